What follows belongs to an exercise in optimizing a design on an open flow for small area and a short achievable clock period; a production flow would make more cautious choices.
Where RTL was checked, it was by simulation tests only, not by an equivalence proof against the original.
Order is by start time. A run may have started before the one above it ended, and the first run may already hold edits.
Not every run is shown, and edits may drop behaviour that the tests do not exercise.
For runs 2, 3, 11, 12, 14, 25, 30 and 34 to 36, only the layout was checked, not whether the RTL still works.
The flow treats the clock pin as an ideal source, which a real chip does not have.
Power figures rest on the tool's default switching activity, not on a simulated workload.

`flow/design.v`:
```
package wallace_pkg;
  localparam int OPERAND_W = 24;
  localparam int PRODUCT_W = 2 * OPERAND_W;
  localparam int LO_W      = 8;
  localparam int HI_W      = PRODUCT_W - LO_W;
  localparam int PP_ROWS        = OPERAND_W;
  localparam int MID_ROWS       = 6;   
  localparam int STAGE_A_LEVELS = 4;
  localparam int STAGE_B_LEVELS = 3;   
  typedef logic [OPERAND_W-1:0] operand_t;
  typedef logic [PRODUCT_W-1:0] product_t;   
  typedef logic [HI_W-1:0]      hi_t;
  typedef logic [LO_W-1:0]      lo_t;
  function automatic int rows_after_layer(input int rows);
    int groups;
    int rem_rows;
    groups = rows / 3;
    rem_rows   = rows % 3;
    rows_after_layer = 2 * groups + rem_rows;
  endfunction
  function automatic int rows_after_levels(input int rows, input int levels);
    int n;
    n = rows;
    for (int l = 0; l < levels; l++) begin
      n = rows_after_layer(n);
    end
    rows_after_levels = n;
  endfunction
endpackage
`timescale 1ns/1ns
module csa_layer #(
  parameter int IN_ROWS = wallace_pkg::PP_ROWS
) (
  input  logic [IN_ROWS*wallace_pkg::PRODUCT_W-1:0]                               rows_in,
  output logic [wallace_pkg::rows_after_layer(IN_ROWS)*wallace_pkg::PRODUCT_W-1:0] rows_out
);
  localparam int GROUPS   = IN_ROWS / 3;
  localparam int LEFTOVER = IN_ROWS % 3;
  genvar g;
  genvar k;
  generate
    for (g = 0; g < GROUPS; g++) begin : grp
      wallace_pkg::product_t r0;
      wallace_pkg::product_t r1;
      wallace_pkg::product_t r2;
      wallace_pkg::product_t maj;
      assign r0 = rows_in[(3*g)*wallace_pkg::PRODUCT_W +: wallace_pkg::PRODUCT_W];
      assign r1 = rows_in[(3*g+1)*wallace_pkg::PRODUCT_W +: wallace_pkg::PRODUCT_W];
      assign r2 = rows_in[(3*g+2)*wallace_pkg::PRODUCT_W +: wallace_pkg::PRODUCT_W];
      assign maj = (r0 & r1) | (r0 & r2) | (r1 & r2);
      assign rows_out[(2*g)*wallace_pkg::PRODUCT_W +: wallace_pkg::PRODUCT_W]   = r0 ^ r1 ^ r2;   
      assign rows_out[(2*g+1)*wallace_pkg::PRODUCT_W +: wallace_pkg::PRODUCT_W] = maj << 1;       
    end
    for (k = 0; k < LEFTOVER; k++) begin : pass
      assign rows_out[(2*GROUPS+k)*wallace_pkg::PRODUCT_W +: wallace_pkg::PRODUCT_W] = rows_in[(3*GROUPS+k)*wallace_pkg::PRODUCT_W +: wallace_pkg::PRODUCT_W];
    end
  endgenerate
endmodule
`timescale 1ns/1ns
module partial_product_stage (
  input  logic                                              clk,
  input  logic                                              rst,
  input  logic                                              in_valid,
  input  wallace_pkg::operand_t                             a,
  input  wallace_pkg::operand_t                             b,
  output logic [wallace_pkg::PP_ROWS*wallace_pkg::PRODUCT_W-1:0] pp_rows,
  output logic                                              pp_valid
);
  wallace_pkg::operand_t a_q;
  wallace_pkg::operand_t b_q;
  logic     valid_q;
  always_ff @(posedge clk) begin
    a_q <= a;
    b_q <= b;
  end
  always_ff @(posedge clk) begin
    if (rst) begin
      valid_q <= 1'b0;
    end else begin
      valid_q <= in_valid;
    end
  end
  genvar i;
  generate
    for (i = 0; i < wallace_pkg::PP_ROWS; i++) begin : row
      assign pp_rows[i*wallace_pkg::PRODUCT_W +: wallace_pkg::PRODUCT_W] = wallace_pkg::product_t'(a_q & {wallace_pkg::OPERAND_W{b_q[i]}}) << i;   
    end
  endgenerate
  assign pp_valid = valid_q;
endmodule
`timescale 1ns/1ns
module reduction_stage #(
  parameter int IN_ROWS = wallace_pkg::PP_ROWS,
  parameter int LEVELS  = wallace_pkg::STAGE_A_LEVELS
) (
  input  logic                                                                          clk,
  input  logic                                                                          rst,
  input  logic [IN_ROWS*wallace_pkg::PRODUCT_W-1:0]                                     rows_in,
  input  logic                                                                          in_valid,
  output logic [wallace_pkg::rows_after_levels(IN_ROWS, LEVELS)*wallace_pkg::PRODUCT_W-1:0] rows_out,
  output logic                                                                          out_valid
);
  localparam int OUT_ROWS = wallace_pkg::rows_after_levels(IN_ROWS, LEVELS);
  genvar l;
  generate
    for (l = 0; l < LEVELS; l++) begin : level
      localparam int N_IN  = wallace_pkg::rows_after_levels(IN_ROWS, l);
      localparam int N_OUT = wallace_pkg::rows_after_layer(N_IN);
      logic [N_OUT*wallace_pkg::PRODUCT_W-1:0] lvl_out;
      if (l == 0) begin : first
        csa_layer #(
          .IN_ROWS (N_IN)
        ) u_layer (
          .rows_in  (rows_in),
          .rows_out (lvl_out)
        );
      end else begin : next
        csa_layer #(
          .IN_ROWS (N_IN)
        ) u_layer (
          .rows_in  (level[l-1].lvl_out),
          .rows_out (lvl_out)
        );
      end
    end
  endgenerate
  logic [OUT_ROWS*wallace_pkg::PRODUCT_W-1:0] rows_q;
  logic                          valid_q;
  always_ff @(posedge clk) begin
    rows_q <= level[LEVELS-1].lvl_out;   
  end
  always_ff @(posedge clk) begin
    if (rst) begin
      valid_q <= 1'b0;
    end else begin
      valid_q <= in_valid;
    end
  end
  assign rows_out  = rows_q;
  assign out_valid = valid_q;
endmodule
`timescale 1ns/1ns
module low_byte_resolver (
  input  logic                  clk,
  input  logic                  rst,
  input  logic [2*wallace_pkg::PRODUCT_W-1:0] rows_in,
  input  logic                  in_valid,
  output wallace_pkg::hi_t      x,
  output wallace_pkg::hi_t      y,
  output wallace_pkg::lo_t      z,
  output logic                  out_valid
);
  logic [wallace_pkg::LO_W:0] lo_sum;   
  wallace_pkg::hi_t           h0;
  wallace_pkg::hi_t           h1;
  wallace_pkg::hi_t           h2;
  wallace_pkg::hi_t           x_next;
  wallace_pkg::hi_t           y_next;
  assign lo_sum = {1'b0, rows_in[wallace_pkg::LO_W-1:0]} + {1'b0, rows_in[wallace_pkg::PRODUCT_W +: wallace_pkg::LO_W]};
  assign h0 = rows_in[wallace_pkg::PRODUCT_W-1:wallace_pkg::LO_W];
  assign h1 = rows_in[2*wallace_pkg::PRODUCT_W-1:wallace_pkg::PRODUCT_W+wallace_pkg::LO_W];
  assign h2 = wallace_pkg::hi_t'(lo_sum[wallace_pkg::LO_W]);
  assign x_next = h0 ^ h1 ^ h2;
  assign y_next = ((h0 & h1) | (h0 & h2) | (h1 & h2)) << 1;   
  always_ff @(posedge clk) begin
    x <= x_next;
    y <= y_next;
    z <= lo_sum[wallace_pkg::LO_W-1:0];
  end
  always_ff @(posedge clk) begin
    if (rst) begin
      out_valid <= 1'b0;
    end else begin
      out_valid <= in_valid;
    end
  end
endmodule
`timescale 1ns/1ns
module wallace_mult_24x24 (
  input  logic                  clk,
  input  logic                  rst,
  input  logic                  in_valid,
  input  wallace_pkg::operand_t a,
  input  wallace_pkg::operand_t b,
  output logic                  out_valid,
  output wallace_pkg::hi_t      x,   
  output wallace_pkg::hi_t      y,   
  output wallace_pkg::lo_t      z    
);
  logic [wallace_pkg::PP_ROWS*wallace_pkg::PRODUCT_W-1:0]  pp_rows;
  logic     pp_valid;
  logic [wallace_pkg::MID_ROWS*wallace_pkg::PRODUCT_W-1:0] mid_rows;
  logic     mid_valid;
  logic [2*wallace_pkg::PRODUCT_W-1:0]        last_rows;
  logic     last_valid;
  partial_product_stage pp_stage (
    .clk      (clk),
    .rst      (rst),
    .in_valid (in_valid),
    .a        (a),
    .b        (b),
    .pp_rows  (pp_rows),
    .pp_valid (pp_valid)
  );
  reduction_stage #(
    .IN_ROWS (wallace_pkg::PP_ROWS),
    .LEVELS  (wallace_pkg::STAGE_A_LEVELS)
  ) stage_a (
    .clk       (clk),
    .rst       (rst),
    .rows_in   (pp_rows),
    .in_valid  (pp_valid),
    .rows_out  (mid_rows),
    .out_valid (mid_valid)
  );
  reduction_stage #(
    .IN_ROWS (wallace_pkg::MID_ROWS),
    .LEVELS  (wallace_pkg::STAGE_B_LEVELS)
  ) stage_b (
    .clk       (clk),
    .rst       (rst),
    .rows_in   (mid_rows),
    .in_valid  (mid_valid),
    .rows_out  (last_rows),
    .out_valid (last_valid)
  );
  low_byte_resolver resolver (
    .clk       (clk),
    .rst       (rst),
    .rows_in   (last_rows),
    .in_valid  (last_valid),
    .x         (x),
    .y         (y),
    .z         (z),
    .out_valid (out_valid)
  );
endmodule
```
`flow/run.sh`:
```
#!/bin/bash
# synth_recipe.tcl (not shown) runs the flow's synth.tcl, then flattens the netlist and writes it again
# the make line also repeats each setting of config.mk as NAME=value (left out here)
make -C /OpenROAD-flow-scripts/flow DESIGN_CONFIG=/design/flow/config.mk WORK_HOME=/design/flow/orfs CLKGATE_MAP_FILE= SYNTH_SCRIPT=/design/flow/synth_recipe.tcl finish
```
`flow/config.mk`:
```
export PLATFORM = sky130hd
export DESIGN_NAME = wallace_mult_24x24
export DESIGN_NICKNAME = wallace_mult_24x24
export VERILOG_FILES = /design/flow/design.v
export SDC_FILE = /design/flow/constraint.sdc
export NUM_CORES = 4
export LEC_CHECK = 0
export CAP_MARGIN = 20
export CORE_MARGIN = 2
export CORE_UTILIZATION = 40
export SLEW_MARGIN = 20
```
`flow/constraint.sdc`:
```
create_clock -name core_clock -period 4.0 [get_ports {clk}]
set_input_delay 0.8000 -clock core_clock [delete_from_list [all_inputs] [get_ports {clk}]]
set_output_delay 0.8000 -clock core_clock [all_outputs]
set_load 0.01 [all_outputs]
```
==> metrics.yaml, run 1 <==
status: "no timing/DRC/antenna violations"
tns_ns: 0
slew_viol_final: 0
hold_path_depth: 0
fin_skew_ns: 0.03225
async_flop_share_pct: 0
pwr-share-comb_pct: 39.1
die_y_um: 252.9
cp_data_arrival_time_ns: 3.93
hold_buffers: 0
drt-vias-per-instance: 4.640
dp_cells: 2970
cts_tree: "built"
crit_chain: "nand2_1 > fa_1 > fa_1 > fa_1 > inv_1 > fa_1"
setup-violations-final: 0
start_util_pct: 40.30
antenna_found_initial: 1
final-seq-area_um2: 8148
crit_path_start: "pp_stage.b_q[2]$_DFF_P_"
r2r_start: "pp_stage.b_q[2]$_DFF_P_"
tightestPinTransition_ns: 1.139
port-buffer-count: 138
slowest_delay_ns: 1.07
grt_pass1_wl_um: 88380
synthTopCellsByArea: "fa_1, dfxtp_1, and2_1, ha_1, inv_1"
clock_latency_ns: 0.59
slew_headroom_pct: 23.95
synth_ff_type: "dfxtp_1"
vias: 14188
grt_pass1_vias: 16736
hold_class: "flop to flop"
worstPathMaxFanout: 24
final_nets: 2910
fin_crit_ns: 3.505
synth.top_cell.area_share_pct: 39.43
numCtsBuffers: 48
required_ns: 4.43
power_frac_seq_pct: 35.0
first_pass_iters: 4
routedWlPerCell_um: 17.25
hold_ws_ns: 0.3257
cts_sinks: 407
drc: 0
timing.fmax_mhz: 285.3
synth_seq_area_share_pct: 32.88
p_leak_nw: 13.51
fillCellCount: 5539
die_width_um: 252.9
syn_area_um2: 24780
design_power_total_mw: 17.78
multi_input_area_um2: 14590
finalCritPeriodShare_pct: 87.63
ff2ff_setup_slack_ns: 0.49
syn_inst: 2099
min_to: "stage_b.rows_q[3]$_DFF_P_"
hold_violations: 0
place_congestion: 0.8608
final_cells: 3058
reg2reg_depth: 6
syn_avg_cell_area_um2: 11.81
hold_path_startpoint: "stage_a.rows_q[3]$_DFF_P_"
placed_area_um2: 26850
slowest_stage: "dfxtp_1"
crit_family: "adder cells"
grt_remaining_overflow: 0
dieArea_um2: 63950
path_clk_slew_ns: 0.06
ys_ff_latch: 407
drt_iter0_markers: 672
cts_resized: 0
internal-power_mw: 11.71
synth.most_common_cell: "fa_1"
yosys-top-cells-count: "fa_1, dfxtp_1, inv_1, and2_1, nand2_1"
crit_path_start_kind: "flop"
p_clk_share_pct: 26.0
cap_violations: 0
rsz0062_at_grt: "false"
peakVddDrop_mv: 0.3398
ctsRootBufferMaster: "clkbuf_16"
utilization_pct: 46.42
postLayoutCellArea_um2: 28540
ant_nets: 0
crit_buf_inv: 1
layout_setup_ws_ns: 0.4948
synth.distinct_cells: 12
track_usage_pct: 17.77
rr_endpoint: "stage_a.rows_q[16]$_DFF_P_"
area_delta_synth_final_pct: 15.17
cts_buffer_depth: 3
ys.warnings.count: 4
synth-edff-count: 0
crit_type: "flop to flop"
p_sw_share_pct: 34.13
grt_max_degree: 25
p_per_area_nw_per_um2: 622.9
routed_wl_um: 52760
dp_hpwl_um: 38580
path_common_cell: "fa_1"
switchingPower_mw: 6.067
drive_gt1_share_pct: 5.293
cp-end-kind: "flop"
cts_setup_buffers: 0
cts_max_level: 2
rows: 91
coreArea_um2: 61480
dp_slack_ns: 0.5053
yosysTopAreaCell: "fa_1"
ios: 140
## flip-flops by register name, indices dropped and copies added (netlist names)
name / count
pp_stage.a_q: 24
pp_stage.b_q: 24
pp_stage.valid_q: 1
resolver.out_valid: 1
resolver.x: 40
resolver.y: 39
resolver.z: 8
stage_a.rows_q: 180
stage_a.valid_q: 1
stage_b.rows_q: 88
stage_b.valid_q: 1
## worst reg2reg max path, stage by stage, from the launching register on
cell and delay [ns]:
dfxtp_1 1.07, nand2_1 0.25, fa_1 0.61, fa_1 0.44, fa_1 0.49, inv_1 0.05
fa_1 0.45
## cell families after synthesis
logic type,Yosys count,share of synthesized area (%)
adders and majority gates,629,46.55
and+or+nand+nor,580,12.28
other,1,0.01513
DFF,407,32.88
buffers and inverters,481,8.241
xor gates and xnor gates,1,0.03535
## final cells by class
class | instances | share of cell area [%]
inverters | 384 | 5.051
flip-flops and latches | 407 | 28.55
well taps | 790 | 3.464
clock buffers | 61 | 4.590
repair buffers | 178 | 5.892
multi-input cells | 1211 | 51.12
clock inverters | 26 | 1.324
diodes | 1 | 0.008768
## power groups by stage
stage | Sequential, mW | Combinational [mW] | Clock [mW]
6_report | 6.21 | 6.95 | 4.62
5_1_grt | 6.37 | 8.31 | 4.94
4_1_cts | 6.25 | 7.28 | 4.78
3_5_place_dp | 6.32 | 7.15 | 0
3_3_place_gp | 6.30 | 7.10 | 0
2_1_floorplan | 6.27 | 4.21 | 0
## worst max-delay path by stage
stage / end / slack (ns) / cells after the start
floorplan: stage_a.rows_q[29]$_DFF_P_ / 1.10 / 9
global placement: stage_a.rows_q[131]$_DFF_P_ / 0.52 / 9
detailed placement: stage_a.rows_q[29]$_DFF_P_ / 0.51 / 8
CTS: stage_a.rows_q[131]$_DFF_P_ / 0.49 / 9
global route: stage_a.rows_q[29]$_DFF_P_ / 0.29 / 8
finish: stage_a.rows_q[16]$_DFF_P_ / 0.49 / 6
## cell usage in the layout, fill, tap and decap left out, types with 4 or more instances in the layout
cell	Yosys	layout
clkbuf_16	0	48
fa_1	488	488
nand2_1	234	234
nor2b_1	4	4
clkinv_2	0	8
clkbuf_1	0	7
inv_1	384	384
buf_4	46	40
dfxtp_1	407	407
clkbuf_8	0	6
inv_6	0	4
bufinv_16	0	8
clkdlybuf4s50_1	0	138
ha_1	141	141
and2_1	342	342
## routing by layer
layer	vias up	routed length [um]	track usage, %
met3	120	3065	3.403
met2	418	26720	30.82
li1	6275	-	-
met4	0	1955	6.881
met1	7375	21020	21.89
met5	-	0	0
## Run 2: large edit since run 1, in outline
flow/design.v: 237 -> 2731 lines; modules unchanged: 0
  wallace_mult_24x24: edited, 59 -> 2730 lines, shown in part
  removed: csa_layer, partial_product_stage, reduction_stage, low_byte_resolver
  code outside the modules changed too, not shown
==> module wallace_mult_24x24, changes in run 2, first 61 of 2787 lines <==
@@ -1,59 +1,2730 @@
 module wallace_mult_24x24 (
-  input  logic                  clk,
-  input  logic                  rst,
-  input  logic                  in_valid,
-  input  wallace_pkg::operand_t a,
-  input  wallace_pkg::operand_t b,
-  output logic                  out_valid,
-  output wallace_pkg::hi_t      x,   
-  output wallace_pkg::hi_t      y,   
-  output wallace_pkg::lo_t      z    
+  input  logic        clk,
+  input  logic        rst,
+  input  logic        in_valid,
+  input  logic [23:0] a,
+  input  logic [23:0] b,
+  output logic        out_valid,
+  output logic [39:0] x,
+  output logic [39:0] y,
+  output logic [7:0]  z
 );
-  logic [wallace_pkg::PP_ROWS*wallace_pkg::PRODUCT_W-1:0]  pp_rows;
-  logic     pp_valid;
-  logic [wallace_pkg::MID_ROWS*wallace_pkg::PRODUCT_W-1:0] mid_rows;
-  logic     mid_valid;
-  logic [2*wallace_pkg::PRODUCT_W-1:0]        last_rows;
-  logic     last_valid;
-  partial_product_stage pp_stage (
-    .clk      (clk),
-    .rst      (rst),
-    .in_valid (in_valid),
-    .a        (a),
-    .b        (b),
-    .pp_rows  (pp_rows),
-    .pp_valid (pp_valid)
-  );
-  reduction_stage #(
-    .IN_ROWS (wallace_pkg::PP_ROWS),
-    .LEVELS  (wallace_pkg::STAGE_A_LEVELS)
-  ) stage_a (
-    .clk       (clk),
-    .rst       (rst),
-    .rows_in   (pp_rows),
-    .in_valid  (pp_valid),
-    .rows_out  (mid_rows),
-    .out_valid (mid_valid)
-  );
-  reduction_stage #(
-    .IN_ROWS (wallace_pkg::MID_ROWS),
-    .LEVELS  (wallace_pkg::STAGE_B_LEVELS)
-  ) stage_b (
-    .clk       (clk),
-    .rst       (rst),
-    .rows_in   (mid_rows),
-    .in_valid  (mid_valid),
-    .rows_out  (last_rows),
-    .out_valid (last_valid)
-  );
-  low_byte_resolver resolver (
-    .clk       (clk),
-    .rst       (rst),
==> metrics.yaml, run 2 <==
slew_headroom_pct: 18.18  # -5.8 points
track_usage_pct: 19.04  # +1.3 points
postLayoutCellArea_um2: 25780  # -9.7%
vias: 13536  # -4.6%
peakVddDrop_mv: 0.4312  # +27%
start_util_pct: 40.29  # about the same
ant_nets: 0  # unchanged
coreArea_um2: 56170  # -8.6%
placed_area_um2: 24040  # -10%
drc: 0  # unchanged
numCtsBuffers: 51  # +6.3%
antenna_found_initial: 0  # -1
largest_register_ffs: 24  # -87%
synth.top_cell.area_share_pct: 40.96  # +1.5 points
fillCellCount: 5230  # -5.6%
utilization_pct: 45.90  # -0.52 points
cp_data_arrival_time_ns: 3.24  # -0.69 ns
clock_latency_ns: 0.61  # +0.02 ns
grt_remaining_overflow: 0  # unchanged
routedWlPerCell_um: 19.87  # +15%
synth.most_common_cell: "dfxtp_1"
crit_path_start: "a_q[6]$_DFF_P_"
hold_buffers: 0  # unchanged
grt_pass1_vias: 14952  # -11%
drt-vias-per-instance: 4.935  # +6.4%
syn_area_um2: 22630  # -8.7%
final_common_cell: "dfxtp_1"
die_y_um: 241.9  # -4.4%
hold_class: "flop to flop"
die_width_um: 241.9  # -4.4%
cts_resized: 0  # unchanged
tightestPinTransition_ns: 1.226  # +0.08647 ns
cts_sinks: 463  # +14%
hold_violations: 0  # unchanged
dp_hpwl_um: 37070  # -3.9%
r2r_start: "a_q[6]$_DFF_P_"
first_pass_iters: 6  # +2
drt_iter0_markers: 1132  # +68%
yosysTopAreaCell: "dfxtp_1"
hold_path_startpoint: "r3_c3_0$_DFF_P_"
required_ns: 4.47  # +0.04 ns
rows: 87  # -4.4%
finalCritPeriodShare_pct: 69.15  # -18 points
syn_inst: 1931  # -8.0%
synth.distinct_cells: 20  # +8
final_cells: 2743  # -10%
rsz0062_at_grt: "false"
synth_seq_area_share_pct: 40.96  # +8.1 points
cts_tree: "built"
tns_ns: 0  # unchanged
fin_crit_ns: 2.766  # -0.7394 ns
fin_skew_ns: 0.02951  # -0.002744 ns
cts_max_level: 2  # unchanged
ctsRootBufferMaster: "clkbuf_16"
synth-edff-count: 0  # unchanged
drive_gt1_share_pct: 8.405  # +3.1 points
async_flop_share_pct: 0  # unchanged
final-seq-area_um2: 9278  # +14%
worstPathMaxFanout: 21  # -13%
final_cell_mix: "dfxtp_1, xnor2_1, a22oi_1"
ios: 140  # unchanged
grt_max_degree: 33  # +32%
ys.warnings.count: 1  # -3
timing.fmax_mhz: 361.5  # +27%
p_leak_nw: 10.70  # -21%
crit_path_start_kind: "flop"
synthTopCellsByArea: "dfxtp_1, fa_1, xnor2_1, a22oi_1, inv_1"
cap_violations: 0  # unchanged
syn_avg_cell_area_um2: 11.72  # -0.72%
path_clk_slew_ns: 0.06  # about the same
dieArea_um2: 58500  # -8.5%
area_delta_synth_final_pct: 13.91
insertedDiodeCount: 0  # -1
cts_setup_buffers: 0  # unchanged
final_nets: 2300  # -21%
place_congestion: 0.8718  # +1.3%
dp_cells: 2651  # -11%
grt_pass1_wl_um: 86150  # -2.5%
routed_wl_um: 54510  # +3.3%
setup-violations-final: 0  # unchanged
hold_ws_ns: 0.3232  # -0.002517 ns
yosys-top-cells-count: "dfxtp_1, xnor2_1, a22oi_1, fa_1, inv_1"
cts_buffer_depth: 3  # unchanged
ys_ff_latch: 463  # +14%
cp-end-kind: "flop"
regMostFlops: "a_q"
status: "no timing/DRC/antenna violations"
crit_type: "flop to flop"
port-buffer-count: 137  # -0.72%
synth_ff_type: "dfxtp_1"
slew_viol_final: 0  # unchanged
p_per_area_nw_per_um2: 731.5  # +17%
multi_input_area_um2: 10990  # -25%
## run 2: routing by layer
| layer | part of all wire, % | GRT usage [%] | wire (um) | up-vias |
|---|---|---|---|---|
| met1 | 39 | 23.75 | 21200 | 6731 |
| met3 | 8.5 | 3.829 | 4646 | 143 |
| met5 | 0 | 0 | 0 | - |
| li1 | - | - | - | 6010 |
| met4 | 4.5 | 9.296 | 2455 | 0 |
| met2 | 48 | 31.58 | 26200 | 652 |
## run 2: final cells by class
class / instances / area share [%]
Sequential cell: 463 / 35.99
Clock inverter: 21 / 0.9367
Clock buffer: 71 / 5.785
Tap cell: 756 / 3.669
Multi-Input combinational cell: 978 / 42.64
Timing Repair Buffer: 209 / 7.416
Inverter: 245 / 3.567
## run 2: critical path, stage by stage, from the launching register on
cell and delay (ns):
dfxtp_1 1.13, a22oi_1 0.26, xnor2_1 0.22, fa_1 0.48, fa_1 0.53
## run 2: worst paths after layout
| kind | to | depth (start not counted) | slack, ns |
|---|---|---|---|
| worst min-delay path | r4_c3_0$_DFF_P_ | 0 | 0.32 |
| worst max-delay path | r2_c27_5$_DFF_P_ | 4 | 1.23 |
| worst min register to register | r4_c3_0$_DFF_P_ | 0 | 0.32 |
| worst max register to register | r2_c27_5$_DFF_P_ | 4 | 1.23 |
## run 2: kinds of logic after synthesis
group           Yosys count  synth area share (%)
compound gates          287                 9.421
mux                       1               0.04975
fa+ha+maj               301                 25.30
other cells               1               0.01657
buf+inv                 491                 10.49
xor+xnor                311                 12.04
simple gates             76                 1.730
flops                   463                 40.96
## run 2: stage by stage
stage	setup slack, ns	power [mW]
finish	1.234	18.86
global route	1.194	20.54
global placement	1.167	14.34
floorplan	1.968	11.85
detailed placement	1.311	14.41
CTS	1.299	19.33
## run 2: where the power goes
group | internal [mW] | leakage (nW) | switching [mW]
clock | 2.86 | 0.847 | 1.93
sequential | 6.59 | 3.90 | 0.920
combinational | 3.17 | 5.95 | 3.38
==> run 3: changes to the inputs <==
--- a/flow/config.mk
+++ b/flow/config.mk
@@ -8,4 +8,5 @@
 export CAP_MARGIN = 20
 export CORE_MARGIN = 2
 export CORE_UTILIZATION = 40
+export SETUP_SLACK_MARGIN = 2.0
 export SLEW_MARGIN = 20
==> metrics.yaml, run 3 <==
ctsRootBufferMaster: "clkbuf_16"
synth_compound_area_share_pct: 9.421  # unchanged
regMostFlops: "a_q"
final_cell_mix: "dfxtp_1, xnor2_1, a22oi_1"
cts_max_level: 2  # unchanged
rows: 87  # unchanged
synth_ff_type: "dfxtp_1"
vias: 14297  # +5.6%
async_flop_share_pct: 0  # unchanged
synth.distinct_cells: 20  # unchanged
insertedDiodeCount: 0  # unchanged
coreArea_um2: 56170  # unchanged
crit_path_start: "r2_c24_1$_DFF_P_"
start_util_pct: 40.29  # unchanged
synth_seq_area_share_pct: 40.96  # unchanged
crit_chain: "fa_1 > inv_1 > fa_1 > inv_1 > fa_1"
path_common_cell: "fa_1"
peakVddDrop_mv: 0.4220  # -2.1%
hold_class: "flop to flop"
ant_nets: 0  # unchanged
first_pass_iters: 6  # unchanged
clock_latency_ns: 0.62  # about the same
largest_register_ffs: 24  # unchanged
hold_path_startpoint: "r2_c2_0$_DFF_P_"
p_per_area_nw_per_um2: 701.5  # -4.1%
finalCritPeriodShare_pct: 50.93  # -18 points
track_usage_pct: 19.08  # +0.043 points
cap_violations: 0  # unchanged
synth-edff-count: 0  # unchanged
final_nets: 2389  # +3.9%
slowest_delay_ns: 0.55  # -0.58 ns
worstPathMaxFanout: 1  # -95%
cts_buffer_depth: 3  # unchanged
dieArea_um2: 58500  # unchanged
crit_type: "flop to flop"
setup-violations-final: 0  # unchanged
rsz0062_at_grt: "true"
synthTopCellsByArea: "dfxtp_1, fa_1, xnor2_1, a22oi_1, inv_1"
drt_iter0_markers: 1366  # +21%
fin_skew_ns: 0.03347  # +0.003969 ns
grt_pass1_vias: 15221  # +1.8%
status: "no timing/DRC/antenna violations"
grt_max_degree: 31  # -6.1%
dp_hpwl_um: 37880  # +2.2%
path_clk_slew_ns: 0.06  # about the same
port-buffer-count: 137  # unchanged
cp-end-kind: "flop"
ios: 140  # unchanged
routed_wl_um: 59210  # +8.6%
final_common_cell: "dfxtp_1"
synth.most_common_cell: "dfxtp_1"
syn_area_um2: 22630  # unchanged
grt_pass1_wl_um: 86790  # +0.75%
yosysTopAreaCell: "dfxtp_1"
fin_crit_ns: 2.037  # -0.7286 ns
place_congestion: 0.8628  # -1.0%
timing.fmax_mhz: 490.8  # +36%
synth_comb_area_leader: "adder cells"
slowest_stage: "fa_1"
routedWlPerCell_um: 20.89  # +5.1%
yosys.area_share.adder_pct: 25.30  # unchanged
tns_ns: 0  # unchanged
cts_tree: "built"
hold_buffers: 0  # unchanged
cp_data_arrival_time_ns: 2.51  # -0.73 ns
synth-xor-area-share_pct: 12.04  # unchanged
utilization_pct: 48.86  # +3.0 points
required_ns: 4.48  # about the same
p_leak_nw: 11.46  # +7.1%
numCtsBuffers: 51  # unchanged
die_width_um: 241.9  # unchanged
hold_violations: 0  # unchanged
yosys.area_share.simple_pct: 1.730  # unchanged
crit_path_start_kind: "flop"
ys_ff_latch: 463  # unchanged
syn_avg_cell_area_um2: 11.72  # unchanged
die_y_um: 241.9  # unchanged
drive_gt1_share_pct: 17.37  # +9.0 points
ys.warnings.count: 1  # unchanged
synthMuxAreaShare_pct: 0.04976  # unchanged
slew_viol_final: 0  # unchanged
area_delta_synth_final_pct: 21.26
synth.top_cell.area_share_pct: 40.96  # unchanged
yosys-top-cells-count: "dfxtp_1, xnor2_1, a22oi_1, fa_1, inv_1"
r2r_start: "r2_c24_1$_DFF_P_"
antenna_found_initial: 1  # +1
drt-vias-per-instance: 5.045  # +2.2%
grt_remaining_overflow: 0  # unchanged
syn_inst: 1931  # unchanged
cts_sinks: 463  # unchanged
drc: 0  # unchanged
## run 3: layer usage
| metal | vias up | wire (um) | track usage, % |
|---|---|---|---|
| met2 | 791 | 27690 | 31.84 |
| li1 | 6206 | - | - |
| met5 | - | 39 | 0 |
| met3 | 234 | 5294 | 4.118 |
| met1 | 7064 | 23100 | 23.65 |
| met4 | 2 | 3089 | 8.842 |
## run 3: report_power, final
| part | internal [mW] | total [mW] | switching [mW] |
|---|---|---|---|
| Combinational | 3.13 | 6.71 | 3.58 |
| Sequential | 6.59 | 7.43 | 0.837 |
| Clock | 3.14 | 5.11 | 1.97 |
## run 3: cell type report
cell class / count / area (um^2)
tap: 756 / 945.9
inverter: 245 / 930.9
clock buffer: 64 / 1396
timing repair buffer: 298 / 3102
clock inverter: 30 / 455.4
multi-input combinational: 978 / 11150
fill: 5030 / 28730
sequential: 463 / 9467
## run 3: cell families after synthesis
kind of cell	after synthesis
other	1
AOI/OAI and AO/OA	287
buffers and inverters	491
DFF	463
adders and majority gates	301
muxes	1
and+or+nand+nor	76
xor gates and xnor gates	311
## run 3: worst paths after layout
| check | endpoint | slack [ns] | depth (start not counted) |
|---|---|---|---|
| setup / recovery | r3_c24_1$_DFF_P_ | 1.96 | 5 |
| hold / removal | r3_c2_0$_DFF_P_ | 0.32 | 0 |
| setup reg to reg | r3_c24_1$_DFF_P_ | 1.96 | 5 |
| hold reg to reg | r3_c2_0$_DFF_P_ | 0.32 | 0 |
## run 3: what timing repair did
action | CTS | global route
gates cloned | 0 | 3
setup buffers | 28 | 57
resized for setup | 267 | 102
pin swaps | 3 | 9
endpoints found under the setup margin | 291 | 86
endpoints found under the hold margin | 0 | 0
## run 3: through the flow
step	hold slack [ns]	setup slack [ns]	instances	power (mW)	instance area [um^2]
floorplan	0.3096	2.002	1932	11.85	22640
global placement	0.3144	1.330	2652	14.35	24060
detailed placement	0.3128	1.307	2652	14.39	24060
CTS	0.3213	1.922	2774	19.46	26460
global route	0.3291	1.921	2834	20.93	27440
finish	0.3221	1.963	2834	19.25	27440
## run 3: worst max-delay path, delay by kind of cell, from the launching register on
kind	cells	cell delay, ns
buffers and inverters	2	0.11
adders and majority gates	3	1.48
DFF	1	0.32
==> run 4: changes to the inputs <==
--- a/flow/design.v
+++ b/flow/design.v
@@ -1,4 +1,15 @@
 `timescale 1ns/1ns
+module wm_fa (
+  input  logic a,
+  input  logic b,
+  input  logic c,
+  output logic s,
+  output logic co
+);
+  assign s  = a ^ b ^ c;
+  assign co = (a & b) | (a & c) | (b & c);
+endmodule
+`timescale 1ns/1ns
 module wallace_mult_24x24 (
   input  logic        clk,
   input  logic        rst,
@@ -1718,540 +1729,287 @@
   assign c2 = neg_q[0] & pp_0_0;
   assign s3 = pp_0_1 ^ c2;
   assign c4 = pp_0_1 & c2;
-  assign s5 = neg_q[1] ^ pp_0_2 ^ pp_1_0;
-  assign c6 = (neg_q[1] & pp_0_2) | (neg_q[1] & pp_1_0) | (pp_0_2 & pp_1_0);
+  wm_fa u_s5 (.a(neg_q[1]), .b(pp_0_2), .c(pp_1_0), .s(s5), .co(c6));
   assign s7 = c4 ^ s5;
   assign c8 = c4 & s5;
-  assign s9 = pp_0_3 ^ pp_1_1 ^ c6;
-  assign c10 = (pp_0_3 & pp_1_1) | (pp_0_3 & c6) | (pp_1_1 & c6);
-  assign s11 = neg_q[2] ^ pp_0_4 ^ pp_1_2;
-  assign c12 = (neg_q[2] & pp_0_4) | (neg_q[2] & pp_1_2) | (pp_0_4 & pp_1_2);
-  assign s13 = pp_0_5 ^ pp_1_3 ^ pp_2_1;
-  assign c14 = (pp_0_5 & pp_1_3) | (pp_0_5 & pp_2_1) | (pp_1_3 & pp_2_1);
+  wm_fa u_s9 (.a(pp_0_3), .b(pp_1_1), .c(c6), .s(s9), .co(c10));
+  wm_fa u_s11 (.a(neg_q[2]), .b(pp_0_4), .c(pp_1_2), .s(s11), .co(c12));
+  wm_fa u_s13 (.a(pp_0_5), .b(pp_1_3), .c(pp_2_1), .s(s13), .co(c14));
   assign s15 = c12 ^ s13;
   assign c16 = c12 & s13;
-  assign s17 = neg_q[3] ^ pp_0_6 ^ pp_1_4;
-  assign c18 = (neg_q[3] & pp_0_6) | (neg_q[3] & pp_1_4) | (pp_0_6 & pp_1_4);
-  assign s19 = pp_2_2 ^ pp_3_0 ^ c14;
-  assign c20 = (pp_2_2 & pp_3_0) | (pp_2_2 & c14) | (pp_3_0 & c14);
-  assign s21 = pp_0_7 ^ pp_1_5 ^ pp_2_3;
-  assign c22 = (pp_0_7 & pp_1_5) | (pp_0_7 & pp_2_3) | (pp_1_5 & pp_2_3);
-  assign s23 = neg_q[4] ^ pp_0_8 ^ pp_1_6;
-  assign c24 = (neg_q[4] & pp_0_8) | (neg_q[4] & pp_1_6) | (pp_0_8 & pp_1_6);
-  assign s25 = pp_2_4 ^ pp_3_2 ^ pp_4_0;
-  assign c26 = (pp_2_4 & pp_3_2) | (pp_2_4 & pp_4_0) | (pp_3_2 & pp_4_0);
-  assign s27 = pp_0_9 ^ pp_1_7 ^ pp_2_5;
-  assign c28 = (pp_0_9 & pp_1_7) | (pp_0_9 & pp_2_5) | (pp_1_7 & pp_2_5);
-  assign s29 = pp_3_3 ^ pp_4_1 ^ c24;
-  assign c30 = (pp_3_3 & pp_4_1) | (pp_3_3 & c24) | (pp_4_1 & c24);
-  assign s31 = neg_q[5] ^ pp_0_10 ^ pp_1_8;
-  assign c32 = (neg_q[5] & pp_0_10) | (neg_q[5] & pp_1_8) | (pp_0_10 & pp_1_8);
-  assign s33 = pp_2_6 ^ pp_3_4 ^ pp_4_2;
-  assign c34 = (pp_2_6 & pp_3_4) | (pp_2_6 & pp_4_2) | (pp_3_4 & pp_4_2);
-  assign s35 = pp_0_11 ^ pp_1_9 ^ pp_2_7;
-  assign c36 = (pp_0_11 & pp_1_9) | (pp_0_11 & pp_2_7) | (pp_1_9 & pp_2_7);
-  assign s37 = pp_3_5 ^ pp_4_3 ^ pp_5_1;
-  assign c38 = (pp_3_5 & pp_4_3) | (pp_3_5 & pp_5_1) | (pp_4_3 & pp_5_1);
-  assign s39 = neg_q[6] ^ pp_0_12 ^ pp_1_10;
-  assign c40 = (neg_q[6] & pp_0_12) | (neg_q[6] & pp_1_10) | (pp_0_12 & pp_1_10);
-  assign s41 = pp_2_8 ^ pp_3_6 ^ pp_4_4;
-  assign c42 = (pp_2_8 & pp_3_6) | (pp_2_8 & pp_4_4) | (pp_3_6 & pp_4_4);
-  assign s43 = pp_5_2 ^ pp_6_0 ^ c36;
-  assign c44 = (pp_5_2 & pp_6_0) | (pp_5_2 & c36) | (pp_6_0 & c36);
-  assign s45 = pp_0_13 ^ pp_1_11 ^ pp_2_9;
-  assign c46 = (pp_0_13 & pp_1_11) | (pp_0_13 & pp_2_9) | (pp_1_11 & pp_2_9);
-  assign s47 = pp_3_7 ^ pp_4_5 ^ pp_5_3;
-  assign c48 = (pp_3_7 & pp_4_5) | (pp_3_7 & pp_5_3) | (pp_4_5 & pp_5_3);
-  assign s49 = pp_6_1 ^ c40 ^ c42;
-  assign c50 = (pp_6_1 & c40) | (pp_6_1 & c42) | (c40 & c42);
-  assign s51 = neg_q[7] ^ pp_0_14 ^ pp_1_12;
-  assign c52 = (neg_q[7] & pp_0_14) | (neg_q[7] & pp_1_12) | (pp_0_14 & pp_1_12);
-  assign s53 = pp_2_10 ^ pp_3_8 ^ pp_4_6;
-  assign c54 = (pp_2_10 & pp_3_8) | (pp_2_10 & pp_4_6) | (pp_3_8 & pp_4_6);
-  assign s55 = pp_5_4 ^ pp_6_2 ^ pp_7_0;
-  assign c56 = (pp_5_4 & pp_6_2) | (pp_5_4 & pp_7_0) | (pp_6_2 & pp_7_0);
-  assign s57 = pp_0_15 ^ pp_1_13 ^ pp_2_11;
-  assign c58 = (pp_0_15 & pp_1_13) | (pp_0_15 & pp_2_11) | (pp_1_13 & pp_2_11);
-  assign s59 = pp_3_9 ^ pp_4_7 ^ pp_5_5;
-  assign c60 = (pp_3_9 & pp_4_7) | (pp_3_9 & pp_5_5) | (pp_4_7 & pp_5_5);
-  assign s61 = pp_6_3 ^ pp_7_1 ^ c52;
-  assign c62 = (pp_6_3 & pp_7_1) | (pp_6_3 & c52) | (pp_7_1 & c52);
-  assign s63 = neg_q[8] ^ pp_0_16 ^ pp_1_14;
-  assign c64 = (neg_q[8] & pp_0_16) | (neg_q[8] & pp_1_14) | (pp_0_16 & pp_1_14);
-  assign s65 = pp_2_12 ^ pp_3_10 ^ pp_4_8;
-  assign c66 = (pp_2_12 & pp_3_10) | (pp_2_12 & pp_4_8) | (pp_3_10 & pp_4_8);
-  assign s67 = pp_5_6 ^ pp_6_4 ^ pp_7_2;
-  assign c68 = (pp_5_6 & pp_6_4) | (pp_5_6 & pp_7_2) | (pp_6_4 & pp_7_2);
-  assign s69 = pp_8_0 ^ c58 ^ c60;
-  assign c70 = (pp_8_0 & c58) | (pp_8_0 & c60) | (c58 & c60);
-  assign s71 = pp_0_17 ^ pp_1_15 ^ pp_2_13;
-  assign c72 = (pp_0_17 & pp_1_15) | (pp_0_17 & pp_2_13) | (pp_1_15 & pp_2_13);
-  assign s73 = pp_3_11 ^ pp_4_9 ^ pp_5_7;
-  assign c74 = (pp_3_11 & pp_4_9) | (pp_3_11 & pp_5_7) | (pp_4_9 & pp_5_7);
-  assign s75 = pp_6_5 ^ pp_7_3 ^ pp_8_1;
-  assign c76 = (pp_6_5 & pp_7_3) | (pp_6_5 & pp_8_1) | (pp_7_3 & pp_8_1);
-  assign s77 = c64 ^ c66 ^ c68;
-  assign c78 = (c64 & c66) | (c64 & c68) | (c66 & c68);
-  assign s79 = neg_q[9] ^ pp_0_18 ^ pp_1_16;
-  assign c80 = (neg_q[9] & pp_0_18) | (neg_q[9] & pp_1_16) | (pp_0_18 & pp_1_16);
-  assign s81 = pp_2_14 ^ pp_3_12 ^ pp_4_10;
-  assign c82 = (pp_2_14 & pp_3_12) | (pp_2_14 & pp_4_10) | (pp_3_12 & pp_4_10);
-  assign s83 = pp_5_8 ^ pp_6_6 ^ pp_7_4;
-  assign c84 = (pp_5_8 & pp_6_6) | (pp_5_8 & pp_7_4) | (pp_6_6 & pp_7_4);
-  assign s85 = pp_8_2 ^ pp_9_0 ^ c72;
-  assign c86 = (pp_8_2 & pp_9_0) | (pp_8_2 & c72) | (pp_9_0 & c72);
-  assign s87 = pp_0_19 ^ pp_1_17 ^ pp_2_15;
-  assign c88 = (pp_0_19 & pp_1_17) | (pp_0_19 & pp_2_15) | (pp_1_17 & pp_2_15);
-  assign s89 = pp_3_13 ^ pp_4_11 ^ pp_5_9;
-  assign c90 = (pp_3_13 & pp_4_11) | (pp_3_13 & pp_5_9) | (pp_4_11 & pp_5_9);
-  assign s91 = pp_6_7 ^ pp_7_5 ^ pp_8_3;
-  assign c92 = (pp_6_7 & pp_7_5) | (pp_6_7 & pp_8_3) | (pp_7_5 & pp_8_3);
-  assign s93 = pp_9_1 ^ c80 ^ c82;
-  assign c94 = (pp_9_1 & c80) | (pp_9_1 & c82) | (c80 & c82);
-  assign s95 = neg_q[10] ^ pp_0_20 ^ pp_1_18;
-  assign c96 = (neg_q[10] & pp_0_20) | (neg_q[10] & pp_1_18) | (pp_0_20 & pp_1_18);
-  assign s97 = pp_2_16 ^ pp_3_14 ^ pp_4_12;
-  assign c98 = (pp_2_16 & pp_3_14) | (pp_2_16 & pp_4_12) | (pp_3_14 & pp_4_12);
-  assign s99 = pp_5_10 ^ pp_6_8 ^ pp_7_6;
-  assign c100 = (pp_5_10 & pp_6_8) | (pp_5_10 & pp_7_6) | (pp_6_8 & pp_7_6);
-  assign s101 = pp_8_4 ^ pp_9_2 ^ pp_10_0;
-  assign c102 = (pp_8_4 & pp_9_2) | (pp_8_4 & pp_10_0) | (pp_9_2 & pp_10_0);
-  assign s103 = c88 ^ c90 ^ c92;
-  assign c104 = (c88 & c90) | (c88 & c92) | (c90 & c92);
-  assign s105 = pp_0_21 ^ pp_1_19 ^ pp_2_17;
-  assign c106 = (pp_0_21 & pp_1_19) | (pp_0_21 & pp_2_17) | (pp_1_19 & pp_2_17);
-  assign s107 = pp_3_15 ^ pp_4_13 ^ pp_5_11;
-  assign c108 = (pp_3_15 & pp_4_13) | (pp_3_15 & pp_5_11) | (pp_4_13 & pp_5_11);
-  assign s109 = pp_6_9 ^ pp_7_7 ^ pp_8_5;
-  assign c110 = (pp_6_9 & pp_7_7) | (pp_6_9 & pp_8_5) | (pp_7_7 & pp_8_5);
-  assign s111 = pp_9_3 ^ pp_10_1 ^ c96;
-  assign c112 = (pp_9_3 & pp_10_1) | (pp_9_3 & c96) | (pp_10_1 & c96);
-  assign s113 = c98 ^ c100 ^ c102;
-  assign c114 = (c98 & c100) | (c98 & c102) | (c100 & c102);
-  assign s115 = neg_q[11] ^ pp_0_22 ^ pp_1_20;
-  assign c116 = (neg_q[11] & pp_0_22) | (neg_q[11] & pp_1_20) | (pp_0_22 & pp_1_20);
-  assign s117 = pp_2_18 ^ pp_3_16 ^ pp_4_14;
-  assign c118 = (pp_2_18 & pp_3_16) | (pp_2_18 & pp_4_14) | (pp_3_16 & pp_4_14);
-  assign s119 = pp_5_12 ^ pp_6_10 ^ pp_7_8;
-  assign c120 = (pp_5_12 & pp_6_10) | (pp_5_12 & pp_7_8) | (pp_6_10 & pp_7_8);
-  assign s121 = pp_8_6 ^ pp_9_4 ^ pp_10_2;
-  assign c122 = (pp_8_6 & pp_9_4) | (pp_8_6 & pp_10_2) | (pp_9_4 & pp_10_2);
-  assign s123 = pp_11_0 ^ c106 ^ c108;
-  assign c124 = (pp_11_0 & c106) | (pp_11_0 & c108) | (c106 & c108);
-  assign s125 = pp_0_23 ^ pp_1_21 ^ pp_2_19;
-  assign c126 = (pp_0_23 & pp_1_21) | (pp_0_23 & pp_2_19) | (pp_1_21 & pp_2_19);
-  assign s127 = pp_3_17 ^ pp_4_15 ^ pp_5_13;
-  assign c128 = (pp_3_17 & pp_4_15) | (pp_3_17 & pp_5_13) | (pp_4_15 & pp_5_13);
-  assign s129 = pp_6_11 ^ pp_7_9 ^ pp_8_7;
-  assign c130 = (pp_6_11 & pp_7_9) | (pp_6_11 & pp_8_7) | (pp_7_9 & pp_8_7);
-  assign s131 = pp_9_5 ^ pp_10_3 ^ pp_11_1;
-  assign c132 = (pp_9_5 & pp_10_3) | (pp_9_5 & pp_11_1) | (pp_10_3 & pp_11_1);
-  assign s133 = c116 ^ c118 ^ c120;
-  assign c134 = (c116 & c118) | (c116 & c120) | (c118 & c120);
-  assign s135 = pp_12_0 ^ pp_0_24 ^ pp_1_22;
-  assign c136 = (pp_12_0 & pp_0_24) | (pp_12_0 & pp_1_22) | (pp_0_24 & pp_1_22);
-  assign s137 = pp_2_20 ^ pp_3_18 ^ pp_4_16;
-  assign c138 = (pp_2_20 & pp_3_18) | (pp_2_20 & pp_4_16) | (pp_3_18 & pp_4_16);
-  assign s139 = pp_5_14 ^ pp_6_12 ^ pp_7_10;
-  assign c140 = (pp_5_14 & pp_6_12) | (pp_5_14 & pp_7_10) | (pp_6_12 & pp_7_10);
-  assign s141 = pp_8_8 ^ pp_9_6 ^ pp_10_4;
-  assign c142 = (pp_8_8 & pp_9_6) | (pp_8_8 & pp_10_4) | (pp_9_6 & pp_10_4);
-  assign s143 = pp_11_2 ^ c126 ^ c128;
-  assign c144 = (pp_11_2 & c126) | (pp_11_2 & c128) | (c126 & c128);
-  assign s145 = neg_q[0] ^ pp_12_1 ^ pp_1_23;
-  assign c146 = (neg_q[0] & pp_12_1) | (neg_q[0] & pp_1_23) | (pp_12_1 & pp_1_23);
-  assign s147 = pp_2_21 ^ pp_3_19 ^ pp_4_17;
-  assign c148 = (pp_2_21 & pp_3_19) | (pp_2_21 & pp_4_17) | (pp_3_19 & pp_4_17);
-  assign s149 = pp_5_15 ^ pp_6_13 ^ pp_7_11;
-  assign c150 = (pp_5_15 & pp_6_13) | (pp_5_15 & pp_7_11) | (pp_6_13 & pp_7_11);
-  assign s151 = pp_8_9 ^ pp_9_7 ^ pp_10_5;
-  assign c152 = (pp_8_9 & pp_9_7) | (pp_8_9 & pp_10_5) | (pp_9_7 & pp_10_5);
-  assign s153 = pp_11_3 ^ c136 ^ c138;
-  assign c154 = (pp_11_3 & c136) | (pp_11_3 & c138) | (c136 & c138);
-  assign s155 = neg_q[0] ^ pp_12_2 ^ pp_1_24;
-  assign c156 = (neg_q[0] & pp_12_2) | (neg_q[0] & pp_1_24) | (pp_12_2 & pp_1_24);
-  assign s157 = pp_2_22 ^ pp_3_20 ^ pp_4_18;
-  assign c158 = (pp_2_22 & pp_3_20) | (pp_2_22 & pp_4_18) | (pp_3_20 & pp_4_18);
-  assign s159 = pp_5_16 ^ pp_6_14 ^ pp_7_12;
-  assign c160 = (pp_5_16 & pp_6_14) | (pp_5_16 & pp_7_12) | (pp_6_14 & pp_7_12);
-  assign s161 = pp_8_10 ^ pp_9_8 ^ pp_10_6;
-  assign c162 = (pp_8_10 & pp_9_8) | (pp_8_10 & pp_10_6) | (pp_9_8 & pp_10_6);
-  assign s163 = pp_11_4 ^ c146 ^ c148;
-  assign c164 = (pp_11_4 & c146) | (pp_11_4 & c148) | (c146 & c148);
-  assign s165 = nneg_0 ^ nneg_1 ^ pp_12_3;
-  assign c166 = (nneg_0 & nneg_1) | (nneg_0 & pp_12_3) | (nneg_1 & pp_12_3);
-  assign s167 = pp_2_23 ^ pp_3_21 ^ pp_4_19;
-  assign c168 = (pp_2_23 & pp_3_21) | (pp_2_23 & pp_4_19) | (pp_3_21 & pp_4_19);
-  assign s169 = pp_5_17 ^ pp_6_15 ^ pp_7_13;
-  assign c170 = (pp_5_17 & pp_6_15) | (pp_5_17 & pp_7_13) | (pp_6_15 & pp_7_13);
-  assign s171 = pp_8_11 ^ pp_9_9 ^ pp_10_7;
-  assign c172 = (pp_8_11 & pp_9_9) | (pp_8_11 & pp_10_7) | (pp_9_9 & pp_10_7);
-  assign s173 = pp_11_5 ^ s165 ^ c156;
-  assign c174 = (pp_11_5 & s165) | (pp_11_5 & c156) | (s165 & c156);
-  assign s175 = c158 ^ c160 ^ c162;
-  assign c176 = (c158 & c160) | (c158 & c162) | (c160 & c162);
+  wm_fa u_s17 (.a(neg_q[3]), .b(pp_0_6), .c(pp_1_4), .s(s17), .co(c18));
+  wm_fa u_s19 (.a(pp_2_2), .b(pp_3_0), .c(c14), .s(s19), .co(c20));
+  wm_fa u_s21 (.a(pp_0_7), .b(pp_1_5), .c(pp_2_3), .s(s21), .co(c22));
+  wm_fa u_s23 (.a(neg_q[4]), .b(pp_0_8), .c(pp_1_6), .s(s23), .co(c24));
+  wm_fa u_s25 (.a(pp_2_4), .b(pp_3_2), .c(pp_4_0), .s(s25), .co(c26));
+  wm_fa u_s27 (.a(pp_0_9), .b(pp_1_7), .c(pp_2_5), .s(s27), .co(c28));
+  wm_fa u_s29 (.a(pp_3_3), .b(pp_4_1), .c(c24), .s(s29), .co(c30));
+  wm_fa u_s31 (.a(neg_q[5]), .b(pp_0_10), .c(pp_1_8), .s(s31), .co(c32));
+  wm_fa u_s33 (.a(pp_2_6), .b(pp_3_4), .c(pp_4_2), .s(s33), .co(c34));
+  wm_fa u_s35 (.a(pp_0_11), .b(pp_1_9), .c(pp_2_7), .s(s35), .co(c36));
+  wm_fa u_s37 (.a(pp_3_5), .b(pp_4_3), .c(pp_5_1), .s(s37), .co(c38));
+  wm_fa u_s39 (.a(neg_q[6]), .b(pp_0_12), .c(pp_1_10), .s(s39), .co(c40));
+  wm_fa u_s41 (.a(pp_2_8), .b(pp_3_6), .c(pp_4_4), .s(s41), .co(c42));
+  wm_fa u_s43 (.a(pp_5_2), .b(pp_6_0), .c(c36), .s(s43), .co(c44));
+  wm_fa u_s45 (.a(pp_0_13), .b(pp_1_11), .c(pp_2_9), .s(s45), .co(c46));
+  wm_fa u_s47 (.a(pp_3_7), .b(pp_4_5), .c(pp_5_3), .s(s47), .co(c48));
+  wm_fa u_s49 (.a(pp_6_1), .b(c40), .c(c42), .s(s49), .co(c50));
+  wm_fa u_s51 (.a(neg_q[7]), .b(pp_0_14), .c(pp_1_12), .s(s51), .co(c52));
+  wm_fa u_s53 (.a(pp_2_10), .b(pp_3_8), .c(pp_4_6), .s(s53), .co(c54));
+  wm_fa u_s55 (.a(pp_5_4), .b(pp_6_2), .c(pp_7_0), .s(s55), .co(c56));
+  wm_fa u_s57 (.a(pp_0_15), .b(pp_1_13), .c(pp_2_11), .s(s57), .co(c58));
+  wm_fa u_s59 (.a(pp_3_9), .b(pp_4_7), .c(pp_5_5), .s(s59), .co(c60));
+  wm_fa u_s61 (.a(pp_6_3), .b(pp_7_1), .c(c52), .s(s61), .co(c62));
+  wm_fa u_s63 (.a(neg_q[8]), .b(pp_0_16), .c(pp_1_14), .s(s63), .co(c64));
+  wm_fa u_s65 (.a(pp_2_12), .b(pp_3_10), .c(pp_4_8), .s(s65), .co(c66));
+  wm_fa u_s67 (.a(pp_5_6), .b(pp_6_4), .c(pp_7_2), .s(s67), .co(c68));
+  wm_fa u_s69 (.a(pp_8_0), .b(c58), .c(c60), .s(s69), .co(c70));
+  wm_fa u_s71 (.a(pp_0_17), .b(pp_1_15), .c(pp_2_13), .s(s71), .co(c72));
+  wm_fa u_s73 (.a(pp_3_11), .b(pp_4_9), .c(pp_5_7), .s(s73), .co(c74));
+  wm_fa u_s75 (.a(pp_6_5), .b(pp_7_3), .c(pp_8_1), .s(s75), .co(c76));
+  wm_fa u_s77 (.a(c64), .b(c66), .c(c68), .s(s77), .co(c78));
+  wm_fa u_s79 (.a(neg_q[9]), .b(pp_0_18), .c(pp_1_16), .s(s79), .co(c80));
+  wm_fa u_s81 (.a(pp_2_14), .b(pp_3_12), .c(pp_4_10), .s(s81), .co(c82));
+  wm_fa u_s83 (.a(pp_5_8), .b(pp_6_6), .c(pp_7_4), .s(s83), .co(c84));
+  wm_fa u_s85 (.a(pp_8_2), .b(pp_9_0), .c(c72), .s(s85), .co(c86));
+  wm_fa u_s87 (.a(pp_0_19), .b(pp_1_17), .c(pp_2_15), .s(s87), .co(c88));
+  wm_fa u_s89 (.a(pp_3_13), .b(pp_4_11), .c(pp_5_9), .s(s89), .co(c90));
+  wm_fa u_s91 (.a(pp_6_7), .b(pp_7_5), .c(pp_8_3), .s(s91), .co(c92));
+  wm_fa u_s93 (.a(pp_9_1), .b(c80), .c(c82), .s(s93), .co(c94));
+  wm_fa u_s95 (.a(neg_q[10]), .b(pp_0_20), .c(pp_1_18), .s(s95), .co(c96));
+  wm_fa u_s97 (.a(pp_2_16), .b(pp_3_14), .c(pp_4_12), .s(s97), .co(c98));
+  wm_fa u_s99 (.a(pp_5_10), .b(pp_6_8), .c(pp_7_6), .s(s99), .co(c100));
+  wm_fa u_s101 (.a(pp_8_4), .b(pp_9_2), .c(pp_10_0), .s(s101), .co(c102));
+  wm_fa u_s103 (.a(c88), .b(c90), .c(c92), .s(s103), .co(c104));
+  wm_fa u_s105 (.a(pp_0_21), .b(pp_1_19), .c(pp_2_17), .s(s105), .co(c106));
+  wm_fa u_s107 (.a(pp_3_15), .b(pp_4_13), .c(pp_5_11), .s(s107), .co(c108));
+  wm_fa u_s109 (.a(pp_6_9), .b(pp_7_7), .c(pp_8_5), .s(s109), .co(c110));
+  wm_fa u_s111 (.a(pp_9_3), .b(pp_10_1), .c(c96), .s(s111), .co(c112));
+  wm_fa u_s113 (.a(c98), .b(c100), .c(c102), .s(s113), .co(c114));
+  wm_fa u_s115 (.a(neg_q[11]), .b(pp_0_22), .c(pp_1_20), .s(s115), .co(c116));
+  wm_fa u_s117 (.a(pp_2_18), .b(pp_3_16), .c(pp_4_14), .s(s117), .co(c118));
+  wm_fa u_s119 (.a(pp_5_12), .b(pp_6_10), .c(pp_7_8), .s(s119), .co(c120));
+  wm_fa u_s121 (.a(pp_8_6), .b(pp_9_4), .c(pp_10_2), .s(s121), .co(c122));
+  wm_fa u_s123 (.a(pp_11_0), .b(c106), .c(c108), .s(s123), .co(c124));
+  wm_fa u_s125 (.a(pp_0_23), .b(pp_1_21), .c(pp_2_19), .s(s125), .co(c126));
+  wm_fa u_s127 (.a(pp_3_17), .b(pp_4_15), .c(pp_5_13), .s(s127), .co(c128));
+  wm_fa u_s129 (.a(pp_6_11), .b(pp_7_9), .c(pp_8_7), .s(s129), .co(c130));
+  wm_fa u_s131 (.a(pp_9_5), .b(pp_10_3), .c(pp_11_1), .s(s131), .co(c132));
+  wm_fa u_s133 (.a(c116), .b(c118), .c(c120), .s(s133), .co(c134));
+  wm_fa u_s135 (.a(pp_12_0), .b(pp_0_24), .c(pp_1_22), .s(s135), .co(c136));
+  wm_fa u_s137 (.a(pp_2_20), .b(pp_3_18), .c(pp_4_16), .s(s137), .co(c138));
+  wm_fa u_s139 (.a(pp_5_14), .b(pp_6_12), .c(pp_7_10), .s(s139), .co(c140));
+  wm_fa u_s141 (.a(pp_8_8), .b(pp_9_6), .c(pp_10_4), .s(s141), .co(c142));
+  wm_fa u_s143 (.a(pp_11_2), .b(c126), .c(c128), .s(s143), .co(c144));
+  wm_fa u_s145 (.a(neg_q[0]), .b(pp_12_1), .c(pp_1_23), .s(s145), .co(c146));
+  wm_fa u_s147 (.a(pp_2_21), .b(pp_3_19), .c(pp_4_17), .s(s147), .co(c148));
+  wm_fa u_s149 (.a(pp_5_15), .b(pp_6_13), .c(pp_7_11), .s(s149), .co(c150));
+  wm_fa u_s151 (.a(pp_8_9), .b(pp_9_7), .c(pp_10_5), .s(s151), .co(c152));
+  wm_fa u_s153 (.a(pp_11_3), .b(c136), .c(c138), .s(s153), .co(c154));
+  wm_fa u_s155 (.a(neg_q[0]), .b(pp_12_2), .c(pp_1_24), .s(s155), .co(c156));
+  wm_fa u_s157 (.a(pp_2_22), .b(pp_3_20), .c(pp_4_18), .s(s157), .co(c158));
+  wm_fa u_s159 (.a(pp_5_16), .b(pp_6_14), .c(pp_7_12), .s(s159), .co(c160));
+  wm_fa u_s161 (.a(pp_8_10), .b(pp_9_8), .c(pp_10_6), .s(s161), .co(c162));
+  wm_fa u_s163 (.a(pp_11_4), .b(c146), .c(c148), .s(s163), .co(c164));
+  wm_fa u_s165 (.a(nneg_0), .b(nneg_1), .c(pp_12_3), .s(s165), .co(c166));
+  wm_fa u_s167 (.a(pp_2_23), .b(pp_3_21), .c(pp_4_19), .s(s167), .co(c168));
+  wm_fa u_s169 (.a(pp_5_17), .b(pp_6_15), .c(pp_7_13), .s(s169), .co(c170));
+  wm_fa u_s171 (.a(pp_8_11), .b(pp_9_9), .c(pp_10_7), .s(s171), .co(c172));
+  wm_fa u_s173 (.a(pp_11_5), .b(s165), .c(c156), .s(s173), .co(c174));
+  wm_fa u_s175 (.a(c158), .b(c160), .c(c162), .s(s175), .co(c176));
   assign s177 = ~(pp_12_4 ^ pp_2_24);
   assign c178 = pp_12_4 | pp_2_24;
-  assign s179 = pp_3_22 ^ pp_4_20 ^ pp_5_18;
-  assign c180 = (pp_3_22 & pp_4_20) | (pp_3_22 & pp_5_18) | (pp_4_20 & pp_5_18);
-  assign s181 = pp_6_16 ^ pp_7_14 ^ pp_8_12;
-  assign c182 = (pp_6_16 & pp_7_14) | (pp_6_16 & pp_8_12) | (pp_7_14 & pp_8_12);
-  assign s183 = pp_9_10 ^ pp_10_8 ^ pp_11_6;
-  assign c184 = (pp_9_10 & pp_10_8) | (pp_9_10 & pp_11_6) | (pp_10_8 & pp_11_6);
-  assign s185 = c166 ^ s177 ^ c168;
-  assign c186 = (c166 & s177) | (c166 & c168) | (s177 & c168);
-  assign s187 = nneg_2 ^ pp_12_5 ^ pp_3_23;
-  assign c188 = (nneg_2 & pp_12_5) | (nneg_2 & pp_3_23) | (pp_12_5 & pp_3_23);
-  assign s189 = pp_4_21 ^ pp_5_19 ^ pp_6_17;
-  assign c190 = (pp_4_21 & pp_5_19) | (pp_4_21 & pp_6_17) | (pp_5_19 & pp_6_17);
-  assign s191 = pp_7_15 ^ pp_8_13 ^ pp_9_11;
-  assign c192 = (pp_7_15 & pp_8_13) | (pp_7_15 & pp_9_11) | (pp_8_13 & pp_9_11);
-  assign s193 = pp_10_9 ^ pp_11_7 ^ c178;
-  assign c194 = (pp_10_9 & pp_11_7) | (pp_10_9 & c178) | (pp_11_7 & c178);
-  assign s195 = c180 ^ c182 ^ c184;
-  assign c196 = (c180 & c182) | (c180 & c184) | (c182 & c184);
+  wm_fa u_s179 (.a(pp_3_22), .b(pp_4_20), .c(pp_5_18), .s(s179), .co(c180));
+  wm_fa u_s181 (.a(pp_6_16), .b(pp_7_14), .c(pp_8_12), .s(s181), .co(c182));
+  wm_fa u_s183 (.a(pp_9_10), .b(pp_10_8), .c(pp_11_6), .s(s183), .co(c184));
+  wm_fa u_s185 (.a(c166), .b(s177), .c(c168), .s(s185), .co(c186));
+  wm_fa u_s187 (.a(nneg_2), .b(pp_12_5), .c(pp_3_23), .s(s187), .co(c188));
+  wm_fa u_s189 (.a(pp_4_21), .b(pp_5_19), .c(pp_6_17), .s(s189), .co(c190));
+  wm_fa u_s191 (.a(pp_7_15), .b(pp_8_13), .c(pp_9_11), .s(s191), .co(c192));
+  wm_fa u_s193 (.a(pp_10_9), .b(pp_11_7), .c(c178), .s(s193), .co(c194));
+  wm_fa u_s195 (.a(c180), .b(c182), .c(c184), .s(s195), .co(c196));
   assign s197 = ~(pp_12_6 ^ pp_3_24);
   assign c198 = pp_12_6 | pp_3_24;
-  assign s199 = pp_4_22 ^ pp_5_20 ^ pp_6_18;
-  assign c200 = (pp_4_22 & pp_5_20) | (pp_4_22 & pp_6_18) | (pp_5_20 & pp_6_18);
-  assign s201 = pp_7_16 ^ pp_8_14 ^ pp_9_12;
-  assign c202 = (pp_7_16 & pp_8_14) | (pp_7_16 & pp_9_12) | (pp_8_14 & pp_9_12);
-  assign s203 = pp_10_10 ^ pp_11_8 ^ s197;
-  assign c204 = (pp_10_10 & pp_11_8) | (pp_10_10 & s197) | (pp_11_8 & s197);
-  assign s205 = c188 ^ c190 ^ c192;
-  assign c206 = (c188 & c190) | (c188 & c192) | (c190 & c192);
-  assign s207 = nneg_3 ^ pp_12_7 ^ pp_4_23;
-  assign c208 = (nneg_3 & pp_12_7) | (nneg_3 & pp_4_23) | (pp_12_7 & pp_4_23);
-  assign s209 = pp_5_21 ^ pp_6_19 ^ pp_7_17;
-  assign c210 = (pp_5_21 & pp_6_19) | (pp_5_21 & pp_7_17) | (pp_6_19 & pp_7_17);
-  assign s211 = pp_8_15 ^ pp_9_13 ^ pp_10_11;
-  assign c212 = (pp_8_15 & pp_9_13) | (pp_8_15 & pp_10_11) | (pp_9_13 & pp_10_11);
-  assign s213 = pp_11_9 ^ c198 ^ c200;
-  assign c214 = (pp_11_9 & c198) | (pp_11_9 & c200) | (c198 & c200);
+  wm_fa u_s199 (.a(pp_4_22), .b(pp_5_20), .c(pp_6_18), .s(s199), .co(c200));
+  wm_fa u_s201 (.a(pp_7_16), .b(pp_8_14), .c(pp_9_12), .s(s201), .co(c202));
+  wm_fa u_s203 (.a(pp_10_10), .b(pp_11_8), .c(s197), .s(s203), .co(c204));
+  wm_fa u_s205 (.a(c188), .b(c190), .c(c192), .s(s205), .co(c206));
+  wm_fa u_s207 (.a(nneg_3), .b(pp_12_7), .c(pp_4_23), .s(s207), .co(c208));
+  wm_fa u_s209 (.a(pp_5_21), .b(pp_6_19), .c(pp_7_17), .s(s209), .co(c210));
+  wm_fa u_s211 (.a(pp_8_15), .b(pp_9_13), .c(pp_10_11), .s(s211), .co(c212));
+  wm_fa u_s213 (.a(pp_11_9), .b(c198), .c(c200), .s(s213), .co(c214));
   assign s215 = ~(pp_12_8 ^ pp_4_24);
   assign c216 = pp_12_8 | pp_4_24;
-  assign s217 = pp_5_22 ^ pp_6_20 ^ pp_7_18;
-  assign c218 = (pp_5_22 & pp_6_20) | (pp_5_22 & pp_7_18) | (pp_6_20 & pp_7_18);
-  assign s219 = pp_8_16 ^ pp_9_14 ^ pp_10_12;
-  assign c220 = (pp_8_16 & pp_9_14) | (pp_8_16 & pp_10_12) | (pp_9_14 & pp_10_12);
-  assign s221 = pp_11_10 ^ s215 ^ c208;
-  assign c222 = (pp_11_10 & s215) | (pp_11_10 & c208) | (s215 & c208);
-  assign s223 = nneg_4 ^ pp_12_9 ^ pp_5_23;
-  assign c224 = (nneg_4 & pp_12_9) | (nneg_4 & pp_5_23) | (pp_12_9 & pp_5_23);
-  assign s225 = pp_6_21 ^ pp_7_19 ^ pp_8_17;
-  assign c226 = (pp_6_21 & pp_7_19) | (pp_6_21 & pp_8_17) | (pp_7_19 & pp_8_17);
-  assign s227 = pp_9_15 ^ pp_10_13 ^ pp_11_11;
-  assign c228 = (pp_9_15 & pp_10_13) | (pp_9_15 & pp_11_11) | (pp_10_13 & pp_11_11);
-  assign s229 = c216 ^ c218 ^ c220;
-  assign c230 = (c216 & c218) | (c216 & c220) | (c218 & c220);
+  wm_fa u_s217 (.a(pp_5_22), .b(pp_6_20), .c(pp_7_18), .s(s217), .co(c218));
+  wm_fa u_s219 (.a(pp_8_16), .b(pp_9_14), .c(pp_10_12), .s(s219), .co(c220));
+  wm_fa u_s221 (.a(pp_11_10), .b(s215), .c(c208), .s(s221), .co(c222));
+  wm_fa u_s223 (.a(nneg_4), .b(pp_12_9), .c(pp_5_23), .s(s223), .co(c224));
+  wm_fa u_s225 (.a(pp_6_21), .b(pp_7_19), .c(pp_8_17), .s(s225), .co(c226));
+  wm_fa u_s227 (.a(pp_9_15), .b(pp_10_13), .c(pp_11_11), .s(s227), .co(c228));
+  wm_fa u_s229 (.a(c216), .b(c218), .c(c220), .s(s229), .co(c230));
   assign s231 = ~(pp_12_10 ^ pp_5_24);
   assign c232 = pp_12_10 | pp_5_24;
-  assign s233 = pp_6_22 ^ pp_7_20 ^ pp_8_18;
-  assign c234 = (pp_6_22 & pp_7_20) | (pp_6_22 & pp_8_18) | (pp_7_20 & pp_8_18);
-  assign s235 = pp_9_16 ^ pp_10_14 ^ pp_11_12;
-  assign c236 = (pp_9_16 & pp_10_14) | (pp_9_16 & pp_11_12) | (pp_10_14 & pp_11_12);
-  assign s237 = s231 ^ c224 ^ c226;
-  assign c238 = (s231 & c224) | (s231 & c226) | (c224 & c226);
-  assign s239 = nneg_5 ^ pp_12_11 ^ pp_6_23;
-  assign c240 = (nneg_5 & pp_12_11) | (nneg_5 & pp_6_23) | (pp_12_11 & pp_6_23);
-  assign s241 = pp_7_21 ^ pp_8_19 ^ pp_9_17;
-  assign c242 = (pp_7_21 & pp_8_19) | (pp_7_21 & pp_9_17) | (pp_8_19 & pp_9_17);
-  assign s243 = pp_10_15 ^ pp_11_13 ^ c232;
-  assign c244 = (pp_10_15 & pp_11_13) | (pp_10_15 & c232) | (pp_11_13 & c232);
+  wm_fa u_s233 (.a(pp_6_22), .b(pp_7_20), .c(pp_8_18), .s(s233), .co(c234));
+  wm_fa u_s235 (.a(pp_9_16), .b(pp_10_14), .c(pp_11_12), .s(s235), .co(c236));
+  wm_fa u_s237 (.a(s231), .b(c224), .c(c226), .s(s237), .co(c238));
+  wm_fa u_s239 (.a(nneg_5), .b(pp_12_11), .c(pp_6_23), .s(s239), .co(c240));
+  wm_fa u_s241 (.a(pp_7_21), .b(pp_8_19), .c(pp_9_17), .s(s241), .co(c242));
+  wm_fa u_s243 (.a(pp_10_15), .b(pp_11_13), .c(c232), .s(s243), .co(c244));
   assign s245 = ~(pp_12_12 ^ pp_6_24);
   assign c246 = pp_12_12 | pp_6_24;
-  assign s247 = pp_7_22 ^ pp_8_20 ^ pp_9_18;
-  assign c248 = (pp_7_22 & pp_8_20) | (pp_7_22 & pp_9_18) | (pp_8_20 & pp_9_18);
-  assign s249 = pp_10_16 ^ pp_11_14 ^ s245;
-  assign c250 = (pp_10_16 & pp_11_14) | (pp_10_16 & s245) | (pp_11_14 & s245);
-  assign s251 = nneg_6 ^ pp_12_13 ^ pp_7_23;
-  assign c252 = (nneg_6 & pp_12_13) | (nneg_6 & pp_7_23) | (pp_12_13 & pp_7_23);
-  assign s253 = pp_8_21 ^ pp_9_19 ^ pp_10_17;
-  assign c254 = (pp_8_21 & pp_9_19) | (pp_8_21 & pp_10_17) | (pp_9_19 & pp_10_17);
-  assign s255 = pp_11_15 ^ c246 ^ c248;
-  assign c256 = (pp_11_15 & c246) | (pp_11_15 & c248) | (c246 & c248);
+  wm_fa u_s247 (.a(pp_7_22), .b(pp_8_20), .c(pp_9_18), .s(s247), .co(c248));
+  wm_fa u_s249 (.a(pp_10_16), .b(pp_11_14), .c(s245), .s(s249), .co(c250));
+  wm_fa u_s251 (.a(nneg_6), .b(pp_12_13), .c(pp_7_23), .s(s251), .co(c252));
+  wm_fa u_s253 (.a(pp_8_21), .b(pp_9_19), .c(pp_10_17), .s(s253), .co(c254));
+  wm_fa u_s255 (.a(pp_11_15), .b(c246), .c(c248), .s(s255), .co(c256));
   assign s257 = ~(pp_12_14 ^ pp_7_24);
   assign c258 = pp_12_14 | pp_7_24;
-  assign s259 = pp_8_22 ^ pp_9_20 ^ pp_10_18;
-  assign c260 = (pp_8_22 & pp_9_20) | (pp_8_22 & pp_10_18) | (pp_9_20 & pp_10_18);
-  assign s261 = pp_11_16 ^ s257 ^ c252;
-  assign c262 = (pp_11_16 & s257) | (pp_11_16 & c252) | (s257 & c252);
-  assign s263 = nneg_7 ^ pp_12_15 ^ pp_8_23;
-  assign c264 = (nneg_7 & pp_12_15) | (nneg_7 & pp_8_23) | (pp_12_15 & pp_8_23);
-  assign s265 = pp_9_21 ^ pp_10_19 ^ pp_11_17;
-  assign c266 = (pp_9_21 & pp_10_19) | (pp_9_21 & pp_11_17) | (pp_10_19 & pp_11_17);
+  wm_fa u_s259 (.a(pp_8_22), .b(pp_9_20), .c(pp_10_18), .s(s259), .co(c260));
+  wm_fa u_s261 (.a(pp_11_16), .b(s257), .c(c252), .s(s261), .co(c262));
+  wm_fa u_s263 (.a(nneg_7), .b(pp_12_15), .c(pp_8_23), .s(s263), .co(c264));
+  wm_fa u_s265 (.a(pp_9_21), .b(pp_10_19), .c(pp_11_17), .s(s265), .co(c266));
   assign s267 = ~(pp_12_16 ^ pp_8_24);
   assign c268 = pp_12_16 | pp_8_24;
-  assign s269 = pp_9_22 ^ pp_10_20 ^ pp_11_18;
-  assign c270 = (pp_9_22 & pp_10_20) | (pp_9_22 & pp_11_18) | (pp_10_20 & pp_11_18);
-  assign s271 = s267 ^ c264 ^ c266;
-  assign c272 = (s267 & c264) | (s267 & c266) | (c264 & c266);
-  assign s273 = nneg_8 ^ pp_12_17 ^ pp_9_23;
-  assign c274 = (nneg_8 & pp_12_17) | (nneg_8 & pp_9_23) | (pp_12_17 & pp_9_23);
-  assign s275 = pp_10_21 ^ pp_11_19 ^ c268;
-  assign c276 = (pp_10_21 & pp_11_19) | (pp_10_21 & c268) | (pp_11_19 & c268);
+  wm_fa u_s269 (.a(pp_9_22), .b(pp_10_20), .c(pp_11_18), .s(s269), .co(c270));
+  wm_fa u_s271 (.a(s267), .b(c264), .c(c266), .s(s271), .co(c272));
+  wm_fa u_s273 (.a(nneg_8), .b(pp_12_17), .c(pp_9_23), .s(s273), .co(c274));
+  wm_fa u_s275 (.a(pp_10_21), .b(pp_11_19), .c(c268), .s(s275), .co(c276));
   assign s277 = ~(pp_12_18 ^ pp_9_24);
   assign c278 = pp_12_18 | pp_9_24;
-  assign s279 = pp_10_22 ^ pp_11_20 ^ s277;
-  assign c280 = (pp_10_22 & pp_11_20) | (pp_10_22 & s277) | (pp_11_20 & s277);
-  assign s281 = nneg_9 ^ pp_12_19 ^ pp_10_23;
-  assign c282 = (nneg_9 & pp_12_19) | (nneg_9 & pp_10_23) | (pp_12_19 & pp_10_23);
+  wm_fa u_s279 (.a(pp_10_22), .b(pp_11_20), .c(s277), .s(s279), .co(c280));
+  wm_fa u_s281 (.a(nneg_9), .b(pp_12_19), .c(pp_10_23), .s(s281), .co(c282));
   assign s283 = ~(pp_12_20 ^ pp_10_24);
   assign c284 = pp_12_20 | pp_10_24;
-  assign s285 = pp_11_22 ^ s283 ^ c282;
-  assign c286 = (pp_11_22 & s283) | (pp_11_22 & c282) | (s283 & c282);
-  assign s287 = nneg_10 ^ pp_12_21 ^ pp_11_23;
-  assign c288 = (nneg_10 & pp_12_21) | (nneg_10 & pp_11_23) | (pp_12_21 & pp_11_23);
+  wm_fa u_s285 (.a(pp_11_22), .b(s283), .c(c282), .s(s285), .co(c286));
+  wm_fa u_s287 (.a(nneg_10), .b(pp_12_21), .c(pp_11_23), .s(s287), .co(c288));
   assign s289 = ~(pp_12_22 ^ pp_11_24);
   assign c290 = pp_12_22 | pp_11_24;
-  assign s291 = nneg_11 ^ pp_12_23 ^ c290;
-  assign c292 = (nneg_11 & pp_12_23) | (nneg_11 & c290) | (pp_12_23 & c290);
+  wm_fa u_s291 (.a(nneg_11), .b(pp_12_23), .c(c290), .s(s291), .co(c292));
   assign s293 = r2_c3_0 ^ r2_c3_1;
   assign c294 = r2_c3_0 & r2_c3_1;
-  assign s295 = r2_c4_0 ^ r2_c4_1 ^ r2_c4_2;
-  assign c296 = (r2_c4_0 & r2_c4_1) | (r2_c4_0 & r2_c4_2) | (r2_c4_1 & r2_c4_2);
+  wm_fa u_s295 (.a(r2_c4_0), .b(r2_c4_1), .c(r2_c4_2), .s(s295), .co(c296));
   assign s297 = c294 ^ s295;
   assign c298 = c294 & s295;
-  assign s299 = r2_c5_0 ^ c296 ^ c298;
-  assign c300 = (r2_c5_0 & c296) | (r2_c5_0 & c298) | (c296 & c298);
-  assign s301 = r2_c6_0 ^ r2_c6_1 ^ r2_c6_2;
-  assign c302 = (r2_c6_0 & r2_c6_1) | (r2_c6_0 & r2_c6_2) | (r2_c6_1 & r2_c6_2);
-  assign s303 = r2_c7_0 ^ r2_c7_1 ^ r2_c7_2;
-  assign c304 = (r2_c7_0 & r2_c7_1) | (r2_c7_0 & r2_c7_2) | (r2_c7_1 & r2_c7_2);
-  assign s305 = r2_c7_3 ^ c302 ^ s303;
-  assign c306 = (r2_c7_3 & c302) | (r2_c7_3 & s303) | (c302 & s303);
-  assign s307 = r2_c8_0 ^ r2_c8_1 ^ r2_c8_2;
-  assign c308 = (r2_c8_0 & r2_c8_1) | (r2_c8_0 & r2_c8_2) | (r2_c8_1 & r2_c8_2);
-  assign s309 = c304 ^ s307 ^ c306;
-  assign c310 = (c304 & s307) | (c304 & c306) | (s307 & c306);
-  assign s311 = r2_c9_0 ^ r2_c9_1 ^ r2_c9_2;
-  assign c312 = (r2_c9_0 & r2_c9_1) | (r2_c9_0 & r2_c9_2) | (r2_c9_1 & r2_c9_2);
-  assign s313 = r2_c10_0 ^ r2_c10_1 ^ r2_c10_2;
-  assign c314 = (r2_c10_0 & r2_c10_1) | (r2_c10_0 & r2_c10_2) | (r2_c10_1 & r2_c10_2);
-  assign s315 = r2_c10_3 ^ r2_c10_4 ^ c312;
-  assign c316 = (r2_c10_3 & r2_c10_4) | (r2_c10_3 & c312) | (r2_c10_4 & c312);
-  assign s317 = r2_c11_0 ^ r2_c11_1 ^ r2_c11_2;
-  assign c318 = (r2_c11_0 & r2_c11_1) | (r2_c11_0 & r2_c11_2) | (r2_c11_1 & r2_c11_2);
-  assign s319 = r2_c11_3 ^ c314 ^ s317;
-  assign c320 = (r2_c11_3 & c314) | (r2_c11_3 & s317) | (c314 & s317);
-  assign s321 = r2_c12_0 ^ r2_c12_1 ^ r2_c12_2;
-  assign c322 = (r2_c12_0 & r2_c12_1) | (r2_c12_0 & r2_c12_2) | (r2_c12_1 & r2_c12_2);
-  assign s323 = r2_c12_3 ^ c318 ^ s321;
-  assign c324 = (r2_c12_3 & c318) | (r2_c12_3 & s321) | (c318 & s321);
-  assign s325 = r2_c13_0 ^ r2_c13_1 ^ r2_c13_2;
-  assign c326 = (r2_c13_0 & r2_c13_1) | (r2_c13_0 & r2_c13_2) | (r2_c13_1 & r2_c13_2);
-  assign s327 = r2_c13_3 ^ c322 ^ s325;
-  assign c328 = (r2_c13_3 & c322) | (r2_c13_3 & s325) | (c322 & s325);
-  assign s329 = r2_c14_0 ^ r2_c14_1 ^ r2_c14_2;
-  assign c330 = (r2_c14_0 & r2_c14_1) | (r2_c14_0 & r2_c14_2) | (r2_c14_1 & r2_c14_2);
-  assign s331 = r2_c14_3 ^ r2_c14_4 ^ r2_c14_5;
-  assign c332 = (r2_c14_3 & r2_c14_4) | (r2_c14_3 & r2_c14_5) | (r2_c14_4 & r2_c14_5);
-  assign s333 = c326 ^ s329 ^ s331;
-  assign c334 = (c326 & s329) | (c326 & s331) | (s329 & s331);
-  assign s335 = r2_c15_0 ^ r2_c15_1 ^ r2_c15_2;
-  assign c336 = (r2_c15_0 & r2_c15_1) | (r2_c15_0 & r2_c15_2) | (r2_c15_1 & r2_c15_2);
-  assign s337 = r2_c15_3 ^ r2_c15_4 ^ c330;
-  assign c338 = (r2_c15_3 & r2_c15_4) | (r2_c15_3 & c330) | (r2_c15_4 & c330);
-  assign s339 = c332 ^ s335 ^ s337;
-  assign c340 = (c332 & s335) | (c332 & s337) | (s335 & s337);
-  assign s341 = r2_c16_0 ^ r2_c16_1 ^ r2_c16_2;
-  assign c342 = (r2_c16_0 & r2_c16_1) | (r2_c16_0 & r2_c16_2) | (r2_c16_1 & r2_c16_2);
-  assign s343 = r2_c16_3 ^ r2_c16_4 ^ c336;
-  assign c344 = (r2_c16_3 & r2_c16_4) | (r2_c16_3 & c336) | (r2_c16_4 & c336);
-  assign s345 = s341 ^ c338 ^ s343;
-  assign c346 = (s341 & c338) | (s341 & s343) | (c338 & s343);
-  assign s347 = r2_c17_0 ^ r2_c17_1 ^ r2_c17_2;
-  assign c348 = (r2_c17_0 & r2_c17_1) | (r2_c17_0 & r2_c17_2) | (r2_c17_1 & r2_c17_2);
-  assign s349 = r2_c17_3 ^ r2_c17_4 ^ c342;
-  assign c350 = (r2_c17_3 & r2_c17_4) | (r2_c17_3 & c342) | (r2_c17_4 & c342);
-  assign s351 = s347 ^ c344 ^ s349;
-  assign c352 = (s347 & c344) | (s347 & s349) | (c344 & s349);
-  assign s353 = r2_c18_0 ^ r2_c18_1 ^ r2_c18_2;
-  assign c354 = (r2_c18_0 & r2_c18_1) | (r2_c18_0 & r2_c18_2) | (r2_c18_1 & r2_c18_2);
-  assign s355 = r2_c18_3 ^ r2_c18_4 ^ r2_c18_5;
-  assign c356 = (r2_c18_3 & r2_c18_4) | (r2_c18_3 & r2_c18_5) | (r2_c18_4 & r2_c18_5);
-  assign s357 = r2_c18_6 ^ c348 ^ s353;
-  assign c358 = (r2_c18_6 & c348) | (r2_c18_6 & s353) | (c348 & s353);
-  assign s359 = s355 ^ c350 ^ s357;
-  assign c360 = (s355 & c350) | (s355 & s357) | (c350 & s357);
-  assign s361 = r2_c19_0 ^ r2_c19_1 ^ r2_c19_2;
-  assign c362 = (r2_c19_0 & r2_c19_1) | (r2_c19_0 & r2_c19_2) | (r2_c19_1 & r2_c19_2);
-  assign s363 = r2_c19_3 ^ r2_c19_4 ^ r2_c19_5;
-  assign c364 = (r2_c19_3 & r2_c19_4) | (r2_c19_3 & r2_c19_5) | (r2_c19_4 & r2_c19_5);
-  assign s365 = c354 ^ c356 ^ s361;
-  assign c366 = (c354 & c356) | (c354 & s361) | (c356 & s361);
-  assign s367 = s363 ^ c358 ^ s365;
-  assign c368 = (s363 & c358) | (s363 & s365) | (c358 & s365);
-  assign s369 = r2_c20_0 ^ r2_c20_1 ^ r2_c20_2;
-  assign c370 = (r2_c20_0 & r2_c20_1) | (r2_c20_0 & r2_c20_2) | (r2_c20_1 & r2_c20_2);
-  assign s371 = r2_c20_3 ^ r2_c20_4 ^ r2_c20_5;
-  assign c372 = (r2_c20_3 & r2_c20_4) | (r2_c20_3 & r2_c20_5) | (r2_c20_4 & r2_c20_5);
-  assign s373 = c362 ^ c364 ^ s369;
-  assign c374 = (c362 & c364) | (c362 & s369) | (c364 & s369);
-  assign s375 = s371 ^ c366 ^ s373;
-  assign c376 = (s371 & c366) | (s371 & s373) | (c366 & s373);
-  assign s377 = r2_c21_0 ^ r2_c21_1 ^ r2_c21_2;
-  assign c378 = (r2_c21_0 & r2_c21_1) | (r2_c21_0 & r2_c21_2) | (r2_c21_1 & r2_c21_2);
-  assign s379 = r2_c21_3 ^ r2_c21_4 ^ r2_c21_5;
-  assign c380 = (r2_c21_3 & r2_c21_4) | (r2_c21_3 & r2_c21_5) | (r2_c21_4 & r2_c21_5);
-  assign s381 = c370 ^ c372 ^ s377;
-  assign c382 = (c370 & c372) | (c370 & s377) | (c372 & s377);
-  assign s383 = s379 ^ c374 ^ s381;
-  assign c384 = (s379 & c374) | (s379 & s381) | (c374 & s381);
-  assign s385 = r2_c22_0 ^ r2_c22_1 ^ r2_c22_2;
-  assign c386 = (r2_c22_0 & r2_c22_1) | (r2_c22_0 & r2_c22_2) | (r2_c22_1 & r2_c22_2);
-  assign s387 = r2_c22_3 ^ r2_c22_4 ^ r2_c22_5;
-  assign c388 = (r2_c22_3 & r2_c22_4) | (r2_c22_3 & r2_c22_5) | (r2_c22_4 & r2_c22_5);
-  assign s389 = r2_c22_6 ^ r2_c22_7 ^ c378;
-  assign c390 = (r2_c22_6 & r2_c22_7) | (r2_c22_6 & c378) | (r2_c22_7 & c378);
-  assign s391 = c380 ^ s385 ^ s387;
-  assign c392 = (c380 & s385) | (c380 & s387) | (s385 & s387);
-  assign s393 = s389 ^ c382 ^ s391;
-  assign c394 = (s389 & c382) | (s389 & s391) | (c382 & s391);
-  assign s395 = r2_c23_0 ^ r2_c23_1 ^ r2_c23_2;
-  assign c396 = (r2_c23_0 & r2_c23_1) | (r2_c23_0 & r2_c23_2) | (r2_c23_1 & r2_c23_2);
-  assign s397 = r2_c23_3 ^ r2_c23_4 ^ r2_c23_5;
-  assign c398 = (r2_c23_3 & r2_c23_4) | (r2_c23_3 & r2_c23_5) | (r2_c23_4 & r2_c23_5);
-  assign s399 = r2_c23_6 ^ c386 ^ c388;
-  assign c400 = (r2_c23_6 & c386) | (r2_c23_6 & c388) | (c386 & c388);
-  assign s401 = s395 ^ s397 ^ c390;
-  assign c402 = (s395 & s397) | (s395 & c390) | (s397 & c390);
-  assign s403 = r2_c24_0 ^ r2_c24_1 ^ r2_c24_2;
-  assign c404 = (r2_c24_0 & r2_c24_1) | (r2_c24_0 & r2_c24_2) | (r2_c24_1 & r2_c24_2);
-  assign s405 = r2_c24_3 ^ r2_c24_4 ^ r2_c24_5;
-  assign c406 = (r2_c24_3 & r2_c24_4) | (r2_c24_3 & r2_c24_5) | (r2_c24_4 & r2_c24_5);
-  assign s407 = r2_c24_6 ^ r2_c24_7 ^ c396;
-  assign c408 = (r2_c24_6 & r2_c24_7) | (r2_c24_6 & c396) | (r2_c24_7 & c396);
-  assign s409 = c398 ^ s403 ^ s405;
-  assign c410 = (c398 & s403) | (c398 & s405) | (s403 & s405);
-  assign s411 = c400 ^ s407 ^ s409;
-  assign c412 = (c400 & s407) | (c400 & s409) | (s407 & s409);
-  assign s413 = r2_c25_0 ^ r2_c25_1 ^ r2_c25_2;
-  assign c414 = (r2_c25_0 & r2_c25_1) | (r2_c25_0 & r2_c25_2) | (r2_c25_1 & r2_c25_2);
-  assign s415 = r2_c25_3 ^ r2_c25_4 ^ r2_c25_5;
-  assign c416 = (r2_c25_3 & r2_c25_4) | (r2_c25_3 & r2_c25_5) | (r2_c25_4 & r2_c25_5);
-  assign s417 = r2_c25_6 ^ r2_c25_7 ^ c404;
-  assign c418 = (r2_c25_6 & r2_c25_7) | (r2_c25_6 & c404) | (r2_c25_7 & c404);
-  assign s419 = c406 ^ s413 ^ s415;
-  assign c420 = (c406 & s413) | (c406 & s415) | (s413 & s415);
-  assign s421 = c408 ^ s417 ^ c410;
-  assign c422 = (c408 & s417) | (c408 & c410) | (s417 & c410);
-  assign s423 = r2_c26_0 ^ r2_c26_1 ^ r2_c26_2;
-  assign c424 = (r2_c26_0 & r2_c26_1) | (r2_c26_0 & r2_c26_2) | (r2_c26_1 & r2_c26_2);
-  assign s425 = r2_c26_3 ^ r2_c26_4 ^ r2_c26_5;
-  assign c426 = (r2_c26_3 & r2_c26_4) | (r2_c26_3 & r2_c26_5) | (r2_c26_4 & r2_c26_5);
-  assign s427 = r2_c26_6 ^ r2_c26_7 ^ c414;
-  assign c428 = (r2_c26_6 & r2_c26_7) | (r2_c26_6 & c414) | (r2_c26_7 & c414);
-  assign s429 = c416 ^ s423 ^ s425;
-  assign c430 = (c416 & s423) | (c416 & s425) | (s423 & s425);
-  assign s431 = c418 ^ s427 ^ c420;
-  assign c432 = (c418 & s427) | (c418 & c420) | (s427 & c420);
-  assign s433 = r2_c27_0 ^ r2_c27_1 ^ r2_c27_2;
-  assign c434 = (r2_c27_0 & r2_c27_1) | (r2_c27_0 & r2_c27_2) | (r2_c27_1 & r2_c27_2);
-  assign s435 = r2_c27_3 ^ r2_c27_4 ^ r2_c27_5;
-  assign c436 = (r2_c27_3 & r2_c27_4) | (r2_c27_3 & r2_c27_5) | (r2_c27_4 & r2_c27_5);
-  assign s437 = c424 ^ c426 ^ s433;
-  assign c438 = (c424 & c426) | (c424 & s433) | (c426 & s433);
-  assign s439 = s435 ^ c428 ^ c430;
-  assign c440 = (s435 & c428) | (s435 & c430) | (c428 & c430);
-  assign s441 = r2_c28_0 ^ r2_c28_1 ^ r2_c28_2;
-  assign c442 = (r2_c28_0 & r2_c28_1) | (r2_c28_0 & r2_c28_2) | (r2_c28_1 & r2_c28_2);
-  assign s443 = r2_c28_3 ^ r2_c28_4 ^ r2_c28_5;
-  assign c444 = (r2_c28_3 & r2_c28_4) | (r2_c28_3 & r2_c28_5) | (r2_c28_4 & r2_c28_5);
-  assign s445 = r2_c28_6 ^ r2_c28_7 ^ c434;
-  assign c446 = (r2_c28_6 & r2_c28_7) | (r2_c28_6 & c434) | (r2_c28_7 & c434);
-  assign s447 = c436 ^ s441 ^ s443;
-  assign c448 = (c436 & s441) | (c436 & s443) | (s441 & s443);
-  assign s449 = s445 ^ c438 ^ s447;
-  assign c450 = (s445 & c438) | (s445 & s447) | (c438 & s447);
-  assign s451 = r2_c29_0 ^ r2_c29_1 ^ r2_c29_2;
-  assign c452 = (r2_c29_0 & r2_c29_1) | (r2_c29_0 & r2_c29_2) | (r2_c29_1 & r2_c29_2);
-  assign s453 = r2_c29_3 ^ r2_c29_4 ^ r2_c29_5;
-  assign c454 = (r2_c29_3 & r2_c29_4) | (r2_c29_3 & r2_c29_5) | (r2_c29_4 & r2_c29_5);
-  assign s455 = c442 ^ c444 ^ s451;
-  assign c456 = (c442 & c444) | (c442 & s451) | (c444 & s451);
-  assign s457 = s453 ^ c446 ^ c448;
-  assign c458 = (s453 & c446) | (s453 & c448) | (c446 & c448);
-  assign s459 = r2_c30_0 ^ r2_c30_1 ^ r2_c30_2;
-  assign c460 = (r2_c30_0 & r2_c30_1) | (r2_c30_0 & r2_c30_2) | (r2_c30_1 & r2_c30_2);
-  assign s461 = r2_c30_3 ^ r2_c30_4 ^ r2_c30_5;
-  assign c462 = (r2_c30_3 & r2_c30_4) | (r2_c30_3 & r2_c30_5) | (r2_c30_4 & r2_c30_5);
-  assign s463 = c452 ^ c454 ^ s459;
-  assign c464 = (c452 & c454) | (c452 & s459) | (c454 & s459);
-  assign s465 = s461 ^ c456 ^ s463;
-  assign c466 = (s461 & c456) | (s461 & s463) | (c456 & s463);
-  assign s467 = r2_c31_0 ^ r2_c31_1 ^ r2_c31_2;
-  assign c468 = (r2_c31_0 & r2_c31_1) | (r2_c31_0 & r2_c31_2) | (r2_c31_1 & r2_c31_2);
-  assign s469 = r2_c31_3 ^ r2_c31_4 ^ r2_c31_5;
-  assign c470 = (r2_c31_3 & r2_c31_4) | (r2_c31_3 & r2_c31_5) | (r2_c31_4 & r2_c31_5);
-  assign s471 = r2_c31_6 ^ c460 ^ c462;
-  assign c472 = (r2_c31_6 & c460) | (r2_c31_6 & c462) | (c460 & c462);
-  assign s473 = s467 ^ s469 ^ s471;
-  assign c474 = (s467 & s469) | (s467 & s471) | (s469 & s471);
-  assign s475 = r2_c32_0 ^ r2_c32_1 ^ r2_c32_2;
-  assign c476 = (r2_c32_0 & r2_c32_1) | (r2_c32_0 & r2_c32_2) | (r2_c32_1 & r2_c32_2);
-  assign s477 = r2_c32_3 ^ r2_c32_4 ^ r2_c32_5;
-  assign c478 = (r2_c32_3 & r2_c32_4) | (r2_c32_3 & r2_c32_5) | (r2_c32_4 & r2_c32_5);
-  assign s479 = c468 ^ c470 ^ s475;
-  assign c480 = (c468 & c470) | (c468 & s475) | (c470 & s475);
-  assign s481 = s477 ^ c472 ^ s479;
-  assign c482 = (s477 & c472) | (s477 & s479) | (c472 & s479);
-  assign s483 = r2_c33_0 ^ r2_c33_1 ^ r2_c33_2;
-  assign c484 = (r2_c33_0 & r2_c33_1) | (r2_c33_0 & r2_c33_2) | (r2_c33_1 & r2_c33_2);
-  assign s485 = r2_c33_3 ^ r2_c33_4 ^ c476;
-  assign c486 = (r2_c33_3 & r2_c33_4) | (r2_c33_3 & c476) | (r2_c33_4 & c476);
-  assign s487 = c478 ^ s483 ^ s485;
-  assign c488 = (c478 & s483) | (c478 & s485) | (s483 & s485);
-  assign s489 = r2_c34_0 ^ r2_c34_1 ^ r2_c34_2;
-  assign c490 = (r2_c34_0 & r2_c34_1) | (r2_c34_0 & r2_c34_2) | (r2_c34_1 & r2_c34_2);
-  assign s491 = r2_c34_3 ^ r2_c34_4 ^ c484;
-  assign c492 = (r2_c34_3 & r2_c34_4) | (r2_c34_3 & c484) | (r2_c34_4 & c484);
-  assign s493 = s489 ^ c486 ^ s491;
-  assign c494 = (s489 & c486) | (s489 & s491) | (c486 & s491);
-  assign s495 = r2_c35_0 ^ r2_c35_1 ^ r2_c35_2;
-  assign c496 = (r2_c35_0 & r2_c35_1) | (r2_c35_0 & r2_c35_2) | (r2_c35_1 & r2_c35_2);
-  assign s497 = r2_c35_3 ^ r2_c35_4 ^ r2_c35_5;
-  assign c498 = (r2_c35_3 & r2_c35_4) | (r2_c35_3 & r2_c35_5) | (r2_c35_4 & r2_c35_5);
-  assign s499 = c490 ^ s495 ^ s497;
-  assign c500 = (c490 & s495) | (c490 & s497) | (s495 & s497);
-  assign s501 = r2_c36_0 ^ r2_c36_1 ^ r2_c36_2;
-  assign c502 = (r2_c36_0 & r2_c36_1) | (r2_c36_0 & r2_c36_2) | (r2_c36_1 & r2_c36_2);
-  assign s503 = r2_c36_3 ^ r2_c36_4 ^ c496;
-  assign c504 = (r2_c36_3 & r2_c36_4) | (r2_c36_3 & c496) | (r2_c36_4 & c496);
-  assign s505 = c498 ^ s501 ^ s503;
-  assign c506 = (c498 & s501) | (c498 & s503) | (s501 & s503);
-  assign s507 = r2_c37_0 ^ r2_c37_1 ^ r2_c37_2;
-  assign c508 = (r2_c37_0 & r2_c37_1) | (r2_c37_0 & r2_c37_2) | (r2_c37_1 & r2_c37_2);
-  assign s509 = r2_c37_3 ^ c502 ^ s507;
-  assign c510 = (r2_c37_3 & c502) | (r2_c37_3 & s507) | (c502 & s507);
-  assign s511 = r2_c38_0 ^ r2_c38_1 ^ r2_c38_2;
-  assign c512 = (r2_c38_0 & r2_c38_1) | (r2_c38_0 & r2_c38_2) | (r2_c38_1 & r2_c38_2);
-  assign s513 = r2_c38_3 ^ c508 ^ s511;
-  assign c514 = (r2_c38_3 & c508) | (r2_c38_3 & s511) | (c508 & s511);
-  assign s515 = r2_c39_0 ^ r2_c39_1 ^ r2_c39_2;
-  assign c516 = (r2_c39_0 & r2_c39_1) | (r2_c39_0 & r2_c39_2) | (r2_c39_1 & r2_c39_2);
-  assign s517 = r2_c39_3 ^ r2_c39_4 ^ c512;
-  assign c518 = (r2_c39_3 & r2_c39_4) | (r2_c39_3 & c512) | (r2_c39_4 & c512);
-  assign s519 = s515 ^ s517 ^ c514;
-  assign c520 = (s515 & s517) | (s515 & c514) | (s517 & c514);
-  assign s521 = r2_c40_0 ^ r2_c40_1 ^ c516;
-  assign c522 = (r2_c40_0 & r2_c40_1) | (r2_c40_0 & c516) | (r2_c40_1 & c516);
-  assign s523 = r2_c41_0 ^ r2_c41_1 ^ r2_c41_2;
-  assign c524 = (r2_c41_0 & r2_c41_1) | (r2_c41_0 & r2_c41_2) | (r2_c41_1 & r2_c41_2);
-  assign s525 = r2_c41_3 ^ s523 ^ c522;
-  assign c526 = (r2_c41_3 & s523) | (r2_c41_3 & c522) | (s523 & c522);
-  assign s527 = r2_c42_0 ^ r2_c42_1 ^ r2_c42_2;
-  assign c528 = (r2_c42_0 & r2_c42_1) | (r2_c42_0 & r2_c42_2) | (r2_c42_1 & r2_c42_2);
-  assign s529 = r2_c43_0 ^ r2_c43_1 ^ r2_c43_2;
-  assign c530 = (r2_c43_0 & r2_c43_1) | (r2_c43_0 & r2_c43_2) | (r2_c43_1 & r2_c43_2);
-  assign s531 = r2_c43_3 ^ c528 ^ s529;
-  assign c532 = (r2_c43_3 & c528) | (r2_c43_3 & s529) | (c528 & s529);
-  assign s533 = r2_c44_0 ^ c530 ^ c532;
-  assign c534 = (r2_c44_0 & c530) | (r2_c44_0 & c532) | (c530 & c532);
-  assign s535 = r2_c45_0 ^ r2_c45_1 ^ r2_c45_2;
-  assign c536 = (r2_c45_0 & r2_c45_1) | (r2_c45_0 & r2_c45_2) | (r2_c45_1 & r2_c45_2);
-  assign s537 = r2_c46_0 ^ r2_c46_1 ^ c536;
-  assign c538 = (r2_c46_0 & r2_c46_1) | (r2_c46_0 & c536) | (r2_c46_1 & c536);
+  wm_fa u_s299 (.a(r2_c5_0), .b(c296), .c(c298), .s(s299), .co(c300));
+  wm_fa u_s301 (.a(r2_c6_0), .b(r2_c6_1), .c(r2_c6_2), .s(s301), .co(c302));
+  wm_fa u_s303 (.a(r2_c7_0), .b(r2_c7_1), .c(r2_c7_2), .s(s303), .co(c304));
+  wm_fa u_s305 (.a(r2_c7_3), .b(c302), .c(s303), .s(s305), .co(c306));
+  wm_fa u_s307 (.a(r2_c8_0), .b(r2_c8_1), .c(r2_c8_2), .s(s307), .co(c308));
+  wm_fa u_s309 (.a(c304), .b(s307), .c(c306), .s(s309), .co(c310));
+  wm_fa u_s311 (.a(r2_c9_0), .b(r2_c9_1), .c(r2_c9_2), .s(s311), .co(c312));
+  wm_fa u_s313 (.a(r2_c10_0), .b(r2_c10_1), .c(r2_c10_2), .s(s313), .co(c314));
+  wm_fa u_s315 (.a(r2_c10_3), .b(r2_c10_4), .c(c312), .s(s315), .co(c316));
+  wm_fa u_s317 (.a(r2_c11_0), .b(r2_c11_1), .c(r2_c11_2), .s(s317), .co(c318));
+  wm_fa u_s319 (.a(r2_c11_3), .b(c314), .c(s317), .s(s319), .co(c320));
+  wm_fa u_s321 (.a(r2_c12_0), .b(r2_c12_1), .c(r2_c12_2), .s(s321), .co(c322));
+  wm_fa u_s323 (.a(r2_c12_3), .b(c318), .c(s321), .s(s323), .co(c324));
+  wm_fa u_s325 (.a(r2_c13_0), .b(r2_c13_1), .c(r2_c13_2), .s(s325), .co(c326));
+  wm_fa u_s327 (.a(r2_c13_3), .b(c322), .c(s325), .s(s327), .co(c328));
+  wm_fa u_s329 (.a(r2_c14_0), .b(r2_c14_1), .c(r2_c14_2), .s(s329), .co(c330));
+  wm_fa u_s331 (.a(r2_c14_3), .b(r2_c14_4), .c(r2_c14_5), .s(s331), .co(c332));
+  wm_fa u_s333 (.a(c326), .b(s329), .c(s331), .s(s333), .co(c334));
+  wm_fa u_s335 (.a(r2_c15_0), .b(r2_c15_1), .c(r2_c15_2), .s(s335), .co(c336));
+  wm_fa u_s337 (.a(r2_c15_3), .b(r2_c15_4), .c(c330), .s(s337), .co(c338));
+  wm_fa u_s339 (.a(c332), .b(s335), .c(s337), .s(s339), .co(c340));
+  wm_fa u_s341 (.a(r2_c16_0), .b(r2_c16_1), .c(r2_c16_2), .s(s341), .co(c342));
+  wm_fa u_s343 (.a(r2_c16_3), .b(r2_c16_4), .c(c336), .s(s343), .co(c344));
+  wm_fa u_s345 (.a(s341), .b(c338), .c(s343), .s(s345), .co(c346));
+  wm_fa u_s347 (.a(r2_c17_0), .b(r2_c17_1), .c(r2_c17_2), .s(s347), .co(c348));
+  wm_fa u_s349 (.a(r2_c17_3), .b(r2_c17_4), .c(c342), .s(s349), .co(c350));
+  wm_fa u_s351 (.a(s347), .b(c344), .c(s349), .s(s351), .co(c352));
+  wm_fa u_s353 (.a(r2_c18_0), .b(r2_c18_1), .c(r2_c18_2), .s(s353), .co(c354));
+  wm_fa u_s355 (.a(r2_c18_3), .b(r2_c18_4), .c(r2_c18_5), .s(s355), .co(c356));
+  wm_fa u_s357 (.a(r2_c18_6), .b(c348), .c(s353), .s(s357), .co(c358));
+  wm_fa u_s359 (.a(s355), .b(c350), .c(s357), .s(s359), .co(c360));
+  wm_fa u_s361 (.a(r2_c19_0), .b(r2_c19_1), .c(r2_c19_2), .s(s361), .co(c362));
+  wm_fa u_s363 (.a(r2_c19_3), .b(r2_c19_4), .c(r2_c19_5), .s(s363), .co(c364));
+  wm_fa u_s365 (.a(c354), .b(c356), .c(s361), .s(s365), .co(c366));
+  wm_fa u_s367 (.a(s363), .b(c358), .c(s365), .s(s367), .co(c368));
+  wm_fa u_s369 (.a(r2_c20_0), .b(r2_c20_1), .c(r2_c20_2), .s(s369), .co(c370));
+  wm_fa u_s371 (.a(r2_c20_3), .b(r2_c20_4), .c(r2_c20_5), .s(s371), .co(c372));
+  wm_fa u_s373 (.a(c362), .b(c364), .c(s369), .s(s373), .co(c374));
+  wm_fa u_s375 (.a(s371), .b(c366), .c(s373), .s(s375), .co(c376));
+  wm_fa u_s377 (.a(r2_c21_0), .b(r2_c21_1), .c(r2_c21_2), .s(s377), .co(c378));
+  wm_fa u_s379 (.a(r2_c21_3), .b(r2_c21_4), .c(r2_c21_5), .s(s379), .co(c380));
+  wm_fa u_s381 (.a(c370), .b(c372), .c(s377), .s(s381), .co(c382));
+  wm_fa u_s383 (.a(s379), .b(c374), .c(s381), .s(s383), .co(c384));
+  wm_fa u_s385 (.a(r2_c22_0), .b(r2_c22_1), .c(r2_c22_2), .s(s385), .co(c386));
+  wm_fa u_s387 (.a(r2_c22_3), .b(r2_c22_4), .c(r2_c22_5), .s(s387), .co(c388));
+  wm_fa u_s389 (.a(r2_c22_6), .b(r2_c22_7), .c(c378), .s(s389), .co(c390));
+  wm_fa u_s391 (.a(c380), .b(s385), .c(s387), .s(s391), .co(c392));
+  wm_fa u_s393 (.a(s389), .b(c382), .c(s391), .s(s393), .co(c394));
+  wm_fa u_s395 (.a(r2_c23_0), .b(r2_c23_1), .c(r2_c23_2), .s(s395), .co(c396));
+  wm_fa u_s397 (.a(r2_c23_3), .b(r2_c23_4), .c(r2_c23_5), .s(s397), .co(c398));
+  wm_fa u_s399 (.a(r2_c23_6), .b(c386), .c(c388), .s(s399), .co(c400));
+  wm_fa u_s401 (.a(s395), .b(s397), .c(c390), .s(s401), .co(c402));
+  wm_fa u_s403 (.a(r2_c24_0), .b(r2_c24_1), .c(r2_c24_2), .s(s403), .co(c404));
+  wm_fa u_s405 (.a(r2_c24_3), .b(r2_c24_4), .c(r2_c24_5), .s(s405), .co(c406));
+  wm_fa u_s407 (.a(r2_c24_6), .b(r2_c24_7), .c(c396), .s(s407), .co(c408));
+  wm_fa u_s409 (.a(c398), .b(s403), .c(s405), .s(s409), .co(c410));
+  wm_fa u_s411 (.a(c400), .b(s407), .c(s409), .s(s411), .co(c412));
+  wm_fa u_s413 (.a(r2_c25_0), .b(r2_c25_1), .c(r2_c25_2), .s(s413), .co(c414));
+  wm_fa u_s415 (.a(r2_c25_3), .b(r2_c25_4), .c(r2_c25_5), .s(s415), .co(c416));
+  wm_fa u_s417 (.a(r2_c25_6), .b(r2_c25_7), .c(c404), .s(s417), .co(c418));
+  wm_fa u_s419 (.a(c406), .b(s413), .c(s415), .s(s419), .co(c420));
+  wm_fa u_s421 (.a(c408), .b(s417), .c(c410), .s(s421), .co(c422));
+  wm_fa u_s423 (.a(r2_c26_0), .b(r2_c26_1), .c(r2_c26_2), .s(s423), .co(c424));
+  wm_fa u_s425 (.a(r2_c26_3), .b(r2_c26_4), .c(r2_c26_5), .s(s425), .co(c426));
+  wm_fa u_s427 (.a(r2_c26_6), .b(r2_c26_7), .c(c414), .s(s427), .co(c428));
+  wm_fa u_s429 (.a(c416), .b(s423), .c(s425), .s(s429), .co(c430));
+  wm_fa u_s431 (.a(c418), .b(s427), .c(c420), .s(s431), .co(c432));
+  wm_fa u_s433 (.a(r2_c27_0), .b(r2_c27_1), .c(r2_c27_2), .s(s433), .co(c434));
+  wm_fa u_s435 (.a(r2_c27_3), .b(r2_c27_4), .c(r2_c27_5), .s(s435), .co(c436));
+  wm_fa u_s437 (.a(c424), .b(c426), .c(s433), .s(s437), .co(c438));
+  wm_fa u_s439 (.a(s435), .b(c428), .c(c430), .s(s439), .co(c440));
+  wm_fa u_s441 (.a(r2_c28_0), .b(r2_c28_1), .c(r2_c28_2), .s(s441), .co(c442));
+  wm_fa u_s443 (.a(r2_c28_3), .b(r2_c28_4), .c(r2_c28_5), .s(s443), .co(c444));
+  wm_fa u_s445 (.a(r2_c28_6), .b(r2_c28_7), .c(c434), .s(s445), .co(c446));
+  wm_fa u_s447 (.a(c436), .b(s441), .c(s443), .s(s447), .co(c448));
+  wm_fa u_s449 (.a(s445), .b(c438), .c(s447), .s(s449), .co(c450));
+  wm_fa u_s451 (.a(r2_c29_0), .b(r2_c29_1), .c(r2_c29_2), .s(s451), .co(c452));
+  wm_fa u_s453 (.a(r2_c29_3), .b(r2_c29_4), .c(r2_c29_5), .s(s453), .co(c454));
+  wm_fa u_s455 (.a(c442), .b(c444), .c(s451), .s(s455), .co(c456));
+  wm_fa u_s457 (.a(s453), .b(c446), .c(c448), .s(s457), .co(c458));
+  wm_fa u_s459 (.a(r2_c30_0), .b(r2_c30_1), .c(r2_c30_2), .s(s459), .co(c460));
+  wm_fa u_s461 (.a(r2_c30_3), .b(r2_c30_4), .c(r2_c30_5), .s(s461), .co(c462));
+  wm_fa u_s463 (.a(c452), .b(c454), .c(s459), .s(s463), .co(c464));
+  wm_fa u_s465 (.a(s461), .b(c456), .c(s463), .s(s465), .co(c466));
+  wm_fa u_s467 (.a(r2_c31_0), .b(r2_c31_1), .c(r2_c31_2), .s(s467), .co(c468));
+  wm_fa u_s469 (.a(r2_c31_3), .b(r2_c31_4), .c(r2_c31_5), .s(s469), .co(c470));
+  wm_fa u_s471 (.a(r2_c31_6), .b(c460), .c(c462), .s(s471), .co(c472));
+  wm_fa u_s473 (.a(s467), .b(s469), .c(s471), .s(s473), .co(c474));
+  wm_fa u_s475 (.a(r2_c32_0), .b(r2_c32_1), .c(r2_c32_2), .s(s475), .co(c476));
+  wm_fa u_s477 (.a(r2_c32_3), .b(r2_c32_4), .c(r2_c32_5), .s(s477), .co(c478));
+  wm_fa u_s479 (.a(c468), .b(c470), .c(s475), .s(s479), .co(c480));
+  wm_fa u_s481 (.a(s477), .b(c472), .c(s479), .s(s481), .co(c482));
+  wm_fa u_s483 (.a(r2_c33_0), .b(r2_c33_1), .c(r2_c33_2), .s(s483), .co(c484));
+  wm_fa u_s485 (.a(r2_c33_3), .b(r2_c33_4), .c(c476), .s(s485), .co(c486));
+  wm_fa u_s487 (.a(c478), .b(s483), .c(s485), .s(s487), .co(c488));
+  wm_fa u_s489 (.a(r2_c34_0), .b(r2_c34_1), .c(r2_c34_2), .s(s489), .co(c490));
+  wm_fa u_s491 (.a(r2_c34_3), .b(r2_c34_4), .c(c484), .s(s491), .co(c492));
+  wm_fa u_s493 (.a(s489), .b(c486), .c(s491), .s(s493), .co(c494));
+  wm_fa u_s495 (.a(r2_c35_0), .b(r2_c35_1), .c(r2_c35_2), .s(s495), .co(c496));
+  wm_fa u_s497 (.a(r2_c35_3), .b(r2_c35_4), .c(r2_c35_5), .s(s497), .co(c498));
+  wm_fa u_s499 (.a(c490), .b(s495), .c(s497), .s(s499), .co(c500));
+  wm_fa u_s501 (.a(r2_c36_0), .b(r2_c36_1), .c(r2_c36_2), .s(s501), .co(c502));
+  wm_fa u_s503 (.a(r2_c36_3), .b(r2_c36_4), .c(c496), .s(s503), .co(c504));
+  wm_fa u_s505 (.a(c498), .b(s501), .c(s503), .s(s505), .co(c506));
+  wm_fa u_s507 (.a(r2_c37_0), .b(r2_c37_1), .c(r2_c37_2), .s(s507), .co(c508));
+  wm_fa u_s509 (.a(r2_c37_3), .b(c502), .c(s507), .s(s509), .co(c510));
+  wm_fa u_s511 (.a(r2_c38_0), .b(r2_c38_1), .c(r2_c38_2), .s(s511), .co(c512));
+  wm_fa u_s513 (.a(r2_c38_3), .b(c508), .c(s511), .s(s513), .co(c514));
+  wm_fa u_s515 (.a(r2_c39_0), .b(r2_c39_1), .c(r2_c39_2), .s(s515), .co(c516));
+  wm_fa u_s517 (.a(r2_c39_3), .b(r2_c39_4), .c(c512), .s(s517), .co(c518));
+  wm_fa u_s519 (.a(s515), .b(s517), .c(c514), .s(s519), .co(c520));
+  wm_fa u_s521 (.a(r2_c40_0), .b(r2_c40_1), .c(c516), .s(s521), .co(c522));
+  wm_fa u_s523 (.a(r2_c41_0), .b(r2_c41_1), .c(r2_c41_2), .s(s523), .co(c524));
+  wm_fa u_s525 (.a(r2_c41_3), .b(s523), .c(c522), .s(s525), .co(c526));
+  wm_fa u_s527 (.a(r2_c42_0), .b(r2_c42_1), .c(r2_c42_2), .s(s527), .co(c528));
+  wm_fa u_s529 (.a(r2_c43_0), .b(r2_c43_1), .c(r2_c43_2), .s(s529), .co(c530));
+  wm_fa u_s531 (.a(r2_c43_3), .b(c528), .c(s529), .s(s531), .co(c532));
+  wm_fa u_s533 (.a(r2_c44_0), .b(c530), .c(c532), .s(s533), .co(c534));
+  wm_fa u_s535 (.a(r2_c45_0), .b(r2_c45_1), .c(r2_c45_2), .s(s535), .co(c536));
+  wm_fa u_s537 (.a(r2_c46_0), .b(r2_c46_1), .c(c536), .s(s537), .co(c538));
   assign s539 = r3_c23_0 ^ r3_c23_1;
   assign c540 = r3_c23_0 & r3_c23_1;
   assign s541 = r3_c9_0 ^ r3_c9_1;
@@ -2282,36 +2040,26 @@
   assign c566 = r3_c21_0 & r3_c21_1;
   assign s567 = r3_c22_0 ^ r3_c22_1;
   assign c568 = r3_c22_0 & r3_c22_1;
-  assign s569 = r3_c23_2 ^ r3_c23_3 ^ s539;
-  assign c570 = (r3_c23_2 & r3_c23_3) | (r3_c23_2 & s539) | (r3_c23_3 & s539);
-  assign s571 = r3_c24_0 ^ r3_c24_1 ^ c540;
-  assign c572 = (r3_c24_0 & r3_c24_1) | (r3_c24_0 & c540) | (r3_c24_1 & c540);
-  assign s573 = r3_c25_0 ^ r3_c25_1 ^ r3_c25_2;
-  assign c574 = (r3_c25_0 & r3_c25_1) | (r3_c25_0 & r3_c25_2) | (r3_c25_1 & r3_c25_2);
-  assign s575 = r3_c26_0 ^ r3_c26_1 ^ r3_c26_2;
-  assign c576 = (r3_c26_0 & r3_c26_1) | (r3_c26_0 & r3_c26_2) | (r3_c26_1 & r3_c26_2);
-  assign s577 = r3_c27_0 ^ r3_c27_1 ^ r3_c27_2;
-  assign c578 = (r3_c27_0 & r3_c27_1) | (r3_c27_0 & r3_c27_2) | (r3_c27_1 & r3_c27_2);
+  wm_fa u_s569 (.a(r3_c23_2), .b(r3_c23_3), .c(s539), .s(s569), .co(c570));
+  wm_fa u_s571 (.a(r3_c24_0), .b(r3_c24_1), .c(c540), .s(s571), .co(c572));
+  wm_fa u_s573 (.a(r3_c25_0), .b(r3_c25_1), .c(r3_c25_2), .s(s573), .co(c574));
+  wm_fa u_s575 (.a(r3_c26_0), .b(r3_c26_1), .c(r3_c26_2), .s(s575), .co(c576));
+  wm_fa u_s577 (.a(r3_c27_0), .b(r3_c27_1), .c(r3_c27_2), .s(s577), .co(c578));
   assign s579 = r3_c28_0 ^ r3_c28_1;
   assign c580 = r3_c28_0 & r3_c28_1;
-  assign s581 = r3_c29_0 ^ r3_c29_1 ^ r3_c29_2;
-  assign c582 = (r3_c29_0 & r3_c29_1) | (r3_c29_0 & r3_c29_2) | (r3_c29_1 & r3_c29_2);
+  wm_fa u_s581 (.a(r3_c29_0), .b(r3_c29_1), .c(r3_c29_2), .s(s581), .co(c582));
   assign s583 = r3_c30_0 ^ r3_c30_1;
   assign c584 = r3_c30_0 & r3_c30_1;
-  assign s585 = r3_c31_0 ^ r3_c31_1 ^ r3_c31_2;
-  assign c586 = (r3_c31_0 & r3_c31_1) | (r3_c31_0 & r3_c31_2) | (r3_c31_1 & r3_c31_2);
+  wm_fa u_s585 (.a(r3_c31_0), .b(r3_c31_1), .c(r3_c31_2), .s(s585), .co(c586));
   assign s587 = r3_c32_0 ^ r3_c32_1;
   assign c588 = r3_c32_0 & r3_c32_1;
-  assign s589 = r3_c33_0 ^ r3_c33_1 ^ r3_c33_2;
-  assign c590 = (r3_c33_0 & r3_c33_1) | (r3_c33_0 & r3_c33_2) | (r3_c33_1 & r3_c33_2);
+  wm_fa u_s589 (.a(r3_c33_0), .b(r3_c33_1), .c(r3_c33_2), .s(s589), .co(c590));
   assign s591 = r3_c34_0 ^ r3_c34_1;
   assign c592 = r3_c34_0 & r3_c34_1;
-  assign s593 = r3_c35_0 ^ r3_c35_1 ^ r3_c35_2;
-  assign c594 = (r3_c35_0 & r3_c35_1) | (r3_c35_0 & r3_c35_2) | (r3_c35_1 & r3_c35_2);
+  wm_fa u_s593 (.a(r3_c35_0), .b(r3_c35_1), .c(r3_c35_2), .s(s593), .co(c594));
   assign s595 = r3_c36_0 ^ r3_c36_1;
   assign c596 = r3_c36_0 & r3_c36_1;
-  assign s597 = r3_c37_0 ^ r3_c37_1 ^ r3_c37_2;
-  assign c598 = (r3_c37_0 & r3_c37_1) | (r3_c37_0 & r3_c37_2) | (r3_c37_1 & r3_c37_2);
+  wm_fa u_s597 (.a(r3_c37_0), .b(r3_c37_1), .c(r3_c37_2), .s(s597), .co(c598));
   assign s599 = r3_c38_0 ^ r3_c38_1;
   assign c600 = r3_c38_0 & r3_c38_1;
   assign s601 = r3_c40_0 ^ r3_c40_1;
==> flow/flow/run.sh (new file) <==
#!/bin/bash
# Standard ORFS layout; only the port buffers use the smallest buffer cell.
set -euo pipefail
bash standard.sh "BUFFER_PORTS_ARGS=-buffer_cell sky130_fd_sc_hd__buf_1" finish > make_finish.log 2>&1
==> flow/standard.sh (new file) <==
#!/bin/bash
# synth_recipe.tcl (not shown) runs the flow's synth.tcl, then flattens the netlist and writes it again
# the make line also repeats each setting of config.mk as NAME=value (left out here)
make -C /OpenROAD-flow-scripts/flow DESIGN_CONFIG=/design/flow/config.mk WORK_HOME=/design/flow/orfs CLKGATE_MAP_FILE= SYNTH_SCRIPT=/design/flow/synth_recipe.tcl "${@:-finish}"
--- a/flow/config.mk
+++ b/flow/config.mk
@@ -10,3 +10,5 @@
 export CORE_UTILIZATION = 40
 export SETUP_SLACK_MARGIN = 2.0
 export SLEW_MARGIN = 20
+export SYNTH_HIERARCHICAL = 1
+export SYNTH_MINIMUM_KEEP_SIZE = 0
removed: flow/run.sh
==> metrics.yaml, run 4 <==
coreArea_um2: 56060  # -0.19%
async_flop_share_pct: 0  # unchanged
status: "no timing/DRC/antenna violations"
r2r_start: "two_q[10]$_DFF_P_"
cp-end-kind: "flop"
hold_violations: 0  # unchanged
dp_hpwl_um: 37740  # -0.38%
hold_class: "primary input to flop"
synth_seq_area_share_pct: 41.11  # +0.15 points
area_delta_synth_final_pct: 12.74
cts_buffer_depth: 3  # unchanged
port-buffer-count: 137  # unchanged
syn_inst: 1719  # -11%
fin_crit_ns: 1.987  # -0.05067 ns
die_width_um: 241.4  # -0.19%
grt_pass1_wl_um: 84810  # -2.3%
vias: 13264  # -7.2%
cp_data_arrival_time_ns: 2.45  # -0.06 ns
ant_nets: 0  # unchanged
crit_type: "flop to flop"
crit_path_start: "two_q[10]$_DFF_P_"
routed_wl_um: 55860  # -5.7%
finalCritPeriodShare_pct: 49.67  # -1.3 points
die_y_um: 241.4  # -0.19%
timing.fmax_mhz: 503.4  # +2.6%
numCtsBuffers: 50  # -2.0%
grt_remaining_overflow: 0  # unchanged
place_congestion: 0.8417  # -2.4%
drive_gt1_share_pct: 17.95  # +0.58 points
cts_sinks: 463  # unchanged
grt_max_degree: 27  # -13%
p_per_area_nw_per_um2: 713.6  # +1.7%
peakVddDrop_mv: 0.3855  # -8.7%
required_ns: 4.46  # -0.02 ns
drt_iter0_markers: 1203  # -12%
yosysTopAreaCell: "dfxtp_1"
antenna_found_initial: 4  # +3
worstPathMaxFanout: 14  # +13
setup-violations-final: 0  # unchanged
ys.warnings.count: 7  # +6
regMostFlops: "a_q"
synth.top_cell.area_share_pct: 41.11  # +0.15 points
cts_max_level: 2  # unchanged
track_usage_pct: 19.34  # +0.26 points
slew_viol_final: 0  # unchanged
ys_ff_latch: 463  # unchanged
drc: 0  # unchanged
cts_tree: "built"
syn_avg_cell_area_um2: 13.12  # +12%
synth_ff_type: "dfxtp_1"
final_cells: 2612  # -7.8%
rsz0062_at_grt: "true"
first_pass_iters: 6  # unchanged
drt-vias-per-instance: 5.078  # +0.66%
largest_register_ffs: 24  # unchanged
synth.most_common_cell: "dfxtp_1"
clock_latency_ns: 0.60  # -0.02 ns
yosys-top-cells-count: "dfxtp_1, xnor2_1, fa_1, a22oi_1, buf_4"
syn_area_um2: 22550  # -0.38%
synth.distinct_cells: 21  # +5.0%
start_util_pct: 40.22  # -0.074 points
design_power_total_mw: 18.14  # -5.8%
crit_path_start_kind: "flop"
slew_headroom_pct: 66.58
path_clk_slew_ns: 0.06  # about the same
fin_skew_ns: 0.02350  # -0.009972 ns
final_nets: 2167  # -9.3%
ctsRootBufferMaster: "clkbuf_16"
dieArea_um2: 58280  # -0.37%
synthTopCellsByArea: "dfxtp_1, fa_1, xnor2_1, a22oi_1, buf_4"
cap_violations: 0  # unchanged
tns_ns: 0  # unchanged
p_leak_nw: 9.747  # -15%
tightestPinTransition_ns: 0.4977
rows: 87  # unchanged
synth-edff-count: 0  # unchanged
dp_cells: 2439  # -8.0%
final_common_cell: "dfxtp_1"
routedWlPerCell_um: 21.38  # +2.4%
final_cell_mix: "dfxtp_1, xnor2_1, fa_1"
ios: 140  # unchanged
hold_path_startpoint: "a[18]"
grt_pass1_vias: 13978  # -8.2%
run 4: changes by cell type after synthesis, moves of 7 or more:
cell     before  now
a22oi_1     275  251
a22oi_2       1   25
and2_1        8   15
buf_2       152   43
buf_4        89  127
buf_6         1   73
inv_1       245   32
xnor2_1     284  299
xor2_1       27   11
run 4: worst max-delay path, stage by stage, from the launching register on:
cell and delay [ns]:
dfxtp_2 0.61, a22oi_1 0.18, xnor2_1 0.17, fa_1 0.44, fa_1 0.44
run 4: final timing paths:
path	endpoint	slack (ns)	cells after the start
worst max-delay path	r2_c29_5$_DFF_P_	2.01	4
worst min register to register	r4_c8_0$_DFF_P_	0.33	0
worst max register to register	r2_c29_5$_DFF_P_	2.01	4
worst min-delay path	a_q[18]$_DFF_P_	0.29	1
run 4: cells by family (layout without fill, tap and decap cells):
family | after synthesis | count (layout) | synth area share, %
AO/OA/AOI/OAI | 287 | 287 | 9.989
XOR/XNOR | 310 | 310 | 12.04
adder cells (fa/ha/maj) | 303 | 303 | 25.57
buffers and inverters | 279 | 414 | 9.478
flip-flops | 463 | 463 | 41.11
other | 1 | 3 | 0.01663
AND/OR/NAND/NOR | 76 | 76 | 1.792
run 4: metrics by stage:
step                      hold slack, ns  area, um^2  setup slack (ns)  util [%]
after floorplan                   0.3096       22550             2.012         -
after global placement            0.3135       22540             1.355     40.21
after detailed placement          0.3121       22540             1.315     40.21
after CTS                         0.2578       24860             1.986     44.35
after global routing              0.2693       25420             1.972     45.34
final                             0.2884       25420             2.013     45.34
run 4: metal layers:
metal  vias to the layer above  GRT usage [%]  wire (um)
li1                       5755              -          -
met1                      6757          26.14      23470
met2                       634          30.80      25970
met3                       116          4.786       5013
met4                         2          5.668       1388
met5                         -              0         11
run 4: area by class of cell:
class | count | area [um^2]
fillers | 5088 | 30640
multi-input cells | 978 | 11220
flip-flops and latches | 463 | 9469
repair buffers | 288 | 1912
clock buffers | 71 | 1461
well taps | 756 | 945.9
clock inverters | 23 | 291.5
inverters | 32 | 120.1
diodes | 1 | 2.502
run 4: per-module statistics from Yosys, one instance, submodules excluded:
module / times used / cells / area [um^2]
wm_fa: 263 / 1 / 20.02
wallace_mult_24x24: 1 / 1456 / 17280
run 4: power breakdown:
part	switching (mW)	internal [mW]	leakage, nW
registers	1.02	6.60	3.92
logic	3.04	2.70	4.96
clock network	1.89	2.89	0.864
total	5.95	12.2	9.75
run 4: timing repair:
action,CTS,global route
setup buffers,30,47
endpoints found under the setup margin,203,41
pin swaps,0,1
gates cloned,0,1
gates resized for setup,121,31
hold buffers,0,0
==> run 5: changes to the inputs <==
==> flow/run.sh (new file) <==
#!/bin/bash
# synth_recipe.tcl (not shown) runs the flow's synth.tcl, then flattens the netlist and writes it again
# the make line also repeats each setting of config.mk as NAME=value (left out here)
make -C /OpenROAD-flow-scripts/flow DESIGN_CONFIG=/design/flow/config.mk WORK_HOME=/design/flow/orfs CLKGATE_MAP_FILE= SYNTH_SCRIPT=/design/flow/synth_recipe.tcl finish
removed: flow/flow/run.sh
removed: flow/standard.sh
==> metrics.yaml, run 5 <==
crit_path_start_kind: "flop"
status: "no timing/DRC/antenna violations"
cts_buffer_depth: 3  # unchanged
cts_tree: "built"
cts_sinks: 463  # unchanged
drive_gt1_share_pct: 18.10  # +0.15 points
rows: 87  # unchanged
grt_max_degree: 27  # unchanged
r2r_start: "two_q[6]$_DFF_P_"
multi_input_area_um2: 11170  # -0.40%
synth.top_cell.area_share_pct: 41.11  # unchanged
first_pass_iters: 6  # unchanged
synth_seq_area_share_pct: 41.11  # unchanged
drt_iter0_markers: 1211  # +0.67%
final_common_cell: "dfxtp_1"
synthTopCellsByArea: "dfxtp_1, fa_1, xnor2_1, a22oi_1, buf_4"
port-buffer-count: 137  # unchanged
fillCellCount: 5034  # -1.1%
start_util_pct: 40.22  # unchanged
p_leak_nw: 10.14  # +4.1%
cp-end-kind: "flop"
ctsRootBufferMaster: "clkbuf_16"
die_width_um: 241.4  # unchanged
area_delta_synth_final_pct: 15.57
cp_data_arrival_time_ns: 2.52  # +0.07 ns
ys_ff_latch: 463  # unchanged
layout_setup_ws_ns: 1.952  # -0.06141 ns
hold_violations: 0  # unchanged
rsz0062_at_grt: "true"
slew_viol_final: 0  # unchanged
setup-violations-final: 0  # unchanged
fin_skew_ns: 0.03165  # +0.008148 ns
yosysTopAreaCell: "dfxtp_1"
finalCritPeriodShare_pct: 51.20  # +1.5 points
hold_path_startpoint: "r3_c0_0$_DFF_P_"
syn_avg_cell_area_um2: 13.12  # unchanged
fin_crit_ns: 2.048  # +0.06141 ns
drc: 0  # unchanged
dp_hpwl_um: 37500  # -0.61%
met3_length_um: 5338  # +6.5%
synth.distinct_cells: 21  # unchanged
ys.warnings.count: 7  # unchanged
routed_wl_um: 56640  # +1.4%
die_y_um: 241.4  # unchanged
dp_cells: 2439  # unchanged
crit_path_start: "two_q[6]$_DFF_P_"
final_cells: 2609  # -0.11%
synth_ff_type: "dfxtp_1"
numCtsBuffers: 51  # +2.0%
synth-edff-count: 0  # unchanged
p_per_area_nw_per_um2: 699.4  # -2.0%
coreArea_um2: 56060  # unchanged
syn_inst: 1719  # unchanged
final-seq-area_um2: 9449  # -0.21%
regMostFlops: "a_q"
final_cell_mix: "dfxtp_1, xnor2_1, fa_1"
worstPathMaxFanout: 9  # -5
timing.fmax_mhz: 488.3  # -3.0%
cts_max_level: 2  # unchanged
required_ns: 4.47  # about the same
syn_area_um2: 22550  # unchanged
cap_violations: 0  # unchanged
dp_slack_ns: 1.391  # +0.07689 ns
ant_nets: 0  # unchanged
grt_remaining_overflow: 0  # unchanged
dr_wl_met2_um: 26090  # +0.47%
async_flop_share_pct: 0  # unchanged
dieArea_um2: 58280  # unchanged
vias: 13251  # -0.098%
hold_class: "flop to flop"
peakVddDrop_mv: 0.3815  # -1.0%
wl_met1_um: 23380  # -0.41%
track_usage_pct: 19.41  # +0.064 points
yosys-top-cells-count: "dfxtp_1, xnor2_1, fa_1, a22oi_1, buf_4"
hold_path_depth: 0  # -1
final_nets: 2163  # -0.18%
place_congestion: 0.8352  # -0.77%
drt-vias-per-instance: 5.079  # about the same
clock_latency_ns: 0.61  # about the same
placed_area_um2: 23400  # +3.8%
reg2reg_depth: 5  # +1
tns_ns: 0  # unchanged
largest_register_ffs: 24  # unchanged
utilization_pct: 46.48  # +1.1 points
synth.most_common_cell: "dfxtp_1"
routedWlPerCell_um: 21.71  # +1.5%
postLayoutCellArea_um2: 26060  # +2.5%
grt_pass1_vias: 14151  # +1.2%
ios: 140  # unchanged
grt_pass1_wl_um: 84600  # -0.25%
path_clk_slew_ns: 0.07  # about the same
top_layer: "met5"
crit_type: "flop to flop"
antenna_found_initial: 4  # unchanged
## run 5: changes by cell type in the layout (fill, tap and decap cells not counted), moves of 4 or more
cell,change
buf_4,-7
clkdlybuf4s15_2,+5
dfxtp_1,+4
bufinv_16,-4
a22oi_1,+7
clkbuf_2,+14
dfxtp_4,-6
a22oi_2,-7
clkdlybuf4s15_1,+51
clkdlybuf4s50_1,+50
dlygate4sd2_1,+16
buf_1,-137
## run 5: cell type report
cell class              count  share of cell area [%]
well taps                 756                   3.630
multi-input cells         978                   42.88
flip-flops and latches    463                   36.26
clock inverters            20                  0.6291
clock buffers              75                   5.825
repair buffers            283                   10.30
diodes                      2                 0.01921
inverters                  32                  0.4610
## run 5: through the flow
stage	hold slack, ns	power, mW
after floorplan	0.3096	11.65
after global placement	0.3125	13.99
after detailed placement	0.3136	14.09
after CTS	0.3260	18.57
after global routing	0.3319	19.74
final	0.3229	18.22
## run 5: critical path: stages, from the launching register on
cell and delay, ns:
dfxtp_4 0.48, buf_4 0.25, a22oi_1 0.12, xnor2_1 0.17, fa_1 0.43, fa_1 0.44
## run 5: cell families (layout without fill, tap and decap cells)
logic type               Yosys count  count (layout)  share of synthesized area (%)
XOR/XNOR                         310             310                          12.04
flip-flops                       463             463                          41.11
AND/OR/NAND/NOR                   76              76                          1.792
AO/OA/AOI/OAI                    287             287                          9.989
adder cells (fa/ha/maj)          303             303                          25.57
buffers and inverters            279             410                          9.478
other                              1               4                        0.01663
## run 5: what timing repair did
action | in CTS | in global routing
gates resized for setup | 249 | 72
setup buffers | 17 | 56
hold buffers | 0 | 0
pin swaps | 0 | 0
setup endpoints to repair | 292 | 77
## run 5: path summary, 6_finish.rpt
kind / endpoint / slack, ns
hold reg to reg: r4_c0_0$_DFF_P_ / 0.32
hold / removal: r4_c0_0$_DFF_P_ / 0.32
setup reg to reg: r2_c23_6$_DFF_P_ / 1.95
setup / recovery: r2_c23_6$_DFF_P_ / 1.95
## run 5: per-module statistics from Yosys, one instance, submodules excluded
module              times used  cells inside
wm_fa                      263             1
wallace_mult_24x24           1          1456
## run 5: routing by layer
layer | vias to the layer above | global-route usage (%)
met3 | 134 | 5.811
met5 | - | 0
met2 | 635 | 30.77
li1 | 5742 | -
met1 | 6736 | 25.15
met4 | 4 | 7.033
## run 5: power by group
group	total [mW]	leakage (nW)	switching, mW	internal [mW]
logic	5.98	5.39	3.01	2.97
registers	7.62	3.92	1.02	6.60
clock network	4.62	0.833	1.92	2.71
total	18.2	10.1	5.95	12.3
==> run 6: changes to the inputs <==
==> flow/flow/run.sh (new file) <==
#!/bin/bash
# Standard ORFS layout; only the port buffers use the smallest buffer cell.
set -euo pipefail
bash standard.sh "BUFFER_PORTS_ARGS=-buffer_cell sky130_fd_sc_hd__buf_1" finish > make_finish.log 2>&1
==> flow/standard.sh (new file) <==
#!/bin/bash
# synth_recipe.tcl (not shown) runs the flow's synth.tcl, then flattens the netlist and writes it again
# the make line also repeats each setting of config.mk as NAME=value (left out here)
make -C /OpenROAD-flow-scripts/flow DESIGN_CONFIG=/design/flow/config.mk WORK_HOME=/design/flow/orfs CLKGATE_MAP_FILE= SYNTH_SCRIPT=/design/flow/synth_recipe.tcl "${@:-finish}"
--- a/flow/config.mk
+++ b/flow/config.mk
@@ -7,7 +7,7 @@
 export LEC_CHECK = 0
 export CAP_MARGIN = 20
 export CORE_MARGIN = 2
-export CORE_UTILIZATION = 40
+export CORE_UTILIZATION = 60
 export SETUP_SLACK_MARGIN = 2.0
 export SLEW_MARGIN = 20
 export SYNTH_HIERARCHICAL = 1
removed: flow/run.sh
==> metrics.yaml, run 6 <==
antenna_found_initial: 2  # -2
crit_path_start: "a_q[15]$_DFF_P_"
synth.distinct_cells: 21  # unchanged
start_util_pct: 60.43  # +20 points
synth_seq_area_share_pct: 41.11  # unchanged
grt_remaining_overflow: 0  # unchanged
cts_tree: "built"
rsz0062_at_grt: "true"
grt_max_degree: 28  # +3.7%
async_flop_share_pct: 0  # unchanged
p_clk_share_pct: 24.2  # -1.2 points
grt_pass1_vias: 13800  # -2.5%
routed_wl_um: 56550  # -0.16%
ios: 140  # unchanged
drt_iter0_markers: 1372  # +13%
drive_gt1_share_pct: 16.50  # -1.6 points
rows: 71  # -18%
yosysTopAreaCell: "dfxtp_1"
p_sw_share_pct: 33.40  # +0.77 points
hold_path_startpoint: "a[23]"
die_width_um: 197.9  # -18%
utilization_pct: 66.63  # +20 points
port-buffer-count: 137  # unchanged
internal-power_mw: 11.70  # -4.7%
cap_violations: 0  # unchanged
p_per_area_nw_per_um2: 706.5  # +1.0%
final_common_cell: "dfxtp_1"
syn_inst: 1719  # unchanged
ys_ff_latch: 463  # unchanged
cp_data_arrival_time_ns: 2.49  # -0.03 ns
power_frac_seq_pct: 43.3  # +1.5 points
p_leak_nw: 9.641  # -4.9%
synth_ff_type: "dfxtp_1"
largest_register_ffs: 24  # unchanged
cts_max_level: 2  # unchanged
design_power_total_mw: 17.56  # -3.6%
cts_sinks: 463  # unchanged
final_cells: 2317  # -11%
fin_crit_ns: 2.015  # -0.03302 ns
min_to: "a_q[23]$_DFF_P_"
numCtsBuffers: 47  # -7.8%
setup-violations-final: 0  # unchanged
final_nets: 2164  # +0.046%
tns_ns: 0  # unchanged
crit_path_start_kind: "flop"
fin_skew_ns: 0.02420  # -0.007451 ns
place_congestion: 0.8661  # +3.7%
final_cell_mix: "dfxtp_1, xnor2_1, fa_1"
final-seq-area_um2: 9443  # about the same
hold_class: "primary input to flop"
use_met3_pct: 5.604  # -0.21 points
crit_type: "flop to flop"
ant_nets: 0  # unchanged
finalCritPeriodShare_pct: 50.37  # -0.83 points
dp_cells: 2157  # -12%
routedWlPerCell_um: 24.40  # +12%
path_clk_slew_ns: 0.06  # about the same
cp-end-kind: "flop"
dp_hpwl_um: 35240  # -6.0%
grtUsageMet1_pct: 38.38  # +13 points
grt_pass1_wl_um: 82340  # -2.7%
slowest_delay_ns: 0.46  # -0.02 ns
vias: 13334  # +0.63%
drt-vias-per-instance: 5.755  # +13%
timing.fmax_mhz: 496.3  # +1.6%
busiest_layer: "met2"
yosys-top-cells-count: "dfxtp_1, xnor2_1, fa_1, a22oi_1, buf_4"
required_ns: 4.47  # about the same
hold_path_depth: 1  # +1
area_delta_synth_final_pct: 10.26
drc: 0  # unchanged
peakVddDrop_mv: 0.4198  # +10%
fillCellCount: 2885  # -43%
dieArea_um2: 39140  # -33%
synth.top_cell.area_share_pct: 41.11  # unchanged
met2_usage_pct: 45.63  # +15 points
crit_chain: "buf_4 > a22oi_1 > xnor2_1 > fa_1 > fa_1"
ctsRootBufferMaster: "clkbuf_16"
status: "no timing/DRC/antenna violations"
synth-edff-count: 0  # unchanged
track_usage_pct: 28.43  # +9.0 points
hold_violations: 0  # unchanged
coreArea_um2: 37310  # -33%
worstPathMaxFanout: 7  # -2
path_common_cell: "fa_1"
synth.most_common_cell: "dfxtp_1"
first_pass_iters: 6  # unchanged
multi_input_area_um2: 11170  # about the same
pwr-share-comb_pct: 32.5  # -0.3 points
reg2reg_depth: 5  # unchanged
regMostFlops: "a_q"
switchingPower_mw: 5.866  # -1.3%
clock_latency_ns: 0.60  # about the same
ys.warnings.count: 7  # unchanged
die_y_um: 197.9  # -18%
slew_viol_final: 0  # unchanged
synthTopCellsByArea: "dfxtp_1, fa_1, xnor2_1, a22oi_1, buf_4"
rr_endpoint: "r2_c27_5$_DFF_P_"
syn_area_um2: 22550  # unchanged
syn_avg_cell_area_um2: 13.12  # unchanged
ff2ff_setup_slack_ns: 1.99  # +0.03 ns
cts_buffer_depth: 3  # unchanged
r2r_start: "a_q[15]$_DFF_P_"
slowest_stage: "fa_1"
-- run 6: cell counts after synthesis --
No cell type changed its count.
-- run 6: metal layers --
metal | vias to the layer above | share of wire, %
li1 | 5722 | -
met1 | 6705 | 41
met2 | 746 | 46
met3 | 161 | 9.1
met4 | 0 | 4.3
met5 | - | 0
-- run 6: critical path, delay by kind of cell, from the launching register on --
family	cells	cell delay [ns]
AO/OA/AOI/OAI	1	0.12
XOR/XNOR	1	0.17
adder cells (fa/ha/maj)	2	0.92
buffers and inverters	1	0.24
flip-flops	1	0.45
-- run 6: Yosys stat by module, one instance, submodules excluded --
module              flops+latches  cells inside  times used  cell area, um^2
wallace_mult_24x24            463          1456           1            17280
wm_fa                           0             1         263            20.02
-- run 6: power by group through the flow --
stage	Combinational [mW]	Sequential [mW]	Clock, mW
3_5_place_dp	5.55	7.76	0
3_3_place_gp	5.43	7.73	0
6_report	5.71	7.60	4.25
4_1_cts	5.72	7.66	4.35
5_1_grt	6.70	7.80	4.55
2_1_floorplan	4.34	7.31	0
-- run 6: worst max path at each step --
stage,to,slack [ns],cells past startpoint
final,r2_c27_5$_DFF_P_,1.99,5
after global placement,r2_c6_2$_DFF_P_,1.36,5
after floorplan,r2_c20_5$_DFF_P_,2.01,5
after detailed placement,r2_c6_2$_DFF_P_,1.40,5
after global routing,r2_c30_5$_DFF_P_,1.96,5
after CTS,r2_c17_4$_DFF_P_,2.00,5
-- run 6: final cells by class --
class / count / share of cell area, %
clock inverters: 15 / 0.6241
well taps: 474 / 2.386
clock buffers: 66 / 5.381
inverters: 32 / 0.4832
diodes: 1 / 0.01007
flip-flops and latches: 463 / 37.99
multi-input cells: 978 / 44.93
repair buffers: 288 / 8.199
-- run 6: kinds of logic (layout without fill, tap and decap cells) --
logic type	Yosys count	after routing	share of synthesized area, %
compound gates	287	287	9.989
xor+xnor	310	310	12.04
fa+ha+maj	303	303	25.57
buf+inv	279	401	9.478
flops	463	463	41.11
other cells	1	3	0.01663
simple gates	76	76	1.792
-- run 6: metrics by stage --
| step | setup slack (ns) | hold WS, ns | area, um^2 |
|---|---|---|---|
| 6_report | 1.985 | 0.2920 | 24860 |
| 5_1_grt | 1.956 | 0.2812 | 24860 |
| 4_1_cts | 2.003 | 0.2659 | 24180 |
| 3_5_place_dp | 1.400 | 0.3143 | 22190 |
| 3_3_place_gp | 1.359 | 0.3096 | 22190 |
| 2_1_floorplan | 2.012 | 0.3096 | 22550 |
-- run 6: timing repair --
| action | in CTS | in global routing |
|---|---|---|
| endpoints found under the setup margin | 203 | 33 |
| resized for setup | 103 | 31 |
| setup buffers | 28 | 48 |
| pin swaps | 0 | 1 |
| gates cloned | 0 | 2 |
| hold buffers | 0 | 0 |
==> run 7: changes to the inputs <==
--- a/flow/config.mk
+++ b/flow/config.mk
@@ -8,6 +8,7 @@
 export CAP_MARGIN = 20
 export CORE_MARGIN = 2
 export CORE_UTILIZATION = 60
+export CTS_BUF_LIST = sky130_fd_sc_hd__clkbuf_4 sky130_fd_sc_hd__clkbuf_8
 export SETUP_SLACK_MARGIN = 2.0
 export SLEW_MARGIN = 20
 export SYNTH_HIERARCHICAL = 1
==> metrics.yaml, run 7 <==
hold_violations: 0  # unchanged
hold_path_startpoint: "a[5]"
crit_path_start_kind: "flop"
status: "no timing/DRC/antenna violations"
vias: 13236  # -0.73%
synth.most_common_cell: "dfxtp_1"
min_to: "a_q[5]$_DFF_P_"
insertedDiodeCount: 0  # -1
grt_remaining_overflow: 0  # unchanged
drive_gt1_share_pct: 19.01  # +2.5 points
drc: 0  # unchanged
drt-vias-per-instance: 5.616  # -2.4%
hold_ws_ns: 0.2386  # -0.05335 ns
hold_buffers: 0  # unchanged
fin_skew_ns: 0.03647  # +0.01227 ns
worstPathMaxFanout: 21  # +14
final_nets: 2182  # +0.83%
grt_pass1_wl_um: 82590  # +0.31%
p_leak_nw: 9.725  # +0.87%
rsz0062_at_grt: "true"
grt_max_degree: 28  # unchanged
tns_ns: 0  # unchanged
fin_crit_ns: 1.998  # -0.01704 ns
synth.top_cell.area_share_pct: 41.11  # unchanged
cts_tree: "built"
setup-violations-final: 0  # unchanged
ys_ff_latch: 463  # unchanged
regMostFlops: "a_q"
drt_iter0_markers: 1266  # -7.7%
ant_nets: 0  # unchanged
numCtsBuffers: 76  # +62%
grt_pass1_vias: 13903  # +0.75%
yosys.area_share.adder_pct: 25.57  # unchanged
yosys.area_share.simple_pct: 1.792  # unchanged
routed_wl_um: 54890  # -2.9%
ios: 140  # unchanged
syn_area_um2: 22550  # unchanged
antenna_found_initial: 2  # unchanged
placed_area_um2: 22190  # unchanged
final_common_cell: "dfxtp_1"
final_cell_mix: "dfxtp_1, xnor2_1, fa_1"
cap_violations: 0  # unchanged
largest_register_ffs: 24  # unchanged
peakVddDrop_mv: 0.4492  # +7.0%
dieArea_um2: 39140  # unchanged
clock_latency_ns: 0.67  # +0.07 ns
cp-end-kind: "flop"
start_util_pct: 60.43  # unchanged
place_congestion: 0.8661  # unchanged
cts_max_level: 3  # +1
hold_path_depth: 1  # unchanged
yosysTopAreaCell: "dfxtp_1"
rows: 71  # unchanged
cts_buffer_depth: 3  # unchanged
hold_class: "primary input to flop"
syn_inst: 1719  # unchanged
required_ns: 4.51  # +0.04 ns
ctsRootBufferMaster: "clkbuf_8"
crit_type: "flop to flop"
port-buffer-count: 137  # unchanged
r2r_start: "a_q[20]$_DFF_P_"
synth_ff_type: "dfxtp_1"
die_width_um: 197.9  # unchanged
synth_seq_area_share_pct: 41.11  # unchanged
synth-xor-area-share_pct: 12.04  # unchanged
p_per_area_nw_per_um2: 711.8  # +0.75%
slew_viol_final: 0  # unchanged
ff2ff_setup_slack_ns: 2.00  # +0.02 ns
synth_comb_area_leader: "adder cells"
synth_compound_area_share_pct: 9.989  # unchanged
utilization_pct: 66.69  # about the same
area_delta_synth_final_pct: 10.36  # about the same
postLayoutCellArea_um2: 24880  # about the same
finalCritPeriodShare_pct: 49.95  # -0.43 points
synth-edff-count: 0  # unchanged
yosys-top-cells-count: "dfxtp_1, xnor2_1, fa_1, a22oi_1, buf_4"
die_y_um: 197.9  # unchanged
routedWlPerCell_um: 23.29  # -4.6%
track_usage_pct: 28.54  # +0.11 points
synthTopCellsByArea: "dfxtp_1, fa_1, xnor2_1, a22oi_1, buf_4"
syn_avg_cell_area_um2: 13.12  # unchanged
reg2reg_depth: 4  # -1
synth.distinct_cells: 21  # unchanged
timing.fmax_mhz: 500.5  # +0.85%
dp_hpwl_um: 35240  # unchanged
rr_endpoint: "r2_c26_7$_DFF_P_"
cts_sinks: 463  # unchanged
ys.warnings.count: 7  # unchanged
synthMuxAreaShare_pct: 0  # unchanged
coreArea_um2: 37310  # unchanged
path_clk_slew_ns: 0.06  # about the same
first_pass_iters: 6  # unchanged
cp_data_arrival_time_ns: 2.51  # +0.02 ns
async_flop_share_pct: 0  # unchanged
## run 7: cell families after synthesis
| family | Yosys count |
|---|---|
| compound gates | 287 |
| fa+ha+maj | 303 |
| flops | 463 |
| buf+inv | 279 |
| xor+xnor | 310 |
| simple gates | 76 |
| other cells | 1 |
## run 7: worst max-delay path, stage by stage, from the launching register on
cell and delay, ns:
dfxtp_4 0.54, a22oi_1 0.16, xnor2_1 0.17, fa_1 0.49, fa_1 0.50
## run 7: report_power, final
part | internal [mW] | switching, mW
combinational | 2.66 | 2.99
sequential | 6.60 | 1.00
clock | 2.56 | 1.90
total | 11.8 | 5.89
## run 7: layer usage
layer | share of wire, % | GRT usage (%) | vias to the layer above
met4 | 4.0 | 12.70 | 2
met3 | 8.3 | 5.825 | 129
li1 | - | - | 5782
met5 | 0.024 | 0 | -
met1 | 41 | 38.17 | 6679
met2 | 47 | 45.25 | 644
## run 7: what timing repair did
action	CTS	global route
setup buffers	25	42
resized for setup	103	32
endpoints found under the hold margin	0	0
setup endpoints to repair	200	39
pin swaps	0	2
## run 7: worst max-delay path by stage
| stage | from | endpoint | slack [ns] | cells past startpoint |
|---|---|---|---|---|
| after global routing | a_q[11]$_DFF_P_ | r2_c23_6$_DFF_P_ | 1.95 | 5 |
| after detailed placement | a_q[4]$_DFF_P_ | r2_c6_2$_DFF_P_ | 1.40 | 5 |
| after global placement | a_q[4]$_DFF_P_ | r2_c6_2$_DFF_P_ | 1.36 | 5 |
| after floorplan | neg_q[0]$_DFF_P_ | r2_c20_5$_DFF_P_ | 2.01 | 5 |
| final | a_q[20]$_DFF_P_ | r2_c26_7$_DFF_P_ | 2.00 | 4 |
| after CTS | two_q[3]$_DFF_P_ | r2_c13_3$_DFF_P_ | 2.00 | 5 |
## run 7: stage by stage
stage          power [mW]  setup slack (ns)  std cells
2_1_floorplan       11.65             2.012       1720
3_3_place_gp        13.15             1.359       2157
3_5_place_dp        13.32             1.400       2157
4_1_cts             17.90             2.003       2315
5_1_grt             19.23             1.948       2357
6_report            17.71             2.002       2357
## run 7: Yosys stat by module (local to each module, per instance)
module / area [um^2] / cells inside / times used
wm_fa: 20.02 / 1 / 263
wallace_mult_24x24: 17280 / 1456 / 1
## run 7: cell type report
| cell class | count | area (um^2) |
|---|---|---|
| Clock inverter | 15 | 198.9 |
| Inverter | 32 | 120.1 |
| Tap cell | 474 | 593.1 |
| Fill cell | 2881 | 12430 |
| Clock buffer | 118 | 1474 |
| Multi-Input combinational cell | 978 | 11180 |
| Sequential cell | 463 | 9443 |
| Timing Repair Buffer | 277 | 1871 |
==> run 8: changes to the inputs <==
--- a/flow/config.mk
+++ b/flow/config.mk
@@ -8,7 +8,8 @@
 export CAP_MARGIN = 20
 export CORE_MARGIN = 2
 export CORE_UTILIZATION = 60
-export CTS_BUF_LIST = sky130_fd_sc_hd__clkbuf_4 sky130_fd_sc_hd__clkbuf_8
+export CTS_CLUSTER_DIAMETER = 100
+export CTS_CLUSTER_SIZE = 30
 export SETUP_SLACK_MARGIN = 2.0
 export SLEW_MARGIN = 20
 export SYNTH_HIERARCHICAL = 1
==> metrics.yaml, run 8 <==
status: "no timing/DRC/antenna violations"
power_frac_seq_pct: 48.6  # +5.7 points
start_util_pct: 60.43  # unchanged
rows: 71  # unchanged
ctsRootBufferMaster: "clkbuf_16"
met2_usage_pct: 44.78  # -0.47 points
die_y_um: 197.9  # unchanged
tns_ns: 0  # unchanged
largest_register_ffs: 24  # unchanged
synth_comb_area_leader: "adder cells"
worstPathMaxFanout: 15  # -29%
pwr-share-comb_pct: 36.2  # +4.3 points
grtUsageMet1_pct: 38.41  # +0.24 points
drc: 0  # unchanged
drt_iter0_markers: 1334  # +5.4%
min_to: "a_q[7]$_DFF_P_"
reg2reg_depth: 5  # +1
cts_sinks: 463  # unchanged
dieArea_um2: 39140  # unchanged
r2r_start: "two_q[7]$_DFF_P_"
drt-vias-per-instance: 5.732  # +2.1%
use_met3_pct: 4.616  # -1.2 points
synth_compound_area_share_pct: 9.989  # unchanged
path_clk_slew_ns: 0.12  # +0.06 ns
hold_class: "primary input to flop"
cts_buffer_depth: 3  # unchanged
drive_gt1_share_pct: 14.36  # -4.7 points
port-buffer-count: 137  # unchanged
cts_tree: "built"
insertedDiodeCount: 0  # unchanged
grt_pass1_wl_um: 81280  # -1.6%
clock_latency_ns: 0.57  # -0.10 ns
synth-xor-area-share_pct: 12.04  # unchanged
coreArea_um2: 37310  # unchanged
antenna_found_initial: 1  # -1
final_cells: 2264  # -3.9%
synthTopCellsByArea: "dfxtp_1, fa_1, xnor2_1, a22oi_1, buf_4"
synth.most_common_cell: "dfxtp_1"
hold_buffers: 0  # unchanged
synth_ff_type: "dfxtp_1"
cts_max_level: 1  # -2
synth.distinct_cells: 21  # unchanged
required_ns: 4.41  # -0.10 ns
syn_inst: 1719  # unchanged
yosys.area_share.simple_pct: 1.792  # unchanged
synth-edff-count: 0  # unchanged
area_delta_synth_final_pct: 5.999
hold_path_startpoint: "a[7]"
hold_violations: 0  # unchanged
first_pass_iters: 6  # unchanged
p_sw_share_pct: 34.50  # +1.3 points
ios: 140  # unchanged
fin_skew_ns: 0.03143  # -0.005040 ns
yosys-top-cells-count: "dfxtp_1, xnor2_1, fa_1, a22oi_1, buf_4"
numCtsBuffers: 19  # -75%
hold_path_depth: 1  # unchanged
dp_slack_ns: 1.400  # unchanged
internal-power_mw: 10.21  # -14%
final_common_cell: "dfxtp_1"
yosysTopAreaCell: "dfxtp_1"
regMostFlops: "a_q"
cp-end-kind: "flop"
cap_violations: 0  # unchanged
rsz0062_at_grt: "true"
fin_crit_ns: 2.012  # +0.01366 ns
finalCritPeriodShare_pct: 50.29  # +0.34 points
utilization_pct: 64.05  # -2.6 points
ys_ff_latch: 463  # unchanged
ys.warnings.count: 7  # unchanged
track_usage_pct: 27.86  # -0.68 points
ant_nets: 0  # unchanged
die_width_um: 197.9  # unchanged
dp_hpwl_um: 35240  # unchanged
ff2ff_setup_slack_ns: 1.99  # about the same
crit_path_start_kind: "flop"
syn_area_um2: 22550  # unchanged
routed_wl_um: 54340  # -1.0%
final_nets: 2142  # -1.8%
grt_max_degree: 31  # +11%
place_congestion: 0.8661  # unchanged
dp_cells: 2157  # unchanged
design_power_total_mw: 15.59  # -12%
syn_avg_cell_area_um2: 13.12  # unchanged
grt_remaining_overflow: 0  # unchanged
peakVddDrop_mv: 0.4456  # -0.79%
synth_seq_area_share_pct: 41.11  # unchanged
p_leak_nw: 9.204  # -5.4%
vias: 12977  # -2.0%
busiest_layer: "met2"
yosys.area_share.adder_pct: 25.57  # unchanged
p_clk_share_pct: 15.3  # -9.9 points
layout_setup_ws_ns: 1.988  # -0.01366 ns
synth.top_cell.area_share_pct: 41.11  # unchanged
p_per_area_nw_per_um2: 652.1  # -8.4%
cp_data_arrival_time_ns: 2.42  # -0.09 ns
timing.fmax_mhz: 497.1  # -0.68%
setup-violations-final: 0  # unchanged
rr_endpoint: "r2_c17_4$_DFF_P_"
slew_viol_final: 0  # unchanged
grt_pass1_vias: 13465  # -3.2%
synthMuxAreaShare_pct: 0  # unchanged
routedWlPerCell_um: 24.00  # +3.1%
final_cell_mix: "dfxtp_1, xnor2_1, fa_1"
crit_type: "flop to flop"
switchingPower_mw: 5.377  # -8.7%
async_flop_share_pct: 0  # unchanged
[run 8: cell counts after synthesis]
No cell type changed its count.
[run 8: cells by family after synthesis]
kind of cell    count (synthesis)
simple gates                   76
buf+inv                       279
xor+xnor                      310
compound gates                287
other cells                     1
flops                         463
fa+ha+maj                     303
[run 8: critical path, stage by stage (launching register included)]
cell and delay (ns):
dfxtp_4 0.53, buf_4 0.19, a22oi_1 0.09, xnor2_1 0.15
fa_1 0.40, fa_1 0.49
[run 8: worst max-delay path by stage]
stage	start	end	slack [ns]	cells past startpoint
finish	two_q[7]$_DFF_P_	r2_c17_4$_DFF_P_	1.99	5
global route	a_q[1]$_DFF_P_	r2_c3_1$_DFF_P_	1.92	5
CTS	a_q[12]$_DFF_P_	r2_c23_6$_DFF_P_	2.00	5
detailed placement	a_q[4]$_DFF_P_	r2_c6_2$_DFF_P_	1.40	5
global placement	a_q[4]$_DFF_P_	r2_c6_2$_DFF_P_	1.36	5
floorplan	neg_q[0]$_DFF_P_	r2_c20_5$_DFF_P_	2.01	5
[run 8: through the flow]
stage	hold slack [ns]	instance area [um^2]
global placement	0.3096	22190
finish	0.3228	23900
detailed placement	0.3143	22190
CTS	0.3003	23320
global route	0.2974	23900
floorplan	0.3096	22550
[run 8: layout make-up]
class                      instances  area [um^2]
timing repair buffer             294         2041
multi-input combinational        978        11160
clock buffer                      21        503.0
clock inverter                     2        41.29
tap                              474        593.1
inverter                          32        120.1
fill                            2958        13410
sequential                       463         9444
[run 8: routing by layer]
metal / wire, um / share of wire, %
met4: 2086 / 3.8
met3: 4163 / 7.7
met1: 22570 / 42
met5: 13 / 0.024
met2: 25510 / 47
[run 8: power by group through the flow]
stage          combinational (mW)  sequential [mW]  clock, mW
2_1_floorplan                4.34             7.31          0
3_3_place_gp                 5.43             7.73          0
3_5_place_dp                 5.55             7.76          0
4_1_cts                      5.70             7.63       2.46
5_1_grt                      6.63             7.77       2.63
6_report                     5.64             7.57       2.38
[run 8: Yosys stat by module, one instance, submodules excluded]
module,area [um^2],cells inside,times used,flops+latches
wm_fa,20.02,1,263,0
wallace_mult_24x24,17280,1456,1,463
[run 8: what timing repair did]
item,in CTS,in global routing
setup endpoints to repair,201,35
gates cloned,0,1
setup buffers,37,46
hold endpoints to repair,0,0
gates resized for setup,102,24
==> run 9: changes to the inputs <==
--- a/flow/config.mk
+++ b/flow/config.mk
@@ -10,7 +10,7 @@
 export CORE_UTILIZATION = 60
 export CTS_CLUSTER_DIAMETER = 100
 export CTS_CLUSTER_SIZE = 30
-export SETUP_SLACK_MARGIN = 2.0
+export SETUP_SLACK_MARGIN = 1.8
 export SLEW_MARGIN = 20
 export SYNTH_HIERARCHICAL = 1
 export SYNTH_MINIMUM_KEEP_SIZE = 0
==> metrics.yaml, run 9 <==
status: "no timing/DRC/antenna violations"
slowest_stage: "dfxtp_2"
cp_data_arrival_time_ns: 2.62  # +0.20 ns
grt_pass1_vias: 13201  # -2.0%
synth-edff-count: 0  # unchanged
slew_viol_final: 0  # unchanged
hold_class: "primary input to flop"
coreArea_um2: 37310  # unchanged
drive_gt1_share_pct: 9.848  # -4.5 points
routed_wl_um: 50380  # -7.3%
async_flop_share_pct: 0  # unchanged
crit_type: "flop to flop"
crit_path_start_kind: "flop"
p_per_area_nw_per_um2: 673.2  # +3.2%
synth.top_cell.area_share_pct: 41.11  # unchanged
track_usage_pct: 26.71  # -1.1 points
setup-violations-final: 0  # unchanged
slew_headroom_pct: 57.69
ant_nets: 0  # unchanged
tightestPinTransition_ns: 0.6347
hold_violations: 0  # unchanged
cp-end-kind: "flop"
path_clk_slew_ns: 0.12  # about the same
dp_slack_ns: 1.400  # unchanged
synthTopCellsByArea: "dfxtp_1, fa_1, xnor2_1, a22oi_1, buf_4"
place_congestion: 0.8661  # unchanged
rows: 71  # unchanged
rr_endpoint: "r2_c17_4$_DFF_P_"
path_depth: 5  # unchanged
hold_buffers: 0  # unchanged
layout_setup_ws_ns: 1.793  # -0.1949 ns
rsz0062_at_grt: "true"
syn_avg_cell_area_um2: 13.12  # unchanged
critPathCapture: "r2_c17_4$_DFF_P_"
reg2reg_depth: 5  # unchanged
port-buffer-count: 137  # unchanged
design_power_total_mw: 15.39  # -1.2%
start_util_pct: 60.43  # unchanged
largest_register_ffs: 24  # unchanged
p_leak_nw: 8.670  # -5.8%
slowest_delay_ns: 0.69  # +0.16 ns
regMostFlops: "a_q"
hold_path_depth: 1  # unchanged
finalCritPeriodShare_pct: 55.16  # +4.9 points
synth_seq_area_share_pct: 41.11  # unchanged
final_common_cell: "dfxtp_1"
synth.distinct_cells: 21  # unchanged
insertedDiodeCount: 0  # unchanged
hold_path_startpoint: "a[5]"
dp_hpwl_um: 35240  # unchanged
routedWlPerCell_um: 23.11  # -3.7%
path_common_cell: "fa_1"
area_delta_synth_final_pct: 1.421
worstPathMaxFanout: 20  # +5
yosys-top-cells-count: "dfxtp_1, xnor2_1, fa_1, a22oi_1, buf_4"
timing.fmax_mhz: 453.2  # -8.8%
cts_max_level: 1  # unchanged
vias: 12472  # -3.9%
crit_buf_inv: 1  # unchanged
first_pass_iters: 8  # +2
r2r_start: "one_q[7]$_DFF_P_"
dieArea_um2: 39140  # unchanged
fin_skew_ns: 0.02819  # -0.003237 ns
syn_inst: 1719  # unchanged
yosysTopAreaCell: "dfxtp_1"
cts_buffer_depth: 3  # unchanged
cts_tree: "built"
die_y_um: 197.9  # unchanged
crit_chain: "buf_4 > a22oi_1 > xnor2_1 > fa_1 > fa_1"
crit_family: "adder cells"
final_cell_mix: "dfxtp_1, xnor2_1, fa_1"
grt_pass1_wl_um: 78420  # -3.5%
drc: 0  # unchanged
synth.most_common_cell: "dfxtp_1"
drt_iter0_markers: 1250  # -6.3%
tns_ns: 0  # unchanged
synth_ff_type: "dfxtp_1"
grt_remaining_overflow: 0  # unchanged
grt_max_degree: 31  # unchanged
required_ns: 4.42  # about the same
clock_latency_ns: 0.56  # about the same
fin_crit_ns: 2.207  # +0.1949 ns
peakVddDrop_mv: 0.4456  # about the same
drt-vias-per-instance: 5.721  # -0.19%
ys.warnings.count: 7  # unchanged
die_width_um: 197.9  # unchanged
hold_ws_ns: 0.3290  # +0.006158 ns
cap_violations: 0  # unchanged
ff2ff_setup_slack_ns: 1.79  # -0.19 ns
antenna_found_initial: 3  # +2
syn_area_um2: 22550  # unchanged
cts_sinks: 463  # unchanged
ctsRootBufferMaster: "clkbuf_16"
crit_path_start: "one_q[7]$_DFF_P_"
final_nets: 2058  # -3.9%
numCtsBuffers: 19  # unchanged
ys_ff_latch: 463  # unchanged
ios: 140  # unchanged
[run 9: cell counts after synthesis]
No cell type changed its count.
[run 9: report_power, final]
group          switching, mW  internal (mW)  leakage, nW
logic                   2.84           2.54         4.49
registers               1.06           6.59         3.91
clock network           1.40          0.977        0.269
[run 9: through the flow]
step	area [um^2]	cells	utilization [%]
3_5_place_dp	22190	2157	59.48
6_report	22870	2180	61.29
3_3_place_gp	22190	2157	59.48
5_1_grt	22870	2180	61.29
2_1_floorplan	22550	1720	-
4_1_cts	22810	2180	61.13
[run 9: final cells by class]
type	instances	area (um^2)
clock inverter	2	41.29
fill	3051	14440
inverter	32	120.1
clock buffer	21	503.0
sequential	463	9395
tap	474	593.1
multi-input combinational	978	11140
timing repair buffer	210	1070
[run 9: logic make-up after synthesis]
group / count (synthesis) / share of synthesized area (%)
other: 1 / 0.01663
DFF: 463 / 41.11
adders and majority gates: 303 / 25.57
xor gates and xnor gates: 310 / 12.04
buffers and inverters: 279 / 9.478
and+or+nand+nor: 76 / 1.792
AOI/OAI and AO/OA: 287 / 9.989
[run 9: modules after synthesis (local to each module, per instance)]
module	area [um^2]	cells	copies in the design
wm_fa	20.02	1	263
wallace_mult_24x24	17280	1456	1
[run 9: worst reg2reg max path, stage by stage, from the launching register on]
cell     delay [ns]
dfxtp_2        0.69
buf_4          0.27
a22oi_1        0.08
xnor2_1        0.15
fa_1           0.40
fa_1           0.47
[run 9: worst min path at each step]
stage | to | slack [ns]
2_1_floorplan | r3_c0_0$_DFF_P_ | 0.31
3_3_place_gp | r4_c8_0$_DFF_P_ | 0.31
3_5_place_dp | r4_c8_0$_DFF_P_ | 0.31
4_1_cts | a_q[0]$_DFF_P_ | 0.30
5_1_grt | a_q[0]$_DFF_P_ | 0.29
6_report | a_q[5]$_DFF_P_ | 0.33
[run 9: metal layers]
layer  vias up  wire [um]  track usage (%)
met3        96       3357            3.764
met2       514      23830            43.09
met5         -         13                0
met1      6385      21850            37.65
met4         2       1326            8.354
li1       5475          -                -
[run 9: what timing repair did]
| item | in CTS | in global routing |
|---|---|---|
| setup buffers | 0 | 0 |
| pin swaps | 0 | 0 |
| resized for setup | 50 | 22 |
| endpoints found under the setup margin | 97 | 24 |
==> run 10: changes to the inputs <==
--- a/flow/config.mk
+++ b/flow/config.mk
@@ -10,7 +10,7 @@
 export CORE_UTILIZATION = 60
 export CTS_CLUSTER_DIAMETER = 100
 export CTS_CLUSTER_SIZE = 30
-export SETUP_SLACK_MARGIN = 1.8
+export SETUP_SLACK_MARGIN = 1.9
 export SLEW_MARGIN = 20
 export SYNTH_HIERARCHICAL = 1
 export SYNTH_MINIMUM_KEEP_SIZE = 0
==> metrics.yaml, run 10 <==
finalCritPeriodShare_pct: 51.88  # -3.3 points
largest_register_ffs: 24  # unchanged
die_width_um: 197.9  # unchanged
cts_buffer_depth: 3  # unchanged
wl_met1_um: 21960  # +0.52%
hold_violations: 0  # unchanged
port-buffer-count: 137  # unchanged
p_per_area_nw_per_um2: 667.0  # -0.92%
cts_max_level: 1  # unchanged
peakVddDrop_mv: 0.4456  # about the same
crit_path_start: "neg_q[6]$_DFF_P_"
ys.warnings.count: 7  # unchanged
vias: 12604  # +1.1%
met3_length_um: 3487  # +3.9%
ant_nets: 0  # unchanged
drc: 0  # unchanged
final_cell_mix: "dfxtp_1, xnor2_1, fa_1"
synth_seq_area_share_pct: 41.11  # unchanged
required_ns: 4.41  # about the same
path_clk_slew_ns: 0.12  # about the same
place_congestion: 0.8661  # unchanged
routedWlPerCell_um: 23.18  # +0.30%
cp-end-kind: "flop"
dp_slack_ns: 1.400  # unchanged
start_util_pct: 60.43  # unchanged
cts_sinks: 463  # unchanged
clock_latency_ns: 0.57  # about the same
final_common_cell: "dfxtp_1"
dp_hpwl_um: 35240  # unchanged
dr_wl_met2_um: 24250  # +1.8%
hold_buffers: 0  # unchanged
syn_inst: 1719  # unchanged
rows: 71  # unchanged
synth.most_common_cell: "dfxtp_1"
synth.distinct_cells: 21  # unchanged
regMostFlops: "a_q"
fin_skew_ns: 0.03123  # +0.003043 ns
r2r_start: "neg_q[6]$_DFF_P_"
crit_type: "flop to flop"
slew_viol_final: 0  # unchanged
numCtsBuffers: 19  # unchanged
ios: 140  # unchanged
setup-violations-final: 0  # unchanged
timing.fmax_mhz: 481.9  # +6.3%
crit_path_start_kind: "flop"
fin_crit_ns: 2.075  # -0.1313 ns
reg2reg_depth: 4  # -1
tightestPinTransition_ns: 0.6042  # -0.03051 ns
dieArea_um2: 39140  # unchanged
layout_setup_ws_ns: 1.925  # +0.1313 ns
grt_pass1_wl_um: 78690  # +0.35%
rr_endpoint: "r2_c17_4$_DFF_P_"
ys_ff_latch: 463  # unchanged
fillCellCount: 3033  # -0.59%
yosysTopAreaCell: "dfxtp_1"
grt_max_degree: 31  # unchanged
hold_class: "primary input to flop"
synth_ff_type: "dfxtp_1"
rsz0062_at_grt: "false"
syn_avg_cell_area_um2: 13.12  # unchanged
cts_tree: "built"
top_layer: "met5"
synthTopCellsByArea: "dfxtp_1, fa_1, xnor2_1, a22oi_1, buf_4"
die_y_um: 197.9  # unchanged
first_pass_iters: 6  # -2
grt_pass1_vias: 13234  # +0.25%
drt-vias-per-instance: 5.737  # +0.28%
drive_gt1_share_pct: 10.69  # +0.84 points
grt_remaining_overflow: 0  # unchanged
yosys-top-cells-count: "dfxtp_1, xnor2_1, fa_1, a22oi_1, buf_4"
antenna_found_initial: 3  # unchanged
worstPathMaxFanout: 24  # +20%
final_nets: 2074  # +0.78%
tns_ns: 0  # unchanged
ctsRootBufferMaster: "clkbuf_16"
synth-edff-count: 0  # unchanged
async_flop_share_pct: 0  # unchanged
drt_iter0_markers: 1300  # +4.0%
synth.top_cell.area_share_pct: 41.11  # unchanged
cap_violations: 0  # unchanged
ff2ff_setup_slack_ns: 1.92  # +0.13 ns
coreArea_um2: 37310  # unchanged
status: "no timing/DRC/antenna violations"
cp_data_arrival_time_ns: 2.49  # -0.13 ns
slew_headroom_pct: 59.72  # +2.0 points
syn_area_um2: 22550  # unchanged
p_leak_nw: 8.783  # +1.3%
routed_wl_um: 50930  # +1.1%
area_delta_synth_final_pct: 2.497
track_usage_pct: 26.82  # +0.10 points
critPathCapture: "r2_c17_4$_DFF_P_"
==> run 10: changes by cell type in the layout (fill, tap and decap cells not counted), moves of 2 or more <==
cell and delta:
dfxtp_2 -14, buf_4 +4, buf_6 +7, dfxtp_4 +14
buf_12 +2
==> run 10: metal layers <==
layer	vias to the layer above	GRT usage [%]
li1	5511	-
met1	6464	37.91
met2	546	43.35
met3	81	3.594
met4	2	8.187
met5	-	0
==> run 10: through the flow <==
step / power, mW / cell area, um^2 / cells / util (%) / hold slack (ns)
6_report: 15.41 / 23110 / 2197 / 61.94 / 0.3269
5_1_grt: 16.90 / 23110 / 2196 / 61.93 / 0.2942
4_1_cts: 15.72 / 22890 / 2180 / 61.36 / 0.3003
3_5_place_dp: 13.32 / 22190 / 2157 / 59.48 / 0.3143
3_3_place_gp: 13.15 / 22190 / 2157 / 59.48 / 0.3096
2_1_floorplan: 11.65 / 22550 / 1720 / - / 0.3096
==> run 10: how the worst min path moves through the flow <==
stage	from	end	slack [ns]	cells after the start
final	a[5]	a_q[5]$_DFF_P_	0.33	1
after global routing	a[0]	a_q[0]$_DFF_P_	0.29	1
after CTS	a[0]	a_q[0]$_DFF_P_	0.30	1
after detailed placement	r3_c8_0$_DFF_P_	r4_c8_0$_DFF_P_	0.31	0
after global placement	r3_c8_0$_DFF_P_	r4_c8_0$_DFF_P_	0.31	0
after floorplan	r2_c0_0$_DFF_P_	r3_c0_0$_DFF_P_	0.31	0
==> run 10: power breakdown <==
part | internal, mW | switching (mW) | total [mW]
registers | 6.58 | 1.04 | 7.62
logic | 2.56 | 2.87 | 5.42
clock network | 0.977 | 1.40 | 2.37
==> run 10: worst max-delay path, cell delays in order, from the launching register on <==
cell and delay (ns):
dfxtp_1 0.44, clkbuf_8 0.37, xnor2_1 0.16, fa_1 0.42
fa_1 0.49
==> run 10: final cells by class <==
class                      instances  area (um^2)  area share, %
inverter                          32        120.1         0.5198
clock buffer                      21        503.0          2.176
clock inverter                     2        41.29         0.1787
multi-input combinational        978        11140          48.22
timing repair buffer             226         1275          5.517
tap                              474        593.1          2.566
sequential                       463         9430          40.81
antenna                            1        2.502        0.01083
==> run 10: cell families after synthesis <==
kind of cell	share of synthesized area, %
other	0.01663
flip-flops	41.11
buffers and inverters	9.478
AO/OA/AOI/OAI	9.989
adder cells (fa/ha/maj)	25.57
AND/OR/NAND/NOR	1.792
XOR/XNOR	12.04
==> run 10: repair_timing <==
action	in CTS	in global routing
setup buffers	0	16
endpoints found under the hold margin	0	0
endpoints found under the setup margin	165	35
gates resized for setup	82	15
pin swaps	0	0
==> run 10: Yosys stat by module, one instance, submodules excluded <==
module / cell area (um^2) / flops+latches
wallace_mult_24x24: 17280 / 463
wm_fa: 20.02 / 0
==> run 11: too many edits to list; what changed since run 10 <==
flow/design.v: 2479 -> 2446 lines; modules unchanged: 1
  wm_ha: new, 9 lines
  wallace_mult_24x24: edited, 2467 -> 2425 lines, shown in part
==> module wm_ha as of run 11 <==
module wm_ha (
  input  logic a,
  input  logic b,
  output logic s,
  output logic co
);
  assign s  = a ^ b;
  assign co = a & b;
endmodule
==> module wallace_mult_24x24, changes in run 11, first 92 of 3522 lines <==
@@ -9,12 +9,13 @@
   output logic [39:0] y,
   output logic [7:0]  z
 );
-  logic [23:0] a_q;
-  logic [11:0] one_q, two_q, neg_q;
-  logic        b23_q;
+  logic [23:0] a1_q;
+  logic [11:0] one1_q, two1_q, neg1_q;
+  logic        b23_1_q;
   logic        v1, v2, v3, v4;
   logic [24:0] bx;
   logic [11:0] one_d, two_d, neg_d;
+  logic [8:0]  lo_sum;
   assign bx = {b, 1'b0};
   always_comb begin
     for (int i = 0; i < 12; i++) begin
@@ -24,11 +25,11 @@
     end
   end
   always_ff @(posedge clk) begin
-    a_q   <= a;
-    one_q <= one_d;
-    two_q <= two_d;
-    neg_q <= neg_d;
-    b23_q <= b[23];
+    a1_q    <= a;
+    one1_q  <= one_d;
+    two1_q  <= two_d;
+    neg1_q  <= neg_d;
+    b23_1_q <= b[23];
   end
   always_ff @(posedge clk) begin
     if (rst) begin
@@ -38,678 +39,342 @@
     end
   end
   assign out_valid = v4;
-  logic pp_0_0;
-  logic pp_0_1;
-  logic pp_0_2;
-  logic pp_0_3;
-  logic pp_0_4;
-  logic pp_0_5;
-  logic pp_0_6;
-  logic pp_0_7;
-  logic pp_0_8;
-  logic pp_0_9;
-  logic pp_0_10;
-  logic pp_0_11;
-  logic pp_0_12;
-  logic pp_0_13;
-  logic pp_0_14;
-  logic pp_0_15;
-  logic pp_0_16;
-  logic pp_0_17;
-  logic pp_0_18;
-  logic pp_0_19;
-  logic pp_0_20;
-  logic pp_0_21;
-  logic pp_0_22;
-  logic pp_0_23;
-  logic pp_0_24;
-  logic nneg_0;
-  logic pp_1_0;
-  logic pp_1_1;
-  logic pp_1_2;
-  logic pp_1_3;
-  logic pp_1_4;
-  logic pp_1_5;
-  logic pp_1_6;
-  logic pp_1_7;
-  logic pp_1_8;
-  logic pp_1_9;
-  logic pp_1_10;
-  logic pp_1_11;
-  logic pp_1_12;
-  logic pp_1_13;
-  logic pp_1_14;
-  logic pp_1_15;
-  logic pp_1_16;
-  logic pp_1_17;
-  logic pp_1_18;
-  logic pp_1_19;
-  logic pp_1_20;
-  logic pp_1_21;
-  logic pp_1_22;
-  logic pp_1_23;
-  logic pp_1_24;
-  logic nneg_1;
-  logic pp_2_0;
-  logic pp_2_1;
--- a/flow/config.mk
+++ b/flow/config.mk
@@ -10,7 +10,7 @@
 export CORE_UTILIZATION = 60
 export CTS_CLUSTER_DIAMETER = 100
 export CTS_CLUSTER_SIZE = 30
-export SETUP_SLACK_MARGIN = 1.9
+export SETUP_SLACK_MARGIN = 2.0
 export SLEW_MARGIN = 20
 export SYNTH_HIERARCHICAL = 1
 export SYNTH_MINIMUM_KEEP_SIZE = 0
==> metrics.yaml, run 11 <==
place_congestion: 0.8740  # +0.91%
p_leak_nw: 9.071  # +3.3%
synth.distinct_cells: 25  # +19%
first_pass_iters: 6  # unchanged
start_util_pct: 61.20  # +0.77 points
final_nets: 2127  # +2.6%
routedWlPerCell_um: 23.79  # +2.6%
cts_tree: "built"
track_usage_pct: 27.33  # +0.51 points
grt_remaining_overflow: 0  # unchanged
status: "no timing/DRC/antenna violations"
cts_max_level: 1  # unchanged
hold_buffers: 0  # unchanged
drive_gt1_share_pct: 13.00  # +2.3 points
ant_nets: 0  # unchanged
numCtsBuffers: 19  # unchanged
ys.warnings.count: 7  # unchanged
syn_inst: 1733  # +0.81%
crit_type: "flop to flop"
setup-violations-final: 0  # unchanged
met2_usage_pct: 40.10  # -3.2 points
die_y_um: 197.7  # about the same
synth_ff_type: "dfxtp_1"
busiest_layer: "met1"
dieArea_um2: 39090  # -0.14%
cp-end-kind: "flop"
crit_chain: "buf_6 > a22oi_1 > xnor2_1 > fa_1 > fa_1"
async_flop_share_pct: 0  # unchanged
crit_family: "adder cells"
crit_path_start: "two1_q[2]$_DFF_P_"
worstPathMaxFanout: 11  # -54%
cap_violations: 0  # unchanged
port-buffer-count: 137  # unchanged
finalCritPeriodShare_pct: 50.20  # -1.7 points
path_common_cell: "fa_1"
rsz0062_at_grt: "true"
timing.fmax_mhz: 498.0  # +3.3%
ios: 140  # unchanged
drt_iter0_markers: 1367  # +5.2%
largest_register_ffs: 24  # unchanged
fin_skew_ns: 0.01698  # -0.01425 ns
dp_hpwl_um: 35880  # +1.8%
slowest_delay_ns: 0.50  # about the same
synth.most_common_cell: "dfxtp_1"
slew_viol_final: 0  # unchanged
final_cell_mix: "dfxtp_1, xnor2_1, fa_1"
critPathCapture: "r2_c12_3$_DFF_P_"
hold_violations: 0  # unchanged
crit_path_start_kind: "flop"
reg2reg_depth: 5  # +1
antenna_found_initial: 3  # unchanged
path_depth: 5  # +1
hold_class: "primary input to flop"
syn_area_um2: 22510  # -0.14%
rr_endpoint: "r2_c12_3$_DFF_P_"
cts_sinks: 464  # +0.22%
routed_wl_um: 53420  # +4.9%
use_met3_pct: 4.377  # +0.78 points
ys_ff_latch: 464  # +0.22%
syn_avg_cell_area_um2: 12.99  # -0.95%
coreArea_um2: 36790  # -1.4%
ctsRootBufferMaster: "clkbuf_16"
grtUsageMet1_pct: 42.02  # +4.1 points
path_clk_slew_ns: 0.11  # about the same
utilization_pct: 64.55  # +2.6 points
crit_buf_inv: 1  # unchanged
yosys-top-cells-count: "dfxtp_1, xnor2_1, fa_1, a22oi_1, buf_4"
regMostFlops: "a1_q"
peakVddDrop_mv: 0.3985  # -11%
hold_ws_ns: 0.3294  # +0.002546 ns
drc: 0  # unchanged
rows: 70  # -1.4%
synth.top_cell.area_share_pct: 41.26  # +0.15 points
clock_latency_ns: 0.55  # -0.02 ns
design_power_total_mw: 15.53  # +0.74%
ff2ff_setup_slack_ns: 1.99  # +0.07 ns
r2r_start: "two1_q[2]$_DFF_P_"
p_per_area_nw_per_um2: 653.9  # -2.0%
synth-edff-count: 0  # unchanged
die_width_um: 197.7  # about the same
vias: 12903  # +2.4%
grt_pass1_wl_um: 79690  # +1.3%
final_common_cell: "dfxtp_1"
grt_max_degree: 31  # unchanged
yosysTopAreaCell: "dfxtp_1"
synth_seq_area_share_pct: 41.26  # +0.15 points
tns_ns: 0  # unchanged
grt_pass1_vias: 13232  # -0.015%
required_ns: 4.43  # +0.02 ns
drt-vias-per-instance: 5.745  # +0.14%
cts_buffer_depth: 3  # unchanged
fin_crit_ns: 2.008  # -0.06710 ns
slowest_stage: "dfxtp_4"
synthTopCellsByArea: "dfxtp_1, fa_1, xnor2_1, a22oi_1, buf_4"
cp_data_arrival_time_ns: 2.44  # -0.05 ns
area_delta_synth_final_pct: 5.474
[run 11: cell types whose count changed after synthesis, sizes merged]
cell | previous run | this run
and2 | 15 | 14
clkbuf | 4 | 6
fa | 263 | 262
o21bai | 0 | 1
buf | 243 | 241
nand2 | 33 | 35
nor2 | 1 | 2
nand3 | 0 | 4
xor2 | 11 | 14
and3 | 0 | 1
xnor2 | 299 | 303
dfxtp | 463 | 464
ha | 40 | 38
nand4 | 0 | 1
[run 11: kinds of logic (layout without fill, tap and decap cells)]
logic type                 count (synthesis)  after routing  synth area share, %
other                                      1              3              0.01666
xor gates and xnor gates                 317            317                12.33
buffers and inverters                    279            322                9.098
adders and majority gates                300            300                25.41
and+or+nand+nor                           84             84                1.962
DFF                                      464            464                41.26
AOI/OAI and AO/OA                        288            288                9.926
[run 11: per-stage QoR]
step,instance area (um^2),setup WS (ns),instances
3_5_place_dp,22290,1.444,2170
3_3_place_gp,22290,1.467,2170
5_1_grt,23740,1.986,2245
2_1_floorplan,22520,2.056,1734
4_1_cts,23270,1.977,2213
6_report,23750,1.992,2246
[run 11: worst min-delay path by stage]
stage                            end  slack [ns]  cells after the start             start
floorplan            r3_c0_0$_DFF_P_        0.31                      0   r2_c0_0$_DFF_P_
global placement    r4_c40_0$_DFF_P_        0.31                      0  r3_c40_2$_DFF_P_
detailed placement  r4_c46_0$_DFF_P_        0.31                      0  r3_c46_0$_DFF_P_
CTS                 a1_q[10]$_DFF_P_        0.31                      1             a[10]
global route        a1_q[10]$_DFF_P_        0.32                      1             a[10]
finish              a1_q[18]$_DFF_P_        0.33                      1             a[18]
[run 11: repair_timing]
item,in CTS,in global routing
cloned,0,0
setup buffers,21,32
pin swaps,0,0
setup endpoints to repair,199,38
gates resized for setup,102,31
[run 11: routing by layer]
metal | wire length (um) | share of wire [%]
met1 | 24320 | 46
met2 | 22940 | 43
met3 | 4682 | 8.8
met4 | 1466 | 2.7
met5 | 13 | 0.024
[run 11: power by group]
part / internal (mW) / leakage (nW) / switching [mW]
Sequential: 6.58 / 3.93 / 0.990
Combinational: 2.65 / 4.89 / 2.99
Clock: 0.938 / 0.257 / 1.37
[run 11: area by class of cell]
cell class | instances | area, um^2
Antenna cell | 1 | 2.502
Clock buffer | 19 | 475.5
Clock inverter | 3 | 47.55
Fill cell | 2876 | 13040
Inverter | 32 | 120.1
Multi-Input combinational cell | 991 | 11220
Sequential cell | 464 | 9464
Tap cell | 468 | 585.6
Timing Repair Buffer | 268 | 1831
[run 11: Yosys stat by module, one instance, submodules excluded]
module | copies in the design | cells inside
wallace_mult_24x24 | 1 | 1446
wm_fa | 262 | 1
wm_ha | 25 | 1
==> run 12: changes to the inputs <==
==> flow/flow/run.sh (replaced) <==
#!/bin/bash
set -euo pipefail
K="BUFFER_PORTS_ARGS=-buffer_cell sky130_fd_sc_hd__buf_1"
bash standard.sh "$K" cts > make_cts.log 2>&1
export SKEW_DB=$PWD/orfs/results/$FLOW_PLATFORM/wallace_mult_24x24/base/4_cts.odb
export SKEW_LIB=$FLOW_HOME/platforms/$FLOW_PLATFORM/lib/sky130_fd_sc_hd__tt_025C_1v80.lib
export SKEW_RC=$FLOW_HOME/platforms/$FLOW_PLATFORM/setRC.tcl
export SKEW_SDC=$PWD/orfs/results/$FLOW_PLATFORM/wallace_mult_24x24/base/4_cts.sdc
read SKEW_D2 SKEW_D3 < flow/skew.txt
export SKEW_D2 SKEW_D3
openroad -no_init -exit flow/skew.tcl > skew.log 2>&1
bash standard.sh "$K" finish > make_finish.log 2>&1
==> flow/flow/skew.tcl (new file) <==
read_db $::env(SKEW_DB)
read_liberty $::env(SKEW_LIB)
read_sdc $::env(SKEW_SDC)
source $::env(SKEW_RC)
set_propagated_clock [all_clocks]
set db [ord::get_db]
set block [ord::get_db_block]
set sizes {sky130_fd_sc_hd__clkbuf_1 sky130_fd_sc_hd__clkbuf_2 sky130_fd_sc_hd__clkbuf_4 sky130_fd_sc_hd__clkbuf_8 sky130_fd_sc_hd__clkbuf_16}
set pre_master sky130_fd_sc_hd__clkbuf_1
set k 0

proc new_buf {master_name x y in_net} {
  global db block k
  set inst [odb::dbInst_create $block [$db findMaster $master_name] "skew_buf_$k"]
  set out [odb::dbNet_create $block "skew_net_$k"]
  $out setSigType CLOCK
  incr k
  [$inst findITerm A] connect $in_net
  [$inst findITerm X] connect $out
  $inst setLocation $x $y
  $inst setPlacementStatus PLACED
  return [list $inst $out]
}

# odb instance name -> STA clock pin of every register
set clkpin [dict create]
foreach p [get_pins -hierarchical */CLK] {
  dict set clkpin [[[sta::sta_to_db_pin $p] getInst] getName] $p
}
proc ckpin {inst} { return [dict get $::clkpin [$inst getName]] }

proc mean_arrival {insts} {
  set s 0.0; set n 0
  foreach inst $insts {
    set a [get_property [ckpin $inst] arrival_max_rise]
    set s [expr {$s + $a}]; incr n
  }
  return [expr {$s / $n}]
}

# leaf nets of the tree
set leaves {}
foreach net [$block getNets] {
  if {[$net getSigType] ne "CLOCK"} continue
  foreach it [$net getITerms] {
    if {[$it isOutputSignal] && [string match clkbuf_leaf_* [[$it getInst] getName]]} { lappend leaves $net }
  }
}

set groups {}
foreach net $leaves {
  foreach rank {r2 r3} {
    set sinks {}; set sx 0; set sy 0
    foreach it [$net getITerms] {
      set inst [$it getInst]
      if {[$it isOutputSignal]} continue
      if {[string match ${rank}_* [$inst getName]] && [[$it getMTerm] getName] eq "CLK"} {
        lappend sinks $it
        set loc [$inst getLocation]
        set sx [expr {$sx + [lindex $loc 0]}]; set sy [expr {$sy + [lindex $loc 1]}]
      }
    }
    set n [llength $sinks]
    if {$n == 0} continue
    set x [expr {int($sx / $n)}]; set y [expr {int($sy / $n)}]
    # smallest last buffer that keeps the clock-pin slew well inside the limit
    set si [expr {$n <= 3 ? 1 : ($n <= 8 ? 2 : ($n <= 16 ? 3 : 4))}]
    lassign [new_buf [lindex $sizes $si] $x $y $net] last out
    set insts {}
    foreach it $sinks { set inst [$it getInst]; lappend insts $inst; $it disconnect; $it connect $out }
    lappend groups [dict create rank $rank leaf $net insts $insts last $last si $si simin $si pre {} x $x y $y]
  }
}

set ref {}
foreach inst [$block getInsts] {
  set nm [$inst getName]
  if {[dict exists $clkpin $nm] && ![string match r2_* $nm] && ![string match r3_* $nm] && ![string match a2_* $nm] && ![string match *2_q* $nm]} { lappend ref $inst }
}
puts "reference registers (ranks 1 and 4): [llength $ref]"
for {set round 0} {$round < 10} {incr round} {
  estimate_parasitics -placement
  set base [mean_arrival $ref]
  set changed 0
  set ng {}
  foreach g $groups {
    set tgt [expr {$base + ([dict get $g rank] eq "r2" ? $::env(SKEW_D2) : $::env(SKEW_D3))}]
    set a [mean_arrival [dict get $g insts]]
    set gw 0
    foreach inst [dict get $g insts] {
      set sl [get_property [ckpin $inst] slew_max]
      if {$sl > $gw} { set gw $sl }
    }
    if {$gw > 0.105 && [dict get $g si] < 4} {
      # clock-pin slew first: a stronger last buffer, and never smaller again
      set si [expr {[dict get $g si] + 1}]
      [dict get $g last] swapMaster [$db findMaster [lindex $sizes $si]]
      dict set g si $si
      dict set g simin $si
      lappend ng $g
      set changed 1
      continue
    }
    set si [dict get $g si]
    set last [dict get $g last]
    if {$a < $tgt - 0.04} {
      if {$si > [dict get $g simin]} {
        incr si -1
        $last swapMaster [$db findMaster [lindex $sizes $si]]
      } elseif {[llength [dict get $g pre]] < 3} {
        # one more small buffer in front of the last one
        set in_it [$last findITerm A]
        set in_net [$in_it getNet]
        $in_it disconnect
        lassign [new_buf $::pre_master [dict get $g x] [dict get $g y] $in_net] p pout
        $in_it connect $pout
        dict lappend g pre $p
      }
      set changed 1
    } elseif {$a > $tgt + 0.04 && $si < 4} {
      incr si
      $last swapMaster [$db findMaster [lindex $sizes $si]]
      set changed 1
    }
    dict set g si $si
    lappend ng $g
  }
  set groups $ng
  if {!$changed} break
}
estimate_parasitics -placement
set base [mean_arrival $ref]
foreach g $groups {
  puts [format "group %s %-22s sinks %2d last %s pre %d  skew %.3f" [dict get $g rank] [[dict get $g leaf] getName] [llength [dict get $g insts]] [lindex $sizes [dict get $g si]] [llength [dict get $g pre]] [expr {[mean_arrival [dict get $g insts]] - $base}]]
}
puts "ranks 1 and 4 mean clock arrival $base"
set worst 0
foreach g $groups {
  set gw 0
  foreach inst [dict get $g insts] {
    set sl [get_property [ckpin $inst] slew_max]
    if {$sl > $worst} { set worst $sl }
    if {$sl > $gw} { set gw $sl }
  }
  puts "slew [dict get $g rank] [llength [dict get $g insts]] [lindex $sizes [dict get $g si]] $gw"
}
puts "worst skewed clock-pin slew $worst"
detailed_placement
check_placement -verbose
write_db $::env(SKEW_DB)
==> flow/flow/skew.txt (new file) <==
0.12 0.20
==> metrics.yaml, run 12 <==
synth_ff_type: "dfxtp_1"
cp_data_arrival_time_ns: 2.44  # about the same
synth-edff-count: 0  # unchanged
r2r_start: "neg1_q[4]$_DFF_P_"
grt_remaining_overflow: 0  # unchanged
rows: 70  # unchanged
reg2reg_depth: 4  # -1
place_congestion: 0.8740  # unchanged
coreArea_um2: 36790  # unchanged
crit_type: "flop to flop"
status: "no timing/DRC/antenna violations"
path_common_cell: "fa_1"
crit_chain: "buf_4 > xnor2_1 > fa_1 > fa_1"
cts_buffer_depth: 3  # unchanged
timing.fmax_mhz: 523.1  # +5.0%
drive_gt1_share_pct: 12.23  # -0.76 points
track_usage_pct: 28.09  # +0.76 points
grt_pass1_wl_um: 81850  # +2.7%
required_ns: 4.53  # +0.10 ns
largest_register_ffs: 24  # unchanged
syn_area_um2: 22510  # unchanged
dp_slack_ns: 1.444  # unchanged
slowest_delay_ns: 0.51  # about the same
grt_max_degree: 30  # -3.2%
finalCritPeriodShare_pct: 47.79  # -2.4 points
start_util_pct: 61.20  # unchanged
ff2ff_setup_slack_ns: 2.09  # +0.10 ns
routedWlPerCell_um: 23.50  # -1.2%
ios: 140  # unchanged
synth_seq_area_share_pct: 41.26  # unchanged
vias: 12868  # -0.27%
drt_iter0_markers: 1188  # -13%
slowest_stage: "fa_1"
numCtsBuffers: 19  # unchanged
clock_latency_ns: 0.81  # +0.26 ns
syn_inst: 1733  # unchanged
synth.top_cell.area_share_pct: 41.26  # unchanged
ctsRootBufferMaster: "clkbuf_16"
grt_pass1_vias: 13633  # +3.0%
rsz0062_at_grt: "false"
fin_crit_ns: 1.912  # -0.09643 ns
final_cell_mix: "dfxtp_1, xnor2_1, fa_1"
hold_violations: 0  # unchanged
layout_setup_ws_ns: 2.088  # +0.09643 ns
syn_avg_cell_area_um2: 12.99  # unchanged
worstPathMaxFanout: 10  # -1
ys.warnings.count: 7  # unchanged
synth.most_common_cell: "dfxtp_1"
yosys-top-cells-count: "dfxtp_1, xnor2_1, fa_1, a22oi_1, buf_4"
met2_usage_pct: 41.64  # +1.5 points
yosysTopAreaCell: "dfxtp_1"
ant_nets: 0  # unchanged
crit_path_start: "neg1_q[4]$_DFF_P_"
slew_headroom_pct: 59.08
antenna_found_initial: 3  # unchanged
drc: 0  # unchanged
regMostFlops: "a1_q"
cts_tree: "built"
slew_viol_final: 0  # unchanged
rr_endpoint: "r2_c30_5$_DFF_P_"
dieArea_um2: 39090  # unchanged
async_flop_share_pct: 0  # unchanged
first_pass_iters: 6  # unchanged
area_delta_synth_final_pct: 5.958
tightestPinTransition_ns: 0.6138
port-buffer-count: 137  # unchanged
path_clk_slew_ns: 0.08  # -0.03 ns
cts_sinks: 464  # unchanged
hold_buffers: 0  # unchanged
dp_hpwl_um: 35880  # unchanged
cp-end-kind: "flop"
peakVddDrop_mv: 0.4215  # +5.8%
setup-violations-final: 0  # unchanged
fin_skew_ns: 0.3134  # +0.2964 ns
p_leak_nw: 9.142  # +0.78%
final_common_cell: "dfxtp_1"
fillCellCount: 2861  # -0.52%
tns_ns: 0  # unchanged
die_width_um: 197.7  # unchanged
cap_violations: 0  # unchanged
drt-vias-per-instance: 5.694  # -0.89%
synthTopCellsByArea: "dfxtp_1, fa_1, xnor2_1, a22oi_1, buf_4"
synth.distinct_cells: 25  # unchanged
grtUsageMet1_pct: 42.77  # +0.75 points
cts_max_level: 1  # unchanged
hold_class: "flop to flop"
use_met3_pct: 4.633  # +0.26 points
busiest_layer: "met1"
routed_wl_um: 53120  # -0.57%
final_nets: 2140  # +0.61%
crit_path_start_kind: "flop"
critPathCapture: "r2_c30_5$_DFF_P_"
p_per_area_nw_per_um2: 700.5  # +7.1%
ys_ff_latch: 464  # unchanged
die_y_um: 197.7  # unchanged
[run 12: cell counts after synthesis]
Identical to the previous run, type by type.
[run 12: metal layers]
layer / wire (um) / up-vias / share of wire (%)
li1: - / 5676 / -
met5: 13 / - / 0.024
met1: 24550 / 6500 / 46
met3: 4254 / 95 / 8.0
met4: 1393 / 2 / 2.6
met2: 22910 / 595 / 43
[run 12: critical path, delay by kind of cell, from the launching register on]
| kind | cells | cell delay (ns) |
|---|---|---|
| DFF | 1 | 0.50 |
| buffers and inverters | 1 | 0.30 |
| adders and majority gates | 2 | 0.99 |
| xor gates and xnor gates | 1 | 0.13 |
[run 12: final cells by class]
type                       count  area [um^2]  share of cell area [%]
antenna                        2        5.005                 0.02098
clock buffer                  19        475.5                   1.993
multi-input combinational    991        11180                   46.87
timing repair buffer         236         1413                   5.922
sequential                   464         9453                   39.63
clock inverter                 3        47.55                  0.1993
tap                          468        585.6                   2.455
buffer                        45        575.6                   2.413
inverter                      32        120.1                  0.5035
[run 12: cell families after synthesis]
family / Yosys count / share of synthesized area [%]
AND/OR/NAND/NOR: 84 / 1.962
flip-flops: 464 / 41.26
AO/OA/AOI/OAI: 288 / 9.926
other: 1 / 0.01666
XOR/XNOR: 317 / 12.33
buffers and inverters: 279 / 9.098
adder cells (fa/ha/maj): 300 / 25.41
[run 12: repair_timing]
item | CTS | global route
resized for setup | 102 | 0
setup buffers | 21 | 0
setup endpoints to repair | 199 | 0
[run 12: modules after synthesis, one instance, submodules excluded]
module	flip-flops and latches	cell area, um^2	times used
wallace_mult_24x24	464	16960	1
wm_fa	0	20.02	262
wm_ha	0	12.51	25
[run 12: per-stage QoR]
step	instances	utilization (%)	area [um^2]	hold slack [ns]	power (mW)
4_1_cts	2213	63.27	23270	0.3091	15.73
3_5_place_dp	2170	60.60	22290	0.3121	13.34
3_3_place_gp	2170	60.60	22290	0.3115	13.18
5_1_grt	2258	64.84	23850	0.1653	18.15
6_report	2260	64.85	23860	0.1825	16.71
2_1_floorplan	1734	-	22520	0.3096	11.68
[run 12: how the worst min path moves through the flow]
stage	start	endpoint	slack, ns	depth (start not counted)
floorplan	r2_c0_0$_DFF_P_	r3_c0_0$_DFF_P_	0.31	0
global placement	r3_c40_2$_DFF_P_	r4_c40_0$_DFF_P_	0.31	0
detailed placement	r3_c46_0$_DFF_P_	r4_c46_0$_DFF_P_	0.31	0
CTS	a[10]	a1_q[10]$_DFF_P_	0.31	1
global route	r2_c47_0$_DFF_P_	r3_c47_0$_DFF_P_	0.17	0
finish	r2_c0_1$_DFF_P_	r3_c0_1$_DFF_P_	0.18	0
[run 12: power breakdown]
part | internal [mW] | total, mW | switching, mW
sequential | 6.60 | 7.63 | 1.03
combinational | 2.60 | 5.54 | 2.94
clock | 1.86 | 3.55 | 1.69
--- run 13: outline of the changes from run 12 ---
flow/design.v: 2446 -> 2364 lines; modules unchanged: 2
  wallace_mult_24x24: edited, 2425 -> 2343 lines, shown in part
==> module wallace_mult_24x24 as of run 13, first 92 of 2343 lines <==
module wallace_mult_24x24 (
  input  logic        clk,
  input  logic        rst,
  input  logic        in_valid,
  input  logic [23:0] a,
  input  logic [23:0] b,
  output logic        out_valid,
  output logic [39:0] x,
  output logic [39:0] y,
  output logic [7:0]  z
);
  logic [23:0] a1_q;
  logic [11:0] one1_q, two1_q, neg1_q;
  logic        b23_1_q;
  logic        v1, v2, v3, v4;
  logic [24:0] bx;
  logic [11:0] one_d, two_d, neg_d;
  logic [8:0]  lo_sum;
  assign bx = {b, 1'b0};
  always_comb begin
    for (int i = 0; i < 12; i++) begin
      one_d[i] = bx[2*i+1] ^ bx[2*i];
      two_d[i] = (bx[2*i+2] & ~bx[2*i+1] & ~bx[2*i]) | (~bx[2*i+2] & bx[2*i+1] & bx[2*i]);
      neg_d[i] = bx[2*i+2];
    end
  end
  always_ff @(posedge clk) begin
    a1_q    <= a;
    one1_q  <= one_d;
    two1_q  <= two_d;
    neg1_q  <= neg_d;
    b23_1_q <= b[23];
  end
  always_ff @(posedge clk) begin
    if (rst) begin
      v1 <= 1'b0; v2 <= 1'b0; v3 <= 1'b0; v4 <= 1'b0;
    end else begin
      v1 <= in_valid; v2 <= v1; v3 <= v2; v4 <= v3;
    end
  end
  assign out_valid = v4;
  logic pp1;
  logic pp2;
  logic pp3;
  logic pp4;
  logic pp5;
  logic pp6;
  logic pp7;
  logic pp8;
  logic pp9;
  logic pp10;
  logic pp11;
  logic pp12;
  logic pp13;
  logic pp14;
  logic pp15;
  logic pp16;
  logic pp17;
  logic pp18;
  logic pp19;
  logic pp20;
  logic pp21;
  logic pp22;
  logic pp23;
  logic pp24;
  logic pp25;
  logic nneg26;
  logic pp27;
  logic pp28;
  logic pp29;
  logic pp30;
  logic pp31;
  logic pp32;
  logic pp33;
  logic pp34;
  logic pp35;
  logic pp36;
  logic pp37;
  logic pp38;
  logic pp39;
  logic pp40;
  logic pp41;
  logic pp42;
  logic pp43;
  logic pp44;
  logic pp45;
  logic pp46;
  logic pp47;
  logic pp48;
  logic pp49;
  logic pp50;
  logic pp51;
--- a/flow/flow/skew.tcl
+++ b/flow/flow/skew.tcl
@@ -78,7 +78,7 @@
   if {[dict exists $clkpin $nm] && ![string match r2_* $nm] && ![string match r3_* $nm] && ![string match a2_* $nm] && ![string match *2_q* $nm]} { lappend ref $inst }
 }
 puts "reference registers (ranks 1 and 4): [llength $ref]"
-for {set round 0} {$round < 10} {incr round} {
+for {set round 0} {$round < 14} {incr round} {
   estimate_parasitics -placement
   set base [mean_arrival $ref]
   set changed 0
@@ -104,10 +104,10 @@
     set si [dict get $g si]
     set last [dict get $g last]
     if {$a < $tgt - 0.04} {
-      if {$si > [dict get $g simin]} {
+      if {$si > [dict get $g simin] && ($tgt - $a < 0.1 || [llength [dict get $g pre]] >= 6)} {
         incr si -1
         $last swapMaster [$db findMaster [lindex $sizes $si]]
-      } elseif {[llength [dict get $g pre]] < 3} {
+      } elseif {[llength [dict get $g pre]] < 6} {
         # one more small buffer in front of the last one
         set in_it [$last findITerm A]
         set in_net [$in_it getNet]
==> flow/flow/skew.txt (replaced) <==
0.25 0.35
--- a/flow/config.mk
+++ b/flow/config.mk
@@ -10,7 +10,7 @@
 export CORE_UTILIZATION = 60
 export CTS_CLUSTER_DIAMETER = 100
 export CTS_CLUSTER_SIZE = 30
-export SETUP_SLACK_MARGIN = 2.0
+export SETUP_SLACK_MARGIN = 2.15
 export SLEW_MARGIN = 20
 export SYNTH_HIERARCHICAL = 1
 export SYNTH_MINIMUM_KEEP_SIZE = 0
==> metrics.yaml, run 13 <==
grt_max_degree: 28  # -6.7%
track_usage_pct: 33.41  # +5.3 points
switchingPower_mw: 5.841  # +3.3%
regMostFlops: "a1_q"
reg2reg_depth: 3  # -1
yosys-top-cells-count: "dfxtp_1, xnor2_1, fa_1, a22oi_1, buf_4"
timing.fmax_mhz: 505.7  # -3.3%
antenna_found_initial: 1  # -2
pwr-share-comb_pct: 38.2  # +5.1 points
rsz0062_at_grt: "true"
vias: 14104  # +9.6%
placed_area_um2: 21690  # -2.7%
syn_area_um2: 21710  # -3.6%
worstPathMaxFanout: 1  # -9
rows: 69  # -1.4%
routed_wl_um: 62300  # +17%
coreArea_um2: 35570  # -3.3%
postLayoutCellArea_um2: 26130  # +9.5%
synth.distinct_cells: 25  # unchanged
die_y_um: 194.2  # -1.8%
start_util_pct: 61.04  # -0.16 points
ys.warnings.count: 7  # unchanged
design_power_total_mw: 16.63  # -0.48%
utilization_pct: 73.46  # +8.6 points
power_frac_seq_pct: 41.8  # -3.8 points
ant_nets: 0  # unchanged
hold_violations: 0  # unchanged
path_clk_slew_ns: 0.07  # about the same
slowest_stage: "fa_2"
final_cell_mix: "dfxtp_1, xnor2_1, fa_1"
synth-edff-count: 0  # unchanged
dp_hpwl_um: 32280  # -10%
cp_data_arrival_time_ns: 2.81  # +0.37 ns
final_nets: 2217  # +3.6%
routedWlPerCell_um: 26.75  # +14%
fin_crit_ns: 1.977  # +0.06569 ns
final_common_cell: "dfxtp_1"
slew_viol_final: 0  # unchanged
port-buffer-count: 135  # -1.5%
crit_path_start_kind: "flop"
insertedDiodeCount: 0  # -2
internal-power_mw: 10.79  # -2.4%
peakVddDrop_mv: 0.5572  # +32%
setup-violations-final: 0  # unchanged
hold_path_depth: 0  # unchanged
synth.top_cell.area_share_pct: 39.00  # -2.3 points
drt_iter0_markers: 1531  # +29%
syn_avg_cell_area_um2: 12.83  # -1.2%
clock_latency_ns: 0.97  # +0.16 ns
fin_skew_ns: 0.4654  # +0.1520 ns
first_pass_iters: 6  # unchanged
cp-end-kind: "flop"
p_leak_nw: 9.920  # +8.5%
crit_type: "flop to flop"
p_per_area_nw_per_um2: 636.5  # -9.1%
required_ns: 4.83  # +0.30 ns
status: "no timing/DRC/antenna violations"
dieArea_um2: 37730  # -3.5%
ys_ff_latch: 423  # -8.8%
drt-vias-per-instance: 6.056  # +6.4%
crit_buf_inv: 0  # -1
die_width_um: 194.2  # -1.8%
synth_ff_type: "dfxtp_1"
area_delta_synth_final_pct: 20.34
slowest_delay_ns: 0.61  # +0.10 ns
largest_register_ffs: 24  # unchanged
drive_gt1_share_pct: 29.98  # +18 points
p_clk_share_pct: 20.0  # -1.2 points
fillCellCount: 2372  # -17%
cts_sinks: 423  # -8.8%
path_common_cell: "fa_2"
ios: 140  # unchanged
place_congestion: 0.8343  # -4.5%
cap_violations: 0  # unchanged
crit_family: "adder cells"
ctsRootBufferMaster: "clkbuf_16"
tns_ns: 0  # unchanged
cts_tree: "built"
cts_max_level: 1  # unchanged
synth.most_common_cell: "dfxtp_1"
cts_buffer_depth: 3  # unchanged
yosysTopAreaCell: "dfxtp_1"
syn_inst: 1692  # -2.4%
p_sw_share_pct: 35.12  # +1.3 points
grt_pass1_wl_um: 93920  # +15%
numCtsBuffers: 18  # -1
synth_seq_area_share_pct: 39.00  # -2.3 points
drc: 0  # unchanged
grt_pass1_vias: 15259  # +12%
hold_ws_ns: 0.1129  # -0.06965 ns
async_flop_share_pct: 0  # unchanged
synthTopCellsByArea: "dfxtp_1, fa_1, xnor2_1, a22oi_1, buf_4"
finalCritPeriodShare_pct: 49.43  # +1.6 points
crit_chain: "fa_2 > fa_1 > fa_2"
grt_remaining_overflow: 0  # unchanged
hold_class: "flop to flop"
path_depth: 3  # -1
[run 13: area by class of cell]
class	count	area [um^2]	area share (%)
inverters	32	120.1	0.4597
multi-input cells	993	12320	47.17
repair buffers	319	3393	12.99
flip-flops and latches	423	8651	33.11
well taps	461	576.8	2.208
clock inverters	3	32.53	0.1245
plain buffers	79	554.3	2.121
clock buffers	19	475.5	1.820
[run 13: path summary, 6_finish.rpt]
kind,from,endpoint,slack [ns]
setup / recovery,r2_c27_0$_DFF_P_,r3_c27_1$_DFF_P_,2.02
hold / removal,r2_c7_1$_DFF_P_,r3_c7_1$_DFF_P_,0.11
setup reg to reg,r2_c27_0$_DFF_P_,r3_c27_1$_DFF_P_,2.02
hold reg to reg,r2_c7_1$_DFF_P_,r3_c7_1$_DFF_P_,0.11
[run 13: kinds of logic after synthesis]
kind of cell	count (synthesis)	share of synthesized area, %
flip-flops	423	39.00
buffers and inverters	279	9.451
AND/OR/NAND/NOR	84	2.034
AO/OA/AOI/OAI	288	10.29
XOR/XNOR	317	12.79
other	1	0.01727
adder cells (fa/ha/maj)	300	26.42
[run 13: what timing repair did]
item	in CTS	in global routing
pin swaps	124	9
cloned	19	1
hold buffers	0	0
endpoints found under the setup margin	201	7
setup buffers	102	7
gates resized for setup	378	6
[run 13: metrics by stage]
stage,cells,setup slack [ns]
floorplan,1695,2.089
global placement,2099,1.377
detailed placement,2099,1.389
CTS,2242,1.937
global route,2329,1.999
finish,2329,2.023
[run 13: routing by layer]
metal	track usage [%]	vias up	part of all wire (%)
met5	0	-	0
met3	9.741	221	12
li1	-	5804	-
met2	50.68	936	44
met4	14.20	0	4.6
met1	45.03	7143	39
[run 13: per-module statistics from Yosys, one instance, submodules excluded]
| module | flops+latches | cells | copies in the design |
|---|---|---|---|
| wallace_mult_24x24 | 423 | 1405 | 1 |
| wm_ha | 0 | 1 | 23 |
| wm_fa | 0 | 1 | 264 |
[run 13: worst reg2reg max path: cells and delay by family, from the launching register on]
kind,cells,cell delay (ns)
flip-flops,1,0.34
adder cells (fa/ha/maj),3,1.61
[run 13: power groups by stage]
stage	Combinational [mW]	Sequential [mW]	Clock (mW)
final	6.35	6.96	3.33
after detailed placement	5.54	7.17	0
after floorplan	4.39	6.81	0
after global routing	7.20	7.14	3.59
after global placement	5.42	7.14	0
after CTS	6.36	6.96	2.25
## Run 14: large edit since run 13, in outline
flow/design.v: 2364 -> 2284 lines; modules unchanged: 2
  wallace_mult_24x24: edited, 2343 -> 2263 lines, shown in part
==> module wallace_mult_24x24 as of run 14, first 92 of 2263 lines <==
module wallace_mult_24x24 (
  input  logic        clk,
  input  logic        rst,
  input  logic        in_valid,
  input  logic [23:0] a,
  input  logic [23:0] b,
  output logic        out_valid,
  output logic [39:0] x,
  output logic [39:0] y,
  output logic [7:0]  z
);
  logic [23:0] a1_q;
  logic [11:0] one1_q, two1_q, neg1_q;
  logic        b23_1_q;
  logic        v1, v2, v3, v4;
  logic [24:0] bx;
  logic [11:0] one_d, two_d, neg_d;
  logic [8:0]  lo_sum;
  assign bx = {b, 1'b0};
  always_comb begin
    for (int i = 0; i < 12; i++) begin
      one_d[i] = bx[2*i+1] ^ bx[2*i];
      two_d[i] = (bx[2*i+2] & ~bx[2*i+1] & ~bx[2*i]) | (~bx[2*i+2] & bx[2*i+1] & bx[2*i]);
      neg_d[i] = bx[2*i+2];
    end
  end
  always_ff @(posedge clk) begin
    a1_q    <= a;
    one1_q  <= one_d;
    two1_q  <= two_d;
    neg1_q  <= neg_d;
    b23_1_q <= b[23];
  end
  always_ff @(posedge clk) begin
    if (rst) begin
      v1 <= 1'b0; v2 <= 1'b0; v3 <= 1'b0; v4 <= 1'b0;
    end else begin
      v1 <= in_valid; v2 <= v1; v3 <= v2; v4 <= v3;
    end
  end
  assign out_valid = v4;
  logic pp1;
  logic pp2;
  logic pp3;
  logic pp4;
  logic pp5;
  logic pp6;
  logic pp7;
  logic pp8;
  logic pp9;
  logic pp10;
  logic pp11;
  logic pp12;
  logic pp13;
  logic pp14;
  logic pp15;
  logic pp16;
  logic pp17;
  logic pp18;
  logic pp19;
  logic pp20;
  logic pp21;
  logic pp22;
  logic pp23;
  logic pp24;
  logic pp25;
  logic nneg26;
  logic pp27;
  logic pp28;
  logic pp29;
  logic pp30;
  logic pp31;
  logic pp32;
  logic pp33;
  logic pp34;
  logic pp35;
  logic pp36;
  logic pp37;
  logic pp38;
  logic pp39;
  logic pp40;
  logic pp41;
  logic pp42;
  logic pp43;
  logic pp44;
  logic pp45;
  logic pp46;
  logic pp47;
  logic pp48;
  logic pp49;
  logic pp50;
  logic pp51;
==> flow/flow/skew.txt (replaced) <==
0.6 0.5
--- a/flow/config.mk
+++ b/flow/config.mk
@@ -10,7 +10,7 @@
 export CORE_UTILIZATION = 60
 export CTS_CLUSTER_DIAMETER = 100
 export CTS_CLUSTER_SIZE = 30
-export SETUP_SLACK_MARGIN = 2.15
+export SETUP_SLACK_MARGIN = 2.1
 export SLEW_MARGIN = 20
 export SYNTH_HIERARCHICAL = 1
 export SYNTH_MINIMUM_KEEP_SIZE = 0
==> metrics.yaml, run 14 <==
antenna_found_initial: 4  # +3
cap_violations: 0  # unchanged
routed_wl_um: 63040  # +1.2%
p_leak_nw: 9.643  # -2.8%
grt_pass1_vias: 15750  # +3.2%
p_per_area_nw_per_um2: 623.5  # -2.0%
layout_setup_ws_ns: 1.878  # -0.1445 ns
ctsRootBufferMaster: "clkbuf_16"
final_nets: 2249  # +1.4%
reg2reg_depth: 3  # unchanged
dieArea_um2: 36330  # -3.7%
path_clk_slew_ns: 0.08  # about the same
r2r_start: "r2_c26_0$_DFF_P_"
routedWlPerCell_um: 26.76  # about the same
rr_endpoint: "r3_c27_1$_DFF_P_"
async_flop_share_pct: 0  # unchanged
critPathCapture: "r3_c27_1$_DFF_P_"
syn_avg_cell_area_um2: 12.66  # -1.4%
drt_iter0_markers: 1595  # +4.2%
ff2ff_setup_slack_ns: 1.88  # -0.14 ns
largest_register_ffs: 24  # unchanged
area_delta_synth_final_pct: 23.62
hold_violations: 0  # unchanged
dp_hpwl_um: 32630  # +1.1%
drt-vias-per-instance: 6.123  # +1.1%
design_power_total_mw: 16.11  # -3.2%
finalCritPeriodShare_pct: 53.05  # +3.6 points
cp-end-kind: "flop"
cts_buffer_depth: 3  # unchanged
place_congestion: 0.8511  # +2.0%
cts_max_level: 1  # unchanged
vias: 14426  # +2.3%
crit_path_start_kind: "flop"
start_util_pct: 60.64  # -0.41 points
clock_latency_ns: 1.23  # +0.26 ns
yosys-top-cells-count: "dfxtp_1, xnor2_1, fa_1, a22oi_1, buf_4"
first_pass_iters: 6  # unchanged
ys.warnings.count: 7  # unchanged
hold_path_startpoint: "one1_q[0]$_DFF_P_"
timing.fmax_mhz: 471.3  # -6.8%
p_clk_share_pct: 21.3  # +1.3 points
worstPathMaxFanout: 1  # unchanged
die_width_um: 190.6  # -1.9%
synth-edff-count: 0  # unchanged
hold_ws_ns: 0.08813  # -0.02473 ns
cts_tree: "built"
syn_inst: 1651  # -2.4%
cts_sinks: 383  # -9.5%
dp_slack_ns: 1.097  # -0.2923 ns
final_cell_mix: "dfxtp_1, xnor2_1, a22oi_2"
drc: 0  # unchanged
status: "no timing/DRC/antenna violations"
required_ns: 4.89  # +0.06 ns
crit_path_start: "r2_c26_0$_DFF_P_"
track_usage_pct: 35.67  # +2.3 points
internal-power_mw: 10.33  # -4.2%
syn_area_um2: 20890  # -3.8%
setup-violations-final: 0  # unchanged
slew_viol_final: 0  # unchanged
synth.top_cell.area_share_pct: 36.70  # -2.3 points
crit_type: "flop to flop"
synth_seq_area_share_pct: 36.70  # -2.3 points
power_frac_seq_pct: 39.8  # -2.0 points
synth.most_common_cell: "dfxtp_1"
regMostFlops: "a1_q"
synth_ff_type: "dfxtp_1"
ant_nets: 0  # unchanged
final_common_cell: "dfxtp_1"
ys_ff_latch: 383  # -9.5%
tns_ns: 0  # unchanged
port-buffer-count: 135  # unchanged
p_sw_share_pct: 35.85  # +0.73 points
ios: 140  # unchanged
grt_remaining_overflow: 0  # unchanged
fin_crit_ns: 2.122  # +0.1445 ns
pwr-share-comb_pct: 38.9  # +0.7 points
cp_data_arrival_time_ns: 3.01  # +0.20 ns
hold_class: "flop to flop"
placed_area_um2: 21190  # -2.3%
numCtsBuffers: 16  # -2
synth.distinct_cells: 25  # unchanged
die_y_um: 190.6  # -1.9%
peakVddDrop_mv: 0.5349  # -4.0%
synthTopCellsByArea: "dfxtp_1, fa_1, xnor2_1, a22oi_1, buf_4"
drive_gt1_share_pct: 33.05  # +3.1 points
fin_skew_ns: 0.7427  # +0.2772 ns
grt_max_degree: 31  # +11%
postLayoutCellArea_um2: 25830  # -1.1%
switchingPower_mw: 5.773  # -1.2%
coreArea_um2: 34460  # -3.1%
rsz0062_at_grt: "true"
grt_pass1_wl_um: 94630  # +0.76%
rows: 68  # -1.4%
yosysTopAreaCell: "dfxtp_1"
run 14: logic make-up (layout without fill, tap and decap cells):
family | Yosys count | after routing | synth area share, %
flops | 383 | 383 | 36.70
other cells | 1 | 5 | 0.01795
xor+xnor | 317 | 317 | 13.29
simple gates | 84 | 84 | 2.126
fa+ha+maj | 299 | 299 | 27.43
compound gates | 287 | 287 | 10.66
buf+inv | 280 | 526 | 9.785
run 14: area by class of cell:
| type | count | area (um^2) |
|---|---|---|
| multi-input cells | 991 | 12560 |
| clock inverters | 1 | 8.758 |
| clock buffers | 18 | 429.2 |
| diodes | 1 | 2.502 |
| flip-flops and latches | 383 | 7856 |
| plain buffers | 149 | 760.7 |
| fillers | 2260 | 8628 |
| well taps | 455 | 569.3 |
| repair buffers | 325 | 3522 |
| inverters | 33 | 123.9 |
run 14: Yosys stat by module, one instance, submodules excluded:
module	cells	cell area, um^2	copies in the design	flops+latches
wallace_mult_24x24	1364	15310	1	383
wm_ha	1	12.51	22	0
wm_fa	1	20.02	265	0
run 14: worst min-delay path by stage:
stage	end	slack (ns)	cells after the start
detailed placement	r4_c43_0$_DFF_P_	0.31	0
CTS	a1_q[2]$_DFF_P_	0.33	1
global placement	r4_c37_0$_DFF_P_	0.31	0
finish	r2_c0_1$_DFF_P_	0.09	3
floorplan	r3_c0_0$_DFF_P_	0.31	0
global route	r2_c0_1$_DFF_P_	0.008	3
run 14: per-layer routing:
layer | routed length [um] | vias up | GRT usage [%]
met5 | 55 | - | 0
met4 | 4057 | 8 | 20.72
met3 | 7383 | 321 | 10.34
met2 | 28230 | 1024 | 54.71
met1 | 23310 | 7235 | 45.21
li1 | - | 5838 | -
run 14: power groups by stage:
| stage | clock, mW | sequential, mW | combinational [mW] |
|---|---|---|---|
| after global placement | 0 | 6.54 | 5.33 |
| after global routing | 3.75 | 6.59 | 7.06 |
| final | 3.43 | 6.41 | 6.27 |
| after detailed placement | 0 | 6.58 | 5.45 |
| after floorplan | 0 | 6.28 | 4.23 |
| after CTS | 1.97 | 6.41 | 6.20 |
run 14: what timing repair did:
action                                  CTS  global route
endpoints found under the hold margin     0             3
endpoints found under the setup margin  143             9
pin swaps                               135             3
resized for setup                       380             9
gates cloned                             30             0
hold buffers                              0             2
setup buffers                            95             0
run 14: through the flow:
step	instances	utilization (%)
after floorplan	1654	-
after global placement	2060	61.49
after detailed placement	2060	61.49
after CTS	2204	72.63
after global routing	2355	74.95
final	2356	74.96
run 14: worst max-delay path, cell delays in order (launching register included):
cell	delay [ns]
dfxtp_2	0.33
fa_2	0.39
fa_2	0.64
fa_1	0.42
==> run 15: changes to the inputs <==
==> flow/design.v: back to that of run 13 <==
==> flow/flow/skew.txt (replaced) <==
0.35 0.55
--- a/flow/config.mk
+++ b/flow/config.mk
@@ -10,7 +10,7 @@
 export CORE_UTILIZATION = 60
 export CTS_CLUSTER_DIAMETER = 100
 export CTS_CLUSTER_SIZE = 30
-export SETUP_SLACK_MARGIN = 2.1
+export SETUP_SLACK_MARGIN = 2.0
 export SLEW_MARGIN = 20
 export SYNTH_HIERARCHICAL = 1
 export SYNTH_MINIMUM_KEEP_SIZE = 0
==> metrics.yaml, run 15 <==
coreArea_um2: 35570  # +3.2%
clock_latency_ns: 1.25  # +0.02 ns
hold_violations: 0  # unchanged
largest_register_ffs: 24  # unchanged
cp-end-kind: "flop"
grt_max_degree: 34  # +9.7%
tns_ns: 0  # unchanged
drt_iter0_markers: 1240  # -22%
reg2reg_depth: 4  # +1
crit_path_start_kind: "flop"
min_to: "r3_c7_0$_DFF_P_"
ant_nets: 0  # unchanged
worstPathMaxFanout: 22  # +21
ys_ff_latch: 423  # +10%
grt_pass1_vias: 14860  # -5.7%
peakVddDrop_mv: 0.5561  # +4.0%
synth-edff-count: 0  # unchanged
slowest_stage: "dfxtp_4"
grt_pass1_wl_um: 84280  # -11%
synth.top_cell.area_share_pct: 39.00  # +2.3 points
grt_remaining_overflow: 0  # unchanged
final_nets: 2212  # -1.6%
vias: 13299  # -7.8%
syn_inst: 1692  # +2.5%
synthTopCellsByArea: "dfxtp_1, fa_1, xnor2_1, a22oi_1, buf_4"
crit_type: "flop to flop"
hold_class: "flop to flop"
die_y_um: 194.2  # +1.9%
yosys-top-cells-count: "dfxtp_1, xnor2_1, fa_1, a22oi_1, buf_4"
p_leak_nw: 9.143  # -5.2%
dieArea_um2: 37730  # +3.8%
path_clk_slew_ns: 0.08  # about the same
setup-violations-final: 0  # unchanged
routed_wl_um: 53630  # -15%
syn_area_um2: 21710  # +3.9%
async_flop_share_pct: 0  # unchanged
start_util_pct: 61.04  # +0.41 points
drc: 0  # unchanged
cts_tree: "built"
die_width_um: 194.2  # +1.9%
track_usage_pct: 29.16  # -6.5 points
timing.fmax_mhz: 543.5  # +15%
synth.distinct_cells: 25  # unchanged
synth_seq_area_share_pct: 39.00  # +2.3 points
synth.most_common_cell: "dfxtp_1"
ctsRootBufferMaster: "clkbuf_16"
antenna_found_initial: 0  # -4
ff2ff_setup_slack_ns: 2.16  # +0.28 ns
rows: 69  # +1.5%
path_depth: 4  # +1
hold_path_startpoint: "r2_c7_0$_DFF_P_"
drive_gt1_share_pct: 13.46  # -20 points
slowest_delay_ns: 0.56  # -0.08 ns
slew_viol_final: 0  # unchanged
yosysTopAreaCell: "dfxtp_1"
numCtsBuffers: 19  # +3
drt-vias-per-instance: 5.718  # -6.6%
rr_endpoint: "r2_c29_3$_DFF_P_"
ys.warnings.count: 7  # unchanged
rsz0062_at_grt: "false"
place_congestion: 0.8387  # -1.5%
insertedDiodeCount: 0  # -1
synth_ff_type: "dfxtp_1"
status: "no timing/DRC/antenna violations"
crit_buf_inv: 0  # unchanged
hold_path_depth: 0  # -3
finalCritPeriodShare_pct: 46.00  # -7.0 points
cp_data_arrival_time_ns: 2.57  # -0.44 ns
area_delta_synth_final_pct: 10.49
path_common_cell: "fa_1"
final_cell_mix: "dfxtp_1, xnor2_1, fa_1"
routedWlPerCell_um: 23.06  # -14%
first_pass_iters: 6  # unchanged
cts_sinks: 423  # +10%
regMostFlops: "a1_q"
crit_family: "adder cells"
required_ns: 4.73  # -0.16 ns
fin_crit_ns: 1.840  # -0.2818 ns
final_common_cell: "dfxtp_1"
ios: 140  # unchanged
p_per_area_nw_per_um2: 691.0  # +11%
cts_buffer_depth: 3  # unchanged
cap_violations: 0  # unchanged
final_cells: 2326  # -1.3%
syn_avg_cell_area_um2: 12.83  # +1.4%
port-buffer-count: 135  # unchanged
dp_hpwl_um: 32290  # -1.0%
crit_chain: "a22oi_1 > xnor2_1 > fa_1 > fa_1"
dp_cells: 2109  # +2.4%
cts_max_level: 1  # unchanged
r2r_start: "a1_q[19]$_DFF_P_"
fin_skew_ns: 0.7560  # +0.01335 ns
run 15: cell count changes after synthesis, moves of 2 or more:
cell and change:
ha_1 +2, dfxtp_1 +40, buf_4 -3, nand3_1 +2, buf_6 +3
run 15: timing repair:
item | in CTS | in global routing
gates resized for setup | 159 | 0
endpoints found under the setup margin | 178 | 0
setup buffers | 51 | 0
hold buffers | 0 | 0
run 15: area by class of cell:
cell class / count / area [um^2]
Fill cell: 2713 / 11580
Buffer: 138 / 758.2
Sequential cell: 423 / 8607
Tap cell: 461 / 576.8
Clock buffer: 19 / 475.5
Clock inverter: 6 / 102.6
Timing Repair Buffer: 254 / 2062
Multi-Input combinational cell: 993 / 11290
Inverter: 32 / 120.1
run 15: modules after synthesis, one instance, submodules excluded:
module / cell area, um^2 / cells / copies in the design / flip-flops and latches
wallace_mult_24x24: 16140 / 1405 / 1 / 423
wm_fa: 20.02 / 1 / 264 / 0
wm_ha: 12.51 / 1 / 23 / 0
run 15: how the worst max path moves through the flow:
stage                      start               end  slack, ns
2_1_floorplan  neg1_q[0]$_DFF_P_  r2_c16_3$_DFF_P_       2.02
3_3_place_gp   two1_q[5]$_DFF_P_  r2_c25_5$_DFF_P_       1.32
3_5_place_dp     a1_q[4]$_DFF_P_  r2_c17_3$_DFF_P_       1.33
4_1_cts        one1_q[3]$_DFF_P_  r2_c12_2$_DFF_P_       1.93
5_1_grt          r3_c7_0$_DFF_P_   r4_c7_0$_DFF_P_       2.02
6_report        a1_q[19]$_DFF_P_  r2_c29_3$_DFF_P_       2.16
run 15: per-layer routing:
metal / wire, um / vias up / GRT usage (%)
li1: - / 5774 / -
met1: 21950 / 6656 / 40.47
met2: 24070 / 732 / 43.55
met3: 5588 / 137 / 7.062
met4: 2026 / 0 / 13.33
met5: 0 / - / 0
run 15: cells by family (layout without fill, tap and decap cells):
family          after synthesis  in the layout  share of synthesized area (%)
compound gates              288            288                          10.29
xor+xnor                    317            317                          12.79
fa+ha+maj                   300            300                          26.42
buf+inv                     279            449                          9.451
flops                       423            423                          39.00
other cells                   1              4                        0.01727
simple gates                 84             84                          2.034
run 15: report_power, final:
part / switching [mW] / internal, mW
Clock: 1.88 / 1.96
Combinational: 3.06 / 2.68
Sequential: 0.878 / 6.12
run 15: per-stage QoR:
stage	utilization (%)	instance area, um^2	hold WS (ns)	total power [mW]	setup slack (ns)
2_1_floorplan	-	21730	0.3096	11.10	2.020
3_3_place_gp	60.11	21380	0.3113	12.52	1.315
3_5_place_dp	60.11	21380	0.3128	12.69	1.335
4_1_cts	65.32	23230	0.3050	15.26	1.934
5_1_grt	67.45	23990	0.005410	18.01	2.017
6_report	67.45	23990	0.1040	16.58	2.160
==> run 16: changes to the inputs <==
--- a/flow/config.mk
+++ b/flow/config.mk
@@ -10,7 +10,7 @@
 export CORE_UTILIZATION = 60
 export CTS_CLUSTER_DIAMETER = 100
 export CTS_CLUSTER_SIZE = 30
-export SETUP_SLACK_MARGIN = 2.0
+export SETUP_SLACK_MARGIN = 2.12
 export SLEW_MARGIN = 20
 export SYNTH_HIERARCHICAL = 1
 export SYNTH_MINIMUM_KEEP_SIZE = 0
==> metrics.yaml, run 16 <==
min_to: "r3_c7_1$_DFF_P_"
hold_path_startpoint: "r2_c7_1$_DFF_P_"
routedWlPerCell_um: 26.06  # +13%
synth.top_cell.area_share_pct: 39.00  # unchanged
reg2reg_depth: 3  # -1
dp_cells: 2099  # -0.47%
synthTopCellsByArea: "dfxtp_1, fa_1, xnor2_1, a22oi_1, buf_4"
cap_violations: 0  # unchanged
final_nets: 2259  # +2.1%
design_power_total_mw: 16.80  # +1.4%
crit_type: "flop to flop"
coreArea_um2: 35570  # unchanged
hold_path_depth: 0  # unchanged
ys_ff_latch: 423  # unchanged
crit_path_start_kind: "flop"
regMostFlops: "a1_q"
drt_iter0_markers: 1466  # +18%
rsz0062_at_grt: "true"
slew_viol_final: 0  # unchanged
cts_max_level: 1  # unchanged
insertedDiodeCount: 0  # unchanged
final_common_cell: "dfxtp_1"
syn_inst: 1692  # unchanged
final_cells: 2372  # +2.0%
grt_remaining_overflow: 0  # unchanged
tns_ns: 0  # unchanged
rows: 69  # unchanged
syn_area_um2: 21710  # unchanged
r2r_start: "r2_c27_1$_DFF_P_"
synth.most_common_cell: "dfxtp_1"
status: "finished with violations"
worstPathMaxFanout: 1  # -95%
hold_class: "flop to flop"
ff2ff_setup_slack_ns: 2.17  # about the same
cp-end-kind: "flop"
synth.distinct_cells: 25  # unchanged
die_y_um: 194.2  # unchanged
grt_max_degree: 28  # -18%
die_width_um: 194.2  # unchanged
ant_nets: 0  # unchanged
required_ns: 4.98  # +0.25 ns
start_util_pct: 61.04  # unchanged
hold_violations: 1  # +1
vias: 14151  # +6.4%
setup-violations-final: 0  # unchanged
synth-edff-count: 0  # unchanged
yosysTopAreaCell: "dfxtp_1"
port-buffer-count: 135  # unchanged
async_flop_share_pct: 0  # unchanged
first_pass_iters: 5  # -1
drt-vias-per-instance: 5.966  # +4.3%
final_cell_mix: "dfxtp_1, xnor2_1, fa_1"
track_usage_pct: 33.63  # +4.5 points
ys.warnings.count: 7  # unchanged
cts_sinks: 423  # unchanged
syn_avg_cell_area_um2: 12.83  # unchanged
cts_tree: "built"
cp_data_arrival_time_ns: 2.81  # +0.24 ns
grt_pass1_vias: 15818  # +6.4%
antenna_found_initial: 0  # unchanged
routed_wl_um: 61820  # +15%
numCtsBuffers: 18  # -1
grt_pass1_wl_um: 94630  # +12%
p_leak_nw: 9.799  # +7.2%
finalCritPeriodShare_pct: 45.75  # -0.25 points
peakVddDrop_mv: 0.5448  # -2.0%
so.violations: "hold timing"
area_delta_synth_final_pct: 19.40
timing.fmax_mhz: 546.4  # +0.54%
ctsRootBufferMaster: "clkbuf_16"
yosys-top-cells-count: "dfxtp_1, xnor2_1, fa_1, a22oi_1, buf_4"
drive_gt1_share_pct: 25.22  # +12 points
synth_seq_area_share_pct: 39.00  # unchanged
fin_skew_ns: 0.7243  # -0.03171 ns
dieArea_um2: 37730  # unchanged
cts_buffer_depth: 3  # unchanged
dp_hpwl_um: 32210  # -0.25%
synth_ff_type: "dfxtp_1"
largest_register_ffs: 24  # unchanged
drc: 0  # unchanged
path_clk_slew_ns: 0.11  # +0.03 ns
fin_crit_ns: 1.830  # -0.009910 ns
hold_ws_ns: -0.004622  # -0.1087 ns
rr_endpoint: "r3_c27_1$_DFF_P_"
ios: 140  # unchanged
place_congestion: 0.8134  # -3.0%
p_per_area_nw_per_um2: 648.1  # -6.2%
clock_latency_ns: 1.22  # -0.03 ns
fillCellCount: 2385  # -12%
[run 16: changes by cell type in the layout (fill, tap and decap cells not counted), moves of 13 or more]
cell / change
fa_1: -32
xnor2_2: +20
a22oi_2: +107
xnor2_1: -20
dfxtp_1: -13
buf_12: +34
fa_2: +32
a22oi_1: -107
[run 16: kinds of logic after synthesis]
logic type	count (synthesis)	synth area share, %
compound gates	288	10.29
xor+xnor	317	12.79
fa+ha+maj	300	26.42
buf+inv	279	9.451
flops	423	39.00
other cells	1	0.01727
simple gates	84	2.034
[run 16: repair_timing]
item,CTS,global route
hold buffers,0,0
setup buffers,101,0
cloned,17,0
endpoints found under the setup margin,180,5
gates resized for setup,308,4
pin swaps,123,0
[run 16: area by class of cell]
type | count | area [um^2] | area share, %
buffer | 132 | 715.7 | 2.761
clock buffer | 20 | 489.2 | 1.887
sequential | 423 | 8653 | 33.38
tap | 461 | 576.8 | 2.225
inverter | 32 | 120.1 | 0.4633
timing repair buffer | 308 | 3251 | 12.54
multi-input combinational | 993 | 12090 | 46.63
clock inverter | 3 | 30.03 | 0.1158
[run 16: worst max-delay path, cell delays in order (launching register included)]
cell and delay [ns]:
dfxtp_1 0.40, fa_2 0.49, fa_1 0.54, fa_1 0.42
[run 16: metal layers]
metal / share of wire, % / global-route usage (%) / up-vias
met1: 40 / 45.34 / 7114
met3: 11 / 8.541 / 226
met2: 44 / 50.63 / 915
met4: 5.1 / 17.12 / 0
li1: - / - / 5896
met5: 0 / 0 / -
[run 16: through the flow]
| stage | hold WS [ns] | cell area, um^2 | setup slack (ns) | utilization (%) |
|---|---|---|---|---|
| floorplan | 0.3096 | 22290 | 2.089 | - |
| global placement | 0.3106 | 21680 | 1.387 | 60.94 |
| detailed placement | 0.3121 | 21680 | 1.347 | 60.94 |
| CTS | 0.3122 | 25180 | 1.978 | 70.79 |
| global route | 0.01190 | 25920 | 2.112 | 72.89 |
| finish | -0.004622 | 25920 | 2.170 | 72.89 |
[run 16: worst max-delay path by stage]
stage / depth (start not counted) / endpoint / slack, ns / from
after global placement: 5 / r2_c27_5$_DFF_P_ / 1.39 / one1_q[7]$_DFF_P_
after CTS: 5 / r2_c33_3$_DFF_P_ / 1.98 / a1_q[18]$_DFF_P_
after detailed placement: 5 / r2_c27_5$_DFF_P_ / 1.35 / one1_q[7]$_DFF_P_
final: 3 / r3_c27_1$_DFF_P_ / 2.17 / r2_c27_1$_DFF_P_
after global routing: 4 / r4_c8_1$_DFF_P_ / 2.11 / r3_c7_0$_DFF_P_
after floorplan: 6 / r2_c29_4$_DFF_P_ / 2.09 / a1_q[10]$_DFF_P_
[run 16: power breakdown]
part | internal [mW] | switching, mW
clock | 1.82 | 1.82
combinational | 2.92 | 3.29
sequential | 6.12 | 0.840
total | 10.9 | 5.95
[run 16: per-module statistics from Yosys, one instance, submodules excluded]
module              flops+latches  cell area [um^2]  times used  cells
wm_ha                           0             12.51          23      1
wallace_mult_24x24            423             16140           1   1405
wm_fa                           0             20.02         264      1
==> run 17: changes to the inputs <==
--- a/flow/flow/skew.tcl
+++ b/flow/flow/skew.tcl
@@ -78,7 +78,7 @@
   if {[dict exists $clkpin $nm] && ![string match r2_* $nm] && ![string match r3_* $nm] && ![string match a2_* $nm] && ![string match *2_q* $nm]} { lappend ref $inst }
 }
 puts "reference registers (ranks 1 and 4): [llength $ref]"
-for {set round 0} {$round < 14} {incr round} {
+for {set round 0} {$round < 10} {incr round} {
   estimate_parasitics -placement
   set base [mean_arrival $ref]
   set changed 0
@@ -104,10 +104,10 @@
     set si [dict get $g si]
     set last [dict get $g last]
     if {$a < $tgt - 0.04} {
-      if {$si > [dict get $g simin] && ($tgt - $a < 0.1 || [llength [dict get $g pre]] >= 6)} {
+      if {$si > [dict get $g simin]} {
         incr si -1
         $last swapMaster [$db findMaster [lindex $sizes $si]]
-      } elseif {[llength [dict get $g pre]] < 6} {
+      } elseif {[llength [dict get $g pre]] < 3} {
         # one more small buffer in front of the last one
         set in_it [$last findITerm A]
         set in_net [$in_it getNet]
==> flow/flow/skew.txt (replaced) <==
0.25 0.35
--- a/flow/config.mk
+++ b/flow/config.mk
@@ -10,7 +10,7 @@
 export CORE_UTILIZATION = 60
 export CTS_CLUSTER_DIAMETER = 100
 export CTS_CLUSTER_SIZE = 30
-export SETUP_SLACK_MARGIN = 2.12
+export SETUP_SLACK_MARGIN = 2.0
 export SLEW_MARGIN = 20
 export SYNTH_HIERARCHICAL = 1
 export SYNTH_MINIMUM_KEEP_SIZE = 0
==> metrics.yaml, run 17 <==
status: "no timing/DRC/antenna violations"
drc: 0  # unchanged
rsz0062_at_grt: "false"
p_sw_share_pct: 34.85  # -0.54 points
numCtsBuffers: 19  # +1
async_flop_share_pct: 0  # unchanged
crit_chain: "fa_2 > fa_1 > fa_1"
yosysTopAreaCell: "dfxtp_1"
placed_area_um2: 21380  # -1.4%
cp-end-kind: "flop"
synth-edff-count: 0  # unchanged
ff2ff_setup_slack_ns: 2.07  # -0.10 ns
syn_inst: 1692  # unchanged
synth.top_cell.area_share_pct: 39.00  # unchanged
port-buffer-count: 135  # unchanged
dp_hpwl_um: 32290  # +0.25%
synth_ff_type: "dfxtp_1"
yosys.area_share.simple_pct: 2.034  # unchanged
fin_skew_ns: 0.4455  # -0.2788 ns
design_power_total_mw: 16.17  # -3.8%
track_usage_pct: 28.79  # -4.8 points
die_y_um: 194.2  # unchanged
syn_avg_cell_area_um2: 12.83  # unchanged
rows: 69  # unchanged
rr_endpoint: "r3_c27_1$_DFF_P_"
tns_ns: 0  # unchanged
clock_latency_ns: 0.94  # -0.28 ns
hold_path_depth: 0  # unchanged
cap_violations: 0  # unchanged
drive_gt1_share_pct: 13.88  # -11 points
slew_viol_final: 0  # unchanged
crit_path_start_kind: "flop"
yosys.area_share.adder_pct: 26.42  # unchanged
slowest_delay_ns: 0.59  # +0.05 ns
hold_class: "flop to flop"
synth-xor-area-share_pct: 12.79  # unchanged
grt_pass1_vias: 14284  # -9.7%
crit_type: "flop to flop"
dieArea_um2: 37730  # unchanged
worstPathMaxFanout: 1  # unchanged
cp_data_arrival_time_ns: 2.65  # -0.16 ns
hold_path_startpoint: "r2_c3_0$_DFF_P_"
postLayoutCellArea_um2: 23790  # -8.2%
finalCritPeriodShare_pct: 48.20  # +2.4 points
path_common_cell: "fa_1"
ctsRootBufferMaster: "clkbuf_16"
final_common_cell: "dfxtp_1"
synthMuxAreaShare_pct: 0  # unchanged
min_to: "r3_c3_0$_DFF_P_"
timing.fmax_mhz: 518.7  # -5.1%
routedWlPerCell_um: 23.34  # -10%
p_clk_share_pct: 21.4  # -0.3 points
cts_tree: "built"
final_cell_mix: "dfxtp_1, xnor2_1, fa_1"
slowest_stage: "fa_2"
ys.warnings.count: 7  # unchanged
grt_max_degree: 34  # +21%
path_clk_slew_ns: 0.07  # -0.04 ns
synth_comb_area_leader: "adder cells"
reg2reg_depth: 3  # unchanged
hold_violations: 0  # -1
drt_iter0_markers: 1119  # -24%
first_pass_iters: 7  # +2
cts_buffer_depth: 3  # unchanged
setup-violations-final: 0  # unchanged
yosys-top-cells-count: "dfxtp_1, xnor2_1, fa_1, a22oi_1, buf_4"
ys_ff_latch: 423  # unchanged
start_util_pct: 61.04  # unchanged
syn_area_um2: 21710  # unchanged
power_frac_seq_pct: 43.3  # +1.9 points
final_cells: 2271  # -4.3%
dp_cells: 2109  # +0.48%
synth_seq_area_share_pct: 39.00  # unchanged
largest_register_ffs: 24  # unchanged
place_congestion: 0.8387  # +3.1%
ant_nets: 0  # unchanged
cts_sinks: 423  # unchanged
coreArea_um2: 35570  # unchanged
r2r_start: "r2_c27_1$_DFF_P_"
switchingPower_mw: 5.634  # -5.2%
vias: 13147  # -7.1%
cts_max_level: 1  # unchanged
internal-power_mw: 10.53  # -3.0%
regMostFlops: "a1_q"
fin_crit_ns: 1.928  # +0.09784 ns
p_leak_nw: 9.082  # -7.3%
routed_wl_um: 53000  # -14%
synth.distinct_cells: 25  # unchanged
required_ns: 4.72  # -0.26 ns
antenna_found_initial: 0  # unchanged
synthTopCellsByArea: "dfxtp_1, fa_1, xnor2_1, a22oi_1, buf_4"
area_delta_synth_final_pct: 9.589
pwr-share-comb_pct: 35.3  # -1.6 points
synth.most_common_cell: "dfxtp_1"
synth_compound_area_share_pct: 10.29  # unchanged
grt_remaining_overflow: 0  # unchanged
final_nets: 2156  # -4.6%
ios: 140  # unchanged
drt-vias-per-instance: 5.789  # -3.0%
peakVddDrop_mv: 0.5487  # +0.71%
grt_pass1_wl_um: 83280  # -12%
p_per_area_nw_per_um2: 679.4  # +4.8%
die_width_um: 194.2  # unchanged
hold_buffers: 0  # unchanged
## run 17: how the worst max path moves through the flow
| stage | from | to | slack (ns) | depth (start not counted) |
|---|---|---|---|---|
| 2_1_floorplan | neg1_q[0]$_DFF_P_ | r2_c16_3$_DFF_P_ | 2.02 | 5 |
| 3_3_place_gp | two1_q[5]$_DFF_P_ | r2_c25_5$_DFF_P_ | 1.32 | 4 |
| 3_5_place_dp | a1_q[4]$_DFF_P_ | r2_c17_3$_DFF_P_ | 1.33 | 4 |
| 4_1_cts | one1_q[3]$_DFF_P_ | r2_c12_2$_DFF_P_ | 1.93 | 5 |
| 5_1_grt | r2_c26_2$_DFF_P_ | r3_c26_0$_DFF_P_ | 2.04 | 3 |
| 6_report | r2_c27_1$_DFF_P_ | r3_c27_1$_DFF_P_ | 2.07 | 3 |
## run 17: layer usage
metal | wire length, um | GRT usage, %
met5 | 0 | 0
met4 | 1806 | 11.17
met3 | 5043 | 6.453
met2 | 23910 | 43.48
met1 | 22250 | 40.69
## run 17: cells by family (layout without fill, tap and decap cells)
kind of cell	count (synthesis)	after routing
AO/OA/AOI/OAI	288	288
XOR/XNOR	317	317
adder cells (fa/ha/maj)	300	300
buffers and inverters	279	393
flip-flops	423	423
other	1	5
AND/OR/NAND/NOR	84	84
## run 17: power groups by stage
stage	sequential [mW]	combinational [mW]	clock (mW)
2_1_floorplan	6.80	4.30	0
4_1_cts	7.01	5.84	2.42
3_5_place_dp	7.17	5.52	0
6_report	7.00	5.70	3.46
3_3_place_gp	7.13	5.39	0
5_1_grt	7.19	6.61	3.77
## run 17: per-module statistics from Yosys, one instance, submodules excluded
module / area, um^2 / cells inside
wm_fa: 20.02 / 1
wm_ha: 12.51 / 1
wallace_mult_24x24: 16140 / 1405
## run 17: critical path, delay by kind of cell, from the launching register on
kind	cells	cell delay, ns
flip-flops	1	0.32
adder cells (fa/ha/maj)	3	1.46
## run 17: what timing repair did
| item | in CTS | in global routing |
|---|---|---|
| gates resized for setup | 159 | 0 |
| setup endpoints to repair | 178 | 0 |
| setup buffers | 51 | 0 |
## run 17: through the flow
| stage | utilization [%] | setup WS [ns] | hold WS [ns] |
|---|---|---|---|
| detailed placement | 60.11 | 1.335 | 0.3128 |
| global route | 66.89 | 2.044 | 0.1018 |
| floorplan | - | 2.020 | 0.3096 |
| finish | 66.90 | 2.072 | 0.1572 |
| CTS | 65.32 | 1.934 | 0.3050 |
| global placement | 60.11 | 1.315 | 0.3113 |
## run 17: layout make-up
class,instances,area [um^2]
diodes,1,2.502
plain buffers,82,559.3
clock buffers,19,475.5
clock inverters,6,102.6
fillers,2724,11780
inverters,32,120.1
multi-input cells,993,11290
flip-flops and latches,423,8607
well taps,461,576.8
repair buffers,254,2062
==> run 18: changes to the inputs <==
==> flow/flow/run.sh (replaced) <==
#!/bin/bash
set -euo pipefail
K="BUFFER_PORTS_ARGS=-buffer_cell sky130_fd_sc_hd__buf_1"
EM="SETUP_SLACK_MARGIN=$(cat flow/early_margin.txt)"
bash standard.sh "$K" "$EM" cts > make_cts.log 2>&1
export SKEW_DB=$PWD/orfs/results/$FLOW_PLATFORM/wallace_mult_24x24/base/4_cts.odb
export SKEW_LIB=$FLOW_HOME/platforms/$FLOW_PLATFORM/lib/sky130_fd_sc_hd__tt_025C_1v80.lib
export SKEW_RC=$FLOW_HOME/platforms/$FLOW_PLATFORM/setRC.tcl
export SKEW_SDC=$PWD/orfs/results/$FLOW_PLATFORM/wallace_mult_24x24/base/4_cts.sdc
export SKEW_FLATTEN=$(cat flow/flatten.txt)
read SKEW_D2 SKEW_D3 < flow/skew.txt
export SKEW_D2 SKEW_D3
openroad -no_init -exit flow/skew.tcl > skew.log 2>&1
bash standard.sh "$K" finish > make_finish.log 2>&1
==> flow/flow/early_margin.txt (new file) <==
1.8
==> flow/flow/flatten.txt (new file) <==
1
--- a/flow/flow/skew.tcl
+++ b/flow/flow/skew.tcl
@@ -78,7 +78,7 @@
   if {[dict exists $clkpin $nm] && ![string match r2_* $nm] && ![string match r3_* $nm] && ![string match a2_* $nm] && ![string match *2_q* $nm]} { lappend ref $inst }
 }
 puts "reference registers (ranks 1 and 4): [llength $ref]"
-for {set round 0} {$round < 10} {incr round} {
+for {set round 0} {$round < 14} {incr round} {
   estimate_parasitics -placement
   set base [mean_arrival $ref]
   set changed 0
@@ -104,10 +104,10 @@
     set si [dict get $g si]
     set last [dict get $g last]
     if {$a < $tgt - 0.04} {
-      if {$si > [dict get $g simin]} {
+      if {$si > [dict get $g simin] && ($tgt - $a < 0.1 || [llength [dict get $g pre]] >= 6)} {
         incr si -1
         $last swapMaster [$db findMaster [lindex $sizes $si]]
-      } elseif {[llength [dict get $g pre]] < 3} {
+      } elseif {[llength [dict get $g pre]] < 6} {
         # one more small buffer in front of the last one
         set in_it [$last findITerm A]
         set in_net [$in_it getNet]
==> flow/flow/skew.txt (replaced) <==
0.4 0.55
--- a/flow/config.mk
+++ b/flow/config.mk
@@ -10,7 +10,8 @@
 export CORE_UTILIZATION = 60
 export CTS_CLUSTER_DIAMETER = 100
 export CTS_CLUSTER_SIZE = 30
-export SETUP_SLACK_MARGIN = 2.0
+export HOLD_SLACK_MARGIN = 0.05
+export SETUP_SLACK_MARGIN = 2.1
 export SLEW_MARGIN = 20
 export SYNTH_HIERARCHICAL = 1
 export SYNTH_MINIMUM_KEEP_SIZE = 0
==> metrics.yaml, run 18 <==
dp_slack_ns: 1.314  # -0.02124 ns
drt_iter0_markers: 1143  # +2.1%
slew_viol_final: 0  # unchanged
synthTopCellsByArea: "dfxtp_1, fa_1, xnor2_1, a22oi_1, buf_4"
synth_ff_type: "dfxtp_1"
hold_class: "flop to flop"
dieArea_um2: 37730  # unchanged
syn_avg_cell_area_um2: 12.83  # unchanged
first_pass_iters: 5  # -2
power_frac_seq_pct: 43.2  # about the same
start_util_pct: 61.04  # unchanged
min_to: "r3_c1_0$_DFF_P_"
rows: 69  # unchanged
numCtsBuffers: 19  # unchanged
required_ns: 3.20  # -1.52 ns
largest_register_ffs: 24  # unchanged
drc: 0  # unchanged
ctsRootBufferMaster: "clkbuf_16"
die_y_um: 194.2  # unchanged
setup-violations-final: 0  # unchanged
synth-edff-count: 0  # unchanged
hold_violations: 0  # unchanged
yosys-top-cells-count: "dfxtp_1, xnor2_1, fa_1, a22oi_1, buf_4"
busiest_layer: "met2"
clock_latency_ns: 1.18  # +0.24 ns
grt_pass1_wl_um: 80230  # -3.7%
track_usage_pct: 27.59  # -1.2 points
routedWlPerCell_um: 22.30  # -4.4%
cts_buffer_depth: 3  # unchanged
final_common_cell: "dfxtp_1"
final_cells: 2283  # +0.53%
hold_path_depth: 0  # unchanged
synth.most_common_cell: "dfxtp_1"
worstPathMaxFanout: 1  # unchanged
vias: 12911  # -1.8%
ant_nets: 0  # unchanged
timing.fmax_mhz: 548.4  # +5.7%
cp_data_arrival_time_ns: 1.02  # -1.63 ns
p_sw_share_pct: 35.20  # +0.35 points
fin_skew_ns: 0.6880  # +0.2426 ns
ys_ff_latch: 423  # unchanged
fillCellCount: 2836  # +4.1%
cp-end-kind: "output pin"
crit_buf_inv: 1  # +1
grtUsageMet1_pct: 37.97  # -2.7 points
final_nets: 2171  # +0.70%
place_congestion: 0.8494  # +1.3%
crit_type: "flop to output pin"
antenna_found_initial: 0  # unchanged
slowest_delay_ns: 0.33  # -0.26 ns
finalCritPeriodShare_pct: 45.58  # -2.6 points
ys.warnings.count: 7  # unchanged
status: "no timing/DRC/antenna violations"
internal-power_mw: 10.57  # +0.36%
crit_chain: "buf_1"
dp_cells: 2110  # +0.047%
cap_violations: 0  # unchanged
slew_headroom_pct: 61.03
cts_tree: "built"
yosysTopAreaCell: "dfxtp_1"
coreArea_um2: 35570  # unchanged
peakVddDrop_mv: 0.5987  # +9.1%
cts_sinks: 423  # unchanged
tightestPinTransition_ns: 0.5845
port-buffer-count: 135  # unchanged
drt-vias-per-instance: 5.655  # -2.3%
cts_setup_buffers: 0  # -100%
r2r_start: "one1_q[1]$_DFF_P_"
p_per_area_nw_per_um2: 712.4  # +4.9%
reg2reg_depth: 5  # +2
die_width_um: 194.2  # unchanged
grt_remaining_overflow: 0  # unchanged
rsz0062_at_grt: "false"
drive_gt1_share_pct: 9.660  # -4.2 points
grt_max_degree: 34  # unchanged
async_flop_share_pct: 0  # unchanged
synth.top_cell.area_share_pct: 39.00  # unchanged
routed_wl_um: 50920  # -3.9%
fin_crit_ns: 1.823  # -0.1046 ns
crit_family: "flip-flops"
insertedDiodeCount: 0  # -1
ff2ff_setup_slack_ns: 2.19  # +0.12 ns
layout_setup_ws_ns: 2.177  # +0.1046 ns
final-seq-area_um2: 8577  # -0.35%
regMostFlops: "a1_q"
ios: 140  # unchanged
syn_inst: 1692  # unchanged
rr_endpoint: "r2_c7_1$_DFF_P_"
crit_path_start_kind: "flop"
met2_usage_pct: 43.59  # +0.11 points
p_leak_nw: 8.651  # -4.7%
cts_max_level: 1  # unchanged
tns_ns: 0  # unchanged
syn_area_um2: 21710  # unchanged
final_cell_mix: "dfxtp_1, xnor2_1, fa_1"
synth.distinct_cells: 25  # unchanged
p_clk_share_pct: 23.3  # +1.9 points
grt_pass1_vias: 14495  # +1.5%
switchingPower_mw: 5.742  # +1.9%
slowest_stage: "dfxtp_1"
use_met3_pct: 5.427  # -1.0 points
hold_ws_ns: 0.1063  # -0.05087 ns
hold_path_startpoint: "r2_c1_0$_DFF_P_"
area_delta_synth_final_pct: 5.451
path_clk_slew_ns: 0.09  # +0.02 ns
synth_seq_area_share_pct: 39.00  # unchanged
dp_hpwl_um: 32310  # about the same
multi_input_area_um2: 11230  # -0.53%
pwr-share-comb_pct: 33.5  # -1.8 points
-- run 18: cell counts after synthesis --
No cell type changed its count.
-- run 18: cell families after synthesis --
logic type | synth area share (%)
compound gates | 10.29
xor+xnor | 12.79
fa+ha+maj | 26.42
buf+inv | 9.451
flops | 39.00
other cells | 0.01727
simple gates | 2.034
-- run 18: repair_timing --
| action | CTS | global route |
|---|---|---|
| hold buffers | 0 | 1 |
| resized for setup | 63 | 4 |
| hold endpoints to repair | 0 | 1 |
| endpoints found under the setup margin | 145 | 2 |
| pin swaps | 0 | 1 |
-- run 18: worst max path at each step --
stage | cells past startpoint | to | start
final | 1 | x[37] | r4_c45_0$_DFF_P_
after global routing | 4 | r4_c4_0$_DFF_P_ | r3_c0_0$_DFF_P_
after CTS | 5 | r2_c24_4$_DFF_P_ | a1_q[14]$_DFF_P_
after detailed placement | 5 | r2_c24_4$_DFF_P_ | a1_q[11]$_DFF_P_
after global placement | 4 | r2_c24_4$_DFF_P_ | two1_q[5]$_DFF_P_
after floorplan | 5 | r2_c16_3$_DFF_P_ | neg1_q[0]$_DFF_P_
-- run 18: final cells by class --
class | instances | share of cell area (%)
timing repair buffer | 202 | 4.661
inverter | 32 | 0.5246
clock buffer | 19 | 2.077
tap | 461 | 2.519
buffer | 149 | 3.421
clock inverter | 4 | 0.2951
multi-input combinational | 993 | 49.04
sequential | 423 | 37.46
-- run 18: stage by stage --
step	cell area [um^2]	util (%)	power, mW
after floorplan	21720	-	11.10
after global routing	22900	64.37	17.77
after detailed placement	21400	60.17	12.64
final	22900	64.37	16.31
after global placement	21400	60.17	12.51
after CTS	22070	62.06	14.95
-- run 18: power groups by stage --
| stage | sequential [mW] | clock [mW] | combinational [mW] |
|---|---|---|---|
| after floorplan | 6.80 | 0 | 4.30 |
| after global placement | 7.12 | 0 | 5.39 |
| after detailed placement | 7.15 | 0 | 5.49 |
| after CTS | 7.06 | 2.33 | 5.57 |
| after global routing | 7.25 | 4.14 | 6.38 |
| final | 7.05 | 3.80 | 5.46 |
-- run 18: routing by layer --
metal | part of all wire (%) | wire length, um
met1 | 43 | 21680
met2 | 46 | 23600
met3 | 8.3 | 4251
met4 | 2.7 | 1384
met5 | 0 | 0
-- run 18: worst reg2reg max path, delay by kind of cell (launching register included) --
kind / cells / cell delay (ns)
adders and majority gates: 2 / 0.88
AOI/OAI and AO/OA: 1 / 0.10
DFF: 1 / 0.66
xor gates and xnor gates: 1 / 0.17
buffers and inverters: 1 / 0.24
-- run 18: per-module statistics from Yosys (local to each module, per instance) --
module / times used / flops+latches
wallace_mult_24x24: 1 / 423
wm_fa: 264 / 0
wm_ha: 23 / 0
==> run 19: changes to the inputs <==
--- a/flow/config.mk
+++ b/flow/config.mk
@@ -11,7 +11,7 @@
 export CTS_CLUSTER_DIAMETER = 100
 export CTS_CLUSTER_SIZE = 30
 export HOLD_SLACK_MARGIN = 0.05
-export SETUP_SLACK_MARGIN = 2.1
+export SETUP_SLACK_MARGIN = 2.2
 export SLEW_MARGIN = 20
 export SYNTH_HIERARCHICAL = 1
 export SYNTH_MINIMUM_KEEP_SIZE = 0
==> metrics.yaml, run 19 <==
die_width_um: 194.2  # unchanged
worstPathMaxFanout: 1  # unchanged
dp_slack_ns: 1.314  # unchanged
largest_register_ffs: 24  # unchanged
fin_skew_ns: 0.6820  # -0.006039 ns
crit_chain: "fa_1 > fa_1 > fa_1"
syn_avg_cell_area_um2: 12.83  # unchanged
final_cell_mix: "dfxtp_1, xnor2_1, fa_1"
coreArea_um2: 35570  # unchanged
slowest_stage: "fa_1"
slew_viol_final: 0  # unchanged
synth_comb_area_leader: "adder cells"
final_nets: 2172  # +0.046%
insertedDiodeCount: 0  # unchanged
final_common_cell: "dfxtp_1"
path_clk_slew_ns: 0.10  # about the same
clock_latency_ns: 1.17  # about the same
crit_path_start_kind: "flop"
dieArea_um2: 37730  # unchanged
synth_seq_area_share_pct: 39.00  # unchanged
place_congestion: 0.8494  # unchanged
vias: 12836  # -0.58%
fillCellCount: 2807  # -1.0%
yosys.area_share.adder_pct: 26.42  # unchanged
syn_inst: 1692  # unchanged
cts_tree: "built"
r2r_start: "r2_c27_0$_DFF_P_"
ys_ff_latch: 423  # unchanged
hold_violations: 0  # unchanged
rows: 69  # unchanged
dp_hpwl_um: 32310  # unchanged
slew_headroom_pct: 60.84  # -0.19 points
p_leak_nw: 8.796  # +1.7%
required_ns: 4.99  # +1.79 ns
synth-xor-area-share_pct: 12.79  # unchanged
port-buffer-count: 135  # unchanged
grt_remaining_overflow: 0  # unchanged
cts_max_level: 1  # unchanged
ys.warnings.count: 7  # unchanged
hold_path_depth: 0  # unchanged
switchingPower_mw: 5.755  # +0.22%
internal-power_mw: 10.65  # +0.73%
hold_path_startpoint: "r2_c1_0$_DFF_P_"
antenna_found_initial: 0  # unchanged
routed_wl_um: 50930  # about the same
hold_class: "flop to flop"
path_depth: 3  # +2
synth_compound_area_share_pct: 10.29  # unchanged
ctsRootBufferMaster: "clkbuf_16"
synth.most_common_cell: "dfxtp_1"
syn_area_um2: 21710  # unchanged
first_pass_iters: 5  # unchanged
ant_nets: 0  # unchanged
yosys-top-cells-count: "dfxtp_1, xnor2_1, fa_1, a22oi_1, buf_4"
start_util_pct: 61.04  # unchanged
reg2reg_depth: 3  # -2
synth.top_cell.area_share_pct: 39.00  # unchanged
synth-edff-count: 0  # unchanged
p_clk_share_pct: 23.1  # -0.2 points
synth.distinct_cells: 25  # unchanged
cp_data_arrival_time_ns: 2.79  # +1.77 ns
die_y_um: 194.2  # unchanged
fin_crit_ns: 1.804  # -0.01950 ns
power_frac_seq_pct: 43.0  # -0.2 points
cts_sinks: 423  # unchanged
yosys.area_share.simple_pct: 2.034  # unchanged
synthTopCellsByArea: "dfxtp_1, fa_1, xnor2_1, a22oi_1, buf_4"
slowest_delay_ns: 0.61  # +0.28 ns
ios: 140  # unchanged
grt_max_degree: 34  # unchanged
layout_setup_ws_ns: 2.196  # +0.01950 ns
crit_type: "flop to flop"
drt_iter0_markers: 1133  # -0.87%
cp-end-kind: "flop"
p_per_area_nw_per_um2: 711.4  # -0.15%
path_common_cell: "fa_1"
status: "no timing/DRC/antenna violations"
numCtsBuffers: 19  # unchanged
rsz0062_at_grt: "true"
drc: 0  # unchanged
pwr-share-comb_pct: 33.8  # +0.3 points
area_delta_synth_final_pct: 6.189
crit_family: "adder cells"
routedWlPerCell_um: 22.30  # about the same
cts_buffer_depth: 3  # unchanged
p_sw_share_pct: 35.09  # -0.12 points
grt_pass1_vias: 14495  # unchanged
synthMuxAreaShare_pct: 0  # unchanged
drive_gt1_share_pct: 12.34  # +2.7 points
grt_pass1_wl_um: 80230  # unchanged
timing.fmax_mhz: 554.4  # +1.1%
design_power_total_mw: 16.40  # +0.55%
tns_ns: 0  # unchanged
crit_path_start: "r2_c27_0$_DFF_P_"
tightestPinTransition_ns: 0.5874  # +0.002839 ns
regMostFlops: "a1_q"
track_usage_pct: 27.59  # unchanged
crit_buf_inv: 0  # -1
synth_ff_type: "dfxtp_1"
peakVddDrop_mv: 0.5994  # +0.10%
drt-vias-per-instance: 5.620  # -0.62%
yosysTopAreaCell: "dfxtp_1"
finalCritPeriodShare_pct: 45.10  # -0.49 points
setup-violations-final: 0  # unchanged
async_flop_share_pct: 0  # unchanged
cap_violations: 0  # unchanged
-- run 19: cell count changes in the layout (fill, tap and decap cells not counted), moves of 5 or more --
| cell | change |
|---|---|
| dfxtp_4 | +5 |
| buf_4 | -11 |
| buf_6 | +15 |
| buf_1 | -40 |
| dfxtp_1 | -5 |
| clkbuf_2 | +34 |
-- run 19: Yosys stat by module, one instance, submodules excluded --
| module | flops+latches | cells inside | times used |
|---|---|---|---|
| wm_fa | 0 | 1 | 264 |
| wallace_mult_24x24 | 423 | 1405 | 1 |
| wm_ha | 0 | 1 | 23 |
-- run 19: layout make-up --
type	instances	area (um^2)	area share [%]
Multi-Input combinational cell	993	11250	48.79
Sequential cell	423	8596	37.28
Clock inverter	4	67.56	0.2930
Inverter	32	120.1	0.5210
Tap cell	461	576.8	2.502
Buffer	149	783.3	3.397
Timing Repair Buffer	203	1189	5.155
Clock buffer	19	475.5	2.062
-- run 19: worst paths after layout --
path	end	slack, ns
max	r3_c27_1$_DFF_P_	2.20
min	r3_c1_0$_DFF_P_	0.1
max reg2reg	r3_c27_1$_DFF_P_	2.20
min reg2reg	r3_c1_0$_DFF_P_	0.1
-- run 19: per-layer routing --
| layer | share of wire (%) | global-route usage [%] | vias up |
|---|---|---|---|
| li1 | - | - | 5691 |
| met1 | 42 | 37.97 | 6447 |
| met2 | 46 | 43.59 | 593 |
| met3 | 8.4 | 5.427 | 105 |
| met4 | 2.7 | 10.33 | 0 |
| met5 | 0 | 0 | - |
-- run 19: kinds of logic after synthesis --
logic type | count (synthesis)
AOI/OAI and AO/OA | 288
xor gates and xnor gates | 317
adders and majority gates | 300
buffers and inverters | 279
DFF | 423
other | 1
and+or+nand+nor | 84
-- run 19: power groups by stage --
stage,Sequential [mW],Clock (mW),Combinational (mW)
after floorplan,6.80,0,4.30
after global placement,7.12,0,5.39
after detailed placement,7.15,0,5.49
after CTS,7.06,2.33,5.57
after global routing,7.25,4.14,6.46
final,7.06,3.80,5.55
-- run 19: timing repair --
action / 4_1_cts / 5_1_grt
resized for setup: 63 / 79
hold endpoints to repair: 0 / 1
endpoints found under the setup margin: 145 / 58
setup buffers: 0 / 1
pin swaps: 0 / 2
hold buffers: 0 / 1
-- run 19: per-stage QoR --
| stage | hold WS, ns | cells | instance area [um^2] | util (%) |
|---|---|---|---|---|
| floorplan | 0.3096 | 1695 | 21720 | - |
| global placement | 0.3113 | 2110 | 21400 | 60.17 |
| detailed placement | 0.3121 | 2110 | 21400 | 60.17 |
| CTS | 0.3070 | 2133 | 22070 | 62.06 |
| global route | 0.1211 | 2284 | 23060 | 64.82 |
| finish | 0.09517 | 2284 | 23060 | 64.82 |
==> run 20: changes to the inputs <==
==> flow/flow/early_margin.txt (replaced) <==
1.5
==> metrics.yaml, run 20 <==
ant_nets: 0  # unchanged
place_congestion: 0.8494  # unchanged
rows: 69  # unchanged
synth.top_cell.area_share_pct: 39.00  # unchanged
ios: 140  # unchanged
final-seq-area_um2: 8591  # about the same
async_flop_share_pct: 0  # unchanged
yosys-top-cells-count: "dfxtp_1, xnor2_1, fa_1, a22oi_1, buf_4"
synth.most_common_cell: "dfxtp_1"
ctsRootBufferMaster: "clkbuf_16"
area_delta_synth_final_pct: 6.114  # about the same
dieArea_um2: 37730  # unchanged
hold_class: "flop to flop"
grt_pass1_vias: 14489  # -0.041%
hold_violations: 0  # unchanged
first_pass_iters: 6  # +1
die_y_um: 194.2  # unchanged
start_util_pct: 61.04  # unchanged
rsz0062_at_grt: "true"
slew_headroom_pct: 61.19  # +0.35 points
setup-violations-final: 0  # unchanged
slew_viol_final: 0  # unchanged
synth_ff_type: "dfxtp_1"
drc: 0  # unchanged
crit_path_start_kind: "flop"
ys_ff_latch: 423  # unchanged
regMostFlops: "a1_q"
reg2reg_depth: 5  # +2
syn_avg_cell_area_um2: 12.83  # unchanged
coreArea_um2: 35570  # unchanged
cap_violations: 0  # unchanged
peakVddDrop_mv: 0.6085  # +1.5%
synth_seq_area_share_pct: 39.00  # unchanged
worstPathMaxFanout: 15  # +14
cts_sinks: 423  # unchanged
track_usage_pct: 27.58  # about the same
insertedDiodeCount: 0  # unchanged
antenna_found_initial: 0  # unchanged
syn_area_um2: 21710  # unchanged
grt_max_degree: 34  # unchanged
required_ns: 4.84  # -0.15 ns
fin_crit_ns: 1.797  # -0.007040 ns
synthTopCellsByArea: "dfxtp_1, fa_1, xnor2_1, a22oi_1, buf_4"
multi_input_area_um2: 11250  # unchanged
cts_buffer_depth: 3  # unchanged
synth-edff-count: 0  # unchanged
drt_iter0_markers: 1040  # -8.2%
p_per_area_nw_per_um2: 711.3  # about the same
hold_path_depth: 0  # unchanged
routedWlPerCell_um: 22.34  # +0.18%
final_common_cell: "dfxtp_1"
fillCellCount: 2815  # +0.29%
fin_skew_ns: 0.6721  # -0.009861 ns
synth.distinct_cells: 25  # unchanged
tightestPinTransition_ns: 0.5821  # -0.005265 ns
finalCritPeriodShare_pct: 44.92  # -0.18 points
final_nets: 2171  # -0.046%
tns_ns: 0  # unchanged
grt_pass1_wl_um: 80230  # about the same
p_leak_nw: 8.789  # about the same
cts_max_level: 1  # unchanged
cp-end-kind: "flop"
placed_area_um2: 21400  # unchanged
cts_tree: "built"
design_power_total_mw: 16.39  # about the same
port-buffer-count: 135  # unchanged
postLayoutCellArea_um2: 23040  # about the same
vias: 12927  # +0.71%
final_cell_mix: "dfxtp_1, xnor2_1, fa_1"
largest_register_ffs: 24  # unchanged
dp_hpwl_um: 32310  # unchanged
grt_remaining_overflow: 0  # unchanged
status: "no timing/DRC/antenna violations"
ys.warnings.count: 7  # unchanged
yosysTopAreaCell: "dfxtp_1"
drt-vias-per-instance: 5.662  # +0.75%
drive_gt1_share_pct: 12.29  # -0.048 points
clock_latency_ns: 1.17  # about the same
syn_inst: 1692  # unchanged
path_clk_slew_ns: 0.09  # about the same
die_width_um: 194.2  # unchanged
crit_type: "flop to flop"
numCtsBuffers: 19  # unchanged
routed_wl_um: 50990  # +0.13%
timing.fmax_mhz: 556.5  # +0.39%
cp_data_arrival_time_ns: 2.64  # -0.15 ns
run 20: cell counts after synthesis:
Identical to the previous run, type by type.
run 20: timing repair:
item                                   in CTS  in global routing
gates resized for setup                    21                118
setup buffers                               0                  0
pin swaps                                   0                  3
endpoints found under the hold margin       0                  1
setup endpoints to repair                  89                163
hold buffers                                0                  1
run 20: through the flow:
step	hold WS, ns	std cells	setup slack (ns)	util, %
after floorplan	0.3096	1695	1.967	-
after global placement	0.3113	2110	1.283	60.17
after detailed placement	0.3121	2110	1.314	60.17
after CTS	0.3070	2133	1.508	61.77
after global routing	0.1211	2283	2.116	64.77
final	0.09531	2283	2.203	64.77
run 20: path summary, 6_finish.rpt:
path | to | slack, ns | start
setup / recovery | r2_c24_4$_DFF_P_ | 2.20 | one1_q[9]$_DFF_P_
hold / removal | r3_c1_0$_DFF_P_ | 0.1 | r2_c1_0$_DFF_P_
setup reg to reg | r2_c24_4$_DFF_P_ | 2.20 | one1_q[9]$_DFF_P_
hold reg to reg | r3_c1_0$_DFF_P_ | 0.1 | r2_c1_0$_DFF_P_
run 20: cell families after synthesis:
family / synth area share (%)
DFF: 39.00
and+or+nand+nor: 2.034
xor gates and xnor gates: 12.79
buffers and inverters: 9.451
other: 0.01727
adders and majority gates: 26.42
AOI/OAI and AO/OA: 10.29
run 20: area by class of cell:
type | instances | share of cell area, %
multi-input cells | 993 | 48.82
flip-flops and latches | 423 | 37.29
repair buffers | 202 | 5.110
plain buffers | 149 | 3.400
well taps | 461 | 2.504
clock buffers | 19 | 2.064
inverters | 32 | 0.5213
clock inverters | 4 | 0.2933
run 20: where the power goes:
group | internal, mW | switching [mW]
Clock | 1.91 | 1.89
Sequential | 6.13 | 0.935
Combinational | 2.60 | 2.92
Total | 10.6 | 5.75
run 20: modules after synthesis (local to each module, per instance):
module / flops+latches / cells / cell area (um^2)
wm_fa: 0 / 1 / 20.02
wallace_mult_24x24: 423 / 1405 / 16140
wm_ha: 0 / 1 / 12.51
run 20: critical path: stages, from the launching register on:
cell	delay, ns
dfxtp_4	0.49
buf_4	0.25
a22oi_1	0.10
xnor2_1	0.25
fa_1	0.48
fa_1	0.52
run 20: routing by layer:
layer	up-vias	wire, um	GRT usage (%)	part of all wire (%)
li1	5689	-	-	-
met1	6539	21700	37.92	43
met2	597	23740	43.88	47
met3	102	4242	5.410	8.3
met4	0	1301	9.792	2.6
met5	-	0	0	0
==> run 21: changes to the inputs <==
==> flow/flow/early_margin.txt (replaced) <==
1.8
--- a/flow/config.mk
+++ b/flow/config.mk
@@ -7,7 +7,7 @@
 export LEC_CHECK = 0
 export CAP_MARGIN = 20
 export CORE_MARGIN = 2
-export CORE_UTILIZATION = 60
+export CORE_UTILIZATION = 70
 export CTS_CLUSTER_DIAMETER = 100
 export CTS_CLUSTER_SIZE = 30
 export HOLD_SLACK_MARGIN = 0.05
==> metrics.yaml, run 21 <==
final_common_cell: "dfxtp_1"
required_ns: 5.01  # +0.17 ns
slowest_delay_ns: 0.62  # +0.10 ns
coreArea_um2: 30590  # -14%
synth-edff-count: 0  # unchanged
rows: 64  # -7.2%
crit_chain: "fa_2 > fa_1 > fa_1"
rsz0062_at_grt: "true"
cts_sinks: 423  # unchanged
antenna_found_initial: 1  # +1
crit_family: "adder cells"
placed_area_um2: 21300  # -0.47%
worstPathMaxFanout: 1  # -14
hold_violations: 0  # unchanged
track_usage_pct: 31.58  # +4.0 points
synth_seq_area_share_pct: 39.00  # unchanged
r2r_start: "r2_c27_2$_DFF_P_"
cp-end-kind: "flop"
cts_tree: "built"
numCtsBuffers: 18  # -1
utilization_pct: 74.91  # +10 points
layout_setup_ws_ns: 2.191  # -0.01249 ns
hold_ws_ns: 0.09924  # +0.003922 ns
fin_crit_ns: 1.809  # +0.01249 ns
ctsRootBufferMaster: "clkbuf_16"
yosys-top-cells-count: "dfxtp_1, xnor2_1, fa_1, a22oi_1, buf_4"
grt_remaining_overflow: 0  # unchanged
fillCellCount: 2074  # -26%
dp_hpwl_um: 30880  # -4.4%
first_pass_iters: 6  # unchanged
crit_buf_inv: 0  # -1
vias: 13149  # +1.7%
ys_ff_latch: 423  # unchanged
ios: 140  # unchanged
rr_endpoint: "r3_c27_1$_DFF_P_"
slowest_stage: "fa_2"
grt_pass1_vias: 14862  # +2.6%
synth.top_cell.area_share_pct: 39.00  # unchanged
routedWlPerCell_um: 22.66  # +1.4%
crit_path_start_kind: "flop"
path_clk_slew_ns: 0.09  # about the same
dp_cells: 2044  # -3.1%
hold_class: "flop to flop"
slew_headroom_pct: 59.46  # -1.7 points
tightestPinTransition_ns: 0.6081  # +0.02601 ns
start_util_pct: 70.98  # +9.9 points
fin_skew_ns: 0.6925  # +0.02036 ns
path_depth: 3  # -2
place_congestion: 0.8805  # +3.7%
drt-vias-per-instance: 5.939  # +4.9%
syn_avg_cell_area_um2: 12.83  # unchanged
grt_max_degree: 38  # +12%
drive_gt1_share_pct: 12.10  # -0.19 points
drc: 0  # unchanged
dieArea_um2: 32440  # -14%
tns_ns: 0  # unchanged
grt_pass1_wl_um: 79960  # -0.34%
final_cells: 2214  # -3.0%
synth.distinct_cells: 25  # unchanged
final_cell_mix: "dfxtp_1, xnor2_1, fa_1"
reg2reg_depth: 3  # -2
p_per_area_nw_per_um2: 714.4  # +0.43%
cp_data_arrival_time_ns: 2.82  # +0.18 ns
port-buffer-count: 135  # unchanged
die_width_um: 180.1  # -7.3%
ant_nets: 0  # unchanged
hold_buffers: 0  # unchanged
final_nets: 2165  # -0.28%
slew_viol_final: 0  # unchanged
critPathCapture: "r3_c27_1$_DFF_P_"
dp_slack_ns: 1.300  # -0.01367 ns
postLayoutCellArea_um2: 22910  # -0.54%
async_flop_share_pct: 0  # unchanged
path_common_cell: "fa_1"
design_power_total_mw: 16.37  # -0.11%
clock_latency_ns: 1.18  # about the same
largest_register_ffs: 24  # unchanged
peakVddDrop_mv: 0.5028  # -17%
p_leak_nw: 8.743  # -0.52%
routed_wl_um: 50160  # -1.6%
syn_area_um2: 21710  # unchanged
setup-violations-final: 0  # unchanged
timing.fmax_mhz: 552.7  # -0.69%
cts_buffer_depth: 3  # unchanged
ff2ff_setup_slack_ns: 2.19  # about the same
status: "no timing/DRC/antenna violations"
synth_ff_type: "dfxtp_1"
die_y_um: 180.1  # -7.3%
crit_type: "flop to flop"
synthTopCellsByArea: "dfxtp_1, fa_1, xnor2_1, a22oi_1, buf_4"
yosysTopAreaCell: "dfxtp_1"
cap_violations: 0  # unchanged
cts_max_level: 1  # unchanged
insertedDiodeCount: 0  # unchanged
regMostFlops: "a1_q"
synth.most_common_cell: "dfxtp_1"
ys.warnings.count: 7  # unchanged
area_delta_synth_final_pct: 5.538
syn_inst: 1692  # unchanged
drt_iter0_markers: 1267  # +22%
crit_path_start: "r2_c27_2$_DFF_P_"
finalCritPeriodShare_pct: 45.23  # +0.31 points
-- run 21: cell counts after synthesis --
Identical to the previous run, type by type.
-- run 21: metal layers --
layer  wire length, um  global-route usage, %  share of wire, %  vias up
li1                  -                      -                 -     5678
met1             19760                  41.89                39     6523
met2             23510                  49.50                47      795
met3              5299                  8.690                11      151
met4              1587                  13.23               3.2        2
met5                11                      0             0.022        -
-- run 21: final cells by class --
cell class | count | area (um^2) | area share (%)
buffer | 146 | 800.8 | 3.495
clock buffer | 19 | 475.5 | 2.075
clock inverter | 5 | 37.54 | 0.1638
inverter | 32 | 120.1 | 0.5242
multi-input combinational | 993 | 11250 | 49.08
sequential | 423 | 8606 | 37.56
tap | 396 | 495.5 | 2.162
timing repair buffer | 200 | 1134 | 4.947
-- run 21: logic make-up after synthesis --
logic type	count (synthesis)	synth area share, %
flip-flops	423	39.00
XOR/XNOR	317	12.79
adder cells (fa/ha/maj)	300	26.42
AO/OA/AOI/OAI	288	10.29
buffers and inverters	279	9.451
AND/OR/NAND/NOR	84	2.034
other	1	0.01727
-- run 21: how the worst min path moves through the flow --
stage | start | to | slack [ns] | cells after the start
after floorplan | r2_c0_0$_DFF_P_ | r3_c0_0$_DFF_P_ | 0.31 | 0
final | r2_c7_1$_DFF_P_ | r3_c7_1$_DFF_P_ | 0.1 | 0
after global placement | r3_c10_0$_DFF_P_ | r4_c10_0$_DFF_P_ | 0.31 | 0
after CTS | a[10] | a1_q[10]$_DFF_P_ | 0.32 | 1
after detailed placement | r3_c37_0$_DFF_P_ | r4_c37_0$_DFF_P_ | 0.31 | 0
after global routing | r2_c7_0$_DFF_P_ | r3_c7_0$_DFF_P_ | 0.06 | 0
-- run 21: power breakdown --
part	total [mW]	leakage, nW	internal, mW	switching [mW]
logic	5.50	4.58	2.60	2.90
registers	7.10	3.58	6.13	0.969
clock network	3.77	0.587	1.92	1.84
-- run 21: timing repair --
action                                  4_1_cts  5_1_grt
gates resized for setup                      61       77
hold endpoints to repair                      0        0
endpoints found under the setup margin      153       53
setup buffers                                 0        0
pin swaps                                     0        5
-- run 21: Yosys stat by module (local to each module, per instance) --
module / times used / cell area (um^2) / cells inside
wallace_mult_24x24: 1 / 16140 / 1405
wm_fa: 264 / 20.02 / 1
wm_ha: 23 / 12.51 / 1
==> run 22: changes to the inputs <==
--- a/flow/config.mk
+++ b/flow/config.mk
@@ -7,9 +7,9 @@
 export LEC_CHECK = 0
 export CAP_MARGIN = 20
 export CORE_MARGIN = 2
-export CORE_UTILIZATION = 70
-export CTS_CLUSTER_DIAMETER = 100
-export CTS_CLUSTER_SIZE = 30
+export CORE_UTILIZATION = 60
+export CTS_CLUSTER_DIAMETER = 150
+export CTS_CLUSTER_SIZE = 50
 export HOLD_SLACK_MARGIN = 0.05
 export SETUP_SLACK_MARGIN = 2.2
 export SLEW_MARGIN = 20
==> metrics.yaml, run 22 <==
status: "no timing/DRC/antenna violations"
drc: 0  # unchanged
utilization_pct: 63.44  # -11 points
syn_avg_cell_area_um2: 12.83  # unchanged
setup-violations-final: 0  # unchanged
internal-power_mw: 10.08  # -5.4%
vias: 12543  # -4.6%
track_usage_pct: 27.09  # -4.5 points
synth-edff-count: 0  # unchanged
p_leak_nw: 8.537  # -2.4%
p_per_area_nw_per_um2: 687.6  # -3.8%
required_ns: 4.97  # -0.04 ns
grt_remaining_overflow: 0  # unchanged
final_nets: 2095  # -3.2%
die_width_um: 194.2  # +7.8%
grt_max_degree: 35  # -7.9%
tns_ns: 0  # unchanged
die_y_um: 194.2  # +7.8%
insertedDiodeCount: 0  # unchanged
cp_data_arrival_time_ns: 2.83  # about the same
hold_class: "flop to flop"
pwr-share-comb_pct: 35.4  # +1.8 points
crit_path_start_kind: "flop"
p_sw_share_pct: 35.02  # +0.10 points
synth_ff_type: "dfxtp_1"
timing.fmax_mhz: 538.2  # -2.6%
synthTopCellsByArea: "dfxtp_1, fa_1, xnor2_1, a22oi_1, buf_4"
hold_violations: 0  # unchanged
regMostFlops: "a1_q"
slew_headroom_pct: 61.38  # +1.9 points
synth.top_cell.area_share_pct: 39.00  # unchanged
peakVddDrop_mv: 0.4756  # -5.4%
tightestPinTransition_ns: 0.5793  # -0.02879 ns
rsz0062_at_grt: "true"
fin_skew_ns: 0.6489  # -0.04354 ns
hold_ws_ns: 0.1188  # +0.01957 ns
routedWlPerCell_um: 22.60  # -0.27%
cts_sinks: 423  # unchanged
start_util_pct: 61.04  # -9.9 points
design_power_total_mw: 15.51  # -5.2%
postLayoutCellArea_um2: 22560  # -1.5%
drt-vias-per-instance: 5.683  # -4.3%
ctsRootBufferMaster: "clkbuf_16"
yosysTopAreaCell: "dfxtp_1"
yosys-top-cells-count: "dfxtp_1, xnor2_1, fa_1, a22oi_1, buf_4"
ys.warnings.count: 7  # unchanged
worstPathMaxFanout: 1  # unchanged
switchingPower_mw: 5.434  # -4.9%
place_congestion: 0.8494  # -3.5%
ios: 140  # unchanged
cts_tree: "built"
dieArea_um2: 37730  # +16%
final_common_cell: "dfxtp_1"
fillCellCount: 2853  # +38%
power_frac_seq_pct: 45.4  # +2.0 points
synth.distinct_cells: 25  # unchanged
drive_gt1_share_pct: 10.65  # -1.4 points
final_cell_mix: "dfxtp_1, xnor2_1, fa_1"
clock_latency_ns: 1.12  # -0.06 ns
syn_area_um2: 21710  # unchanged
first_pass_iters: 6  # unchanged
antenna_found_initial: 0  # -1
largest_register_ffs: 24  # unchanged
cap_violations: 0  # unchanged
cts_setup_buffers: 0  # unchanged
synth_seq_area_share_pct: 39.00  # unchanged
slew_viol_final: 0  # unchanged
grt_pass1_wl_um: 78720  # -1.6%
async_flop_share_pct: 0  # unchanged
crit_type: "flop to flop"
routed_wl_um: 49870  # -0.58%
dp_hpwl_um: 32310  # +4.6%
p_clk_share_pct: 19.2  # -3.8 points
ant_nets: 0  # unchanged
ys_ff_latch: 423  # unchanged
syn_inst: 1692  # unchanged
path_clk_slew_ns: 0.09  # about the same
cts_buffer_depth: 3  # unchanged
ff2ff_setup_slack_ns: 2.14  # -0.05 ns
synth.most_common_cell: "dfxtp_1"
rows: 69  # +7.8%
cp-end-kind: "flop"
drt_iter0_markers: 1197  # -5.5%
fin_crit_ns: 1.858  # +0.04878 ns
port-buffer-count: 135  # unchanged
grt_pass1_vias: 13854  # -6.8%
cts_max_level: 1  # unchanged
placed_area_um2: 21400  # +0.47%
coreArea_um2: 35570  # +16%
numCtsBuffers: 12  # -6
area_delta_synth_final_pct: 3.924
finalCritPeriodShare_pct: 46.45  # +1.2 points
[run 22: changes by cell type in the layout (fill, tap and decap cells not counted), moves of 6 or more]
| cell | previous run | this run |
|---|---|---|
| clkbuf_1 | 117 | 63 |
| clkbuf_2 | 28 | 22 |
| clkbuf_4 | 9 | 3 |
| dfxtp_1 | 377 | 384 |
| buf_1 | 104 | 114 |
| clkbuf_8 | 13 | 6 |
[run 22: stage by stage]
stage	std cells	setup slack (ns)
after global placement	2110	1.283
after CTS	2126	1.759
after detailed placement	2110	1.314
after floorplan	1695	1.967
final	2207	2.142
after global routing	2207	2.166
[run 22: power groups by stage]
stage	sequential [mW]	combinational, mW	clock (mW)
detailed placement	7.15	5.49	0
global placement	7.12	5.39	0
global route	7.24	6.41	3.27
floorplan	6.80	4.30	0
CTS	7.05	5.56	1.91
finish	7.05	5.49	2.98
[run 22: cell families (layout without fill, tap and decap cells)]
kind of cell / after synthesis / after routing / synth area share, %
AO/OA/AOI/OAI: 288 / 288 / 10.29
other: 1 / 4 / 0.01727
XOR/XNOR: 317 / 317 / 12.79
buffers and inverters: 279 / 330 / 9.451
adder cells (fa/ha/maj): 300 / 300 / 26.42
flip-flops: 423 / 423 / 39.00
AND/OR/NAND/NOR: 84 / 84 / 2.034
[run 22: final cells by class]
cell class	instances	area [um^2]	share of cell area, %
Buffer	81	546.8	2.423
Inverter	32	120.1	0.5323
Timing Repair Buffer	201	1114	4.935
Clock buffer	13	325.3	1.442
Clock inverter	3	31.28	0.1386
Tap cell	461	576.8	2.556
Sequential cell	423	8589	38.07
Multi-Input combinational cell	993	11260	49.91
[run 22: final timing paths]
check / startpoint / endpoint / cells after the start
setup reg to reg: r2_c27_2$_DFF_P_ / r3_c28_2$_DFF_P_ / 3
hold reg to reg: r2_c7_0$_DFF_P_ / r3_c7_0$_DFF_P_ / 0
setup / recovery: r2_c27_2$_DFF_P_ / r3_c28_2$_DFF_P_ / 3
hold / removal: r2_c7_0$_DFF_P_ / r3_c7_0$_DFF_P_ / 0
[run 22: metal layers]
metal / share of wire [%] / global-route usage (%)
met1: 43 / 38.27
met2: 46 / 42.96
met5: 0 / 0
met4: 2.4 / 8.165
met3: 8.2 / 4.888
[run 22: per-module statistics from Yosys, one instance, submodules excluded]
module / cell area (um^2) / copies in the design
wm_ha: 12.51 / 23
wm_fa: 20.02 / 264
wallace_mult_24x24: 16140 / 1
[run 22: repair_timing]
item                                    CTS  global route
endpoints found under the setup margin  141            65
hold buffers                              0             0
pin swaps                                 0             3
cloned                                    0             0
gates resized for setup                  55            54
[run 22: worst max-delay path: stages, from the launching register on]
cell and delay, ns:
dfxtp_1 0.32, fa_1 0.51, fa_2 0.62, fa_1 0.41
==> run 23: changes to the inputs <==
==> flow/flow/flatten.txt (replaced) <==
0
--- a/flow/flow/skew.tcl
+++ b/flow/flow/skew.tcl
@@ -6,7 +6,7 @@
 set db [ord::get_db]
 set block [ord::get_db_block]
 set sizes {sky130_fd_sc_hd__clkbuf_1 sky130_fd_sc_hd__clkbuf_2 sky130_fd_sc_hd__clkbuf_4 sky130_fd_sc_hd__clkbuf_8 sky130_fd_sc_hd__clkbuf_16}
-set pre_master sky130_fd_sc_hd__clkbuf_1
+set pre_master [expr {[info exists ::env(SKEW_PRE)] ? $::env(SKEW_PRE) : "sky130_fd_sc_hd__clkbuf_1"}]
 set k 0
 
 proc new_buf {master_name x y in_net} {
@@ -36,6 +36,32 @@
     set s [expr {$s + $a}]; incr n
   }
   return [expr {$s / $n}]
+}
+
+# Optionally drop the middle level of the tree: leaf buffers hang directly off the root net.
+if {[info exists ::env(SKEW_FLATTEN)] && $::env(SKEW_FLATTEN)} {
+  set root_inst [$block findInst clkbuf_0_clk]
+  set root_net [[$root_inst findITerm X] getNet]
+  foreach it [$root_net getITerms] {
+    set inst [$it getInst]
+    if {[$it isOutputSignal] || ![string match clkbuf_1_* [$inst getName]]} continue
+    set mid_net [[$inst findITerm X] getNet]
+    set ok 1
+    foreach s [$mid_net getITerms] {
+      if {![$s isOutputSignal] && ![string match clkbuf_leaf_* [[$s getInst] getName]]} { set ok 0 }
+    }
+    if {!$ok} continue
+    foreach s [$mid_net getITerms] {
+      if {[$s isOutputSignal]} continue
+      $s disconnect
+      $s connect $root_net
+    }
+    $it disconnect
+    [$inst findITerm X] disconnect
+    odb::dbInst_destroy $inst
+    odb::dbNet_destroy $mid_net
+    puts "removed middle clock buffer level under [$root_net getName]"
+  }
 }
 
 # leaf nets of the tree
==> flow/flow/skew.txt (replaced) <==
0.42 0.6
--- a/flow/config.mk
+++ b/flow/config.mk
@@ -11,7 +11,7 @@
 export CTS_CLUSTER_DIAMETER = 150
 export CTS_CLUSTER_SIZE = 50
 export HOLD_SLACK_MARGIN = 0.05
-export SETUP_SLACK_MARGIN = 2.2
+export SETUP_SLACK_MARGIN = 2.3
 export SLEW_MARGIN = 20
 export SYNTH_HIERARCHICAL = 1
 export SYNTH_MINIMUM_KEEP_SIZE = 0
==> metrics.yaml, run 23 <==
hold_path_startpoint: "r2_c7_0$_DFF_P_"
crit_path_start_kind: "flop"
syn_inst: 1692  # unchanged
cts_max_level: 1  # unchanged
slowest_delay_ns: 0.60  # -0.02 ns
synth_ff_type: "dfxtp_1"
routed_wl_um: 52700  # +5.7%
cap_violations: 0  # unchanged
syn_avg_cell_area_um2: 12.83  # unchanged
slew_viol_final: 0  # unchanged
insertedDiodeCount: 0  # unchanged
final_nets: 2146  # +2.4%
clock_latency_ns: 1.21  # +0.09 ns
synth-edff-count: 0  # unchanged
p_leak_nw: 9.168  # +7.4%
path_common_cell: "fa_2"
final_cell_mix: "dfxtp_1, xnor2_1, fa_1"
min_to: "r3_c7_0$_DFF_P_"
grt_pass1_vias: 13939  # +0.61%
finalCritPeriodShare_pct: 45.41  # -1.0 points
synth_seq_area_share_pct: 39.00  # unchanged
dieArea_um2: 37730  # unchanged
first_pass_iters: 6  # unchanged
vias: 12936  # +3.1%
fillCellCount: 2699  # -5.4%
area_delta_synth_final_pct: 9.151
setup-violations-final: 0  # unchanged
drt_iter0_markers: 1325  # +11%
yosysTopAreaCell: "dfxtp_1"
hold_path_depth: 0  # unchanged
track_usage_pct: 27.15  # +0.061 points
path_clk_slew_ns: 0.08  # about the same
rows: 69  # unchanged
slowest_stage: "fa_1"
syn_area_um2: 21710  # unchanged
ff2ff_setup_slack_ns: 2.18  # +0.04 ns
cts_tree: "built"
cp_data_arrival_time_ns: 2.87  # +0.04 ns
numCtsBuffers: 12  # unchanged
ctsRootBufferMaster: "clkbuf_16"
worstPathMaxFanout: 1  # unchanged
async_flop_share_pct: 0  # unchanged
layout_setup_ws_ns: 2.184  # +0.04173 ns
dp_hpwl_um: 32310  # unchanged
regMostFlops: "a1_q"
ios: 140  # unchanged
tns_ns: 0  # unchanged
drt-vias-per-instance: 5.729  # +0.80%
cts_sinks: 423  # unchanged
drc: 0  # unchanged
hold_violations: 0  # unchanged
grt_pass1_wl_um: 78860  # +0.18%
utilization_pct: 66.63  # +3.2 points
r2r_start: "r2_c27_1$_DFF_P_"
rsz0062_at_grt: "true"
crit_type: "flop to flop"
fin_crit_ns: 1.816  # -0.04173 ns
ant_nets: 0  # unchanged
status: "no timing/DRC/antenna violations"
crit_chain: "fa_2 > fa_1 > fa_2"
peakVddDrop_mv: 0.5832  # +23%
hold_class: "flop to flop"
synthTopCellsByArea: "dfxtp_1, fa_1, xnor2_1, a22oi_1, buf_4"
port-buffer-count: 135  # unchanged
reg2reg_depth: 3  # unchanged
coreArea_um2: 35570  # unchanged
place_congestion: 0.8494  # unchanged
yosys-top-cells-count: "dfxtp_1, xnor2_1, fa_1, a22oi_1, buf_4"
die_width_um: 194.2  # unchanged
grt_max_degree: 35  # unchanged
routedWlPerCell_um: 23.34  # +3.3%
antenna_found_initial: 0  # unchanged
timing.fmax_mhz: 550.6  # +2.3%
final_cells: 2258  # +2.3%
die_y_um: 194.2  # unchanged
dp_slack_ns: 1.314  # unchanged
synth.top_cell.area_share_pct: 39.00  # unchanged
largest_register_ffs: 24  # unchanged
dp_cells: 2110  # unchanged
rr_endpoint: "r3_c27_1$_DFF_P_"
synth.most_common_cell: "dfxtp_1"
drive_gt1_share_pct: 18.59  # +7.9 points
p_per_area_nw_per_um2: 676.6  # -1.6%
required_ns: 5.05  # +0.08 ns
start_util_pct: 61.04  # unchanged
final_common_cell: "dfxtp_1"
cp-end-kind: "flop"
ys.warnings.count: 7  # unchanged
grt_remaining_overflow: 0  # unchanged
cts_buffer_depth: 3  # unchanged
synth.distinct_cells: 25  # unchanged
fin_skew_ns: 0.7418  # +0.09285 ns
ys_ff_latch: 423  # unchanged
## run 23: timing repair
item / in CTS / in global routing
hold endpoints to repair: 0 / 2
gates cloned: 0 / 4
hold buffers: 0 / 2
endpoints found under the setup margin: 141 / 190
gates resized for setup: 55 / 326
pin swaps: 0 / 15
setup buffers: 0 / 38
## run 23: cells by family (layout without fill, tap and decap cells)
logic type,after synthesis,after routing,share of synthesized area [%]
buf+inv,279,381,9.451
simple gates,84,84,2.034
flops,423,423,39.00
compound gates,288,288,10.29
xor+xnor,317,317,12.79
fa+ha+maj,300,300,26.42
other cells,1,4,0.01727
## run 23: worst max-delay path by stage
| stage | from | endpoint | slack [ns] | cells past startpoint |
|---|---|---|---|---|
| CTS | two1_q[2]$_DFF_P_ | r2_c24_4$_DFF_P_ | 1.76 | 5 |
| global placement | two1_q[5]$_DFF_P_ | r2_c24_4$_DFF_P_ | 1.28 | 4 |
| detailed placement | a1_q[11]$_DFF_P_ | r2_c24_4$_DFF_P_ | 1.31 | 5 |
| global route | r3_c7_1$_DFF_P_ | r4_c8_1$_DFF_P_ | 2.08 | 4 |
| finish | r2_c27_1$_DFF_P_ | r3_c27_1$_DFF_P_ | 2.18 | 3 |
| floorplan | neg1_q[0]$_DFF_P_ | r2_c16_3$_DFF_P_ | 1.97 | 5 |
## run 23: modules after synthesis, one instance, submodules excluded
module              times used  area [um^2]
wm_fa                      264        20.02
wallace_mult_24x24           1        16140
wm_ha                       23        12.51
## run 23: report_power, final
group / total [mW] / internal [mW] / switching, mW
sequential: 7.06 / 6.15 / 0.907
combinational: 5.96 / 2.92 / 3.04
clock: 3.02 / 1.42 / 1.60
## run 23: worst max-delay path: cells and delay by family (launching register included)
| family | cells | cell delay [ns] |
|---|---|---|
| DFF | 1 | 0.34 |
| adders and majority gates | 3 | 1.56 |
## run 23: through the flow
stage / instance area, um^2 / hold WS, ns / power, mW
floorplan: 21720 / 0.3096 / 11.10
global placement: 21400 / 0.3113 / 12.51
detailed placement: 21400 / 0.3121 / 12.64
CTS: 21860 / 0.3044 / 14.52
global route: 23700 / 0.06246 / 17.45
finish: 23700 / 0.08954 / 16.03
## run 23: cell type report
cell class / count / area [um^2] / area share (%)
buffer: 88 / 573.1 / 2.418
clock buffer: 13 / 325.3 / 1.373
clock inverter: 3 / 31.28 / 0.1320
inverter: 32 / 120.1 / 0.5068
multi-input combinational: 993 / 11310 / 47.72
sequential: 423 / 8646 / 36.48
tap: 461 / 576.8 / 2.434
timing repair buffer: 245 / 2118 / 8.938
## run 23: layer usage
| layer | vias to the layer above | GRT usage (%) | part of all wire, % |
|---|---|---|---|
| met5 | - | 0 | 0 |
| met4 | 0 | 8.389 | 2.3 |
| met3 | 78 | 4.888 | 9.4 |
| met2 | 630 | 43.07 | 47 |
| met1 | 6595 | 38.25 | 41 |
| li1 | 5633 | - | - |
==> run 24: changes to the inputs <==
--- a/flow/config.mk
+++ b/flow/config.mk
@@ -8,8 +8,8 @@
 export CAP_MARGIN = 20
 export CORE_MARGIN = 2
 export CORE_UTILIZATION = 60
-export CTS_CLUSTER_DIAMETER = 150
-export CTS_CLUSTER_SIZE = 50
+export CTS_CLUSTER_DIAMETER = 100
+export CTS_CLUSTER_SIZE = 30
 export HOLD_SLACK_MARGIN = 0.05
 export SETUP_SLACK_MARGIN = 2.3
 export SLEW_MARGIN = 20
==> metrics.yaml, run 24 <==
ios: 140  # unchanged
area_delta_synth_final_pct: 9.312
async_flop_share_pct: 0  # unchanged
grt_pass1_wl_um: 80460  # +2.0%
crit_type: "flop to flop"
synth.top_cell.area_share_pct: 39.00  # unchanged
grt_max_degree: 34  # -2.9%
yosys-top-cells-count: "dfxtp_1, xnor2_1, fa_1, a22oi_1, buf_4"
final_cells: 2322  # +2.8%
synthTopCellsByArea: "dfxtp_1, fa_1, xnor2_1, a22oi_1, buf_4"
tns_ns: 0  # unchanged
cts_tree: "built"
yosysTopAreaCell: "dfxtp_1"
worstPathMaxFanout: 1  # unchanged
slowest_delay_ns: 0.60  # about the same
cap_violations: 0  # unchanged
die_width_um: 194.2  # unchanged
tightestPinTransition_ns: 0.5730
port-buffer-count: 135  # unchanged
setup-violations-final: 0  # unchanged
hold_violations: 0  # unchanged
dieArea_um2: 37730  # unchanged
syn_inst: 1692  # unchanged
crit_family: "adder cells"
fin_crit_ns: 1.899  # +0.08266 ns
drt_iter0_markers: 1106  # -17%
rsz0062_at_grt: "true"
utilization_pct: 66.73  # +0.099 points
grt_remaining_overflow: 0  # unchanged
reg2reg_depth: 3  # unchanged
final_cell_mix: "dfxtp_1, xnor2_1, fa_1"
crit_path_start_kind: "flop"
antenna_found_initial: 0  # unchanged
syn_avg_cell_area_um2: 12.83  # unchanged
largest_register_ffs: 24  # unchanged
syn_area_um2: 21710  # unchanged
placed_area_um2: 21400  # unchanged
place_congestion: 0.8494  # unchanged
ctsRootBufferMaster: "clkbuf_16"
timing.fmax_mhz: 526.6  # -4.4%
path_depth: 3  # unchanged
p_leak_nw: 9.160  # about the same
cts_buffer_depth: 3  # unchanged
p_per_area_nw_per_um2: 709.7  # +4.9%
vias: 13104  # +1.3%
slowest_stage: "fa_2"
peakVddDrop_mv: 0.6073  # +4.1%
final_common_cell: "dfxtp_1"
regMostFlops: "a1_q"
hold_class: "flop to flop"
first_pass_iters: 6  # unchanged
path_clk_slew_ns: 0.10  # +0.02 ns
slew_headroom_pct: 61.80
ant_nets: 0  # unchanged
design_power_total_mw: 16.84  # +5.1%
path_common_cell: "fa_2"
numCtsBuffers: 19  # +7
grt_pass1_vias: 14660  # +5.2%
dp_cells: 2110  # unchanged
drc: 0  # unchanged
cp_data_arrival_time_ns: 2.96  # +0.09 ns
hold_path_depth: 0  # unchanged
final_nets: 2210  # +3.0%
crit_chain: "fa_2 > fa_1 > fa_2"
clock_latency_ns: 1.30  # +0.09 ns
drive_gt1_share_pct: 17.46  # -1.1 points
slew_viol_final: 0  # unchanged
start_util_pct: 61.04  # unchanged
required_ns: 5.06  # about the same
dp_hpwl_um: 32310  # unchanged
cts_sinks: 423  # unchanged
cts_max_level: 1  # unchanged
routedWlPerCell_um: 22.23  # -4.8%
die_y_um: 194.2  # unchanged
synth-edff-count: 0  # unchanged
rows: 69  # unchanged
synth.most_common_cell: "dfxtp_1"
routed_wl_um: 51610  # -2.1%
fin_skew_ns: 0.8077  # +0.06586 ns
coreArea_um2: 35570  # unchanged
drt-vias-per-instance: 5.643  # -1.5%
synth.distinct_cells: 25  # unchanged
ys.warnings.count: 7  # unchanged
ys_ff_latch: 423  # unchanged
postLayoutCellArea_um2: 23730  # +0.15%
track_usage_pct: 27.66  # +0.51 points
insertedDiodeCount: 0  # unchanged
status: "no timing/DRC/antenna violations"
synth_seq_area_share_pct: 39.00  # unchanged
crit_buf_inv: 0  # unchanged
synth_ff_type: "dfxtp_1"
finalCritPeriodShare_pct: 47.48  # +2.1 points
cp-end-kind: "flop"
## run 24: changes by cell type in the layout (fill, tap and decap cells not counted), sizes merged
cell,delta
clkbuf,+77
buf,-17
dlygate4sd3,+3
clkinv,+1
## run 24: logic make-up after synthesis
family                     Yosys count  synth area share [%]
AOI/OAI and AO/OA                  288                 10.29
xor gates and xnor gates           317                 12.79
adders and majority gates          300                 26.42
buffers and inverters              279                 9.451
DFF                                423                 39.00
other                                1               0.01727
and+or+nand+nor                     84                 2.034
## run 24: where the power goes
group	internal, mW	switching [mW]	total, mW
logic	2.86	2.98	5.84
registers	6.15	0.936	7.09
clock network	1.97	1.95	3.91
total	11.0	5.86	16.8
## run 24: per-layer routing
layer	global-route usage [%]	part of all wire, %	vias to the layer above
li1	-	-	5773
met1	37.93	42	6623
met2	43.79	47	599
met3	5.462	8.4	109
met4	10.44	2.6	0
met5	0	0	-
## run 24: what timing repair did
action / CTS / global route
hold buffers: 0 / 5
pin swaps: 0 / 8
endpoints found under the setup margin: 145 / 148
endpoints found under the hold margin: 0 / 5
setup buffers: 0 / 21
gates resized for setup: 63 / 284
## run 24: worst paths after layout
check / from / end / slack [ns]
max: r2_c27_2$_DFF_P_ / r3_c27_1$_DFF_P_ / 2.10
min: r2_c47_0$_DFF_P_ / r3_c47_0$_DFF_P_ / 0.1
max reg2reg: r2_c27_2$_DFF_P_ / r3_c27_1$_DFF_P_ / 2.10
min reg2reg: r2_c47_0$_DFF_P_ / r3_c47_0$_DFF_P_ / 0.1
## run 24: modules after synthesis, one instance, submodules excluded
| module | times used | cells |
|---|---|---|
| wm_fa | 264 | 1 |
| wallace_mult_24x24 | 1 | 1405 |
| wm_ha | 23 | 1 |
## run 24: stage by stage
step | hold slack, ns | worst slack, ns
after detailed placement | 0.3121 | 1.314
after floorplan | 0.3096 | 1.967
after CTS | 0.3070 | 1.791
after global routing | 0.1048 | 2.009
after global placement | 0.3113 | 1.283
final | 0.09642 | 2.101
## run 24: layout make-up
cell class                      instances  area (um^2)
Multi-Input combinational cell        993        11300
Fill cell                            2728        11840
Clock buffer                           19        475.5
Sequential cell                       423         8631
Inverter                               32        120.1
Tap cell                              461        576.8
Timing Repair Buffer                  227         1732
Buffer                                163        835.8
Clock inverter                          4        67.56
==> run 25: changes to the inputs <==
==> flow/design.v: back to that of run 14 <==
--- a/flow/flow/skew.tcl
+++ b/flow/flow/skew.tcl
@@ -73,28 +73,80 @@
   }
 }
 
+proc leaf_of {it} { return [$it getNet] }
+proc kmeans {pts k} {
+  # pts: list of {x y item}; returns list of clusters (lists of items)
+  set n [llength $pts]
+  set cs {}
+  for {set i 0} {$i < $k} {incr i} {
+    set p [lindex $pts [expr {int(($i + 0.5) * $n / $k)}]]
+    lappend cs [list [lindex $p 0] [lindex $p 1]]
+  }
+  for {set iter 0} {$iter < 20} {incr iter} {
+    set members {}
+    for {set i 0} {$i < $k} {incr i} { lappend members {} }
+    foreach p $pts {
+      set best 0; set bd 1e30
+      for {set i 0} {$i < $k} {incr i} {
+        set c [lindex $cs $i]
+        set d [expr {abs([lindex $p 0] - [lindex $c 0]) + abs([lindex $p 1] - [lindex $c 1])}]
+        if {$d < $bd} { set bd $d; set best $i }
+      }
+      lset members $best [concat [lindex $members $best] [list $p]]
+    }
+    set ncs {}
+    for {set i 0} {$i < $k} {incr i} {
+      set m [lindex $members $i]
+      if {[llength $m] == 0} { lappend ncs [lindex $cs $i]; continue }
+      set sx 0; set sy 0
+      foreach p $m { set sx [expr {$sx + [lindex $p 0]}]; set sy [expr {$sy + [lindex $p 1]}] }
+      lappend ncs [list [expr {$sx / [llength $m]}] [expr {$sy / [llength $m]}]]
+    }
+    set cs $ncs
+  }
+  set out {}
+  foreach m $members { if {[llength $m]} { lappend out $m } }
+  return $out
+}
+set leaf_drv {}
+foreach net $leaves {
+  foreach it [$net getITerms] {
+    if {[$it isOutputSignal]} { lappend leaf_drv [list $net [lindex [[$it getInst] getLocation] 0] [lindex [[$it getInst] getLocation] 1]] }
+  }
+}
+set csize [expr {[info exists ::env(SKEW_CLUSTER)] ? $::env(SKEW_CLUSTER) : 24}]
 set groups {}
-foreach net $leaves {
-  foreach rank {r2 r3} {
-    set sinks {}; set sx 0; set sy 0
+foreach rank {r2 r3} {
+  set pts {}
+  foreach net $leaves {
     foreach it [$net getITerms] {
       set inst [$it getInst]
       if {[$it isOutputSignal]} continue
       if {[string match ${rank}_* [$inst getName]] && [[$it getMTerm] getName] eq "CLK"} {
-        lappend sinks $it
         set loc [$inst getLocation]
-        set sx [expr {$sx + [lindex $loc 0]}]; set sy [expr {$sy + [lindex $loc 1]}]
+        lappend pts [list [lindex $loc 0] [lindex $loc 1] $it]
       }
     }
-    set n [llength $sinks]
-    if {$n == 0} continue
+  }
+  if {![llength $pts]} continue
+  set pts [lsort -real -index 0 $pts]
+  set nk [expr {max(1, int(ceil([llength $pts] / double($csize))))}]
+  foreach m [kmeans $pts $nk] {
+    set sx 0; set sy 0
+    foreach p $m { set sx [expr {$sx + [lindex $p 0]}]; set sy [expr {$sy + [lindex $p 1]}] }
+    set n [llength $m]
     set x [expr {int($sx / $n)}]; set y [expr {int($sy / $n)}]
-    # smallest last buffer that keeps the clock-pin slew well inside the limit
+    # nearest leaf driver feeds this cluster
+    set bd 1e30; set src {}
+    foreach l $leaf_drv {
+      set d [expr {abs([lindex $l 1] - $x) + abs([lindex $l 2] - $y)}]
+      if {$d < $bd} { set bd $d; set src [lindex $l 0] }
+    }
     set si [expr {$n <= 3 ? 1 : ($n <= 8 ? 2 : ($n <= 16 ? 3 : 4))}]
-    lassign [new_buf [lindex $sizes $si] $x $y $net] last out
+    lassign [new_buf [lindex $sizes $si] $x $y $src] last out
     set insts {}
-    foreach it $sinks { set inst [$it getInst]; lappend insts $inst; $it disconnect; $it connect $out }
-    lappend groups [dict create rank $rank leaf $net insts $insts last $last si $si simin $si pre {} x $x y $y]
+    foreach p $m { set it [lindex $p 2]; lappend insts [$it getInst]; $it disconnect; $it connect $out }
+    lappend groups [dict create rank $rank leaf $src insts $insts last $last si $si simin $si pre {} x $x y $y]
   }
 }
 
==> flow/flow/skew.txt (replaced) <==
0.56 0.71
--- a/flow/config.mk
+++ b/flow/config.mk
@@ -11,7 +11,7 @@
 export CTS_CLUSTER_DIAMETER = 100
 export CTS_CLUSTER_SIZE = 30
 export HOLD_SLACK_MARGIN = 0.05
-export SETUP_SLACK_MARGIN = 2.3
+export SETUP_SLACK_MARGIN = 2.15
 export SLEW_MARGIN = 20
 export SYNTH_HIERARCHICAL = 1
 export SYNTH_MINIMUM_KEEP_SIZE = 0
==> metrics.yaml, run 25 <==
status: "no timing/DRC/antenna violations"
die_width_um: 190.6  # -1.9%
cp_data_arrival_time_ns: 3.06  # +0.10 ns
clock_latency_ns: 1.38  # +0.08 ns
peakVddDrop_mv: 0.5171  # -15%
rsz0062_at_grt: "true"
yosys-top-cells-count: "dfxtp_1, xnor2_1, fa_1, a22oi_1, buf_4"
grt_pass1_wl_um: 88150  # +9.6%
hold_class: "flop to flop"
routedWlPerCell_um: 25.47  # +15%
timing.fmax_mhz: 520.3  # -1.2%
syn_area_um2: 20890  # -3.8%
p_per_area_nw_per_um2: 614.7  # -13%
final_cells: 2272  # -2.2%
drc: 0  # unchanged
crit_buf_inv: 3  # +3
ios: 140  # unchanged
largest_register_ffs: 24  # unchanged
ys_ff_latch: 383  # -9.5%
setup-violations-final: 0  # unchanged
area_delta_synth_final_pct: 20.17
cts_sinks: 383  # -9.5%
fin_skew_ns: 0.8795  # +0.07189 ns
track_usage_pct: 32.78  # +5.1 points
yosys.area_share.adder_pct: 27.43  # +1.0 points
hold_ws_ns: 0.1196  # +0.02316 ns
synthMuxAreaShare_pct: 0  # unchanged
synth.top_cell.area_share_pct: 36.70  # -2.3 points
finalCritPeriodShare_pct: 48.05  # +0.57 points
crit_path_start_kind: "flop"
die_y_um: 190.6  # -1.9%
syn_avg_cell_area_um2: 12.66  # -1.4%
slowest_stage: "fa_2"
dp_hpwl_um: 32150  # -0.50%
drive_gt1_share_pct: 31.21  # +14 points
grt_remaining_overflow: 0  # unchanged
place_congestion: 0.8276  # -2.6%
fillCellCount: 2342  # -14%
vias: 13510  # +3.1%
synth_seq_area_share_pct: 36.70  # -2.3 points
ctsRootBufferMaster: "clkbuf_16"
crit_chain: "buf_12 > buf_4 > buf_4 > a22oi_2 > xnor2_1 > fa_1 > fa_2 > fa_2"
yosysTopAreaCell: "dfxtp_1"
cap_violations: 0  # unchanged
insertedDiodeCount: 0  # unchanged
crit_family: "adder cells"
synth-xor-area-share_pct: 13.29  # +0.50 points
cts_tree: "built"
drt-vias-per-instance: 5.946  # +5.4%
numCtsBuffers: 17  # -2
synth_compound_area_share_pct: 10.66  # +0.37 points
drt_iter0_markers: 1437  # +30%
cp-end-kind: "flop"
yosys.area_share.simple_pct: 2.126  # +0.092 points
fin_crit_ns: 1.922  # +0.02282 ns
start_util_pct: 60.64  # -0.41 points
placed_area_um2: 20950  # -2.1%
crit_type: "flop to flop"
coreArea_um2: 34460  # -3.1%
synthTopCellsByArea: "dfxtp_1, fa_1, xnor2_1, a22oi_1, buf_4"
cts_max_level: 1  # unchanged
slew_viol_final: 0  # unchanged
final_common_cell: "dfxtp_1"
slowest_delay_ns: 0.56  # -0.04 ns
dp_cells: 2067  # -2.0%
synth_comb_area_leader: "adder cells"
p_leak_nw: 9.393  # +2.5%
antenna_found_initial: 1  # +1
rows: 68  # -1.4%
routed_wl_um: 57870  # +12%
required_ns: 5.14  # +0.08 ns
grt_max_degree: 31  # -8.8%
design_power_total_mw: 15.43  # -8.4%
cts_buffer_depth: 3  # unchanged
synth.most_common_cell: "dfxtp_1"
final_cell_mix: "dfxtp_1, xnor2_1, a22oi_1"
postLayoutCellArea_um2: 25110  # +5.8%
async_flop_share_pct: 0  # unchanged
synth-edff-count: 0  # unchanged
synth.distinct_cells: 25  # unchanged
port-buffer-count: 135  # unchanged
ys.warnings.count: 7  # unchanged
synth_ff_type: "dfxtp_1"
ant_nets: 0  # unchanged
worstPathMaxFanout: 5  # +4
path_clk_slew_ns: 0.12  # +0.02 ns
dieArea_um2: 36330  # -3.7%
tns_ns: 0  # unchanged
syn_inst: 1651  # -2.4%
first_pass_iters: 6  # unchanged
grt_pass1_vias: 14524  # -0.93%
final_nets: 2165  # -2.0%
regMostFlops: "a1_q"
hold_violations: 0  # unchanged
[run 25: changes by cell type in the layout (fill, tap and decap cells not counted), moves of 47 or more]
cell	previous run	this run
fa_2	5	129
fa_1	259	136
a22oi_1	254	155
a22oi_2	22	121
buf_1	50	135
clkbuf_1	133	54
buf_2	60	0
buf_12	10	57
[run 25: worst register-to-register path, delay by kind of cell (launching register included)]
kind,cells,cell delay [ns]
adders and majority gates,3,1.44
AOI/OAI and AO/OA,1,0.18
buffers and inverters,3,0.46
DFF,1,0.35
xor gates and xnor gates,1,0.12
[run 25: cell families after synthesis]
group	Yosys count
DFF	383
buffers and inverters	280
xor gates and xnor gates	317
AOI/OAI and AO/OA	287
adders and majority gates	299
other	1
and+or+nand+nor	84
[run 25: final cells by class]
type                       instances  area (um^2)  area share [%]
clock buffer                      17        425.4           1.694
inverter                          33        123.9          0.4933
clock inverter                     4        45.04          0.1794
multi-input combinational        991        12410           49.41
buffer                            65        466.7           1.859
timing repair buffer             324         3251           12.95
sequential                       383         7820           31.15
tap                              455        569.3           2.267
[run 25: path summary, 6_finish.rpt]
kind	slack (ns)	start	cells past startpoint	end
max	2.08	a1_q[18]$_DFF_P_	8	r2_c21_3$_DFF_P_
min reg2reg	0.12	one1_q[0]$_DFF_P_	3	r2_c0_1$_DFF_P_
min	0.12	one1_q[0]$_DFF_P_	3	r2_c0_1$_DFF_P_
max reg2reg	2.08	a1_q[18]$_DFF_P_	8	r2_c21_3$_DFF_P_
[run 25: per-stage QoR]
stage               worst slack (ns)  utilization [%]
global placement              0.9295            60.80
global route                   2.007            72.86
CTS                            1.480            71.01
finish                         2.078            72.86
floorplan                      1.656                -
detailed placement            0.9094            60.80
[run 25: power breakdown]
part,switching [mW],internal (mW),leakage [nW],total [mW]
combinational,3.14,2.85,5.72,5.99
clock,1.56,1.47,0.426,3.03
sequential,0.772,5.64,3.24,6.41
total,5.47,9.96,9.39,15.4
[run 25: timing repair]
action / CTS / global route
hold buffers: 0 / 0
endpoints found under the setup margin: 133 / 21
pin swaps: 161 / 33
setup buffers: 92 / 7
gates resized for setup: 402 / 25
gates cloned: 20 / 0
hold endpoints to repair: 0 / 0
[run 25: Yosys stat by module (local to each module, per instance)]
| module | cells inside | times used | cell area [um^2] | flops+latches |
|---|---|---|---|---|
| wallace_mult_24x24 | 1364 | 1 | 15310 | 383 |
| wm_fa | 1 | 265 | 20.02 | 0 |
| wm_ha | 1 | 22 | 12.51 | 0 |
[run 25: layer usage]
layer	global-route usage (%)	part of all wire, %	up-vias
met5	0	0.019	-
met2	48.59	43	859
met3	8.796	11	192
li1	-	-	5653
met1	45.47	41	6804
met4	14.22	4.8	2
==> run 26: changes to the inputs <==
==> flow/design.v: back to that of run 13 <==
--- a/flow/flow/skew.tcl
+++ b/flow/flow/skew.tcl
@@ -114,7 +114,7 @@
     if {[$it isOutputSignal]} { lappend leaf_drv [list $net [lindex [[$it getInst] getLocation] 0] [lindex [[$it getInst] getLocation] 1]] }
   }
 }
-set csize [expr {[info exists ::env(SKEW_CLUSTER)] ? $::env(SKEW_CLUSTER) : 24}]
+set csize [expr {[info exists ::env(SKEW_CLUSTER)] ? $::env(SKEW_CLUSTER) : 20}]
 set groups {}
 foreach rank {r2 r3} {
   set pts {}
@@ -169,7 +169,7 @@
       set sl [get_property [ckpin $inst] slew_max]
       if {$sl > $gw} { set gw $sl }
     }
-    if {$gw > 0.105 && [dict get $g si] < 4} {
+    if {$gw > 0.092 && [dict get $g si] < 4} {
       # clock-pin slew first: a stronger last buffer, and never smaller again
       set si [expr {[dict get $g si] + 1}]
       [dict get $g last] swapMaster [$db findMaster [lindex $sizes $si]]
==> flow/flow/skew.txt (replaced) <==
0.4 0.55
--- a/flow/config.mk
+++ b/flow/config.mk
@@ -11,7 +11,7 @@
 export CTS_CLUSTER_DIAMETER = 100
 export CTS_CLUSTER_SIZE = 30
 export HOLD_SLACK_MARGIN = 0.05
-export SETUP_SLACK_MARGIN = 2.15
+export SETUP_SLACK_MARGIN = 2.2
 export SLEW_MARGIN = 20
 export SYNTH_HIERARCHICAL = 1
 export SYNTH_MINIMUM_KEEP_SIZE = 0
==> metrics.yaml, run 26 <==
ys.warnings.count: 7  # unchanged
numCtsBuffers: 19  # +2
utilization_pct: 63.94  # -8.9 points
grt_remaining_overflow: 0  # unchanged
slew_headroom_pct: 60.99
yosysTopAreaCell: "dfxtp_1"
place_congestion: 0.8494  # +2.6%
final_common_cell: "dfxtp_1"
rr_endpoint: "r2_c24_4$_DFF_P_"
cts_max_level: 1  # unchanged
timing.fmax_mhz: 543.3  # +4.4%
tns_ns: 0  # unchanged
reg2reg_depth: 4  # -4
ant_nets: 0  # unchanged
r2r_start: "neg1_q[10]$_DFF_P_"
crit_chain: "buf_12 > xnor2_1 > fa_1 > fa_1"
status: "no timing/DRC/antenna violations"
synth.top_cell.area_share_pct: 39.00  # +2.3 points
cts_tree: "built"
routedWlPerCell_um: 22.75  # -11%
ctsRootBufferMaster: "clkbuf_16"
largest_register_ffs: 24  # unchanged
cp-end-kind: "flop"
crit_family: "adder cells"
regMostFlops: "a1_q"
drive_gt1_share_pct: 11.92  # -19 points
vias: 12485  # -7.6%
area_delta_synth_final_pct: 4.749
hold_class: "flop to flop"
required_ns: 4.79  # -0.35 ns
die_width_um: 194.2  # +1.9%
ios: 140  # unchanged
crit_buf_inv: 1  # -2
worstPathMaxFanout: 14  # +9
postLayoutCellArea_um2: 22740  # -9.4%
start_util_pct: 61.04  # +0.41 points
cap_violations: 0  # unchanged
synth-edff-count: 0  # unchanged
rsz0062_at_grt: "true"
fin_crit_ns: 1.841  # -0.08128 ns
syn_area_um2: 21710  # +3.9%
synthTopCellsByArea: "dfxtp_1, fa_1, xnor2_1, a22oi_1, buf_4"
coreArea_um2: 35570  # +3.2%
grt_max_degree: 34  # +9.7%
drt_iter0_markers: 1254  # -13%
critPathCapture: "r2_c24_4$_DFF_P_"
synth_ff_type: "dfxtp_1"
placed_area_um2: 21400  # +2.1%
slowest_delay_ns: 0.66  # +0.10 ns
syn_avg_cell_area_um2: 12.83  # +1.4%
syn_inst: 1692  # +2.5%
p_leak_nw: 8.680  # -7.6%
ff2ff_setup_slack_ns: 2.16  # +0.08 ns
grt_pass1_wl_um: 78680  # -11%
slew_viol_final: 0  # unchanged
yosys-top-cells-count: "dfxtp_1, xnor2_1, fa_1, a22oi_1, buf_4"
cts_sinks: 423  # +10%
ys_ff_latch: 423  # +10%
setup-violations-final: 0  # unchanged
port-buffer-count: 135  # unchanged
final_cell_mix: "dfxtp_1, xnor2_1, fa_1"
peakVddDrop_mv: 0.5725  # +11%
slowest_stage: "dfxtp_2"
cp_data_arrival_time_ns: 2.63  # -0.43 ns
synth.most_common_cell: "dfxtp_1"
dieArea_um2: 37730  # +3.8%
final_nets: 2085  # -3.7%
async_flop_share_pct: 0  # unchanged
path_common_cell: "fa_1"
hold_violations: 0  # unchanged
grt_pass1_vias: 13666  # -5.9%
routed_wl_um: 49980  # -14%
insertedDiodeCount: 0  # unchanged
tightestPinTransition_ns: 0.5851
die_y_um: 194.2  # +1.9%
track_usage_pct: 27.07  # -5.7 points
finalCritPeriodShare_pct: 46.01  # -2.0 points
path_depth: 4  # -4
fillCellCount: 2845  # +21%
clock_latency_ns: 1.12  # -0.26 ns
drt-vias-per-instance: 5.683  # -4.4%
p_per_area_nw_per_um2: 698.9  # +14%
hold_buffers: 0  # unchanged
drc: 0  # unchanged
fin_skew_ns: 0.6369  # -0.2426 ns
cts_buffer_depth: 3  # unchanged
dp_hpwl_um: 32310  # +0.50%
synth.distinct_cells: 25  # unchanged
crit_path_start_kind: "flop"
crit_type: "flop to flop"
first_pass_iters: 6  # unchanged
synth_seq_area_share_pct: 39.00  # +2.3 points
rows: 69  # +1.5%
antenna_found_initial: 0  # -1
path_clk_slew_ns: 0.09  # -0.03 ns
crit_path_start: "neg1_q[10]$_DFF_P_"
run 26: changes by cell type after synthesis, moves of 2 or more:
cell and delta:
buf_6 +3, nand3_1 +2, dfxtp_1 +40, ha_1 +2, buf_4 -3
run 26: power breakdown:
group	switching, mW	internal (mW)
Sequential	0.927	6.13
Clock	1.66	1.66
Combinational	2.93	2.60
run 26: cell families after synthesis:
group                      synth area share [%]
xor gates and xnor gates                  12.79
and+or+nand+nor                           2.034
buffers and inverters                     9.451
other                                   0.01727
AOI/OAI and AO/OA                         10.29
adders and majority gates                 26.42
DFF                                       39.00
run 26: cell type report:
| cell class | count | area [um^2] | area share, % |
|---|---|---|---|
| Buffer | 60 | 510.5 | 2.245 |
| Clock buffer | 19 | 475.5 | 2.091 |
| Clock inverter | 4 | 67.56 | 0.2971 |
| Inverter | 32 | 120.1 | 0.5281 |
| Multi-Input combinational cell | 993 | 11230 | 49.39 |
| Sequential cell | 423 | 8589 | 37.77 |
| Tap cell | 461 | 576.8 | 2.536 |
| Timing Repair Buffer | 205 | 1170 | 5.144 |
run 26: metrics by stage:
stage | setup slack, ns | hold WS, ns | cells | total power [mW]
2_1_floorplan | 1.967 | 0.3096 | 1695 | 11.10
5_1_grt | 2.169 | 0.1200 | 2197 | 17.29
4_1_cts | 1.791 | 0.3070 | 2133 | 14.95
3_5_place_dp | 1.314 | 0.3121 | 2110 | 12.64
3_3_place_gp | 1.283 | 0.3113 | 2110 | 12.51
6_report | 2.159 | 0.1264 | 2197 | 15.90
run 26: worst min-delay path by stage:
stage,startpoint,to,slack (ns),depth (start not counted)
finish,r2_c7_0$_DFF_P_,r3_c7_0$_DFF_P_,0.13,0
global route,r2_c7_0$_DFF_P_,r3_c7_0$_DFF_P_,0.12,0
CTS,a[17],a1_q[17]$_DFF_P_,0.31,1
detailed placement,r3_c11_2$_DFF_P_,r4_c11_0$_DFF_P_,0.31,0
global placement,r3_c39_0$_DFF_P_,r4_c39_0$_DFF_P_,0.31,0
floorplan,r2_c0_0$_DFF_P_,r3_c0_0$_DFF_P_,0.31,0
run 26: per-module statistics from Yosys (local to each module, per instance):
module / cells inside / flops+latches
wallace_mult_24x24: 1405 / 423
wm_fa: 1 / 0
wm_ha: 1 / 0
run 26: metal layers:
layer	global-route usage (%)	routed length [um]
met4	7.856	1338
met2	43.01	22890
met5	0	0
met1	38.02	21480
met3	5.288	4277
run 26: what timing repair did:
item,4_1_cts,5_1_grt
setup endpoints to repair,145,56
gates resized for setup,63,63
setup buffers,0,4
pin swaps,0,2
cloned,0,0
run 26: worst register-to-register path, stage by stage, from the launching register on:
cell and delay [ns]:
dfxtp_2 0.66, buf_12 0.27, xnor2_1 0.17, fa_1 0.47, fa_1 0.52
==> run 27: changes to the inputs <==
--- a/flow/config.mk
+++ b/flow/config.mk
@@ -8,8 +8,8 @@
 export CAP_MARGIN = 20
 export CORE_MARGIN = 2
 export CORE_UTILIZATION = 60
-export CTS_CLUSTER_DIAMETER = 100
-export CTS_CLUSTER_SIZE = 30
+export CTS_CLUSTER_DIAMETER = 150
+export CTS_CLUSTER_SIZE = 50
 export HOLD_SLACK_MARGIN = 0.05
 export SETUP_SLACK_MARGIN = 2.2
 export SLEW_MARGIN = 20
==> metrics.yaml, run 27 <==
cts_sinks: 423  # unchanged
p_per_area_nw_per_um2: 688.1  # -1.5%
final_cell_mix: "dfxtp_1, xnor2_1, fa_1"
grt_pass1_wl_um: 78470  # -0.27%
ant_nets: 0  # unchanged
status: "no timing/DRC/antenna violations"
ctsRootBufferMaster: "clkbuf_16"
start_util_pct: 61.04  # unchanged
syn_area_um2: 21710  # unchanged
ys_ff_latch: 423  # unchanged
crit_path_start_kind: "flop"
hold_violations: 0  # unchanged
slew_viol_final: 0  # unchanged
grt_pass1_vias: 13604  # -0.45%
setup-violations-final: 0  # unchanged
fin_crit_ns: 1.920  # +0.07898 ns
hold_class: "flop to flop"
synth.top_cell.area_share_pct: 39.00  # unchanged
synth.distinct_cells: 25  # unchanged
tns_ns: 0  # unchanged
final_cells: 2187  # -0.46%
rsz0062_at_grt: "true"
routedWlPerCell_um: 22.78  # +0.13%
place_congestion: 0.8494  # unchanged
area_delta_synth_final_pct: 3.804
ys.warnings.count: 7  # unchanged
slew_headroom_pct: 61.25  # +0.26 points
insertedDiodeCount: 0  # unchanged
final_common_cell: "dfxtp_1"
track_usage_pct: 27.03  # -0.047 points
crit_buf_inv: 0  # -1
synth_compound_area_share_pct: 10.29  # unchanged
drive_gt1_share_pct: 10.89  # -1.0 points
coreArea_um2: 35570  # unchanged
power_frac_seq_pct: 45.4  # +1.0 points
synthTopCellsByArea: "dfxtp_1, fa_1, xnor2_1, a22oi_1, buf_4"
cp_data_arrival_time_ns: 2.87  # +0.24 ns
grt_max_degree: 34  # unchanged
antenna_found_initial: 0  # unchanged
async_flop_share_pct: 0  # unchanged
worstPathMaxFanout: 1  # -13
routed_wl_um: 49820  # -0.33%
synth-xor-area-share_pct: 12.79  # unchanged
die_width_um: 194.2  # unchanged
internal-power_mw: 10.09  # -2.9%
vias: 12491  # +0.048%
synth_seq_area_share_pct: 39.00  # unchanged
path_clk_slew_ns: 0.08  # about the same
slowest_stage: "fa_2"
drt_iter0_markers: 1245  # -0.72%
numCtsBuffers: 12  # -7
final_nets: 2075  # -0.48%
syn_inst: 1692  # unchanged
p_clk_share_pct: 18.9  # -2.0 points
yosys.area_share.adder_pct: 26.42  # unchanged
ios: 140  # unchanged
synthMuxAreaShare_pct: 0  # unchanged
regMostFlops: "a1_q"
utilization_pct: 63.36  # -0.58 points
drt-vias-per-instance: 5.711  # +0.51%
cts_max_level: 1  # unchanged
yosysTopAreaCell: "dfxtp_1"
synth_comb_area_leader: "adder cells"
syn_avg_cell_area_um2: 12.83  # unchanged
grt_remaining_overflow: 0  # unchanged
p_sw_share_pct: 34.94  # +0.29 points
finalCritPeriodShare_pct: 47.99  # +2.0 points
synth_ff_type: "dfxtp_1"
clock_latency_ns: 1.07  # -0.05 ns
fin_skew_ns: 0.5962  # -0.04073 ns
tightestPinTransition_ns: 0.5812  # -0.003873 ns
first_pass_iters: 7  # +1
cts_buffer_depth: 3  # unchanged
required_ns: 4.95  # +0.16 ns
pwr-share-comb_pct: 35.6  # +0.9 points
p_leak_nw: 8.553  # -1.5%
crit_chain: "fa_1 > fa_2 > fa_1"
timing.fmax_mhz: 521.0  # -4.1%
peakVddDrop_mv: 0.4722  # -18%
dp_cells: 2110  # unchanged
cts_tree: "built"
yosys.area_share.simple_pct: 2.034  # unchanged
path_common_cell: "fa_1"
synth-edff-count: 0  # unchanged
dieArea_um2: 37730  # unchanged
die_y_um: 194.2  # unchanged
slowest_delay_ns: 0.64  # -0.02 ns
cap_violations: 0  # unchanged
yosys-top-cells-count: "dfxtp_1, xnor2_1, fa_1, a22oi_1, buf_4"
port-buffer-count: 135  # unchanged
largest_register_ffs: 24  # unchanged
hold_buffers: 0  # unchanged
dp_hpwl_um: 32310  # unchanged
synth.most_common_cell: "dfxtp_1"
crit_family: "adder cells"
switchingPower_mw: 5.419  # -1.6%
cp-end-kind: "flop"
rows: 69  # unchanged
drc: 0  # unchanged
crit_type: "flop to flop"
## run 27: cell families after synthesis
family / count (synthesis)
adders and majority gates: 300
buffers and inverters: 279
xor gates and xnor gates: 317
DFF: 423
other: 1
AOI/OAI and AO/OA: 288
and+or+nand+nor: 84
## run 27: power groups by stage
stage | clock network, mW | registers (mW) | logic, mW
after global placement | 0 | 7.12 | 5.39
after CTS | 1.91 | 7.05 | 5.56
after global routing | 3.21 | 7.24 | 6.45
final | 2.94 | 7.04 | 5.53
after detailed placement | 0 | 7.15 | 5.49
after floorplan | 0 | 6.80 | 4.30
## run 27: through the flow
stage | setup WS [ns] | total power [mW] | instance area [um^2] | hold WS [ns]
3_3_place_gp | 1.283 | 12.51 | 21400 | 0.3113
6_report | 2.080 | 15.51 | 22540 | 0.1352
5_1_grt | 2.165 | 16.90 | 22540 | 0.1366
4_1_cts | 1.759 | 14.52 | 21860 | 0.3044
3_5_place_dp | 1.314 | 12.64 | 21400 | 0.3121
2_1_floorplan | 1.967 | 11.10 | 21720 | 0.3096
## run 27: cell type report
| class | instances | area [um^2] |
|---|---|---|
| Buffer | 57 | 504.2 |
| Clock buffer | 13 | 325.3 |
| Clock inverter | 3 | 31.28 |
| Fill cell | 2861 | 13030 |
| Inverter | 32 | 120.1 |
| Multi-Input combinational cell | 993 | 11240 |
| Sequential cell | 423 | 8588 |
| Tap cell | 461 | 576.8 |
| Timing Repair Buffer | 205 | 1154 |
## run 27: per-module statistics from Yosys, one instance, submodules excluded
module | cells | cell area, um^2 | copies in the design | flops+latches
wm_fa | 1 | 20.02 | 264 | 0
wallace_mult_24x24 | 1405 | 16140 | 1 | 423
wm_ha | 1 | 12.51 | 23 | 0
## run 27: final timing paths
path	start	end	slack, ns	depth (start not counted)
worst max-delay path	r2_c27_0$_DFF_P_	r3_c28_2$_DFF_P_	2.08	3
worst min-delay path	r2_c7_0$_DFF_P_	r3_c7_0$_DFF_P_	0.14	0
worst max register to register	r2_c27_0$_DFF_P_	r3_c28_2$_DFF_P_	2.08	3
worst min register to register	r2_c7_0$_DFF_P_	r3_c7_0$_DFF_P_	0.14	0
## run 27: repair_timing
action,in CTS,in global routing
endpoints found under the setup margin,141,60
setup buffers,0,4
pin swaps,0,3
resized for setup,55,56
## run 27: routing by layer
layer	vias to the layer above	track usage, %	share of wire, %
met4	0	7.856	2.2
met3	77	4.766	8.3
met5	-	0	0
li1	5489	-	-
met1	6373	38.61	43
met2	552	42.57	46
==> run 28: changes to the inputs <==
==> flow/flow/skew.txt (replaced) <==
0.43 0.6
--- a/flow/config.mk
+++ b/flow/config.mk
@@ -8,8 +8,8 @@
 export CAP_MARGIN = 20
 export CORE_MARGIN = 2
 export CORE_UTILIZATION = 60
-export CTS_CLUSTER_DIAMETER = 150
-export CTS_CLUSTER_SIZE = 50
+export CTS_CLUSTER_DIAMETER = 100
+export CTS_CLUSTER_SIZE = 30
 export HOLD_SLACK_MARGIN = 0.05
 export SETUP_SLACK_MARGIN = 2.2
 export SLEW_MARGIN = 20
==> metrics.yaml, run 28 <==
status: "no timing/DRC/antenna violations"
worstPathMaxFanout: 1  # unchanged
antenna_found_initial: 0  # unchanged
die_y_um: 194.2  # unchanged
grt_max_degree: 34  # unchanged
synth.distinct_cells: 25  # unchanged
final_cell_mix: "dfxtp_1, xnor2_1, fa_1"
largest_register_ffs: 24  # unchanged
area_delta_synth_final_pct: 4.973
routedWlPerCell_um: 22.69  # -0.40%
synth-edff-count: 0  # unchanged
ctsRootBufferMaster: "clkbuf_16"
drc: 0  # unchanged
die_width_um: 194.2  # unchanged
path_clk_slew_ns: 0.09  # about the same
yosys-top-cells-count: "dfxtp_1, xnor2_1, fa_1, a22oi_1, buf_4"
slew_headroom_pct: 61.12  # -0.14 points
peakVddDrop_mv: 0.5723  # +21%
async_flop_share_pct: 0  # unchanged
ys.warnings.count: 7  # unchanged
regMostFlops: "a1_q"
routed_wl_um: 50020  # +0.42%
place_congestion: 0.8494  # unchanged
cts_max_level: 1  # unchanged
hold_ws_ns: 0.08950  # -0.04566 ns
dieArea_um2: 37730  # unchanged
synth.top_cell.area_share_pct: 39.00  # unchanged
timing.fmax_mhz: 531.8  # +2.1%
crit_type: "flop to flop"
syn_avg_cell_area_um2: 12.83  # unchanged
required_ns: 5.00  # +0.05 ns
ios: 140  # unchanged
ys_ff_latch: 423  # unchanged
grt_pass1_wl_um: 78820  # +0.45%
synth_seq_area_share_pct: 39.00  # unchanged
ant_nets: 0  # unchanged
start_util_pct: 61.04  # unchanged
drive_gt1_share_pct: 12.21  # +1.3 points
syn_inst: 1692  # unchanged
final_common_cell: "dfxtp_1"
postLayoutCellArea_um2: 22790  # +1.1%
track_usage_pct: 27.11  # +0.089 points
fin_crit_ns: 1.881  # -0.03896 ns
synth.most_common_cell: "dfxtp_1"
coreArea_um2: 35570  # unchanged
p_leak_nw: 8.687  # +1.6%
hold_violations: 0  # unchanged
clock_latency_ns: 1.19  # +0.12 ns
rsz0062_at_grt: "true"
dp_hpwl_um: 32310  # unchanged
design_power_total_mw: 15.96  # +2.9%
cts_tree: "built"
first_pass_iters: 6  # -1
drt_iter0_markers: 1258  # +1.0%
p_per_area_nw_per_um2: 700.1  # +1.7%
rows: 69  # unchanged
hold_buffers: 0  # unchanged
placed_area_um2: 21400  # unchanged
setup-violations-final: 0  # unchanged
yosysTopAreaCell: "dfxtp_1"
cp_data_arrival_time_ns: 2.88  # about the same
slew_viol_final: 0  # unchanged
crit_path_start_kind: "flop"
synthTopCellsByArea: "dfxtp_1, fa_1, xnor2_1, a22oi_1, buf_4"
numCtsBuffers: 19  # +7
grt_remaining_overflow: 0  # unchanged
hold_class: "flop to flop"
final_nets: 2093  # +0.87%
cp-end-kind: "flop"
cap_violations: 0  # unchanged
vias: 12535  # +0.35%
grt_pass1_vias: 13759  # +1.1%
drt-vias-per-instance: 5.685  # -0.47%
cts_buffer_depth: 3  # unchanged
tns_ns: 0  # unchanged
finalCritPeriodShare_pct: 47.01  # -0.97 points
syn_area_um2: 21710  # unchanged
tightestPinTransition_ns: 0.5832  # +0.002029 ns
synth_ff_type: "dfxtp_1"
insertedDiodeCount: 0  # unchanged
fin_skew_ns: 0.7020  # +0.1058 ns
port-buffer-count: 135  # unchanged
ff2ff_setup_slack_ns: 2.12  # +0.04 ns
cts_sinks: 423  # unchanged
-- run 28: cell counts after synthesis --
No cell type changed its count.
-- run 28: power by group --
part | total (mW) | internal (mW) | leakage, nW | switching (mW)
Sequential | 7.06 | 6.13 | 3.58 | 0.928
Combinational | 5.52 | 2.60 | 4.61 | 2.93
Clock | 3.38 | 1.70 | 0.499 | 1.68
-- run 28: Yosys stat by module (local to each module, per instance) --
module / times used / cells / cell area (um^2) / flip-flops and latches
wallace_mult_24x24: 1 / 1405 / 16140 / 423
wm_fa: 264 / 1 / 20.02 / 0
wm_ha: 23 / 1 / 12.51 / 0
-- run 28: metrics by stage --
stage,std cells,setup WS [ns],utilization (%)
floorplan,1695,1.967,-
detailed placement,2110,1.314,60.17
finish,2205,2.119,64.08
global route,2205,2.075,64.08
CTS,2133,1.791,62.06
global placement,2110,1.283,60.17
-- run 28: cell families after synthesis --
family	after synthesis	share of synthesized area [%]
buffers and inverters	279	9.451
AOI/OAI and AO/OA	288	10.29
DFF	423	39.00
and+or+nand+nor	84	2.034
other	1	0.01727
xor gates and xnor gates	317	12.79
adders and majority gates	300	26.42
-- run 28: area by class of cell --
cell class              instances  area (um^2)
fillers                      2836        12780
well taps                     461        576.8
clock buffers                  19        475.5
flip-flops and latches        423         8586
repair buffers                205         1162
inverters                      32        120.1
plain buffers                  68        540.5
multi-input cells             993        11260
clock inverters                 4        67.56
-- run 28: routing by layer --
| layer | GRT usage [%] | wire length (um) | vias up |
|---|---|---|---|
| li1 | - | - | 5526 |
| met1 | 38.02 | 21230 | 6345 |
| met2 | 43.01 | 23020 | 574 |
| met3 | 5.323 | 4465 | 90 |
| met4 | 8.109 | 1311 | 0 |
| met5 | 0 | 0 | - |
-- run 28: repair_timing --
item                       4_1_cts  5_1_grt
pin swaps                        0        3
resized for setup               63       66
setup buffers                    0        4
cloned                           0        0
setup endpoints to repair      145       45
-- run 28: final timing paths --
| path | depth (start not counted) | start | end |
|---|---|---|---|
| setup / recovery | 3 | r2_c27_1$_DFF_P_ | r3_c28_2$_DFF_P_ |
| hold / removal | 0 | r2_c7_0$_DFF_P_ | r3_c7_0$_DFF_P_ |
| setup reg to reg | 3 | r2_c27_1$_DFF_P_ | r3_c28_2$_DFF_P_ |
| hold reg to reg | 0 | r2_c7_0$_DFF_P_ | r3_c7_0$_DFF_P_ |
-- run 28: critical path, stage by stage (launching register included) --
cell,delay (ns)
dfxtp_1,0.34
fa_1,0.49
fa_2,0.64
fa_1,0.42
==> run 29: changes to the inputs <==
==> flow/flow/skew.txt (replaced) <==
0.4 0.55
--- a/flow/config.mk
+++ b/flow/config.mk
@@ -5,6 +5,7 @@
 export SDC_FILE = /design/flow/constraint.sdc
 export NUM_CORES = 4
 export LEC_CHECK = 0
+export ABC_AREA = 1
 export CAP_MARGIN = 20
 export CORE_MARGIN = 2
 export CORE_UTILIZATION = 60
==> metrics.yaml, run 29 <==
synth.distinct_cells: 17  # -32%
peakVddDrop_mv: 0.4013  # -30%
track_usage_pct: 28.71  # +1.6 points
grt_remaining_overflow: 0  # unchanged
r2r_start: "r2_c23_0$_DFF_P_"
cts_tree: "built"
ctsRootBufferMaster: "clkbuf_16"
antenna_found_initial: 2  # +2
fin_crit_ns: 1.797  # -0.08355 ns
vias: 14469  # +15%
synth-edff-count: 0  # unchanged
cts_sinks: 423  # unchanged
port-buffer-count: 135  # unchanged
start_util_pct: 60.41  # -0.64 points
area_delta_synth_final_pct: 5.865
yosysTopAreaCell: "dfxtp_1"
dp_hpwl_um: 36190  # +12%
min_to: "r3_c47_0$_DFF_P_"
dp_slack_ns: 1.383  # +0.06952 ns
rr_endpoint: "r3_c23_1$_DFF_P_"
syn_area_um2: 22590  # +4.1%
rows: 71  # +2.9%
cts_buffer_depth: 3  # unchanged
ys.warnings.count: 7  # unchanged
die_width_um: 198.0  # +2.0%
synthTopCellsByArea: "dfxtp_1, fa_1, nand2_1, xor2_1, buf_4"
final_common_cell: "nand2_1"
hold_path_startpoint: "r2_c47_0$_DFF_P_"
drive_gt1_share_pct: 9.419  # -2.8 points
synth.top_cell.area_share_pct: 37.48  # -1.5 points
async_flop_share_pct: 0  # unchanged
die_y_um: 198.0  # +2.0%
largest_register_ffs: 24  # unchanged
slew_viol_final: 0  # unchanged
drc: 0  # unchanged
timing.fmax_mhz: 556.5  # +4.6%
regMostFlops: "a1_q"
numCtsBuffers: 18  # -1
final_nets: 2706  # +29%
ant_nets: 0  # unchanged
cp_data_arrival_time_ns: 2.75  # -0.13 ns
cts_max_level: 1  # unchanged
tightestPinTransition_ns: 0.6498  # +0.06657 ns
ys_ff_latch: 423  # unchanged
rsz0062_at_grt: "true"
yosys-top-cells-count: "nand2_1, dfxtp_1, xor2_1, fa_1, buf_4"
final_cell_mix: "nand2_1, dfxtp_1, xor2_1"
worstPathMaxFanout: 1  # unchanged
setup-violations-final: 0  # unchanged
routed_wl_um: 53780  # +7.5%
syn_inst: 2322  # +37%
crit_type: "flop to flop"
finalCritPeriodShare_pct: 44.93  # -2.1 points
ios: 140  # unchanged
synth.most_common_cell: "nand2_1"
grt_pass1_vias: 15286  # +11%
cap_violations: 0  # unchanged
p_leak_nw: 11.48  # +32%
p_per_area_nw_per_um2: 665.4  # -5.0%
dp_cells: 2784  # +32%
hold_path_depth: 0  # unchanged
coreArea_um2: 37400  # +5.1%
hold_ws_ns: 0.1179  # +0.02837 ns
ff2ff_setup_slack_ns: 2.20  # +0.08 ns
tns_ns: 0  # unchanged
synth_ff_type: "dfxtp_1"
grt_max_degree: 50  # +47%
status: "no timing/DRC/antenna violations"
first_pass_iters: 5  # -1
cp-end-kind: "flop"
slew_headroom_pct: 56.53  # -4.6 points
required_ns: 4.95  # -0.05 ns
synth_seq_area_share_pct: 37.48  # -1.5 points
hold_class: "flop to flop"
drt_iter0_markers: 1218  # -3.2%
routedWlPerCell_um: 18.75  # -17%
crit_path_start_kind: "flop"
final_cells: 2869  # +30%
layout_setup_ws_ns: 2.203  # +0.08355 ns
clock_latency_ns: 1.17  # -0.02 ns
dieArea_um2: 39220  # +4.0%
reg2reg_depth: 3  # unchanged
hold_violations: 0  # unchanged
syn_avg_cell_area_um2: 9.729  # -24%
path_clk_slew_ns: 0.10  # about the same
drt-vias-per-instance: 5.043  # -11%
place_congestion: 0.8773  # +3.3%
fin_skew_ns: 0.6544  # -0.04765 ns
grt_pass1_wl_um: 84680  # +7.4%
-- run 29: cells by family after synthesis --
kind of cell / after synthesis / synth area share, %
XOR/XNOR: 303 / 11.75
flip-flops: 423 / 37.48
AND/OR/NAND/NOR: 946 / 15.73
adder cells (fa/ha/maj): 300 / 25.39
AO/OA/AOI/OAI: 13 / 0.2880
other: 1 / 0.01660
buffers and inverters: 336 / 9.343
-- run 29: final cells by class --
| cell class | count | area, um^2 |
|---|---|---|
| Sequential cell | 423 | 8618 |
| Tap cell | 511 | 639.4 |
| Clock inverter | 2 | 32.53 |
| Clock buffer | 20 | 479.2 |
| Fill cell | 3086 | 13480 |
| Buffer | 59 | 506.7 |
| Timing Repair Buffer | 198 | 1224 |
| Antenna cell | 1 | 2.502 |
| Multi-Input combinational cell | 1566 | 12080 |
| Inverter | 89 | 337.8 |
-- run 29: Yosys stat by module (local to each module, per instance) --
module | cell area (um^2) | cells inside
wallace_mult_24x24 | 17020 | 2035
wm_fa | 20.02 | 1
wm_ha | 12.51 | 1
-- run 29: worst max path at each step --
| stage | from | to | slack (ns) | cells past startpoint |
|---|---|---|---|---|
| floorplan | neg1_q[0]$_DFF_P_ | r2_c16_3$_DFF_P_ | 1.97 | 5 |
| global placement | one1_q[1]$_DFF_P_ | r2_c15_3$_DFF_P_ | 1.41 | 5 |
| detailed placement | one1_q[4]$_DFF_P_ | r2_c31_4$_DFF_P_ | 1.38 | 5 |
| CTS | a1_q[6]$_DFF_P_ | r2_c16_3$_DFF_P_ | 1.79 | 6 |
| global route | r4_c44_0$_DFF_P_ | x[36] | 2.18 | 1 |
| finish | r2_c23_0$_DFF_P_ | r3_c23_1$_DFF_P_ | 2.20 | 3 |
-- run 29: worst max-delay path, stage by stage (launching register included) --
cell,delay [ns]
dfxtp_1,0.34
fa_1,0.56
fa_1,0.43
fa_1,0.43
-- run 29: through the flow --
step / power (mW) / utilization, % / cell area (um^2)
after CTS: 14.87 / 61.78 / 23100
final: 15.91 / 63.95 / 23920
after floorplan: 10.97 / - / 22600
after detailed placement: 12.61 / 59.99 / 22440
after global routing: 17.32 / 63.94 / 23910
after global placement: 12.48 / 59.99 / 22440
-- run 29: power by group --
| part | internal (mW) | switching, mW |
|---|---|---|
| Combinational | 2.55 | 3.03 |
| Clock | 1.64 | 1.63 |
| Sequential | 6.12 | 0.960 |
-- run 29: routing by layer --
layer  track usage [%]  wire [um]  vias to the layer above
met4             10.80       1707                        2
met1             39.34      23460                     6978
met5                 0         13                        -
li1                  -          -                     6762
met2             45.54      24130                      619
met3             5.536       4476                      108
-- run 29: timing repair --
action,in CTS,in global routing
resized for setup,75,135
hold buffers,0,0
setup buffers,0,3
endpoints found under the setup margin,141,89
pin swaps,0,2
## Run 30: large edit since run 29, in outline
flow/design.v: 2364 -> 2256 lines; modules unchanged: 2
  wallace_mult_24x24: edited, 2343 -> 2235 lines, shown in part
==> module wallace_mult_24x24 as of run 30, first 92 of 2235 lines <==
module wallace_mult_24x24 (
  input  logic        clk,
  input  logic        rst,
  input  logic        in_valid,
  input  logic [23:0] a,
  input  logic [23:0] b,
  output logic        out_valid,
  output logic [39:0] x,
  output logic [39:0] y,
  output logic [7:0]  z
);
  logic [23:0] a1_q;
  logic [11:0] one1_q, two1_q, neg1_q;
  logic        b23_1_q;
  logic        v1, v2, v3, v4;
  logic [24:0] bx;
  logic [11:0] one_d, two_d, neg_d;
  logic [9:0]  lo_sum;
  assign bx = {b, 1'b0};
  always_comb begin
    for (int i = 0; i < 12; i++) begin
      one_d[i] = bx[2*i+1] ^ bx[2*i];
      two_d[i] = (bx[2*i+2] & ~bx[2*i+1] & ~bx[2*i]) | (~bx[2*i+2] & bx[2*i+1] & bx[2*i]);
      neg_d[i] = bx[2*i+2];
    end
  end
  always_ff @(posedge clk) begin
    a1_q    <= a;
    one1_q  <= one_d;
    two1_q  <= two_d;
    neg1_q  <= neg_d;
    b23_1_q <= b[23];
  end
  always_ff @(posedge clk) begin
    if (rst) begin
      v1 <= 1'b0; v2 <= 1'b0; v3 <= 1'b0; v4 <= 1'b0;
    end else begin
      v1 <= in_valid; v2 <= v1; v3 <= v2; v4 <= v3;
    end
  end
  assign out_valid = v4;
  logic pp1;
  logic pp2;
  logic pp3;
  logic pp4;
  logic pp5;
  logic pp6;
  logic pp7;
  logic pp8;
  logic pp9;
  logic pp10;
  logic pp11;
  logic pp12;
  logic pp13;
  logic pp14;
  logic pp15;
  logic pp16;
  logic pp17;
  logic pp18;
  logic pp19;
  logic pp20;
  logic pp21;
  logic pp22;
  logic pp23;
  logic pp24;
  logic pp25;
  logic nneg26;
  logic pp27;
  logic pp28;
  logic pp29;
  logic pp30;
  logic pp31;
  logic pp32;
  logic pp33;
  logic pp34;
  logic pp35;
  logic pp36;
  logic pp37;
  logic pp38;
  logic pp39;
  logic pp40;
  logic pp41;
  logic pp42;
  logic pp43;
  logic pp44;
  logic pp45;
  logic pp46;
  logic pp47;
  logic pp48;
  logic pp49;
  logic pp50;
  logic pp51;
--- a/flow/flow/run.sh
+++ b/flow/flow/run.sh
@@ -8,6 +8,7 @@
 export SKEW_RC=$FLOW_HOME/platforms/$FLOW_PLATFORM/setRC.tcl
 export SKEW_SDC=$PWD/orfs/results/$FLOW_PLATFORM/wallace_mult_24x24/base/4_cts.sdc
 export SKEW_FLATTEN=$(cat flow/flatten.txt)
+export SKEW_LEAF=$(cat flow/leaf.txt 2>/dev/null || true)
 read SKEW_D2 SKEW_D3 < flow/skew.txt
 export SKEW_D2 SKEW_D3
 openroad -no_init -exit flow/skew.tcl > skew.log 2>&1
--- a/flow/flow/skew.tcl
+++ b/flow/flow/skew.tcl
@@ -147,6 +147,14 @@
     set insts {}
     foreach p $m { set it [lindex $p 2]; lappend insts [$it getInst]; $it disconnect; $it connect $out }
     lappend groups [dict create rank $rank leaf $src insts $insts last $last si $si simin $si pre {} x $x y $y]
+  }
+}
+
+if {[info exists ::env(SKEW_LEAF)] && $::env(SKEW_LEAF) ne ""} {
+  foreach net $leaves {
+    foreach it [$net getITerms] {
+      if {[$it isOutputSignal]} { [$it getInst] swapMaster [$db findMaster $::env(SKEW_LEAF)] }
+    }
   }
 }
 
@@ -223,6 +231,9 @@
   puts "slew [dict get $g rank] [llength [dict get $g insts]] [lindex $sizes [dict get $g si]] $gw"
 }
 puts "worst skewed clock-pin slew $worst"
+set bw 0
+foreach inst $ref { set sl [get_property [ckpin $inst] slew_max]; if {$sl > $bw} { set bw $sl } }
+puts "worst rank 1/4 clock-pin slew $bw"
 detailed_placement
 check_placement -verbose
 write_db $::env(SKEW_DB)
==> flow/flow/skew.txt (replaced) <==
0.66 0.78
--- a/flow/config.mk
+++ b/flow/config.mk
@@ -5,7 +5,6 @@
 export SDC_FILE = /design/flow/constraint.sdc
 export NUM_CORES = 4
 export LEC_CHECK = 0
-export ABC_AREA = 1
 export CAP_MARGIN = 20
 export CORE_MARGIN = 2
 export CORE_UTILIZATION = 60
==> metrics.yaml, run 30 <==
status: "no timing/DRC/antenna violations"
yosysTopAreaCell: "dfxtp_1"
cp-end-kind: "flop"
required_ns: 5.20  # +0.25 ns
tns_ns: 0  # unchanged
reg2reg_depth: 3  # unchanged
hold_violations: 0  # unchanged
fillCellCount: 2434  # -21%
peakVddDrop_mv: 0.5698  # +42%
yosys.area_share.simple_pct: 2.103  # -14 points
start_util_pct: 60.55  # +0.14 points
fin_crit_ns: 1.840  # +0.04348 ns
slew_viol_final: 0  # unchanged
timing.fmax_mhz: 543.3  # -2.4%
final-seq-area_um2: 7639  # -11%
synth.most_common_cell: "dfxtp_1"
routed_wl_um: 57450  # +6.8%
synth.top_cell.area_share_pct: 36.16  # -1.3 points
synth_ff_type: "dfxtp_1"
synth-xor-area-share_pct: 13.37  # +1.6 points
rows: 68  # -4.2%
area_delta_synth_final_pct: 16.56
async_flop_share_pct: 0  # unchanged
numCtsBuffers: 17  # -1
drc: 0  # unchanged
final_common_cell: "dfxtp_1"
clock_latency_ns: 1.33  # +0.16 ns
dp_cells: 2058  # -26%
syn_area_um2: 20760  # -8.1%
grt_remaining_overflow: 0  # unchanged
die_y_um: 190.0  # -4.1%
grtUsageMet1_pct: 40.45  # +1.1 points
p_leak_nw: 9.089  # -21%
path_clk_slew_ns: 0.09  # about the same
drt_iter0_markers: 1103  # -9.4%
final_cell_mix: "dfxtp_1, xnor2_1, a22oi_1"
rsz0062_at_grt: "true"
multi_input_area_um2: 12130  # +0.48%
synth-edff-count: 0  # unchanged
ant_nets: 0  # unchanged
placed_area_um2: 20840  # -7.1%
final_nets: 2132  # -21%
syn_avg_cell_area_um2: 12.60  # +30%
coreArea_um2: 34290  # -8.3%
track_usage_pct: 32.91  # +4.2 points
synth_seq_area_share_pct: 36.16  # -1.3 points
cts_max_level: 1  # unchanged
synth.distinct_cells: 26  # +9
ys.warnings.count: 7  # unchanged
hold_class: "flop to flop"
synth_compound_area_share_pct: 10.81  # +11 points
busiest_layer: "met2"
cap_violations: 0  # unchanged
grt_max_degree: 28  # -44%
port-buffer-count: 133  # -1.5%
setup-violations-final: 0  # unchanged
place_congestion: 0.8399  # -4.3%
vias: 13317  # -8.0%
drive_gt1_share_pct: 25.91  # +16 points
largest_register_ffs: 24  # unchanged
first_pass_iters: 6  # +1
utilization_pct: 70.57  # +6.6 points
antenna_found_initial: 0  # -2
design_power_total_mw: 15.82  # -0.56%
final_cells: 2238  # -22%
p_per_area_nw_per_um2: 654.0  # -1.7%
ctsRootBufferMaster: "clkbuf_16"
crit_type: "flop to flop"
dp_hpwl_um: 31430  # -13%
syn_inst: 1647  # -29%
cts_buffer_depth: 3  # unchanged
yosys.area_share.adder_pct: 27.72  # +2.3 points
worstPathMaxFanout: 1  # unchanged
drt-vias-per-instance: 5.950  # +18%
postLayoutCellArea_um2: 24200  # +1.2%
regMostFlops: "a1_q"
cts_tree: "built"
synthTopCellsByArea: "dfxtp_1, fa_1, xnor2_1, a22oi_1, buf_4"
die_width_um: 190.0  # -4.1%
ios: 140  # unchanged
ys_ff_latch: 375  # -11%
synthMuxAreaShare_pct: 0  # unchanged
synth_comb_area_leader: "adder cells"
dieArea_um2: 36100  # -7.9%
hold_path_depth: 2  # +2
cp_data_arrival_time_ns: 3.04  # +0.29 ns
grt_pass1_vias: 14958  # -2.1%
finalCritPeriodShare_pct: 46.01  # +1.1 points
fin_skew_ns: 0.8471  # +0.1927 ns
met2_usage_pct: 53.94  # +8.4 points
use_met3_pct: 7.655  # +2.1 points
routedWlPerCell_um: 25.67  # +37%
insertedDiodeCount: 0  # -1
cts_sinks: 375  # -11%
grt_pass1_wl_um: 88150  # +4.1%
crit_path_start_kind: "flop"
yosys-top-cells-count: "dfxtp_1, xnor2_1, fa_1, a22oi_1, buf_4"
-- run 30: cell types whose count changed after synthesis, moves of 41 or more --
| cell | change |
|---|---|
| buf_6 | +52 |
| nand2_1 | -864 |
| nor2_1 | -41 |
| xnor2_1 | +301 |
| buf_4 | -73 |
| a22oi_1 | +257 |
| inv_1 | -56 |
| dfxtp_1 | -48 |
| xor2_1 | -287 |
-- run 30: stage by stage --
stage	hold slack, ns	worst slack, ns
final	0.08130	2.160
after global routing	0.05908	2.147
after CTS	0.3265	1.565
after detailed placement	0.3121	1.078
after global placement	0.3095	0.9204
after floorplan	0.3096	1.655
-- run 30: cells by family (layout without fill, tap and decap cells) --
kind of cell,count (synthesis),after routing
AOI/OAI and AO/OA,291,291
xor gates and xnor gates,317,317
adders and majority gates,301,301
buffers and inverters,279,410
DFF,375,375
other,1,6
and+or+nand+nor,83,83
-- run 30: modules after synthesis (local to each module, per instance) --
module / cell area (um^2) / flip-flops and latches / copies in the design / cells inside
wm_ha: 12.51 / 0 / 19 / 1
wallace_mult_24x24: 15240 / 375 / 1 / 1364
wm_fa: 20.02 / 0 / 264 / 1
-- run 30: path summary, 6_finish.rpt --
kind	slack (ns)	to	startpoint
max	2.16	r3_c24_0$_DFF_P_	r2_c23_3$_DFF_P_
min	0.08	r2_c5_0$_DFF_P_	neg1_q[2]$_DFF_P_
min reg2reg	0.08	r2_c5_0$_DFF_P_	neg1_q[2]$_DFF_P_
max reg2reg	2.16	r3_c24_0$_DFF_P_	r2_c23_3$_DFF_P_
-- run 30: area by class of cell --
| cell class | instances | area share [%] |
|---|---|---|
| well taps | 455 | 2.353 |
| flip-flops and latches | 375 | 31.57 |
| clock buffers | 17 | 1.758 |
| inverters | 32 | 0.4964 |
| repair buffers | 267 | 11.01 |
| multi-input cells | 998 | 50.15 |
| clock inverters | 5 | 0.2327 |
| plain buffers | 89 | 2.430 |
-- run 30: worst max-delay path, stage by stage (launching register included) --
cell and delay (ns):
dfxtp_2 0.36, fa_1 0.43, fa_1 0.53, fa_1 0.45
-- run 30: what timing repair did --
item	CTS	global route
pin swaps	74	6
endpoints found under the setup margin	135	42
endpoints found under the hold margin	0	4
hold buffers	0	5
setup buffers	46	0
gates cloned	18	0
gates resized for setup	309	46
-- run 30: where the power goes --
| part | total [mW] | switching, mW | internal [mW] |
|---|---|---|---|
| sequential | 6.27 | 0.724 | 5.54 |
| clock | 3.24 | 1.61 | 1.63 |
| combinational | 6.32 | 3.33 | 2.99 |
| total | 15.8 | 5.67 | 10.2 |
-- run 30: layer usage --
metal	up-vias	routed length (um)	part of all wire [%]
li1	5582	-	-
met5	-	0	0
met1	6817	21590	38
met4	0	2984	5.2
met3	214	5036	8.8
met2	704	27830	48
==> run 31: too many edits to list; what changed since run 30 <==
flow/design.v: 2256 -> 2353 lines; modules unchanged: 2
  wallace_mult_24x24: edited, 2235 -> 2332 lines, shown in part
==> module wallace_mult_24x24, changes in run 31, first 95 of 1483 lines <==
@@ -959,17 +959,16 @@
   logic c918;
   logic s919;
   logic c920;
-  logic s921;
-  logic c922;
   logic r2_c0_0;
   logic r2_c0_1;
   logic r2_c1_0;
   logic r2_c2_0;
   logic r2_c3_0;
   logic r2_c4_0;
+  logic r2_c4_1;
+  logic r2_c4_2;
   logic r2_c5_0;
   logic r2_c5_1;
-  logic r2_c5_2;
   logic r2_c6_0;
   logic r2_c6_1;
   logic r2_c7_0;
@@ -978,32 +977,44 @@
   logic r2_c8_1;
   logic r2_c9_0;
   logic r2_c9_1;
+  logic r2_c9_2;
+  logic r2_c9_3;
   logic r2_c10_0;
   logic r2_c10_1;
+  logic r2_c10_2;
   logic r2_c11_0;
   logic r2_c11_1;
+  logic r2_c11_2;
   logic r2_c12_0;
   logic r2_c12_1;
   logic r2_c12_2;
-  logic r2_c12_3;
   logic r2_c13_0;
   logic r2_c13_1;
   logic r2_c13_2;
+  logic r2_c13_3;
+  logic r2_c13_4;
   logic r2_c14_0;
   logic r2_c14_1;
   logic r2_c14_2;
+  logic r2_c14_3;
   logic r2_c15_0;
   logic r2_c15_1;
   logic r2_c15_2;
+  logic r2_c15_3;
   logic r2_c16_0;
   logic r2_c16_1;
   logic r2_c16_2;
+  logic r2_c16_3;
   logic r2_c17_0;
   logic r2_c17_1;
   logic r2_c17_2;
+  logic r2_c17_3;
   logic r2_c18_0;
   logic r2_c18_1;
   logic r2_c18_2;
+  logic r2_c18_3;
+  logic r2_c18_4;
+  logic r2_c18_5;
   logic r2_c19_0;
   logic r2_c19_1;
   logic r2_c19_2;
@@ -1013,14 +1024,19 @@
   logic r2_c20_1;
   logic r2_c20_2;
   logic r2_c20_3;
+  logic r2_c20_4;
   logic r2_c21_0;
   logic r2_c21_1;
   logic r2_c21_2;
   logic r2_c21_3;
+  logic r2_c21_4;
   logic r2_c22_0;
   logic r2_c22_1;
   logic r2_c22_2;
   logic r2_c22_3;
+  logic r2_c22_4;
+  logic r2_c22_5;
+  logic r2_c22_6;
   logic r2_c23_0;
   logic r2_c23_1;
   logic r2_c23_2;
@@ -1031,25 +1047,32 @@
   logic r2_c24_1;
   logic r2_c24_2;
   logic r2_c24_3;
+  logic r2_c24_4;
   logic r2_c25_0;
   logic r2_c25_1;
   logic r2_c25_2;
   logic r2_c25_3;
==> flow/flow/skew.txt (replaced) <==
0.42 0.57
==> metrics.yaml, run 31 <==
routedWlPerCell_um: 22.95  # -11%
ys_ff_latch: 425  # +13%
rr_endpoint: "r2_c21_4$_DFF_P_"
slew_headroom_pct: 60.60
hold_violations: 0  # unchanged
ios: 140  # unchanged
synth.distinct_cells: 27  # +3.8%
cts_sinks: 425  # +13%
synth.most_common_cell: "dfxtp_1"
design_power_total_mw: 16.11  # +1.8%
crit_family: "adder cells"
min_to: "r3_c9_0$_DFF_P_"
crit_buf_inv: 1  # +1
grt_pass1_wl_um: 80290  # -8.9%
internal-power_mw: 10.49  # +3.3%
syn_avg_cell_area_um2: 12.64  # +0.31%
slew_viol_final: 0  # unchanged
async_flop_share_pct: 0  # unchanged
cts_buffer_depth: 3  # unchanged
rows: 69  # +1.5%
coreArea_um2: 35400  # +3.2%
yosysTopAreaCell: "dfxtp_1"
p_sw_share_pct: 34.88  # -0.92 points
tightestPinTransition_ns: 0.5910
p_leak_nw: 8.763  # -3.6%
slowest_delay_ns: 0.52  # about the same
drive_gt1_share_pct: 11.74  # -14 points
path_depth: 5  # +2
crit_type: "flop to flop"
slowest_stage: "fa_1"
crit_path_start: "a1_q[6]$_DFF_P_"
largest_register_ffs: 24  # unchanged
synth_seq_area_share_pct: 39.56  # +3.4 points
first_pass_iters: 8  # +2
grt_max_degree: 31  # +11%
track_usage_pct: 27.84  # -5.1 points
final-seq-area_um2: 8627  # +13%
path_common_cell: "fa_1"
multi_input_area_um2: 11230  # -7.5%
numCtsBuffers: 19  # +2
cap_violations: 0  # unchanged
finalCritPeriodShare_pct: 45.52  # -0.49 points
cp_data_arrival_time_ns: 2.59  # -0.45 ns
cts_max_level: 1  # unchanged
grt_pass1_vias: 14016  # -6.3%
crit_path_start_kind: "flop"
pwr-share-comb_pct: 35.0  # -4.9 points
required_ns: 4.77  # -0.43 ns
placed_area_um2: 21450  # +2.9%
routed_wl_um: 50900  # -11%
hold_path_depth: 0  # -2
dieArea_um2: 37370  # +3.5%
final_common_cell: "dfxtp_1"
ant_nets: 0  # unchanged
drc: 0  # unchanged
power_frac_seq_pct: 44.1  # +4.5 points
die_width_um: 193.3  # +1.7%
dp_cells: 2117  # +2.9%
clock_latency_ns: 1.17  # -0.16 ns
fillCellCount: 2779  # +14%
p_per_area_nw_per_um2: 704.7  # +7.8%
tns_ns: 0  # unchanged
timing.fmax_mhz: 549.2  # +1.1%
utilization_pct: 64.58  # -6.0 points
regMostFlops: "a1_q"
r2r_start: "a1_q[6]$_DFF_P_"
synth-edff-count: 0  # unchanged
dp_hpwl_um: 34070  # +8.4%
final_cells: 2218  # -0.89%
drt_iter0_markers: 1055  # -4.4%
p_clk_share_pct: 20.9  # +0.4 points
path_clk_slew_ns: 0.11  # +0.02 ns
start_util_pct: 60.76  # +0.21 points
postLayoutCellArea_um2: 22860  # -5.5%
synth.top_cell.area_share_pct: 39.56  # +3.4 points
hold_class: "flop to flop"
cts_tree: "built"
rsz0062_at_grt: "true"
antenna_found_initial: 3  # +3
hold_path_startpoint: "r2_c9_3$_DFF_P_"
area_delta_synth_final_pct: 6.295
worstPathMaxFanout: 25  # +24
hold_buffers: 0  # unchanged
fin_skew_ns: 0.6878  # -0.1593 ns
final_nets: 2104  # -1.3%
port-buffer-count: 136  # +2.3%
ys.warnings.count: 7  # unchanged
grt_remaining_overflow: 0  # unchanged
final_cell_mix: "dfxtp_1, xnor2_1, a22oi_1"
ff2ff_setup_slack_ns: 2.18  # +0.02 ns
peakVddDrop_mv: 0.6391  # +12%
place_congestion: 0.8857  # +5.5%
synth_ff_type: "dfxtp_1"
drt-vias-per-instance: 5.716  # -3.9%
ctsRootBufferMaster: "clkbuf_16"
die_y_um: 193.3  # +1.7%
vias: 12678  # -4.8%
reg2reg_depth: 5  # +2
status: "no timing/DRC/antenna violations"
setup-violations-final: 0  # unchanged
cp-end-kind: "flop"
yosys-top-cells-count: "dfxtp_1, xnor2_1, a22oi_1, fa_1, buf_4"
switchingPower_mw: 5.619  # -0.82%
crit_chain: "buf_4 > a22oi_1 > xnor2_1 > fa_1 > fa_1"
synthTopCellsByArea: "dfxtp_1, fa_1, xnor2_1, a22oi_1, buf_4"
fin_crit_ns: 1.821  # -0.01958 ns
syn_area_um2: 21510  # +3.6%
syn_inst: 1701  # +3.3%
run 31: cells by family (layout without fill, tap and decap cells):
| family | after synthesis | count (layout) | synth area share [%] |
|---|---|---|---|
| adder cells (fa/ha/maj) | 302 | 302 | 26.68 |
| XOR/XNOR | 316 | 316 | 12.87 |
| AND/OR/NAND/NOR | 84 | 84 | 2.118 |
| AO/OA/AOI/OAI | 293 | 293 | 10.45 |
| buffers and inverters | 280 | 332 | 8.302 |
| flip-flops | 425 | 425 | 39.56 |
| other | 1 | 5 | 0.01744 |
run 31: layer usage:
metal  wire, um  part of all wire, %  up-vias  global-route usage [%]
met3       4042                  7.9      106                   5.073
met1      22120                   43     6427                   39.22
li1           -                    -     5582                       -
met5         13                0.026        -                       0
met2      23290                   46      561                   44.10
met4       1436                  2.8        2                   8.821
run 31: Yosys stat by module (local to each module, per instance):
| module | flip-flops and latches | times used | cells | area [um^2] |
|---|---|---|---|---|
| wm_ha | 0 | 22 | 1 | 12.51 |
| wm_fa | 0 | 260 | 1 | 20.02 |
| wallace_mult_24x24 | 425 | 1 | 1419 | 16030 |
run 31: worst max path at each step:
stage | end | slack [ns]
floorplan | r2_c17_3$_DFF_P_ | 1.92
global placement | r2_c27_5$_DFF_P_ | 1.34
detailed placement | r2_c21_4$_DFF_P_ | 1.35
CTS | r2_c21_4$_DFF_P_ | 1.76
global route | r3_c26_0$_DFF_P_ | 2.19
finish | r2_c21_4$_DFF_P_ | 2.18
run 31: metrics by stage:
stage / worst slack [ns] / hold WS [ns]
after floorplan: 1.923 / 0.3096
after global placement: 1.337 / 0.3114
after detailed placement: 1.354 / 0.3121
after CTS: 1.755 / 0.3192
after global routing: 2.186 / 0.1665
final: 2.179 / 0.1646
run 31: power groups by stage:
stage	sequential [mW]	combinational [mW]	clock [mW]
final	7.11	5.64	3.36
after global routing	7.31	6.55	3.63
after CTS	7.12	5.72	2.32
after detailed placement	7.22	5.66	0
after global placement	7.18	5.54	0
after floorplan	6.82	4.38	0
run 31: worst register-to-register path: stages (launching register included):
cell and delay [ns]:
dfxtp_1 0.31, buf_4 0.36, a22oi_1 0.19, xnor2_1 0.22, fa_1 0.47, fa_1 0.52
run 31: area by class of cell:
class | instances | area share, %
multi-input combinational | 998 | 49.12
buffer | 63 | 2.282
inverter | 33 | 0.5418
antenna | 2 | 0.02189
timing repair buffer | 211 | 5.369
sequential | 425 | 37.74
clock buffer | 20 | 2.096
clock inverter | 5 | 0.3065
tap | 461 | 2.523
run 31: timing repair:
item | 4_1_cts | 5_1_grt
setup buffers | 2 | 9
endpoints found under the setup margin | 141 | 50
resized for setup | 62 | 49
==> run 32: changes to the inputs <==
--- a/flow/flow/skew.tcl
+++ b/flow/flow/skew.tcl
@@ -164,7 +164,7 @@
   if {[dict exists $clkpin $nm] && ![string match r2_* $nm] && ![string match r3_* $nm] && ![string match a2_* $nm] && ![string match *2_q* $nm]} { lappend ref $inst }
 }
 puts "reference registers (ranks 1 and 4): [llength $ref]"
-for {set round 0} {$round < 14} {incr round} {
+for {set round 0} {$round < 20} {incr round} {
   estimate_parasitics -placement
   set base [mean_arrival $ref]
   set changed 0
@@ -190,10 +190,10 @@
     set si [dict get $g si]
     set last [dict get $g last]
     if {$a < $tgt - 0.04} {
-      if {$si > [dict get $g simin] && ($tgt - $a < 0.1 || [llength [dict get $g pre]] >= 6)} {
+      if {$si > [dict get $g simin] && ($tgt - $a < 0.1 || [llength [dict get $g pre]] >= 10)} {
         incr si -1
         $last swapMaster [$db findMaster [lindex $sizes $si]]
-      } elseif {[llength [dict get $g pre]] < 6} {
+      } elseif {[llength [dict get $g pre]] < 10} {
         # one more small buffer in front of the last one
         set in_it [$last findITerm A]
         set in_net [$in_it getNet]
==> flow/flow/skew.txt (replaced) <==
0.5 0.7
--- a/flow/config.mk
+++ b/flow/config.mk
@@ -11,7 +11,7 @@
 export CTS_CLUSTER_DIAMETER = 100
 export CTS_CLUSTER_SIZE = 30
 export HOLD_SLACK_MARGIN = 0.05
-export SETUP_SLACK_MARGIN = 2.2
+export SETUP_SLACK_MARGIN = 2.25
 export SLEW_MARGIN = 20
 export SYNTH_HIERARCHICAL = 1
 export SYNTH_MINIMUM_KEEP_SIZE = 0
==> metrics.yaml, run 32 <==
status: "no timing/DRC/antenna violations"
ant_nets: 0  # unchanged
track_usage_pct: 27.96  # +0.12 points
drt-vias-per-instance: 5.704  # -0.21%
fin_crit_ns: 1.761  # -0.05947 ns
synthTopCellsByArea: "dfxtp_1, fa_1, xnor2_1, a22oi_1, buf_4"
required_ns: 3.20  # -1.57 ns
hold_violations: 0  # unchanged
design_power_total_mw: 16.51  # +2.5%
synth.top_cell.area_share_pct: 39.56  # unchanged
dieArea_um2: 37370  # unchanged
rr_endpoint: "r2_c21_4$_DFF_P_"
syn_avg_cell_area_um2: 12.64  # unchanged
placed_area_um2: 21450  # unchanged
reg2reg_depth: 4  # -1
final_nets: 2114  # +0.48%
fillCellCount: 2776  # -0.11%
vias: 12709  # +0.24%
largest_register_ffs: 24  # unchanged
yosys-top-cells-count: "dfxtp_1, xnor2_1, a22oi_1, fa_1, buf_4"
tightestPinTransition_ns: 0.5858  # -0.005214 ns
crit_buf_inv: 1  # unchanged
ctsRootBufferMaster: "clkbuf_16"
routed_wl_um: 51120  # +0.43%
ys.warnings.count: 7  # unchanged
grt_remaining_overflow: 0  # unchanged
switchingPower_mw: 5.717  # +1.7%
crit_chain: "buf_2"
syn_inst: 1701  # unchanged
worstPathMaxFanout: 1  # -96%
ios: 140  # unchanged
synth_seq_area_share_pct: 39.56  # unchanged
slew_viol_final: 0  # unchanged
ff2ff_setup_slack_ns: 2.27  # +0.09 ns
first_pass_iters: 8  # unchanged
die_width_um: 193.3  # unchanged
cap_violations: 0  # unchanged
syn_area_um2: 21510  # unchanged
grt_max_degree: 31  # unchanged
crit_type: "flop to output pin"
path_clk_slew_ns: 0.11  # about the same
slowest_delay_ns: 0.32  # -0.20 ns
wl_met1_um: 22360  # +1.1%
setup-violations-final: 0  # unchanged
final-seq-area_um2: 8655  # +0.32%
slowest_stage: "dfxtp_1"
grt_pass1_wl_um: 80650  # +0.46%
hold_path_depth: 0  # unchanged
top_layer: "met5"
cp-end-kind: "output pin"
rsz0062_at_grt: "true"
clock_latency_ns: 1.32  # +0.15 ns
final_common_cell: "dfxtp_1"
rows: 69  # unchanged
place_congestion: 0.8857  # unchanged
crit_path_start_kind: "flop"
crit_family: "flip-flops"
antenna_found_initial: 3  # unchanged
hold_ws_ns: 0.03167  # -0.1330 ns
cts_sinks: 425  # unchanged
routedWlPerCell_um: 22.95  # about the same
p_clk_share_pct: 21.2  # +0.3 points
pwr-share-comb_pct: 35.3  # +0.3 points
die_y_um: 193.3  # unchanged
p_leak_nw: 8.922  # +1.8%
p_per_area_nw_per_um2: 715.4  # +1.5%
port-buffer-count: 136  # unchanged
hold_path_startpoint: "r2_c9_3$_DFF_P_"
p_sw_share_pct: 34.62  # -0.26 points
dp_slack_ns: 1.354  # unchanged
regMostFlops: "a1_q"
postLayoutCellArea_um2: 23080  # +0.97%
slew_headroom_pct: 60.94  # +0.35 points
synth-edff-count: 0  # unchanged
cts_buffer_depth: 3  # unchanged
dr_wl_met2_um: 23470  # +0.79%
numCtsBuffers: 19  # unchanged
met3_length_um: 3920  # -3.0%
synth.distinct_cells: 27  # unchanged
hold_class: "flop to flop"
area_delta_synth_final_pct: 7.330
fin_skew_ns: 0.8083  # +0.1205 ns
grt_pass1_vias: 14239  # +1.6%
coreArea_um2: 35400  # unchanged
final_cell_mix: "dfxtp_1, xnor2_1, a22oi_1"
cts_tree: "built"
multi_input_area_um2: 11240  # about the same
ys_ff_latch: 425  # unchanged
synth.most_common_cell: "dfxtp_1"
finalCritPeriodShare_pct: 44.04  # -1.5 points
yosysTopAreaCell: "dfxtp_1"
tns_ns: 0  # unchanged
layout_setup_ws_ns: 2.239  # +0.05947 ns
drc: 0  # unchanged
start_util_pct: 60.76  # unchanged
synth_ff_type: "dfxtp_1"
drt_iter0_markers: 1043  # -1.1%
cp_data_arrival_time_ns: 0.96  # -1.63 ns
peakVddDrop_mv: 0.6400  # +0.14%
min_to: "r3_c9_0$_DFF_P_"
dp_hpwl_um: 34070  # unchanged
r2r_start: "a1_q[8]$_DFF_P_"
cts_max_level: 1  # unchanged
drive_gt1_share_pct: 15.69  # +4.0 points
async_flop_share_pct: 0  # unchanged
power_frac_seq_pct: 43.4  # -0.7 points
timing.fmax_mhz: 567.7  # +3.4%
internal-power_mw: 10.80  # +2.9%
## run 32: cell counts after synthesis
No cell type changed its count.
## run 32: worst max path at each step
| stage | cells after the start | endpoint | slack, ns | from |
|---|---|---|---|---|
| 2_1_floorplan | 5 | r2_c17_3$_DFF_P_ | 1.92 | neg1_q[0]$_DFF_P_ |
| 3_3_place_gp | 4 | r2_c27_5$_DFF_P_ | 1.34 | a1_q[22]$_DFF_P_ |
| 3_5_place_dp | 4 | r2_c21_4$_DFF_P_ | 1.35 | a1_q[4]$_DFF_P_ |
| 4_1_cts | 4 | r2_c21_4$_DFF_P_ | 1.76 | a1_q[8]$_DFF_P_ |
| 5_1_grt | 3 | r3_c26_0$_DFF_P_ | 2.20 | r2_c26_0$_DFF_P_ |
| 6_report | 1 | x[2] | 2.24 | r4_c10_0$_DFF_P_ |
## run 32: repair_timing
action | in CTS | in global routing
pin swaps | 0 | 5
gates resized for setup | 62 | 213
hold endpoints to repair | 0 | 0
hold buffers | 0 | 0
setup buffers | 2 | 0
setup endpoints to repair | 141 | 95
## run 32: stage by stage
stage	instances	util, %
6_report	2228	65.21
5_1_grt	2226	65.20
4_1_cts	2144	62.60
3_5_place_dp	2117	60.61
3_3_place_gp	2117	60.61
2_1_floorplan	1703	-
## run 32: cell type report
cell class	count	share of cell area [%]
multi-input combinational	998	48.67
tap	461	2.499
clock inverter	5	0.3035
antenna	2	0.02168
sequential	425	37.49
clock buffer	20	2.076
inverter	33	0.5366
timing repair buffer	202	5.827
buffer	82	2.569
## run 32: cells by family (layout without fill, tap and decap cells)
logic type	count (synthesis)	count (layout)	share of synthesized area, %
AOI/OAI and AO/OA	293	293	10.45
xor gates and xnor gates	316	316	12.87
DFF	425	425	39.56
adders and majority gates	302	302	26.68
and+or+nand+nor	84	84	2.118
buffers and inverters	280	342	8.302
other	1	5	0.01744
## run 32: per-module statistics from Yosys, one instance, submodules excluded
module / times used / cells
wallace_mult_24x24: 1 / 1419
wm_fa: 260 / 1
wm_ha: 22 / 1
## run 32: power groups by stage
stage                     Clock, mW  Combinational, mW  Sequential, mW
final                          3.51               5.84            7.17
after global routing           3.78               6.75            7.37
after CTS                      2.32               5.72            7.12
after detailed placement          0               5.66            7.22
after global placement            0               5.54            7.18
after floorplan                   0               4.38            6.82
## run 32: layer usage
layer / vias up / track usage (%)
li1: 5599 / -
met1: 6448 / 39.20
met2: 560 / 44.26
met3: 100 / 5.003
met4: 2 / 9.528
met5: - / 0
==> run 33: changes to the inputs <==
--- a/flow/config.mk
+++ b/flow/config.mk
@@ -11,7 +11,7 @@
 export CTS_CLUSTER_DIAMETER = 100
 export CTS_CLUSTER_SIZE = 30
 export HOLD_SLACK_MARGIN = 0.05
-export SETUP_SLACK_MARGIN = 2.25
+export SETUP_SLACK_MARGIN = 2.2
 export SLEW_MARGIN = 20
 export SYNTH_HIERARCHICAL = 1
 export SYNTH_MINIMUM_KEEP_SIZE = 0
==> metrics.yaml, run 33 <==
ios: 140  # unchanged
area_delta_synth_final_pct: 6.039
grt_pass1_wl_um: 80650  # unchanged
p_leak_nw: 8.724  # -2.2%
start_util_pct: 60.76  # unchanged
status: "no timing/DRC/antenna violations"
hold_class: "flop to flop"
grtUsageMet1_pct: 39.20  # unchanged
cts_max_level: 1  # unchanged
dieArea_um2: 37370  # unchanged
crit_type: "flop to output pin"
synth.distinct_cells: 27  # unchanged
rows: 69  # unchanged
antenna_found_initial: 3  # unchanged
slew_viol_final: 0  # unchanged
required_ns: 3.20  # about the same
grt_pass1_vias: 14239  # unchanged
busiest_layer: "met2"
yosysTopAreaCell: "dfxtp_1"
routedWlPerCell_um: 22.88  # -0.27%
tns_ns: 0  # unchanged
drt_iter0_markers: 1104  # +5.8%
setup-violations-final: 0  # unchanged
fin_skew_ns: 0.8068  # -0.001528 ns
syn_area_um2: 21510  # unchanged
synth-edff-count: 0  # unchanged
design_power_total_mw: 16.23  # -1.7%
peakVddDrop_mv: 0.6396  # about the same
async_flop_share_pct: 0  # unchanged
use_met3_pct: 5.003  # unchanged
crit_chain: "buf_1"
coreArea_um2: 35400  # unchanged
grt_max_degree: 31  # unchanged
syn_avg_cell_area_um2: 12.64  # unchanged
ctsRootBufferMaster: "clkbuf_16"
timing.fmax_mhz: 561.3  # -1.1%
dp_slack_ns: 1.354  # unchanged
yosys-top-cells-count: "dfxtp_1, xnor2_1, a22oi_1, fa_1, buf_4"
crit_buf_inv: 1  # unchanged
first_pass_iters: 7  # -1
synth_seq_area_share_pct: 39.56  # unchanged
routed_wl_um: 50980  # -0.27%
die_y_um: 193.3  # unchanged
finalCritPeriodShare_pct: 44.54  # +0.51 points
path_clk_slew_ns: 0.11  # about the same
ys_ff_latch: 425  # unchanged
rsz0062_at_grt: "true"
crit_family: "flip-flops"
slowest_delay_ns: 0.32  # about the same
drt-vias-per-instance: 5.719  # +0.26%
vias: 12742  # +0.26%
fin_crit_ns: 1.782  # +0.02026 ns
synth_ff_type: "dfxtp_1"
place_congestion: 0.8857  # unchanged
slew_headroom_pct: 58.84  # -2.1 points
crit_path_start_kind: "flop"
cts_buffer_depth: 3  # unchanged
final_common_cell: "dfxtp_1"
largest_register_ffs: 24  # unchanged
p_per_area_nw_per_um2: 711.6  # -0.53%
ant_nets: 0  # unchanged
numCtsBuffers: 19  # unchanged
ys.warnings.count: 7  # unchanged
syn_inst: 1701  # unchanged
synth.most_common_cell: "dfxtp_1"
track_usage_pct: 27.96  # unchanged
layout_setup_ws_ns: 2.218  # -0.02026 ns
dp_hpwl_um: 34070  # unchanged
drive_gt1_share_pct: 10.99  # -4.7 points
cts_sinks: 425  # unchanged
synthTopCellsByArea: "dfxtp_1, fa_1, xnor2_1, a22oi_1, buf_4"
postLayoutCellArea_um2: 22810  # -1.2%
hold_violations: 0  # unchanged
final-seq-area_um2: 8616  # -0.45%
regMostFlops: "a1_q"
cts_tree: "built"
grt_remaining_overflow: 0  # unchanged
drc: 0  # unchanged
cap_violations: 0  # unchanged
met2_usage_pct: 44.26  # unchanged
tightestPinTransition_ns: 0.6174  # +0.03159 ns
fillCellCount: 2793  # +0.61%
cp-end-kind: "output pin"
port-buffer-count: 136  # unchanged
worstPathMaxFanout: 1  # unchanged
clock_latency_ns: 1.31  # about the same
synth.top_cell.area_share_pct: 39.56  # unchanged
final_nets: 2114  # unchanged
die_width_um: 193.3  # unchanged
final_cell_mix: "dfxtp_1, xnor2_1, a22oi_1"
slowest_stage: "dfxtp_1"
cp_data_arrival_time_ns: 0.98  # +0.02 ns
placed_area_um2: 21450  # unchanged
multi_input_area_um2: 11230  # about the same
## run 33: cell counts after synthesis
Identical to the previous run, type by type.
## run 33: cells by family (layout without fill, tap and decap cells)
| logic type | count (synthesis) | count (layout) | synth area share [%] |
|---|---|---|---|
| AO/OA/AOI/OAI | 293 | 293 | 10.45 |
| flip-flops | 425 | 425 | 39.56 |
| AND/OR/NAND/NOR | 84 | 84 | 2.118 |
| other | 1 | 5 | 0.01744 |
| XOR/XNOR | 316 | 316 | 12.87 |
| adder cells (fa/ha/maj) | 302 | 302 | 26.68 |
| buffers and inverters | 280 | 342 | 8.302 |
## run 33: modules after synthesis, one instance, submodules excluded
| module | copies in the design | cells | flops+latches | area (um^2) |
|---|---|---|---|---|
| wallace_mult_24x24 | 1 | 1419 | 425 | 16030 |
| wm_fa | 260 | 1 | 0 | 20.02 |
| wm_ha | 22 | 1 | 0 | 12.51 |
## run 33: routing by layer
metal,vias up,share of wire [%]
met3,107,7.8
met5,-,0.025
met2,553,46
met1,6481,44
met4,2,2.7
li1,5599,-
## run 33: per-stage QoR
step                utilization, %  hold slack, ns  instances
floorplan                        -          0.3096       1703
global placement             60.61          0.3114       2117
detailed placement           60.61          0.3121       2117
CTS                          62.60          0.3192       2144
global route                 64.42         0.07832       2226
finish                       64.43         0.04621       2228
## run 33: power by group
| group | internal (mW) | total, mW | switching, mW |
|---|---|---|---|
| Sequential | 6.16 | 7.11 | 0.951 |
| Combinational | 2.63 | 5.62 | 2.99 |
| Clock | 1.76 | 3.50 | 1.74 |
| Total | 10.6 | 16.2 | 5.68 |
## run 33: layout make-up
cell class,count,share of cell area (%)
Sequential cell,425,37.78
Inverter,33,0.5432
Multi-Input combinational cell,998,49.22
Clock inverter,5,0.3072
Antenna cell,2,0.02195
Buffer,82,2.601
Tap cell,461,2.529
Clock buffer,20,2.101
Timing Repair Buffer,202,4.894
## run 33: worst paths after layout
path                startpoint               end  slack (ns)  depth (start not counted)
max            r4_c2_0$_DFF_P_              z[2]        2.22                          1
min            r2_c9_3$_DFF_P_   r3_c9_0$_DFF_P_        0.05                          0
max reg2reg  one1_q[7]$_DFF_P_  r2_c16_3$_DFF_P_        2.27                          4
min reg2reg    r2_c9_3$_DFF_P_   r3_c9_0$_DFF_P_        0.05                          0
## run 33: repair_timing
| action | CTS | global route |
|---|---|---|
| gates resized for setup | 62 | 38 |
| hold buffers | 0 | 0 |
| gates cloned | 0 | 0 |
| setup endpoints to repair | 141 | 36 |
| endpoints found under the hold margin | 0 | 0 |
| setup buffers | 2 | 0 |
## Run 34: large edit since run 33, in outline
flow/design.v: 2353 -> 2314 lines; modules unchanged: 2
  wallace_mult_24x24: edited, 2332 -> 2293 lines, shown in part
==> module wallace_mult_24x24, changes in run 34, first 95 of 1464 lines <==
@@ -959,16 +959,17 @@
   logic c918;
   logic s919;
   logic c920;
+  logic s921;
+  logic c922;
   logic r2_c0_0;
   logic r2_c0_1;
   logic r2_c1_0;
   logic r2_c2_0;
   logic r2_c3_0;
   logic r2_c4_0;
-  logic r2_c4_1;
-  logic r2_c4_2;
   logic r2_c5_0;
   logic r2_c5_1;
+  logic r2_c5_2;
   logic r2_c6_0;
   logic r2_c6_1;
   logic r2_c7_0;
@@ -977,11 +978,10 @@
   logic r2_c8_1;
   logic r2_c9_0;
   logic r2_c9_1;
-  logic r2_c9_2;
-  logic r2_c9_3;
   logic r2_c10_0;
   logic r2_c10_1;
   logic r2_c10_2;
+  logic r2_c10_3;
   logic r2_c11_0;
   logic r2_c11_1;
   logic r2_c11_2;
@@ -991,16 +991,14 @@
   logic r2_c13_0;
   logic r2_c13_1;
   logic r2_c13_2;
-  logic r2_c13_3;
-  logic r2_c13_4;
   logic r2_c14_0;
   logic r2_c14_1;
   logic r2_c14_2;
-  logic r2_c14_3;
   logic r2_c15_0;
   logic r2_c15_1;
   logic r2_c15_2;
   logic r2_c15_3;
+  logic r2_c15_4;
   logic r2_c16_0;
   logic r2_c16_1;
   logic r2_c16_2;
@@ -1013,13 +1011,12 @@
   logic r2_c18_1;
   logic r2_c18_2;
   logic r2_c18_3;
-  logic r2_c18_4;
-  logic r2_c18_5;
   logic r2_c19_0;
   logic r2_c19_1;
   logic r2_c19_2;
   logic r2_c19_3;
   logic r2_c19_4;
+  logic r2_c19_5;
   logic r2_c20_0;
   logic r2_c20_1;
   logic r2_c20_2;
@@ -1035,19 +1032,17 @@
   logic r2_c22_2;
   logic r2_c22_3;
   logic r2_c22_4;
-  logic r2_c22_5;
-  logic r2_c22_6;
   logic r2_c23_0;
   logic r2_c23_1;
   logic r2_c23_2;
   logic r2_c23_3;
   logic r2_c23_4;
-  logic r2_c23_5;
   logic r2_c24_0;
   logic r2_c24_1;
   logic r2_c24_2;
   logic r2_c24_3;
   logic r2_c24_4;
+  logic r2_c24_5;
   logic r2_c25_0;
   logic r2_c25_1;
   logic r2_c25_2;
@@ -1071,34 +1066,30 @@
   logic r2_c28_2;
   logic r2_c28_3;
   logic r2_c28_4;
-  logic r2_c28_5;
-  logic r2_c28_6;
   logic r2_c29_0;
   logic r2_c29_1;
==> flow/flow/skew.txt (replaced) <==
0.62 0.8
==> metrics.yaml, run 34 <==
largest_register_ffs: 24  # unchanged
postLayoutCellArea_um2: 23430  # +2.7%
grt_pass1_wl_um: 80160  # -0.62%
crit_path_start: "r3_c29_2$_DFF_P_"
drt-vias-per-instance: 5.657  # -1.1%
syn_inst: 1676  # -1.5%
wl_met1_um: 20600  # -7.6%
grt_pass1_vias: 14275  # +0.25%
cts_sinks: 404  # -4.9%
drt_iter0_markers: 1076  # -2.5%
path_clk_slew_ns: 0.08  # -0.03 ns
vias: 13005  # +2.1%
synthTopCellsByArea: "dfxtp_1, fa_1, xnor2_1, a22oi_1, buf_4"
synth.distinct_cells: 26  # -3.7%
die_y_um: 192.5  # -0.41%
synthMuxAreaShare_pct: 0  # unchanged
yosys-top-cells-count: "dfxtp_1, xnor2_1, fa_1, a22oi_1, buf_4"
numCtsBuffers: 17  # -2
cts_tree: "built"
antenna_found_initial: 0  # -3
final_nets: 2189  # +3.5%
fin_crit_ns: 1.900  # +0.1183 ns
critPathCapture: "r4_c29_0$_DFF_P_"
yosys.area_share.simple_pct: 2.048  # -0.070 points
timing.fmax_mhz: 526.3  # -6.2%
met3_length_um: 3225  # -19%
crit_buf_inv: 0  # -1
synth.top_cell.area_share_pct: 37.93  # -1.6 points
path_depth: 1  # unchanged
utilization_pct: 66.36  # +1.9 points
ff2ff_setup_slack_ns: 2.10  # -0.17 ns
synth_compound_area_share_pct: 10.52  # +0.065 points
die_width_um: 192.5  # -0.41%
area_delta_synth_final_pct: 9.874
r2r_start: "r3_c29_2$_DFF_P_"
cts_buffer_depth: 3  # unchanged
setup-violations-final: 0  # unchanged
dr_wl_met2_um: 26210  # +12%
rr_endpoint: "r4_c29_0$_DFF_P_"
ant_nets: 0  # unchanged
syn_avg_cell_area_um2: 12.72  # +0.64%
crit_chain: "fa_2"
slowest_delay_ns: 0.54  # +0.22 ns
rsz0062_at_grt: "true"
synth_seq_area_share_pct: 37.93  # -1.6 points
cts_max_level: 1  # unchanged
insertedDiodeCount: 0  # -2
p_leak_nw: 9.007  # +3.2%
async_flop_share_pct: 0  # unchanged
hold_class: "flop to flop"
hold_violations: 0  # unchanged
drc: 0  # unchanged
synth-edff-count: 0  # unchanged
p_per_area_nw_per_um2: 678.8  # -4.6%
cp_data_arrival_time_ns: 2.32  # +1.34 ns
yosysTopAreaCell: "dfxtp_1"
peakVddDrop_mv: 0.5422  # -15%
final_cell_mix: "dfxtp_1, xnor2_1, a22oi_1"
synth-xor-area-share_pct: 13.02  # +0.15 points
regMostFlops: "a1_q"
synth_comb_area_leader: "adder cells"
tns_ns: 0  # unchanged
crit_type: "flop to flop"
fin_skew_ns: 1.021  # +0.2146 ns
final_common_cell: "dfxtp_1"
grt_max_degree: 30  # -3.2%
synth_ff_type: "dfxtp_1"
crit_path_start_kind: "flop"
synth.most_common_cell: "dfxtp_1"
first_pass_iters: 6  # -1
reg2reg_depth: 1  # -3
status: "no timing/DRC/antenna violations"
port-buffer-count: 135  # -0.74%
grt_remaining_overflow: 0  # unchanged
top_layer: "met4"
place_congestion: 0.8866  # +0.10%
required_ns: 4.42  # +1.22 ns
track_usage_pct: 29.06  # +1.1 points
ios: 140  # unchanged
routed_wl_um: 52110  # +2.2%
worstPathMaxFanout: 1  # unchanged
routedWlPerCell_um: 22.67  # -0.95%
clock_latency_ns: 1.52  # +0.21 ns
placed_area_um2: 21240  # -0.97%
rows: 69  # unchanged
yosys.area_share.adder_pct: 26.92  # +0.24 points
ys.warnings.count: 7  # unchanged
finalCritPeriodShare_pct: 47.50  # +3.0 points
crit_family: "adder cells"
slew_viol_final: 0  # unchanged
start_util_pct: 60.39  # -0.37 points
drive_gt1_share_pct: 17.52  # +6.5 points
cp-end-kind: "flop"
dieArea_um2: 37070  # -0.83%
slowest_stage: "fa_2"
ctsRootBufferMaster: "clkbuf_16"
fillCellCount: 2742  # -1.8%
coreArea_um2: 35310  # -0.24%
syn_area_um2: 21330  # -0.84%
dp_hpwl_um: 34970  # +2.6%
cap_violations: 0  # unchanged
design_power_total_mw: 15.91  # -2.0%
ys_ff_latch: 404  # -4.9%
==> run 34: changes by cell type after synthesis, moves of 3 or more <==
cell / delta
buf_2: -51
buf_6: +34
a22oi_1: -7
buf_4: +15
dfxtp_1: -21
a22oi_2: +7
ha_1: -3
==> run 34: worst min path at each step <==
stage / to / cells past startpoint / from / slack [ns]
2_1_floorplan: r3_c10_0$_DFF_P_ / 0 / r2_c10_3$_DFF_P_ / 0.31
3_3_place_gp: r4_c44_0$_DFF_P_ / 0 / r3_c44_0$_DFF_P_ / 0.31
3_5_place_dp: r4_c6_0$_DFF_P_ / 0 / r3_c6_0$_DFF_P_ / 0.31
4_1_cts: a1_q[4]$_DFF_P_ / 1 / a[4] / 0.32
5_1_grt: r3_c8_0$_DFF_P_ / 0 / r2_c8_0$_DFF_P_ / 0.05
6_report: r3_c8_0$_DFF_P_ / 0 / r2_c8_0$_DFF_P_ / 0.05
==> run 34: stage by stage <==
stage | setup slack [ns] | hold WS, ns | instances
detailed placement | 1.162 | 0.3121 | 2120
global placement | 1.206 | 0.3100 | 2120
global route | 1.926 | 0.05207 | 2299
finish | 2.100 | 0.05016 | 2299
floorplan | 1.789 | 0.3096 | 1679
CTS | 1.720 | 0.3250 | 2195
==> run 34: timing repair <==
item	in CTS	in global routing
pin swaps	3	6
setup buffers	53	0
hold buffers	0	5
gates cloned	2	0
endpoints found under the setup margin	146	44
endpoints found under the hold margin	0	5
gates resized for setup	145	51
==> run 34: final cells by class <==
class                      instances  area, um^2  area share [%]
tap                              461       576.8           2.462
sequential                       404        8272           35.30
timing repair buffer             287        2024           8.640
clock inverter                     2       17.52         0.07476
multi-input combinational        996       11330           48.37
clock buffer                      18       439.2           1.874
buffer                            99       646.9           2.761
inverter                          32       120.1          0.5126
==> run 34: power by group <==
| group | switching (mW) | leakage, nW | internal, mW |
|---|---|---|---|
| registers | 0.856 | 3.42 | 5.93 |
| clock network | 1.63 | 0.488 | 1.70 |
| logic | 3.06 | 5.10 | 2.72 |
| total | 5.55 | 9.01 | 10.4 |
==> run 34: routing by layer <==
| metal | up-vias | global-route usage [%] |
|---|---|---|
| met5 | - | 0 |
| met4 | 0 | 14.03 |
| met3 | 136 | 4.073 |
| met2 | 572 | 49.18 |
| met1 | 6581 | 36.85 |
| li1 | 5716 | - |
==> run 34: kinds of logic after synthesis <==
| group | Yosys count |
|---|---|
| flops | 404 |
| compound gates | 291 |
| fa+ha+maj | 301 |
| simple gates | 83 |
| xor+xnor | 317 |
| other cells | 1 |
| buf+inv | 279 |
==> run 34: modules after synthesis, one instance, submodules excluded <==
module	area, um^2	flip-flops and latches
wallace_mult_24x24	15820	404
wm_fa	20.02	0
wm_ha	12.51	0
--- run 35: outline of the changes from run 34 ---
flow/design.v: 2314 -> 2357 lines; modules unchanged: 2
  wallace_mult_24x24: edited, 2293 -> 2336 lines, shown in part
==> module wallace_mult_24x24, changes in run 35, first 95 of 1468 lines <==
@@ -959,17 +959,16 @@
   logic c918;
   logic s919;
   logic c920;
-  logic s921;
-  logic c922;
   logic r2_c0_0;
   logic r2_c0_1;
   logic r2_c1_0;
   logic r2_c2_0;
   logic r2_c3_0;
   logic r2_c4_0;
+  logic r2_c4_1;
+  logic r2_c4_2;
   logic r2_c5_0;
   logic r2_c5_1;
-  logic r2_c5_2;
   logic r2_c6_0;
   logic r2_c6_1;
   logic r2_c7_0;
@@ -978,10 +977,11 @@
   logic r2_c8_1;
   logic r2_c9_0;
   logic r2_c9_1;
+  logic r2_c9_2;
+  logic r2_c9_3;
   logic r2_c10_0;
   logic r2_c10_1;
   logic r2_c10_2;
-  logic r2_c10_3;
   logic r2_c11_0;
   logic r2_c11_1;
   logic r2_c11_2;
@@ -991,14 +991,16 @@
   logic r2_c13_0;
   logic r2_c13_1;
   logic r2_c13_2;
+  logic r2_c13_3;
+  logic r2_c13_4;
   logic r2_c14_0;
   logic r2_c14_1;
   logic r2_c14_2;
+  logic r2_c14_3;
   logic r2_c15_0;
   logic r2_c15_1;
   logic r2_c15_2;
   logic r2_c15_3;
-  logic r2_c15_4;
   logic r2_c16_0;
   logic r2_c16_1;
   logic r2_c16_2;
@@ -1011,12 +1013,13 @@
   logic r2_c18_1;
   logic r2_c18_2;
   logic r2_c18_3;
+  logic r2_c18_4;
+  logic r2_c18_5;
   logic r2_c19_0;
   logic r2_c19_1;
   logic r2_c19_2;
   logic r2_c19_3;
   logic r2_c19_4;
-  logic r2_c19_5;
   logic r2_c20_0;
   logic r2_c20_1;
   logic r2_c20_2;
@@ -1032,17 +1035,19 @@
   logic r2_c22_2;
   logic r2_c22_3;
   logic r2_c22_4;
+  logic r2_c22_5;
+  logic r2_c22_6;
   logic r2_c23_0;
   logic r2_c23_1;
   logic r2_c23_2;
   logic r2_c23_3;
   logic r2_c23_4;
+  logic r2_c23_5;
   logic r2_c24_0;
   logic r2_c24_1;
   logic r2_c24_2;
   logic r2_c24_3;
   logic r2_c24_4;
-  logic r2_c24_5;
   logic r2_c25_0;
   logic r2_c25_1;
   logic r2_c25_2;
@@ -1066,30 +1071,34 @@
   logic r2_c28_2;
   logic r2_c28_3;
   logic r2_c28_4;
+  logic r2_c28_5;
+  logic r2_c28_6;
   logic r2_c29_0;
   logic r2_c29_1;
==> flow/flow/skew.txt (replaced) <==
0.5 0.7
--- a/flow/config.mk
+++ b/flow/config.mk
@@ -11,7 +11,7 @@
 export CTS_CLUSTER_DIAMETER = 100
 export CTS_CLUSTER_SIZE = 30
 export HOLD_SLACK_MARGIN = 0.05
-export SETUP_SLACK_MARGIN = 2.2
+export SETUP_SLACK_MARGIN = 2.25
 export SLEW_MARGIN = 20
 export SYNTH_HIERARCHICAL = 1
 export SYNTH_MINIMUM_KEEP_SIZE = 0
==> metrics.yaml, run 35 <==
syn_inst: 1701  # +1.5%
dieArea_um2: 37960  # +2.4%
coreArea_um2: 35740  # +1.2%
numCtsBuffers: 19  # +2
fin_skew_ns: 0.8384  # -0.1830 ns
vias: 12865  # -1.1%
path_common_cell: "ha_4"
r2r_start: "r2_c0_1$_DFF_P_"
hold_violations: 0  # unchanged
ctsRootBufferMaster: "clkbuf_16"
syn_avg_cell_area_um2: 12.85  # +0.96%
grt_pass1_vias: 13842  # -3.0%
cap_violations: 0  # unchanged
crit_family: "adder cells"
routed_wl_um: 52310  # +0.38%
synth_ff_type: "dfxtp_1"
cts_buffer_depth: 3  # unchanged
yosysTopAreaCell: "dfxtp_1"
crit_path_start: "r2_c0_1$_DFF_P_"
slowest_stage: "fa_1"
slew_viol_final: 0  # unchanged
cp-end-kind: "flop"
crit_buf_inv: 1  # +1
synth.distinct_cells: 27  # +3.8%
utilization_pct: 64.91  # -1.4 points
required_ns: 5.28  # +0.86 ns
rsz0062_at_grt: "true"
dp_hpwl_um: 33440  # -4.4%
crit_type: "flop to flop"
finalCritPeriodShare_pct: 51.83  # +4.3 points
area_delta_synth_final_pct: 6.173
port-buffer-count: 136  # +0.74%
ys_ff_latch: 425  # +5.2%
tightestPinTransition_ns: 0.6267
routedWlPerCell_um: 23.40  # +3.3%
place_congestion: 0.8298  # -6.4%
setup-violations-final: 0  # unchanged
antenna_found_initial: 0  # unchanged
crit_path_start_kind: "flop"
drc: 0  # unchanged
start_util_pct: 61.14  # +0.74 points
peakVddDrop_mv: 0.4935  # -9.0%
yosys-top-cells-count: "dfxtp_1, xnor2_1, fa_1, a22oi_1, buf_4"
syn_area_um2: 21850  # +2.5%
postLayoutCellArea_um2: 23200  # -0.99%
placed_area_um2: 21520  # +1.3%
track_usage_pct: 27.95  # -1.1 points
ys.warnings.count: 7  # unchanged
hold_class: "flop to flop"
grt_max_degree: 29  # -3.3%
cp_data_arrival_time_ns: 3.36  # +1.04 ns
cts_max_level: 1  # unchanged
first_pass_iters: 6  # unchanged
cts_tree: "built"
drive_gt1_share_pct: 16.40  # -1.1 points
cts_sinks: 425  # +5.2%
status: "no timing/DRC/antenna violations"
hold_path_startpoint: "neg1_q[0]$_DFF_P_"
rows: 69  # unchanged
clock_latency_ns: 1.34  # -0.18 ns
synthTopCellsByArea: "dfxtp_1, fa_1, xnor2_1, a22oi_1, buf_4"
synth_seq_area_share_pct: 38.94  # +1.0 points
synth.top_cell.area_share_pct: 38.94  # +1.0 points
die_width_um: 194.8  # +1.2%
slowest_delay_ns: 0.48  # -0.06 ns
p_leak_nw: 8.997  # -0.11%
final_cell_mix: "dfxtp_1, xnor2_1, fa_1"
worstPathMaxFanout: 2  # +1
p_per_area_nw_per_um2: 719.0  # +5.9%
die_y_um: 194.8  # +1.2%
insertedDiodeCount: 0  # unchanged
path_clk_slew_ns: 0.09  # about the same
largest_register_ffs: 24  # unchanged
hold_ws_ns: 0.09489  # +0.04473 ns
grt_pass1_wl_um: 80200  # about the same
grt_remaining_overflow: 0  # unchanged
final_common_cell: "dfxtp_1"
synth-edff-count: 0  # unchanged
drt_iter0_markers: 1041  # -3.3%
ios: 140  # unchanged
fin_crit_ns: 2.073  # +0.1733 ns
drt-vias-per-instance: 5.756  # +1.8%
final_nets: 2124  # -3.0%
synth.most_common_cell: "dfxtp_1"
async_flop_share_pct: 0  # unchanged
ant_nets: 0  # unchanged
timing.fmax_mhz: 482.3  # -8.4%
slew_headroom_pct: 58.22
crit_chain: "ha_4 > ha_4 > and3_4 > fa_1 > ha_2 > inv_2 > fa_2 > nand2b_4 > a21oi_2 > xor2_1"
tns_ns: 0  # unchanged
regMostFlops: "a1_q"
## run 35: kinds of logic after synthesis
logic type	after synthesis	share of synthesized area [%]
compound gates	291	10.39
xor+xnor	316	12.67
fa+ha+maj	303	26.35
buf+inv	283	9.671
flops	425	38.94
other cells	1	0.01716
simple gates	82	1.970
## run 35: repair_timing
| action | in CTS | in global routing |
|---|---|---|
| setup buffers | 2 | 2 |
| gates cloned | 0 | 0 |
| setup endpoints to repair | 140 | 104 |
| hold buffers | 0 | 3 |
| resized for setup | 57 | 225 |
| pin swaps | 5 | 10 |
| hold endpoints to repair | 0 | 3 |
## run 35: power breakdown
group          switching (mW)  internal, mW  leakage [nW]  total [mW]
registers               0.904          6.18          3.59        7.09
clock network            1.77          1.86         0.534        3.63
logic                    3.10          2.86          4.87        5.96
## run 35: cell type report
cell class	count	area, um^2
inverters	36	135.1
repair buffers	211	1358
clock buffers	19	475.5
clock inverters	6	96.34
flip-flops and latches	425	8623
fillers	2822	12540
plain buffers	82	615.6
well taps	461	576.8
multi-input cells	995	11320
## run 35: routing by layer
metal | up-vias | share of wire, % | track usage (%)
li1 | 5600 | - | -
met2 | 582 | 49 | 47.01
met3 | 128 | 7.1 | 4.199
met5 | - | 0 | 0
met1 | 6555 | 41 | 36.85
met4 | 0 | 3.1 | 10.57
## run 35: Yosys stat by module (local to each module, per instance)
module | copies in the design | cells inside | cell area, um^2 | flops+latches
wm_ha | 22 | 1 | 12.51 | 0
wallace_mult_24x24 | 1 | 1419 | 16370 | 425
wm_fa | 260 | 1 | 20.02 | 0
## run 35: final timing paths
kind,to,slack (ns),cells past startpoint
worst max-delay path,r3_c8_2$_DFF_P_,1.93,10
worst min-delay path,r2_c0_0$_DFF_P_,0.09,1
worst max register to register,r3_c8_2$_DFF_P_,1.93,10
worst min register to register,r2_c0_0$_DFF_P_,0.09,1
## run 35: stage by stage
stage | setup WS (ns) | cells | power (mW)
6_report | 1.927 | 2235 | 16.68
5_1_grt | 1.860 | 2235 | 18.09
4_1_cts | 1.612 | 2148 | 15.32
3_5_place_dp | 1.291 | 2121 | 12.94
3_3_place_gp | 1.344 | 2121 | 12.81
2_1_floorplan | 1.712 | 1703 | 11.22
==> run 36: changes to the inputs <==
--- a/flow/config.mk
+++ b/flow/config.mk
@@ -11,7 +11,7 @@
 export CTS_CLUSTER_DIAMETER = 100
 export CTS_CLUSTER_SIZE = 30
 export HOLD_SLACK_MARGIN = 0.05
-export SETUP_SLACK_MARGIN = 2.25
+export SETUP_SLACK_MARGIN = 2.2
 export SLEW_MARGIN = 20
 export SYNTH_HIERARCHICAL = 1
 export SYNTH_MINIMUM_KEEP_SIZE = 0
==> metrics.yaml, run 36 <==
path_clk_slew_ns: 0.09  # about the same
fin_crit_ns: 2.061  # -0.01212 ns
dp_hpwl_um: 33440  # unchanged
syn_area_um2: 21850  # unchanged
worstPathMaxFanout: 2  # unchanged
cp-end-kind: "flop"
finalCritPeriodShare_pct: 51.53  # -0.30 points
synth.top_cell.area_share_pct: 38.94  # unchanged
pwr-share-comb_pct: 35.1  # -0.6 points
power_frac_seq_pct: 42.8  # +0.3 points
drive_gt1_share_pct: 12.40  # -4.0 points
placed_area_um2: 21520  # unchanged
final_cell_mix: "dfxtp_1, xnor2_1, fa_1"
rows: 69  # unchanged
area_delta_synth_final_pct: 5.171
final_nets: 2124  # unchanged
syn_inst: 1701  # unchanged
dieArea_um2: 37960  # unchanged
first_pass_iters: 6  # unchanged
grt_remaining_overflow: 0  # unchanged
final_common_cell: "dfxtp_1"
crit_family: "adder cells"
ant_nets: 0  # unchanged
peakVddDrop_mv: 0.4899  # -0.73%
slew_viol_final: 0  # unchanged
grt_pass1_wl_um: 80200  # unchanged
postLayoutCellArea_um2: 22980  # -0.94%
drc: 0  # unchanged
dp_cells: 2121  # unchanged
yosysTopAreaCell: "dfxtp_1"
synth.most_common_cell: "dfxtp_1"
slowest_delay_ns: 0.48  # about the same
synthTopCellsByArea: "dfxtp_1, fa_1, xnor2_1, a22oi_1, buf_4"
tns_ns: 0  # unchanged
numCtsBuffers: 19  # unchanged
rsz0062_at_grt: "true"
regMostFlops: "a1_q"
dp_slack_ns: 1.291  # unchanged
fin_skew_ns: 0.8444  # +0.006066 ns
utilization_pct: 64.30  # -0.61 points
hold_violations: 0  # unchanged
timing.fmax_mhz: 485.2  # +0.59%
routedWlPerCell_um: 23.35  # -0.22%
cts_max_level: 1  # unchanged
yosys-top-cells-count: "dfxtp_1, xnor2_1, fa_1, a22oi_1, buf_4"
layout_setup_ws_ns: 1.939  # +0.01212 ns
cp_data_arrival_time_ns: 3.35  # about the same
required_ns: 5.29  # about the same
start_util_pct: 61.14  # unchanged
slowest_stage: "fa_1"
crit_buf_inv: 1  # unchanged
port-buffer-count: 136  # unchanged
slew_headroom_pct: 57.71  # -0.51 points
largest_register_ffs: 24  # unchanged
synth.distinct_cells: 27  # unchanged
switchingPower_mw: 5.756  # -0.44%
ios: 140  # unchanged
die_width_um: 194.8  # unchanged
synth_ff_type: "dfxtp_1"
final_cells: 2235  # unchanged
routed_wl_um: 52190  # -0.22%
cts_tree: "built"
antenna_found_initial: 0  # unchanged
p_per_area_nw_per_um2: 716.0  # -0.42%
crit_chain: "ha_4 > ha_4 > and3_4 > fa_1 > ha_2 > inv_2 > fa_2 > nand2b_4 > a21oi_2 > xor2_1"
p_leak_nw: 8.821  # -2.0%
cap_violations: 0  # unchanged
drt_iter0_markers: 1160  # +11%
p_sw_share_pct: 34.98  # +0.32 points
die_y_um: 194.8  # unchanged
path_common_cell: "ha_4"
cts_buffer_depth: 3  # unchanged
tightestPinTransition_ns: 0.6343  # +0.007653 ns
p_clk_share_pct: 22.1  # +0.3 points
internal-power_mw: 10.70  # -1.8%
status: "no timing/DRC/antenna violations"
ys.warnings.count: 7  # unchanged
ctsRootBufferMaster: "clkbuf_16"
coreArea_um2: 35740  # unchanged
vias: 12851  # -0.11%
hold_ws_ns: 0.1011  # +0.006196 ns
place_congestion: 0.8298  # unchanged
grt_max_degree: 29  # unchanged
track_usage_pct: 27.95  # unchanged
synth_seq_area_share_pct: 38.94  # unchanged
insertedDiodeCount: 0  # unchanged
setup-violations-final: 0  # unchanged
crit_type: "flop to flop"
cts_sinks: 425  # unchanged
synth-edff-count: 0  # unchanged
hold_class: "flop to flop"
ys_ff_latch: 425  # unchanged
async_flop_share_pct: 0  # unchanged
fillCellCount: 2839  # +0.60%
ff2ff_setup_slack_ns: 1.94  # about the same
crit_path_start_kind: "flop"
grt_pass1_vias: 13842  # unchanged
syn_avg_cell_area_um2: 12.85  # unchanged
drt-vias-per-instance: 5.750  # -0.11%
design_power_total_mw: 16.45  # -1.4%
clock_latency_ns: 1.35  # about the same
==> run 36: cell types whose count changed in the layout (fill, tap and decap cells not counted), sizes merged <==
cell	change
clkbuf	+31
buf	-31
==> run 36: cell type report <==
cell class              count  area [um^2]  share of cell area, %
plain buffers              82        615.6                  2.679
inverters                  36        135.1                 0.5880
well taps                 461        576.8                  2.510
multi-input cells         995        11310                  49.20
flip-flops and latches    425         8600                  37.42
repair buffers            211         1175                  5.112
clock inverters             6        96.34                 0.4192
clock buffers              19        475.5                  2.069
==> run 36: cell families after synthesis <==
family	after synthesis	share of synthesized area [%]
fa+ha+maj	303	26.35
simple gates	82	1.970
xor+xnor	316	12.67
buf+inv	283	9.671
other cells	1	0.01716
compound gates	291	10.39
flops	425	38.94
==> run 36: per-module statistics from Yosys, one instance, submodules excluded <==
module / flops+latches / cell area [um^2] / cells
wallace_mult_24x24: 425 / 16370 / 1419
wm_fa: 0 / 20.02 / 1
wm_ha: 0 / 12.51 / 1
==> run 36: metal layers <==
metal  part of all wire (%)  GRT usage [%]  vias to the layer above  wire [um]
met3                    7.5          4.199                      123       3915
met2                     49          47.01                      595      25730
met5                      0              0                        -          0
li1                       -              -                     5599          -
met4                    2.9          10.57                        0       1499
met1                     40          36.85                     6534      21050
==> run 36: path summary, 6_finish.rpt <==
path	cells past startpoint	start	endpoint
hold reg to reg	1	neg1_q[0]$_DFF_P_	r2_c0_0$_DFF_P_
hold / removal	1	neg1_q[0]$_DFF_P_	r2_c0_0$_DFF_P_
setup reg to reg	10	r2_c0_1$_DFF_P_	r3_c8_2$_DFF_P_
setup / recovery	10	r2_c0_1$_DFF_P_	r3_c8_2$_DFF_P_
==> run 36: power by group through the flow <==
| stage | logic (mW) | clock network, mW | registers (mW) |
|---|---|---|---|
| floorplan | 4.39 | 0 | 6.83 |
| global placement | 5.69 | 0 | 7.12 |
| detailed placement | 5.78 | 0 | 7.16 |
| CTS | 5.86 | 2.40 | 7.07 |
| global route | 6.73 | 3.89 | 7.24 |
| finish | 5.78 | 3.63 | 7.05 |
==> run 36: repair_timing <==
| item | CTS | global route |
|---|---|---|
| hold endpoints to repair | 0 | 3 |
| pin swaps | 5 | 9 |
| hold buffers | 0 | 3 |
| setup buffers | 2 | 2 |
| gates resized for setup | 57 | 54 |
| setup endpoints to repair | 140 | 49 |

what the ideal ports hide:
How much do the figures lean on ideal ports? The routed layouts below were timed once more, with nothing changed but the port constraints.
Step 1, drivers: a clkbuf_16 drives clk and a buf_2 each remaining input, both assumed.
Step 2, shift: input delay + t, output delay - t, t = (earliest + latest rising clock arrival at the registers) / 2. This alone moves slack from input paths to output paths.
a / b / c = no drivers / after step 1 / after step 2; a / b = the first two.
run | shift t [ns] | setup WS [ns] | hold WS [ns] | clock arrival spread, ns
run 1 | 0.629 | 0.495 / 0.495 / 0.495 | 0.326 / 0.326 / 0.326 | 0.034 / 0.035
run 2 | 0.649 | 1.234 / 1.234 / 1.234 | 0.323 / 0.323 / 0.323 | 0.031 / 0.031
run 3 | 0.666 | 1.963 / 1.963 / 1.963 | 0.322 / 0.322 / 0.322 | 0.033 / 0.034
run 4 | 0.646 | 2.013 / 2.013 / 2.013 | 0.288 / 0.251 / 0.326 | 0.028 / 0.028
run 5 | 0.651 | 1.952 / 1.952 / 1.952 | 0.323 / 0.323 / 0.323 | 0.034 / 0.033
run 6 | 0.645 | 1.985 / 1.985 / 1.985 | 0.292 / 0.260 / 0.326 | 0.024 / 0.024
run 7 | 0.704 | 2.002 / 2.002 / 2.002 | 0.239 / 0.206 / 0.326 | 0.039 / 0.040
run 8 | 0.605 | 1.988 / 1.988 / 1.988 | 0.323 / 0.288 / 0.336 | 0.036 / 0.037
run 9 | 0.603 | 1.793 / 1.793 / 1.793 | 0.329 / 0.297 / 0.336 | 0.033 / 0.033
run 10 | 0.607 | 1.925 / 1.925 / 1.925 | 0.327 / 0.291 / 0.336 | 0.036 / 0.037
run 11 | 0.599 | 1.992 / 1.992 / 1.992 | 0.329 / 0.296 / 0.337 | 0.019 / 0.019
run 12 | 0.717 | 2.088 / 2.088 / 2.088 | 0.183 / 0.183 / 0.183 | 0.332 / 0.332
run 13 | 0.784 | 2.023 / 2.023 / 2.023 | 0.113 / 0.113 / 0.113 | 0.477 / 0.477
run 14 | 0.912 | 1.878 / 1.878 / 1.878 | 0.088 / 0.088 / 0.088 | 0.752 / 0.752
run 15 | 0.924 | 2.160 / 2.109 / 2.160 | 0.104 / 0.104 / 0.104 | 0.767 / 0.766
run 16 | 0.911 | 2.170 / 2.127 / 2.170 | -0.005 / -0.005 / -0.005 | 0.724 / 0.724
run 17 | 0.773 | 2.072 / 2.072 / 2.072 | 0.157 / 0.157 / 0.157 | 0.472 / 0.472
run 18 | 0.888 | 2.177 / 2.122 / 2.193 | 0.106 / 0.106 / 0.106 | 0.695 / 0.694
run 19 | 0.885 | 2.196 / 2.162 / 2.196 | 0.095 / 0.095 / 0.095 | 0.688 / 0.689
run 20 | 0.883 | 2.203 / 2.163 / 2.203 | 0.095 / 0.095 / 0.095 | 0.677 / 0.678
run 21 | 0.891 | 2.191 / 2.165 / 2.191 | 0.099 / 0.099 / 0.099 | 0.697 / 0.697
run 22 | 0.848 | 2.142 / 2.142 / 2.142 | 0.119 / 0.119 / 0.119 | 0.659 / 0.658
run 23 | 0.893 | 2.184 / 2.177 / 2.184 | 0.090 / 0.090 / 0.090 | 0.755 / 0.756
run 24 | 0.947 | 2.101 / 2.101 / 2.101 | 0.096 / 0.096 / 0.096 | 0.813 / 0.812
run 25 | 0.992 | 2.078 / 2.078 / 2.078 | 0.120 / 0.120 / 0.120 | 0.889 / 0.889
run 26 | 0.857 | 2.159 / 2.159 / 2.159 | 0.126 / 0.126 / 0.126 | 0.637 / 0.637
run 27 | 0.827 | 2.080 / 2.080 / 2.080 | 0.135 / 0.135 / 0.135 | 0.600 / 0.599
run 28 | 0.890 | 2.119 / 2.119 / 2.119 | 0.089 / 0.089 / 0.089 | 0.708 / 0.707
run 29 | 0.887 | 2.203 / 2.161 / 2.156 | 0.118 / 0.118 / 0.118 | 0.675 / 0.676
run 30 | 0.961 | 2.160 / 2.160 / 2.094 | 0.081 / 0.081 / 0.081 | 0.850 / 0.850
run 31 | 0.888 | 2.179 / 2.160 / 2.179 | 0.165 / 0.165 / 0.165 | 0.688 / 0.688
run 32 | 0.960 | 2.239 / 2.182 / 2.131 | 0.032 / 0.032 / 0.032 | 0.832 / 0.832
run 33 | 0.958 | 2.218 / 2.161 / 2.133 | 0.046 / 0.046 / 0.046 | 0.828 / 0.828
run 34 | 1.046 | 2.100 / 2.100 / 1.843 | 0.050 / 0.050 / 0.050 | 1.045 / 1.045
run 35 | 0.974 | 1.927 / 1.927 / 1.927 | 0.095 / 0.095 / 0.095 | 0.844 / 0.844
run 36 | 0.980 | 1.939 / 1.939 / 1.939 | 0.101 / 0.101 / 0.101 | 0.848 / 0.848
In 25 of these runs the clock reaches the registers at very different times; t lies between them, and the last value is a rough guide only. The setup slack of run 34, which loses most, moves by 0.000 ns with the drivers and by -0.257 ns with both steps.
